From an optimization exercise on the open Yosys and OpenROAD flow, aimed at small area and a short achievable clock period; shortcuts taken in it are not production practice. At most, simulation tests tie the RTL to the original design; equivalence was not proved. Order is by start time. A run may have started before the one above it ended, and the first run may already hold edits. Not every run is shown, and edits may drop behaviour that the tests do not exercise. The RTL of runs 2, 3, 9 and 10 was laid out without a check of its function.

`flow/run.sh`:
```
#!/bin/bash
# synth_recipe.tcl (not shown) runs the flow's synth.tcl, then flattens the netlist and writes it again
# the make line also repeats each setting of config.mk as NAME=value (left out here)
make -C /OpenROAD-flow-scripts/flow DESIGN_CONFIG=/design/flow/config.mk WORK_HOME=/design/flow/orfs CLKGATE_MAP_FILE= SYNTH_SCRIPT=/design/flow/synth_recipe.tcl finish
```
`flow/config.mk`:
```
export PLATFORM = sky130hd
export DESIGN_NAME = joltage_select_sum
export DESIGN_NICKNAME = joltage_select_sum
export VERILOG_FILES = /design/flow/design.v
export SDC_FILE = /design/flow/constraint.sdc
export NUM_CORES = 4
export LEC_CHECK = 0
export CAP_MARGIN = 20
export CORE_MARGIN = 2
export CORE_UTILIZATION = 40
export SLEW_MARGIN = 20
```
`flow/constraint.sdc`:
```
create_clock -name core_clock -period 9.0 [get_ports {clk}]
set_input_delay 1.8000 -clock core_clock [delete_from_list [all_inputs] [get_ports {clk}]]
set_output_delay 1.8000 -clock core_clock [all_outputs]
set_load 0.01 [all_outputs]
```
`flow/design.v`:
```
module jss_lane #(
  parameter int VAL_W = 40,
  parameter int KW    = 4,
  parameter int IDX   = 0
)(
  input  logic [VAL_W-1:0] prev,
  input  logic [VAL_W-1:0] cur,
  input  logic [3:0]       d,
  input  logic [KW-1:0]    cnt,
  output logic [VAL_W-1:0] nxt
);
  logic [VAL_W-1:0] cand;
  always_comb begin
    cand = (prev << 3) + (prev << 1) + VAL_W'(d);
    nxt  = (cnt >= KW'(IDX) && cand > cur) ? cand : cur;
  end
endmodule
module joltage_select_sum #(
  parameter int MAX_K = 12,
  parameter int VAL_W = 40,
  parameter int SUM_W = 64,
  parameter int CNT_W = 32,
  localparam int KW   = $clog2(MAX_K+1)
)(
  input  logic             clk,
  input  logic             rst_n,
  input  logic [KW-1:0]    k_sel,
  input  logic [3:0]       in_digit,
  input  logic             in_last,
  input  logic             in_valid,
  output logic             in_ready,
  input  logic             sum_clr,
  output logic             line_valid,
  output logic [VAL_W-1:0] line_value,
  output logic             line_short,
  output logic [SUM_W-1:0] sum_out,
  output logic [CNT_W-1:0] lines_done,
  output logic [2:0]       error
);
  localparam int EW = ((SUM_W > VAL_W) ? SUM_W : VAL_W) + 1;
  typedef enum logic {RUN, FINAL} state_t;
  state_t state, state_nxt;
  logic [MAX_K-1:0][VAL_W-1:0] best_q, best_nxt, prev_v;
  logic [KW-1:0]    cnt, k_r;
  logic             live, in_line;
  logic             acc, fin, dig_ok, k_ok, short_l;
  logic [VAL_W-1:0] sel_val;
  logic [EW-1:0]    add_w;
  logic [2:0]       err_set;
  assign prev_v = {best_q[MAX_K-2:0], VAL_W'(0)};
  for (genvar i = 0; i < MAX_K; i++) begin : g_lane
    jss_lane #(.VAL_W(VAL_W), .KW(KW), .IDX(i)) u_lane (
      .prev (prev_v[i]),
      .cur  (best_q[i]),
      .d    (in_digit),
      .cnt  (cnt),
      .nxt  (best_nxt[i])
    );
  end
  assign in_ready = live && (state == RUN);
  assign acc      = in_valid && in_ready;
  assign fin      = (state == FINAL);
  assign dig_ok   = (in_digit <= 4'd9);
  assign k_ok     = (k_sel != '0) && (k_sel <= KW'(MAX_K));
  assign short_l  = (cnt < k_r);
  always_comb begin
    sel_val = '0;
    for (int i = 0; i < MAX_K; i++)
      if (k_r == KW'(i+1)) sel_val = best_q[i];
  end
  assign line_valid = fin;
  assign line_short = fin && short_l;
  assign line_value = (fin && !short_l) ? sel_val : '0;
  assign add_w   = EW'(sum_out) + EW'(line_value);
  assign err_set = {fin && !short_l && (|add_w[EW-1:SUM_W]),
                    (fin && short_l) || (acc && !in_line && !k_ok),
                    acc && !dig_ok};
  always_ff @(posedge clk or negedge rst_n)
    if (!rst_n) state <= RUN;
    else        state <= state_nxt;
  always_comb begin
    state_nxt = state;
    case (state)
      RUN:     if (acc && in_last) state_nxt = FINAL;
      FINAL:   state_nxt = RUN;
      default: state_nxt = RUN;
    endcase
  end
  always_ff @(posedge clk or negedge rst_n) begin
    if (!rst_n) begin
      live    <= 1'b0;
      in_line <= 1'b0;
      best_q  <= '0;
      cnt     <= '0;
      k_r     <= '0;
    end else begin
      live <= 1'b1;
      if (acc) begin
        if (!in_line) k_r <= k_ok ? k_sel : KW'(MAX_K);
        in_line <= !in_last;
        if (dig_ok) begin
          best_q <= best_nxt;
          if (cnt != KW'(MAX_K)) cnt <= cnt + 1'b1;
        end
      end
      if (fin) begin
        best_q <= '0;
        cnt    <= '0;
      end
    end
  end
  always_ff @(posedge clk or negedge rst_n) begin
    if (!rst_n) begin
      sum_out    <= '0;
      lines_done <= '0;
      error      <= '0;
    end else if (sum_clr) begin
      sum_out    <= '0;
      lines_done <= '0;
      error      <= '0;
    end else begin
      error <= error | err_set;
      if (fin) lines_done <= lines_done + 1'b1;
      if (fin && !short_l) sum_out <= add_w[SUM_W-1:0];
    end
  end
endmodule
```
==> qor_table.md, run 1 <==
| Item | Value |
|:---|:---|
| Met2 wire length | 61.0 mm |
| Data arrival time of the critical path | 8640 ps |
| DRT iter0 DRCs | 2564 |
| Post-DP HPWL | 101 mm |
| Hold buffer count at CTS | 0 |
| Max-slew headroom at the worst pin | 30.7% |
| Highest layer used for signal routing | met5 |
| Crit path largest cell delay | 710 ps |
| Wire length reported by the detailed router | 129 mm |
| Largest fanout of any net on the critical path | 29 |
| Top post-synthesis cells by area | sky130_fd_sc_hd__ha_1 (25%), sky130_fd_sc_hd__dfrtp_1 (24%), sky130_fd_sc_hd__mux2_2 (4.9%) |
| Min-Delay Path Class | register to register |
| Sum of negative setup slack | 0 ps |
| Routed WL per cell | 19.8 µm |
| Post-layout minimum cycle time | 8130 ps |
| Max frequency | 123 MHz |
| Number of primary I/O pins | 155 |
| Post-Synthesis Cells | 4981 |
| Cell variety after synth | 83 |
| Mapped Nets | 5863 |
| Max Transition Viols Final | 0 |
| Final routed DRC violation total | 0 |
| Status | finished clean |
| Post-synth top flop | sky130_fd_sc_hd__dfrtp_1 |
| Gr usage total | 23.2% |
| Total number of placement rows | 120 |
| Number of antenna violations at the first check in global routing | 2 |
| Worst-skew pair later-pin latency | 650 ps |
| Layout Area Growth over Synthesis | 11.9% |
| Mean Syn Cell Area | 8.66 µm² |
| DR pass1 iterations | 9 |
| Unrepaired setup endpoints after global routing | false |
| Number of synthesized flops with an enable pin | 0 |
| Final worst clock skew | 31.7 ps |
| CTS-repair resized insts | 0 |
| Cell area after technology mapping | 43100 µm² |
| Top-count cell post-synth | sky130_fd_sc_hd__ha_1 |
| Cell breakdown of the critical path | clkdlybuf4s50_1 -> buf_4 -> fa_1 -> ha_1 -> a21o_1 -> a21oi_1 -> o21bai_1 -> a21oi_1 -> a21oi_1 -> o21ai_0 -> a2111oi_0 -> buf_4 -> o22ai_1 -> o21ai_0 -> a21oi_1 -> ha_1 -> nand4_1 -> nor4_1 -> nand3_1 -> o211ai_1 -> a21oi_1 -> nor4_2 -> buf_4 -> mux2_2 |
| Crit-path slowest cell | sky130_fd_sc_hd__nor4_1 |
| Hold Violations, Final | 0 |
| Category of the most critical setup path | primary input to register |
| Number of nets with antenna violations after detailed routing | 0 |
| Share of the synthesized area in the top cell type | 24.5% |
| Longest Clk Path Bufs | 3 |
| Count of vias placed by the detailed router | 36900 |
| Share of flip-flops with an asynchronous set or reset | 100% |
| Synth cell count leaders | sky130_fd_sc_hd__ha_1 (846), sky130_fd_sc_hd__nor2_1 (442), sky130_fd_sc_hd__inv_1 (425) |
| Initial standard-cell utilization of the core | 40.3% |
| Leading area contributor after synthesis | sky130_fd_sc_hd__ha_1 |
| Die height | 332 µm |
| Number of buffer cells added on primary ports | 154 |
| Req. time, crit path | 9510 ps |
| Wire length of the first global-routing pass | 206 mm |
| Diodes inserted | 0 |
| Fraction of layout cells with a size suffix above 1 | 7.37% |
| Cell chosen for the clock root | sky130_fd_sc_hd__clkbuf_16 |
| Fraction of the yosys area taken by sequential cells | 23.8% |
| Length of routed wiring on met1 | 61.0 mm |
| Crit share post-route | 90.4% |
| Worst-Margin Slew | 1030 ps |
| Utilization after layout | 45.1% |
| Pin count of the biggest net entering global routing | 163 |
| Nets | 5968 |
| Total setup violations reported at the end of the flow | 0 |
| Chip width | 332 µm |
| Sum of overflow across all layers after global routing | 0 |
| CP Launch Type | primary input |
| Number of max-cap violations | 0 |
| Core Footprint | 107000 µm² |
| TritonCTS clock tree | done |
| Met3 wire len | 4.45 mm |
| Setup Buffers After CTS | 0 |
| Number of global-route vias before repair | 36000 |
| Synth Warn # | 13 |
| Largest delay contributor family on the critical path | compound AO/OA/AOI/OAI gates |
| Total of flip-flops plus latches after synthesis | 410 |
| # H-tree levels | 2 |
| Clk slew on worst S/H paths | 60 ps |
| Vias per cell | 5.64 |
| Number of buffers and inverters on the critical path | 4 |
| Number of buffers added by the clock tree synthesis step | 51 |
| Cell occurring most often along the worst timing path | sky130_fd_sc_hd__a21oi_1 |
| Type of element capturing the critical path | register |
| Final GP Congestion | 0.934 |
| Full die area | 110000 µm² |
| Clock sink count | 410 |
[routing by layer]
metal  global-route usage (%)  vias up
met5                        0        -
met4                     5.43        2
met3                     2.12      155
met2                     39.5      692
met1                     31.7    17800
li1                         -    18300
[flip-flops by register name (all words and copies together) (netlist names)]
name and cells:
best_q 300, cnt 4, error 3, in_line 1, k_r 4, lines_done 32, live 1, state 1
sum_out 64
[area by class of cell]
type                    instances  area (µm²)
clock buffers                  73        1500
clock inverters                22         325
fillers                     10500       58800
inverters                     429        1610
multi-input cells            3996       30800
flip-flops and latches        410       10300
well taps                    1403        1760
repair buffers                198        1970
[placed cells by master, fill, tap and decap left out, drive strengths merged, types with 41 or more instances in the layout]
| cell | instances |
|---|---|
| dfrtp | 410 |
| nand3 | 87 |
| a21oi | 424 |
| xor2 | 92 |
| nor2b | 50 |
| clkdlybuf4s50 | 152 |
| xnor2 | 214 |
| o21ai | 246 |
| a21o | 196 |
| o21a | 60 |
| ha | 846 |
| nand2b | 52 |
| nand4 | 85 |
| inv | 426 |
| o21bai | 41 |
| nand2 | 329 |
| clkbuf | 73 |
| o31ai | 103 |
| buf | 46 |
| nor3 | 63 |
| mux2 | 187 |
| nor2 | 442 |
[tightest hold or removal path, stage by stage, from the launching register on]
cell,delay [ps]
sky130_fd_sc_hd__dfrtp_1,340
sky130_fd_sc_hd__nor2_1,50
sky130_fd_sc_hd__nor2_1,70
[cells by family (layout without fill, tap and decap cells)]
logic type / after synthesis / count (layout) / share of synthesized area, %
compound gates: 1367 / 1367 / 20.6
xor+xnor: 306 / 306 / 6.21
simple gates: 1238 / 1238 / 13.2
buf+inv: 575 / 722 / 5.01
flops: 410 / 410 / 23.8
mux: 215 / 215 / 5.56
fa+ha+maj: 869 / 869 / 25.6
other cells: 1 / 1 / 0.00870
[through the flow]
step / setup slack (ps) / cells / area (µm²) / hold slack (ps)
2_1_floorplan: 1920 / 4981 / 43100 / 467
3_3_place_gp: 386 / 6436 / 46400 / 494
3_5_place_dp: 304 / 6436 / 46400 / 496
4_1_cts: 943 / 6531 / 48300 / 510
5_1_grt: 361 / 6531 / 48300 / 553
6_report: 866 / 6531 / 48300 / 505
[worst paths after layout]
kind	startpoint	to	slack, ps	depth (start not counted)
setup reg to reg	k_r[3]	sum_out[62]	1950	24
max in group asynchronous	rst_n	state	6470	2
min in group asynchronous	rst_n	best_q[354]	1130	1
setup / recovery	in_digit[3]	best_q[309]	870	24
hold / removal	in_line	in_line	510	2
hold reg to reg	in_line	in_line	510	2
Power of run 1 is not shown: the default activity estimate is doubtful for this run.
==> run 2, diff against run 1 <==
==> flow/design.v (replaced) <==
module joltage_select_sum #(
  parameter int MAX_K = 12,
  parameter int VAL_W = 40,
  parameter int SUM_W = 64,
  parameter int CNT_W = 32,
  localparam int KW   = $clog2(MAX_K+1)
)(
  input  logic             clk,
  input  logic             rst_n,
  input  logic [KW-1:0]    k_sel,
  input  logic [3:0]       in_digit,
  input  logic             in_last,
  input  logic             in_valid,
  output logic             in_ready,
  input  logic             sum_clr,
  output logic             line_valid,
  output logic [VAL_W-1:0] line_value,
  output logic             line_short,
  output logic [SUM_W-1:0] sum_out,
  output logic [CNT_W-1:0] lines_done,
  output logic [2:0]       error
);
  logic [MAX_K-1:0][3:0] dig, dig_nxt;
  logic [VAL_W-1:0] val;
  logic [KW-1:0]    cnt, k_r;
  logic             live, fin, in_line;
  logic             acc, upd, dig_ok, k_ok, short_l, add_ok;
  logic [MAX_K-1:0] asc, shf;
  logic [VAL_W:0]   add_lo;
  logic [SUM_W-1:0] sum_nxt;
  logic             carry;
  logic [CNT_W-1:0] lines_nxt;
  logic [2:0]       err_set;
  assign in_ready = live && !fin;
  assign acc      = in_valid && in_ready;
  assign dig_ok   = (in_digit <= 4'd9);
  assign upd      = acc && dig_ok;
  assign k_ok     = (k_sel != '0) && (k_sel <= KW'(MAX_K));
  assign short_l  = (cnt < k_r);
  assign add_ok   = fin && !short_l;
  always_comb begin
    asc = '0;
    for (int j = 1; j < MAX_K; j++)
      asc[j] = (KW'(j) < k_r) && (dig[j] < dig[j-1]);
    shf = '0;
    shf[MAX_K-1] = asc[MAX_K-1];
    for (int j = MAX_K-2; j >= 1; j--)
      shf[j] = shf[j+1] | asc[j];
    dig_nxt[0] = (shf[1] || in_digit > dig[0]) ? in_digit : dig[0];
    for (int j = 1; j < MAX_K; j++)
      dig_nxt[j] = shf[j] ? dig[j-1] : dig[j];
  end
  jss_bcd2bin u_conv (.d(dig), .v(val));
  assign line_valid = fin;
  assign line_short = fin && short_l;
  assign line_value = add_ok ? val : '0;
  jss_cpa_bk #(.W(VAL_W+1)) u_add (.a({1'b0, sum_out[VAL_W-1:0]}), .b({1'b0, val}), .s(add_lo));
  always_comb begin
    logic c;
    c = add_lo[VAL_W];
    sum_nxt[VAL_W-1:0] = add_lo[VAL_W-1:0];
    for (int i = VAL_W; i < SUM_W; i++) begin
      sum_nxt[i] = sum_out[i] ^ c;
      c = c & sum_out[i];
    end
    carry = c;
    c = 1'b1;
    for (int i = 0; i < CNT_W; i++) begin
      lines_nxt[i] = lines_done[i] ^ c;
      c = c & lines_done[i];
    end
  end
  assign err_set = {add_ok && carry,
                    (fin && short_l) || (acc && !in_line && !k_ok),
                    acc && !dig_ok};
  always_ff @(posedge clk or negedge rst_n) begin
    if (!rst_n) begin
      live    <= 1'b0;
      fin     <= 1'b0;
      in_line <= 1'b0;
      dig     <= '0;
      cnt     <= '0;
      k_r     <= '0;
    end else begin
      live <= 1'b1;
      fin  <= acc && in_last;
      if (acc) begin
        if (!in_line) k_r <= k_ok ? k_sel : KW'(MAX_K);
        in_line <= !in_last;
      end
      if (upd) begin
        dig <= dig_nxt;
        if (cnt != KW'(MAX_K)) cnt <= cnt + 1'b1;
      end
      if (fin) begin
        dig <= '0;
        cnt <= '0;
      end
    end
  end
  always_ff @(posedge clk or negedge rst_n) begin
    if (!rst_n) begin
      sum_out    <= '0;
      lines_done <= '0;
      error      <= '0;
    end else if (sum_clr) begin
      sum_out    <= '0;
      lines_done <= '0;
      error      <= '0;
    end else begin
      error <= error | err_set;
      if (fin) lines_done <= lines_nxt;
      if (add_ok) sum_out <= sum_nxt;
    end
  end
endmodule
module jss_bcd2bin (input logic [47:0] d, output logic [39:0] v);
  wire w1 = d[0];
  wire w2 = d[1];
  wire w3 = d[4];
  wire w4 = d[2];
  wire w5 = d[5];
  wire w6 = d[8];
  wire w7 = d[3];
  wire w8 = d[6];
  wire w9 = d[4];
  wire w10 = d[9];
  wire w11 = d[12];
  wire w12 = d[10];
  wire w13 = d[13];
  wire w14 = d[16];
  wire w15 = (d[5] | d[7]);
  wire w16 = d[6];
  wire w17 = d[11];
  wire w18 = ~d[8];
  wire w19 = d[14];
  wire w20 = ~d[12];
  wire w21 = d[17];
  wire w22 = d[20];
  wire w23 = d[7];
  wire w24 = d[9];
  wire w25 = d[18];
  wire w26 = d[21];
  wire w27 = d[24];
  wire w28 = (d[13] | d[15]);
  wire w29 = (d[9] ^ d[10]);
  wire w30 = d[8];
  wire w31 = (d[13] ^ d[14]);
  wire w32 = d[19];
  wire w33 = d[22];
  wire w34 = d[20];
  wire w35 = d[25];
  wire w36 = d[28];
  wire w37 = ((~d[12] & ~d[13] & ~d[14] & ~d[15]) | (d[12] & ~d[13] & ~d[14] & ~d[15]));
  wire w38 = ~d[16];
  wire w39 = d[26];
  wire w40 = d[29];
  wire w41 = d[32];
  wire w42 = ((~d[8] & ~d[9] & ~d[10] & ~d[11]) | (d[8] & ~d[9] & ~d[10] & ~d[11]) | (~d[8] & d[9] & ~d[10] & ~d[11]) | (d[8] & d[9] & ~d[10] & ~d[11]) | (~d[8] & d[9] & d[10] & ~d[11]) | (d[8] & d[9] & d[10] & ~d[11]));
  wire w43 = (d[21] | d[23]);
  wire w44 = d[10];
  wire w45 = d[17];
  wire w46 = d[22];
  wire w47 = ~d[20];
  wire w48 = d[27];
  wire w49 = d[24];
  wire w50 = d[30];
  wire w51 = ~d[28];
  wire w52 = d[33];
  wire w53 = d[36];
  wire w54 = d[11];
  wire w55 = d[12];
  wire w56 = (d[17] ^ d[18]);
  wire w57 = d[25];
  wire w58 = d[34];
  wire w59 = d[37];
  wire w60 = d[40];
  wire w61 = (d[21] | d[23]);
  wire w62 = (d[29] | d[31]);
  wire w63 = d[13];
  wire w64 = ((~d[16] & ~d[17] & ~d[18] & ~d[19]) | (d[16] & ~d[17] & ~d[18] & ~d[19]));
  wire w65 = d[16];
  wire w66 = (d[21] ^ d[22]);
  wire w67 = d[20];
  wire w68 = d[26];
  wire w69 = (d[29] ^ d[30]);
  wire w70 = ~d[28];
  wire w71 = d[35];
  wire w72 = d[38];
  wire w73 = d[36];
  wire w74 = d[41];
  wire w75 = d[44];
  wire w76 = d[14];
  wire w77 = d[17];
  wire w78 = d[27];
  wire w79 = d[42];
  wire w80 = d[45];
  wire w81 = ((~d[20] & ~d[21] & ~d[22] & ~d[23]) | (d[20] & ~d[21] & ~d[22] & ~d[23]) | (~d[20] & d[21] & ~d[22] & ~d[23]) | (d[20] & d[21] & ~d[22] & ~d[23]) | (~d[20] & d[21] & d[22] & ~d[23]) | (d[20] & d[21] & d[22] & ~d[23]));
  wire w82 = ((~d[28] & ~d[29] & ~d[30] & ~d[31]) | (d[28] & ~d[29] & ~d[30] & ~d[31]) | (~d[28] & d[29] & ~d[30] & ~d[31]) | (d[28] & d[29] & ~d[30] & ~d[31]) | (~d[28] & d[29] & d[30] & ~d[31]) | (d[28] & d[29] & d[30] & ~d[31]));
  wire w83 = (d[37] | d[39]);
  wire w84 = d[15];
  wire w85 = d[18];
  wire w86 = d[16];
  wire w87 = d[22];
  wire w88 = (d[29] ^ d[30]);
  wire w89 = d[28];
  wire w90 = ~d[32];
  wire w91 = d[38];
  wire w92 = d[43];
  wire w93 = ~d[40];
  wire w94 = d[46];
  wire w95 = ~d[44];
  wire w96 = d[23];
  wire w97 = d[24];
  wire w98 = d[33];
  wire w99 = d[39];
  wire w100 = ~d[36];
  wire w101 = d[41];
  wire w102 = (d[17] | d[19]);
  wire w103 = ((~d[28] & ~d[29] & ~d[30] & ~d[31]) | (d[28] & ~d[29] & ~d[30] & ~d[31]) | (~d[28] & d[29] & ~d[30] & ~d[31]) | (d[28] & d[29] & ~d[30] & ~d[31]) | (~d[28] & d[29] & d[30] & ~d[31]) | (d[28] & d[29] & d[30] & ~d[31]));
  wire w104 = (d[45] | d[47]);
  wire w105 = d[18];
  wire w106 = ~d[20];
  wire w107 = d[25];
  wire w108 = d[30];
  wire w109 = d[28];
  wire w110 = (d[33] ^ d[34]);
  wire w111 = d[37];
  wire w112 = (d[41] ^ d[42]);
  wire w113 = (d[45] ^ d[46]);
  wire w114 = d[19];
  wire w115 = d[21];
  wire w116 = d[26];
  wire w117 = ~d[24];
  wire w118 = ((~d[32] & ~d[33] & ~d[34] & ~d[35]) | (d[32] & ~d[33] & ~d[34] & ~d[35]));
  wire w119 = (d[37] ^ d[38]);
  wire w120 = ~d[36];
  wire w121 = ((~d[40] & ~d[41] & ~d[42] & ~d[43]) | (d[40] & ~d[41] & ~d[42] & ~d[43]));
  wire w122 = ((~d[44] & ~d[45] & ~d[46] & ~d[47]) | (d[44] & ~d[45] & ~d[46] & ~d[47]));
  wire w123 = ~d[44];
  wire w124 = (d[29] | d[31]);
  wire w125 = (d[21] ^ d[22]);
  wire w126 = d[20];
  wire w127 = d[30];
  wire w128 = ~d[32];
  wire w129 = d[45];
  wire w130 = (d[25] | d[27]);
  wire w131 = ((~d[36] & ~d[37] & ~d[38] & ~d[39]) | (d[36] & ~d[37] & ~d[38] & ~d[39]) | (~d[36] & d[37] & ~d[38] & ~d[39]) | (d[36] & d[37] & ~d[38] & ~d[39]) | (~d[36] & d[37] & d[38] & ~d[39]) | (d[36] & d[37] & d[38] & ~d[39]));
  wire w132 = (d[25] ^ d[26]);
  wire w133 = d[31];
  wire w134 = d[33];
  wire w135 = (d[37] ^ d[38]);
  wire w136 = ~d[36];
  wire w137 = ~d[40];
  wire w138 = (d[45] ^ d[46]);
  wire w139 = ((~d[20] & ~d[21] & ~d[22] & ~d[23]) | (d[20] & ~d[21] & ~d[22] & ~d[23]) | (~d[20] & d[21] & ~d[22] & ~d[23]) | (d[20] & d[21] & ~d[22] & ~d[23]) | (~d[20] & d[21] & d[22] & ~d[23]) | (d[20] & d[21] & d[22] & ~d[23]));
  wire w140 = d[22];
  wire w141 = ((~d[24] & ~d[25] & ~d[26] & ~d[27]) | (d[24] & ~d[25] & ~d[26] & ~d[27]));
  wire w142 = ~d[28];
  wire w143 = (d[33] ^ d[34]);
  wire w144 = ~d[32];
  wire w145 = d[41];
  wire w146 = ((~d[44] & ~d[45] & ~d[46] & ~d[47]) | (d[44] & ~d[45] & ~d[46] & ~d[47]));
  wire w147 = ~d[44];
  wire w148 = ((~d[36] & ~d[37] & ~d[38] & ~d[39]) | (d[36] & ~d[37] & ~d[38] & ~d[39]) | (~d[36] & d[37] & ~d[38] & ~d[39]) | (d[36] & d[37] & ~d[38] & ~d[39]) | (~d[36] & d[37] & d[38] & ~d[39]) | (d[36] & d[37] & d[38] & ~d[39]));
  wire w149 = d[23];
  wire w150 = d[24];
  wire w151 = d[29];
  wire w152 = (d[37] ^ d[38]);
  wire w153 = (d[41] ^ d[42]);
  wire w154 = d[40];
  wire w155 = d[45];
  wire w156 = ((~d[32] & ~d[33] & ~d[34] & ~d[35]) | (d[32] & ~d[33] & ~d[34] & ~d[35]) | (~d[32] & d[33] & ~d[34] & ~d[35]) | (d[32] & d[33] & ~d[34] & ~d[35]) | (~d[32] & d[33] & d[34] & ~d[35]) | (d[32] & d[33] & d[34] & ~d[35]));
  wire w157 = d[25];
  wire w158 = (d[29] ^ d[30]);
  wire w159 = d[28];
  wire w160 = (d[33] ^ d[34]);
  wire w161 = ((~d[36] & ~d[37] & ~d[38] & ~d[39]) | (d[36] & ~d[37] & ~d[38] & ~d[39]));
  wire w162 = d[36];
  wire w163 = (d[45] ^ d[46]);
  wire w164 = ((~d[40] & ~d[41] & ~d[42] & ~d[43]) | (d[40] & ~d[41] & ~d[42] & ~d[43]) | (~d[40] & d[41] & ~d[42] & ~d[43]) | (d[40] & d[41] & ~d[42] & ~d[43]) | (~d[40] & d[41] & d[42] & ~d[43]) | (d[40] & d[41] & d[42] & ~d[43]));
  wire w165 = d[26];
  wire w166 = ((~d[32] & ~d[33] & ~d[34] & ~d[35]) | (d[32] & ~d[33] & ~d[34] & ~d[35]));
  wire w167 = d[37];
  wire w168 = d[42];
  wire w169 = ((~d[44] & ~d[45] & ~d[46] & ~d[47]) | (d[44] & ~d[45] & ~d[46] & ~d[47]));
  wire w170 = ((~d[28] & ~d[29] & ~d[30] & ~d[31]) | (d[28] & ~d[29] & ~d[30] & ~d[31]) | (~d[28] & d[29] & ~d[30] & ~d[31]) | (d[28] & d[29] & ~d[30] & ~d[31]) | (~d[28] & d[29] & d[30] & ~d[31]) | (d[28] & d[29] & d[30] & ~d[31]));
  wire w171 = d[27];
  wire w172 = d[30];
  wire w173 = d[28];
  wire w174 = d[38];
  wire w175 = ~d[36];
  wire w176 = d[43];
  wire w177 = d[44];
  wire w178 = d[45];
  wire w179 = (d[29] | d[31]);
  wire w180 = (d[37] | d[39]);
  wire w181 = d[30];
  wire w182 = ~d[32];
  wire w183 = (d[37] ^ d[38]);
  wire w184 = d[46];
  wire w185 = d[31];
  wire w186 = d[33];
  wire w187 = ((~d[36] & ~d[37] & ~d[38] & ~d[39]) | (d[36] & ~d[37] & ~d[38] & ~d[39]));
  wire w188 = ~d[36];
  wire w189 = d[40];
  wire w190 = d[47];
  wire w191 = (d[33] ^ d[34]);
  wire w192 = d[32];
  wire w193 = d[37];
  wire w194 = d[41];
  wire w195 = d[44];
  wire w196 = (d[37] ^ d[38]);
  wire w197 = d[42];
  wire w198 = d[40];
  wire w199 = d[45];
  wire w200 = ((~d[32] & ~d[33] & ~d[34] & ~d[35]) | (d[32] & ~d[33] & ~d[34] & ~d[35]) | (~d[32] & d[33] & ~d[34] & ~d[35]) | (d[32] & d[33] & ~d[34] & ~d[35]) | (~d[32] & d[33] & d[34] & ~d[35]) | (d[32] & d[33] & d[34] & ~d[35]));
  wire w201 = d[34];
  wire w202 = ((~d[36] & ~d[37] & ~d[38] & ~d[39]) | (d[36] & ~d[37] & ~d[38] & ~d[39]));
  wire w203 = d[46];
  wire w204 = (d[41] | d[43]);
  wire w205 = d[35];
  wire w206 = d[36];
  wire w207 = d[42];
  wire w208 = d[40];
  wire w209 = d[47];
  wire w210 = d[44];
  wire w211 = d[37];
  wire w212 = d[45];
  wire w213 = (d[41] | d[43]);
  wire w214 = d[38];
  wire w215 = d[42];
  wire w216 = d[46];
  wire w217 = ~d[44];
  wire w218 = d[39];
  wire w219 = d[43];
  wire w220 = d[40];
  wire w221 = (d[45] | d[47]);
  wire w222 = d[41];
  wire w223 = (d[45] ^ d[46]);
  wire w224 = d[42];
  wire w225 = ((~d[44] & ~d[45] & ~d[46] & ~d[47]) | (d[44] & ~d[45] & ~d[46] & ~d[47]));
  wire w226 = ~d[44];
  wire w227 = d[43];
  wire w228 = d[45];
  wire w229 = (d[45] ^ d[46]);
  wire w230 = d[44];
  wire w231 = ((~d[44] & ~d[45] & ~d[46] & ~d[47]) | (d[44] & ~d[45] & ~d[46] & ~d[47]) | (~d[44] & d[45] & ~d[46] & ~d[47]) | (d[44] & d[45] & ~d[46] & ~d[47]) | (~d[44] & d[45] & d[46] & ~d[47]) | (d[44] & d[45] & d[46] & ~d[47]));
  wire w232 = d[46];
  wire w233 = 1'b1 ^ w75;
  wire w234 = 1'b1 & w75;
  wire w235 = w53 ^ w52;
  wire w236 = w53 & w52;
  wire w237 = w62 ^ w61;
  wire w238 = w62 & w61;
  wire w239 = w233 ^ w74 ^ w73;
  wire w240 = (w233 & w74) | (w233 & w73) | (w74 & w73);
  wire w241 = w72 ^ w71 ^ w70;
  wire w242 = (w72 & w71) | (w72 & w70) | (w71 & w70);
  wire w243 = w69 ^ w68;
  wire w244 = w69 & w68;
  wire w245 = w234 ^ w83 ^ w82;
  wire w246 = (w234 & w83) | (w234 & w82) | (w83 & w82);
  wire w247 = w81 ^ w80;
  wire w248 = w81 & w80;
  wire w249 = 1'b1 ^ w95 ^ w94;
  wire w250 = (1'b1 & w95) | (1'b1 & w94) | (w95 & w94);
  wire w251 = w93 ^ w92 ^ w91;
  wire w252 = (w93 & w92) | (w93 & w91) | (w92 & w91);
  wire w253 = w90 ^ w89 ^ w88;
  wire w254 = (w90 & w89) | (w90 & w88) | (w89 & w88);
  wire w255 = 1'b1 ^ w104 ^ w103;
  wire w256 = (1'b1 & w104) | (1'b1 & w103) | (w104 & w103);
  wire w257 = w102 ^ w101 ^ w100;
  wire w258 = (w102 & w101) | (w102 & w100) | (w101 & w100);
  wire w259 = w113 ^ w112 ^ w111;
  wire w260 = (w113 & w112) | (w113 & w111) | (w112 & w111);
  wire w261 = w124 ^ w123 ^ w122;
  wire w262 = (w124 & w123) | (w124 & w122) | (w123 & w122);
  wire w263 = w121 ^ w120;
  wire w264 = w121 & w120;
  wire w265 = 1'b1 ^ w148;
  wire w266 = 1'b1 & w148;
  wire w267 = w22 ^ w21;
  wire w268 = w22 & w21;
  wire w269 = 1'b1 ^ w28 ^ w27;
  wire w270 = (1'b1 & w28) | (1'b1 & w27) | (w28 & w27);
  wire w271 = 1'b1 ^ w36 ^ w35;
  wire w272 = (1'b1 & w36) | (1'b1 & w35) | (w36 & w35);
  wire w273 = w34 ^ w33 ^ w32;
  wire w274 = (w34 & w33) | (w34 & w32) | (w33 & w32);
  wire w275 = w43 ^ w42 ^ w41;
  wire w276 = (w43 & w42) | (w43 & w41) | (w42 & w41);
  wire w277 = w40 ^ w39;
  wire w278 = w40 & w39;
  wire w279 = w235 ^ w51 ^ w50;
  wire w280 = (w235 & w51) | (w235 & w50) | (w51 & w50);
  wire w281 = w49 ^ w48 ^ w47;
  wire w282 = (w49 & w48) | (w49 & w47) | (w48 & w47);
  wire w283 = w46 ^ w45;
  wire w284 = w46 & w45;
  wire w285 = w236 ^ w237 ^ w60;
  wire w286 = (w236 & w237) | (w236 & w60) | (w237 & w60);
  wire w287 = w59 ^ w58 ^ w57;
  wire w288 = (w59 & w58) | (w59 & w57) | (w58 & w57);
  wire w289 = w56 ^ w55 ^ w54;
  wire w290 = (w56 & w55) | (w56 & w54) | (w55 & w54);
  wire w291 = w238 ^ w243 ^ w241;
  wire w292 = (w238 & w243) | (w238 & w241) | (w243 & w241);
  wire w293 = w239 ^ w67 ^ w66;
  wire w294 = (w239 & w67) | (w239 & w66) | (w67 & w66);
  wire w295 = w65 ^ w64 ^ w63;
  wire w296 = (w65 & w64) | (w65 & w63) | (w64 & w63);
  wire w297 = w244 ^ w242 ^ w240;
  wire w298 = (w244 & w242) | (w244 & w240) | (w242 & w240);
  wire w299 = w247 ^ w245 ^ w79;
  wire w300 = (w247 & w245) | (w247 & w79) | (w245 & w79);
  wire w301 = w78 ^ w77 ^ w76;
  wire w302 = (w78 & w77) | (w78 & w76) | (w77 & w76);
  wire w303 = w248 ^ w246 ^ w253;
  wire w304 = (w248 & w246) | (w248 & w253) | (w246 & w253);
  wire w305 = w251 ^ w249 ^ w87;
  wire w306 = (w251 & w249) | (w251 & w87) | (w249 & w87);
  wire w307 = w86 ^ w85 ^ w84;
  wire w308 = (w86 & w85) | (w86 & w84) | (w85 & w84);
  wire w309 = w254 ^ w252 ^ w250;
  wire w310 = (w254 & w252) | (w254 & w250) | (w252 & w250);
  wire w311 = w257 ^ w255 ^ w99;
  wire w312 = (w257 & w255) | (w257 & w99) | (w255 & w99);
  wire w313 = w98 ^ w97 ^ w96;
  wire w314 = (w98 & w97) | (w98 & w96) | (w97 & w96);
  wire w315 = w258 ^ w256 ^ w259;
  wire w316 = (w258 & w256) | (w258 & w259) | (w256 & w259);
  wire w317 = w110 ^ w109 ^ w108;
  wire w318 = (w110 & w109) | (w110 & w108) | (w109 & w108);
  wire w319 = w107 ^ w106 ^ w105;
  wire w320 = (w107 & w106) | (w107 & w105) | (w106 & w105);
  wire w321 = w260 ^ w263 ^ w261;
  wire w322 = (w260 & w263) | (w260 & w261) | (w263 & w261);
  wire w323 = w119 ^ w118 ^ w117;
  wire w324 = (w119 & w118) | (w119 & w117) | (w118 & w117);
  wire w325 = w116 ^ w115 ^ w114;
  wire w326 = (w116 & w115) | (w116 & w114) | (w115 & w114);
  wire w327 = w264 ^ w262 ^ w131;
  wire w328 = (w264 & w262) | (w264 & w131) | (w262 & w131);
  wire w329 = w130 ^ w129 ^ w128;
  wire w330 = (w130 & w129) | (w130 & w128) | (w129 & w128);
  wire w331 = w127 ^ w126 ^ w125;
  wire w332 = (w127 & w126) | (w127 & w125) | (w126 & w125);
  wire w333 = w139 ^ w138 ^ w137;
  wire w334 = (w139 & w138) | (w139 & w137) | (w138 & w137);
  wire w335 = w136 ^ w135 ^ w134;
  wire w336 = (w136 & w135) | (w136 & w134) | (w135 & w134);
  wire w337 = w133 ^ w132;
  wire w338 = w133 & w132;
  wire w339 = w265 ^ w147 ^ w146;
  wire w340 = (w265 & w147) | (w265 & w146) | (w147 & w146);
  wire w341 = w145 ^ w144 ^ w143;
  wire w342 = (w145 & w144) | (w145 & w143) | (w144 & w143);
  wire w343 = w142 ^ w141 ^ w140;
  wire w344 = (w142 & w141) | (w142 & w140) | (w141 & w140);
  wire w345 = w266 ^ w156 ^ w155;
  wire w346 = (w266 & w156) | (w266 & w155) | (w156 & w155);
  wire w347 = w154 ^ w153 ^ w152;
  wire w348 = (w154 & w153) | (w154 & w152) | (w153 & w152);
  wire w349 = w151 ^ w150 ^ w149;
  wire w350 = (w151 & w150) | (w151 & w149) | (w150 & w149);
  wire w351 = 1'b1 ^ w164 ^ w163;
  wire w352 = (1'b1 & w164) | (1'b1 & w163) | (w164 & w163);
  wire w353 = w162 ^ w161 ^ w160;
  wire w354 = (w162 & w161) | (w162 & w160) | (w161 & w160);
  wire w355 = w159 ^ w158 ^ w157;
  wire w356 = (w159 & w158) | (w159 & w157) | (w158 & w157);
  wire w357 = w170 ^ w169 ^ w168;
  wire w358 = (w170 & w169) | (w170 & w168) | (w169 & w168);
  wire w359 = w167 ^ w166;
  wire w360 = w167 & w166;
  wire w361 = w177 ^ w176 ^ w175;
  wire w362 = (w177 & w176) | (w177 & w175) | (w176 & w175);
  wire w363 = w174 ^ w173;
  wire w364 = w174 & w173;
  wire w365 = 1'b1 ^ w190;
  wire w366 = 1'b1 & w190;
  wire w367 = 1'b1 ^ w210;
  wire w368 = 1'b1 & w210;
  wire w369 = w11 ^ w10;
  wire w370 = w11 & w10;
  wire w371 = w15 ^ w14;
  wire w372 = w15 & w14;
  wire w373 = w267 ^ w20 ^ w19;
  wire w374 = (w267 & w20) | (w267 & w19) | (w20 & w19);
  wire w375 = w18 ^ w17;
  wire w376 = w18 & w17;
  wire w377 = w268 ^ w269 ^ w26;
  wire w378 = (w268 & w269) | (w268 & w26) | (w269 & w26);
  wire w379 = w25 ^ w24 ^ w23;
  wire w380 = (w25 & w24) | (w25 & w23) | (w24 & w23);
  wire w381 = w270 ^ w273 ^ w271;
  wire w382 = (w270 & w273) | (w270 & w271) | (w273 & w271);
  wire w383 = w31 ^ w30 ^ w29;
  wire w384 = (w31 & w30) | (w31 & w29) | (w30 & w29);
  wire w385 = w274 ^ w272 ^ w277;
  wire w386 = (w274 & w272) | (w274 & w277) | (w272 & w277);
  wire w387 = w275 ^ w38 ^ w37;
  wire w388 = (w275 & w38) | (w275 & w37) | (w38 & w37);
  wire w389 = w278 ^ w276 ^ w283;
  wire w390 = (w278 & w276) | (w278 & w283) | (w276 & w283);
  wire w391 = w281 ^ w279 ^ w44;
  wire w392 = (w281 & w279) | (w281 & w44) | (w279 & w44);
  wire w393 = w284 ^ w282 ^ w280;
  wire w394 = (w284 & w282) | (w284 & w280) | (w282 & w280);
  wire w395 = w289 ^ w287 ^ w285;
  wire w396 = (w289 & w287) | (w289 & w285) | (w287 & w285);
  wire w397 = w290 ^ w288 ^ w286;
  wire w398 = (w290 & w288) | (w290 & w286) | (w288 & w286);
  wire w399 = w295 ^ w293 ^ w291;
  wire w400 = (w295 & w293) | (w295 & w291) | (w293 & w291);
  wire w401 = w296 ^ w294 ^ w292;
  wire w402 = (w296 & w294) | (w296 & w292) | (w294 & w292);
  wire w403 = w301 ^ w299 ^ w297;
  wire w404 = (w301 & w299) | (w301 & w297) | (w299 & w297);
  wire w405 = w302 ^ w300 ^ w298;
  wire w406 = (w302 & w300) | (w302 & w298) | (w300 & w298);
  wire w407 = w307 ^ w305 ^ w303;
  wire w408 = (w307 & w305) | (w307 & w303) | (w305 & w303);
  wire w409 = w308 ^ w306 ^ w304;
  wire w410 = (w308 & w306) | (w308 & w304) | (w306 & w304);
  wire w411 = w313 ^ w311 ^ w309;
  wire w412 = (w313 & w311) | (w313 & w309) | (w311 & w309);
  wire w413 = w314 ^ w312 ^ w310;
  wire w414 = (w314 & w312) | (w314 & w310) | (w312 & w310);
  wire w415 = w319 ^ w317 ^ w315;
  wire w416 = (w319 & w317) | (w319 & w315) | (w317 & w315);
  wire w417 = w320 ^ w318 ^ w316;
  wire w418 = (w320 & w318) | (w320 & w316) | (w318 & w316);
  wire w419 = w325 ^ w323 ^ w321;
  wire w420 = (w325 & w323) | (w325 & w321) | (w323 & w321);
  wire w421 = w326 ^ w324 ^ w322;
  wire w422 = (w326 & w324) | (w326 & w322) | (w324 & w322);
  wire w423 = w331 ^ w329 ^ w327;
  wire w424 = (w331 & w329) | (w331 & w327) | (w329 & w327);
  wire w425 = w332 ^ w330 ^ w328;
  wire w426 = (w332 & w330) | (w332 & w328) | (w330 & w328);
  wire w427 = w337 ^ w335 ^ w333;
  wire w428 = (w337 & w335) | (w337 & w333) | (w335 & w333);
  wire w429 = w338 ^ w336 ^ w334;
  wire w430 = (w338 & w336) | (w338 & w334) | (w336 & w334);
  wire w431 = w343 ^ w341 ^ w339;
  wire w432 = (w343 & w341) | (w343 & w339) | (w341 & w339);
  wire w433 = w344 ^ w342 ^ w340;
  wire w434 = (w344 & w342) | (w344 & w340) | (w342 & w340);
  wire w435 = w349 ^ w347 ^ w345;
  wire w436 = (w349 & w347) | (w349 & w345) | (w347 & w345);
  wire w437 = w350 ^ w348 ^ w346;
  wire w438 = (w350 & w348) | (w350 & w346) | (w348 & w346);
  wire w439 = w355 ^ w353 ^ w351;
  wire w440 = (w355 & w353) | (w355 & w351) | (w353 & w351);
  wire w441 = w356 ^ w354 ^ w352;
  wire w442 = (w356 & w354) | (w356 & w352) | (w354 & w352);
  wire w443 = w359 ^ w357 ^ w165;
  wire w444 = (w359 & w357) | (w359 & w165) | (w357 & w165);
  wire w445 = w360 ^ w358 ^ w363;
  wire w446 = (w360 & w358) | (w360 & w363) | (w358 & w363);
  wire w447 = w361 ^ w172 ^ w171;
  wire w448 = (w361 & w172) | (w361 & w171) | (w172 & w171);
  wire w449 = w364 ^ w362 ^ w180;
  wire w450 = (w364 & w362) | (w364 & w180) | (w362 & w180);
  wire w451 = w179 ^ w178;
  wire w452 = w179 & w178;
  wire w453 = w184 ^ w183 ^ w182;
  wire w454 = (w184 & w183) | (w184 & w182) | (w183 & w182);
  wire w455 = w365 ^ w189 ^ w188;
  wire w456 = (w365 & w189) | (w365 & w188) | (w189 & w188);
  wire w457 = w187 ^ w186;
  wire w458 = w187 & w186;
  wire w459 = w366 ^ w195 ^ w194;
  wire w460 = (w366 & w195) | (w366 & w194) | (w195 & w194);
  wire w461 = w193 ^ w192 ^ w191;
  wire w462 = (w193 & w192) | (w193 & w191) | (w192 & w191);
  wire w463 = w200 ^ w199 ^ w198;
  wire w464 = (w200 & w199) | (w200 & w198) | (w199 & w198);
  wire w465 = w197 ^ w196;
  wire w466 = w197 & w196;
  wire w467 = w204 ^ w203 ^ w202;
  wire w468 = (w204 & w203) | (w204 & w202) | (w203 & w202);
  wire w469 = w367 ^ w209 ^ w208;
  wire w470 = (w367 & w209) | (w367 & w208) | (w209 & w208);
  wire w471 = w207 ^ w206;
  wire w472 = w207 & w206;
  wire w473 = w368 ^ 1'b1 ^ w213;
  wire w474 = (w368 & 1'b1) | (w368 & w213) | (1'b1 & w213);
  wire w475 = w212 ^ w211;
  wire w476 = w212 & w211;
  wire w477 = w217 ^ w216 ^ w215;
  wire w478 = (w217 & w216) | (w217 & w215) | (w216 & w215);
  wire w479 = 1'b1 ^ w221 ^ w220;
  wire w480 = (1'b1 & w221) | (1'b1 & w220) | (w221 & w220);
  wire w481 = w369 ^ w9;
  wire w482 = w369 & w9;
  wire w483 = w370 ^ w371 ^ w13;
  wire w484 = (w370 & w371) | (w370 & w13) | (w371 & w13);
  wire w485 = w372 ^ w375 ^ w373;
  wire w486 = (w372 & w375) | (w372 & w373) | (w375 & w373);
  wire w487 = w376 ^ w374 ^ w379;
  wire w488 = (w376 & w374) | (w376 & w379) | (w374 & w379);
  wire w489 = w380 ^ w378 ^ w383;
  wire w490 = (w380 & w378) | (w380 & w383) | (w378 & w383);
  wire w491 = w384 ^ w382 ^ w387;
  wire w492 = (w384 & w382) | (w384 & w387) | (w382 & w387);
  wire w493 = w388 ^ w386 ^ w391;
  wire w494 = (w388 & w386) | (w388 & w391) | (w386 & w391);
  wire w495 = w392 ^ w390 ^ w395;
  wire w496 = (w392 & w390) | (w392 & w395) | (w390 & w395);
  wire w497 = w396 ^ w394 ^ w399;
  wire w498 = (w396 & w394) | (w396 & w399) | (w394 & w399);
  wire w499 = w400 ^ w398 ^ w403;
  wire w500 = (w400 & w398) | (w400 & w403) | (w398 & w403);
  wire w501 = w404 ^ w402 ^ w407;
  wire w502 = (w404 & w402) | (w404 & w407) | (w402 & w407);
  wire w503 = w408 ^ w406 ^ w411;
  wire w504 = (w408 & w406) | (w408 & w411) | (w406 & w411);
  wire w505 = w412 ^ w410 ^ w415;
  wire w506 = (w412 & w410) | (w412 & w415) | (w410 & w415);
  wire w507 = w416 ^ w414 ^ w419;
  wire w508 = (w416 & w414) | (w416 & w419) | (w414 & w419);
  wire w509 = w420 ^ w418 ^ w423;
  wire w510 = (w420 & w418) | (w420 & w423) | (w418 & w423);
  wire w511 = w424 ^ w422 ^ w427;
  wire w512 = (w424 & w422) | (w424 & w427) | (w422 & w427);
  wire w513 = w428 ^ w426 ^ w431;
  wire w514 = (w428 & w426) | (w428 & w431) | (w426 & w431);
  wire w515 = w432 ^ w430 ^ w435;
  wire w516 = (w432 & w430) | (w432 & w435) | (w430 & w435);
  wire w517 = w436 ^ w434 ^ w439;
  wire w518 = (w436 & w434) | (w436 & w439) | (w434 & w439);
  wire w519 = w440 ^ w438 ^ w443;
  wire w520 = (w440 & w438) | (w440 & w443) | (w438 & w443);
  wire w521 = w444 ^ w442 ^ w447;
  wire w522 = (w444 & w442) | (w444 & w447) | (w442 & w447);
  wire w523 = w448 ^ w446 ^ w451;
  wire w524 = (w448 & w446) | (w448 & w451) | (w446 & w451);
  wire w525 = w452 ^ w450 ^ w453;
  wire w526 = (w452 & w450) | (w452 & w453) | (w450 & w453);
  wire w527 = w454 ^ w457 ^ w455;
  wire w528 = (w454 & w457) | (w454 & w455) | (w457 & w455);
  wire w529 = w458 ^ w456 ^ w461;
  wire w530 = (w458 & w456) | (w458 & w461) | (w456 & w461);
  wire w531 = w462 ^ w460 ^ w465;
  wire w532 = (w462 & w460) | (w462 & w465) | (w460 & w465);
  wire w533 = w466 ^ w464 ^ w467;
  wire w534 = (w466 & w464) | (w466 & w467) | (w464 & w467);
  wire w535 = w468 ^ w471 ^ w469;
  wire w536 = (w468 & w471) | (w468 & w469) | (w471 & w469);
  wire w537 = w472 ^ w470 ^ w475;
  wire w538 = (w472 & w470) | (w472 & w475) | (w470 & w475);
  wire w539 = w476 ^ w474 ^ w477;
  wire w540 = (w476 & w474) | (w476 & w477) | (w474 & w477);
  wire w541 = w478 ^ w479 ^ w219;
  wire w542 = (w478 & w479) | (w478 & w219) | (w479 & w219);
  wire w543 = w480 ^ 1'b1 ^ w223;
  wire w544 = (w480 & 1'b1) | (w480 & w223) | (1'b1 & w223);
  wire w545 = 1'b1 ^ w226 ^ w225;
  wire w546 = (1'b1 & w226) | (1'b1 & w225) | (w226 & w225);
  wire w547 = w6 ^ w5;
  wire w548 = w6 & w5;
  wire w549 = w481 ^ w8 ^ w7;
  wire w550 = (w481 & w8) | (w481 & w7) | (w8 & w7);
  wire w551 = w482 ^ w483 ^ w12;
  wire w552 = (w482 & w483) | (w482 & w12) | (w483 & w12);
  wire w553 = w484 ^ w485 ^ w16;
  wire w554 = (w484 & w485) | (w484 & w16) | (w485 & w16);
  wire w555 = w486 ^ w487 ^ w377;
  wire w556 = (w486 & w487) | (w486 & w377) | (w487 & w377);
  wire w557 = w488 ^ w489 ^ w381;
  wire w558 = (w488 & w489) | (w488 & w381) | (w489 & w381);
  wire w559 = w490 ^ w491 ^ w385;
  wire w560 = (w490 & w491) | (w490 & w385) | (w491 & w385);
  wire w561 = w492 ^ w493 ^ w389;
  wire w562 = (w492 & w493) | (w492 & w389) | (w493 & w389);
  wire w563 = w494 ^ w495 ^ w393;
  wire w564 = (w494 & w495) | (w494 & w393) | (w495 & w393);
  wire w565 = w496 ^ w497 ^ w397;
  wire w566 = (w496 & w497) | (w496 & w397) | (w497 & w397);
  wire w567 = w498 ^ w499 ^ w401;
  wire w568 = (w498 & w499) | (w498 & w401) | (w499 & w401);
  wire w569 = w500 ^ w501 ^ w405;
  wire w570 = (w500 & w501) | (w500 & w405) | (w501 & w405);
  wire w571 = w502 ^ w503 ^ w409;
  wire w572 = (w502 & w503) | (w502 & w409) | (w503 & w409);
  wire w573 = w504 ^ w505 ^ w413;
  wire w574 = (w504 & w505) | (w504 & w413) | (w505 & w413);
  wire w575 = w506 ^ w507 ^ w417;
  wire w576 = (w506 & w507) | (w506 & w417) | (w507 & w417);
  wire w577 = w508 ^ w509 ^ w421;
  wire w578 = (w508 & w509) | (w508 & w421) | (w509 & w421);
  wire w579 = w510 ^ w511 ^ w425;
  wire w580 = (w510 & w511) | (w510 & w425) | (w511 & w425);
  wire w581 = w512 ^ w513 ^ w429;
  wire w582 = (w512 & w513) | (w512 & w429) | (w513 & w429);
  wire w583 = w514 ^ w515 ^ w433;
  wire w584 = (w514 & w515) | (w514 & w433) | (w515 & w433);
  wire w585 = w516 ^ w517 ^ w437;
  wire w586 = (w516 & w517) | (w516 & w437) | (w517 & w437);
  wire w587 = w518 ^ w519 ^ w441;
  wire w588 = (w518 & w519) | (w518 & w441) | (w519 & w441);
  wire w589 = w520 ^ w521 ^ w445;
  wire w590 = (w520 & w521) | (w520 & w445) | (w521 & w445);
  wire w591 = w522 ^ w523 ^ w449;
  wire w592 = (w522 & w523) | (w522 & w449) | (w523 & w449);
  wire w593 = w524 ^ w525 ^ w181;
  wire w594 = (w524 & w525) | (w524 & w181) | (w525 & w181);
  wire w595 = w526 ^ w527 ^ w185;
  wire w596 = (w526 & w527) | (w526 & w185) | (w527 & w185);
  wire w597 = w528 ^ w529 ^ w459;
  wire w598 = (w528 & w529) | (w528 & w459) | (w529 & w459);
  wire w599 = w530 ^ w531 ^ w463;
  wire w600 = (w530 & w531) | (w530 & w463) | (w531 & w463);
  wire w601 = w532 ^ w533 ^ w201;
  wire w602 = (w532 & w533) | (w532 & w201) | (w533 & w201);
  wire w603 = w534 ^ w535 ^ w205;
  wire w604 = (w534 & w535) | (w534 & w205) | (w535 & w205);
  wire w605 = w536 ^ w537 ^ w473;
  wire w606 = (w536 & w537) | (w536 & w473) | (w537 & w473);
  wire w607 = w538 ^ w539 ^ w214;
  wire w608 = (w538 & w539) | (w538 & w214) | (w539 & w214);
  wire w609 = w540 ^ w541 ^ w218;
  wire w610 = (w540 & w541) | (w540 & w218) | (w541 & w218);
  wire w611 = w542 ^ w543 ^ w222;
  wire w612 = (w542 & w543) | (w542 & w222) | (w543 & w222);
  wire w613 = w544 ^ w545 ^ w224;
  wire w614 = (w544 & w545) | (w544 & w224) | (w545 & w224);
  wire w615 = w546 ^ w228 ^ w227;
  wire w616 = (w546 & w228) | (w546 & w227) | (w228 & w227);
  wire w617 = 1'b1 ^ w230 ^ w229;
  wire w618 = (1'b1 & w230) | (1'b1 & w229) | (w230 & w229);
  wire [39:0] ra = {w232, w231, w617, w615, w613, w611, w609, w607, w605, w603, w601, w599, w597, w595, w593, w591, w589, w587, w585, w583, w581, w579, w577, w575, w573, w571, w569, w567, w565, w563, w561, w559, w557, w555, w553, w551, w549, w4, w2, w1};
  wire [39:0] rb = {1'b1, w618, w616, w614, w612, w610, w608, w606, w604, w602, w600, w598, w596, w594, w592, w590, w588, w586, w584, w582, w580, w578, w576, w574, w572, w570, w568, w566, w564, w562, w560, w558, w556, w554, w552, w550, w548, w547, w3, 1'b0};
  jss_cpa_sklansky #(.W(40)) u_cpa (.a(ra), .b(rb), .s(v));
endmodule
module jss_cpa_sklansky #(parameter int W = 40) (input logic [W-1:0] a, b, output logic [W-1:0] s);
  localparam int L = $clog2(W);
  logic [W-1:0] g [0:L];
  logic [W-1:0] p [0:L];
  always_comb begin
    g[0] = a & b; p[0] = a ^ b;
    for (int l = 0; l < L; l++)
      for (int i = 0; i < W; i++)
        if ((i >> l) & 1) begin
          g[l+1][i] = g[l][i] | (p[l][i] & g[l][((i >> l) << l) - 1]);
          p[l+1][i] = p[l][i] & p[l][((i >> l) << l) - 1];
        end else begin
          g[l+1][i] = g[l][i]; p[l+1][i] = p[l][i];
        end
    s[0] = p[0][0];
    for (int i = 1; i < W; i++) s[i] = p[0][i] ^ g[L][i-1];
  end
endmodule
module jss_cpa_ripple #(parameter int W = 40) (input logic [W-1:0] a, b, output logic [W-1:0] s);
  logic [W:0] c;
  always_comb begin
    c[0] = 1'b0;
    for (int i = 0; i < W; i++) begin
      s[i] = a[i] ^ b[i] ^ c[i];
      c[i+1] = (a[i] & b[i]) | (a[i] & c[i]) | (b[i] & c[i]);
    end
  end
endmodule
module jss_cpa_bk #(parameter int W = 40) (input logic [W-1:0] a, b, output logic [W-1:0] s);
  localparam int L = $clog2(W);
  logic [W-1:0] g, p;
  always_comb begin
    g = a & b; p = a ^ b;
    for (int l = 0; l < L; l++)
      for (int i = 0; i < W; i++)
        if (((i + 1) % (2 << l)) == 0) begin
          g[i] = g[i] | (p[i] & g[i - (1 << l)]);
          p[i] = p[i] & p[i - (1 << l)];
        end
    for (int l = L - 1; l >= 0; l--)
      for (int i = 0; i < W; i++)
        if (((i + 1) % (2 << l)) == (1 << l) && i >= (2 << l) + (1 << l) - 1) begin
          g[i] = g[i] | (p[i] & g[i - (1 << l)]);
          p[i] = p[i] & p[i - (1 << l)];
        end
    s[0] = a[0] ^ b[0];
    for (int i = 1; i < W; i++) s[i] = a[i] ^ b[i] ^ g[i-1];
  end
endmodule
==> run 2 against run 1 <==
Effect of this change: the layout now fails its checks (setup timing); critical path depth grew 30; critical endpoint is now sum_out[63]; register-to-register slack got worse by 3400 ps; largest cell class unchanged; hold slack got worse by 6.9 ps.
==> qor_table.md, run 2 <==
| Item | Value | Delta |
|:---|:---|:---|
| Status | failed layout checks | was finished clean |
| Fail Reasons | setup timing |  |
| Synth cell count leaders | sky130_fd_sc_hd__inv_1 (265), sky130_fd_sc_hd__ha_1 (208), sky130_fd_sc_hd__fa_1 (183) | was sky130_fd_sc_hd__ha_1 (846), sky130_fd_sc_hd__nor2_1 (442), sky130_fd_sc_hd__inv_1 (425) |
| Final routed DRC violation total | 0 | unchanged |
| Post-DP HPWL | 36.5 mm | was 101 mm |
| Total number of placement rows | 73 | was 120 |
| Count of vias placed by the detailed router | 13000 | was 36900 |
| Clock sink count | 158 | was 410 |
| Initial standard-cell utilization of the core | 40.6% | was 40.3% |
| Clk slew on worst S/H paths | 60 ps | about the same |
| Worst-Margin Slew | 971 ps | was 1030 ps |
| Placed Area | 20700 µm² | was 46400 µm² |
| Total of flip-flops plus latches after synthesis | 158 | was 410 |
| Diodes inserted | 0 | unchanged |
| Largest fanout of any net on the critical path | 5 | was 29 |
| Most common cell after layout, fill and taps aside | sky130_fd_sc_hd__buf_4 | was sky130_fd_sc_hd__ha_1 |
| Number of buffers added by the clock tree synthesis step | 17 | was 51 |
| Cell variety after synth | 62 | was 83 |
| Max-slew headroom at the worst pin | 35.3% | was 30.7% |
| Crit share post-route | 116% | was 90.4% |
| Wire length of the first global-routing pass | 72.8 mm | was 206 mm |
| Category of the most critical setup path | register to register | was primary input to register |
| Cell area after technology mapping | 16200 µm² | was 43100 µm² |
| Final worst clock skew | 17.6 ps | was 31.7 ps |
| Number of flip-flops under the largest register name | 64 | was 300 |
| Number of nets with antenna violations after detailed routing | 0 | unchanged |
| DR pass1 iterations | 5 | was 9 |
| DRT iter0 DRCs | 613 | was 2564 |
| Type of element capturing the critical path | register | unchanged |
| FF-to-FF setup slack | -1410 ps | was 1950 ps |
| Top-count cell post-synth | sky130_fd_sc_hd__inv_1 | was sky130_fd_sc_hd__ha_1 |
| Nets | 2483 | was 5968 |
| Leading area contributor after synthesis | sky130_fd_sc_hd__dfrtp_1 | was sky130_fd_sc_hd__ha_1 |
| Number of stages on the worst hold path | 2 | unchanged |
| Max Transition Viols Final | 0 | unchanged |
| CP Launch Type | register | was primary input |
| Setup slack at placement | -1700 ps | was 304 ps |
| Die height | 205 µm | was 332 µm |
| Reg2Reg Capture Point | sum_out[63] | was sum_out[62] |
| # H-tree levels | 4 | was 2 |
| Number of global-route vias before repair | 13400 | was 36000 |
| Source of the worst register-to-register timing path | dig[46] | was k_r[3] |
| Full die area | 42000 µm² | was 110000 µm² |
| Unrepaired setup endpoints after global routing | true | was false |
| Commonest non-fill, non-tap cells in the layout | sky130_fd_sc_hd__buf_4 (284), sky130_fd_sc_hd__inv_1 (252), sky130_fd_sc_hd__fa_1 (181) | was sky130_fd_sc_hd__ha_1 (846), sky130_fd_sc_hd__nor2_1 (440), sky130_fd_sc_hd__inv_1 (425) |
| Crit-path slowest cell | sky130_fd_sc_hd__fa_1 | was sky130_fd_sc_hd__nor4_1 |
| Max frequency | 96.0 MHz | was 123 MHz |
| Post-layout minimum cycle time | 10410 ps | was 8130 ps |
| Layout Area Growth over Synthesis | 33.3% | was 11.9% |
| Mean Syn Cell Area | 9.67 µm² | was 8.66 µm² |
| Vias per cell | 4.97 | was 5.64 |
| Final GP Congestion | 0.904 | was 0.934 |
| Worst-skew pair later-pin latency | 460 ps | was 650 ps |
| Sum of overflow across all layers after global routing | 0 | unchanged |
| Number of antenna violations at the first check in global routing | 0 | was 2 |
| Core Footprint | 39800 µm² | was 107000 µm² |
| Mapped Nets | 2076 | was 5863 |
| Crit path largest cell delay | 510 ps | was 710 ps |
| Req. time, crit path | 9370 ps | was 9510 ps |
| Setup slack of the critical path after layout | -1410 ps | was 866 ps |
| Data arrival time of the critical path | 10790 ps | was 8640 ps |
| Hold Violations, Final | 0 | unchanged |
| Number of max-cap violations | 0 | unchanged |
| Worst hold slack across all endpoints | 498 ps | was 505 ps |
| Fraction of the yosys area taken by sequential cells | 24.5% | was 23.8% |
| Total setup violations reported at the end of the flow | 11 | was 0 |
| Number of primary I/O pins | 155 | unchanged |
| Top post-synthesis cells by area | sky130_fd_sc_hd__dfrtp_1 (24%), sky130_fd_sc_hd__fa_1 (23%), sky130_fd_sc_hd__ha_1 (16%) | was sky130_fd_sc_hd__ha_1 (25%), sky130_fd_sc_hd__dfrtp_1 (24%), sky130_fd_sc_hd__mux2_2 (4.9%) |
| Routed WL per cell | 17.2 µm | was 19.8 µm |
| Post-synth top flop | sky130_fd_sc_hd__dfrtp_1 | unchanged |
| Fraction of layout cells with a size suffix above 1 | 21.0% | was 7.37% |
| Min-Delay Path Class | register to register | unchanged |
| Longest Clk Path Bufs | 2 | was 3 |
| TritonCTS clock tree | done | unchanged |
| Gr usage total | 22.3% | was 23.2% |
| Synth Warn # | 5 | was 13 |
| Largest registers in the final layout | sum_out (64), dig (48), lines_done (32) | was best_q (300), sum_out (64), lines_done (32) |
| Largest Register | sum_out | was best_q |
| Cell chosen for the clock root | sky130_fd_sc_hd__clkbuf_16 | unchanged |
| Area of all placed cells without fillers | 21600 µm² | was 48300 µm² |
| Share of flip-flops with an asynchronous set or reset | 100% | unchanged |
| Startpoint of the tightest hold check path | in_line | unchanged |
| Share of the synthesized area in the top cell type | 24.5% | about the same |
| Number of buffer cells added on primary ports | 154 | unchanged |
| Endpoint of the worst hold path | in_line | unchanged |
| Cell occurring most often along the worst timing path | sky130_fd_sc_hd__ha_4 | was sky130_fd_sc_hd__a21oi_1 |
| Pin count of the biggest net entering global routing | 100 | was 163 |
| R2R depth | 54 | was 24 |
| Number of synthesized flops with an enable pin | 0 | unchanged |
| Chip width | 205 µm | was 332 µm |
| Wire length reported by the detailed router | 44.9 mm | was 129 mm |
| Post-Synthesis Cells | 1672 | was 4981 |
==> run 2: worst max-delay path: cells and delay by family, from the launching register on <==
family	cells	cell delay, ps
AO/OA/AOI/OAI	13	2320
AND/OR/NAND/NOR	2	210
adder cells (fa/ha/maj)	31	6650
XOR/XNOR	2	360
flip-flops	1	440
buffers and inverters	6	300
==> run 2: what timing repair did <==
action                                  in CTS  in global routing
setup buffers                                6                  3
hold buffers                                 0                  0
endpoints found under the setup margin      13                 14
pin swaps                                   26                 35
resized for setup                           27                 27
==> run 2: how the worst max path moves through the flow <==
| stage | start | endpoint | slack, ps | cells after the start |
|---|---|---|---|---|
| 2_1_floorplan | dig[41] | sum_out[63] | -1290 | 53 |
| 3_3_place_gp | dig[46] | sum_out[63] | -1510 | 54 |
| 3_5_place_dp | dig[31] | sum_out[63] | -1700 | 54 |
| 4_1_cts | dig[29] | sum_out[63] | -1510 | 52 |
| 5_1_grt | dig[46] | sum_out[63] | -1710 | 54 |
| 6_report | dig[46] | sum_out[63] | -1410 | 54 |
==> run 2: layout make-up <==
cell class | instances | area, µm²
Tap cell | 525 | 657
Timing Repair Buffer | 439 | 3700
Inverter | 265 | 1000
Fill cell | 3605 | 18300
Clock buffer | 25 | 505
Multi-Input combinational cell | 1198 | 11700
Clock inverter | 5 | 32.5
Sequential cell | 158 | 3970
==> run 2: cell families after synthesis <==
logic type,count (synthesis),share of synthesized area [%]
other cells,1,0.0232
simple gates,400,11.2
buf+inv,316,7.37
compound gates,294,11.6
mux,55,3.43
fa+ha+maj,391,38.8
flops,158,24.5
xor+xnor,57,3.09
==> run 2: through the flow <==
| stage | util, % | TNS, ps | cells |
|---|---|---|---|
| after floorplan | - | -7370 | 1672 |
| after global placement | 52.0 | -9690 | 2576 |
| after detailed placement | 52.0 | -11850 | 2576 |
| after CTS | 53.8 | -9520 | 2612 |
| after global routing | 54.1 | -12230 | 2615 |
| final | 54.1 | -8680 | 2615 |
==> run 2: routing by layer <==
metal	global-route usage, %	up-vias	routed length, µm
met5	0	-	0
met4	5.14	0	647
met3	3.72	32	1900
met2	34.9	233	20300
met1	32.4	6405	22100
li1	-	6318	-
Power of run 2 is left out: the tool's default activity adds up to more than one toggle a clock period on the data nets, which glitch-free logic cannot reach.
==> run 3, diff against run 2 <==
--- a/flow/config.mk
+++ b/flow/config.mk
@@ -7,5 +7,6 @@
 export LEC_CHECK = 0
 export CAP_MARGIN = 20
 export CORE_MARGIN = 2
-export CORE_UTILIZATION = 40
+export CORE_UTILIZATION = 60
+export SETUP_SLACK_MARGIN = 3
 export SLEW_MARGIN = 20
==> run 3 against run 2 <==
Effect of this change: still fails the layout checks on setup timing; first-iteration DRC count increased by 79%; non-clock buffer count is 61 higher; die area down 33%; register-to-register slack got worse by 510 ps; synthesized cell count stayed put; sequential cell count unchanged; via count increased by 13%; utilization is 32 points higher; maximum frequency decreased by 4.7%; critical path depth down 1.
==> qor_table.md, run 3 <==
| Item | Value | Delta |
|:---|:---|:---|
| Number of buffers added by the clock tree synthesis step | 17 | unchanged |
| Post-synthesis xor/xnor area fraction | 3.09% | unchanged |
| Combinational family with the most area after synthesis | adder cells | unchanged |
| Top-count cell post-synth | sky130_fd_sc_hd__inv_1 | unchanged |
| Req. time, crit path | 9370 ps | about the same |
| Largest Register | sum_out | unchanged |
| Vias per cell | 5.89 | was 4.97 |
| Cell area after technology mapping | 16200 µm² | unchanged |
| Synth cell count leaders | sky130_fd_sc_hd__inv_1 (265), sky130_fd_sc_hd__ha_1 (208), sky130_fd_sc_hd__fa_1 (183) | unchanged |
| Wire length reported by the detailed router | 55.7 mm | was 44.9 mm |
| Unrepaired setup endpoints after global routing | true | unchanged |
| Full die area | 28300 µm² | was 42000 µm² |
| Mean Syn Cell Area | 9.67 µm² | unchanged |
| Source of the worst register-to-register timing path | dig[30] | was dig[46] |
| Wire length of the first global-routing pass | 79.6 mm | was 72.8 mm |
| Largest registers in the final layout | sum_out (64), dig (48), lines_done (32) | unchanged |
| TritonCTS clock tree | done | unchanged |
| Number of antenna violations at the first check in global routing | 1 | was 0 |
| Die height | 168 µm | was 205 µm |
| Compound-Gate Fraction of Synth Area | 11.6% | unchanged |
| Worst-skew pair later-pin latency | 460 ps | about the same |
| Crit share post-route | 121% | was 116% |
| Category of the most critical setup path | register to register | unchanged |
| Gr usage total | 36.6% | was 22.3% |
| Final routed DRC violation total | 0 | unchanged |
| Clk slew on worst S/H paths | 80 ps | was 60 ps |
| Max-slew headroom at the worst pin | 23.4% | was 35.3% |
| Sum of overflow across all layers after global routing | 0 | unchanged |
| Post-layout minimum cycle time | 10930 ps | was 10410 ps |
| Reg2Reg Capture Point | sum_out[63] | unchanged |
| Cell chosen for the clock root | sky130_fd_sc_hd__clkbuf_16 | unchanged |
| Final worst clock skew | 15.7 ps | was 17.6 ps |
| Fraction of layout cells with a size suffix above 1 | 33.3% | was 21.0% |
| Core Footprint | 26700 µm² | was 39800 µm² |
| Post-DP HPWL | 37.6 mm | was 36.5 mm |
| Share of flip-flops with an asynchronous set or reset | 100% | unchanged |
| Min-Delay Path Class | register to register | unchanged |
| Fail Reasons | setup timing | unchanged |
| Number of synthesized flops with an enable pin | 0 | unchanged |
| Share of the synthesized area in the top cell type | 24.5% | unchanged |
| Number of global-route vias before repair | 15000 | was 13400 |
| Number of stages on the worst hold path | 2 | unchanged |
| Startpoint of the tightest hold check path | error[0] | was in_line |
| Sum of negative setup slack | -15200 ps | was -8680 ps |
| CP Launch Type | register | unchanged |
| Initial standard-cell utilization of the core | 60.5% | was 40.6% |
| Final Non-Filler Cells | 2495 | was 2615 |
| Crit-path slowest cell | sky130_fd_sc_hd__fa_2 | was sky130_fd_sc_hd__fa_1 |
| Status | failed layout checks | unchanged |
| Crit path largest cell delay | 550 ps | was 510 ps |
| Number of primary I/O pins | 155 | unchanged |
| FF-to-FF setup slack | -1930 ps | was -1410 ps |
| Hold Violations, Final | 0 | unchanged |
| Total setup violations reported at the end of the flow | 14 | was 11 |
| Commonest non-fill, non-tap cells in the layout | sky130_fd_sc_hd__buf_4 (290), sky130_fd_sc_hd__inv_1 (234), sky130_fd_sc_hd__fa_1 (167) | was sky130_fd_sc_hd__buf_4 (284), sky130_fd_sc_hd__inv_1 (252), sky130_fd_sc_hd__fa_1 (181) |
| Chip width | 168 µm | was 205 µm |
| Clock sink count | 158 | unchanged |
| Final GP Congestion | 0.957 | was 0.904 |
| Routed WL per cell | 22.3 µm | was 17.2 µm |
| Endpoint of the worst hold path | error[0] | was in_line |
| Count of vias placed by the detailed router | 14700 | was 13000 |
| Nets | 2544 | was 2483 |
| Type of element capturing the critical path | register | unchanged |
| Largest fanout of any net on the critical path | 5 | unchanged |
| Share of synthesized area spent on multiplexers | 3.43% | unchanged |
| Leading area contributor after synthesis | sky130_fd_sc_hd__dfrtp_1 | unchanged |
| Max frequency | 91.5 MHz | was 96.0 MHz |
| Most common cell after layout, fill and taps aside | sky130_fd_sc_hd__buf_4 | unchanged |
| Setup slack of the critical path after layout | -1930 ps | was -1410 ps |
| Total number of placement rows | 60 | was 73 |
| Top post-synthesis cells by area | sky130_fd_sc_hd__dfrtp_1 (24%), sky130_fd_sc_hd__fa_1 (23%), sky130_fd_sc_hd__ha_1 (16%) | unchanged |
| Longest Clk Path Bufs | 2 | unchanged |
| Number of buffer cells added on primary ports | 154 | unchanged |
| Arithmetic-cell share of the synthesized area counting full adders, half adders and majority gates | 38.8% | unchanged |
| Data arrival time of the critical path | 11290 ps | was 10790 ps |
| Number of flip-flops under the largest register name | 64 | unchanged |
| Simple-gate area share of the yosys netlist | 11.2% | unchanged |
| Mapped Nets | 2076 | unchanged |
| Cell occurring most often along the worst timing path | sky130_fd_sc_hd__ha_4 | unchanged |
| Total of flip-flops plus latches after synthesis | 158 | unchanged |
| Post-synth top flop | sky130_fd_sc_hd__dfrtp_1 | unchanged |
| Synth Warn # | 5 | unchanged |
| # H-tree levels | 4 | unchanged |
| Cell variety after synth | 62 | unchanged |
| Cell count after placement | 2396 | was 2576 |
| Number of max-cap violations | 0 | unchanged |
| Max Transition Viols Final | 0 | unchanged |
| Number of filler cells placed in the layout | 1363 | was 3605 |
| DR pass1 iterations | 5 | unchanged |
| DRT iter0 DRCs | 1100 | was 613 |
| Pin count of the biggest net entering global routing | 100 | unchanged |
| Fraction of the yosys area taken by sequential cells | 24.5% | unchanged |
| R2R depth | 53 | was 54 |
| Layout Area Growth over Synthesis | 42.9% | was 33.3% |
| Worst-Margin Slew | 1150 ps | was 971 ps |
| Number of nets with antenna violations after detailed routing | 0 | unchanged |
| Post-Synthesis Cells | 1672 | unchanged |
-- run 3: layer usage --
metal  track usage, %  vias up  share of wire [%]
met4             14.9        0                5.8
met2             62.3      698                 50
met3             8.39      233                7.5
li1                 -     6457                  -
met5                0        -                  0
met1             45.6     7310                 37
-- run 3: worst max-delay path, delay by kind of cell (launching register included) --
family,cells,cell delay (ps)
buf+inv,6,460
flops,1,460
fa+ha+maj,32,7430
simple gates,4,400
compound gates,11,2020
-- run 3: what timing repair did --
item,4_1_cts,5_1_grt
resized for setup,305,136
endpoints found under the setup margin,89,91
pin swaps,94,64
setup buffers,40,26
hold buffers,0,0
-- run 3: layout make-up --
| type | count | area (µm²) | share of cell area, % |
|---|---|---|---|
| diodes | 1 | 2.50 | 0.0108 |
| clock buffers | 17 | 425 | 1.84 |
| clock inverters | 15 | 176 | 0.763 |
| inverters | 265 | 1010 | 4.37 |
| multi-input cells | 1198 | 12800 | 55.4 |
| flip-flops and latches | 158 | 3970 | 17.2 |
| well taps | 341 | 427 | 1.85 |
| repair buffers | 500 | 4310 | 18.6 |
-- run 3: logic make-up (layout without fill, tap and decap cells) --
group           count (synthesis)  after routing
flops                         158            158
buf+inv                       316            797
xor+xnor                       57             57
other cells                     1              2
fa+ha+maj                     391            391
simple gates                  400            400
mux                            55             55
compound gates                294            294
-- run 3: stage by stage --
step	hold slack (ps)	cell area [µm²]	worst slack (ps)	utilization, %
2_1_floorplan	467	16900	-1280	-
3_3_place_gp	483	20700	-1470	77.6
3_5_place_dp	496	20700	-1640	77.6
4_1_cts	515	22300	-1440	83.6
5_1_grt	552	23100	-2130	86.5
6_report	522	23100	-1930	86.5
-- run 3: worst max-delay path by stage --
stage,cells past startpoint,to,slack [ps],start
6_report,53,sum_out[63],-1930,dig[30]
5_1_grt,53,sum_out[63],-2130,dig[30]
4_1_cts,53,sum_out[63],-1440,dig[30]
3_5_place_dp,53,sum_out[63],-1640,dig[29]
3_3_place_gp,53,sum_out[63],-1470,dig[29]
2_1_floorplan,53,sum_out[63],-1280,dig[41]
Power of run 3 is left out for the same reason.
==> run 4, diff against run 3 <==
--- a/flow/design.v
+++ b/flow/design.v
@@ -21,7 +21,7 @@
   output logic [2:0]       error
 );
   logic [MAX_K-1:0][3:0] dig, dig_nxt;
-  logic [VAL_W-1:0] val;
+  logic [VAL_W-1:0] val, val_nxt;
   logic [KW-1:0]    cnt, k_r;
   logic             live, fin, in_line;
   logic             acc, upd, dig_ok, k_ok, short_l, add_ok;
@@ -50,7 +50,7 @@
     for (int j = 1; j < MAX_K; j++)
       dig_nxt[j] = shf[j] ? dig[j-1] : dig[j];
   end
-  jss_bcd2bin u_conv (.d(dig), .v(val));
+  jss_bcd2bin u_conv (.d(dig_nxt), .v(val_nxt));
   assign line_valid = fin;
   assign line_short = fin && short_l;
   assign line_value = add_ok ? val : '0;
@@ -98,6 +98,8 @@
       end
     end
   end
+  always_ff @(posedge clk)
+    if (upd) val <= val_nxt;
   always_ff @(posedge clk or negedge rst_n) begin
     if (!rst_n) begin
       sum_out    <= '0;
--- a/flow/config.mk
+++ b/flow/config.mk
@@ -7,6 +7,5 @@
 export LEC_CHECK = 0
 export CAP_MARGIN = 20
 export CORE_MARGIN = 2
-export CORE_UTILIZATION = 60
-export SETUP_SLACK_MARGIN = 3
+export CORE_UTILIZATION = 40
 export SLEW_MARGIN = 20
==> run 4 against run 3 <==
Effect of this change: the run now finishes clean; utilization decreased by 40 points; critical path type unchanged; cell count up 2.5%; first-iteration DRC count fell by 27%; worst setup slack better by 2700 ps; sequential cell count increased by 40; register-to-register slack improved by 2700 ps; clock skew grew 7.9 ps; non-clock buffer count decreased by 323; count of clock-buffer cells in the layout grew 3.
==> qor_table.md, run 4 <==
| Item | Value | Delta |
|:---|:---|:---|
| Number of buffers added by the clock tree synthesis step | 17 | unchanged |
| DR pass1 iterations | 5 | unchanged |
| Wire length reported by the detailed router | 45.6 mm | was 55.7 mm |
| Cell chosen for the clock root | sky130_fd_sc_hd__clkbuf_16 | unchanged |
| Clock sink count | 198 | was 158 |
| Met2 wire length | 21.8 mm | was 27.6 mm |
| Length of routed wiring on met1 | 20.8 mm | was 20.7 mm |
| Final routed DRC violation total | 0 | unchanged |
| Category of the most critical setup path | register to register | unchanged |
| Gr usage total | 20.4% | was 36.6% |
| CTS-repair resized insts | 0 | was 305 |
| Number of filler cells placed in the layout | 4212 | was 1363 |
| Multi-input gate area | 11600 µm² | was 12800 µm² |
| Leading area contributor after synthesis | sky130_fd_sc_hd__dfrtp_1 | unchanged |
| Reg area | 5160 µm² | was 3970 µm² |
| Number of buffer cells added on primary ports | 154 | unchanged |
| Crit share post-route | 91.1% | was 121% |
| DRT iter0 DRCs | 806 | was 1100 |
| Synth Warn # | 5 | unchanged |
| Cell area after technology mapping | 18100 µm² | was 16200 µm² |
| Hold buffer count at CTS | 0 | unchanged |
| Clk slew on worst S/H paths | 90 ps | was 80 ps |
| Total of flip-flops plus latches after synthesis | 198 | was 158 |
| Post-layout minimum cycle time | 8200 ps | was 10930 ps |
| Max-slew headroom at the worst pin | 30.0% | was 23.4% |
| Top post-synthesis cells by area | sky130_fd_sc_hd__dfrtp_1 (22%), sky130_fd_sc_hd__fa_1 (20%), sky130_fd_sc_hd__ha_1 (14%) | was sky130_fd_sc_hd__dfrtp_1 (24%), sky130_fd_sc_hd__fa_1 (23%), sky130_fd_sc_hd__ha_1 (16%) |
| Core Footprint | 45100 µm² | was 26700 µm² |
| Final worst clock skew | 23.6 ps | was 15.7 ps |
| Post-synth top flop | sky130_fd_sc_hd__dfrtp_1 | unchanged |
| Count of vias placed by the detailed router | 13200 | was 14700 |
| Unrepaired setup endpoints after global routing | false | was true |
| Top-count cell post-synth | sky130_fd_sc_hd__inv_1 | unchanged |
| Largest Register | sum_out | unchanged |
| Number of antenna violations at the first check in global routing | 0 | was 1 |
| Worst hold slack across all endpoints | 498 ps | was 522 ps |
| Largest fanout of any net on the critical path | 11 | was 5 |
| # H-tree levels | 4 | unchanged |
| Layout Area Growth over Synthesis | 15.8% | was 42.9% |
| Setup slack of the critical path after layout | 799 ps | was -1930 ps |
| Max frequency | 122 MHz | was 91.5 MHz |
| Met3 wire len | 1.91 mm | was 4.16 mm |
| Number of max-cap violations | 0 | unchanged |
| Most common cell after layout, fill and taps aside | sky130_fd_sc_hd__inv_1 | was sky130_fd_sc_hd__buf_4 |
| Largest registers in the final layout | sum_out (64), dig (48), val (40) | was sum_out (64), dig (48), lines_done (32) |
| Die height | 217 µm | was 168 µm |
| Synth cell count leaders | sky130_fd_sc_hd__inv_1 (290), sky130_fd_sc_hd__ha_1 (207), sky130_fd_sc_hd__fa_1 (183) | was sky130_fd_sc_hd__inv_1 (265), sky130_fd_sc_hd__ha_1 (208), sky130_fd_sc_hd__fa_1 (183) |
| Pin count of the biggest net entering global routing | 112 | was 100 |
| Setup Buffers After CTS | 0 | was 40 |
| Hold Violations, Final | 0 | unchanged |
| Setup slack at placement | 863 ps | was -1640 ps |
| TritonCTS clock tree | done | unchanged |
| Number of primary I/O pins | 155 | unchanged |
| Share of the synthesized area in the top cell type | 21.8% | was 24.5% |
| Share of flip-flops with an asynchronous set or reset | 79.8% | was 100% |
| Mapped Nets | 2210 | was 2076 |
| Longest Clk Path Bufs | 2 | unchanged |
| Worst-Margin Slew | 1050 ps | was 1150 ps |
| Nets | 2347 | was 2544 |
| Number of global-route vias before repair | 13900 | was 15000 |
| Sum of negative setup slack | 0 ps | was -15200 ps |
| Sum of overflow across all layers after global routing | 0 | unchanged |
| Initial standard-cell utilization of the core | 40.2% | was 60.5% |
| Number of synthesized flops with an enable pin | 40 | was 0 |
| CP Launch Type | register | unchanged |
| Total number of placement rows | 78 | was 60 |
| Post-Synthesis Cells | 1807 | was 1672 |
| Total setup violations reported at the end of the flow | 0 | was 14 |
| Cell variety after synth | 67 | was 62 |
| Type of element capturing the critical path | register | unchanged |
| Wire length of the first global-routing pass | 75.9 mm | was 79.6 mm |
| Status | finished clean | was failed layout checks |
| Chip width | 217 µm | was 168 µm |
| Min-Delay Path Class | register to register | unchanged |
| Commonest non-fill, non-tap cells in the layout | sky130_fd_sc_hd__inv_1 (289), sky130_fd_sc_hd__ha_1 (207), sky130_fd_sc_hd__fa_1 (183) | was sky130_fd_sc_hd__buf_4 (290), sky130_fd_sc_hd__inv_1 (234), sky130_fd_sc_hd__fa_1 (167) |
| Worst-skew pair later-pin latency | 470 ps | was 460 ps |
| Routed WL per cell | 17.8 µm | was 22.3 µm |
| Diodes inserted | 0 | was 1 |
| Mean Syn Cell Area | 10.0 µm² | was 9.67 µm² |
| Fraction of layout cells with a size suffix above 1 | 4.55% | was 33.3% |
| Post-DP HPWL | 36.0 mm | was 37.6 mm |
| Full die area | 47100 µm² | was 28300 µm² |
| Number of flip-flops under the largest register name | 64 | unchanged |
| Highest layer used for signal routing | met4 | unchanged |
| Final GP Congestion | 0.935 | was 0.957 |
| Utilization after layout | 46.6% | was 86.5% |
| Number of nets with antenna violations after detailed routing | 0 | unchanged |
| Req. time, crit path | 9200 ps | was 9370 ps |
| Data arrival time of the critical path | 8400 ps | was 11290 ps |
| Max Transition Viols Final | 0 | unchanged |
| Vias per cell | 5.15 | was 5.89 |
| Fraction of the yosys area taken by sequential cells | 28.4% | was 24.5% |
-- run 4: cells by family (layout without fill, tap and decap cells) --
kind of cell	after synthesis	count (layout)	synth area share [%]
adder cells (fa/ha/maj)	390	390	34.5
buffers and inverters	353	503	7.42
flip-flops	198	198	28.4
XOR/XNOR	64	64	3.09
other	1	1	0.0207
AO/OA/AOI/OAI	338	338	12.0
AND/OR/NAND/NOR	394	394	10.5
multiplexers	69	69	4.11
-- run 4: metrics by stage --
stage,cell area (µm²),std cells
finish,21000,2557
global route,21000,2557
CTS,21000,2557
detailed placement,20400,2525
global placement,20400,2525
floorplan,18100,1807
-- run 4: final cells by class --
class / instances / share of cell area, %
clock buffers: 20 / 2.28
repair buffers: 177 / 8.17
multi-input cells: 1256 / 55.5
inverters: 294 / 5.27
flip-flops and latches: 198 / 24.5
clock inverters: 12 / 0.715
well taps: 600 / 3.57
-- run 4: final timing paths --
path / from / to / cells past startpoint / slack [ps]
min reg2reg: error[0] / error[0] / 2 / 500
min: error[0] / error[0] / 2 / 500
max in group asynchronous: rst_n / fin / 2 / 6120
min in group asynchronous: rst_n / lines_done[13] / 1 / 1370
max: dig[41] / val[33] / 26 / 800
max reg2reg: dig[41] / val[33] / 26 / 800
-- run 4: critical path, stage by stage, from the launching register on --
cell	delay, ps
sky130_fd_sc_hd__dfrtp_1	420
sky130_fd_sc_hd__inv_1	70
sky130_fd_sc_hd__ha_1	280
sky130_fd_sc_hd__a21o_1	150
sky130_fd_sc_hd__a21o_1	170
sky130_fd_sc_hd__a2111o_1	590
sky130_fd_sc_hd__and4_1	430
sky130_fd_sc_hd__a21oi_1	220
sky130_fd_sc_hd__a21o_1	180
sky130_fd_sc_hd__inv_1	130
sky130_fd_sc_hd__a21boi_0	450
sky130_fd_sc_hd__fa_1	540
sky130_fd_sc_hd__fa_1	510
sky130_fd_sc_hd__fa_1	410
sky130_fd_sc_hd__inv_1	90
sky130_fd_sc_hd__fa_1	410
sky130_fd_sc_hd__fa_1	510
sky130_fd_sc_hd__inv_1	40
sky130_fd_sc_hd__ha_1	350
sky130_fd_sc_hd__nand3_1	110
sky130_fd_sc_hd__or3_1	380
sky130_fd_sc_hd__nor3_1	440
sky130_fd_sc_hd__o2111ai_1	260
sky130_fd_sc_hd__nand2_1	180
sky130_fd_sc_hd__inv_1	70
sky130_fd_sc_hd__fa_1	380
sky130_fd_sc_hd__xnor2_1	150
-- run 4: routing by layer --
layer / vias up / track usage [%]
met5: - / 0
met4: 0 / 6.30
met3: 67 / 3.13
met2: 278 / 34.2
met1: 6561 / 27.3
li1: 6267 / -
Power of run 4 is not shown: the default activity estimate is doubtful for this run.
==> run 5, diff against run 4 <==
==> flow/design.v (replaced) <==
module joltage_select_sum #(
  parameter int MAX_K = 12,
  parameter int VAL_W = 40,
  parameter int SUM_W = 64,
  parameter int CNT_W = 32,
  localparam int KW   = $clog2(MAX_K+1)
)(
  input  logic             clk,
  input  logic             rst_n,
  input  logic [KW-1:0]    k_sel,
  input  logic [3:0]       in_digit,
  input  logic             in_last,
  input  logic             in_valid,
  output logic             in_ready,
  input  logic             sum_clr,
  output logic             line_valid,
  output logic [VAL_W-1:0] line_value,
  output logic             line_short,
  output logic [SUM_W-1:0] sum_out,
  output logic [CNT_W-1:0] lines_done,
  output logic [2:0]       error
);
  logic [MAX_K-1:0][3:0] dig, cand;
  logic [MAX_K-1:2] asc_q, asc_nxt;
  logic [VAL_W-1:0] val_a, val_b, va_nxt, vb_nxt, val;
  logic [KW-1:0]    cnt, k_r;
  logic             live, fin, in_line;
  logic             acc, upd, clr, dig_ok, k_ok, short_l, add_ok;
  logic [MAX_K-1:1] shf;
  logic [VAL_W:0]   add_lo;
  logic [SUM_W-1:0] sum_nxt;
  logic             carry;
  logic [CNT_W-1:0] lines_nxt;
  logic [2:0]       err_set;
  assign in_ready = live && !fin;
  assign acc      = in_valid && in_ready;
  assign dig_ok   = (in_digit <= 4'd9);
  assign upd      = acc && dig_ok;
  assign clr      = fin || !live;
  assign k_ok     = (k_sel != '0) && (k_sel <= KW'(MAX_K));
  assign short_l  = (cnt < k_r);
  assign add_ok   = fin && !short_l;
  always_comb begin
    shf[MAX_K-1] = asc_q[MAX_K-1];
    for (int j = MAX_K-2; j >= 2; j--)
      shf[j] = shf[j+1] | asc_q[j];
    shf[1] = shf[2] | ((KW'(1) < k_r) && (dig[1] < dig[0]));
    cand[0] = (shf[1] || in_digit > dig[0]) ? in_digit : dig[0];
    for (int j = 1; j < MAX_K; j++)
      cand[j] = shf[j] ? dig[j-1] : dig[j];
    for (int j = 2; j < MAX_K; j++)
      asc_nxt[j] = (KW'(j) < k_r) && (cand[j] < cand[j-1]);
  end
  jss_bcd2bin u_conv (.d(cand), .va(va_nxt), .vb(vb_nxt));
  assign line_valid = fin;
  assign line_short = fin && short_l;
  assign line_value = add_ok ? val : '0;
  jss_cpa_bk #(.W(VAL_W)) u_val (.a(val_a), .b(val_b), .s(val));
  jss_cpa_bk #(.W(VAL_W+1)) u_add (.a({1'b0, sum_out[VAL_W-1:0]}), .b({1'b0, val}), .s(add_lo));
  jss_inc #(.W(SUM_W-VAL_W)) u_inc_hi (.a(sum_out[SUM_W-1:VAL_W]), .ci(add_lo[VAL_W]), .s(sum_nxt[SUM_W-1:VAL_W]), .co(carry));
  assign sum_nxt[VAL_W-1:0] = add_lo[VAL_W-1:0];
  jss_inc #(.W(CNT_W)) u_inc_lines (.a(lines_done), .ci(1'b1), .s(lines_nxt), .co());
  assign err_set = {add_ok && carry,
                    (fin && short_l) || (acc && !in_line && !k_ok),
                    acc && !dig_ok};
  always_ff @(posedge clk or negedge rst_n) begin
    if (!rst_n) begin
      live    <= 1'b0;
      fin     <= 1'b0;
    end else begin
      live <= 1'b1;
      fin  <= acc && in_last;
    end
  end
  always_ff @(posedge clk) begin
    if (clr) begin
      in_line <= 1'b0;
      dig     <= '0;
      asc_q   <= '0;
      cnt     <= '0;
    end else begin
      if (acc) in_line <= !in_last;
      if (upd) begin
        dig   <= cand;
        asc_q <= asc_nxt;
        if (cnt != KW'(MAX_K)) cnt <= cnt + 1'b1;
      end
    end
  end
  always_ff @(posedge clk) begin
    if (acc && !in_line) k_r <= k_ok ? k_sel : KW'(MAX_K);
    if (upd) begin
      val_a <= va_nxt;
      val_b <= vb_nxt;
    end
  end
  always_ff @(posedge clk or negedge rst_n) begin
    if (!rst_n) begin
      sum_out    <= '0;
      lines_done <= '0;
      error      <= '0;
    end else if (sum_clr) begin
      sum_out    <= '0;
      lines_done <= '0;
      error      <= '0;
    end else begin
      error <= error | err_set;
      if (fin) lines_done <= lines_nxt;
      if (add_ok) sum_out <= sum_nxt;
    end
  end
endmodule
module jss_inc #(parameter int W = 24) (
  input  logic [W-1:0] a,
  input  logic         ci,
  output logic [W-1:0] s,
  output logic         co
);
  localparam int L = $clog2(W);
  logic [W-1:0] p [0:L];
  always_comb begin
    p[0] = a;
    for (int l = 0; l < L; l++)
      for (int i = 0; i < W; i++)
        if ((i >> l) & 1) p[l+1][i] = p[l][i] & p[l][((i >> l) << l) - 1];
        else              p[l+1][i] = p[l][i];
    s[0] = a[0] ^ ci;
    for (int i = 1; i < W; i++) s[i] = a[i] ^ (ci & p[L][i-1]);
    co = ci & p[L][W-1];
  end
endmodule
module jss_bcd2bin (input logic [47:0] d, output logic [39:0] va, output logic [39:0] vb);
  wire w1 = d[5] | d[7];
  wire w2 = d[1] ^ d[4];
  wire w3 = d[1] & d[4];
  wire w4 = w3 ^ d[2] ^ d[5];
  wire w5 = (w3 & d[2]) | (w3 & d[5]) | (d[2] & d[5]);
  wire w6 = w5 ^ d[3] ^ d[6];
  wire w7 = (w5 & d[3]) | (w5 & d[6]) | (d[3] & d[6]);
  wire w8 = w6 ^ d[4];
  wire w9 = w6 & d[4];
  wire w10 = w9 ^ w7 ^ w1;
  wire w11 = (w9 & w7) | (w9 & w1) | (w7 & w1);
  wire w12 = w11 ^ d[6];
  wire w13 = w11 & d[6];
  wire w14 = w13 ^ d[7];
  wire w15 = w13 & d[7];
  wire w16 = d[13] | d[15];
  wire w17 = d[9] ^ d[12];
  wire w18 = d[9] & d[12];
  wire w19 = w18 ^ d[10] ^ d[13];
  wire w20 = (w18 & d[10]) | (w18 & d[13]) | (d[10] & d[13]);
  wire w21 = w20 ^ d[11] ^ d[14];
  wire w22 = (w20 & d[11]) | (w20 & d[14]) | (d[11] & d[14]);
  wire w23 = w21 ^ d[12];
  wire w24 = w21 & d[12];
  wire w25 = w24 ^ w22 ^ w16;
  wire w26 = (w24 & w22) | (w24 & w16) | (w22 & w16);
  wire w27 = w26 ^ d[14];
  wire w28 = w26 & d[14];
  wire w29 = w28 ^ d[15];
  wire w30 = w28 & d[15];
  wire w31 = d[21] | d[23];
  wire w32 = d[17] ^ d[20];
  wire w33 = d[17] & d[20];
  wire w34 = w33 ^ d[18] ^ d[21];
  wire w35 = (w33 & d[18]) | (w33 & d[21]) | (d[18] & d[21]);
  wire w36 = w35 ^ d[19] ^ d[22];
  wire w37 = (w35 & d[19]) | (w35 & d[22]) | (d[19] & d[22]);
  wire w38 = w36 ^ d[20];
  wire w39 = w36 & d[20];
  wire w40 = w39 ^ w37 ^ w31;
  wire w41 = (w39 & w37) | (w39 & w31) | (w37 & w31);
  wire w42 = w41 ^ d[22];
  wire w43 = w41 & d[22];
  wire w44 = w43 ^ d[23];
  wire w45 = w43 & d[23];
  wire w46 = d[29] | d[31];
  wire w47 = d[25] ^ d[28];
  wire w48 = d[25] & d[28];
  wire w49 = w48 ^ d[26] ^ d[29];
  wire w50 = (w48 & d[26]) | (w48 & d[29]) | (d[26] & d[29]);
  wire w51 = w50 ^ d[27] ^ d[30];
  wire w52 = (w50 & d[27]) | (w50 & d[30]) | (d[27] & d[30]);
  wire w53 = w51 ^ d[28];
  wire w54 = w51 & d[28];
  wire w55 = w54 ^ w52 ^ w46;
  wire w56 = (w54 & w52) | (w54 & w46) | (w52 & w46);
  wire w57 = w56 ^ d[30];
  wire w58 = w56 & d[30];
  wire w59 = w58 ^ d[31];
  wire w60 = w58 & d[31];
  wire w61 = d[37] | d[39];
  wire w62 = d[33] ^ d[36];
  wire w63 = d[33] & d[36];
  wire w64 = w63 ^ d[34] ^ d[37];
  wire w65 = (w63 & d[34]) | (w63 & d[37]) | (d[34] & d[37]);
  wire w66 = w65 ^ d[35] ^ d[38];
  wire w67 = (w65 & d[35]) | (w65 & d[38]) | (d[35] & d[38]);
  wire w68 = w66 ^ d[36];
  wire w69 = w66 & d[36];
  wire w70 = w69 ^ w67 ^ w61;
  wire w71 = (w69 & w67) | (w69 & w61) | (w67 & w61);
  wire w72 = w71 ^ d[38];
  wire w73 = w71 & d[38];
  wire w74 = w73 ^ d[39];
  wire w75 = w73 & d[39];
  wire w76 = d[45] | d[47];
  wire w77 = d[41] ^ d[44];
  wire w78 = d[41] & d[44];
  wire w79 = w78 ^ d[42] ^ d[45];
  wire w80 = (w78 & d[42]) | (w78 & d[45]) | (d[42] & d[45]);
  wire w81 = w80 ^ d[43] ^ d[46];
  wire w82 = (w80 & d[43]) | (w80 & d[46]) | (d[43] & d[46]);
  wire w83 = w81 ^ d[44];
  wire w84 = w81 & d[44];
  wire w85 = w84 ^ w82 ^ w76;
  wire w86 = (w84 & w82) | (w84 & w76) | (w82 & w76);
  wire w87 = w86 ^ d[46];
  wire w88 = w86 & d[46];
  wire w89 = w88 ^ d[47];
  wire w90 = w88 & d[47];
  wire w91 = 1'b1 ^ ~d[40];
  wire w92 = 1'b1 & ~d[40];
  wire w93 = ~w77 ^ w85;
  wire w94 = ~w77 & w85;
  wire w95 = 1'b1 ^ d[32];
  wire w96 = w95 ^ w49;
  wire w97 = (1'b1 & d[32]) | (w95 & w49);
  wire w98 = w62 ^ d[24];
  wire w99 = w98 ^ w53;
  wire w100 = (w62 & d[24]) | (w98 & w53);
  wire w101 = d[40] ^ w64;
  wire w102 = w101 ^ w47;
  wire w103 = (d[40] & w64) | (w101 & w47);
  wire w104 = w55 ^ ~w34;
  wire w105 = w55 & ~w34;
  wire w106 = w77 ^ w68;
  wire w107 = w106 ^ w49;
  wire w108 = (w77 & w68) | (w106 & w49);
  wire w109 = w57 ^ d[16];
  wire w110 = w109 ^ ~w38;
  wire w111 = (w57 & d[16]) | (w109 & ~w38);
  wire w112 = 1'b1 ^ w79;
  wire w113 = w112 ^ w70;
  wire w114 = (1'b1 & w79) | (w112 & w70);
  wire w115 = w53 ^ w59;
  wire w116 = w115 ^ w32;
  wire w117 = (w53 & w59) | (w115 & w32);
  wire w118 = w91 ^ w83;
  wire w119 = w118 ^ ~d[32];
  wire w120 = (w91 & w83) | (w118 & ~d[32]);
  wire w121 = w72 ^ w55;
  wire w122 = w121 ^ d[16];
  wire w123 = (w72 & w55) | (w121 & d[16]);
  wire w124 = w34 ^ ~w42;
  wire w125 = w34 & ~w42;
  wire w126 = w92 ^ w93;
  wire w127 = w126 ^ ~w62;
  wire w128 = (w92 & w93) | (w126 & ~w62);
  wire w129 = w74 ^ d[24];
  wire w130 = w129 ^ w57;
  wire w131 = (w74 & d[24]) | (w129 & w57);
  wire w132 = w32 ^ w38;
  wire w133 = w132 ^ ~w44;
  wire w134 = (w32 & w38) | (w132 & ~w44);
  wire w135 = w94 ^ 1'b1;
  wire w136 = w135 ^ ~w79;
  wire w137 = (w94 & 1'b1) | (w135 & ~w79);
  wire w138 = w87 ^ ~w64;
  wire w139 = w138 ^ w47;
  wire w140 = (w87 & ~w64) | (w138 & w47);
  wire w141 = w59 ^ w34;
  wire w142 = w141 ^ w40;
  wire w143 = (w59 & w34) | (w141 & w40);
  wire w144 = ~w83 ^ w89;
  wire w145 = w144 ^ ~w68;
  wire w146 = (~w83 & w89) | (w144 & ~w68);
  wire w147 = ~d[24] ^ w49;
  wire w148 = w147 ^ w38;
  wire w149 = (~d[24] & w49) | (w147 & w38);
  wire w150 = 1'b1 ^ ~w85;
  wire w151 = w150 ^ ~d[32];
  wire w152 = (1'b1 & ~w85) | (w150 & ~d[32]);
  wire w153 = ~w70 ^ ~w47;
  wire w154 = w153 ^ w53;
  wire w155 = (~w70 & ~w47) | (w153 & w53);
  wire w156 = 1'b1 ^ ~d[40];
  wire w157 = w156 ^ ~w87;
  wire w158 = (1'b1 & ~d[40]) | (w156 & ~w87);
  wire w159 = ~w62 ^ ~w72;
  wire w160 = w159 ^ ~w49;
  wire w161 = (~w62 & ~w72) | (w159 & ~w49);
  wire w162 = 1'b1 ^ ~w77;
  wire w163 = w162 ^ ~w89;
  wire w164 = (1'b1 & ~w77) | (w162 & ~w89);
  wire w165 = ~d[32] ^ ~w64;
  wire w166 = w165 ^ ~w74;
  wire w167 = (~d[32] & ~w64) | (w165 & ~w74);
  wire w168 = ~w53 ^ w57;
  wire w169 = ~w53 & w57;
  wire w170 = d[40] ^ ~w79;
  wire w171 = w170 ^ ~w62;
  wire w172 = (d[40] & ~w79) | (w170 & ~w62);
  wire w173 = ~w68 ^ d[24];
  wire w174 = w173 ^ ~w55;
  wire w175 = (~w68 & d[24]) | (w173 & ~w55);
  wire w176 = 1'b1 ^ w77;
  wire w177 = w176 ^ ~w83;
  wire w178 = (1'b1 & w77) | (w176 & ~w83);
  wire w179 = ~w64 ^ ~w70;
  wire w180 = ~w64 & ~w70;
  wire w181 = 1'b1 ^ w79;
  wire w182 = w181 ^ ~w85;
  wire w183 = (1'b1 & w79) | (w181 & ~w85);
  wire w184 = ~w68 ^ ~w72;
  wire w185 = ~w68 & ~w72;
  wire w186 = w83 ^ ~w87;
  wire w187 = w83 & ~w87;
  wire w188 = 1'b1 ^ w32;
  wire w189 = 1'b1 & w32;
  wire w190 = d[24] ^ w34;
  wire w191 = w190 ^ ~w17;
  wire w192 = (d[24] & w34) | (w190 & ~w17);
  wire w193 = w47 ^ w38;
  wire w194 = w193 ^ d[8];
  wire w195 = (w47 & w38) | (w193 & d[8]);
  wire w196 = w96 ^ ~d[16];
  wire w197 = w196 ^ w40;
  wire w198 = (w96 & ~d[16]) | (w196 & w40);
  wire w199 = w17 ^ ~w23;
  wire w200 = w17 & ~w23;
  wire w201 = w97 ^ w99;
  wire w202 = w201 ^ ~w32;
  wire w203 = (w97 & w99) | (w201 & ~w32);
  wire w204 = w42 ^ w19;
  wire w205 = w204 ^ ~w25;
  wire w206 = (w42 & w19) | (w204 & ~w25);
  wire w207 = w100 ^ w104;
  wire w208 = w207 ^ w102;
  wire w209 = (w100 & w104) | (w207 & w102);
  wire w210 = w44 ^ w23;
  wire w211 = w210 ^ ~w27;
  wire w212 = (w44 & w23) | (w210 & ~w27);
  wire w213 = w105 ^ w103;
  wire w214 = w213 ^ w110;
  wire w215 = (w105 & w103) | (w213 & w110);
  wire w216 = w107 ^ w25;
  wire w217 = w216 ^ ~w29;
  wire w218 = (w107 & w25) | (w216 & ~w29);
  wire w219 = w111 ^ w108;
  wire w220 = w219 ^ w116;
  wire w221 = (w111 & w108) | (w219 & w116);
  wire w222 = w113 ^ ~w40;
  wire w223 = w222 ^ w27;
  wire w224 = (w113 & ~w40) | (w222 & w27);
  wire w225 = w117 ^ w114;
  wire w226 = w225 ^ w124;
  wire w227 = (w117 & w114) | (w225 & w124);
  wire w228 = w122 ^ w119;
  wire w229 = w228 ^ w29;
  wire w230 = (w122 & w119) | (w228 & w29);
  wire w231 = w125 ^ w123;
  wire w232 = w231 ^ w120;
  wire w233 = (w125 & w123) | (w231 & w120);
  wire w234 = w133 ^ w130;
  wire w235 = w234 ^ w127;
  wire w236 = (w133 & w130) | (w234 & w127);
  wire w237 = w134 ^ w131;
  wire w238 = w237 ^ w128;
  wire w239 = (w134 & w131) | (w237 & w128);
  wire w240 = w142 ^ w139;
  wire w241 = w240 ^ w136;
  wire w242 = (w142 & w139) | (w240 & w136);
  wire w243 = w143 ^ w140;
  wire w244 = w243 ^ w137;
  wire w245 = (w143 & w140) | (w243 & w137);
  wire w246 = w148 ^ w145;
  wire w247 = w246 ^ w42;
  wire w248 = (w148 & w145) | (w246 & w42);
  wire w249 = w149 ^ w146;
  wire w250 = w249 ^ w154;
  wire w251 = (w149 & w146) | (w249 & w154);
  wire w252 = w151 ^ w40;
  wire w253 = w252 ^ w44;
  wire w254 = (w151 & w40) | (w252 & w44);
  wire w255 = w155 ^ w152;
  wire w256 = w255 ^ w160;
  wire w257 = (w155 & w152) | (w255 & w160);
  wire w258 = w157 ^ w55;
  wire w259 = w258 ^ w42;
  wire w260 = (w157 & w55) | (w258 & w42);
  wire w261 = w161 ^ w158;
  wire w262 = w261 ^ w168;
  wire w263 = (w161 & w158) | (w261 & w168);
  wire w264 = w166 ^ w163;
  wire w265 = w264 ^ w44;
  wire w266 = (w166 & w163) | (w264 & w44);
  wire w267 = w169 ^ w167;
  wire w268 = w267 ^ w164;
  wire w269 = (w169 & w167) | (w267 & w164);
  wire w270 = w174 ^ w171;
  wire w271 = w270 ^ w59;
  wire w272 = (w174 & w171) | (w270 & w59);
  wire w273 = w175 ^ w172;
  wire w274 = w273 ^ w179;
  wire w275 = (w175 & w172) | (w273 & w179);
  wire w276 = w177 ^ w47;
  wire w277 = w276 ^ ~w57;
  wire w278 = (w177 & w47) | (w276 & ~w57);
  wire w279 = w180 ^ w178;
  wire w280 = w279 ^ w184;
  wire w281 = (w180 & w178) | (w279 & w184);
  wire w282 = w182 ^ w49;
  wire w283 = w282 ^ ~w59;
  wire w284 = (w182 & w49) | (w282 & ~w59);
  wire w285 = w185 ^ w183;
  wire w286 = w285 ^ w186;
  wire w287 = (w185 & w183) | (w285 & w186);
  wire w288 = ~w70 ^ ~w74;
  wire w289 = w288 ^ w53;
  wire w290 = (~w70 & ~w74) | (w288 & w53);
  wire w291 = w187 ^ w85;
  wire w292 = w291 ^ ~w89;
  wire w293 = (w187 & w85) | (w291 & ~w89);
  wire w294 = ~w72 ^ w55;
  wire w295 = ~w72 & w55;
  wire w296 = 1'b1 ^ w87;
  wire w297 = w296 ^ ~d[32];
  wire w298 = (1'b1 & w87) | (w296 & ~d[32]);
  wire w299 = ~w74 ^ w57;
  wire w300 = ~w74 & w57;
  wire w301 = d[40] ^ w89;
  wire w302 = w301 ^ ~w62;
  wire w303 = (d[40] & w89) | (w301 & ~w62);
  wire w304 = 1'b1 ^ w77;
  wire w305 = 1'b1 & w77;
  wire w306 = 1'b1 ^ d[40];
  wire w307 = w306 ^ w79;
  wire w308 = (1'b1 & d[40]) | (w306 & w79);
  wire w309 = 1'b1 ^ w77;
  wire w310 = w309 ^ w83;
  wire w311 = (1'b1 & w77) | (w309 & w83);
  wire w312 = 1'b1 ^ d[40];
  wire w313 = w312 ^ w79;
  wire w314 = (1'b1 & d[40]) | (w312 & w79);
  wire w315 = w85 ^ w68;
  wire w316 = w85 & w68;
  wire w317 = 1'b1 ^ w77;
  wire w318 = w317 ^ w83;
  wire w319 = (1'b1 & w77) | (w317 & w83);
  wire w320 = w87 ^ w70;
  wire w321 = w320 ^ ~w74;
  wire w322 = (w87 & w70) | (w320 & ~w74);
  wire w323 = w79 ^ w85;
  wire w324 = w323 ^ w89;
  wire w325 = (w79 & w85) | (w323 & w89);
  wire w326 = 1'b1 ^ d[40];
  wire w327 = w326 ^ w83;
  wire w328 = (1'b1 & d[40]) | (w326 & w83);
  wire w329 = 1'b1 ^ w77;
  wire w330 = 1'b1 & w77;
  wire w331 = w188 ^ ~d[8];
  wire w332 = w188 & ~d[8];
  wire w333 = w189 ^ w191;
  wire w334 = w333 ^ w25;
  wire w335 = (w189 & w191) | (w333 & w25);
  wire w336 = w192 ^ w194;
  wire w337 = w336 ^ ~w19;
  wire w338 = (w192 & w194) | (w336 & ~w19);
  wire w339 = w195 ^ w199;
  wire w340 = w339 ^ w197;
  wire w341 = (w195 & w199) | (w339 & w197);
  wire w342 = w200 ^ w198;
  wire w343 = w342 ^ w205;
  wire w344 = (w200 & w198) | (w342 & w205);
  wire w345 = w206 ^ w203;
  wire w346 = w345 ^ w211;
  wire w347 = (w206 & w203) | (w345 & w211);
  wire w348 = w212 ^ w209;
  wire w349 = w348 ^ w217;
  wire w350 = (w212 & w209) | (w348 & w217);
  wire w351 = w218 ^ w215;
  wire w352 = w351 ^ w223;
  wire w353 = (w218 & w215) | (w351 & w223);
  wire w354 = w224 ^ w221;
  wire w355 = w354 ^ w229;
  wire w356 = (w224 & w221) | (w354 & w229);
  wire w357 = w230 ^ w227;
  wire w358 = w357 ^ w235;
  wire w359 = (w230 & w227) | (w357 & w235);
  wire w360 = w236 ^ w233;
  wire w361 = w360 ^ w241;
  wire w362 = (w236 & w233) | (w360 & w241);
  wire w363 = w242 ^ w239;
  wire w364 = w363 ^ w247;
  wire w365 = (w242 & w239) | (w363 & w247);
  wire w366 = w248 ^ w245;
  wire w367 = w366 ^ w253;
  wire w368 = (w248 & w245) | (w366 & w253);
  wire w369 = w254 ^ w251;
  wire w370 = w369 ^ w259;
  wire w371 = (w254 & w251) | (w369 & w259);
  wire w372 = w260 ^ w257;
  wire w373 = w372 ^ w265;
  wire w374 = (w260 & w257) | (w372 & w265);
  wire w375 = w266 ^ w263;
  wire w376 = w375 ^ w271;
  wire w377 = (w266 & w263) | (w375 & w271);
  wire w378 = w272 ^ w269;
  wire w379 = w378 ^ w277;
  wire w380 = (w272 & w269) | (w378 & w277);
  wire w381 = w278 ^ w275;
  wire w382 = w381 ^ w283;
  wire w383 = (w278 & w275) | (w381 & w283);
  wire w384 = w284 ^ w281;
  wire w385 = w384 ^ w289;
  wire w386 = (w284 & w281) | (w384 & w289);
  wire w387 = w290 ^ w287;
  wire w388 = w387 ^ w294;
  wire w389 = (w290 & w287) | (w387 & w294);
  wire w390 = w295 ^ w293;
  wire w391 = w390 ^ w299;
  wire w392 = (w295 & w293) | (w390 & w299);
  wire w393 = w300 ^ w298;
  wire w394 = w393 ^ w302;
  wire w395 = (w300 & w298) | (w393 & w302);
  wire w396 = w303 ^ w304;
  wire w397 = w396 ^ d[32];
  wire w398 = (w303 & w304) | (w396 & d[32]);
  wire w399 = w305 ^ w307;
  wire w400 = w399 ^ w62;
  wire w401 = (w305 & w307) | (w399 & w62);
  wire w402 = w308 ^ w310;
  wire w403 = w402 ^ w64;
  wire w404 = (w308 & w310) | (w402 & w64);
  wire w405 = w311 ^ w315;
  wire w406 = w405 ^ w313;
  wire w407 = (w311 & w315) | (w405 & w313);
  wire w408 = w316 ^ w314;
  wire w409 = w408 ^ w321;
  wire w410 = (w316 & w314) | (w408 & w321);
  wire w411 = w322 ^ w319;
  wire w412 = w411 ^ w324;
  wire w413 = (w322 & w319) | (w411 & w324);
  wire w414 = w325 ^ w327;
  wire w415 = w414 ^ w87;
  wire w416 = (w325 & w327) | (w414 & w87);
  wire w417 = w328 ^ w329;
  wire w418 = w417 ^ w85;
  wire w419 = (w328 & w329) | (w417 & w85);
  wire w420 = w330 ^ 1'b1;
  wire w421 = w420 ^ w79;
  wire w422 = (w330 & 1'b1) | (w420 & w79);
  wire w423 = 1'b1 ^ w83;
  wire w424 = 1'b1 & w83;
  wire w425 = d[16] ^ w19;
  wire w426 = d[16] & w19;
  wire w427 = w331 ^ w23;
  wire w428 = w427 ^ w12;
  wire w429 = (w331 & w23) | (w427 & w12);
  wire w430 = w332 ^ w334;
  wire w431 = w430 ^ w14;
  wire w432 = (w332 & w334) | (w430 & w14);
  wire w433 = w335 ^ w337;
  wire w434 = w433 ^ w27;
  wire w435 = (w335 & w337) | (w433 & w27);
  wire w436 = w338 ^ w340;
  wire w437 = w436 ^ w29;
  wire w438 = (w338 & w340) | (w436 & w29);
  wire w439 = w341 ^ w343;
  wire w440 = w439 ^ w202;
  wire w441 = (w341 & w343) | (w439 & w202);
  wire w442 = w344 ^ w346;
  wire w443 = w442 ^ w208;
  wire w444 = (w344 & w346) | (w442 & w208);
  wire w445 = w347 ^ w349;
  wire w446 = w445 ^ w214;
  wire w447 = (w347 & w349) | (w445 & w214);
  wire w448 = w350 ^ w352;
  wire w449 = w448 ^ w220;
  wire w450 = (w350 & w352) | (w448 & w220);
  wire w451 = w353 ^ w355;
  wire w452 = w451 ^ w226;
  wire w453 = (w353 & w355) | (w451 & w226);
  wire w454 = w356 ^ w358;
  wire w455 = w454 ^ w232;
  wire w456 = (w356 & w358) | (w454 & w232);
  wire w457 = w359 ^ w361;
  wire w458 = w457 ^ w238;
  wire w459 = (w359 & w361) | (w457 & w238);
  wire w460 = w362 ^ w364;
  wire w461 = w460 ^ w244;
  wire w462 = (w362 & w364) | (w460 & w244);
  wire w463 = w365 ^ w367;
  wire w464 = w463 ^ w250;
  wire w465 = (w365 & w367) | (w463 & w250);
  wire w466 = w368 ^ w370;
  wire w467 = w466 ^ w256;
  wire w468 = (w368 & w370) | (w466 & w256);
  wire w469 = w371 ^ w373;
  wire w470 = w469 ^ w262;
  wire w471 = (w371 & w373) | (w469 & w262);
  wire w472 = w374 ^ w376;
  wire w473 = w472 ^ w268;
  wire w474 = (w374 & w376) | (w472 & w268);
  wire w475 = w377 ^ w379;
  wire w476 = w475 ^ w274;
  wire w477 = (w377 & w379) | (w475 & w274);
  wire w478 = w380 ^ w382;
  wire w479 = w478 ^ w280;
  wire w480 = (w380 & w382) | (w478 & w280);
  wire w481 = w383 ^ w385;
  wire w482 = w481 ^ w286;
  wire w483 = (w383 & w385) | (w481 & w286);
  wire w484 = w386 ^ w388;
  wire w485 = w484 ^ w292;
  wire w486 = (w386 & w388) | (w484 & w292);
  wire w487 = w389 ^ w391;
  wire w488 = w487 ^ w297;
  wire w489 = (w389 & w391) | (w487 & w297);
  wire w490 = w392 ^ w394;
  wire w491 = w490 ^ w59;
  wire w492 = (w392 & w394) | (w490 & w59);
  wire w493 = w395 ^ w397;
  wire w494 = w493 ^ ~w64;
  wire w495 = (w395 & w397) | (w493 & ~w64);
  wire w496 = w398 ^ w400;
  wire w497 = w496 ^ ~w68;
  wire w498 = (w398 & w400) | (w496 & ~w68);
  wire w499 = w401 ^ w403;
  wire w500 = w499 ^ ~w70;
  wire w501 = (w401 & w403) | (w499 & ~w70);
  wire w502 = w404 ^ w406;
  wire w503 = w502 ^ ~w72;
  wire w504 = (w404 & w406) | (w502 & ~w72);
  wire w505 = w407 ^ w409;
  wire w506 = w505 ^ w318;
  wire w507 = (w407 & w409) | (w505 & w318);
  wire w508 = w410 ^ w412;
  wire w509 = w508 ^ w72;
  wire w510 = (w410 & w412) | (w508 & w72);
  wire w511 = w413 ^ w415;
  wire w512 = w511 ^ w74;
  wire w513 = (w413 & w415) | (w511 & w74);
  wire w514 = w416 ^ w418;
  wire w515 = w514 ^ w89;
  wire w516 = (w416 & w418) | (w514 & w89);
  wire w517 = w419 ^ w421;
  wire w518 = w517 ^ w87;
  wire w519 = (w419 & w421) | (w517 & w87);
  wire w520 = w422 ^ w423;
  wire w521 = w520 ^ w89;
  wire w522 = (w422 & w423) | (w520 & w89);
  wire w523 = w424 ^ 1'b1;
  wire w524 = w523 ^ w85;
  wire w525 = (w424 & 1'b1) | (w523 & w85);
  wire w526 = 1'b1 ^ w87;
  wire w527 = 1'b1 & w87;
  wire w528 = 1'b1 ^ w89;
  wire w529 = 1'b1 & w89;
  wire [39:0] ra = {w528, w526, w524, w521, w518, w515, w512, w509, w506, w503, w500, w497, w494, w491, w488, w485, w482, w479, w476, w473, w470, w467, w464, w461, w458, w455, w452, w449, w446, w443, w440, w437, w434, w431, w428, w10, w8, w4, w2, d[0]};
  wire [39:0] rb = {w527, w525, w522, w519, w516, w513, w510, w507, w504, w501, w498, w495, w492, w489, w486, w483, w480, w477, w474, w471, w468, w465, w462, w459, w456, w453, w450, w447, w444, w441, w438, w435, w432, w429, w426, w425, w17, d[8], 1'b0, 1'b0};
  assign va = ra;
  assign vb = rb;
endmodule
module jss_cpa_sklansky #(parameter int W = 40) (input logic [W-1:0] a, b, output logic [W-1:0] s);
  localparam int L = $clog2(W);
  logic [W-1:0] g [0:L];
  logic [W-1:0] p [0:L];
  always_comb begin
    g[0] = a & b; p[0] = a ^ b;
    for (int l = 0; l < L; l++)
      for (int i = 0; i < W; i++)
        if ((i >> l) & 1) begin
          g[l+1][i] = g[l][i] | (p[l][i] & g[l][((i >> l) << l) - 1]);
          p[l+1][i] = p[l][i] & p[l][((i >> l) << l) - 1];
        end else begin
          g[l+1][i] = g[l][i]; p[l+1][i] = p[l][i];
        end
    s[0] = p[0][0];
    for (int i = 1; i < W; i++) s[i] = p[0][i] ^ g[L][i-1];
  end
endmodule
module jss_cpa_ripple #(parameter int W = 40) (input logic [W-1:0] a, b, output logic [W-1:0] s);
  logic [W:0] c;
  always_comb begin
    c[0] = 1'b0;
    for (int i = 0; i < W; i++) begin
      s[i] = a[i] ^ b[i] ^ c[i];
      c[i+1] = (a[i] & b[i]) | (a[i] & c[i]) | (b[i] & c[i]);
    end
  end
endmodule
module jss_cpa_bk #(parameter int W = 40) (input logic [W-1:0] a, b, output logic [W-1:0] s);
  localparam int L = $clog2(W);
  logic [W-1:0] g, p;
  always_comb begin
    g = a & b; p = a ^ b;
    for (int l = 0; l < L; l++)
      for (int i = 0; i < W; i++)
        if (((i + 1) % (2 << l)) == 0) begin
          g[i] = g[i] | (p[i] & g[i - (1 << l)]);
          p[i] = p[i] & p[i - (1 << l)];
        end
    for (int l = L - 1; l >= 0; l--)
      for (int i = 0; i < W; i++)
        if (((i + 1) % (2 << l)) == (1 << l) && i >= (2 << l) + (1 << l) - 1) begin
          g[i] = g[i] | (p[i] & g[i - (1 << l)]);
          p[i] = p[i] & p[i - (1 << l)];
        end
    s[0] = a[0] ^ b[0];
    for (int i = 1; i < W; i++) s[i] = a[i] ^ b[i] ^ g[i-1];
  end
endmodule
--- a/flow/config.mk
+++ b/flow/config.mk
@@ -7,5 +7,6 @@
 export LEC_CHECK = 0
 export CAP_MARGIN = 20
 export CORE_MARGIN = 2
-export CORE_UTILIZATION = 40
+export CORE_UTILIZATION = 55
+export SETUP_SLACK_MARGIN = 3.5
 export SLEW_MARGIN = 20
==> run 5 against run 4 <==
Effect of this change: still clean; maximum frequency increased by 33%; register-to-register slack improved by 2500 ps; worst setup slack better by 2000 ps; utilization grew 24 points; non-clock buffer count up 80; die area fell by 26%; first-iteration DRC count decreased by 10%; sequential cell count is 48 higher; wire length down 6.5%; count of clock-buffer cells in the layout grew 13; largest cell class unchanged.
==> qor_table.md, run 5 <==
| Item | Value | Delta |
|:---|:---|:---|
| DRT iter0 DRCs | 724 | was 806 |
| Number of max-cap violations | 0 | unchanged |
| Number of buffers and inverters on the critical path | 2 | was 5 |
| Total number of placement rows | 66 | was 78 |
| Post-synth top flop | sky130_fd_sc_hd__dfrtp_1 | unchanged |
| Top post-synthesis cells by area | sky130_fd_sc_hd__fa_1 (19%), sky130_fd_sc_hd__dfrtp_1 (14%), sky130_fd_sc_hd__edfxtp_1 (13%) | was sky130_fd_sc_hd__dfrtp_1 (22%), sky130_fd_sc_hd__fa_1 (20%), sky130_fd_sc_hd__ha_1 (14%) |
| Max frequency | 162 MHz | was 122 MHz |
| Cell breakdown of the critical path | ha_1 -> inv_1 -> fa_2 -> nor2b_4 -> o2111ai_4 -> a31oi_4 -> o21ai_2 -> or3b_4 -> a31o_4 -> nor4_4 -> o31ai_2 -> o21ai_2 -> o41ai_2 -> fa_2 -> xor2_2 -> xnor2_2 -> and2_1 -> buf_2 |  |
| Clk slew on worst S/H paths | 70 ps | was 90 ps |
| Compound-Gate Fraction of Synth Area | 9.50% | was 12.0% |
| Type of element capturing the critical path | primary output | was register |
| Commonest non-fill, non-tap cells in the layout | sky130_fd_sc_hd__inv_1 (275), sky130_fd_sc_hd__ha_1 (147), sky130_fd_sc_hd__fa_1 (134) | was sky130_fd_sc_hd__inv_1 (289), sky130_fd_sc_hd__ha_1 (207), sky130_fd_sc_hd__fa_1 (183) |
| Number of nets with antenna violations after detailed routing | 0 | unchanged |
| Final worst clock skew | 16.8 ps | was 23.6 ps |
| Wire length of the first global-routing pass | 68.4 mm | was 75.9 mm |
| Worst hold slack across all endpoints | 479 ps | was 498 ps |
| Req. time, crit path | 7200 ps | was 9200 ps |
| Count of vias placed by the detailed router | 13000 | was 13200 |
| Simple-gate area share of the yosys netlist | 11.0% | was 10.5% |
| Number of buffers added by the clock tree synthesis step | 28 | was 17 |
| Synth cell count leaders | sky130_fd_sc_hd__inv_1 (303), sky130_fd_sc_hd__fa_1 (174), sky130_fd_sc_hd__ha_1 (169) | was sky130_fd_sc_hd__inv_1 (290), sky130_fd_sc_hd__ha_1 (207), sky130_fd_sc_hd__fa_1 (183) |
| Die height | 186 µm | was 217 µm |
| Diodes inserted | 0 | unchanged |
| Largest fanout of any net on the critical path | 3 | was 11 |
| Leading area contributor after synthesis | sky130_fd_sc_hd__fa_1 | was sky130_fd_sc_hd__dfrtp_1 |
| # H-tree levels | 1 | was 4 |
| Post-synthesis xor/xnor area fraction | 4.50% | was 3.09% |
| Number of flip-flops under the largest register name | 64 | unchanged |
| Layout Area Growth over Synthesis | 25.2% | was 15.8% |
| DR pass1 iterations | 5 | unchanged |
| Status | finished clean | unchanged |
| Hold Violations, Final | 0 | unchanged |
| Number of primary I/O pins | 155 | unchanged |
| Post-layout minimum cycle time | 6180 ps | was 8200 ps |
| Category of the most critical setup path | register to primary output | was register to register |
| Number of antenna violations at the first check in global routing | 0 | unchanged |
| Total setup violations reported at the end of the flow | 0 | unchanged |
| Full die area | 34800 µm² | was 47100 µm² |
| Fraction of layout cells with a size suffix above 1 | 18.3% | was 4.55% |
| Core Footprint | 32700 µm² | was 45100 µm² |
| Chip width | 186 µm | was 217 µm |
| Arithmetic-cell share of the synthesized area counting full adders, half adders and majority gates | 30.6% | was 34.5% |
| Number of global-route vias before repair | 13000 | was 13900 |
| Startpoint of the worst setup timing path | val_b[2] | was dig[41] |
| Post-DP HPWL | 31.6 mm | was 36.0 mm |
| Worst-Margin Slew | 992 ps | was 1050 ps |
| Worst-skew pair later-pin latency | 550 ps | was 470 ps |
| Routed WL per cell | 17.2 µm | was 17.8 µm |
| Source of the worst register-to-register timing path | val_b[2] | was dig[41] |
| Share of the synthesized area in the top cell type | 19.0% | was 21.8% |
| Data arrival time of the critical path | 4380 ps | was 8400 ps |
| Mean Syn Cell Area | 10.3 µm² | was 10.0 µm² |
| Largest delay contributor family on the critical path | compound AO/OA/AOI/OAI gates | was adder cells |
| Max-slew headroom at the worst pin | 33.8% | was 30.0% |
| Most common cell after layout, fill and taps aside | sky130_fd_sc_hd__inv_1 | unchanged |
| Unrepaired setup endpoints after global routing | true | was false |
| Hold buffer count at CTS | 0 | unchanged |
| Sum of overflow across all layers after global routing | 0 | unchanged |
| Final routed DRC violation total | 0 | unchanged |
| Share of synthesized area spent on multiplexers | 2.81% | was 4.11% |
| Cell area after technology mapping | 18300 µm² | was 18100 µm² |
| CP Launch Type | register | unchanged |
| Initial standard-cell utilization of the core | 56.0% | was 40.2% |
| Final Non-Filler Cells | 2473 | was 2557 |
| Crit path largest cell delay | 390 ps | was 590 ps |
| Pin count of the biggest net entering global routing | 100 | was 112 |
| Synth Warn # | 7 | was 5 |
| Cell count after placement | 2327 | was 2525 |
| Post-Synthesis Cells | 1773 | was 1807 |
| Gr usage total | 24.3% | was 20.4% |
| Crit share post-route | 68.7% | was 91.1% |
| Share of flip-flops with an asynchronous set or reset | 41.1% | was 79.8% |
| Top-count cell post-synth | sky130_fd_sc_hd__inv_1 | unchanged |
| Mapped Nets | 2129 | was 2210 |
| Max Transition Viols Final | 0 | unchanged |
| Cell chosen for the clock root | sky130_fd_sc_hd__clkbuf_16 | unchanged |
| Clock sink count | 246 | was 198 |
| Longest Clk Path Bufs | 3 | was 2 |
| Number of buffer cells added on primary ports | 154 | unchanged |
| Largest registers in the final layout | sum_out (64), dig (48), val_a (40) | was sum_out (64), dig (48), val (40) |
| Sum of negative setup slack | 0 ps | unchanged |
| Vias per cell | 5.27 | was 5.15 |
| TritonCTS clock tree | done | unchanged |
| Min-Delay Path Class | register to register | unchanged |
| Wire length reported by the detailed router | 42.7 mm | was 45.6 mm |
| Final GP Congestion | 0.885 | was 0.935 |
| Combinational family with the most area after synthesis | adder cells | unchanged |
| Crit-path slowest cell | sky130_fd_sc_hd__or3b_4 | was sky130_fd_sc_hd__a2111o_1 |
| Number of synthesized flops with an enable pin | 82 | was 40 |
| Total of flip-flops plus latches after synthesis | 246 | was 198 |
| Startpoint of the tightest hold check path | dig[12] | was error[0] |
| Fraction of the yosys area taken by sequential cells | 34.1% | was 28.4% |
| Nets | 2365 | was 2347 |
| Cell variety after synth | 71 | was 67 |
| Largest Register | sum_out | unchanged |
run 5: per-stage QoR:
step / util (%) / worst slack [ps] / instance area [µm²]
floorplan: - / 3440 / 18500
global placement: 62.6 / 2530 / 20500
detailed placement: 62.6 / 2390 / 20500
CTS: 67.9 / 2710 / 22200
global route: 70.1 / 2610 / 22900
finish: 70.1 / 2820 / 22900
run 5: cells by family after synthesis:
group	Yosys count
AOI/OAI and AO/OA	269
xor gates and xnor gates	94
adders and majority gates	343
buffers and inverters	355
DFF	246
muxes	51
other	1
and+or+nand+nor	414
run 5: layer usage:
layer,up-vias,track usage (%),share of wire [%]
met1,6361,35.0,46
met5,-,0,0
met4,0,6.07,2.3
met2,299,39.6,46
li1,6311,-,-
met3,62,2.88,5.0
run 5: final timing paths:
check                                 end  slack (ps)  cells past startpoint
hold reg to reg                   dig[12]         480                      2
max in group asynchronous     sum_out[40]        6520                      2
hold / removal                    dig[12]         480                      2
setup / recovery           line_value[39]        2820                     18
setup reg to reg              sum_out[38]        3290                     27
min in group asynchronous  lines_done[12]        1160                      1
run 5: final cells by class:
type / count / area (µm²)
Inverter: 304 / 1150
Clock buffer: 33 / 741
Multi-Input combinational cell: 1172 / 11700
Tap cell: 442 / 553
Clock inverter: 19 / 221
Sequential cell: 246 / 6260
Timing Repair Buffer: 257 / 2310
Fill cell: 2547 / 9780
run 5: worst register-to-register path, cell delays in order (launching register included):
cell	delay, ps
sky130_fd_sc_hd__edfxtp_1	340
sky130_fd_sc_hd__ha_1	140
sky130_fd_sc_hd__inv_1	50
sky130_fd_sc_hd__fa_2	360
sky130_fd_sc_hd__nor2b_4	160
sky130_fd_sc_hd__o2111ai_4	160
sky130_fd_sc_hd__a31oi_4	240
sky130_fd_sc_hd__o21ai_2	100
sky130_fd_sc_hd__or3b_4	390
sky130_fd_sc_hd__a31o_4	280
sky130_fd_sc_hd__buf_4	140
sky130_fd_sc_hd__o31a_1	290
sky130_fd_sc_hd__buf_4	140
sky130_fd_sc_hd__fa_2	340
sky130_fd_sc_hd__xnor2_2	180
sky130_fd_sc_hd__buf_4	160
sky130_fd_sc_hd__ha_4	200
sky130_fd_sc_hd__a21o_1	160
sky130_fd_sc_hd__a21o_1	180
sky130_fd_sc_hd__a21oi_2	150
sky130_fd_sc_hd__o21ai_2	90
sky130_fd_sc_hd__a21oi_4	200
sky130_fd_sc_hd__o21ai_2	100
sky130_fd_sc_hd__a21o_1	180
sky130_fd_sc_hd__a21o_1	180
sky130_fd_sc_hd__fa_2	510
sky130_fd_sc_hd__nand2_1	50
sky130_fd_sc_hd__a21oi_1	150
run 5: what timing repair did:
item                       in CTS  in global routing
setup endpoints to repair     108                 95
gates cloned                    0                  0
setup buffers                  57                 36
hold endpoints to repair        0                  0
gates resized for setup       151                113
pin swaps                      51                 84
Power of run 5 is not shown: the default activity estimate is doubtful for this run.
==> run 6, diff against run 5 <==
--- a/flow/config.mk
+++ b/flow/config.mk
@@ -8,5 +8,5 @@
 export CAP_MARGIN = 20
 export CORE_MARGIN = 2
 export CORE_UTILIZATION = 55
-export SETUP_SLACK_MARGIN = 3.5
+export SETUP_SLACK_MARGIN = 4.5
 export SLEW_MARGIN = 20
==> run 6 against run 5 <==
Effect of this change: die area unchanged; register-to-register slack got worse by 140 ps; count of clock-buffer cells in the layout increased by 6; utilization increased by 4.5 points; hold slack got worse by 9.5 ps; cell area increased by 6.5%; sequential share of layout area decreased by 1.6 points; global-route usage increased by 2.5 points; cell count increased by 3.1%; area after synthesis unchanged; critical endpoint is now line_value[31].
==> qor_table.md, run 6 <==
| Item | Value | Delta |
|:---|:---|:---|
| Status | finished clean | unchanged |
| Wire length of the first global-routing pass | 75.0 mm | was 68.4 mm |
| Cell breakdown of the critical path | ha_2 -> inv_2 -> fa_2 -> nor2b_4 -> o2111ai_4 -> a31oi_4 -> o21ai_2 -> or3b_4 -> a31o_4 -> buf_6 -> o31a_1 -> buf_4 -> o21bai_1 -> a21oi_2 -> fa_2 -> xnor2_2 -> and2_1 -> buf_2 | was ha_1 -> inv_1 -> fa_2 -> nor2b_4 -> o2111ai_4 -> a31oi_4 -> o21ai_2 -> or3b_4 -> a31o_4 -> nor4_4 -> o31ai_2 -> o21ai_2 -> o41ai_2 -> fa_2 -> xor2_2 -> xnor2_2 -> and2_1 -> buf_2 |
| Placed Area | 20900 µm² | was 20500 µm² |
| Diodes inserted | 0 | unchanged |
| Largest registers in the final layout | sum_out (64), dig (48), val_a (40) | unchanged |
| Max frequency | 162 MHz | about the same |
| Share of the synthesized area in the top cell type | 19.0% | unchanged |
| Mapped Nets | 2129 | unchanged |
| Crit path largest cell delay | 410 ps | was 390 ps |
| Sum of negative setup slack | 0 ps | unchanged |
| Longest Clk Path Bufs | 3 | unchanged |
| DR pass1 iterations | 6 | was 5 |
| Largest Register | sum_out | unchanged |
| Post-Synthesis Cells | 1773 | unchanged |
| Final routed DRC violation total | 0 | unchanged |
| Cell variety after synth | 71 | unchanged |
| Post-DP HPWL | 32.2 mm | was 31.6 mm |
| Cell chosen for the clock root | sky130_fd_sc_hd__clkbuf_16 | unchanged |
| Cell occurring most often along the worst timing path | sky130_fd_sc_hd__fa_2 |  |
| Top-count cell post-synth | sky130_fd_sc_hd__inv_1 | unchanged |
| Worst-Margin Slew | 950 ps | was 992 ps |
| Number of buffer cells added on primary ports | 154 | unchanged |
| Final worst clock skew | 17.4 ps | was 16.8 ps |
| CP Launch Type | register | unchanged |
| TritonCTS clock tree | done | unchanged |
| Commonest non-fill, non-tap cells in the layout | sky130_fd_sc_hd__inv_1 (237), sky130_fd_sc_hd__ha_1 (137), sky130_fd_sc_hd__nor2_1 (116) | was sky130_fd_sc_hd__inv_1 (275), sky130_fd_sc_hd__ha_1 (147), sky130_fd_sc_hd__fa_1 (134) |
| Full die area | 34800 µm² | unchanged |
| Number of buffers added by the clock tree synthesis step | 29 | was 28 |
| Data arrival time of the critical path | 4370 ps | was 4380 ps |
| Max Transition Viols Final | 0 | unchanged |
| Chip width | 186 µm | unchanged |
| Unrepaired setup endpoints after global routing | true | unchanged |
| Crit-path slowest cell | sky130_fd_sc_hd__or3b_4 | unchanged |
| Hold Violations, Final | 0 | unchanged |
| Req. time, crit path | 7200 ps | about the same |
| Category of the most critical setup path | register to primary output | unchanged |
| Share of flip-flops with an asynchronous set or reset | 41.1% | unchanged |
| Most common cell after layout, fill and taps aside | sky130_fd_sc_hd__inv_1 | unchanged |
| Hold buffer count at CTS | 0 | unchanged |
| Core Footprint | 32700 µm² | unchanged |
| Post-layout minimum cycle time | 6170 ps | was 6180 ps |
| Initial standard-cell utilization of the core | 56.0% | unchanged |
| Pin count of the biggest net entering global routing | 100 | unchanged |
| Top post-synthesis cells by area | sky130_fd_sc_hd__fa_1 (19%), sky130_fd_sc_hd__dfrtp_1 (14%), sky130_fd_sc_hd__edfxtp_1 (13%) | unchanged |
| Area of all placed cells without fillers | 24400 µm² | was 22900 µm² |
| Sum of overflow across all layers after global routing | 0 | unchanged |
| Wire length reported by the detailed router | 47.1 mm | was 42.7 mm |
| Worst-skew pair later-pin latency | 560 ps | was 550 ps |
| Min-Delay Path Class | register to register | unchanged |
| Number of synthesized flops with an enable pin | 82 | unchanged |
| Fraction of the yosys area taken by sequential cells | 34.1% | unchanged |
| Post-synth top flop | sky130_fd_sc_hd__dfrtp_1 | unchanged |
| Nets | 2443 | was 2365 |
| Cell area after technology mapping | 18300 µm² | unchanged |
| Total setup violations reported at the end of the flow | 0 | unchanged |
| Number of max-cap violations | 0 | unchanged |
| Routed WL per cell | 18.5 µm | was 17.2 µm |
| Number of global-route vias before repair | 14200 | was 13000 |
| Number of nets with antenna violations after detailed routing | 0 | unchanged |
| Total of flip-flops plus latches after synthesis | 246 | unchanged |
| Gr usage total | 26.8% | was 24.3% |
| Type of element capturing the critical path | primary output | unchanged |
| Number of flip-flops under the largest register name | 64 | unchanged |
| Number of primary I/O pins | 155 | unchanged |
| Crit share post-route | 68.6% | was 68.7% |
| Synth cell count leaders | sky130_fd_sc_hd__inv_1 (303), sky130_fd_sc_hd__fa_1 (174), sky130_fd_sc_hd__ha_1 (169) | unchanged |
| # H-tree levels | 1 | unchanged |
| Clk slew on worst S/H paths | 60 ps | was 70 ps |
| DRT iter0 DRCs | 776 | was 724 |
| Clock sink count | 246 | unchanged |
| Max-slew headroom at the worst pin | 36.7% | was 33.8% |
| Vias per cell | 5.37 | was 5.27 |
| Count of vias placed by the detailed router | 13700 | was 13000 |
| Number of antenna violations at the first check in global routing | 0 | unchanged |
| Final GP Congestion | 0.852 | was 0.885 |
| Largest fanout of any net on the critical path | 2 | was 3 |
| Leading area contributor after synthesis | sky130_fd_sc_hd__fa_1 | unchanged |
| Fraction of layout cells with a size suffix above 1 | 30.8% | was 18.3% |
| Die height | 186 µm | unchanged |
| Layout Area Growth over Synthesis | 33.3% | was 25.2% |
| Mean Syn Cell Area | 10.3 µm² | unchanged |
| Total number of placement rows | 66 | unchanged |
| Synth Warn # | 7 | unchanged |
## run 6: worst max-delay path, delay by kind of cell (launching register included)
kind	cells	cell delay, ps
fa+ha+maj	3	900
flops	1	330
buf+inv	4	410
compound gates	7	1280
simple gates	3	700
xor+xnor	1	190
## run 6: final timing paths
kind / to / cells after the start / from / slack (ps)
setup / recovery: line_value[31] / 18 / val_a[2] / 2830
min in group asynchronous: lines_done[9] / 1 / rst_n / 1190
max in group asynchronous: sum_out[19] / 2 / rst_n / 6520
hold reg to reg: dig[12] / 2 / dig[12] / 470
hold / removal: dig[12] / 2 / dig[12] / 470
setup reg to reg: sum_out[31] / 33 / val_a[2] / 3150
## run 6: repair_timing
| action | in CTS | in global routing |
|---|---|---|
| pin swaps | 129 | 124 |
| setup buffers | 117 | 49 |
| cloned | 3 | 1 |
| setup endpoints to repair | 151 | 144 |
| gates resized for setup | 355 | 167 |
## run 6: cells by family after synthesis
group | count (synthesis) | synth area share, %
AO/OA/AOI/OAI | 269 | 9.50
XOR/XNOR | 94 | 4.50
adder cells (fa/ha/maj) | 343 | 30.6
buffers and inverters | 355 | 7.41
flip-flops | 246 | 34.1
multiplexers | 51 | 2.81
other | 1 | 0.0205
AND/OR/NAND/NOR | 414 | 11.0
## run 6: metrics by stage
stage / hold slack (ps) / util (%) / instances / worst slack, ps
5_1_grt: 516 / 74.6 / 2550 / 2620
2_1_floorplan: 443 / - / 1773 / 3440
3_3_place_gp: 455 / 63.9 / 2327 / 2700
6_report: 469 / 74.6 / 2550 / 2830
4_1_cts: 475 / 71.8 / 2499 / 2670
3_5_place_dp: 464 / 63.9 / 2327 / 2580
## run 6: final cells by class
type | count | area, µm²
Multi-Input combinational cell | 1172 | 12300
Timing Repair Buffer | 334 | 3200
Clock inverter | 13 | 101
Inverter | 304 | 1180
Fill cell | 2281 | 8300
Tap cell | 442 | 553
Sequential cell | 246 | 6270
Clock buffer | 39 | 813
## run 6: per-layer routing
metal | routed length [µm] | track usage (%)
met4 | 1650 | 8.76
met2 | 22600 | 45.2
met3 | 2110 | 3.35
met5 | 0 | 0
met1 | 20800 | 36.4
Power of run 6 is not shown: the default activity estimate is doubtful for this run.
==> run 7, diff against run 6 <==
--- a/flow/config.mk
+++ b/flow/config.mk
@@ -8,5 +8,5 @@
 export CAP_MARGIN = 20
 export CORE_MARGIN = 2
 export CORE_UTILIZATION = 55
-export SETUP_SLACK_MARGIN = 4.5
+export SETUP_SLACK_MARGIN = 2.5
 export SLEW_MARGIN = 20
==> run 7 against run 6 <==
Effect of this change: still clean; sequential share of layout area up 3.4 points; sequential cell count did not move; critical path type unchanged; count of clock-buffer cells in the layout down 1; critical endpoint is now line_value[29].
==> qor_table.md, run 7 <==
| Item | Value | Delta |
|:---|:---|:---|
| Max-slew headroom at the worst pin | 39.6% | was 36.7% |
| Routed WL per cell | 17.1 µm | was 18.5 µm |
| Number of buffers added by the clock tree synthesis step | 29 | unchanged |
| DRT iter0 DRCs | 649 | was 776 |
| Cell variety after synth | 71 | unchanged |
| CP Launch Type | register | unchanged |
| Fraction of the yosys area taken by sequential cells | 34.1% | unchanged |
| Clock sink count | 246 | unchanged |
| Number of nets with antenna violations after detailed routing | 0 | unchanged |
| Share of flip-flops with an asynchronous set or reset | 41.1% | unchanged |
| Gr usage total | 24.1% | was 26.8% |
| Status | finished clean | unchanged |
| Number of buffer cells added on primary ports | 154 | unchanged |
| Post-synthesis xor/xnor area fraction | 4.50% | unchanged |
| Leading area contributor after synthesis | sky130_fd_sc_hd__fa_1 | unchanged |
| Number of synthesized flops with an enable pin | 82 | unchanged |
| Final routed DRC violation total | 0 | unchanged |
| Clk slew on worst S/H paths | 60 ps | about the same |
| Multi-input gate area | 10900 µm² | was 12300 µm² |
| Commonest non-fill, non-tap cells in the layout | sky130_fd_sc_hd__inv_1 (303), sky130_fd_sc_hd__fa_1 (169), sky130_fd_sc_hd__ha_1 (169) | was sky130_fd_sc_hd__inv_1 (237), sky130_fd_sc_hd__ha_1 (137), sky130_fd_sc_hd__nor2_1 (116) |
| Max Transition Viols Final | 0 | unchanged |
| Diodes inserted | 0 | unchanged |
| Layout Area Growth over Synthesis | 17.2% | was 33.3% |
| Count of vias placed by the detailed router | 12500 | was 13700 |
| Number of global-route vias before repair | 12900 | was 14200 |
| Number of max-cap violations | 0 | unchanged |
| Fraction of layout cells with a size suffix above 1 | 6.27% | was 30.8% |
| Data arrival time of the critical path | 4500 ps | was 4370 ps |
| Final GP Congestion | 0.891 | was 0.852 |
| DR pass1 iterations | 4 | was 6 |
| Hold buffer count at CTS | 0 | unchanged |
| Number of antenna violations at the first check in global routing | 0 | unchanged |
| Total number of placement rows | 66 | unchanged |
| Longest Clk Path Bufs | 3 | unchanged |
| Utilization after layout | 65.6% | was 74.6% |
| Post-layout minimum cycle time | 6300 ps | was 6170 ps |
| Largest Register | sum_out | unchanged |
| Most common cell after layout, fill and taps aside | sky130_fd_sc_hd__inv_1 | unchanged |
| Number of flip-flops under the largest register name | 64 | unchanged |
| Compound-Gate Fraction of Synth Area | 9.50% | unchanged |
| Number of primary I/O pins | 155 | unchanged |
| Area of all placed cells without fillers | 21500 µm² | was 24400 µm² |
| TritonCTS clock tree | done | unchanged |
| Worst hold slack across all endpoints | 472 ps | was 469 ps |
| Chip width | 186 µm | unchanged |
| Pin count of the biggest net entering global routing | 100 | unchanged |
| Wire length of the first global-routing pass | 68.1 mm | was 75.0 mm |
| Max frequency | 159 MHz | was 162 MHz |
| Post-Synthesis Cells | 1773 | unchanged |
| Mean Syn Cell Area | 10.3 µm² | unchanged |
| Placed Area | 20300 µm² | was 20900 µm² |
| Top-count cell post-synth | sky130_fd_sc_hd__inv_1 | unchanged |
| Vias per cell | 5.23 | was 5.37 |
| Wire length reported by the detailed router | 40.8 mm | was 47.1 mm |
| Share of synthesized area spent on multiplexers | 2.81% | unchanged |
| Reg area | 6250 µm² | was 6270 µm² |
| Nets | 2282 | was 2443 |
| Largest registers in the final layout | sum_out (64), dig (48), val_a (40) | unchanged |
| Total of flip-flops plus latches after synthesis | 246 | unchanged |
| Category of the most critical setup path | register to primary output | unchanged |
| Post-synth top flop | sky130_fd_sc_hd__dfrtp_1 | unchanged |
| Mapped Nets | 2129 | unchanged |
| Share of the synthesized area in the top cell type | 19.0% | unchanged |
| Top post-synthesis cells by area | sky130_fd_sc_hd__fa_1 (19%), sky130_fd_sc_hd__dfrtp_1 (14%), sky130_fd_sc_hd__edfxtp_1 (13%) | unchanged |
| Cell chosen for the clock root | sky130_fd_sc_hd__clkbuf_16 | unchanged |
| Die height | 186 µm | unchanged |
| Arithmetic-cell share of the synthesized area counting full adders, half adders and majority gates | 30.6% | unchanged |
| Combinational family with the most area after synthesis | adder cells | unchanged |
| # H-tree levels | 1 | unchanged |
| Total setup violations reported at the end of the flow | 0 | unchanged |
| Worst-skew pair later-pin latency | 560 ps | about the same |
| Synth cell count leaders | sky130_fd_sc_hd__inv_1 (303), sky130_fd_sc_hd__fa_1 (174), sky130_fd_sc_hd__ha_1 (169) | unchanged |
| Worst-Margin Slew | 906 ps | was 950 ps |
| Hold Violations, Final | 0 | unchanged |
| Initial standard-cell utilization of the core | 56.0% | unchanged |
| R2R depth | 16 | was 33 |
| Full die area | 34800 µm² | unchanged |
| Unrepaired setup endpoints after global routing | false | was true |
| Number of filler cells placed in the layout | 2650 | was 2281 |
| Synth Warn # | 7 | unchanged |
| Core Footprint | 32700 µm² | unchanged |
| Sum of overflow across all layers after global routing | 0 | unchanged |
| Simple-gate area share of the yosys netlist | 11.0% | unchanged |
| Cell area after technology mapping | 18300 µm² | unchanged |
| Number of stages on the worst hold path | 2 | unchanged |
| Largest fanout of any net on the critical path | 4 | was 2 |
| Sum of negative setup slack | 0 ps | unchanged |
| Min-Delay Path Class | register to register | unchanged |
| Req. time, crit path | 7200 ps | about the same |
| Post-DP HPWL | 31.7 mm | was 32.2 mm |
| Final worst clock skew | 26.3 ps | was 17.4 ps |
| Type of element capturing the critical path | primary output | unchanged |
| Crit share post-route | 70.0% | was 68.6% |
run 7: changes by cell type in the layout (fill, tap and decap cells not counted), sizes merged, moves of 3 or more:
cell | previous run | this run
dlygate4sd2 | 5 | 2
dlymetal6s2s | 0 | 4
clkbuf | 44 | 39
buf | 211 | 21
clkdlybuf4s50 | 108 | 145
bufbuf | 3 | 0
run 7: layout make-up:
| class | count | share of cell area, % |
|---|---|---|
| well taps | 442 | 2.58 |
| multi-input cells | 1172 | 50.6 |
| repair buffers | 173 | 7.89 |
| clock inverters | 14 | 0.717 |
| clock buffers | 38 | 3.82 |
| flip-flops and latches | 246 | 29.1 |
| inverters | 304 | 5.32 |
run 7: repair_timing:
action                                  in CTS  in global routing
hold endpoints to repair                     0                  0
setup buffers                                7                  1
gates resized for setup                     15                 20
pin swaps                                    8                  6
gates cloned                                 0                  0
endpoints found under the setup margin      11                 23
run 7: kinds of logic (layout without fill, tap and decap cells):
logic type | after synthesis | after routing
muxes | 51 | 51
AOI/OAI and AO/OA | 269 | 269
other | 1 | 1
adders and majority gates | 343 | 343
DFF | 246 | 246
and+or+nand+nor | 414 | 414
xor gates and xnor gates | 94 | 94
buffers and inverters | 355 | 529
run 7: final timing paths:
kind                             endpoint       from  slack (ps)
setup / recovery           line_value[29]   val_b[2]        2700
min in group asynchronous   lines_done[9]      rst_n        1210
hold reg to reg                  asc_q[3]   asc_q[3]         470
hold / removal                   asc_q[3]   asc_q[3]         470
max in group asynchronous     sum_out[45]      rst_n        6540
setup reg to reg                val_a[15]  asc_q[11]        2820
run 7: worst max-delay path, stage by stage, from the launching register on:
cell and delay [ps]:
sky130_fd_sc_hd__edfxtp_1 330, sky130_fd_sc_hd__ha_1 140, sky130_fd_sc_hd__inv_1 50, sky130_fd_sc_hd__fa_2 380, sky130_fd_sc_hd__nor2b_4 140, sky130_fd_sc_hd__o2111ai_2 130
sky130_fd_sc_hd__a31oi_2 190, sky130_fd_sc_hd__o21ai_1 110, sky130_fd_sc_hd__or3b_4 430, sky130_fd_sc_hd__a31o_4 270, sky130_fd_sc_hd__o31a_1 290, sky130_fd_sc_hd__fa_1 440
sky130_fd_sc_hd__xnor2_1 330, sky130_fd_sc_hd__and2_1 180, sky130_fd_sc_hd__clkdlybuf4s50_1 540
run 7: metrics by stage:
| step | worst slack (ps) | instances |
|---|---|---|
| final | 2700 | 2389 |
| after global routing | 2490 | 2389 |
| after CTS | 2440 | 2387 |
| after detailed placement | 2410 | 2328 |
| after global placement | 2520 | 2328 |
| after floorplan | 3040 | 1773 |
run 7: metal layers:
layer	vias to the layer above	track usage (%)	routed length, µm
met5	-	0	0
met4	0	5.71	928
met3	57	2.63	1470
met2	214	38.6	18600
met1	6097	35.6	19700
li1	6138	-	-
Power of run 7 is not shown: the default activity estimate is doubtful for this run.
==> run 8, diff against run 7 <==
--- a/flow/config.mk
+++ b/flow/config.mk
@@ -8,5 +8,4 @@
 export CAP_MARGIN = 20
 export CORE_MARGIN = 2
 export CORE_UTILIZATION = 55
-export SETUP_SLACK_MARGIN = 2.5
 export SLEW_MARGIN = 20
==> run 8 against run 7 <==
Effect of this change: global-route usage fell by 0.069 points; area after synthesis stayed put; synthesized cell count did not move; worst setup slack got worse by 840 ps; non-clock buffer count decreased by 8; first-iteration DRC count down 9.2%; register-to-register slack worse by 260 ps; hold slack barely moved; cell area is 0.92% lower; clock skew down 1.6 ps; highest routed layer unchanged; still clean; critical endpoint is now line_value[39].
==> qor_table.md, run 8 <==
| Item | Value | Delta |
|:---|:---|:---|
| Status | finished clean | unchanged |
| Total of flip-flops plus latches after synthesis | 246 | unchanged |
| Layout Area Growth over Synthesis | 16.2% | was 17.2% |
| Number of flip-flops under the largest register name | 64 | unchanged |
| Fraction of layout cells with a size suffix above 1 | 4.80% | was 6.27% |
| Sum of negative setup slack | 0 ps | unchanged |
| Max-slew headroom at the worst pin | 29.7% | was 39.6% |
| Routed WL per cell | 17.0 µm | was 17.1 µm |
| Sum of overflow across all layers after global routing | 0 | unchanged |
| Mapped Nets | 2129 | unchanged |
| Number of buffer cells added on primary ports | 154 | unchanged |
| Combinational family with the most area after synthesis | adder cells | unchanged |
| Number of buffers added by the clock tree synthesis step | 29 | unchanged |
| Chip width | 186 µm | unchanged |
| Diodes inserted | 0 | unchanged |
| DR pass1 iterations | 4 | unchanged |
| Synth cell count leaders | sky130_fd_sc_hd__inv_1 (303), sky130_fd_sc_hd__fa_1 (174), sky130_fd_sc_hd__ha_1 (169) | unchanged |
| Post-layout minimum cycle time | 7150 ps | was 6300 ps |
| Number of max-cap violations | 0 | unchanged |
| Post-DP HPWL | 31.7 mm | unchanged |
| Total number of placement rows | 66 | unchanged |
| Final worst clock skew | 24.7 ps | was 26.3 ps |
| Number of primary I/O pins | 155 | unchanged |
| Pin count of the biggest net entering global routing | 100 | unchanged |
| Cell count after placement | 2328 | unchanged |
| Req. time, crit path | 7200 ps | about the same |
| Top post-synthesis cells by area | sky130_fd_sc_hd__fa_1 (19%), sky130_fd_sc_hd__dfrtp_1 (14%), sky130_fd_sc_hd__edfxtp_1 (13%) | unchanged |
| # H-tree levels | 1 | unchanged |
| Gr usage total | 24.1% | about the same |
| R2R depth | 18 | was 16 |
| Simple-gate area share of the yosys netlist | 11.0% | unchanged |
| Final Non-Filler Cells | 2381 | was 2389 |
| Initial standard-cell utilization of the core | 56.0% | unchanged |
| Crit path largest cell delay | 530 ps | was 540 ps |
| Unrepaired setup endpoints after global routing | false | unchanged |
| Most common cell after layout, fill and taps aside | sky130_fd_sc_hd__inv_1 | unchanged |
| Share of flip-flops with an asynchronous set or reset | 41.1% | unchanged |
| Number of antenna violations at the first check in global routing | 0 | unchanged |
| Crit-path slowest cell | sky130_fd_sc_hd__clkdlybuf4s50_1 | unchanged |
| Cell breakdown of the critical path | ha_1 -> inv_1 -> fa_1 -> nor2b_1 -> o2111ai_1 -> a31oi_1 -> o21ai_1 -> or3b_2 -> a31o_2 -> nor4_2 -> o31ai_1 -> o21ai_1 -> o41ai_1 -> fa_1 -> xor2_1 -> xnor2_1 -> and2_1 -> clkdlybuf4s50_1 | was ha_1 -> inv_1 -> fa_2 -> nor2b_4 -> o2111ai_2 -> a31oi_2 -> o21ai_1 -> or3b_4 -> a31o_4 -> o31a_1 -> fa_1 -> xnor2_1 -> and2_1 -> clkdlybuf4s50_1 |
| Die height | 186 µm | unchanged |
| Largest registers in the final layout | sum_out (64), dig (48), val_a (40) | unchanged |
| Share of the synthesized area in the top cell type | 19.0% | unchanged |
| Share of synthesized area spent on multiplexers | 2.81% | unchanged |
| Data arrival time of the critical path | 5350 ps | was 4500 ps |
| Max frequency | 140 MHz | was 159 MHz |
| Mean Syn Cell Area | 10.3 µm² | unchanged |
| Cell variety after synth | 71 | unchanged |
| Core Footprint | 32700 µm² | unchanged |
| Largest Register | sum_out | unchanged |
| Hold Violations, Final | 0 | unchanged |
| Number of stages on the worst hold path | 2 | unchanged |
| Cell chosen for the clock root | sky130_fd_sc_hd__clkbuf_16 | unchanged |
| Top-count cell post-synth | sky130_fd_sc_hd__inv_1 | unchanged |
| Hold buffer count at CTS | 0 | unchanged |
| Number of nets with antenna violations after detailed routing | 0 | unchanged |
| Post-Synthesis Cells | 1773 | unchanged |
| Synth Warn # | 7 | unchanged |
| Cell area after technology mapping | 18300 µm² | unchanged |
| Worst-skew pair later-pin latency | 560 ps | about the same |
| Final GP Congestion | 0.891 | unchanged |
| Count of vias placed by the detailed router | 12500 | about the same |
| CTS-repair resized insts | 0 | was 15 |
| Post-synthesis xor/xnor area fraction | 4.50% | unchanged |
| Number of global-route vias before repair | 12800 | was 12900 |
| Number of synthesized flops with an enable pin | 82 | unchanged |
| Total setup violations reported at the end of the flow | 0 | unchanged |
| Longest Clk Path Bufs | 3 | unchanged |
| Utilization after layout | 65.0% | was 65.6% |
| Commonest non-fill, non-tap cells in the layout | sky130_fd_sc_hd__inv_1 (303), sky130_fd_sc_hd__fa_1 (174), sky130_fd_sc_hd__ha_1 (169) | was sky130_fd_sc_hd__inv_1 (303), sky130_fd_sc_hd__fa_1 (169), sky130_fd_sc_hd__ha_1 (169) |
| Final routed DRC violation total | 0 | unchanged |
| DRT iter0 DRCs | 589 | was 649 |
| Post-synth top flop | sky130_fd_sc_hd__dfrtp_1 | unchanged |
| Clk slew on worst S/H paths | 60 ps | about the same |
| TritonCTS clock tree | done | unchanged |
| Crit share post-route | 79.4% | was 70.0% |
| Min-Delay Path Class | register to register | unchanged |
| Arithmetic-cell share of the synthesized area counting full adders, half adders and majority gates | 30.6% | unchanged |
| Nets | 2274 | was 2282 |
| Largest fanout of any net on the critical path | 4 | unchanged |
| Type of element capturing the critical path | primary output | unchanged |
| Full die area | 34800 µm² | unchanged |
| Category of the most critical setup path | register to primary output | unchanged |
| Worst-Margin Slew | 1040 ps | was 906 ps |
| Setup Buffers After CTS | 0 | was 7 |
| Max Transition Viols Final | 0 | unchanged |
| Wire length of the first global-routing pass | 67.9 mm | was 68.1 mm |
| Clock sink count | 246 | unchanged |
| Vias per cell | 5.23 | about the same |
| CP Launch Type | register | unchanged |
| Wire length reported by the detailed router | 40.5 mm | was 40.8 mm |
| Compound-Gate Fraction of Synth Area | 9.50% | unchanged |
| Leading area contributor after synthesis | sky130_fd_sc_hd__fa_1 | unchanged |
| Fraction of the yosys area taken by sequential cells | 34.1% | unchanged |
[run 8: path summary, 6_finish.rpt]
kind                       startpoint              to  slack (ps)
setup reg to reg            asc_q[11]       val_a[14]        2560
min in group asynchronous       rst_n   lines_done[9]        1210
max in group asynchronous       rst_n     sum_out[45]        6520
hold / removal               asc_q[3]        asc_q[3]         470
hold reg to reg              asc_q[3]        asc_q[3]         470
setup / recovery             val_b[2]  line_value[39]        1850
[run 8: layout make-up]
type	count	area, µm²
fillers	2666	11400
well taps	442	553
repair buffers	165	1630
multi-input cells	1172	10700
clock inverters	14	154
inverters	304	1140
flip-flops and latches	246	6250
clock buffers	38	820
[run 8: logic make-up (layout without fill, tap and decap cells)]
logic type	count (synthesis)	count (layout)
XOR/XNOR	94	94
AO/OA/AOI/OAI	269	269
multiplexers	51	51
other	1	1
AND/OR/NAND/NOR	414	414
adder cells (fa/ha/maj)	343	343
flip-flops	246	246
buffers and inverters	355	521
[run 8: worst max-delay path: cells and delay by family (launching register included)]
kind / cells / cell delay, ps
DFF: 1 / 330
xor gates and xnor gates: 2 / 540
buffers and inverters: 2 / 580
adders and majority gates: 3 / 1050
AOI/OAI and AO/OA: 7 / 1250
and+or+nand+nor: 4 / 1070
[run 8: stage by stage]
| step | setup slack [ps] | instance area [µm²] | hold slack (ps) |
|---|---|---|---|
| finish | 1850 | 21300 | 472 |
| global route | 1520 | 21300 | 504 |
| CTS | 1810 | 21300 | 476 |
| detailed placement | 2410 | 20300 | 464 |
| global placement | 2520 | 20300 | 454 |
| floorplan | 3040 | 18300 | 443 |
[run 8: routing by layer]
metal,routed length [µm],track usage (%),vias up
met2,18300,38.3,213
met5,0,0,-
met4,947,5.77,0
li1,-,-,6129
met1,19800,35.6,6061
met3,1430,2.61,56
Power of run 8 is not shown: the default activity estimate is doubtful for this run.
==> run 9, diff against run 8 <==
--- a/flow/design.v
+++ b/flow/design.v
@@ -21,12 +21,12 @@
   output logic [2:0]       error
 );
   logic [MAX_K-1:0][3:0] dig, cand;
-  logic [MAX_K-1:2] asc_q, asc_nxt;
-  logic [VAL_W-1:0] val_a, val_b, va_nxt, vb_nxt, val;
-  logic [KW-1:0]    cnt, k_r;
+  logic [MAX_K-1:1] shf_q, asc_nxt, shf_nxt;
+  logic [VAL_W:0]   val_a, val_b, va_nxt, vb_nxt, csa_s, csa_c;
+  logic [VAL_W-1:0] val;
+  logic [KW-1:0]    cnt, k_r, k_nxt;
   logic             live, fin, in_line;
   logic             acc, upd, clr, dig_ok, k_ok, short_l, add_ok;
-  logic [MAX_K-1:1] shf;
   logic [VAL_W:0]   add_lo;
   logic [SUM_W-1:0] sum_nxt;
   logic             carry;
@@ -40,23 +40,26 @@
   assign k_ok     = (k_sel != '0) && (k_sel <= KW'(MAX_K));
   assign short_l  = (cnt < k_r);
   assign add_ok   = fin && !short_l;
+  assign k_nxt = in_line ? k_r : (k_ok ? k_sel : KW'(MAX_K));
   always_comb begin
-    shf[MAX_K-1] = asc_q[MAX_K-1];
-    for (int j = MAX_K-2; j >= 2; j--)
-      shf[j] = shf[j+1] | asc_q[j];
-    shf[1] = shf[2] | ((KW'(1) < k_r) && (dig[1] < dig[0]));
-    cand[0] = (shf[1] || in_digit > dig[0]) ? in_digit : dig[0];
+    cand[0] = (shf_q[1] || in_digit > dig[0]) ? in_digit : dig[0];
     for (int j = 1; j < MAX_K; j++)
-      cand[j] = shf[j] ? dig[j-1] : dig[j];
-    for (int j = 2; j < MAX_K; j++)
-      asc_nxt[j] = (KW'(j) < k_r) && (cand[j] < cand[j-1]);
+      cand[j] = shf_q[j] ? dig[j-1] : dig[j];
+    for (int j = 1; j < MAX_K; j++)
+      asc_nxt[j] = (KW'(j) < k_nxt) && (cand[j] < cand[j-1]);
+    shf_nxt[MAX_K-1] = asc_nxt[MAX_K-1];
+    for (int j = MAX_K-2; j >= 1; j--)
+      shf_nxt[j] = shf_nxt[j+1] | asc_nxt[j];
   end
   jss_bcd2bin u_conv (.d(cand), .va(va_nxt), .vb(vb_nxt));
   assign line_valid = fin;
   assign line_short = fin && short_l;
   assign line_value = add_ok ? val : '0;
-  jss_cpa_bk #(.W(VAL_W)) u_val (.a(val_a), .b(val_b), .s(val));
-  jss_cpa_bk #(.W(VAL_W+1)) u_add (.a({1'b0, sum_out[VAL_W-1:0]}), .b({1'b0, val}), .s(add_lo));
+  jss_cpa_bk #(.W(VAL_W)) u_val (.a(val_a[VAL_W-1:0]), .b(val_b[VAL_W-1:0]), .s(val));
+  assign csa_s = {1'b0, sum_out[VAL_W-1:0]} ^ val_a ^ val_b;
+  assign csa_c = {(sum_out[VAL_W-1:0] & val_a[VAL_W-1:0]) | (sum_out[VAL_W-1:0] & val_b[VAL_W-1:0]) |
+                   (val_a[VAL_W-1:0] & val_b[VAL_W-1:0]), 1'b0};
+  jss_cpa_bk #(.W(VAL_W+1)) u_add (.a(csa_s), .b(csa_c), .s(add_lo));
   jss_inc #(.W(SUM_W-VAL_W)) u_inc_hi (.a(sum_out[SUM_W-1:VAL_W]), .ci(add_lo[VAL_W]), .s(sum_nxt[SUM_W-1:VAL_W]), .co(carry));
   assign sum_nxt[VAL_W-1:0] = add_lo[VAL_W-1:0];
   jss_inc #(.W(CNT_W)) u_inc_lines (.a(lines_done), .ci(1'b1), .s(lines_nxt), .co());
@@ -76,13 +79,13 @@
     if (clr) begin
       in_line <= 1'b0;
       dig     <= '0;
-      asc_q   <= '0;
+      shf_q   <= '0;
       cnt     <= '0;
     end else begin
       if (acc) in_line <= !in_last;
       if (upd) begin
         dig   <= cand;
-        asc_q <= asc_nxt;
+        shf_q <= shf_nxt;
         if (cnt != KW'(MAX_K)) cnt <= cnt + 1'b1;
       end
     end
@@ -129,7 +132,7 @@
     co = ci & p[L][W-1];
   end
 endmodule
-module jss_bcd2bin (input logic [47:0] d, output logic [39:0] va, output logic [39:0] vb);
+module jss_bcd2bin (input logic [47:0] d, output logic [40:0] va, output logic [40:0] vb);
   wire w1 = d[5] | d[7];
   wire w2 = d[1] ^ d[4];
   wire w3 = d[1] & d[4];
@@ -659,8 +662,8 @@
   wire w527 = 1'b1 & w87;
   wire w528 = 1'b1 ^ w89;
   wire w529 = 1'b1 & w89;
-  wire [39:0] ra = {w528, w526, w524, w521, w518, w515, w512, w509, w506, w503, w500, w497, w494, w491, w488, w485, w482, w479, w476, w473, w470, w467, w464, w461, w458, w455, w452, w449, w446, w443, w440, w437, w434, w431, w428, w10, w8, w4, w2, d[0]};
-  wire [39:0] rb = {w527, w525, w522, w519, w516, w513, w510, w507, w504, w501, w498, w495, w492, w489, w486, w483, w480, w477, w474, w471, w468, w465, w462, w459, w456, w453, w450, w447, w444, w441, w438, w435, w432, w429, w426, w425, w17, d[8], 1'b0, 1'b0};
+  wire [40:0] ra = {1'b1, w528, w526, w524, w521, w518, w515, w512, w509, w506, w503, w500, w497, w494, w491, w488, w485, w482, w479, w476, w473, w470, w467, w464, w461, w458, w455, w452, w449, w446, w443, w440, w437, w434, w431, w428, w10, w8, w4, w2, d[0]};
+  wire [40:0] rb = {w529, w527, w525, w522, w519, w516, w513, w510, w507, w504, w501, w498, w495, w492, w489, w486, w483, w480, w477, w474, w471, w468, w465, w462, w459, w456, w453, w450, w447, w444, w441, w438, w435, w432, w429, w426, w425, w17, d[8], 1'b0, 1'b0};
   assign va = ra;
   assign vb = rb;
 endmodule
--- a/flow/config.mk
+++ b/flow/config.mk
@@ -8,4 +8,5 @@
 export CAP_MARGIN = 20
 export CORE_MARGIN = 2
 export CORE_UTILIZATION = 55
+export SETUP_SLACK_MARGIN = 3.5
 export SLEW_MARGIN = 20
==> run 9 against run 8 <==
Effect of this change: count of clock-buffer cells in the layout fell by 7; still clean on timing, DRC and antenna; register-to-register slack better by 1100 ps; synthesized cell count up 4.7%.
==> qor_table.md, run 9 <==
| Item | Value | Delta |
|:---|:---|:---|
| Cell chosen for the clock root | sky130_fd_sc_hd__clkbuf_16 | unchanged |
| Number of max-cap violations | 0 | unchanged |
| Chip width | 191 µm | was 186 µm |
| Longest Clk Path Bufs | 3 | unchanged |
| Min-Delay Path Class | register to register | unchanged |
| Cell area after technology mapping | 19300 µm² | was 18300 µm² |
| Final worst clock skew | 20.2 ps | was 24.7 ps |
| Number of buffer cells added on primary ports | 154 | unchanged |
| Crit share post-route | 60.3% | was 79.4% |
| Fraction of layout cells with a size suffix above 1 | 8.14% | was 4.80% |
| Final Non-Filler Cells | 2482 | was 2381 |
| Synth Warn # | 7 | unchanged |
| Layout Area Growth over Synthesis | 16.8% | was 16.2% |
| Largest registers in the final layout | sum_out (64), dig (48), val_a (40) | unchanged |
| Clk slew on worst S/H paths | 60 ps | about the same |
| Sum of overflow across all layers after global routing | 0 | unchanged |
| Die height | 191 µm | was 186 µm |
| Multi-input gate area | 11900 µm² | was 10700 µm² |
| # H-tree levels | 1 | unchanged |
| Total setup violations reported at the end of the flow | 0 | unchanged |
| Worst-skew pair later-pin latency | 570 ps | was 560 ps |
| Worst-Margin Slew | 1000 ps | was 1040 ps |
| Status | finished clean | unchanged |
| Diodes inserted | 0 | unchanged |
| Largest fanout of any net on the critical path | 4 | unchanged |
| Number of filler cells placed in the layout | 2869 | was 2666 |
| Number of global-route vias before repair | 13600 | was 12800 |
| Gr usage total | 24.9% | was 24.1% |
| Core Footprint | 34500 µm² | was 32700 µm² |
| Req. time, crit path | 7200 ps | about the same |
| Reg area | 6320 µm² | was 6250 µm² |
| Vias per cell | 5.43 | was 5.23 |
| Post-layout minimum cycle time | 5430 ps | was 7150 ps |
| Type of element capturing the critical path | primary output | unchanged |
| Synth cell count leaders | sky130_fd_sc_hd__inv_1 (290), sky130_fd_sc_hd__fa_1 (211), sky130_fd_sc_hd__ha_1 (172) | was sky130_fd_sc_hd__inv_1 (303), sky130_fd_sc_hd__fa_1 (174), sky130_fd_sc_hd__ha_1 (169) |
| Max Transition Viols Final | 0 | unchanged |
| Max frequency | 184 MHz | was 140 MHz |
| Share of flip-flops with an asynchronous set or reset | 40.7% | was 41.1% |
| TritonCTS clock tree | done | unchanged |
| Wire length reported by the detailed router | 44.0 mm | was 40.5 mm |
| DR pass1 iterations | 5 | was 4 |
| Largest Register | sum_out | unchanged |
| Full die area | 36600 µm² | was 34800 µm² |
| Routed WL per cell | 17.7 µm | was 17.0 µm |
| Share of the synthesized area in the top cell type | 21.9% | was 19.0% |
| Number of primary I/O pins | 155 | unchanged |
| Most common cell after layout, fill and taps aside | sky130_fd_sc_hd__inv_1 | unchanged |
| Total of flip-flops plus latches after synthesis | 248 | was 246 |
| Fraction of the yosys area taken by sequential cells | 32.6% | was 34.1% |
| Count of vias placed by the detailed router | 13500 | was 12500 |
| Pin count of the biggest net entering global routing | 97 | was 100 |
| DRT iter0 DRCs | 713 | was 589 |
| Final GP Congestion | 0.914 | was 0.891 |
| Wire length of the first global-routing pass | 72.1 mm | was 67.9 mm |
| Mapped Nets | 2253 | was 2129 |
| Total number of placement rows | 68 | was 66 |
| Number of flip-flops under the largest register name | 64 | unchanged |
| Crit path largest cell delay | 560 ps | was 530 ps |
| Number of nets with antenna violations after detailed routing | 0 | unchanged |
| Category of the most critical setup path | register to primary output | unchanged |
| Cell occurring most often along the worst timing path | sky130_fd_sc_hd__fa_2 |  |
| Unrepaired setup endpoints after global routing | true | was false |
| Number of antenna violations at the first check in global routing | 0 | unchanged |
| Number of buffers added by the clock tree synthesis step | 28 | was 29 |
| Post-synth top flop | sky130_fd_sc_hd__dfrtp_1 | unchanged |
| Cell variety after synth | 74 | was 71 |
| Top post-synthesis cells by area | sky130_fd_sc_hd__fa_1 (22%), sky130_fd_sc_hd__dfrtp_1 (13%), sky130_fd_sc_hd__edfxtp_1 (13%) | was sky130_fd_sc_hd__fa_1 (19%), sky130_fd_sc_hd__dfrtp_1 (14%), sky130_fd_sc_hd__edfxtp_1 (13%) |
| Max-slew headroom at the worst pin | 32.8% | was 29.7% |
| Number of synthesized flops with an enable pin | 83 | was 82 |
| Cell breakdown of the critical path | ha_2 -> fa_2 -> nand3_2 -> a21oi_2 -> o21ai_1 -> and2_4 -> o21ai_4 -> o2bb2ai_4 -> a311oi_4 -> o31ai_4 -> fa_2 -> and2_1 -> clkdlybuf4s15_2 | was ha_1 -> inv_1 -> fa_1 -> nor2b_1 -> o2111ai_1 -> a31oi_1 -> o21ai_1 -> or3b_2 -> a31o_2 -> nor4_2 -> o31ai_1 -> o21ai_1 -> o41ai_1 -> fa_1 -> xor2_1 -> xnor2_1 -> and2_1 -> clkdlybuf4s50_1 |
| Post-DP HPWL | 34.8 mm | was 31.7 mm |
| Data arrival time of the critical path | 3630 ps | was 5350 ps |
| Crit-path slowest cell | sky130_fd_sc_hd__fa_2 | was sky130_fd_sc_hd__clkdlybuf4s50_1 |
| Sum of negative setup slack | 0 ps | unchanged |
| Mean Syn Cell Area | 10.4 µm² | was 10.3 µm² |
| Post-Synthesis Cells | 1857 | was 1773 |
| Clock sink count | 248 | was 246 |
| Nets | 2401 | was 2274 |
| Leading area contributor after synthesis | sky130_fd_sc_hd__fa_1 | unchanged |
| Top-count cell post-synth | sky130_fd_sc_hd__inv_1 | unchanged |
| Initial standard-cell utilization of the core | 55.9% | was 56.0% |
| Final routed DRC violation total | 0 | unchanged |
| Commonest non-fill, non-tap cells in the layout | sky130_fd_sc_hd__inv_1 (285), sky130_fd_sc_hd__fa_1 (206), sky130_fd_sc_hd__ha_1 (163) | was sky130_fd_sc_hd__inv_1 (303), sky130_fd_sc_hd__fa_1 (174), sky130_fd_sc_hd__ha_1 (169) |
| Hold Violations, Final | 0 | unchanged |
| Cell count after placement | 2416 | was 2328 |
| CP Launch Type | register | unchanged |
==> run 9: cell count changes in the layout (fill, tap and decap cells not counted), moves of 8 or more <==
| cell | change |
|---|---|
| sky130_fd_sc_hd__fa_1 | +32 |
| sky130_fd_sc_hd__clkdlybuf4s50_1 | -23 |
| sky130_fd_sc_hd__nor2_1 | -20 |
| sky130_fd_sc_hd__inv_1 | -18 |
| sky130_fd_sc_hd__xor2_1 | -17 |
| sky130_fd_sc_hd__buf_4 | +16 |
| sky130_fd_sc_hd__o211ai_1 | -8 |
| sky130_fd_sc_hd__nand3_1 | +18 |
| sky130_fd_sc_hd__dlymetal6s2s_1 | +9 |
| sky130_fd_sc_hd__or4_1 | +8 |
| sky130_fd_sc_hd__nand2_1 | +21 |
| sky130_fd_sc_hd__a21oi_1 | +20 |
==> run 9: cells by family after synthesis <==
kind of cell	Yosys count	synth area share [%]
AOI/OAI and AO/OA	299	10.0
xor gates and xnor gates	74	3.36
adders and majority gates	383	33.0
buffers and inverters	354	6.95
DFF	248	32.6
muxes	57	3.01
other	1	0.0194
and+or+nand+nor	441	11.0
==> run 9: worst paths after layout <==
| check | to | start | slack (ps) | cells after the start |
|---|---|---|---|---|
| setup / recovery | line_value[38] | val_b[2] | 3570 | 13 |
| hold / removal | dig[46] | dig[46] | 450 | 2 |
| setup reg to reg | val_a[14] | shf_q[11] | 3680 | 17 |
| hold reg to reg | dig[46] | dig[46] | 450 | 2 |
| max in group asynchronous | sum_out[39] | rst_n | 6570 | 2 |
| min in group asynchronous | error[0] | rst_n | 1300 | 1 |
==> run 9: metrics by stage <==
| stage | hold slack (ps) | utilization, % | instance area, µm² | setup WS, ps |
|---|---|---|---|---|
| 6_report | 452 | 65.3 | 22600 | 3570 |
| 5_1_grt | 473 | 65.3 | 22600 | 3390 |
| 4_1_cts | 459 | 64.7 | 22400 | 3450 |
| 3_5_place_dp | 449 | 61.7 | 21300 | 2740 |
| 3_3_place_gp | 441 | 61.7 | 21300 | 2810 |
| 2_1_floorplan | 432 | - | 19300 | 3500 |
==> run 9: per-layer routing <==
layer | track usage (%) | wire, µm
met5 | 0 | 0
met4 | 7.49 | 1220
met3 | 2.86 | 1840
met2 | 38.3 | 19600
met1 | 37.3 | 21400
==> run 9: layout make-up <==
class                   count  share of cell area (%)
flip-flops and latches    248                    28.0
inverters                 292                    4.90
well taps                 455                    2.52
clock inverters            21                   0.777
multi-input cells        1255                    53.0
clock buffers              31                    3.20
repair buffers            180                    7.63
==> run 9: repair_timing <==
action                                  in CTS  in global routing
hold buffers                                 0                  0
hold endpoints to repair                     0                  0
pin swaps                                    7                  8
setup buffers                                5                  9
endpoints found under the setup margin      39                 38
gates cloned                                 0                  0
gates resized for setup                     48                 45
==> run 9: worst max-delay path: cells and delay by family (launching register included) <==
family                     cells  cell delay (ps)
AOI/OAI and AO/OA              6              880
and+or+nand+nor                3              400
adders and majority gates      3             1150
buffers and inverters          1              220
DFF                            1              420
Power of run 9 is not shown: the default activity estimate is doubtful for this run.
==> run 10, diff against run 9 <==
--- a/flow/config.mk
+++ b/flow/config.mk
@@ -8,5 +8,5 @@
 export CAP_MARGIN = 20
 export CORE_MARGIN = 2
 export CORE_UTILIZATION = 55
-export SETUP_SLACK_MARGIN = 3.5
+export SETUP_SLACK_MARGIN = 4.5
 export SLEW_MARGIN = 20
==> run 10 against run 9 <==
Effect of this change: hold slack better by 2.6 ps; cell count increased by 7.5%; area after synthesis unchanged; utilization rose by 7.8 points; critical path depth is 2 lower; wire length grew 17%; critical path type unchanged; largest cell class unchanged.
==> qor_table.md, run 10 <==
| Item | Value | Delta |
|:---|:---|:---|
| Crit share post-route | 59.3% | was 60.3% |
| Chip width | 191 µm | unchanged |
| Cell variety after synth | 74 | unchanged |
| Initial standard-cell utilization of the core | 55.9% | unchanged |
| DR pass1 iterations | 5 | unchanged |
| Cell area after technology mapping | 19300 µm² | unchanged |
| Post-synth top flop | sky130_fd_sc_hd__dfrtp_1 | unchanged |
| Hold buffer count at CTS | 0 | unchanged |
| Most common cell after layout, fill and taps aside | sky130_fd_sc_hd__inv_1 | unchanged |
| Arithmetic-cell share of the synthesized area counting full adders, half adders and majority gates | 33.0% | unchanged |
| Clock sink count | 248 | unchanged |
| Number of antenna violations at the first check in global routing | 0 | unchanged |
| Cell breakdown of the critical path | ha_1 -> a21oi_1 -> o21bai_1 -> a21oi_1 -> o2bb2ai_4 -> a311oi_2 -> buf_4 -> nor2_1 -> fa_2 -> and2_4 -> buf_6 | was ha_2 -> fa_2 -> nand3_2 -> a21oi_2 -> o21ai_1 -> and2_4 -> o21ai_4 -> o2bb2ai_4 -> a311oi_4 -> o31ai_4 -> fa_2 -> and2_1 -> clkdlybuf4s15_2 |
| Vias per cell | 5.49 | was 5.43 |
| Largest registers in the final layout | sum_out (64), dig (48), val_a (40) | unchanged |
| CP Launch Type | register | unchanged |
| Crit-path slowest cell | sky130_fd_sc_hd__fa_2 | unchanged |
| Hold Violations, Final | 0 | unchanged |
| Number of buffers and inverters on the critical path | 2 | was 1 |
| Synth Warn # | 7 | unchanged |
| Leading area contributor after synthesis | sky130_fd_sc_hd__fa_1 | unchanged |
| Final routed DRC violation total | 0 | unchanged |
| Number of global-route vias before repair | 14700 | was 13600 |
| Req. time, crit path | 7200 ps | about the same |
| Number of buffer cells added on primary ports | 154 | unchanged |
| Count of vias placed by the detailed router | 14600 | was 13500 |
| Number of flip-flops under the largest register name | 64 | unchanged |
| Top post-synthesis cells by area | sky130_fd_sc_hd__fa_1 (22%), sky130_fd_sc_hd__dfrtp_1 (13%), sky130_fd_sc_hd__edfxtp_1 (13%) | unchanged |
| Number of nets with antenna violations after detailed routing | 0 | unchanged |
| Combinational family with the most area after synthesis | adder cells | unchanged |
| Number of max-cap violations | 0 | unchanged |
| Data arrival time of the critical path | 3540 ps | was 3630 ps |
| Diodes inserted | 0 | unchanged |
| Final worst clock skew | 16.5 ps | was 20.2 ps |
| Simple-gate area share of the yosys netlist | 11.0% | unchanged |
| FF-to-FF setup slack | 3980 ps | was 3680 ps |
| Crit path largest cell delay | 540 ps | was 560 ps |
| Top-count cell post-synth | sky130_fd_sc_hd__inv_1 | unchanged |
| Share of the synthesized area in the top cell type | 21.9% | unchanged |
| Largest fanout of any net on the critical path | 4 | unchanged |
| Fraction of layout cells with a size suffix above 1 | 26.7% | was 8.14% |
| Number of primary I/O pins | 155 | unchanged |
| Full die area | 36600 µm² | unchanged |
| Routed WL per cell | 19.2 µm | was 17.7 µm |
| Category of the most critical setup path | register to primary output | unchanged |
| Sum of negative setup slack | 0 ps | unchanged |
| Post-Synthesis Cells | 1857 | unchanged |
| Max Transition Viols Final | 0 | unchanged |
| Cell chosen for the clock root | sky130_fd_sc_hd__clkbuf_16 | unchanged |
| Mapped Nets | 2253 | unchanged |
| Final GP Congestion | 0.874 | was 0.914 |
| Min-Delay Path Class | register to register | unchanged |
| Wire length reported by the detailed router | 51.3 mm | was 44.0 mm |
| Post-layout minimum cycle time | 5340 ps | was 5430 ps |
| Total of flip-flops plus latches after synthesis | 248 | unchanged |
| Unrepaired setup endpoints after global routing | true | unchanged |
| Sum of overflow across all layers after global routing | 0 | unchanged |
| Number of filler cells placed in the layout | 2431 | was 2869 |
| Post-DP HPWL | 34.6 mm | was 34.8 mm |
| Wire length of the first global-routing pass | 78.8 mm | was 72.1 mm |
| Total number of placement rows | 68 | unchanged |
| Fraction of the yosys area taken by sequential cells | 32.6% | unchanged |
| Die height | 191 µm | unchanged |
| Clk slew on worst S/H paths | 60 ps | about the same |
| Compound-Gate Fraction of Synth Area | 10.0% | unchanged |
| Mean Syn Cell Area | 10.4 µm² | unchanged |
| Worst-skew pair later-pin latency | 580 ps | was 570 ps |
| Share of synthesized area spent on multiplexers | 3.01% | unchanged |
| Max frequency | 187 MHz | was 184 MHz |
| Largest delay contributor family on the critical path | compound AO/OA/AOI/OAI gates | was adder cells |
| DRT iter0 DRCs | 798 | was 713 |
| Gr usage total | 27.4% | was 24.9% |
| Max-slew headroom at the worst pin | 29.3% | was 32.8% |
| Largest Register | sum_out | unchanged |
| Type of element capturing the critical path | primary output | unchanged |
| # H-tree levels | 1 | unchanged |
| Nets | 2586 | was 2401 |
| Cell occurring most often along the worst timing path | sky130_fd_sc_hd__a21oi_1 | was sky130_fd_sc_hd__fa_2 |
| Synth cell count leaders | sky130_fd_sc_hd__inv_1 (290), sky130_fd_sc_hd__fa_1 (211), sky130_fd_sc_hd__ha_1 (172) | unchanged |
| Core Footprint | 34500 µm² | unchanged |
| Layout Area Growth over Synthesis | 30.9% | was 16.8% |
| Status | finished clean | unchanged |
| Commonest non-fill, non-tap cells in the layout | sky130_fd_sc_hd__inv_1 (232), sky130_fd_sc_hd__fa_1 (142), sky130_fd_sc_hd__ha_1 (136) | was sky130_fd_sc_hd__inv_1 (285), sky130_fd_sc_hd__fa_1 (206), sky130_fd_sc_hd__ha_1 (163) |
| TritonCTS clock tree | done | unchanged |
| Pin count of the biggest net entering global routing | 99 | was 97 |
| Longest Clk Path Bufs | 3 | unchanged |
| Number of synthesized flops with an enable pin | 83 | unchanged |
| Worst-Margin Slew | 1050 ps | was 1000 ps |
| Share of flip-flops with an asynchronous set or reset | 40.7% | unchanged |
| Total setup violations reported at the end of the flow | 0 | unchanged |
| Post-synthesis xor/xnor area fraction | 3.36% | unchanged |
| Number of buffers added by the clock tree synthesis step | 30 | was 28 |
## run 10: cell counts after synthesis
Identical to the previous run, type by type.
## run 10: worst paths after layout
path | startpoint | end | cells past startpoint
max | val_a[25] | line_value[36] | 11
min | dig[46] | dig[46] | 2
max reg2reg | shf_q[10] | val_a[14] | 18
min reg2reg | dig[46] | dig[46] | 2
max in group asynchronous | rst_n | sum_out[32] | 2
min in group asynchronous | rst_n | lines_done[3] | 1
## run 10: kinds of logic after synthesis
group | Yosys count
AO/OA/AOI/OAI | 299
flip-flops | 248
adder cells (fa/ha/maj) | 383
other | 1
AND/OR/NAND/NOR | 441
multiplexers | 57
buffers and inverters | 354
XOR/XNOR | 74
## run 10: layout make-up
type | count | area, µm² | share of cell area (%)
clock buffer | 41 | 853 | 3.38
tap | 455 | 569 | 2.25
clock inverter | 15 | 149 | 0.589
multi-input combinational | 1256 | 12800 | 50.8
timing repair buffer | 362 | 3380 | 13.4
inverter | 292 | 1130 | 4.48
sequential | 248 | 6350 | 25.1
## run 10: per-stage QoR
| stage | util [%] | cells | setup WS (ps) | instance area (µm²) | hold slack, ps |
|---|---|---|---|---|---|
| global route | 73.1 | 2669 | 3530 | 25300 | 478 |
| global placement | 62.5 | 2415 | 2820 | 21600 | 442 |
| finish | 73.1 | 2669 | 3660 | 25300 | 455 |
| CTS | 71.2 | 2628 | 3650 | 24600 | 458 |
| floorplan | - | 1857 | 3500 | 19700 | 432 |
| detailed placement | 62.5 | 2415 | 2700 | 21600 | 448 |
## run 10: worst register-to-register path: cells and delay by family, from the launching register on
family     cells  cell delay, ps
fa+ha+maj     10            3760
buf+inv        7             360
flops          1             390
mux            1             250
## run 10: repair_timing
| action | CTS | global route |
|---|---|---|
| gates resized for setup | 335 | 131 |
| pin swaps | 109 | 68 |
| setup buffers | 155 | 40 |
| endpoints found under the setup margin | 122 | 125 |
| gates cloned | 2 | 1 |
## run 10: layer usage
metal / vias to the layer above / routed length [µm] / global-route usage (%)
met5: - / 0 / 0
met4: 0 / 2160 / 8.22
met3: 125 / 2250 / 3.60
met2: 382 / 24200 / 45.2
met1: 7251 / 22700 / 38.0
li1: 6884 / - / -
Power of run 10 is not shown: the default activity estimate is doubtful for this run.
==> run 11, diff against run 10 <==
==> flow/design.v (replaced) <==
module joltage_select_sum #(
  parameter int MAX_K = 12,
  parameter int VAL_W = 40,
  parameter int SUM_W = 64,
  parameter int CNT_W = 32,
  localparam int KW   = $clog2(MAX_K+1)
)(
  input  logic             clk,
  input  logic             rst_n,
  input  logic [KW-1:0]    k_sel,
  input  logic [3:0]       in_digit,
  input  logic             in_last,
  input  logic             in_valid,
  output logic             in_ready,
  input  logic             sum_clr,
  output logic             line_valid,
  output logic [VAL_W-1:0] line_value,
  output logic             line_short,
  output logic [SUM_W-1:0] sum_out,
  output logic [CNT_W-1:0] lines_done,
  output logic [2:0]       error
);
  logic [MAX_K-1:0][3:0] dig, cand;
  logic [MAX_K-1:1] shf_q, asc_nxt, shf_nxt;
  logic [VAL_W-1:0] val_p, val_g, va_nxt, vb_nxt;
  logic [VAL_W-1:0] val;
  logic [KW-1:0]    cnt, k_r, k_nxt;
  logic             live, fin, rdy, in_line;
  logic             acc, upd, clr, dig_ok, k_ok, short_l, add_ok;
  logic [VAL_W:0]   add_lo;
  logic [SUM_W-1:0] sum_nxt;
  logic             carry;
  logic [CNT_W-1:0] lines_nxt;
  logic [2:0]       err_set;
  assign in_ready = rdy;
  assign acc      = in_valid && in_ready;
  assign dig_ok   = (in_digit <= 4'd9);
  assign upd      = acc && dig_ok;
  assign clr      = fin || !live;
  assign k_ok     = (k_sel != '0) && (k_sel <= KW'(MAX_K));
  assign short_l  = (cnt < k_r);
  assign add_ok   = fin && !short_l;
  assign k_nxt = in_line ? k_r : (k_ok ? k_sel : KW'(MAX_K));
  always_comb begin
    cand[0] = (shf_q[1] || in_digit > dig[0]) ? in_digit : dig[0];
    for (int j = 1; j < MAX_K; j++)
      cand[j] = shf_q[j] ? dig[j-1] : dig[j];
    for (int j = 1; j < MAX_K; j++)
      asc_nxt[j] = (KW'(j) < k_nxt) && (cand[j] < cand[j-1]);
    shf_nxt[MAX_K-1] = asc_nxt[MAX_K-1];
    for (int j = MAX_K-2; j >= 1; j--)
      shf_nxt[j] = shf_nxt[j+1] | asc_nxt[j];
  end
  jss_bcd2bin u_conv (.d(cand), .va(va_nxt), .vb(vb_nxt));
  assign line_valid = fin;
  assign line_short = fin && short_l;
  assign line_value = add_ok ? val : '0;
  jss_cpa_pg #(.W(VAL_W)) u_val (.p_in(val_p), .g_in(val_g), .s(val));
  jss_cpa_bk #(.W(VAL_W+1)) u_add (.a({1'b0, sum_out[VAL_W-1:0]}), .b({1'b0, val}), .s(add_lo));
  jss_inc #(.W(SUM_W-VAL_W)) u_inc_hi (.a(sum_out[SUM_W-1:VAL_W]), .ci(add_lo[VAL_W]), .s(sum_nxt[SUM_W-1:VAL_W]), .co(carry));
  assign sum_nxt[VAL_W-1:0] = add_lo[VAL_W-1:0];
  assign lines_nxt = lines_done + 1'b1;
  assign err_set = {add_ok && carry,
                    (fin && short_l) || (acc && !in_line && !k_ok),
                    acc && !dig_ok};
  always_ff @(posedge clk or negedge rst_n) begin
    if (!rst_n) begin
      live    <= 1'b0;
      fin     <= 1'b0;
      rdy     <= 1'b0;
    end else begin
      live <= 1'b1;
      fin  <= acc && in_last;
      rdy  <= !(acc && in_last);
    end
  end
  always_ff @(posedge clk) begin
    if (clr) begin
      in_line <= 1'b0;
      dig     <= '0;
      shf_q   <= '0;
      cnt     <= '0;
    end else begin
      if (acc) in_line <= !in_last;
      if (upd) begin
        dig   <= cand;
        shf_q <= shf_nxt;
        if (cnt != KW'(MAX_K)) cnt <= cnt + 1'b1;
      end
    end
  end
  always_ff @(posedge clk) begin
    if (acc && !in_line) k_r <= k_ok ? k_sel : KW'(MAX_K);
    if (upd) begin
      val_p <= va_nxt ^ vb_nxt;
      val_g <= va_nxt & vb_nxt;
    end
  end
  always_ff @(posedge clk or negedge rst_n) begin
    if (!rst_n) begin
      sum_out    <= '0;
      lines_done <= '0;
      error      <= '0;
    end else if (sum_clr) begin
      sum_out    <= '0;
      lines_done <= '0;
      error      <= '0;
    end else begin
      error <= error | err_set;
      if (fin) lines_done <= lines_nxt;
      if (add_ok) sum_out <= sum_nxt;
    end
  end
endmodule
module jss_inc #(parameter int W = 24) (
  input  logic [W-1:0] a,
  input  logic         ci,
  output logic [W-1:0] s,
  output logic         co
);
  localparam int L = $clog2(W);
  logic [W-1:0] p [0:L];
  always_comb begin
    p[0] = a;
    for (int l = 0; l < L; l++)
      for (int i = 0; i < W; i++)
        if ((i >> l) & 1) p[l+1][i] = p[l][i] & p[l][((i >> l) << l) - 1];
        else              p[l+1][i] = p[l][i];
    s[0] = a[0] ^ ci;
    for (int i = 1; i < W; i++) s[i] = a[i] ^ (ci & p[L][i-1]);
    co = ci & p[L][W-1];
  end
endmodule
module jss_bcd2bin (input logic [47:0] d, output logic [39:0] va, output logic [39:0] vb);
  wire w1 = d[0];
  wire w2 = d[1];
  wire w3 = d[4];
  wire w4 = d[2];
  wire w5 = d[5];
  wire w6 = d[8];
  wire w7 = d[3];
  wire w8 = d[6];
  wire w9 = d[4];
  wire w10 = d[9];
  wire w11 = d[12];
  wire w12 = d[10];
  wire w13 = d[13];
  wire w14 = d[16];
  wire w15 = (d[5] | d[7]);
  wire w16 = d[6];
  wire w17 = d[11];
  wire w18 = ~d[8];
  wire w19 = d[14];
  wire w20 = ~d[12];
  wire w21 = d[17];
  wire w22 = d[20];
  wire w23 = d[7];
  wire w24 = d[9];
  wire w25 = d[18];
  wire w26 = d[21];
  wire w27 = d[24];
  wire w28 = (d[13] | d[15]);
  wire w29 = (d[9] ^ d[10]);
  wire w30 = d[8];
  wire w31 = (d[13] ^ d[14]);
  wire w32 = d[19];
  wire w33 = d[22];
  wire w34 = d[20];
  wire w35 = d[25];
  wire w36 = d[28];
  wire w37 = ((~d[12] & ~d[13] & ~d[14] & ~d[15]) | (d[12] & ~d[13] & ~d[14] & ~d[15]));
  wire w38 = ~d[16];
  wire w39 = d[26];
  wire w40 = d[29];
  wire w41 = d[32];
  wire w42 = ((~d[8] & ~d[9] & ~d[10] & ~d[11]) | (d[8] & ~d[9] & ~d[10] & ~d[11]) | (~d[8] & d[9] & ~d[10] & ~d[11]) | (d[8] & d[9] & ~d[10] & ~d[11]) | (~d[8] & d[9] & d[10] & ~d[11]) | (d[8] & d[9] & d[10] & ~d[11]));
  wire w43 = (d[21] | d[23]);
  wire w44 = d[10];
  wire w45 = d[17];
  wire w46 = d[22];
  wire w47 = ~d[20];
  wire w48 = d[27];
  wire w49 = d[24];
  wire w50 = d[30];
  wire w51 = ~d[28];
  wire w52 = d[33];
  wire w53 = d[36];
  wire w54 = d[11];
  wire w55 = d[12];
  wire w56 = (d[17] ^ d[18]);
  wire w57 = d[25];
  wire w58 = d[34];
  wire w59 = d[37];
  wire w60 = d[40];
  wire w61 = (d[21] | d[23]);
  wire w62 = (d[29] | d[31]);
  wire w63 = d[13];
  wire w64 = ((~d[16] & ~d[17] & ~d[18] & ~d[19]) | (d[16] & ~d[17] & ~d[18] & ~d[19]));
  wire w65 = d[16];
  wire w66 = (d[21] ^ d[22]);
  wire w67 = d[20];
  wire w68 = d[26];
  wire w69 = (d[29] ^ d[30]);
  wire w70 = ~d[28];
  wire w71 = d[35];
  wire w72 = d[38];
  wire w73 = d[36];
  wire w74 = d[41];
  wire w75 = d[44];
  wire w76 = d[14];
  wire w77 = d[17];
  wire w78 = d[27];
  wire w79 = d[42];
  wire w80 = d[45];
  wire w81 = ((~d[20] & ~d[21] & ~d[22] & ~d[23]) | (d[20] & ~d[21] & ~d[22] & ~d[23]) | (~d[20] & d[21] & ~d[22] & ~d[23]) | (d[20] & d[21] & ~d[22] & ~d[23]) | (~d[20] & d[21] & d[22] & ~d[23]) | (d[20] & d[21] & d[22] & ~d[23]));
  wire w82 = ((~d[28] & ~d[29] & ~d[30] & ~d[31]) | (d[28] & ~d[29] & ~d[30] & ~d[31]) | (~d[28] & d[29] & ~d[30] & ~d[31]) | (d[28] & d[29] & ~d[30] & ~d[31]) | (~d[28] & d[29] & d[30] & ~d[31]) | (d[28] & d[29] & d[30] & ~d[31]));
  wire w83 = (d[37] | d[39]);
  wire w84 = d[15];
  wire w85 = d[18];
  wire w86 = d[16];
  wire w87 = d[22];
  wire w88 = (d[29] ^ d[30]);
  wire w89 = d[28];
  wire w90 = ~d[32];
  wire w91 = d[38];
  wire w92 = d[43];
  wire w93 = ~d[40];
  wire w94 = d[46];
  wire w95 = ~d[44];
  wire w96 = d[23];
  wire w97 = d[24];
  wire w98 = d[33];
  wire w99 = d[39];
  wire w100 = ~d[36];
  wire w101 = d[41];
  wire w102 = (d[17] | d[19]);
  wire w103 = ((~d[28] & ~d[29] & ~d[30] & ~d[31]) | (d[28] & ~d[29] & ~d[30] & ~d[31]) | (~d[28] & d[29] & ~d[30] & ~d[31]) | (d[28] & d[29] & ~d[30] & ~d[31]) | (~d[28] & d[29] & d[30] & ~d[31]) | (d[28] & d[29] & d[30] & ~d[31]));
  wire w104 = (d[45] | d[47]);
  wire w105 = d[18];
  wire w106 = ~d[20];
  wire w107 = d[25];
  wire w108 = d[30];
  wire w109 = d[28];
  wire w110 = (d[33] ^ d[34]);
  wire w111 = d[37];
  wire w112 = (d[41] ^ d[42]);
  wire w113 = (d[45] ^ d[46]);
  wire w114 = d[19];
  wire w115 = d[21];
  wire w116 = d[26];
  wire w117 = ~d[24];
  wire w118 = ((~d[32] & ~d[33] & ~d[34] & ~d[35]) | (d[32] & ~d[33] & ~d[34] & ~d[35]));
  wire w119 = (d[37] ^ d[38]);
  wire w120 = ~d[36];
  wire w121 = ((~d[40] & ~d[41] & ~d[42] & ~d[43]) | (d[40] & ~d[41] & ~d[42] & ~d[43]));
  wire w122 = ((~d[44] & ~d[45] & ~d[46] & ~d[47]) | (d[44] & ~d[45] & ~d[46] & ~d[47]));
  wire w123 = ~d[44];
  wire w124 = (d[29] | d[31]);
  wire w125 = (d[21] ^ d[22]);
  wire w126 = d[20];
  wire w127 = d[30];
  wire w128 = ~d[32];
  wire w129 = d[45];
  wire w130 = (d[25] | d[27]);
  wire w131 = ((~d[36] & ~d[37] & ~d[38] & ~d[39]) | (d[36] & ~d[37] & ~d[38] & ~d[39]) | (~d[36] & d[37] & ~d[38] & ~d[39]) | (d[36] & d[37] & ~d[38] & ~d[39]) | (~d[36] & d[37] & d[38] & ~d[39]) | (d[36] & d[37] & d[38] & ~d[39]));
  wire w132 = (d[25] ^ d[26]);
  wire w133 = d[31];
  wire w134 = d[33];
  wire w135 = (d[37] ^ d[38]);
  wire w136 = ~d[36];
  wire w137 = ~d[40];
  wire w138 = (d[45] ^ d[46]);
  wire w139 = ((~d[20] & ~d[21] & ~d[22] & ~d[23]) | (d[20] & ~d[21] & ~d[22] & ~d[23]) | (~d[20] & d[21] & ~d[22] & ~d[23]) | (d[20] & d[21] & ~d[22] & ~d[23]) | (~d[20] & d[21] & d[22] & ~d[23]) | (d[20] & d[21] & d[22] & ~d[23]));
  wire w140 = d[22];
  wire w141 = ((~d[24] & ~d[25] & ~d[26] & ~d[27]) | (d[24] & ~d[25] & ~d[26] & ~d[27]));
  wire w142 = ~d[28];
  wire w143 = (d[33] ^ d[34]);
  wire w144 = ~d[32];
  wire w145 = d[41];
  wire w146 = ((~d[44] & ~d[45] & ~d[46] & ~d[47]) | (d[44] & ~d[45] & ~d[46] & ~d[47]));
  wire w147 = ~d[44];
  wire w148 = ((~d[36] & ~d[37] & ~d[38] & ~d[39]) | (d[36] & ~d[37] & ~d[38] & ~d[39]) | (~d[36] & d[37] & ~d[38] & ~d[39]) | (d[36] & d[37] & ~d[38] & ~d[39]) | (~d[36] & d[37] & d[38] & ~d[39]) | (d[36] & d[37] & d[38] & ~d[39]));
  wire w149 = d[23];
  wire w150 = d[24];
  wire w151 = d[29];
  wire w152 = (d[37] ^ d[38]);
  wire w153 = (d[41] ^ d[42]);
  wire w154 = d[40];
  wire w155 = d[45];
  wire w156 = ((~d[32] & ~d[33] & ~d[34] & ~d[35]) | (d[32] & ~d[33] & ~d[34] & ~d[35]) | (~d[32] & d[33] & ~d[34] & ~d[35]) | (d[32] & d[33] & ~d[34] & ~d[35]) | (~d[32] & d[33] & d[34] & ~d[35]) | (d[32] & d[33] & d[34] & ~d[35]));
  wire w157 = d[25];
  wire w158 = (d[29] ^ d[30]);
  wire w159 = d[28];
  wire w160 = (d[33] ^ d[34]);
  wire w161 = ((~d[36] & ~d[37] & ~d[38] & ~d[39]) | (d[36] & ~d[37] & ~d[38] & ~d[39]));
  wire w162 = d[36];
  wire w163 = (d[45] ^ d[46]);
  wire w164 = ((~d[40] & ~d[41] & ~d[42] & ~d[43]) | (d[40] & ~d[41] & ~d[42] & ~d[43]) | (~d[40] & d[41] & ~d[42] & ~d[43]) | (d[40] & d[41] & ~d[42] & ~d[43]) | (~d[40] & d[41] & d[42] & ~d[43]) | (d[40] & d[41] & d[42] & ~d[43]));
  wire w165 = d[26];
  wire w166 = ((~d[32] & ~d[33] & ~d[34] & ~d[35]) | (d[32] & ~d[33] & ~d[34] & ~d[35]));
  wire w167 = d[37];
  wire w168 = d[42];
  wire w169 = ((~d[44] & ~d[45] & ~d[46] & ~d[47]) | (d[44] & ~d[45] & ~d[46] & ~d[47]));
  wire w170 = ((~d[28] & ~d[29] & ~d[30] & ~d[31]) | (d[28] & ~d[29] & ~d[30] & ~d[31]) | (~d[28] & d[29] & ~d[30] & ~d[31]) | (d[28] & d[29] & ~d[30] & ~d[31]) | (~d[28] & d[29] & d[30] & ~d[31]) | (d[28] & d[29] & d[30] & ~d[31]));
  wire w171 = d[27];
  wire w172 = d[30];
  wire w173 = d[28];
  wire w174 = d[38];
  wire w175 = ~d[36];
  wire w176 = d[43];
  wire w177 = d[44];
  wire w178 = d[45];
  wire w179 = (d[29] | d[31]);
  wire w180 = (d[37] | d[39]);
  wire w181 = d[30];
  wire w182 = ~d[32];
  wire w183 = (d[37] ^ d[38]);
  wire w184 = d[46];
  wire w185 = d[31];
  wire w186 = d[33];
  wire w187 = ((~d[36] & ~d[37] & ~d[38] & ~d[39]) | (d[36] & ~d[37] & ~d[38] & ~d[39]));
  wire w188 = ~d[36];
  wire w189 = d[40];
  wire w190 = d[47];
  wire w191 = (d[33] ^ d[34]);
  wire w192 = d[32];
  wire w193 = d[37];
  wire w194 = d[41];
  wire w195 = d[44];
  wire w196 = (d[37] ^ d[38]);
  wire w197 = d[42];
  wire w198 = d[40];
  wire w199 = d[45];
  wire w200 = ((~d[32] & ~d[33] & ~d[34] & ~d[35]) | (d[32] & ~d[33] & ~d[34] & ~d[35]) | (~d[32] & d[33] & ~d[34] & ~d[35]) | (d[32] & d[33] & ~d[34] & ~d[35]) | (~d[32] & d[33] & d[34] & ~d[35]) | (d[32] & d[33] & d[34] & ~d[35]));
  wire w201 = d[34];
  wire w202 = ((~d[36] & ~d[37] & ~d[38] & ~d[39]) | (d[36] & ~d[37] & ~d[38] & ~d[39]));
  wire w203 = d[46];
  wire w204 = (d[41] | d[43]);
  wire w205 = d[35];
  wire w206 = d[36];
  wire w207 = d[42];
  wire w208 = d[40];
  wire w209 = d[47];
  wire w210 = d[44];
  wire w211 = d[37];
  wire w212 = d[45];
  wire w213 = (d[41] | d[43]);
  wire w214 = d[38];
  wire w215 = d[42];
  wire w216 = d[46];
  wire w217 = ~d[44];
  wire w218 = d[39];
  wire w219 = d[43];
  wire w220 = d[40];
  wire w221 = (d[45] | d[47]);
  wire w222 = d[41];
  wire w223 = (d[45] ^ d[46]);
  wire w224 = d[42];
  wire w225 = ((~d[44] & ~d[45] & ~d[46] & ~d[47]) | (d[44] & ~d[45] & ~d[46] & ~d[47]));
  wire w226 = ~d[44];
  wire w227 = d[43];
  wire w228 = d[45];
  wire w229 = (d[45] ^ d[46]);
  wire w230 = d[44];
  wire w231 = ((~d[44] & ~d[45] & ~d[46] & ~d[47]) | (d[44] & ~d[45] & ~d[46] & ~d[47]) | (~d[44] & d[45] & ~d[46] & ~d[47]) | (d[44] & d[45] & ~d[46] & ~d[47]) | (~d[44] & d[45] & d[46] & ~d[47]) | (d[44] & d[45] & d[46] & ~d[47]));
  wire w232 = d[46];
  wire w233 = 1'b1 ^ w75;
  wire w234 = 1'b1 & w75;
  wire w235 = w53 ^ w52;
  wire w236 = w53 & w52;
  wire w237 = w62 ^ w61;
  wire w238 = w62 & w61;
  wire w239 = w233 ^ w74;
  wire w240 = w239 ^ w73;
  wire w241 = (w233 & w74) | (w239 & w73);
  wire w242 = w72 ^ w71;
  wire w243 = w242 ^ w70;
  wire w244 = (w72 & w71) | (w242 & w70);
  wire w245 = w69 ^ w68;
  wire w246 = w69 & w68;
  wire w247 = w234 ^ w83;
  wire w248 = w247 ^ w82;
  wire w249 = (w234 & w83) | (w247 & w82);
  wire w250 = w81 ^ w80;
  wire w251 = w81 & w80;
  wire w252 = 1'b1 ^ w95;
  wire w253 = w252 ^ w94;
  wire w254 = (1'b1 & w95) | (w252 & w94);
  wire w255 = w93 ^ w92;
  wire w256 = w255 ^ w91;
  wire w257 = (w93 & w92) | (w255 & w91);
  wire w258 = w90 ^ w89;
  wire w259 = w258 ^ w88;
  wire w260 = (w90 & w89) | (w258 & w88);
  wire w261 = 1'b1 ^ w104;
  wire w262 = w261 ^ w103;
  wire w263 = (1'b1 & w104) | (w261 & w103);
  wire w264 = w102 ^ w101;
  wire w265 = w264 ^ w100;
  wire w266 = (w102 & w101) | (w264 & w100);
  wire w267 = w113 ^ w112;
  wire w268 = w267 ^ w111;
  wire w269 = (w113 & w112) | (w267 & w111);
  wire w270 = w124 ^ w123;
  wire w271 = w270 ^ w122;
  wire w272 = (w124 & w123) | (w270 & w122);
  wire w273 = w121 ^ w120;
  wire w274 = w121 & w120;
  wire w275 = 1'b1 ^ w148;
  wire w276 = 1'b1 & w148;
  wire w277 = w22 ^ w21;
  wire w278 = w22 & w21;
  wire w279 = 1'b1 ^ w28;
  wire w280 = w279 ^ w27;
  wire w281 = (1'b1 & w28) | (w279 & w27);
  wire w282 = 1'b1 ^ w36;
  wire w283 = w282 ^ w35;
  wire w284 = (1'b1 & w36) | (w282 & w35);
  wire w285 = w34 ^ w33;
  wire w286 = w285 ^ w32;
  wire w287 = (w34 & w33) | (w285 & w32);
  wire w288 = w43 ^ w42;
  wire w289 = w288 ^ w41;
  wire w290 = (w43 & w42) | (w288 & w41);
  wire w291 = w40 ^ w39;
  wire w292 = w40 & w39;
  wire w293 = w235 ^ w51;
  wire w294 = w293 ^ w50;
  wire w295 = (w235 & w51) | (w293 & w50);
  wire w296 = w49 ^ w48;
  wire w297 = w296 ^ w47;
  wire w298 = (w49 & w48) | (w296 & w47);
  wire w299 = w46 ^ w45;
  wire w300 = w46 & w45;
  wire w301 = w236 ^ w237;
  wire w302 = w301 ^ w60;
  wire w303 = (w236 & w237) | (w301 & w60);
  wire w304 = w59 ^ w58;
  wire w305 = w304 ^ w57;
  wire w306 = (w59 & w58) | (w304 & w57);
  wire w307 = w56 ^ w55;
  wire w308 = w307 ^ w54;
  wire w309 = (w56 & w55) | (w307 & w54);
  wire w310 = w238 ^ w245;
  wire w311 = w310 ^ w243;
  wire w312 = (w238 & w245) | (w310 & w243);
  wire w313 = w240 ^ w67;
  wire w314 = w313 ^ w66;
  wire w315 = (w240 & w67) | (w313 & w66);
  wire w316 = w65 ^ w64;
  wire w317 = w316 ^ w63;
  wire w318 = (w65 & w64) | (w316 & w63);
  wire w319 = w246 ^ w244;
  wire w320 = w319 ^ w241;
  wire w321 = (w246 & w244) | (w319 & w241);
  wire w322 = w250 ^ w248;
  wire w323 = w322 ^ w79;
  wire w324 = (w250 & w248) | (w322 & w79);
  wire w325 = w78 ^ w77;
  wire w326 = w325 ^ w76;
  wire w327 = (w78 & w77) | (w325 & w76);
  wire w328 = w251 ^ w249;
  wire w329 = w328 ^ w259;
  wire w330 = (w251 & w249) | (w328 & w259);
  wire w331 = w256 ^ w253;
  wire w332 = w331 ^ w87;
  wire w333 = (w256 & w253) | (w331 & w87);
  wire w334 = w86 ^ w85;
  wire w335 = w334 ^ w84;
  wire w336 = (w86 & w85) | (w334 & w84);
  wire w337 = w260 ^ w257;
  wire w338 = w337 ^ w254;
  wire w339 = (w260 & w257) | (w337 & w254);
  wire w340 = w265 ^ w262;
  wire w341 = w340 ^ w99;
  wire w342 = (w265 & w262) | (w340 & w99);
  wire w343 = w98 ^ w97;
  wire w344 = w343 ^ w96;
  wire w345 = (w98 & w97) | (w343 & w96);
  wire w346 = w266 ^ w263;
  wire w347 = w346 ^ w268;
  wire w348 = (w266 & w263) | (w346 & w268);
  wire w349 = w110 ^ w109;
  wire w350 = w349 ^ w108;
  wire w351 = (w110 & w109) | (w349 & w108);
  wire w352 = w107 ^ w106;
  wire w353 = w352 ^ w105;
  wire w354 = (w107 & w106) | (w352 & w105);
  wire w355 = w269 ^ w273;
  wire w356 = w355 ^ w271;
  wire w357 = (w269 & w273) | (w355 & w271);
  wire w358 = w119 ^ w118;
  wire w359 = w358 ^ w117;
  wire w360 = (w119 & w118) | (w358 & w117);
  wire w361 = w116 ^ w115;
  wire w362 = w361 ^ w114;
  wire w363 = (w116 & w115) | (w361 & w114);
  wire w364 = w274 ^ w272;
  wire w365 = w364 ^ w131;
  wire w366 = (w274 & w272) | (w364 & w131);
  wire w367 = w130 ^ w129;
  wire w368 = w367 ^ w128;
  wire w369 = (w130 & w129) | (w367 & w128);
  wire w370 = w127 ^ w126;
  wire w371 = w370 ^ w125;
  wire w372 = (w127 & w126) | (w370 & w125);
  wire w373 = w139 ^ w138;
  wire w374 = w373 ^ w137;
  wire w375 = (w139 & w138) | (w373 & w137);
  wire w376 = w136 ^ w135;
  wire w377 = w376 ^ w134;
  wire w378 = (w136 & w135) | (w376 & w134);
  wire w379 = w133 ^ w132;
  wire w380 = w133 & w132;
  wire w381 = w275 ^ w147;
  wire w382 = w381 ^ w146;
  wire w383 = (w275 & w147) | (w381 & w146);
  wire w384 = w145 ^ w144;
  wire w385 = w384 ^ w143;
  wire w386 = (w145 & w144) | (w384 & w143);
  wire w387 = w142 ^ w141;
  wire w388 = w387 ^ w140;
  wire w389 = (w142 & w141) | (w387 & w140);
  wire w390 = w276 ^ w156;
  wire w391 = w390 ^ w155;
  wire w392 = (w276 & w156) | (w390 & w155);
  wire w393 = w154 ^ w153;
  wire w394 = w393 ^ w152;
  wire w395 = (w154 & w153) | (w393 & w152);
  wire w396 = w151 ^ w150;
  wire w397 = w396 ^ w149;
  wire w398 = (w151 & w150) | (w396 & w149);
  wire w399 = 1'b1 ^ w164;
  wire w400 = w399 ^ w163;
  wire w401 = (1'b1 & w164) | (w399 & w163);
  wire w402 = w162 ^ w161;
  wire w403 = w402 ^ w160;
  wire w404 = (w162 & w161) | (w402 & w160);
  wire w405 = w159 ^ w158;
  wire w406 = w405 ^ w157;
  wire w407 = (w159 & w158) | (w405 & w157);
  wire w408 = w170 ^ w169;
  wire w409 = w408 ^ w168;
  wire w410 = (w170 & w169) | (w408 & w168);
  wire w411 = w167 ^ w166;
  wire w412 = w167 & w166;
  wire w413 = w177 ^ w176;
  wire w414 = w413 ^ w175;
  wire w415 = (w177 & w176) | (w413 & w175);
  wire w416 = w174 ^ w173;
  wire w417 = w174 & w173;
  wire w418 = 1'b1 ^ w190;
  wire w419 = 1'b1 & w190;
  wire w420 = 1'b1 ^ w210;
  wire w421 = 1'b1 & w210;
  wire w422 = w11 ^ w10;
  wire w423 = w11 & w10;
  wire w424 = w15 ^ w14;
  wire w425 = w15 & w14;
  wire w426 = w277 ^ w20;
  wire w427 = w426 ^ w19;
  wire w428 = (w277 & w20) | (w426 & w19);
  wire w429 = w18 ^ w17;
  wire w430 = w18 & w17;
  wire w431 = w278 ^ w280;
  wire w432 = w431 ^ w26;
  wire w433 = (w278 & w280) | (w431 & w26);
  wire w434 = w25 ^ w24;
  wire w435 = w434 ^ w23;
  wire w436 = (w25 & w24) | (w434 & w23);
  wire w437 = w281 ^ w286;
  wire w438 = w437 ^ w283;
  wire w439 = (w281 & w286) | (w437 & w283);
  wire w440 = w31 ^ w30;
  wire w441 = w440 ^ w29;
  wire w442 = (w31 & w30) | (w440 & w29);
  wire w443 = w287 ^ w284;
  wire w444 = w443 ^ w291;
  wire w445 = (w287 & w284) | (w443 & w291);
  wire w446 = w289 ^ w38;
  wire w447 = w446 ^ w37;
  wire w448 = (w289 & w38) | (w446 & w37);
  wire w449 = w292 ^ w290;
  wire w450 = w449 ^ w299;
  wire w451 = (w292 & w290) | (w449 & w299);
  wire w452 = w297 ^ w294;
  wire w453 = w452 ^ w44;
  wire w454 = (w297 & w294) | (w452 & w44);
  wire w455 = w300 ^ w298;
  wire w456 = w455 ^ w295;
  wire w457 = (w300 & w298) | (w455 & w295);
  wire w458 = w308 ^ w305;
  wire w459 = w458 ^ w302;
  wire w460 = (w308 & w305) | (w458 & w302);
  wire w461 = w309 ^ w306;
  wire w462 = w461 ^ w303;
  wire w463 = (w309 & w306) | (w461 & w303);
  wire w464 = w317 ^ w314;
  wire w465 = w464 ^ w311;
  wire w466 = (w317 & w314) | (w464 & w311);
  wire w467 = w318 ^ w315;
  wire w468 = w467 ^ w312;
  wire w469 = (w318 & w315) | (w467 & w312);
  wire w470 = w326 ^ w323;
  wire w471 = w470 ^ w320;
  wire w472 = (w326 & w323) | (w470 & w320);
  wire w473 = w327 ^ w324;
  wire w474 = w473 ^ w321;
  wire w475 = (w327 & w324) | (w473 & w321);
  wire w476 = w335 ^ w332;
  wire w477 = w476 ^ w329;
  wire w478 = (w335 & w332) | (w476 & w329);
  wire w479 = w336 ^ w333;
  wire w480 = w479 ^ w330;
  wire w481 = (w336 & w333) | (w479 & w330);
  wire w482 = w344 ^ w341;
  wire w483 = w482 ^ w338;
  wire w484 = (w344 & w341) | (w482 & w338);
  wire w485 = w345 ^ w342;
  wire w486 = w485 ^ w339;
  wire w487 = (w345 & w342) | (w485 & w339);
  wire w488 = w353 ^ w350;
  wire w489 = w488 ^ w347;
  wire w490 = (w353 & w350) | (w488 & w347);
  wire w491 = w354 ^ w351;
  wire w492 = w491 ^ w348;
  wire w493 = (w354 & w351) | (w491 & w348);
  wire w494 = w362 ^ w359;
  wire w495 = w494 ^ w356;
  wire w496 = (w362 & w359) | (w494 & w356);
  wire w497 = w363 ^ w360;
  wire w498 = w497 ^ w357;
  wire w499 = (w363 & w360) | (w497 & w357);
  wire w500 = w371 ^ w368;
  wire w501 = w500 ^ w365;
  wire w502 = (w371 & w368) | (w500 & w365);
  wire w503 = w372 ^ w369;
  wire w504 = w503 ^ w366;
  wire w505 = (w372 & w369) | (w503 & w366);
  wire w506 = w379 ^ w377;
  wire w507 = w506 ^ w374;
  wire w508 = (w379 & w377) | (w506 & w374);
  wire w509 = w380 ^ w378;
  wire w510 = w509 ^ w375;
  wire w511 = (w380 & w378) | (w509 & w375);
  wire w512 = w388 ^ w385;
  wire w513 = w512 ^ w382;
  wire w514 = (w388 & w385) | (w512 & w382);
  wire w515 = w389 ^ w386;
  wire w516 = w515 ^ w383;
  wire w517 = (w389 & w386) | (w515 & w383);
  wire w518 = w397 ^ w394;
  wire w519 = w518 ^ w391;
  wire w520 = (w397 & w394) | (w518 & w391);
  wire w521 = w398 ^ w395;
  wire w522 = w521 ^ w392;
  wire w523 = (w398 & w395) | (w521 & w392);
  wire w524 = w406 ^ w403;
  wire w525 = w524 ^ w400;
  wire w526 = (w406 & w403) | (w524 & w400);
  wire w527 = w407 ^ w404;
  wire w528 = w527 ^ w401;
  wire w529 = (w407 & w404) | (w527 & w401);
  wire w530 = w411 ^ w409;
  wire w531 = w530 ^ w165;
  wire w532 = (w411 & w409) | (w530 & w165);
  wire w533 = w412 ^ w410;
  wire w534 = w533 ^ w416;
  wire w535 = (w412 & w410) | (w533 & w416);
  wire w536 = w414 ^ w172;
  wire w537 = w536 ^ w171;
  wire w538 = (w414 & w172) | (w536 & w171);
  wire w539 = w417 ^ w415;
  wire w540 = w539 ^ w180;
  wire w541 = (w417 & w415) | (w539 & w180);
  wire w542 = w179 ^ w178;
  wire w543 = w179 & w178;
  wire w544 = w184 ^ w183;
  wire w545 = w544 ^ w182;
  wire w546 = (w184 & w183) | (w544 & w182);
  wire w547 = w418 ^ w189;
  wire w548 = w547 ^ w188;
  wire w549 = (w418 & w189) | (w547 & w188);
  wire w550 = w187 ^ w186;
  wire w551 = w187 & w186;
  wire w552 = w419 ^ w195;
  wire w553 = w552 ^ w194;
  wire w554 = (w419 & w195) | (w552 & w194);
  wire w555 = w193 ^ w192;
  wire w556 = w555 ^ w191;
  wire w557 = (w193 & w192) | (w555 & w191);
  wire w558 = w200 ^ w199;
  wire w559 = w558 ^ w198;
  wire w560 = (w200 & w199) | (w558 & w198);
  wire w561 = w197 ^ w196;
  wire w562 = w197 & w196;
  wire w563 = w204 ^ w203;
  wire w564 = w563 ^ w202;
  wire w565 = (w204 & w203) | (w563 & w202);
  wire w566 = w420 ^ w209;
  wire w567 = w566 ^ w208;
  wire w568 = (w420 & w209) | (w566 & w208);
  wire w569 = w207 ^ w206;
  wire w570 = w207 & w206;
  wire w571 = w421 ^ 1'b1;
  wire w572 = w571 ^ w213;
  wire w573 = (w421 & 1'b1) | (w571 & w213);
  wire w574 = w212 ^ w211;
  wire w575 = w212 & w211;
  wire w576 = w217 ^ w216;
  wire w577 = w576 ^ w215;
  wire w578 = (w217 & w216) | (w576 & w215);
  wire w579 = 1'b1 ^ w221;
  wire w580 = w579 ^ w220;
  wire w581 = (1'b1 & w221) | (w579 & w220);
  wire w582 = w422 ^ w9;
  wire w583 = w422 & w9;
  wire w584 = w423 ^ w424;
  wire w585 = w584 ^ w13;
  wire w586 = (w423 & w424) | (w584 & w13);
  wire w587 = w425 ^ w429;
  wire w588 = w587 ^ w427;
  wire w589 = (w425 & w429) | (w587 & w427);
  wire w590 = w430 ^ w428;
  wire w591 = w590 ^ w435;
  wire w592 = (w430 & w428) | (w590 & w435);
  wire w593 = w436 ^ w433;
  wire w594 = w593 ^ w441;
  wire w595 = (w436 & w433) | (w593 & w441);
  wire w596 = w442 ^ w439;
  wire w597 = w596 ^ w447;
  wire w598 = (w442 & w439) | (w596 & w447);
  wire w599 = w448 ^ w445;
  wire w600 = w599 ^ w453;
  wire w601 = (w448 & w445) | (w599 & w453);
  wire w602 = w454 ^ w451;
  wire w603 = w602 ^ w459;
  wire w604 = (w454 & w451) | (w602 & w459);
  wire w605 = w460 ^ w457;
  wire w606 = w605 ^ w465;
  wire w607 = (w460 & w457) | (w605 & w465);
  wire w608 = w466 ^ w463;
  wire w609 = w608 ^ w471;
  wire w610 = (w466 & w463) | (w608 & w471);
  wire w611 = w472 ^ w469;
  wire w612 = w611 ^ w477;
  wire w613 = (w472 & w469) | (w611 & w477);
  wire w614 = w478 ^ w475;
  wire w615 = w614 ^ w483;
  wire w616 = (w478 & w475) | (w614 & w483);
  wire w617 = w484 ^ w481;
  wire w618 = w617 ^ w489;
  wire w619 = (w484 & w481) | (w617 & w489);
  wire w620 = w490 ^ w487;
  wire w621 = w620 ^ w495;
  wire w622 = (w490 & w487) | (w620 & w495);
  wire w623 = w496 ^ w493;
  wire w624 = w623 ^ w501;
  wire w625 = (w496 & w493) | (w623 & w501);
  wire w626 = w502 ^ w499;
  wire w627 = w626 ^ w507;
  wire w628 = (w502 & w499) | (w626 & w507);
  wire w629 = w508 ^ w505;
  wire w630 = w629 ^ w513;
  wire w631 = (w508 & w505) | (w629 & w513);
  wire w632 = w514 ^ w511;
  wire w633 = w632 ^ w519;
  wire w634 = (w514 & w511) | (w632 & w519);
  wire w635 = w520 ^ w517;
  wire w636 = w635 ^ w525;
  wire w637 = (w520 & w517) | (w635 & w525);
  wire w638 = w526 ^ w523;
  wire w639 = w638 ^ w531;
  wire w640 = (w526 & w523) | (w638 & w531);
  wire w641 = w532 ^ w529;
  wire w642 = w641 ^ w537;
  wire w643 = (w532 & w529) | (w641 & w537);
  wire w644 = w538 ^ w535;
  wire w645 = w644 ^ w542;
  wire w646 = (w538 & w535) | (w644 & w542);
  wire w647 = w543 ^ w541;
  wire w648 = w647 ^ w545;
  wire w649 = (w543 & w541) | (w647 & w545);
  wire w650 = w546 ^ w550;
  wire w651 = w650 ^ w548;
  wire w652 = (w546 & w550) | (w650 & w548);
  wire w653 = w551 ^ w549;
  wire w654 = w653 ^ w556;
  wire w655 = (w551 & w549) | (w653 & w556);
  wire w656 = w557 ^ w554;
  wire w657 = w656 ^ w561;
  wire w658 = (w557 & w554) | (w656 & w561);
  wire w659 = w562 ^ w560;
  wire w660 = w659 ^ w564;
  wire w661 = (w562 & w560) | (w659 & w564);
  wire w662 = w565 ^ w569;
  wire w663 = w662 ^ w567;
  wire w664 = (w565 & w569) | (w662 & w567);
  wire w665 = w570 ^ w568;
  wire w666 = w665 ^ w574;
  wire w667 = (w570 & w568) | (w665 & w574);
  wire w668 = w575 ^ w573;
  wire w669 = w668 ^ w577;
  wire w670 = (w575 & w573) | (w668 & w577);
  wire w671 = w578 ^ w580;
  wire w672 = w671 ^ w219;
  wire w673 = (w578 & w580) | (w671 & w219);
  wire w674 = w581 ^ 1'b1;
  wire w675 = w674 ^ w223;
  wire w676 = (w581 & 1'b1) | (w674 & w223);
  wire w677 = 1'b1 ^ w226;
  wire w678 = w677 ^ w225;
  wire w679 = (1'b1 & w226) | (w677 & w225);
  wire w680 = w6 ^ w5;
  wire w681 = w6 & w5;
  wire w682 = w582 ^ w8;
  wire w683 = w682 ^ w7;
  wire w684 = (w582 & w8) | (w682 & w7);
  wire w685 = w583 ^ w585;
  wire w686 = w685 ^ w12;
  wire w687 = (w583 & w585) | (w685 & w12);
  wire w688 = w586 ^ w588;
  wire w689 = w688 ^ w16;
  wire w690 = (w586 & w588) | (w688 & w16);
  wire w691 = w589 ^ w591;
  wire w692 = w691 ^ w432;
  wire w693 = (w589 & w591) | (w691 & w432);
  wire w694 = w592 ^ w594;
  wire w695 = w694 ^ w438;
  wire w696 = (w592 & w594) | (w694 & w438);
  wire w697 = w595 ^ w597;
  wire w698 = w697 ^ w444;
  wire w699 = (w595 & w597) | (w697 & w444);
  wire w700 = w598 ^ w600;
  wire w701 = w700 ^ w450;
  wire w702 = (w598 & w600) | (w700 & w450);
  wire w703 = w601 ^ w603;
  wire w704 = w703 ^ w456;
  wire w705 = (w601 & w603) | (w703 & w456);
  wire w706 = w604 ^ w606;
  wire w707 = w706 ^ w462;
  wire w708 = (w604 & w606) | (w706 & w462);
  wire w709 = w607 ^ w609;
  wire w710 = w709 ^ w468;
  wire w711 = (w607 & w609) | (w709 & w468);
  wire w712 = w610 ^ w612;
  wire w713 = w712 ^ w474;
  wire w714 = (w610 & w612) | (w712 & w474);
  wire w715 = w613 ^ w615;
  wire w716 = w715 ^ w480;
  wire w717 = (w613 & w615) | (w715 & w480);
  wire w718 = w616 ^ w618;
  wire w719 = w718 ^ w486;
  wire w720 = (w616 & w618) | (w718 & w486);
  wire w721 = w619 ^ w621;
  wire w722 = w721 ^ w492;
  wire w723 = (w619 & w621) | (w721 & w492);
  wire w724 = w622 ^ w624;
  wire w725 = w724 ^ w498;
  wire w726 = (w622 & w624) | (w724 & w498);
  wire w727 = w625 ^ w627;
  wire w728 = w727 ^ w504;
  wire w729 = (w625 & w627) | (w727 & w504);
  wire w730 = w628 ^ w630;
  wire w731 = w730 ^ w510;
  wire w732 = (w628 & w630) | (w730 & w510);
  wire w733 = w631 ^ w633;
  wire w734 = w733 ^ w516;
  wire w735 = (w631 & w633) | (w733 & w516);
  wire w736 = w634 ^ w636;
  wire w737 = w736 ^ w522;
  wire w738 = (w634 & w636) | (w736 & w522);
  wire w739 = w637 ^ w639;
  wire w740 = w739 ^ w528;
  wire w741 = (w637 & w639) | (w739 & w528);
  wire w742 = w640 ^ w642;
  wire w743 = w742 ^ w534;
  wire w744 = (w640 & w642) | (w742 & w534);
  wire w745 = w643 ^ w645;
  wire w746 = w745 ^ w540;
  wire w747 = (w643 & w645) | (w745 & w540);
  wire w748 = w646 ^ w648;
  wire w749 = w748 ^ w181;
  wire w750 = (w646 & w648) | (w748 & w181);
  wire w751 = w649 ^ w651;
  wire w752 = w751 ^ w185;
  wire w753 = (w649 & w651) | (w751 & w185);
  wire w754 = w652 ^ w654;
  wire w755 = w754 ^ w553;
  wire w756 = (w652 & w654) | (w754 & w553);
  wire w757 = w655 ^ w657;
  wire w758 = w757 ^ w559;
  wire w759 = (w655 & w657) | (w757 & w559);
  wire w760 = w658 ^ w660;
  wire w761 = w760 ^ w201;
  wire w762 = (w658 & w660) | (w760 & w201);
  wire w763 = w661 ^ w663;
  wire w764 = w763 ^ w205;
  wire w765 = (w661 & w663) | (w763 & w205);
  wire w766 = w664 ^ w666;
  wire w767 = w766 ^ w572;
  wire w768 = (w664 & w666) | (w766 & w572);
  wire w769 = w667 ^ w669;
  wire w770 = w769 ^ w214;
  wire w771 = (w667 & w669) | (w769 & w214);
  wire w772 = w670 ^ w672;
  wire w773 = w772 ^ w218;
  wire w774 = (w670 & w672) | (w772 & w218);
  wire w775 = w673 ^ w675;
  wire w776 = w775 ^ w222;
  wire w777 = (w673 & w675) | (w775 & w222);
  wire w778 = w676 ^ w678;
  wire w779 = w778 ^ w224;
  wire w780 = (w676 & w678) | (w778 & w224);
  wire w781 = w679 ^ w228;
  wire w782 = w781 ^ w227;
  wire w783 = (w679 & w228) | (w781 & w227);
  wire w784 = 1'b1 ^ w230;
  wire w785 = w784 ^ w229;
  wire w786 = (1'b1 & w230) | (w784 & w229);
  wire [39:0] ra = {w232, w231, w785, w782, w779, w776, w773, w770, w767, w764, w761, w758, w755, w752, w749, w746, w743, w740, w737, w734, w731, w728, w725, w722, w719, w716, w713, w710, w707, w704, w701, w698, w695, w692, w689, w686, w683, w4, w2, w1};
  wire [39:0] rb = {1'b1, w786, w783, w780, w777, w774, w771, w768, w765, w762, w759, w756, w753, w750, w747, w744, w741, w738, w735, w732, w729, w726, w723, w720, w717, w714, w711, w708, w705, w702, w699, w696, w693, w690, w687, w684, w681, w680, w3, 1'b0};
  assign va = ra;
  assign vb = rb;
endmodule
module jss_cpa_sklansky #(parameter int W = 40) (input logic [W-1:0] a, b, output logic [W-1:0] s);
  localparam int L = $clog2(W);
  logic [W-1:0] g [0:L];
  logic [W-1:0] p [0:L];
  always_comb begin
    g[0] = a & b; p[0] = a ^ b;
    for (int l = 0; l < L; l++)
      for (int i = 0; i < W; i++)
        if ((i >> l) & 1) begin
          g[l+1][i] = g[l][i] | (p[l][i] & g[l][((i >> l) << l) - 1]);
          p[l+1][i] = p[l][i] & p[l][((i >> l) << l) - 1];
        end else begin
          g[l+1][i] = g[l][i]; p[l+1][i] = p[l][i];
        end
    s[0] = p[0][0];
    for (int i = 1; i < W; i++) s[i] = p[0][i] ^ g[L][i-1];
  end
endmodule
module jss_cpa_ripple #(parameter int W = 40) (input logic [W-1:0] a, b, output logic [W-1:0] s);
  logic [W:0] c;
  always_comb begin
    c[0] = 1'b0;
    for (int i = 0; i < W; i++) begin
      s[i] = a[i] ^ b[i] ^ c[i];
      c[i+1] = (a[i] & b[i]) | (a[i] & c[i]) | (b[i] & c[i]);
    end
  end
endmodule
module jss_cpa_bk #(parameter int W = 40) (input logic [W-1:0] a, b, output logic [W-1:0] s);
  localparam int L = $clog2(W);
  logic [W-1:0] g, p;
  always_comb begin
    g = a & b; p = a ^ b;
    for (int l = 0; l < L; l++)
      for (int i = 0; i < W; i++)
        if (((i + 1) % (2 << l)) == 0) begin
          g[i] = g[i] | (p[i] & g[i - (1 << l)]);
          p[i] = p[i] & p[i - (1 << l)];
        end
    for (int l = L - 1; l >= 0; l--)
      for (int i = 0; i < W; i++)
        if (((i + 1) % (2 << l)) == (1 << l) && i >= (2 << l) + (1 << l) - 1) begin
          g[i] = g[i] | (p[i] & g[i - (1 << l)]);
          p[i] = p[i] & p[i - (1 << l)];
        end
    s[0] = a[0] ^ b[0];
    for (int i = 1; i < W; i++) s[i] = a[i] ^ b[i] ^ g[i-1];
  end
endmodule
module jss_cpa_pg #(parameter int W = 40) (input logic [W-1:0] p_in, g_in, output logic [W-1:0] s);
  localparam int L = $clog2(W);
  logic [W-1:0] g [0:L];
  logic [W-1:0] p [0:L];
  always_comb begin
    g[0] = g_in; p[0] = p_in;
    for (int l = 0; l < L; l++)
      for (int i = 0; i < W; i++)
        if ((i >> l) & 1) begin
          g[l+1][i] = g[l][i] | (p[l][i] & g[l][((i >> l) << l) - 1]);
          p[l+1][i] = p[l][i] & p[l][((i >> l) << l) - 1];
        end else begin
          g[l+1][i] = g[l][i]; p[l+1][i] = p[l][i];
        end
    s[0] = p_in[0];
    for (int i = 1; i < W; i++) s[i] = p_in[i] ^ g[L][i-1];
  end
endmodule
--- a/flow/config.mk
+++ b/flow/config.mk
@@ -8,5 +8,5 @@
 export CAP_MARGIN = 20
 export CORE_MARGIN = 2
 export CORE_UTILIZATION = 55
-export SETUP_SLACK_MARGIN = 4.5
+export SETUP_SLACK_MARGIN = 3.5
 export SLEW_MARGIN = 20
==> run 11 against run 10 <==
Effect of this change: still clean; first-iteration DRC count rose by 19%; area after synthesis fell by 1.5%; maximum frequency fell by 0.25%; utilization fell by 8.5 points; worst setup slack got worse by 13 ps; hold slack improved by 41 ps; wire length fell by 8.5%; register-to-register slack got worse by 90 ps.
==> qor_table.md, run 11 <==
| Item | Value | Delta |
|:---|:---|:---|
| Status | finished clean | unchanged |
| Req. time, crit path | 7200 ps | about the same |
| WP depth | 11 | unchanged |
| Wire length reported by the detailed router | 46.9 mm | was 51.3 mm |
| Mapped Nets | 2220 | was 2253 |
| Number of max-cap violations | 0 | unchanged |
| Total setup violations reported at the end of the flow | 0 | unchanged |
| Final routed DRC violation total | 0 | unchanged |
| Fraction of the yosys area taken by sequential cells | 33.1% | was 32.6% |
| Top post-synthesis cells by area | sky130_fd_sc_hd__fa_1 (19%), sky130_fd_sc_hd__dfrtp_1 (13%), sky130_fd_sc_hd__edfxtp_1 (13%) | was sky130_fd_sc_hd__fa_1 (22%), sky130_fd_sc_hd__dfrtp_1 (13%), sky130_fd_sc_hd__edfxtp_1 (13%) |
| Number of buffers and inverters on the critical path | 1 | was 2 |
| Total of flip-flops plus latches after synthesis | 248 | unchanged |
| Longest Clk Path Bufs | 3 | unchanged |
| Final worst clock skew | 19.0 ps | was 16.5 ps |
| Post-DP HPWL | 36.8 mm | was 34.6 mm |
| Synth cell count leaders | sky130_fd_sc_hd__inv_1 (264), sky130_fd_sc_hd__fa_1 (178), sky130_fd_sc_hd__nor2_1 (176) | was sky130_fd_sc_hd__inv_1 (290), sky130_fd_sc_hd__fa_1 (211), sky130_fd_sc_hd__ha_1 (172) |
| Sum of negative setup slack | 0 ps | unchanged |
| Share of the synthesized area in the top cell type | 18.7% | was 21.9% |
| Startpoint of the tightest hold check path | dig[47] | was dig[46] |
| Max frequency | 187 MHz | about the same |
| Die height | 190 µm | was 191 µm |
| CP Launch Type | register | unchanged |
| Post-synth top flop | sky130_fd_sc_hd__dfrtp_1 | unchanged |
| Reg2Reg Capture Point | sum_out[41] | was val_a[14] |
| Total number of placement rows | 68 | unchanged |
| Mean Syn Cell Area | 10.2 µm² | was 10.4 µm² |
| Post-Synthesis Cells | 1871 | was 1857 |
| Count of vias placed by the detailed router | 13800 | was 14600 |
| Min-Delay Path Class | register to register | unchanged |
| Diodes inserted | 0 | unchanged |
| Initial standard-cell utilization of the core | 55.5% | was 55.9% |
| Critical path capture point | line_value[33] | was line_value[36] |
| Commonest non-fill, non-tap cells in the layout | sky130_fd_sc_hd__inv_1 (264), sky130_fd_sc_hd__fa_1 (178), sky130_fd_sc_hd__nor2_1 (175) | was sky130_fd_sc_hd__inv_1 (232), sky130_fd_sc_hd__fa_1 (142), sky130_fd_sc_hd__ha_1 (136) |
| Crit-path slowest cell | sky130_fd_sc_hd__clkdlybuf4s50_1 | was sky130_fd_sc_hd__fa_2 |
| Layout Area Growth over Synthesis | 16.6% | was 30.9% |
| Cell variety after synth | 69 | was 74 |
| Worst-skew pair later-pin latency | 580 ps | about the same |
| Crit share post-route | 59.4% | was 59.3% |
| Unrepaired setup endpoints after global routing | true | unchanged |
| Hold Violations, Final | 0 | unchanged |
| Category of the most critical setup path | register to primary output | unchanged |
| Routed WL per cell | 18.8 µm | was 19.2 µm |
| Largest fanout of any net on the critical path | 4 | unchanged |
| Number of buffer cells added on primary ports | 154 | unchanged |
| Number of buffers added by the clock tree synthesis step | 29 | was 30 |
| Clk slew on worst S/H paths | 60 ps | about the same |
| Gr usage total | 26.9% | was 27.4% |
| Largest Register | sum_out | unchanged |
| Type of element capturing the critical path | primary output | unchanged |
| Data arrival time of the critical path | 3550 ps | was 3540 ps |
| Startpoint of the worst setup timing path | val_p[5] | was val_a[25] |
| Number of global-route vias before repair | 14100 | was 14700 |
| Wire length of the first global-routing pass | 76.1 mm | was 78.8 mm |
| FF-to-FF setup slack | 3890 ps | was 3980 ps |
| Core Footprint | 34300 µm² | was 34500 µm² |
| Max-slew headroom at the worst pin | 27.8% | was 29.3% |
| DR pass1 iterations | 5 | unchanged |
| Largest delay contributor family on the critical path | compound AO/OA/AOI/OAI gates | unchanged |
| Sum of overflow across all layers after global routing | 0 | unchanged |
| Vias per cell | 5.55 | was 5.49 |
| Cell area after technology mapping | 19000 µm² | was 19300 µm² |
| Chip width | 190 µm | was 191 µm |
| Synth Warn # | 7 | unchanged |
| Number of antenna violations at the first check in global routing | 0 | unchanged |
| Crit path largest cell delay | 550 ps | was 540 ps |
| Largest registers in the final layout | sum_out (64), dig (48), val_p (40) | was sum_out (64), dig (48), val_a (40) |
| Number of primary I/O pins | 155 | unchanged |
| DRT iter0 DRCs | 952 | was 798 |
| Leading area contributor after synthesis | sky130_fd_sc_hd__fa_1 | unchanged |
| Worst-Margin Slew | 1080 ps | was 1050 ps |
| Nets | 2367 | was 2586 |
| Top-count cell post-synth | sky130_fd_sc_hd__inv_1 | unchanged |
| Number of nets with antenna violations after detailed routing | 0 | unchanged |
| Most common cell after layout, fill and taps aside | sky130_fd_sc_hd__inv_1 | unchanged |
| Pin count of the biggest net entering global routing | 104 | was 99 |
| Cell chosen for the clock root | sky130_fd_sc_hd__clkbuf_16 | unchanged |
| Number of synthesized flops with an enable pin | 82 | was 83 |
| Clock sink count | 248 | unchanged |
| TritonCTS clock tree | done | unchanged |
| Cell breakdown of the critical path | o211ai_2 -> o211ai_4 -> nand3_2 -> a2111oi_2 -> o21ai_1 -> nand2_1 -> ha_1 -> nor2_1 -> xnor2_1 -> and2_1 -> clkdlybuf4s50_1 | was ha_1 -> a21oi_1 -> o21bai_1 -> a21oi_1 -> o2bb2ai_4 -> a311oi_2 -> buf_4 -> nor2_1 -> fa_2 -> and2_4 -> buf_6 |
| Share of flip-flops with an asynchronous set or reset | 41.1% | was 40.7% |
| Post-layout minimum cycle time | 5350 ps | was 5340 ps |
| R2R depth | 21 | was 18 |
| # H-tree levels | 1 | unchanged |
| Fraction of layout cells with a size suffix above 1 | 6.12% | was 26.7% |
| Number of flip-flops under the largest register name | 64 | unchanged |
| Final GP Congestion | 0.931 | was 0.874 |
| Full die area | 36100 µm² | was 36600 µm² |
| Max Transition Viols Final | 0 | unchanged |
| Source of the worst register-to-register timing path | val_p[11] | was shf_q[10] |
==> run 11: cell types whose count changed after synthesis, moves of 14 or more <==
| cell | previous run | this run |
|---|---|---|
| sky130_fd_sc_hd__a211oi_1 | 19 | 77 |
| sky130_fd_sc_hd__fa_1 | 211 | 178 |
| sky130_fd_sc_hd__ha_1 | 172 | 158 |
| sky130_fd_sc_hd__inv_1 | 290 | 264 |
| sky130_fd_sc_hd__nand3_1 | 83 | 28 |
| sky130_fd_sc_hd__nor2_1 | 120 | 176 |
| sky130_fd_sc_hd__o21ai_0 | 75 | 45 |
| sky130_fd_sc_hd__xnor2_1 | 55 | 70 |
| sky130_fd_sc_hd__xor2_1 | 19 | 33 |
==> run 11: cell families (layout without fill, tap and decap cells) <==
family / after synthesis / after routing / synth area share [%]
buf+inv: 327 / 497 / 6.51
fa+ha+maj: 336 / 336 / 29.1
other cells: 1 / 1 / 0.0197
flops: 248 / 248 / 33.1
xor+xnor: 103 / 103 / 4.74
compound gates: 324 / 324 / 11.7
mux: 59 / 59 / 3.14
simple gates: 473 / 473 / 11.7
==> run 11: worst min-delay path by stage <==
stage | slack (ps) | cells after the start | end
detailed placement | 490 | 2 | dig[47]
CTS | 500 | 2 | dig[47]
global placement | 480 | 2 | dig[46]
floorplan | 470 | 2 | dig[45]
global route | 510 | 2 | dig[46]
finish | 500 | 2 | dig[47]
==> run 11: metrics by stage <==
step / hold WS, ps / util [%] / instance area [µm²] / setup WS, ps / cells
6_report: 496 / 64.7 / 22200 / 3650 / 2496
4_1_cts: 499 / 64.5 / 22100 / 3430 / 2493
3_3_place_gp: 479 / 61.4 / 21100 / 3910 / 2438
5_1_grt: 505 / 64.7 / 22200 / 3470 / 2496
3_5_place_dp: 494 / 61.4 / 21100 / 3790 / 2438
2_1_floorplan: 471 / - / 19000 / 3820 / 1871
==> run 11: metal layers <==
metal	track usage (%)	up-vias	part of all wire [%]
met2	42.9	358	46
met3	3.45	86	4.7
met5	0	-	0
met4	7.22	0	2.9
met1	38.9	6777	47
li1	-	6622	-
==> run 11: what timing repair did <==
item	CTS	global route
resized for setup	9	10
hold buffers	0	0
pin swaps	2	9
setup buffers	1	3
endpoints found under the setup margin	10	15
==> run 11: final cells by class <==
cell class,instances,area [µm²]
clock buffers,37,787
clock inverters,17,208
fillers,2843,12100
inverters,264,991
multi-input cells,1296,11600
flip-flops and latches,248,6300
well taps,455,569
repair buffers,179,1730
==> run 11: worst min-delay path: stages (launching register included) <==
cell and delay [ps]:
sky130_fd_sc_hd__dfxtp_1 310, sky130_fd_sc_hd__nor2_1 90, sky130_fd_sc_hd__a211oi_1 50
Power of run 11 is not shown: the default activity estimate is doubtful for this run.
==> run 12, diff against run 11 <==
==> flow/flow/run.sh (new file) <==
#!/bin/bash
set -euo pipefail
export BUFFER_PORTS_ARGS="-buffer_cell sky130_fd_sc_hd__buf_1"
bash standard.sh finish > standard_flow.log 2>&1
==> flow/standard.sh (new file) <==
#!/bin/bash
# synth_recipe.tcl (not shown) runs the flow's synth.tcl, then flattens the netlist and writes it again
# the make line also repeats each setting of config.mk as NAME=value (left out here)
make -C /OpenROAD-flow-scripts/flow DESIGN_CONFIG=/design/flow/config.mk WORK_HOME=/design/flow/orfs CLKGATE_MAP_FILE= SYNTH_SCRIPT=/design/flow/synth_recipe.tcl "${@:-finish}"
removed: flow/run.sh
==> run 12 against run 11 <==
Effect of this change: still clean on timing, DRC and antenna; cell count is essentially flat; count of clock-buffer cells in the layout grew 2; worst setup slack gained 100 ps; clock skew shrank 6.9 ps; cell area shrank 4.9%; non-clock buffer count shrank 1; die area is the same; utilization shrank 3.2 points; sequential cell count is the same; register-to-register slack lost 140 ps; area after synthesis is the same; hold slack lost 3.6 ps.
==> qor_table.md, run 12 <==
| Item | Value | Delta |
|:---|:---|:---|
| Crit path largest cell delay | 840 ps | was 550 ps |
| Nets | 2366 | was 2367 |
| Top post-synthesis cells by area | sky130_fd_sc_hd__fa_1 (19%), sky130_fd_sc_hd__dfrtp_1 (13%), sky130_fd_sc_hd__edfxtp_1 (13%) | unchanged |
| Min-Delay Path Class | register to register | unchanged |
| Final routed DRC violation total | 0 | unchanged |
| Worst-Margin Slew | 1030 ps | was 1080 ps |
| DR pass1 iterations | 5 | unchanged |
| Cell variety after synth | 69 | unchanged |
| Longest Clk Path Bufs | 3 | unchanged |
| CP Launch Type | register | unchanged |
| Crit share post-route | 58.3% | was 59.4% |
| Unrepaired setup endpoints after global routing | false | was true |
| Share of flip-flops with an asynchronous set or reset | 41.1% | unchanged |
| Type of element capturing the critical path | register | was primary output |
| TritonCTS clock tree | done | unchanged |
| Number of buffers added by the clock tree synthesis step | 29 | unchanged |
| Most common cell after layout, fill and taps aside | sky130_fd_sc_hd__inv_1 | unchanged |
| Data arrival time of the critical path | 5550 ps | was 3550 ps |
| Number of synthesized flops with an enable pin | 82 | unchanged |
| Post-Synthesis Cells | 1871 | unchanged |
| Fraction of layout cells with a size suffix above 1 | 5.79% | was 6.12% |
| Total number of placement rows | 68 | unchanged |
| Sum of overflow across all layers after global routing | 0 | unchanged |
| Largest Register | sum_out | unchanged |
| Diodes inserted | 0 | unchanged |
| Gr usage total | 25.9% | was 26.9% |
| Wire length of the first global-routing pass | 73.9 mm | was 76.1 mm |
| Status | finished clean | unchanged |
| Clk slew on worst S/H paths | 60 ps | about the same |
| Final Non-Filler Cells | 2494 | was 2496 |
| Synth cell count leaders | sky130_fd_sc_hd__inv_1 (264), sky130_fd_sc_hd__fa_1 (178), sky130_fd_sc_hd__nor2_1 (176) | unchanged |
| Setup slack of the critical path after layout | 3750 ps | was 3650 ps |
| Cell count after placement | 2434 | was 2438 |
| Core Footprint | 34300 µm² | unchanged |
| Post-synth top flop | sky130_fd_sc_hd__dfrtp_1 | unchanged |
| Worst-skew pair later-pin latency | 560 ps | was 580 ps |
| # H-tree levels | 1 | unchanged |
| Final GP Congestion | 0.932 | was 0.931 |
| Number of max-cap violations | 0 | unchanged |
| Crit-path slowest cell | sky130_fd_sc_hd__mux2i_1 | was sky130_fd_sc_hd__clkdlybuf4s50_1 |
| Number of buffer cells added on primary ports | 154 | unchanged |
| Die height | 190 µm | unchanged |
| Full die area | 36100 µm² | unchanged |
| Final worst clock skew | 12.1 ps | was 19.0 ps |
| Vias per cell | 5.44 | was 5.55 |
| Post-DP HPWL | 36.2 mm | was 36.8 mm |
| Worst hold slack across all endpoints | 492 ps | was 496 ps |
| Layout Area Growth over Synthesis | 10.9% | was 16.6% |
| Total setup violations reported at the end of the flow | 0 | unchanged |
| Number of global-route vias before repair | 13500 | was 14100 |
| Number of flip-flops under the largest register name | 64 | unchanged |
| Initial standard-cell utilization of the core | 55.5% | unchanged |
| Category of the most critical setup path | register to register | was register to primary output |
| Top-count cell post-synth | sky130_fd_sc_hd__inv_1 | unchanged |
| Clock sink count | 248 | unchanged |
| Synth Warn # | 7 | unchanged |
| Post-layout minimum cycle time | 5250 ps | was 5350 ps |
| Routed WL per cell | 18.4 µm | was 18.8 µm |
| Number of antenna violations at the first check in global routing | 0 | unchanged |
| Total of flip-flops plus latches after synthesis | 248 | unchanged |
| Cell chosen for the clock root | sky130_fd_sc_hd__clkbuf_16 | unchanged |
| Number of nets with antenna violations after detailed routing | 0 | unchanged |
| Setup slack at placement | 3800 ps | was 3790 ps |
| Hold buffer count at CTS | 0 | unchanged |
| Cell area after technology mapping | 19000 µm² | unchanged |
| Largest registers in the final layout | sum_out (64), dig (48), val_p (40) | unchanged |
| Number of primary I/O pins | 155 | unchanged |
| Cell occurring most often along the worst timing path | sky130_fd_sc_hd__fa_1 |  |
| Wire length reported by the detailed router | 45.8 mm | was 46.9 mm |
| Commonest non-fill, non-tap cells in the layout | sky130_fd_sc_hd__inv_1 (264), sky130_fd_sc_hd__fa_1 (178), sky130_fd_sc_hd__nor2_1 (175) | unchanged |
| Max-slew headroom at the worst pin | 29.0% | was 27.8% |
| Cell breakdown of the critical path | mux2i_1 -> inv_1 -> a21oi_1 -> fa_1 -> fa_1 -> inv_1 -> fa_1 -> fa_1 -> fa_1 -> inv_1 -> ha_1 | was o211ai_2 -> o211ai_4 -> nand3_2 -> a2111oi_2 -> o21ai_1 -> nand2_1 -> ha_1 -> nor2_1 -> xnor2_1 -> and2_1 -> clkdlybuf4s50_1 |
| Hold Violations, Final | 0 | unchanged |
| Fraction of the yosys area taken by sequential cells | 33.1% | unchanged |
| Pin count of the biggest net entering global routing | 104 | unchanged |
| Chip width | 190 µm | unchanged |
| Leading area contributor after synthesis | sky130_fd_sc_hd__fa_1 | unchanged |
| Req. time, crit path | 9310 ps | was 7200 ps |
| Number of filler cells placed in the layout | 2998 | was 2843 |
| Count of vias placed by the detailed router | 13600 | was 13800 |
| Sum of negative setup slack | 0 ps | unchanged |
| Max frequency | 191 MHz | was 187 MHz |
| Share of the synthesized area in the top cell type | 18.7% | unchanged |
| DRT iter0 DRCs | 775 | was 952 |
| Mean Syn Cell Area | 10.2 µm² | unchanged |
| Mapped Nets | 2220 | unchanged |
| Max Transition Viols Final | 0 | unchanged |
| Largest fanout of any net on the critical path | 7 | was 4 |
[run 12: cell counts after synthesis]
No cell type changed its count.
[run 12: metal layers]
metal	up-vias	wire (µm)	share of wire, %	track usage, %
met5	-	0	0	0
met4	0	977	2.1	6.47
met3	58	2310	5.1	3.21
met2	302	20600	45	40.3
met1	6608	21900	48	38.6
li1	6594	-	-	-
[run 12: cell type report]
| cell class | count | area (µm²) | area share, % |
|---|---|---|---|
| flip-flops and latches | 248 | 6300 | 29.9 |
| well taps | 455 | 569 | 2.70 |
| clock buffers | 39 | 850 | 4.03 |
| inverters | 264 | 991 | 4.70 |
| multi-input cells | 1296 | 11500 | 54.6 |
| repair buffers | 178 | 769 | 3.65 |
| clock inverters | 14 | 88.8 | 0.421 |
[run 12: logic make-up after synthesis]
| logic type | count (synthesis) | share of synthesized area, % |
|---|---|---|
| compound gates | 324 | 11.7 |
| xor+xnor | 103 | 4.74 |
| fa+ha+maj | 336 | 29.1 |
| buf+inv | 327 | 6.51 |
| flops | 248 | 33.1 |
| mux | 59 | 3.14 |
| other cells | 1 | 0.0197 |
| simple gates | 473 | 11.7 |
[run 12: worst paths after layout]
path / from / end / slack, ps / depth (start not counted)
setup / recovery: shf_q[7] / val_p[12] / 3750 / 11
hold / removal: dig[46] / dig[46] / 490 / 2
setup reg to reg: shf_q[7] / val_p[12] / 3750 / 11
hold reg to reg: dig[46] / dig[46] / 490 / 2
max in group asynchronous: rst_n / sum_out[25] / 6500 / 2
min in group asynchronous: rst_n / lines_done[28] / 1260 / 1
[run 12: worst max-delay path: cells and delay by family, from the launching register on]
kind | cells | cell delay (ps)
adders and majority gates | 6 | 2750
muxes | 1 | 840
DFF | 1 | 490
AOI/OAI and AO/OA | 1 | 460
buffers and inverters | 3 | 450
[run 12: repair_timing]
| item | CTS | global route |
|---|---|---|
| setup buffers | 0 | 7 |
| gates resized for setup | 1 | 3 |
| pin swaps | 0 | 1 |
| endpoints found under the setup margin | 2 | 8 |
[run 12: through the flow]
step / util (%) / area, µm²
after detailed placement: 58.6 / 20100
after global placement: 58.6 / 20100
after floorplan: - / 19000
after global routing: 61.5 / 21100
final: 61.5 / 21100
after CTS: 61.3 / 21000
Power of run 12 is not shown: the default activity estimate is doubtful for this run.
==> run 13, diff against run 12 <==
==> flow/run.sh (new file) <==
#!/bin/bash
# synth_recipe.tcl (not shown) runs the flow's synth.tcl, then flattens the netlist and writes it again
# the make line also repeats each setting of config.mk as NAME=value (left out here)
make -C /OpenROAD-flow-scripts/flow DESIGN_CONFIG=/design/flow/config.mk WORK_HOME=/design/flow/orfs CLKGATE_MAP_FILE= SYNTH_SCRIPT=/design/flow/synth_recipe.tcl finish
--- a/flow/config.mk
+++ b/flow/config.mk
@@ -8,5 +8,5 @@
 export CAP_MARGIN = 20
 export CORE_MARGIN = 2
 export CORE_UTILIZATION = 55
-export SETUP_SLACK_MARGIN = 3.5
+export SETUP_SLACK_MARGIN = 4.0
 export SLEW_MARGIN = 20
removed: flow/flow/run.sh
removed: flow/standard.sh
==> run 13 against run 12 <==
Effect of this change: still clean; die area unchanged; maximum frequency is 3.3% higher; via count is 3.1% higher; highest routed layer unchanged.
==> qor_table.md, run 13 <==
| Item | Value | Delta |
|:---|:---|:---|
| Fraction of layout cells with a size suffix above 1 | 9.84% | was 5.79% |
| Max frequency | 197 MHz | was 191 MHz |
| Synth cell count leaders | sky130_fd_sc_hd__inv_1 (264), sky130_fd_sc_hd__fa_1 (178), sky130_fd_sc_hd__nor2_1 (176) | unchanged |
| Number of max-cap violations | 0 | unchanged |
| Nets | 2400 | was 2366 |
| Type of element capturing the critical path | primary output | was register |
| Die height | 190 µm | unchanged |
| Largest fanout of any net on the critical path | 4 | was 7 |
| Startpoint of the worst setup timing path | val_g[3] | was shf_q[7] |
| Number of nets with antenna violations after detailed routing | 0 | unchanged |
| Total setup violations reported at the end of the flow | 0 | unchanged |
| Post-DP HPWL | 36.7 mm | was 36.2 mm |
| Final worst clock skew | 12.4 ps | was 12.1 ps |
| Sum of overflow across all layers after global routing | 0 | unchanged |
| Commonest non-fill, non-tap cells in the layout | sky130_fd_sc_hd__inv_1 (264), sky130_fd_sc_hd__fa_1 (178), sky130_fd_sc_hd__nor2_1 (174) | was sky130_fd_sc_hd__inv_1 (264), sky130_fd_sc_hd__fa_1 (178), sky130_fd_sc_hd__nor2_1 (175) |
| Core Footprint | 34300 µm² | unchanged |
| DRT iter0 DRCs | 775 | unchanged |
| Diodes inserted | 0 | unchanged |
| Wire length of the first global-routing pass | 77.2 mm | was 73.9 mm |
| Post-Synthesis Cells | 1871 | unchanged |
| Min-Delay Path Class | register to register | unchanged |
| Cell variety after synth | 69 | unchanged |
| Top-count cell post-synth | sky130_fd_sc_hd__inv_1 | unchanged |
| Largest Register | sum_out | unchanged |
| Vias per cell | 5.53 | was 5.44 |
| Final GP Congestion | 0.946 | was 0.932 |
| Number of synthesized flops with an enable pin | 82 | unchanged |
| Worst hold slack across all endpoints | 498 ps | was 492 ps |
| Status | finished clean | unchanged |
| FF-to-FF setup slack | 4150 ps | was 3750 ps |
| Max-slew headroom at the worst pin | 35.1% | was 29.0% |
| Initial standard-cell utilization of the core | 55.5% | unchanged |
| Routed WL per cell | 18.9 µm | was 18.4 µm |
| Number of flip-flops under the largest register name | 64 | unchanged |
| Multi-input gate area | 11900 µm² | was 11500 µm² |
| # H-tree levels | 1 | unchanged |
| Final routed DRC violation total | 0 | unchanged |
| Number of global-route vias before repair | 14000 | was 13500 |
| Data arrival time of the critical path | 3280 ps | was 5550 ps |
| CP Launch Type | register | unchanged |
| Reg area | 6300 µm² | unchanged |
| Number of filler cells placed in the layout | 2778 | was 2998 |
| Sum of negative setup slack | 0 ps | unchanged |
| Wire length reported by the detailed router | 47.8 mm | was 45.8 mm |
| Fraction of the yosys area taken by sequential cells | 33.1% | unchanged |
| TritonCTS clock tree | done | unchanged |
| Leading area contributor after synthesis | sky130_fd_sc_hd__fa_1 | unchanged |
| Count of vias placed by the detailed router | 14000 | was 13600 |
| Mapped Nets | 2220 | unchanged |
| Number of buffers added by the clock tree synthesis step | 29 | unchanged |
| Critical path capture point | line_value[38] | was val_p[12] |
| Post-layout minimum cycle time | 5080 ps | was 5250 ps |
| Placed Area | 21100 µm² | was 20100 µm² |
| Cell area after technology mapping | 19000 µm² | unchanged |
| Gr usage total | 27.2% | was 25.9% |
| Hold buffer count at CTS | 0 | unchanged |
| Req. time, crit path | 7200 ps | was 9310 ps |
| Total of flip-flops plus latches after synthesis | 248 | unchanged |
| Area of all placed cells without fillers | 22700 µm² | was 21100 µm² |
| Synth Warn # | 7 | unchanged |
| Worst-skew pair later-pin latency | 580 ps | was 560 ps |
| Number of antenna violations at the first check in global routing | 0 | unchanged |
| Source of the worst register-to-register timing path | shf_q[9] | was shf_q[7] |
| Top post-synthesis cells by area | sky130_fd_sc_hd__fa_1 (19%), sky130_fd_sc_hd__dfrtp_1 (13%), sky130_fd_sc_hd__edfxtp_1 (13%) | unchanged |
| Number of primary I/O pins | 155 | unchanged |
| Longest Clk Path Bufs | 3 | unchanged |
| Post-synth top flop | sky130_fd_sc_hd__dfrtp_1 | unchanged |
| Share of the synthesized area in the top cell type | 18.7% | unchanged |
| Crit share post-route | 56.4% | was 58.3% |
| Number of buffer cells added on primary ports | 154 | unchanged |
| Pin count of the biggest net entering global routing | 107 | was 104 |
| Category of the most critical setup path | register to primary output | was register to register |
| Layout Area Growth over Synthesis | 19.1% | was 10.9% |
| Unrepaired setup endpoints after global routing | true | was false |
| Clock sink count | 248 | unchanged |
| Cell chosen for the clock root | sky130_fd_sc_hd__clkbuf_16 | unchanged |
| Full die area | 36100 µm² | unchanged |
| Largest registers in the final layout | sum_out (64), dig (48), val_p (40) | unchanged |
| Clk slew on worst S/H paths | 60 ps | about the same |
| Chip width | 190 µm | unchanged |
| R2R depth | 10 | was 11 |
| Hold Violations, Final | 0 | unchanged |
| Most common cell after layout, fill and taps aside | sky130_fd_sc_hd__inv_1 | unchanged |
| Worst-Margin Slew | 946 ps | was 1030 ps |
| Reg2Reg Capture Point | val_p[15] | was val_p[12] |
| Max Transition Viols Final | 0 | unchanged |
| DR pass1 iterations | 4 | was 5 |
| Share of flip-flops with an asynchronous set or reset | 41.1% | unchanged |
| Mean Syn Cell Area | 10.2 µm² | unchanged |
| Total number of placement rows | 68 | unchanged |
-- run 13: worst min-delay path by stage --
stage | from | to | slack (ps) | cells after the start
after floorplan | dig[45] | dig[45] | 470 | 2
after global placement | dig[45] | dig[45] | 480 | 2
after detailed placement | dig[45] | dig[45] | 490 | 2
after CTS | dig[45] | dig[45] | 500 | 2
after global routing | dig[45] | dig[45] | 520 | 2
final | error[0] | error[0] | 500 | 2
-- run 13: repair_timing --
item,in CTS,in global routing
endpoints found under the setup margin,52,69
cloned,1,0
pin swaps,17,22
setup buffers,19,16
resized for setup,52,69
-- run 13: worst max-delay path, cell delays in order, from the launching register on --
cell and delay, ps:
sky130_fd_sc_hd__edfxtp_1 420, sky130_fd_sc_hd__o211ai_2 110, sky130_fd_sc_hd__o211ai_2 250, sky130_fd_sc_hd__nand3_2 180, sky130_fd_sc_hd__a2111o_1 540, sky130_fd_sc_hd__a2111oi_4 450, sky130_fd_sc_hd__buf_4 180, sky130_fd_sc_hd__o31ai_2 90
sky130_fd_sc_hd__a311oi_2 290, sky130_fd_sc_hd__buf_2 190
-- run 13: routing by layer --
metal | share of wire (%) | GRT usage, % | wire length [µm] | up-vias
met5 | 0 | 0 | 0 | -
met4 | 3.1 | 7.84 | 1460 | 0
met3 | 5.5 | 3.52 | 2620 | 87
met2 | 45 | 42.3 | 21500 | 383
met1 | 47 | 40.1 | 22200 | 6840
li1 | - | - | - | 6679
-- run 13: area by class of cell --
type	count	share of cell area [%]
inverters	264	4.37
multi-input cells	1297	52.7
flip-flops and latches	248	27.8
well taps	455	2.51
clock buffers	36	3.36
repair buffers	211	8.59
clock inverters	18	0.701
-- run 13: logic make-up (layout without fill, tap and decap cells) --
kind of cell	Yosys count	count (layout)	share of synthesized area (%)
muxes	59	59	3.14
adders and majority gates	336	336	29.1
DFF	248	248	33.1
buffers and inverters	327	529	6.51
other	1	1	0.0197
AOI/OAI and AO/OA	324	324	11.7
xor gates and xnor gates	103	103	4.74
and+or+nand+nor	473	474	11.7
-- run 13: per-stage QoR --
step,instances,util (%),worst slack (ps)
2_1_floorplan,1871,-,4360
3_3_place_gp,2439,61.4,3880
3_5_place_dp,2439,61.4,3760
4_1_cts,2513,65.0,3810
5_1_grt,2529,66.1,3770
6_report,2529,66.1,3920
Power of run 13 is not shown: the default activity estimate is doubtful for this run.
==> run 14, diff against run 13 <==
--- a/flow/design.v
+++ b/flow/design.v
@@ -56,7 +56,7 @@
   assign line_short = fin && short_l;
   assign line_value = add_ok ? val : '0;
   jss_cpa_pg #(.W(VAL_W)) u_val (.p_in(val_p), .g_in(val_g), .s(val));
-  jss_cpa_bk #(.W(VAL_W+1)) u_add (.a({1'b0, sum_out[VAL_W-1:0]}), .b({1'b0, val}), .s(add_lo));
+  jss_cpa_sklansky #(.W(VAL_W+1)) u_add (.a({1'b0, sum_out[VAL_W-1:0]}), .b({1'b0, val}), .s(add_lo));
   jss_inc #(.W(SUM_W-VAL_W)) u_inc_hi (.a(sum_out[SUM_W-1:VAL_W]), .ci(add_lo[VAL_W]), .s(sum_nxt[SUM_W-1:VAL_W]), .co(carry));
   assign sum_nxt[VAL_W-1:0] = add_lo[VAL_W-1:0];
   assign lines_nxt = lines_done + 1'b1;
==> flow/flow/run.sh (new file) <==
#!/bin/bash
set -euo pipefail
export BUFFER_PORTS_ARGS="-buffer_cell sky130_fd_sc_hd__buf_1"
bash standard.sh finish > standard_flow.log 2>&1
==> flow/standard.sh (new file) <==
#!/bin/bash
# synth_recipe.tcl (not shown) runs the flow's synth.tcl, then flattens the netlist and writes it again
# the make line also repeats each setting of config.mk as NAME=value (left out here)
make -C /OpenROAD-flow-scripts/flow DESIGN_CONFIG=/design/flow/config.mk WORK_HOME=/design/flow/orfs CLKGATE_MAP_FILE= SYNTH_SCRIPT=/design/flow/synth_recipe.tcl "${@:-finish}"
--- a/flow/config.mk
+++ b/flow/config.mk
@@ -8,5 +8,5 @@
 export CAP_MARGIN = 20
 export CORE_MARGIN = 2
 export CORE_UTILIZATION = 55
-export SETUP_SLACK_MARGIN = 4.0
+export SETUP_SLACK_MARGIN = 4.5
 export SLEW_MARGIN = 20
removed: flow/run.sh
==> run 14 against run 13 <==
Effect of this change: cell count up 1.5%; sequential share of layout area rose by 0.24 points; critical path depth increased by 4; cell area down 0.66%; count of clock-buffer cells in the layout increased by 2; non-clock buffer count is 28 higher; maximum frequency fell by 1.1%; still clean on timing, DRC and antenna; register-to-register slack lost 160 ps; area after synthesis is 1.2% lower; via count grew 1.1%; sequential cell count is the same.
==> qor_table.md, run 14 <==
| Item | Value | Delta |
|:---|:---|:---|
| Longest Clk Path Bufs | 3 | unchanged |
| Setup slack of the critical path after layout | 3860 ps | was 3920 ps |
| R2R depth | 27 | was 10 |
| Nets | 2432 | was 2400 |
| Wire length reported by the detailed router | 47.0 mm | was 47.8 mm |
| Sum of negative setup slack | 0 ps | unchanged |
| Vias per cell | 5.51 | was 5.53 |
| Largest Register | sum_out | unchanged |
| Chip width | 189 µm | was 190 µm |
| Synth cell count leaders | sky130_fd_sc_hd__inv_1 (258), sky130_fd_sc_hd__fa_1 (164), sky130_fd_sc_hd__ha_1 (158) | was sky130_fd_sc_hd__inv_1 (264), sky130_fd_sc_hd__fa_1 (178), sky130_fd_sc_hd__nor2_1 (176) |
| Synth Warn # | 9 | was 7 |
| Share of the synthesized area in the top cell type | 17.5% | was 18.7% |
| DRT iter0 DRCs | 803 | was 775 |
| Top post-synthesis cells by area | sky130_fd_sc_hd__fa_1 (17%), sky130_fd_sc_hd__dfrtp_1 (14%), sky130_fd_sc_hd__edfxtp_1 (13%) | was sky130_fd_sc_hd__fa_1 (19%), sky130_fd_sc_hd__dfrtp_1 (13%), sky130_fd_sc_hd__edfxtp_1 (13%) |
| Cell chosen for the clock root | sky130_fd_sc_hd__clkbuf_16 | unchanged |
| CP Launch Type | register | unchanged |
| Worst-Margin Slew | 984 ps | was 946 ps |
| Die height | 189 µm | was 190 µm |
| Crit-path slowest cell | sky130_fd_sc_hd__edfxtp_1 | was sky130_fd_sc_hd__a2111o_1 |
| Number of stages on the worst hold path | 2 | unchanged |
| Final Non-Filler Cells | 2568 | was 2529 |
| Commonest non-fill, non-tap cells in the layout | sky130_fd_sc_hd__inv_1 (251), sky130_fd_sc_hd__fa_1 (163), sky130_fd_sc_hd__ha_1 (152) | was sky130_fd_sc_hd__inv_1 (264), sky130_fd_sc_hd__fa_1 (178), sky130_fd_sc_hd__nor2_1 (174) |
| Diodes inserted | 0 | unchanged |
| Total setup violations reported at the end of the flow | 0 | unchanged |
| # H-tree levels | 1 | unchanged |
| Number of global-route vias before repair | 14200 | was 14000 |
| Top-count cell post-synth | sky130_fd_sc_hd__inv_1 | unchanged |
| Number of primary I/O pins | 155 | unchanged |
| Max-slew headroom at the worst pin | 32.5% | was 35.1% |
| Reg2Reg Capture Point | sum_out[47] | was val_p[15] |
| Leading area contributor after synthesis | sky130_fd_sc_hd__fa_1 | unchanged |
| Req. time, crit path | 7200 ps | about the same |
| Post-DP HPWL | 34.3 mm | was 36.7 mm |
| Fraction of layout cells with a size suffix above 1 | 15.0% | was 9.84% |
| Most common cell after layout, fill and taps aside | sky130_fd_sc_hd__inv_1 | unchanged |
| Largest registers in the final layout | sum_out (64), dig (48), val_p (40) | unchanged |
| Cell count after placement | 2444 | was 2439 |
| Wire length of the first global-routing pass | 76.2 mm | was 77.2 mm |
| Cell variety after synth | 70 | was 69 |
| Min-Delay Path Class | register to register | unchanged |
| Hold buffer count at CTS | 0 | unchanged |
| Mean Syn Cell Area | 9.96 µm² | was 10.2 µm² |
| Cell breakdown of the critical path | a21oi_2 -> a21oi_2 -> o211ai_1 -> nand3_2 -> a41o_4 -> a22o_4 -> or2_4 -> a21o_1 -> ha_4 -> nor2_4 -> xnor2_2 -> and2_4 -> buf_6 | was o211ai_2 -> o211ai_2 -> nand3_2 -> a2111o_1 -> a2111oi_4 -> buf_4 -> o31ai_2 -> a311oi_2 -> buf_2 |
| FF-to-FF setup slack | 3990 ps | was 4150 ps |
| Type of element capturing the critical path | primary output | unchanged |
| Pin count of the biggest net entering global routing | 102 | was 107 |
| Layout Area Growth over Synthesis | 19.8% | was 19.1% |
| Final worst clock skew | 14.7 ps | was 12.4 ps |
| Startpoint of the tightest hold check path | error[0] | unchanged |
| Cell area after technology mapping | 18800 µm² | was 19000 µm² |
| Final GP Congestion | 0.920 | was 0.946 |
| Max Transition Viols Final | 0 | unchanged |
| Cell occurring most often along the worst timing path | sky130_fd_sc_hd__a21oi_2 | was sky130_fd_sc_hd__o211ai_2 |
| Source of the worst register-to-register timing path | val_p[3] | was shf_q[9] |
| Sum of overflow across all layers after global routing | 0 | unchanged |
| Count of vias placed by the detailed router | 14100 | was 14000 |
| Status | finished clean | unchanged |
| Full die area | 35700 µm² | was 36100 µm² |
| Post-synth top flop | sky130_fd_sc_hd__dfrtp_1 | unchanged |
| Total number of placement rows | 67 | was 68 |
| Routed WL per cell | 18.3 µm | was 18.9 µm |
| Final routed DRC violation total | 0 | unchanged |
| Total of flip-flops plus latches after synthesis | 248 | unchanged |
| Unrepaired setup endpoints after global routing | true | unchanged |
| Gr usage total | 26.7% | was 27.2% |
| Initial standard-cell utilization of the core | 55.9% | was 55.5% |
| Largest fanout of any net on the critical path | 3 | was 4 |
| Number of antenna violations at the first check in global routing | 0 | unchanged |
| Number of buffer cells added on primary ports | 154 | unchanged |
| Data arrival time of the critical path | 3340 ps | was 3280 ps |
| Hold Violations, Final | 0 | unchanged |
| DR pass1 iterations | 5 | was 4 |
| Number of synthesized flops with an enable pin | 82 | unchanged |
| Crit share post-route | 57.1% | was 56.4% |
| Setup slack at placement | 3700 ps | was 3760 ps |
| Number of max-cap violations | 0 | unchanged |
| Mapped Nets | 2222 | was 2220 |
| Category of the most critical setup path | register to primary output | unchanged |
| Number of nets with antenna violations after detailed routing | 0 | unchanged |
| TritonCTS clock tree | done | unchanged |
| Post-layout minimum cycle time | 5140 ps | was 5080 ps |
| Core Footprint | 33600 µm² | was 34300 µm² |
| Clk slew on worst S/H paths | 60 ps | about the same |
| Number of buffers added by the clock tree synthesis step | 29 | unchanged |
| Fraction of the yosys area taken by sequential cells | 33.5% | was 33.1% |
| Share of flip-flops with an asynchronous set or reset | 41.1% | unchanged |
| Endpoint of the worst hold path | error[0] | unchanged |
| Number of flip-flops under the largest register name | 64 | unchanged |
| Worst-skew pair later-pin latency | 570 ps | was 580 ps |
| Max frequency | 195 MHz | was 197 MHz |
| Clock sink count | 248 | unchanged |
| Post-Synthesis Cells | 1887 | was 1871 |
| Crit path largest cell delay | 430 ps | was 540 ps |
==> run 14: cell count changes after synthesis, sizes merged, moves of 9 or more <==
| cell | before | now |
|---|---|---|
| or3 | 8 | 24 |
| fa | 178 | 164 |
| a211oi | 79 | 60 |
| o21ai | 50 | 77 |
| clkbuf | 44 | 56 |
| o21a | 5 | 14 |
| and2 | 36 | 45 |
| nor2 | 176 | 150 |
| a2111oi | 10 | 1 |
| xor2 | 33 | 50 |
| a21oi | 92 | 115 |
| xnor2 | 70 | 46 |
| buf | 19 | 6 |
| nand3 | 29 | 43 |
==> run 14: cell families after synthesis <==
kind of cell	after synthesis	share of synthesized area, %
adders and majority gates	322	28.0
other	1	0.0200
xor gates and xnor gates	96	4.47
AOI/OAI and AO/OA	358	12.2
DFF	248	33.5
muxes	52	2.78
buffers and inverters	321	6.42
and+or+nand+nor	489	12.6
==> run 14: cell type report <==
cell class	instances	area, µm²
clock buffer	38	769
clock inverter	16	126
fill	2735	11100
inverter	259	988
multi-input combinational	1320	12400
sequential	248	6310
tap	448	561
timing repair buffer	239	1400
==> run 14: worst max path at each step <==
stage	startpoint	to	slack [ps]	depth (start not counted)
3_5_place_dp	val_p[3]	sum_out[42]	3700	20
2_1_floorplan	val_p[3]	sum_out[41]	4520	23
4_1_cts	val_p[3]	line_value[33]	3830	13
5_1_grt	val_p[3]	line_value[33]	3650	13
3_3_place_gp	val_p[3]	sum_out[42]	3820	20
6_report	val_p[3]	line_value[33]	3860	13
==> run 14: metrics by stage <==
step                util (%)  instance area, µm²  hold slack, ps
floorplan                  -               18800             471
global placement        59.2               19900             484
detailed placement      59.2               19900             490
CTS                     64.7               21700             508
global route            67.0               22500             518
finish                  67.0               22500             505
==> run 14: repair_timing <==
action                     CTS  global route
hold endpoints to repair     0             0
pin swaps                   46            62
setup buffers               44            24
setup endpoints to repair  106           103
resized for setup          143           120
gates cloned                 2             0
==> run 14: per-layer routing <==
| metal | up-vias | GRT usage (%) | share of wire, % |
|---|---|---|---|
| met5 | - | 0 | 0 |
| met4 | 0 | 6.91 | 2.6 |
| li1 | 6829 | - | - |
| met2 | 342 | 42.4 | 47 |
| met3 | 80 | 2.97 | 4.4 |
| met1 | 6894 | 39.3 | 46 |
==> run 14: critical path: cells and delay by family, from the launching register on <==
| kind | cells | cell delay, ps |
|---|---|---|
| compound gates | 6 | 1290 |
| simple gates | 4 | 660 |
| flops | 1 | 430 |
| fa+ha+maj | 1 | 170 |
| xor+xnor | 1 | 120 |
| buf+inv | 1 | 100 |
Power of run 14 is not shown: the default activity estimate is doubtful for this run.
==> run 15, diff against run 14 <==
--- a/flow/config.mk
+++ b/flow/config.mk
@@ -8,5 +8,6 @@
 export CAP_MARGIN = 20
 export CORE_MARGIN = 2
 export CORE_UTILIZATION = 55
-export SETUP_SLACK_MARGIN = 4.5
+export CTS_BUF_LIST = sky130_fd_sc_hd__clkbuf_4
+export SETUP_SLACK_MARGIN = 4.0
 export SLEW_MARGIN = 20
==> run 15 against run 14 <==
Effect of this change: via count shrank 0.57%; count of clock-buffer cells in the layout grew 64; utilization shrank 3.5 points; first-iteration DRC count shrank 20%; cell count grew 1.1%; clock skew grew 24 ps; critical endpoint unchanged.
==> qor_table.md, run 15 <==
| Item | Value | Delta |
|:---|:---|:---|
| Status | finished clean | unchanged |
| Crit share post-route | 57.7% | was 57.1% |
| Full die area | 35700 µm² | unchanged |
| Fraction of the yosys area taken by sequential cells | 33.5% | unchanged |
| Met1 usage in global routing | 38.1% | was 39.3% |
| Number of stages on the worst hold path | 1 | was 2 |
| Setup slack of the critical path after layout | 3800 ps | was 3860 ps |
| DR pass1 iterations | 5 | unchanged |
| Clk slew on worst S/H paths | 60 ps | about the same |
| Nets | 2428 | was 2432 |
| Cell count after placement | 2444 | unchanged |
| Type of element capturing the critical path | primary output | unchanged |
| Startpoint of the tightest hold check path | error[2] | was error[0] |
| Final GP Congestion | 0.901 | was 0.920 |
| Hold Violations, Final | 0 | unchanged |
| CP Launch Type | register | unchanged |
| Number of synthesized flops with an enable pin | 82 | unchanged |
| Cell variety after synth | 70 | unchanged |
| Longest Clk Path Bufs | 3 | unchanged |
| Post-Synthesis Cells | 1887 | unchanged |
| Req. time, crit path | 7200 ps | about the same |
| Gr usage total | 26.4% | was 26.7% |
| Number of buffer cells added on primary ports | 154 | unchanged |
| Largest fanout of any net on the critical path | 5 | was 3 |
| Setup slack at placement | 3700 ps | about the same |
| Layout Area Growth over Synthesis | 13.5% | was 19.8% |
| Clock sink count | 248 | unchanged |
| R2R depth | 12 | was 27 |
| Post-synth top flop | sky130_fd_sc_hd__dfrtp_1 | unchanged |
| Routed WL per cell | 17.6 µm | was 18.3 µm |
| Leading area contributor after synthesis | sky130_fd_sc_hd__fa_1 | unchanged |
| Chip width | 189 µm | unchanged |
| Data arrival time of the critical path | 3400 ps | was 3340 ps |
| Sum of negative setup slack | 0 ps | unchanged |
| Max frequency | 192 MHz | was 195 MHz |
| FF-to-FF setup slack | 4220 ps | was 3990 ps |
| Total of flip-flops plus latches after synthesis | 248 | unchanged |
| Final Non-Filler Cells | 2597 | was 2568 |
| Count of vias placed by the detailed router | 14100 | about the same |
| Core Footprint | 33600 µm² | unchanged |
| Number of flip-flops under the largest register name | 64 | unchanged |
| Mapped Nets | 2222 | unchanged |
| Wire length reported by the detailed router | 45.8 mm | was 47.0 mm |
| Post-layout minimum cycle time | 5200 ps | was 5140 ps |
| Share of the synthesized area in the top cell type | 17.5% | unchanged |
| Grt met3 use | 4.69% | was 2.97% |
| Final worst clock skew | 39.0 ps | was 14.7 ps |
| Min-Delay Path Class | register to register | unchanged |
| GR Util met2 | 40.3% | was 42.4% |
| Category of the most critical setup path | register to primary output | unchanged |
| Synth Warn # | 9 | unchanged |
| Number of buffers added by the clock tree synthesis step | 70 | was 29 |
| Largest Register | sum_out | unchanged |
| Synth cell count leaders | sky130_fd_sc_hd__inv_1 (258), sky130_fd_sc_hd__fa_1 (164), sky130_fd_sc_hd__ha_1 (158) | unchanged |
| Share of flip-flops with an asynchronous set or reset | 41.1% | unchanged |
| Die height | 189 µm | unchanged |
| # H-tree levels | 3 | was 1 |
| Gr busiest metal | met2 | unchanged |
| Source of the worst register-to-register timing path | shf_q[11] | was val_p[3] |
| Number of max-cap violations | 0 | unchanged |
| Total setup violations reported at the end of the flow | 0 | unchanged |
| Number of global-route vias before repair | 14100 | was 14200 |
| Largest registers in the final layout | sum_out (64), dig (48), val_p (40) | unchanged |
| Number of primary I/O pins | 155 | unchanged |
| Max Transition Viols Final | 0 | unchanged |
| Top-count cell post-synth | sky130_fd_sc_hd__inv_1 | unchanged |
| Mean Syn Cell Area | 9.96 µm² | unchanged |
| Sum of overflow across all layers after global routing | 0 | unchanged |
| Final routed DRC violation total | 0 | unchanged |
| Unrepaired setup endpoints after global routing | true | unchanged |
| Area of all placed cells without fillers | 21300 µm² | was 22500 µm² |
| Number of antenna violations at the first check in global routing | 2 | was 0 |
| Hold buffer count at CTS | 0 | unchanged |
| Placed Area | 19800 µm² | was 19900 µm² |
| Reg2Reg Capture Point | val_p[16] | was sum_out[47] |
| Cell chosen for the clock root | sky130_fd_sc_hd__clkbuf_4 | was sky130_fd_sc_hd__clkbuf_16 |
| Commonest non-fill, non-tap cells in the layout | sky130_fd_sc_hd__inv_1 (257), sky130_fd_sc_hd__fa_1 (164), sky130_fd_sc_hd__ha_1 (156) | was sky130_fd_sc_hd__inv_1 (251), sky130_fd_sc_hd__fa_1 (163), sky130_fd_sc_hd__ha_1 (152) |
| Cell area after technology mapping | 18800 µm² | unchanged |
| Total number of placement rows | 67 | unchanged |
| Most common cell after layout, fill and taps aside | sky130_fd_sc_hd__inv_1 | unchanged |
| Initial standard-cell utilization of the core | 55.9% | unchanged |
| Number of nets with antenna violations after detailed routing | 0 | unchanged |
| Wire length of the first global-routing pass | 74.2 mm | was 76.2 mm |
| Max-slew headroom at the worst pin | 28.6% | was 32.5% |
| Post-DP HPWL | 34.8 mm | was 34.3 mm |
| TritonCTS clock tree | done | unchanged |
| Worst-Margin Slew | 1040 ps | was 984 ps |
| Fraction of layout cells with a size suffix above 1 | 11.3% | was 15.0% |
| Pin count of the biggest net entering global routing | 100 | was 102 |
| Vias per cell | 5.42 | was 5.51 |
| Endpoint of the worst hold path | error[2] | was error[0] |
| Worst-skew pair later-pin latency | 760 ps | was 570 ps |
| DRT iter0 DRCs | 646 | was 803 |
| Top post-synthesis cells by area | sky130_fd_sc_hd__fa_1 (17%), sky130_fd_sc_hd__dfrtp_1 (14%), sky130_fd_sc_hd__edfxtp_1 (13%) | unchanged |
## run 15: changes by cell type in the layout (fill, tap and decap cells not counted), sizes merged
cell,before,now
buf,236,193
clkinvlp,4,0
o211ai,13,11
inv,257,263
diode,0,3
clkbuf,41,105
clkinv,13,18
## run 15: layout make-up
| cell class | count | area [µm²] |
|---|---|---|
| multi-input cells | 1318 | 11700 |
| diodes | 3 | 7.51 |
| repair buffers | 196 | 941 |
| well taps | 448 | 561 |
| inverters | 259 | 977 |
| clock inverters | 23 | 120 |
| clock buffers | 102 | 766 |
| fillers | 2949 | 12300 |
| flip-flops and latches | 248 | 6300 |
## run 15: how the worst max path moves through the flow
stage / startpoint / to / cells past startpoint
after floorplan: shf_q[11] / val_p[16] / 12
after CTS: val_g[2] / line_value[33] / 13
after global routing: val_p[5] / line_value[33] / 13
final: val_p[25] / line_value[33] / 12
after detailed placement: val_p[3] / sum_out[48] / 20
after global placement: val_p[3] / sum_out[44] / 20
## run 15: kinds of logic after synthesis
group	share of synthesized area (%)
AO/OA/AOI/OAI	12.2
XOR/XNOR	4.47
adder cells (fa/ha/maj)	28.0
buffers and inverters	6.42
flip-flops	33.5
multiplexers	2.78
other	0.0200
AND/OR/NAND/NOR	12.6
## run 15: what timing repair did
item,CTS,global route
setup endpoints to repair,43,68
setup buffers,15,10
cloned,0,0
pin swaps,16,13
gates resized for setup,46,45
## run 15: worst max-delay path, cell delays in order, from the launching register on
cell and delay (ps):
sky130_fd_sc_hd__edfxtp_1 490, sky130_fd_sc_hd__a21o_1 200, sky130_fd_sc_hd__a21o_1 160, sky130_fd_sc_hd__a21oi_1 260
sky130_fd_sc_hd__o21ai_0 190, sky130_fd_sc_hd__a22o_4 290, sky130_fd_sc_hd__or2_4 230, sky130_fd_sc_hd__a21o_1 180
sky130_fd_sc_hd__ha_4 170, sky130_fd_sc_hd__nor2_4 90, sky130_fd_sc_hd__xnor2_2 120, sky130_fd_sc_hd__and2_4 180
sky130_fd_sc_hd__buf_6 100
## run 15: through the flow
| step | util (%) | hold slack, ps |
|---|---|---|
| 5_1_grt | 63.5 | 505 |
| 3_3_place_gp | 59.0 | 477 |
| 6_report | 63.5 | 491 |
| 4_1_cts | 62.5 | 493 |
| 2_1_floorplan | - | 471 |
| 3_5_place_dp | 59.0 | 484 |
## run 15: per-layer routing
layer	part of all wire, %	vias to the layer above
met5	0	-
met3	4.8	101
met1	48	6749
met4	3.0	0
li1	-	6874
met2	44	341
Power of run 15 is not shown: the default activity estimate is doubtful for this run.
==> run 16, diff against run 15 <==
--- a/flow/config.mk
+++ b/flow/config.mk
@@ -8,6 +8,5 @@
 export CAP_MARGIN = 20
 export CORE_MARGIN = 2
 export CORE_UTILIZATION = 55
-export CTS_BUF_LIST = sky130_fd_sc_hd__clkbuf_4
 export SETUP_SLACK_MARGIN = 4.0
 export SLEW_MARGIN = 20
==> run 16 against run 15 <==
Effect of this change: cell area down 0.64%; clock skew is 29 ps lower; count of clock-buffer cells in the layout is 66 lower; synthesized cell count unchanged; critical path depth rose by 1; via count shrank 1.9%; maximum frequency increased by 2.6%; non-clock buffer count shrank 3; hold slack worse by 0.71 ps; critical path type unchanged; critical endpoint unchanged; largest cell class unchanged; highest routed layer unchanged.
==> qor_table.md, run 16 <==
| Item | Value | Delta |
|:---|:---|:---|
| Worst-skew pair later-pin latency | 560 ps | was 760 ps |
| Share of the synthesized area in the top cell type | 17.5% | unchanged |
| Wire length reported by the detailed router | 45.4 mm | was 45.8 mm |
| Req. time, crit path | 7200 ps | about the same |
| Die height | 189 µm | unchanged |
| Max-slew headroom at the worst pin | 30.0% | was 28.6% |
| Final routed DRC violation total | 0 | unchanged |
| Sum of negative setup slack | 0 ps | unchanged |
| Number of max-cap violations | 0 | unchanged |
| Crit-path slowest cell | sky130_fd_sc_hd__edfxtp_1 | unchanged |
| Share of flip-flops with an asynchronous set or reset | 41.1% | unchanged |
| Number of buffers added by the clock tree synthesis step | 28 | was 70 |
| Startpoint of the tightest hold check path | dig[46] | was error[2] |
| Cell count after placement | 2444 | unchanged |
| Crit path largest cell delay | 420 ps | was 490 ps |
| # H-tree levels | 1 | was 3 |
| Final GP Congestion | 0.901 | unchanged |
| Commonest non-fill, non-tap cells in the layout | sky130_fd_sc_hd__inv_1 (258), sky130_fd_sc_hd__fa_1 (164), sky130_fd_sc_hd__ha_1 (156) | was sky130_fd_sc_hd__inv_1 (257), sky130_fd_sc_hd__fa_1 (164), sky130_fd_sc_hd__ha_1 (156) |
| Type of element capturing the critical path | primary output | unchanged |
| Largest Register | sum_out | unchanged |
| Count of vias placed by the detailed router | 13800 | was 14100 |
| Number of flip-flops under the largest register name | 64 | unchanged |
| Largest registers in the final layout | sum_out (64), dig (48), val_p (40) | unchanged |
| Crit share post-route | 56.3% | was 57.7% |
| Fraction of the yosys area taken by sequential cells | 33.5% | unchanged |
| Largest fanout of any net on the critical path | 3 | was 5 |
| Most common cell after layout, fill and taps aside | sky130_fd_sc_hd__inv_1 | unchanged |
| Wire length of the first global-routing pass | 73.3 mm | was 74.2 mm |
| Total number of placement rows | 67 | unchanged |
| Cell variety after synth | 70 | unchanged |
| Number of buffer cells added on primary ports | 154 | unchanged |
| Total setup violations reported at the end of the flow | 0 | unchanged |
| Cell chosen for the clock root | sky130_fd_sc_hd__clkbuf_16 | was sky130_fd_sc_hd__clkbuf_4 |
| Pin count of the biggest net entering global routing | 100 | unchanged |
| Post-DP HPWL | 34.8 mm | unchanged |
| Total of flip-flops plus latches after synthesis | 248 | unchanged |
| DRT iter0 DRCs | 725 | was 646 |
| Chip width | 189 µm | unchanged |
| Final worst clock skew | 9.61 ps | was 39.0 ps |
| Post-synth top flop | sky130_fd_sc_hd__dfrtp_1 | unchanged |
| Cell area after technology mapping | 18800 µm² | unchanged |
| Full die area | 35700 µm² | unchanged |
| Vias per cell | 5.48 | was 5.42 |
| Status | finished clean | unchanged |
| Mean Syn Cell Area | 9.96 µm² | unchanged |
| Number of primary I/O pins | 155 | unchanged |
| Source of the worst register-to-register timing path | shf_q[7] | was shf_q[11] |
| Unrepaired setup endpoints after global routing | true | unchanged |
| Leading area contributor after synthesis | sky130_fd_sc_hd__fa_1 | unchanged |
| Sum of overflow across all layers after global routing | 0 | unchanged |
| Worst-Margin Slew | 1020 ps | was 1040 ps |
| Min-Delay Path Class | register to register | unchanged |
| Final Non-Filler Cells | 2519 | was 2597 |
| TritonCTS clock tree | done | unchanged |
| Number of global-route vias before repair | 13700 | was 14100 |
| Longest Clk Path Bufs | 3 | unchanged |
| Top-count cell post-synth | sky130_fd_sc_hd__inv_1 | unchanged |
| Clock sink count | 248 | unchanged |
| Startpoint of the worst setup timing path | val_p[3] | was val_p[25] |
| Diodes inserted | 0 | was 3 |
| Max Transition Viols Final | 0 | unchanged |
| Hold Violations, Final | 0 | unchanged |
| Cell breakdown of the critical path | a21oi_2 -> a21oi_2 -> o211ai_1 -> nand3_2 -> a41o_4 -> a22o_4 -> or2_4 -> a21o_1 -> ha_4 -> nor2_4 -> xnor2_2 -> and2_4 -> buf_6 | was a21o_1 -> a21o_1 -> a21oi_1 -> o21ai_0 -> a22o_4 -> or2_4 -> a21o_1 -> ha_4 -> nor2_4 -> xnor2_2 -> and2_4 -> buf_6 |
| Core Footprint | 33600 µm² | unchanged |
| Clk slew on worst S/H paths | 60 ps | about the same |
| Mapped Nets | 2222 | unchanged |
| Worst hold slack across all endpoints | 490 ps | was 491 ps |
| Synth cell count leaders | sky130_fd_sc_hd__inv_1 (258), sky130_fd_sc_hd__fa_1 (164), sky130_fd_sc_hd__ha_1 (158) | unchanged |
| Number of nets with antenna violations after detailed routing | 0 | unchanged |
| Data arrival time of the critical path | 3260 ps | was 3400 ps |
| Post-layout minimum cycle time | 5060 ps | was 5200 ps |
| DR pass1 iterations | 5 | unchanged |
| Number of synthesized flops with an enable pin | 82 | unchanged |
| Gr usage total | 25.8% | was 26.4% |
| Layout Area Growth over Synthesis | 12.8% | was 13.5% |
| Cell occurring most often along the worst timing path | sky130_fd_sc_hd__a21oi_2 | was sky130_fd_sc_hd__a21o_1 |
| Top post-synthesis cells by area | sky130_fd_sc_hd__fa_1 (17%), sky130_fd_sc_hd__dfrtp_1 (14%), sky130_fd_sc_hd__edfxtp_1 (13%) | unchanged |
| CP Launch Type | register | unchanged |
| Category of the most critical setup path | register to primary output | unchanged |
| Post-Synthesis Cells | 1887 | unchanged |
| Initial standard-cell utilization of the core | 55.9% | unchanged |
| Nets | 2384 | was 2428 |
| Number of antenna violations at the first check in global routing | 0 | was 2 |
| Fraction of layout cells with a size suffix above 1 | 7.29% | was 11.3% |
| Hold buffer count at CTS | 0 | unchanged |
| Synth Warn # | 9 | unchanged |
| Max frequency | 197 MHz | was 192 MHz |
| Routed WL per cell | 18.0 µm | was 17.6 µm |
-- run 16: critical path: cells and delay by family, from the launching register on --
family	cells	cell delay [ps]
AO/OA/AOI/OAI	6	1250
XOR/XNOR	1	120
adder cells (fa/ha/maj)	1	160
buffers and inverters	1	100
flip-flops	1	420
AND/OR/NAND/NOR	4	650
-- run 16: kinds of logic after synthesis --
| group | share of synthesized area (%) |
|---|---|
| flip-flops | 33.5 |
| multiplexers | 2.78 |
| AND/OR/NAND/NOR | 12.6 |
| buffers and inverters | 6.42 |
| XOR/XNOR | 4.47 |
| other | 0.0200 |
| adder cells (fa/ha/maj) | 28.0 |
| AO/OA/AOI/OAI | 12.2 |
-- run 16: path summary, 6_finish.rpt --
check / end / slack (ps) / cells after the start
max: line_value[33] / 3940 / 13
min: dig[46] / 490 / 2
max reg2reg: val_p[12] / 4190 / 11
min reg2reg: dig[46] / 490 / 2
max in group asynchronous: sum_out[26] / 6480 / 2
min in group asynchronous: lines_done[9] / 1270 / 1
-- run 16: area by class of cell --
cell class                      count  area [µm²]
Clock inverter                     16         110
Sequential cell                   248        6300
Multi-Input combinational cell   1319       11600
Clock buffer                       36         771
Timing Repair Buffer              193         922
Tap cell                          448         561
Inverter                          259         977
Fill cell                        2922       12400
-- run 16: timing repair --
action / CTS / global route
gates resized for setup: 20 / 38
gates cloned: 0 / 1
hold endpoints to repair: 0 / 0
pin swaps: 9 / 17
setup buffers: 6 / 16
setup endpoints to repair: 40 / 46
-- run 16: routing by layer --
layer	global-route usage (%)	vias to the layer above	part of all wire [%]
met4	6.19	0	2.5
met3	3.34	72	4.7
met1	38.6	6686	48
li1	-	6733	-
met5	0	-	0
met2	40.1	304	45
-- run 16: through the flow --
step / cell area (µm²) / utilization (%) / setup slack (ps)
3_5_place_dp: 19800 / 59.0 / 3700
2_1_floorplan: 18800 / - / 4250
6_report: 21200 / 63.0 / 3940
3_3_place_gp: 19800 / 59.0 / 3840
5_1_grt: 21200 / 63.0 / 3790
4_1_cts: 20900 / 62.0 / 3810
Power of run 16 is not shown: the default activity estimate is doubtful for this run.
==> run 17, diff against run 16 <==
==> flow/flow/run.sh (replaced) <==
#!/bin/bash
set -euo pipefail
export BUFFER_PORTS_ARGS="-buffer_cell sky130_fd_sc_hd__buf_1"
export CTS_ARGS="-sink_clustering_enable -repair_clock_nets -dont_use_dummy_load"
bash standard.sh finish > standard_flow.log 2>&1
==> run 17 against run 16 <==
Effect of this change: cell area fell by 1.4%; cell count is 1.2% lower; register-to-register slack about the same; critical path depth did not move; critical path type unchanged; highest routed layer unchanged.
==> qor_table.md, run 17 <==
| Item | Value | Delta |
|:---|:---|:---|
| Setup slack at placement | 3700 ps | unchanged |
| Type of element capturing the critical path | primary output | unchanged |
| Crit-path slowest cell | sky130_fd_sc_hd__edfxtp_1 | unchanged |
| Nets | 2377 | was 2384 |
| Chip width | 189 µm | unchanged |
| Commonest non-fill, non-tap cells in the layout | sky130_fd_sc_hd__inv_1 (258), sky130_fd_sc_hd__fa_1 (164), sky130_fd_sc_hd__ha_1 (157) | was sky130_fd_sc_hd__inv_1 (258), sky130_fd_sc_hd__fa_1 (164), sky130_fd_sc_hd__ha_1 (156) |
| Count of vias placed by the detailed router | 13700 | was 13800 |
| Hold Violations, Final | 0 | unchanged |
| Final routed DRC violation total | 0 | unchanged |
| Cell chosen for the clock root | sky130_fd_sc_hd__clkbuf_16 | unchanged |
| Number of flip-flops under the largest register name | 64 | unchanged |
| Routed WL per cell | 18.1 µm | was 18.0 µm |
| Largest registers in the final layout | sum_out (64), dig (48), val_p (40) | unchanged |
| Status | finished clean | unchanged |
| Highest layer used for signal routing | met4 | unchanged |
| Source of the worst register-to-register timing path | val_p[3] | was shf_q[7] |
| Largest Register | sum_out | unchanged |
| Length of routed wiring on met1 | 21.7 mm | was 21.8 mm |
| Synth Warn # | 9 | unchanged |
| Area of all placed cells without fillers | 20900 µm² | was 21200 µm² |
| Fraction of layout cells with a size suffix above 1 | 6.23% | was 7.29% |
| Number of primary I/O pins | 155 | unchanged |
| Number of max-cap violations | 0 | unchanged |
| Endpoint of the worst hold path | error[2] | was dig[46] |
| Die height | 189 µm | unchanged |
| Longest Clk Path Bufs | 3 | unchanged |
| Crit path largest cell delay | 420 ps | about the same |
| Number of buffers and inverters on the critical path | 1 | unchanged |
| Max frequency | 199 MHz | was 197 MHz |
| Max Transition Viols Final | 0 | unchanged |
| Multi-input gate area | 11500 µm² | was 11600 µm² |
| Clock sink count | 248 | unchanged |
| Post-synthesis xor/xnor area fraction | 4.47% | unchanged |
| Total number of placement rows | 67 | unchanged |
| FF-to-FF setup slack | 4200 ps | was 4190 ps |
| Diodes inserted | 0 | unchanged |
| Startpoint of the tightest hold check path | error[2] | was dig[46] |
| Worst-skew pair later-pin latency | 550 ps | was 560 ps |
| Sum of overflow across all layers after global routing | 0 | unchanged |
| Number of buffers added by the clock tree synthesis step | 28 | unchanged |
| Clk slew on worst S/H paths | 50 ps | was 60 ps |
| Post-layout minimum cycle time | 5030 ps | was 5060 ps |
| Wire length reported by the detailed router | 45.0 mm | was 45.4 mm |
| Unrepaired setup endpoints after global routing | true | unchanged |
| Number of buffer cells added on primary ports | 154 | unchanged |
| Top post-synthesis cells by area | sky130_fd_sc_hd__fa_1 (17%), sky130_fd_sc_hd__dfrtp_1 (14%), sky130_fd_sc_hd__edfxtp_1 (13%) | unchanged |
| Wire length of the first global-routing pass | 73.1 mm | was 73.3 mm |
| Category of the most critical setup path | register to primary output | unchanged |
| Utilization after layout | 62.2% | was 63.0% |
| Req. time, crit path | 7200 ps | about the same |
| Mean Syn Cell Area | 9.96 µm² | unchanged |
| Post-DP HPWL | 34.8 mm | unchanged |
| Fraction of the yosys area taken by sequential cells | 33.5% | unchanged |
| # H-tree levels | 1 | unchanged |
| Number of global-route vias before repair | 13700 | about the same |
| Number of nets with antenna violations after detailed routing | 0 | unchanged |
| Post-Synthesis Cells | 1887 | unchanged |
| Leading area contributor after synthesis | sky130_fd_sc_hd__fa_1 | unchanged |
| Met2 wire length | 20.0 mm | was 20.3 mm |
| Synth cell count leaders | sky130_fd_sc_hd__inv_1 (258), sky130_fd_sc_hd__fa_1 (164), sky130_fd_sc_hd__ha_1 (158) | unchanged |
| Final worst clock skew | 26.3 ps | was 9.61 ps |
| Reg2Reg Capture Point | sum_out[39] | was val_p[12] |
| Number of synthesized flops with an enable pin | 82 | unchanged |
| Placed Area | 19800 µm² | unchanged |
| Reg area | 6300 µm² | unchanged |
| Largest delay contributor family on the critical path | compound AO/OA/AOI/OAI gates | unchanged |
| Gr usage total | 25.7% | was 25.8% |
| Layout Area Growth over Synthesis | 11.2% | was 12.8% |
| Total setup violations reported at the end of the flow | 0 | unchanged |
| Largest fanout of any net on the critical path | 3 | unchanged |
| Hold buffer count at CTS | 0 | unchanged |
| DR pass1 iterations | 7 | was 5 |
| CP Launch Type | register | unchanged |
| Cell area after technology mapping | 18800 µm² | unchanged |
| Worst-Margin Slew | 1030 ps | was 1020 ps |
| Min-Delay Path Class | register to register | unchanged |
| Max-slew headroom at the worst pin | 29.5% | was 30.0% |
| Final GP Congestion | 0.901 | unchanged |
| Number of filler cells placed in the layout | 2952 | was 2922 |
| DRT iter0 DRCs | 745 | was 725 |
| Pin count of the biggest net entering global routing | 100 | unchanged |
| Share of flip-flops with an asynchronous set or reset | 41.1% | unchanged |
| Mapped Nets | 2222 | unchanged |
| Crit share post-route | 55.9% | was 56.3% |
| Data arrival time of the critical path | 3230 ps | was 3260 ps |
| TritonCTS clock tree | done | unchanged |
| Cell variety after synth | 70 | unchanged |
| Share of the synthesized area in the top cell type | 17.5% | unchanged |
| Total of flip-flops plus latches after synthesis | 248 | unchanged |
| Cell breakdown of the critical path | a21oi_2 -> a21oi_2 -> o211ai_1 -> nand3_2 -> a41o_4 -> a22o_4 -> or2_4 -> a21o_1 -> ha_4 -> nor2_4 -> xnor2_2 -> and2_4 -> buf_6 | unchanged |
| Number of stages on the worst hold path | 1 | was 2 |
| Share of synthesized area spent on multiplexers | 2.78% | unchanged |
| Core Footprint | 33600 µm² | unchanged |
| Number of antenna violations at the first check in global routing | 0 | unchanged |
| Cell occurring most often along the worst timing path | sky130_fd_sc_hd__a21oi_2 | unchanged |
| Arithmetic-cell share of the synthesized area counting full adders, half adders and majority gates | 28.0% | unchanged |
| Initial standard-cell utilization of the core | 55.9% | unchanged |
| R2R depth | 21 | was 11 |
| Post-synth top flop | sky130_fd_sc_hd__dfrtp_1 | unchanged |
| Top-count cell post-synth | sky130_fd_sc_hd__inv_1 | unchanged |
| Sum of negative setup slack | 0 ps | unchanged |
| Combinational family with the most area after synthesis | adder cells | unchanged |
| Simple-gate area share of the yosys netlist | 12.6% | unchanged |
| Vias per cell | 5.51 | was 5.48 |
| Compound-Gate Fraction of Synth Area | 12.2% | unchanged |
| Full die area | 35700 µm² | unchanged |
| Setup slack of the critical path after layout | 3970 ps | was 3940 ps |
| Most common cell after layout, fill and taps aside | sky130_fd_sc_hd__inv_1 | unchanged |
| Met3 wire len | 1.98 mm | was 2.12 mm |
-- run 17: changes by cell type in the layout (fill, tap and decap cells not counted), sizes merged --
cell / previous run / this run
clkinv: 15 / 0
bufinv: 1 / 0
buf: 191 / 185
clkbuf: 38 / 30
o211ai: 12 / 11
-- run 17: cell families after synthesis --
kind of cell,count (synthesis)
AO/OA/AOI/OAI,358
XOR/XNOR,96
adder cells (fa/ha/maj),322
buffers and inverters,321
flip-flops,248
multiplexers,52
other,1
AND/OR/NAND/NOR,489
-- run 17: metal layers --
metal,up-vias,GRT usage (%)
met5,-,0
met2,296,39.9
li1,6691,-
met1,6643,38.5
met4,0,6.49
met3,76,3.32
-- run 17: area by class of cell --
type | instances | share of cell area, %
well taps | 448 | 2.68
multi-input cells | 1318 | 55.1
inverters | 259 | 4.68
flip-flops and latches | 248 | 30.1
clock buffers | 28 | 3.35
repair buffers | 187 | 4.08
-- run 17: per-stage QoR --
step                hold WS [ps]  instances
floorplan                    471       1887
global placement             477       2444
detailed placement           484       2444
CTS                          491       2480
global route                 502       2488
finish                       489       2488
-- run 17: what timing repair did --
| item | 4_1_cts | 5_1_grt |
|---|---|---|
| gates cloned | 0 | 0 |
| gates resized for setup | 24 | 28 |
| setup endpoints to repair | 36 | 41 |
| setup buffers | 8 | 8 |
| pin swaps | 10 | 14 |
-- run 17: worst max path at each step --
stage	start	end	slack [ps]	depth (start not counted)
6_report	val_p[3]	line_value[33]	3970	13
5_1_grt	val_p[3]	line_value[33]	3820	13
4_1_cts	val_g[2]	line_value[33]	3850	13
3_5_place_dp	val_p[3]	sum_out[48]	3700	20
3_3_place_gp	val_p[3]	sum_out[44]	3840	20
2_1_floorplan	shf_q[11]	val_p[16]	4250	12
-- run 17: worst reg2reg max path, cell delays in order, from the launching register on --
cell                       delay (ps)
sky130_fd_sc_hd__edfxtp_1         420
sky130_fd_sc_hd__a21oi_2          190
sky130_fd_sc_hd__a21oi_2           90
sky130_fd_sc_hd__o211ai_1         280
sky130_fd_sc_hd__nand3_2          150
sky130_fd_sc_hd__a41o_4           280
sky130_fd_sc_hd__buf_4            150
sky130_fd_sc_hd__a21oi_2          190
sky130_fd_sc_hd__o21ai_0          120
sky130_fd_sc_hd__xor2_1           170
sky130_fd_sc_hd__buf_4            160
sky130_fd_sc_hd__ha_1             340
sky130_fd_sc_hd__a211o_1          270
sky130_fd_sc_hd__a31o_2           220
sky130_fd_sc_hd__a221oi_1         300
sky130_fd_sc_hd__o21ai_1          140
sky130_fd_sc_hd__inv_1            140
sky130_fd_sc_hd__a211oi_4         140
sky130_fd_sc_hd__buf_4            170
sky130_fd_sc_hd__o21a_1           200
sky130_fd_sc_hd__or4_1            510
sky130_fd_sc_hd__nand3_1           90
Power of run 17 is not shown: the default activity estimate is doubtful for this run.
==> run 18, diff against run 17 <==
--- a/flow/config.mk
+++ b/flow/config.mk
@@ -7,6 +7,7 @@
 export LEC_CHECK = 0
 export CAP_MARGIN = 20
 export CORE_MARGIN = 2
-export CORE_UTILIZATION = 55
+export CORE_UTILIZATION = 65
+export PLACE_DENSITY = 0.75
 export SETUP_SLACK_MARGIN = 4.0
 export SLEW_MARGIN = 20
==> run 18 against run 17 <==
Effect of this change: register-to-register slack worse by 60 ps; clock skew up 18 ps; die area down 15%; cell count down 2.5%; hold slack better by 2.6 ps; global-route usage rose by 4.3 points; maximum frequency shrank 1.2%; via count up 3.3%; wire length is 0.65% higher; critical endpoint unchanged.
==> qor_table.md, run 18 <==
| Item | Value | Delta |
|:---|:---|:---|
| Status | finished clean | unchanged |
| Final routed DRC violation total | 0 | unchanged |
| Type of element capturing the critical path | primary output | unchanged |
| Most common cell after layout, fill and taps aside | sky130_fd_sc_hd__inv_1 | unchanged |
| Wire length of the first global-routing pass | 73.5 mm | was 73.1 mm |
| Max frequency | 197 MHz | was 199 MHz |
| Vias per cell | 5.83 | was 5.51 |
| DR pass1 iterations | 5 | was 7 |
| Crit path largest cell delay | 430 ps | was 420 ps |
| Wire length reported by the detailed router | 45.3 mm | was 45.0 mm |
| Total setup violations reported at the end of the flow | 0 | unchanged |
| Post-synth top flop | sky130_fd_sc_hd__dfrtp_1 | unchanged |
| Min-Delay Path Class | register to register | unchanged |
| Cell breakdown of the critical path | a21oi_1 -> nor2b_1 -> o211ai_1 -> nand3_2 -> a41o_4 -> a22o_4 -> or2_4 -> a21o_1 -> ha_4 -> nor2_4 -> xnor2_2 -> and2_1 -> buf_2 | was a21oi_2 -> a21oi_2 -> o211ai_1 -> nand3_2 -> a41o_4 -> a22o_4 -> or2_4 -> a21o_1 -> ha_4 -> nor2_4 -> xnor2_2 -> and2_4 -> buf_6 |
| Initial standard-cell utilization of the core | 65.8% | was 55.9% |
| Number of buffer cells added on primary ports | 154 | unchanged |
| Gr usage total | 30.1% | was 25.7% |
| Longest Clk Path Bufs | 3 | unchanged |
| Total of flip-flops plus latches after synthesis | 248 | unchanged |
| Leading area contributor after synthesis | sky130_fd_sc_hd__fa_1 | unchanged |
| Mapped Nets | 2222 | unchanged |
| Top-count cell post-synth | sky130_fd_sc_hd__inv_1 | unchanged |
| Total number of placement rows | 62 | was 67 |
| Max-slew headroom at the worst pin | 35.4% | was 29.5% |
| Sum of overflow across all layers after global routing | 0 | unchanged |
| Max Transition Viols Final | 0 | unchanged |
| # H-tree levels | 1 | unchanged |
| Cell chosen for the clock root | sky130_fd_sc_hd__clkbuf_16 | unchanged |
| Share of the synthesized area in the top cell type | 17.5% | unchanged |
| Count of vias placed by the detailed router | 14200 | was 13700 |
| Cell variety after synth | 70 | unchanged |
| Share of flip-flops with an asynchronous set or reset | 41.1% | unchanged |
| Number of nets with antenna violations after detailed routing | 0 | unchanged |
| Largest fanout of any net on the critical path | 4 | was 3 |
| Category of the most critical setup path | register to primary output | unchanged |
| Synth cell count leaders | sky130_fd_sc_hd__inv_1 (258), sky130_fd_sc_hd__fa_1 (164), sky130_fd_sc_hd__ha_1 (158) | unchanged |
| Synth Warn # | 9 | unchanged |
| Clk slew on worst S/H paths | 50 ps | about the same |
| Fraction of layout cells with a size suffix above 1 | 6.17% | was 6.23% |
| Layout Area Growth over Synthesis | 10.9% | was 11.2% |
| TritonCTS clock tree | done | unchanged |
| Post-Synthesis Cells | 1887 | unchanged |
| CP Launch Type | register | unchanged |
| Final GP Congestion | 0.956 | was 0.901 |
| Number of antenna violations at the first check in global routing | 0 | unchanged |
| Largest registers in the final layout | sum_out (64), dig (48), val_p (40) | unchanged |
| Number of max-cap violations | 0 | unchanged |
| Routed WL per cell | 18.6 µm | was 18.1 µm |
| Top post-synthesis cells by area | sky130_fd_sc_hd__fa_1 (17%), sky130_fd_sc_hd__dfrtp_1 (14%), sky130_fd_sc_hd__edfxtp_1 (13%) | unchanged |
| Core Footprint | 28500 µm² | was 33600 µm² |
| Sum of negative setup slack | 0 ps | unchanged |
| Full die area | 30300 µm² | was 35700 µm² |
| Number of buffers added by the clock tree synthesis step | 28 | unchanged |
| Crit-path slowest cell | sky130_fd_sc_hd__edfxtp_1 | unchanged |
| Data arrival time of the critical path | 3290 ps | was 3230 ps |
| Diodes inserted | 0 | unchanged |
| Hold Violations, Final | 0 | unchanged |
| Number of flip-flops under the largest register name | 64 | unchanged |
| Nets | 2380 | was 2377 |
| Post-DP HPWL | 34.1 mm | was 34.8 mm |
| Commonest non-fill, non-tap cells in the layout | sky130_fd_sc_hd__inv_1 (257), sky130_fd_sc_hd__fa_1 (164), sky130_fd_sc_hd__ha_1 (157) | was sky130_fd_sc_hd__inv_1 (258), sky130_fd_sc_hd__fa_1 (164), sky130_fd_sc_hd__ha_1 (157) |
| Number of global-route vias before repair | 14200 | was 13700 |
| Req. time, crit path | 7200 ps | about the same |
| Largest Register | sum_out | unchanged |
| Post-layout minimum cycle time | 5090 ps | was 5030 ps |
| Clock sink count | 248 | unchanged |
| Worst-Margin Slew | 942 ps | was 1030 ps |
| Final worst clock skew | 44.1 ps | was 26.3 ps |
| Number of synthesized flops with an enable pin | 82 | unchanged |
| Fraction of the yosys area taken by sequential cells | 33.5% | unchanged |
| Cell area after technology mapping | 18800 µm² | unchanged |
| Crit share post-route | 56.5% | was 55.9% |
| Chip width | 174 µm | was 189 µm |
| DRT iter0 DRCs | 968 | was 745 |
| Die height | 174 µm | was 189 µm |
| Number of primary I/O pins | 155 | unchanged |
| Hold buffer count at CTS | 0 | unchanged |
| Pin count of the biggest net entering global routing | 105 | was 100 |
| Mean Syn Cell Area | 9.96 µm² | unchanged |
| Worst-skew pair later-pin latency | 550 ps | about the same |
| Unrepaired setup endpoints after global routing | true | unchanged |
run 18: cell count changes in the layout (fill, tap and decap cells not counted), moves of 2 or more:
cell	previous run	this run
sky130_fd_sc_hd__a21oi_1	106	109
sky130_fd_sc_hd__a21oi_2	9	5
sky130_fd_sc_hd__buf_4	34	36
sky130_fd_sc_hd__mux2i_1	46	48
sky130_fd_sc_hd__mux2i_2	5	3
run 18: cell type report:
class | instances | area [µm²]
clock buffer | 28 | 701
inverter | 259 | 977
tap | 384 | 480
fill | 2160 | 7710
sequential | 248 | 6300
timing repair buffer | 190 | 890
multi-input combinational | 1318 | 11500
run 18: final timing paths:
| kind | from | end | slack [ps] | cells past startpoint |
|---|---|---|---|---|
| max | val_p[5] | line_value[33] | 3910 | 13 |
| min | dig[47] | dig[47] | 490 | 2 |
| max reg2reg | val_p[5] | sum_out[48] | 4140 | 21 |
| min reg2reg | dig[47] | dig[47] | 490 | 2 |
| max in group asynchronous | rst_n | sum_out[22] | 6710 | 3 |
| min in group asynchronous | rst_n | lines_done[6] | 1190 | 1 |
run 18: per-layer routing:
metal  GRT usage, %  routed length (µm)  vias up
met1           42.3               20200     6940
met2           50.8               21700      440
met5              0                   0        -
met3           3.57                2550       87
met4           6.23                 858        0
li1               -                   -     6687
run 18: metrics by stage:
stage          worst slack [ps]  cell area, µm²  utilization, %  hold WS, ps  cells
4_1_cts                    3890           20600            72.2          492   2417
5_1_grt                    3810           20800            73.0          523   2427
3_5_place_dp               3740           19800            69.2          487   2380
2_1_floorplan              4250           18800               -          471   1887
6_report                   3910           20800            73.0          492   2427
3_3_place_gp               3900           19800            69.2          479   2380
run 18: critical path: cells and delay by family, from the launching register on:
family | cells | cell delay, ps
compound gates | 5 | 1160
flops | 1 | 430
buf+inv | 1 | 140
fa+ha+maj | 1 | 170
simple gates | 5 | 710
xor+xnor | 1 | 120
run 18: timing repair:
item	4_1_cts	5_1_grt
gates resized for setup	17	34
pin swaps	10	10
setup buffers	9	9
setup endpoints to repair	35	52
run 18: logic make-up (layout without fill, tap and decap cells):
kind of cell	count (synthesis)	in the layout	share of synthesized area (%)
buffers and inverters	321	477	6.42
other	1	1	0.0200
multiplexers	52	52	2.78
XOR/XNOR	96	96	4.47
AO/OA/AOI/OAI	358	358	12.2
adder cells (fa/ha/maj)	322	322	28.0
flip-flops	248	248	33.5
AND/OR/NAND/NOR	489	489	12.6
Power of run 18 is not shown: the default activity estimate is doubtful for this run.
==> run 19, diff against run 18 <==
==> flow/design.v (replaced) <==
module joltage_select_sum #(
  parameter int MAX_K = 12,
  parameter int VAL_W = 40,
  parameter int SUM_W = 64,
  parameter int CNT_W = 32,
  localparam int KW   = $clog2(MAX_K+1)
)(
  input  logic             clk,
  input  logic             rst_n,
  input  logic [KW-1:0]    k_sel,
  input  logic [3:0]       in_digit,
  input  logic             in_last,
  input  logic             in_valid,
  output logic             in_ready,
  input  logic             sum_clr,
  output logic             line_valid,
  output logic [VAL_W-1:0] line_value,
  output logic             line_short,
  output logic [SUM_W-1:0] sum_out,
  output logic [CNT_W-1:0] lines_done,
  output logic [2:0]       error
);
  logic [MAX_K-1:0][3:0] dig, cand;
  logic [MAX_K-1:1] shf_q, asc_nxt, shf_nxt;
  logic [VAL_W-1:0] val_p, val_g, va_nxt, vb_nxt;
  logic [VAL_W-1:0] val;
  logic [KW-1:0]    cnt, k_r, k_nxt;
  logic             live, fin, rdy, in_line;
  logic             acc, upd, clr, dig_ok, k_ok, short_l, add_ok;
  logic [VAL_W:0]   add_lo;
  logic [SUM_W-1:0] sum_nxt;
  logic             carry;
  logic [CNT_W-1:0] lines_nxt;
  logic [2:0]       err_set;
  assign in_ready = rdy;
  assign acc      = in_valid && in_ready;
  assign dig_ok   = (in_digit <= 4'd9);
  assign upd      = acc && dig_ok;
  assign clr      = fin || !live;
  assign k_ok     = (k_sel != '0) && (k_sel <= KW'(MAX_K));
  assign short_l  = (cnt < k_r);
  assign add_ok   = fin && !short_l;
  assign k_nxt = in_line ? k_r : (k_ok ? k_sel : KW'(MAX_K));
  always_comb begin
    cand[0] = (shf_q[1] || in_digit > dig[0]) ? in_digit : dig[0];
    for (int j = 1; j < MAX_K; j++)
      cand[j] = shf_q[j] ? dig[j-1] : dig[j];
    for (int j = 1; j < MAX_K; j++)
      asc_nxt[j] = (KW'(j) < k_nxt) && (cand[j] < cand[j-1]);
    shf_nxt[MAX_K-1] = asc_nxt[MAX_K-1];
    for (int j = MAX_K-2; j >= 1; j--)
      shf_nxt[j] = shf_nxt[j+1] | asc_nxt[j];
  end
  jss_bcd2bin u_conv (.d(cand), .va(va_nxt), .vb(vb_nxt));
  assign line_valid = fin;
  assign line_short = fin && short_l;
  assign line_value = add_ok ? val : '0;
  jss_cpa_pg #(.W(VAL_W)) u_val (.p_in(val_p), .g_in(val_g), .s(val));
  jss_cpa_sklansky #(.W(VAL_W+1)) u_add (.a({1'b0, sum_out[VAL_W-1:0]}), .b({1'b0, val}), .s(add_lo));
  jss_inc #(.W(SUM_W-VAL_W)) u_inc_hi (.a(sum_out[SUM_W-1:VAL_W]), .ci(add_lo[VAL_W]), .s(sum_nxt[SUM_W-1:VAL_W]), .co(carry));
  assign sum_nxt[VAL_W-1:0] = add_lo[VAL_W-1:0];
  assign lines_nxt = lines_done + 1'b1;
  assign err_set = {add_ok && carry,
                    (fin && short_l) || (acc && !in_line && !k_ok),
                    acc && !dig_ok};
  always_ff @(posedge clk or negedge rst_n) begin
    if (!rst_n) begin
      live    <= 1'b0;
      fin     <= 1'b0;
      rdy     <= 1'b0;
    end else begin
      live <= 1'b1;
      fin  <= acc && in_last;
      rdy  <= !(acc && in_last);
    end
  end
  always_ff @(posedge clk) begin
    if (clr) begin
      in_line <= 1'b0;
      dig     <= '0;
      shf_q   <= '0;
      cnt     <= '0;
    end else begin
      if (acc) in_line <= !in_last;
      if (upd) begin
        dig   <= cand;
        shf_q <= shf_nxt;
        if (cnt != KW'(MAX_K)) cnt <= cnt + 1'b1;
      end
    end
  end
  always_ff @(posedge clk) begin
    if (acc && !in_line) k_r <= k_ok ? k_sel : KW'(MAX_K);
    if (upd) begin
      val_p <= va_nxt ^ vb_nxt;
      val_g <= va_nxt & vb_nxt;
    end
  end
  always_ff @(posedge clk or negedge rst_n) begin
    if (!rst_n) begin
      sum_out    <= '0;
      lines_done <= '0;
      error      <= '0;
    end else if (sum_clr) begin
      sum_out    <= '0;
      lines_done <= '0;
      error      <= '0;
    end else begin
      error <= error | err_set;
      if (fin) lines_done <= lines_nxt;
      if (add_ok) sum_out <= sum_nxt;
    end
  end
endmodule
module jss_inc #(parameter int W = 24) (
  input  logic [W-1:0] a,
  input  logic         ci,
  output logic [W-1:0] s,
  output logic         co
);
  localparam int L = $clog2(W);
  logic [W-1:0] p [0:L];
  always_comb begin
    p[0] = a;
    for (int l = 0; l < L; l++)
      for (int i = 0; i < W; i++)
        if ((i >> l) & 1) p[l+1][i] = p[l][i] & p[l][((i >> l) << l) - 1];
        else              p[l+1][i] = p[l][i];
    s[0] = a[0] ^ ci;
    for (int i = 1; i < W; i++) s[i] = a[i] ^ (ci & p[L][i-1]);
    co = ci & p[L][W-1];
  end
endmodule
module jss_bcd2bin (input logic [47:0] d, output logic [39:0] va, output logic [39:0] vb);
  wire w1 = d[0];
  wire w2 = d[1];
  wire w3 = d[4];
  wire w4 = d[2];
  wire w5 = d[5];
  wire w6 = d[8];
  wire w7 = d[3];
  wire w8 = d[6];
  wire w9 = d[4];
  wire w10 = d[9];
  wire w11 = d[12];
  wire w12 = d[10];
  wire w13 = d[13];
  wire w14 = d[16];
  wire w15 = (d[5] | d[7]);
  wire w16 = d[6];
  wire w17 = d[11];
  wire w18 = ~d[8];
  wire w19 = d[14];
  wire w20 = ~d[12];
  wire w21 = d[17];
  wire w22 = d[20];
  wire w23 = d[7];
  wire w24 = d[9];
  wire w25 = d[18];
  wire w26 = d[21];
  wire w27 = d[24];
  wire w28 = (d[13] | d[15]);
  wire w29 = (d[9] ^ d[10]);
  wire w30 = d[8];
  wire w31 = (d[13] ^ d[14]);
  wire w32 = d[19];
  wire w33 = d[22];
  wire w34 = d[20];
  wire w35 = d[25];
  wire w36 = d[28];
  wire w37 = ((~d[12] & ~d[13] & ~d[14] & ~d[15]) | (d[12] & ~d[13] & ~d[14] & ~d[15]));
  wire w38 = ~d[16];
  wire w39 = d[26];
  wire w40 = d[29];
  wire w41 = d[32];
  wire w42 = ((~d[8] & ~d[9] & ~d[10] & ~d[11]) | (d[8] & ~d[9] & ~d[10] & ~d[11]) | (~d[8] & d[9] & ~d[10] & ~d[11]) | (d[8] & d[9] & ~d[10] & ~d[11]) | (~d[8] & d[9] & d[10] & ~d[11]) | (d[8] & d[9] & d[10] & ~d[11]));
  wire w43 = (d[21] | d[23]);
  wire w44 = d[10];
  wire w45 = d[17];
  wire w46 = d[22];
  wire w47 = ~d[20];
  wire w48 = d[27];
  wire w49 = d[24];
  wire w50 = d[30];
  wire w51 = ~d[28];
  wire w52 = d[33];
  wire w53 = d[36];
  wire w54 = d[11];
  wire w55 = d[12];
  wire w56 = (d[17] ^ d[18]);
  wire w57 = d[25];
  wire w58 = d[34];
  wire w59 = d[37];
  wire w60 = d[40];
  wire w61 = (d[21] | d[23]);
  wire w62 = (d[29] | d[31]);
  wire w63 = d[13];
  wire w64 = ((~d[16] & ~d[17] & ~d[18] & ~d[19]) | (d[16] & ~d[17] & ~d[18] & ~d[19]));
  wire w65 = d[16];
  wire w66 = (d[21] ^ d[22]);
  wire w67 = d[20];
  wire w68 = d[26];
  wire w69 = (d[29] ^ d[30]);
  wire w70 = ~d[28];
  wire w71 = d[35];
  wire w72 = d[38];
  wire w73 = d[36];
  wire w74 = d[41];
  wire w75 = d[44];
  wire w76 = d[14];
  wire w77 = d[17];
  wire w78 = d[27];
  wire w79 = d[42];
  wire w80 = d[45];
  wire w81 = ((~d[20] & ~d[21] & ~d[22] & ~d[23]) | (d[20] & ~d[21] & ~d[22] & ~d[23]) | (~d[20] & d[21] & ~d[22] & ~d[23]) | (d[20] & d[21] & ~d[22] & ~d[23]) | (~d[20] & d[21] & d[22] & ~d[23]) | (d[20] & d[21] & d[22] & ~d[23]));
  wire w82 = ((~d[28] & ~d[29] & ~d[30] & ~d[31]) | (d[28] & ~d[29] & ~d[30] & ~d[31]) | (~d[28] & d[29] & ~d[30] & ~d[31]) | (d[28] & d[29] & ~d[30] & ~d[31]) | (~d[28] & d[29] & d[30] & ~d[31]) | (d[28] & d[29] & d[30] & ~d[31]));
  wire w83 = (d[37] | d[39]);
  wire w84 = d[15];
  wire w85 = d[18];
  wire w86 = d[16];
  wire w87 = d[22];
  wire w88 = (d[29] ^ d[30]);
  wire w89 = d[28];
  wire w90 = ~d[32];
  wire w91 = d[38];
  wire w92 = d[43];
  wire w93 = ~d[40];
  wire w94 = d[46];
  wire w95 = ~d[44];
  wire w96 = d[23];
  wire w97 = d[24];
  wire w98 = d[33];
  wire w99 = d[39];
  wire w100 = ~d[36];
  wire w101 = d[41];
  wire w102 = (d[17] | d[19]);
  wire w103 = ((~d[28] & ~d[29] & ~d[30] & ~d[31]) | (d[28] & ~d[29] & ~d[30] & ~d[31]) | (~d[28] & d[29] & ~d[30] & ~d[31]) | (d[28] & d[29] & ~d[30] & ~d[31]) | (~d[28] & d[29] & d[30] & ~d[31]) | (d[28] & d[29] & d[30] & ~d[31]));
  wire w104 = (d[45] | d[47]);
  wire w105 = d[18];
  wire w106 = ~d[20];
  wire w107 = d[25];
  wire w108 = d[30];
  wire w109 = d[28];
  wire w110 = (d[33] ^ d[34]);
  wire w111 = d[37];
  wire w112 = (d[41] ^ d[42]);
  wire w113 = (d[45] ^ d[46]);
  wire w114 = d[19];
  wire w115 = d[21];
  wire w116 = d[26];
  wire w117 = ~d[24];
  wire w118 = ((~d[32] & ~d[33] & ~d[34] & ~d[35]) | (d[32] & ~d[33] & ~d[34] & ~d[35]));
  wire w119 = (d[37] ^ d[38]);
  wire w120 = ~d[36];
  wire w121 = ((~d[40] & ~d[41] & ~d[42] & ~d[43]) | (d[40] & ~d[41] & ~d[42] & ~d[43]));
  wire w122 = ((~d[44] & ~d[45] & ~d[46] & ~d[47]) | (d[44] & ~d[45] & ~d[46] & ~d[47]));
  wire w123 = ~d[44];
  wire w124 = (d[29] | d[31]);
  wire w125 = (d[21] ^ d[22]);
  wire w126 = d[20];
  wire w127 = d[30];
  wire w128 = ~d[32];
  wire w129 = d[45];
  wire w130 = (d[25] | d[27]);
  wire w131 = ((~d[36] & ~d[37] & ~d[38] & ~d[39]) | (d[36] & ~d[37] & ~d[38] & ~d[39]) | (~d[36] & d[37] & ~d[38] & ~d[39]) | (d[36] & d[37] & ~d[38] & ~d[39]) | (~d[36] & d[37] & d[38] & ~d[39]) | (d[36] & d[37] & d[38] & ~d[39]));
  wire w132 = (d[25] ^ d[26]);
  wire w133 = d[31];
  wire w134 = d[33];
  wire w135 = (d[37] ^ d[38]);
  wire w136 = ~d[36];
  wire w137 = ~d[40];
  wire w138 = (d[45] ^ d[46]);
  wire w139 = ((~d[20] & ~d[21] & ~d[22] & ~d[23]) | (d[20] & ~d[21] & ~d[22] & ~d[23]) | (~d[20] & d[21] & ~d[22] & ~d[23]) | (d[20] & d[21] & ~d[22] & ~d[23]) | (~d[20] & d[21] & d[22] & ~d[23]) | (d[20] & d[21] & d[22] & ~d[23]));
  wire w140 = d[22];
  wire w141 = ((~d[24] & ~d[25] & ~d[26] & ~d[27]) | (d[24] & ~d[25] & ~d[26] & ~d[27]));
  wire w142 = ~d[28];
  wire w143 = (d[33] ^ d[34]);
  wire w144 = ~d[32];
  wire w145 = d[41];
  wire w146 = ((~d[44] & ~d[45] & ~d[46] & ~d[47]) | (d[44] & ~d[45] & ~d[46] & ~d[47]));
  wire w147 = ~d[44];
  wire w148 = ((~d[36] & ~d[37] & ~d[38] & ~d[39]) | (d[36] & ~d[37] & ~d[38] & ~d[39]) | (~d[36] & d[37] & ~d[38] & ~d[39]) | (d[36] & d[37] & ~d[38] & ~d[39]) | (~d[36] & d[37] & d[38] & ~d[39]) | (d[36] & d[37] & d[38] & ~d[39]));
  wire w149 = d[23];
  wire w150 = d[24];
  wire w151 = d[29];
  wire w152 = (d[37] ^ d[38]);
  wire w153 = (d[41] ^ d[42]);
  wire w154 = d[40];
  wire w155 = d[45];
  wire w156 = ((~d[32] & ~d[33] & ~d[34] & ~d[35]) | (d[32] & ~d[33] & ~d[34] & ~d[35]) | (~d[32] & d[33] & ~d[34] & ~d[35]) | (d[32] & d[33] & ~d[34] & ~d[35]) | (~d[32] & d[33] & d[34] & ~d[35]) | (d[32] & d[33] & d[34] & ~d[35]));
  wire w157 = d[25];
  wire w158 = (d[29] ^ d[30]);
  wire w159 = d[28];
  wire w160 = (d[33] ^ d[34]);
  wire w161 = ((~d[36] & ~d[37] & ~d[38] & ~d[39]) | (d[36] & ~d[37] & ~d[38] & ~d[39]));
  wire w162 = d[36];
  wire w163 = (d[45] ^ d[46]);
  wire w164 = ((~d[40] & ~d[41] & ~d[42] & ~d[43]) | (d[40] & ~d[41] & ~d[42] & ~d[43]) | (~d[40] & d[41] & ~d[42] & ~d[43]) | (d[40] & d[41] & ~d[42] & ~d[43]) | (~d[40] & d[41] & d[42] & ~d[43]) | (d[40] & d[41] & d[42] & ~d[43]));
  wire w165 = d[26];
  wire w166 = ((~d[32] & ~d[33] & ~d[34] & ~d[35]) | (d[32] & ~d[33] & ~d[34] & ~d[35]));
  wire w167 = d[37];
  wire w168 = d[42];
  wire w169 = ((~d[44] & ~d[45] & ~d[46] & ~d[47]) | (d[44] & ~d[45] & ~d[46] & ~d[47]));
  wire w170 = ((~d[28] & ~d[29] & ~d[30] & ~d[31]) | (d[28] & ~d[29] & ~d[30] & ~d[31]) | (~d[28] & d[29] & ~d[30] & ~d[31]) | (d[28] & d[29] & ~d[30] & ~d[31]) | (~d[28] & d[29] & d[30] & ~d[31]) | (d[28] & d[29] & d[30] & ~d[31]));
  wire w171 = d[27];
  wire w172 = d[30];
  wire w173 = d[28];
  wire w174 = d[38];
  wire w175 = ~d[36];
  wire w176 = d[43];
  wire w177 = d[44];
  wire w178 = d[45];
  wire w179 = (d[29] | d[31]);
  wire w180 = (d[37] | d[39]);
  wire w181 = d[30];
  wire w182 = ~d[32];
  wire w183 = (d[37] ^ d[38]);
  wire w184 = d[46];
  wire w185 = d[31];
  wire w186 = d[33];
  wire w187 = ((~d[36] & ~d[37] & ~d[38] & ~d[39]) | (d[36] & ~d[37] & ~d[38] & ~d[39]));
  wire w188 = ~d[36];
  wire w189 = d[40];
  wire w190 = d[47];
  wire w191 = (d[33] ^ d[34]);
  wire w192 = d[32];
  wire w193 = d[37];
  wire w194 = d[41];
  wire w195 = d[44];
  wire w196 = (d[37] ^ d[38]);
  wire w197 = d[42];
  wire w198 = d[40];
  wire w199 = d[45];
  wire w200 = ((~d[32] & ~d[33] & ~d[34] & ~d[35]) | (d[32] & ~d[33] & ~d[34] & ~d[35]) | (~d[32] & d[33] & ~d[34] & ~d[35]) | (d[32] & d[33] & ~d[34] & ~d[35]) | (~d[32] & d[33] & d[34] & ~d[35]) | (d[32] & d[33] & d[34] & ~d[35]));
  wire w201 = d[34];
  wire w202 = ((~d[36] & ~d[37] & ~d[38] & ~d[39]) | (d[36] & ~d[37] & ~d[38] & ~d[39]));
  wire w203 = d[46];
  wire w204 = (d[41] | d[43]);
  wire w205 = d[35];
  wire w206 = d[36];
  wire w207 = d[42];
  wire w208 = d[40];
  wire w209 = d[47];
  wire w210 = d[44];
  wire w211 = d[37];
  wire w212 = d[45];
  wire w213 = (d[41] | d[43]);
  wire w214 = d[38];
  wire w215 = d[42];
  wire w216 = d[46];
  wire w217 = ~d[44];
  wire w218 = d[39];
  wire w219 = d[43];
  wire w220 = d[40];
  wire w221 = (d[45] | d[47]);
  wire w222 = d[41];
  wire w223 = (d[45] ^ d[46]);
  wire w224 = d[42];
  wire w225 = ((~d[44] & ~d[45] & ~d[46] & ~d[47]) | (d[44] & ~d[45] & ~d[46] & ~d[47]));
  wire w226 = ~d[44];
  wire w227 = d[43];
  wire w228 = d[45];
  wire w229 = (d[45] ^ d[46]);
  wire w230 = d[44];
  wire w231 = ((~d[44] & ~d[45] & ~d[46] & ~d[47]) | (d[44] & ~d[45] & ~d[46] & ~d[47]) | (~d[44] & d[45] & ~d[46] & ~d[47]) | (d[44] & d[45] & ~d[46] & ~d[47]) | (~d[44] & d[45] & d[46] & ~d[47]) | (d[44] & d[45] & d[46] & ~d[47]));
  wire w232 = d[46];
  wire w233 = w4 ^ w5;
  wire w234 = w233 ^ w6;
  wire w235 = (w4 & w5) | (w233 & w6);
  wire w236 = w10 ^ w11;
  wire w237 = w236 ^ w7;
  wire w238 = (w10 & w11) | (w236 & w7);
  wire w239 = w8 ^ w9;
  wire w240 = w239 ^ w235;
  wire w241 = (w8 & w9) | (w239 & w235);
  wire w242 = w12 ^ w13;
  wire w243 = w242 ^ w14;
  wire w244 = (w12 & w13) | (w242 & w14);
  wire w245 = w15 ^ w238;
  wire w246 = w245 ^ w243;
  wire w247 = (w15 & w238) | (w245 & w243);
  wire w248 = w16 ^ w17;
  wire w249 = w248 ^ w19;
  wire w250 = (w16 & w17) | (w248 & w19);
  wire w251 = w21 ^ w22;
  wire w252 = w251 ^ w18;
  wire w253 = (w21 & w22) | (w251 & w18);
  wire w254 = w20 ^ w244;
  wire w255 = w254 ^ w249;
  wire w256 = (w20 & w244) | (w254 & w249);
  wire w257 = w252 ^ w247;
  wire w258 = w257 ^ w255;
  wire w259 = (w252 & w247) | (w257 & w255);
  wire w260 = 1'b1 ^ w23;
  wire w261 = w260 ^ w24;
  wire w262 = (1'b1 & w23) | (w260 & w24);
  wire w263 = w25 ^ w26;
  wire w264 = w263 ^ w27;
  wire w265 = (w25 & w26) | (w263 & w27);
  wire w266 = w28 ^ w250;
  wire w267 = w266 ^ w253;
  wire w268 = (w28 & w250) | (w266 & w253);
  wire w269 = w261 ^ w264;
  wire w270 = w269 ^ w256;
  wire w271 = (w261 & w264) | (w269 & w256);
  wire w272 = w267 ^ w259;
  wire w273 = w272 ^ w270;
  wire w274 = (w267 & w259) | (w272 & w270);
  wire w275 = 1'b1 ^ w30;
  wire w276 = w275 ^ w32;
  wire w277 = (1'b1 & w30) | (w275 & w32);
  wire w278 = w33 ^ w34;
  wire w279 = w278 ^ w35;
  wire w280 = (w33 & w34) | (w278 & w35);
  wire w281 = w36 ^ w29;
  wire w282 = w281 ^ w31;
  wire w283 = (w36 & w29) | (w281 & w31);
  wire w284 = w262 ^ w265;
  wire w285 = w284 ^ w276;
  wire w286 = (w262 & w265) | (w284 & w276);
  wire w287 = w279 ^ w282;
  wire w288 = w287 ^ w268;
  wire w289 = (w279 & w282) | (w287 & w268);
  wire w290 = w285 ^ w271;
  wire w291 = w290 ^ w288;
  wire w292 = (w285 & w271) | (w290 & w288);
  wire w293 = w39 ^ w40;
  wire w294 = w293 ^ w41;
  wire w295 = (w39 & w40) | (w293 & w41);
  wire w296 = w38 ^ w37;
  wire w297 = w296 ^ w42;
  wire w298 = (w38 & w37) | (w296 & w42);
  wire w299 = w43 ^ w277;
  wire w300 = w299 ^ w280;
  wire w301 = (w43 & w277) | (w299 & w280);
  wire w302 = w294 ^ w283;
  wire w303 = w302 ^ w297;
  wire w304 = (w294 & w283) | (w302 & w297);
  wire w305 = w286 ^ w300;
  wire w306 = w305 ^ w289;
  wire w307 = (w286 & w300) | (w305 & w289);
  wire w308 = w303 ^ w292;
  wire w309 = w308 ^ w306;
  wire w310 = (w303 & w292) | (w308 & w306);
  wire w311 = w44 ^ w45;
  wire w312 = w311 ^ w46;
  wire w313 = (w44 & w45) | (w311 & w46);
  wire w314 = w48 ^ w49;
  wire w315 = w314 ^ w50;
  wire w316 = (w48 & w49) | (w314 & w50);
  wire w317 = w52 ^ w53;
  wire w318 = w317 ^ w47;
  wire w319 = (w52 & w53) | (w317 & w47);
  wire w320 = w51 ^ w295;
  wire w321 = w320 ^ w312;
  wire w322 = (w51 & w295) | (w320 & w312);
  wire w323 = w315 ^ w318;
  wire w324 = w323 ^ w298;
  wire w325 = (w315 & w318) | (w323 & w298);
  wire w326 = w301 ^ w321;
  wire w327 = w326 ^ w324;
  wire w328 = (w301 & w321) | (w326 & w324);
  wire w329 = w304 ^ w327;
  wire w330 = w329 ^ w307;
  wire w331 = (w304 & w327) | (w329 & w307);
  wire w332 = w54 ^ w55;
  wire w333 = w332 ^ w57;
  wire w334 = (w54 & w55) | (w332 & w57);
  wire w335 = w58 ^ w59;
  wire w336 = w335 ^ w60;
  wire w337 = (w58 & w59) | (w335 & w60);
  wire w338 = w56 ^ w61;
  wire w339 = w338 ^ w62;
  wire w340 = (w56 & w61) | (w338 & w62);
  wire w341 = w313 ^ w316;
  wire w342 = w341 ^ w319;
  wire w343 = (w313 & w316) | (w341 & w319);
  wire w344 = w333 ^ w336;
  wire w345 = w344 ^ w339;
  wire w346 = (w333 & w336) | (w344 & w339);
  wire w347 = w322 ^ w342;
  wire w348 = w347 ^ w325;
  wire w349 = (w322 & w342) | (w347 & w325);
  wire w350 = w345 ^ w328;
  wire w351 = w350 ^ w348;
  wire w352 = (w345 & w328) | (w350 & w348);
  wire w353 = 1'b1 ^ w63;
  wire w354 = w353 ^ w65;
  wire w355 = (1'b1 & w63) | (w353 & w65);
  wire w356 = w67 ^ w68;
  wire w357 = w356 ^ w71;
  wire w358 = (w67 & w68) | (w356 & w71);
  wire w359 = w72 ^ w73;
  wire w360 = w359 ^ w74;
  wire w361 = (w72 & w73) | (w359 & w74);
  wire w362 = w75 ^ w70;
  wire w363 = w362 ^ w64;
  wire w364 = (w75 & w70) | (w362 & w64);
  wire w365 = w66 ^ w69;
  wire w366 = w365 ^ w334;
  wire w367 = (w66 & w69) | (w365 & w334);
  wire w368 = w337 ^ w354;
  wire w369 = w368 ^ w357;
  wire w370 = (w337 & w354) | (w368 & w357);
  wire w371 = w360 ^ w340;
  wire w372 = w371 ^ w363;
  wire w373 = (w360 & w340) | (w371 & w363);
  wire w374 = w343 ^ w366;
  wire w375 = w374 ^ w369;
  wire w376 = (w343 & w366) | (w374 & w369);
  wire w377 = w346 ^ w372;
  wire w378 = w377 ^ w349;
  wire w379 = (w346 & w372) | (w377 & w349);
  wire w380 = w375 ^ w352;
  wire w381 = w380 ^ w378;
  wire w382 = (w375 & w352) | (w380 & w378);
  wire w383 = w76 ^ w77;
  wire w384 = w383 ^ w78;
  wire w385 = (w76 & w77) | (w383 & w78);
  wire w386 = w79 ^ w80;
  wire w387 = w386 ^ w81;
  wire w388 = (w79 & w80) | (w386 & w81);
  wire w389 = w82 ^ w83;
  wire w390 = w389 ^ w355;
  wire w391 = (w82 & w83) | (w389 & w355);
  wire w392 = w358 ^ w361;
  wire w393 = w392 ^ w384;
  wire w394 = (w358 & w361) | (w392 & w384);
  wire w395 = w364 ^ w367;
  wire w396 = w395 ^ w387;
  wire w397 = (w364 & w367) | (w395 & w387);
  wire w398 = w370 ^ w390;
  wire w399 = w398 ^ w393;
  wire w400 = (w370 & w390) | (w398 & w393);
  wire w401 = w373 ^ w396;
  wire w402 = w401 ^ w376;
  wire w403 = (w373 & w396) | (w401 & w376);
  wire w404 = w399 ^ w379;
  wire w405 = w404 ^ w402;
  wire w406 = (w399 & w379) | (w404 & w402);
  wire w407 = 1'b1 ^ w84;
  wire w408 = w407 ^ w85;
  wire w409 = (1'b1 & w84) | (w407 & w85);
  wire w410 = w86 ^ w87;
  wire w411 = w410 ^ w89;
  wire w412 = (w86 & w87) | (w410 & w89);
  wire w413 = w91 ^ w92;
  wire w414 = w413 ^ w94;
  wire w415 = (w91 & w92) | (w413 & w94);
  wire w416 = w90 ^ w93;
  wire w417 = w416 ^ w95;
  wire w418 = (w90 & w93) | (w416 & w95);
  wire w419 = w88 ^ w385;
  wire w420 = w419 ^ w408;
  wire w421 = (w88 & w385) | (w419 & w408);
  wire w422 = w411 ^ w414;
  wire w423 = w422 ^ w417;
  wire w424 = (w411 & w414) | (w422 & w417);
  wire w425 = w388 ^ w391;
  wire w426 = w425 ^ w394;
  wire w427 = (w388 & w391) | (w425 & w394);
  wire w428 = w420 ^ w423;
  wire w429 = w428 ^ w397;
  wire w430 = (w420 & w423) | (w428 & w397);
  wire w431 = w400 ^ w426;
  wire w432 = w431 ^ w429;
  wire w433 = (w400 & w426) | (w431 & w429);
  wire w434 = w403 ^ w432;
  wire w435 = w434 ^ w406;
  wire w436 = (w403 & w432) | (w434 & w406);
  wire w437 = 1'b1 ^ w101;
  wire w438 = w437 ^ w96;
  wire w439 = (1'b1 & w101) | (w437 & w96);
  wire w440 = w97 ^ w98;
  wire w441 = w440 ^ w99;
  wire w442 = (w97 & w98) | (w440 & w99);
  wire w443 = w100 ^ w102;
  wire w444 = w443 ^ w103;
  wire w445 = (w100 & w102) | (w443 & w103);
  wire w446 = w104 ^ w409;
  wire w447 = w446 ^ w412;
  wire w448 = (w104 & w409) | (w446 & w412);
  wire w449 = w415 ^ w418;
  wire w450 = w449 ^ w438;
  wire w451 = (w415 & w418) | (w449 & w438);
  wire w452 = w441 ^ w444;
  wire w453 = w452 ^ w421;
  wire w454 = (w441 & w444) | (w452 & w421);
  wire w455 = w447 ^ w424;
  wire w456 = w455 ^ w450;
  wire w457 = (w447 & w424) | (w455 & w450);
  wire w458 = w427 ^ w453;
  wire w459 = w458 ^ w456;
  wire w460 = (w427 & w453) | (w458 & w456);
  wire w461 = w430 ^ w459;
  wire w462 = w461 ^ w433;
  wire w463 = (w430 & w459) | (w461 & w433);
  wire w464 = w105 ^ w107;
  wire w465 = w464 ^ w108;
  wire w466 = (w105 & w107) | (w464 & w108);
  wire w467 = w109 ^ w111;
  wire w468 = w467 ^ w106;
  wire w469 = (w109 & w111) | (w467 & w106);
  wire w470 = w110 ^ w112;
  wire w471 = w470 ^ w113;
  wire w472 = (w110 & w112) | (w470 & w113);
  wire w473 = w439 ^ w442;
  wire w474 = w473 ^ w465;
  wire w475 = (w439 & w442) | (w473 & w465);
  wire w476 = w468 ^ w445;
  wire w477 = w476 ^ w448;
  wire w478 = (w468 & w445) | (w476 & w448);
  wire w479 = w471 ^ w451;
  wire w480 = w479 ^ w474;
  wire w481 = (w471 & w451) | (w479 & w474);
  wire w482 = w454 ^ w477;
  wire w483 = w482 ^ w457;
  wire w484 = (w454 & w477) | (w482 & w457);
  wire w485 = w480 ^ w460;
  wire w486 = w485 ^ w483;
  wire w487 = (w480 & w460) | (w485 & w483);
  wire w488 = w114 ^ w115;
  wire w489 = w488 ^ w116;
  wire w490 = (w114 & w115) | (w488 & w116);
  wire w491 = w117 ^ w120;
  wire w492 = w491 ^ w123;
  wire w493 = (w117 & w120) | (w491 & w123);
  wire w494 = w118 ^ w119;
  wire w495 = w494 ^ w121;
  wire w496 = (w118 & w119) | (w494 & w121);
  wire w497 = w122 ^ w124;
  wire w498 = w497 ^ w466;
  wire w499 = (w122 & w124) | (w497 & w466);
  wire w500 = w469 ^ w489;
  wire w501 = w500 ^ w492;
  wire w502 = (w469 & w489) | (w500 & w492);
  wire w503 = w472 ^ w495;
  wire w504 = w503 ^ w475;
  wire w505 = (w472 & w495) | (w503 & w475);
  wire w506 = w498 ^ w501;
  wire w507 = w506 ^ w478;
  wire w508 = (w498 & w501) | (w506 & w478);
  wire w509 = w481 ^ w504;
  wire w510 = w509 ^ w507;
  wire w511 = (w481 & w504) | (w509 & w507);
  wire w512 = w484 ^ w510;
  wire w513 = w512 ^ w487;
  wire w514 = (w484 & w510) | (w512 & w487);
  wire w515 = w126 ^ w127;
  wire w516 = w515 ^ w129;
  wire w517 = (w126 & w127) | (w515 & w129);
  wire w518 = w128 ^ w125;
  wire w519 = w518 ^ w130;
  wire w520 = (w128 & w125) | (w518 & w130);
  wire w521 = w131 ^ w490;
  wire w522 = w521 ^ w493;
  wire w523 = (w131 & w490) | (w521 & w493);
  wire w524 = w516 ^ w496;
  wire w525 = w524 ^ w499;
  wire w526 = (w516 & w496) | (w524 & w499);
  wire w527 = w519 ^ w502;
  wire w528 = w527 ^ w522;
  wire w529 = (w519 & w502) | (w527 & w522);
  wire w530 = w505 ^ w525;
  wire w531 = w530 ^ w528;
  wire w532 = (w505 & w525) | (w530 & w528);
  wire w533 = w508 ^ w531;
  wire w534 = w533 ^ w511;
  wire w535 = (w508 & w531) | (w533 & w511);
  wire w536 = w133 ^ w134;
  wire w537 = w536 ^ w136;
  wire w538 = (w133 & w134) | (w536 & w136);
  wire w539 = w137 ^ w132;
  wire w540 = w539 ^ w135;
  wire w541 = (w137 & w132) | (w539 & w135);
  wire w542 = w138 ^ w139;
  wire w543 = w542 ^ w517;
  wire w544 = (w138 & w139) | (w542 & w517);
  wire w545 = w537 ^ w520;
  wire w546 = w545 ^ w540;
  wire w547 = (w537 & w520) | (w545 & w540);
  wire w548 = w523 ^ w543;
  wire w549 = w548 ^ w526;
  wire w550 = (w523 & w543) | (w548 & w526);
  wire w551 = w546 ^ w529;
  wire w552 = w551 ^ w549;
  wire w553 = (w546 & w529) | (w551 & w549);
  wire w554 = w532 ^ w552;
  wire w555 = w554 ^ w535;
  wire w556 = (w532 & w552) | (w554 & w535);
  wire w557 = 1'b1 ^ w140;
  wire w558 = w557 ^ w145;
  wire w559 = (1'b1 & w140) | (w557 & w145);
  wire w560 = w142 ^ w144;
  wire w561 = w560 ^ w147;
  wire w562 = (w142 & w144) | (w560 & w147);
  wire w563 = w141 ^ w143;
  wire w564 = w563 ^ w146;
  wire w565 = (w141 & w143) | (w563 & w146);
  wire w566 = w148 ^ w538;
  wire w567 = w566 ^ w558;
  wire w568 = (w148 & w538) | (w566 & w558);
  wire w569 = w561 ^ w541;
  wire w570 = w569 ^ w544;
  wire w571 = (w561 & w541) | (w569 & w544);
  wire w572 = w564 ^ w567;
  wire w573 = w572 ^ w547;
  wire w574 = (w564 & w567) | (w572 & w547);
  wire w575 = w570 ^ w550;
  wire w576 = w575 ^ w573;
  wire w577 = (w570 & w550) | (w575 & w573);
  wire w578 = w553 ^ w576;
  wire w579 = w578 ^ w556;
  wire w580 = (w553 & w576) | (w578 & w556);
  wire w581 = w149 ^ w150;
  wire w582 = w581 ^ w151;
  wire w583 = (w149 & w150) | (w581 & w151);
  wire w584 = w154 ^ w155;
  wire w585 = w584 ^ w152;
  wire w586 = (w154 & w155) | (w584 & w152);
  wire w587 = w153 ^ w156;
  wire w588 = w587 ^ w559;
  wire w589 = (w153 & w156) | (w587 & w559);
  wire w590 = w562 ^ w582;
  wire w591 = w590 ^ w565;
  wire w592 = (w562 & w582) | (w590 & w565);
  wire w593 = w585 ^ w568;
  wire w594 = w593 ^ w588;
  wire w595 = (w585 & w568) | (w593 & w588);
  wire w596 = w591 ^ w571;
  wire w597 = w596 ^ w594;
  wire w598 = (w591 & w571) | (w596 & w594);
  wire w599 = w574 ^ w597;
  wire w600 = w599 ^ w577;
  wire w601 = (w574 & w597) | (w599 & w577);
  wire w602 = 1'b1 ^ w157;
  wire w603 = w602 ^ w159;
  wire w604 = (1'b1 & w157) | (w602 & w159);
  wire w605 = w162 ^ w158;
  wire w606 = w605 ^ w160;
  wire w607 = (w162 & w158) | (w605 & w160);
  wire w608 = w161 ^ w163;
  wire w609 = w608 ^ w164;
  wire w610 = (w161 & w163) | (w608 & w164);
  wire w611 = w583 ^ w603;
  wire w612 = w611 ^ w586;
  wire w613 = (w583 & w603) | (w611 & w586);
  wire w614 = w589 ^ w606;
  wire w615 = w614 ^ w609;
  wire w616 = (w589 & w606) | (w614 & w609);
  wire w617 = w592 ^ w612;
  wire w618 = w617 ^ w595;
  wire w619 = (w592 & w612) | (w617 & w595);
  wire w620 = w615 ^ w598;
  wire w621 = w620 ^ w618;
  wire w622 = (w615 & w598) | (w620 & w618);
  wire w623 = w165 ^ w167;
  wire w624 = w623 ^ w168;
  wire w625 = (w165 & w167) | (w623 & w168);
  wire w626 = w166 ^ w169;
  wire w627 = w626 ^ w170;
  wire w628 = (w166 & w169) | (w626 & w170);
  wire w629 = w604 ^ w624;
  wire w630 = w629 ^ w607;
  wire w631 = (w604 & w624) | (w629 & w607);
  wire w632 = w610 ^ w627;
  wire w633 = w632 ^ w613;
  wire w634 = (w610 & w627) | (w632 & w613);
  wire w635 = w630 ^ w616;
  wire w636 = w635 ^ w633;
  wire w637 = (w630 & w616) | (w635 & w633);
  wire w638 = w619 ^ w636;
  wire w639 = w638 ^ w622;
  wire w640 = (w619 & w636) | (w638 & w622);
  wire w641 = w171 ^ w172;
  wire w642 = w641 ^ w173;
  wire w643 = (w171 & w172) | (w641 & w173);
  wire w644 = w174 ^ w176;
  wire w645 = w644 ^ w177;
  wire w646 = (w174 & w176) | (w644 & w177);
  wire w647 = w175 ^ w625;
  wire w648 = w647 ^ w642;
  wire w649 = (w175 & w625) | (w647 & w642);
  wire w650 = w645 ^ w628;
  wire w651 = w650 ^ w648;
  wire w652 = (w645 & w628) | (w650 & w648);
  wire w653 = w631 ^ w634;
  wire w654 = w653 ^ w651;
  wire w655 = (w631 & w634) | (w653 & w651);
  wire w656 = w637 ^ w654;
  wire w657 = w656 ^ w640;
  wire w658 = (w637 & w654) | (w656 & w640);
  wire w659 = w178 ^ w179;
  wire w660 = w659 ^ w180;
  wire w661 = (w178 & w179) | (w659 & w180);
  wire w662 = w643 ^ w646;
  wire w663 = w662 ^ w660;
  wire w664 = (w643 & w646) | (w662 & w660);
  wire w665 = w649 ^ w663;
  wire w666 = w665 ^ w652;
  wire w667 = (w649 & w663) | (w665 & w652);
  wire w668 = w655 ^ w666;
  wire w669 = w668 ^ w658;
  wire w670 = (w655 & w666) | (w668 & w658);
  wire w671 = w181 ^ w184;
  wire w672 = w671 ^ w182;
  wire w673 = (w181 & w184) | (w671 & w182);
  wire w674 = w183 ^ w672;
  wire w675 = w674 ^ w661;
  wire w676 = (w183 & w672) | (w674 & w661);
  wire w677 = w675 ^ w664;
  wire w678 = w677 ^ w667;
  wire w679 = (w675 & w664) | (w677 & w667);
  wire w680 = 1'b1 ^ w185;
  wire w681 = w680 ^ w186;
  wire w682 = (1'b1 & w185) | (w680 & w186);
  wire w683 = w189 ^ w190;
  wire w684 = w683 ^ w188;
  wire w685 = (w189 & w190) | (w683 & w188);
  wire w686 = w187 ^ w673;
  wire w687 = w686 ^ w681;
  wire w688 = (w187 & w673) | (w686 & w681);
  wire w689 = w684 ^ w687;
  wire w690 = w689 ^ w676;
  wire w691 = (w684 & w687) | (w689 & w676);
  wire w692 = w192 ^ w193;
  wire w693 = w692 ^ w194;
  wire w694 = (w192 & w193) | (w692 & w194);
  wire w695 = w195 ^ w191;
  wire w696 = w695 ^ w682;
  wire w697 = (w195 & w191) | (w695 & w682);
  wire w698 = w685 ^ w693;
  wire w699 = w698 ^ w688;
  wire w700 = (w685 & w693) | (w698 & w688);
  wire w701 = w696 ^ w699;
  wire w702 = w701 ^ w691;
  wire w703 = (w696 & w699) | (w701 & w691);
  wire w704 = w197 ^ w198;
  wire w705 = w704 ^ w199;
  wire w706 = (w197 & w198) | (w704 & w199);
  wire w707 = w196 ^ w200;
  wire w708 = w707 ^ w694;
  wire w709 = (w196 & w200) | (w707 & w694);
  wire w710 = w705 ^ w697;
  wire w711 = w710 ^ w708;
  wire w712 = (w705 & w697) | (w710 & w708);
  wire w713 = w700 ^ w711;
  wire w714 = w713 ^ w703;
  wire w715 = (w700 & w711) | (w713 & w703);
  wire w716 = w201 ^ w203;
  wire w717 = w716 ^ w202;
  wire w718 = (w201 & w203) | (w716 & w202);
  wire w719 = w204 ^ w706;
  wire w720 = w719 ^ w709;
  wire w721 = (w204 & w706) | (w719 & w709);
  wire w722 = w717 ^ w712;
  wire w723 = w722 ^ w720;
  wire w724 = (w717 & w712) | (w722 & w720);
  wire w725 = 1'b1 ^ w205;
  wire w726 = w725 ^ w206;
  wire w727 = (1'b1 & w205) | (w725 & w206);
  wire w728 = w207 ^ w208;
  wire w729 = w728 ^ w209;
  wire w730 = (w207 & w208) | (w728 & w209);
  wire w731 = w210 ^ w726;
  wire w732 = w731 ^ w729;
  wire w733 = (w210 & w726) | (w731 & w729);
  wire w734 = w718 ^ w732;
  wire w735 = w734 ^ w721;
  wire w736 = (w718 & w732) | (w734 & w721);
  wire w737 = 1'b1 ^ w211;
  wire w738 = w737 ^ w212;
  wire w739 = (1'b1 & w211) | (w737 & w212);
  wire w740 = w213 ^ w727;
  wire w741 = w740 ^ w730;
  wire w742 = (w213 & w727) | (w740 & w730);
  wire w743 = w738 ^ w733;
  wire w744 = w743 ^ w741;
  wire w745 = (w738 & w733) | (w743 & w741);
  wire w746 = w214 ^ w215;
  wire w747 = w746 ^ w216;
  wire w748 = (w214 & w215) | (w746 & w216);
  wire w749 = w217 ^ w739;
  wire w750 = w749 ^ w747;
  wire w751 = (w217 & w739) | (w749 & w747);
  wire w752 = w742 ^ w750;
  wire w753 = w752 ^ w745;
  wire w754 = (w742 & w750) | (w752 & w745);
  wire w755 = 1'b1 ^ w218;
  wire w756 = w755 ^ w219;
  wire w757 = (1'b1 & w218) | (w755 & w219);
  wire w758 = w220 ^ w221;
  wire w759 = w758 ^ w748;
  wire w760 = (w220 & w221) | (w758 & w748);
  wire w761 = w756 ^ w751;
  wire w762 = w761 ^ w759;
  wire w763 = (w756 & w751) | (w761 & w759);
  wire w764 = 1'b1 ^ w222;
  wire w765 = w764 ^ w223;
  wire w766 = (1'b1 & w222) | (w764 & w223);
  wire w767 = w757 ^ w760;
  wire w768 = w767 ^ w765;
  wire w769 = (w757 & w760) | (w767 & w765);
  wire w770 = 1'b1 ^ w224;
  wire w771 = w770 ^ w226;
  wire w772 = (1'b1 & w224) | (w770 & w226);
  wire w773 = w225 ^ w771;
  wire w774 = w773 ^ w766;
  wire w775 = (w225 & w771) | (w773 & w766);
  wire w776 = w227 ^ w228;
  wire w777 = w776 ^ w772;
  wire w778 = (w227 & w228) | (w776 & w772);
  wire w779 = 1'b1 ^ w230;
  wire w780 = w779 ^ w229;
  wire w781 = (1'b1 & w230) | (w779 & w229);
  wire [39:0] ra = {1'b1, w231, w780, w777, w774, w763, w762, w753, w744, w724, w723, w714, w702, w690, w678, w669, w657, w639, w621, w600, w579, w555, w534, w513, w486, w462, w435, w382, w381, w331, w310, w309, w274, w273, w258, w241, w237, w234, w2, w1};
  wire [39:0] rb = {w232, w781, w778, w775, w769, w768, w754, 1'b0, w736, w735, w715, 1'b0, 1'b0, w679, w670, 1'b0, 1'b0, 1'b0, w601, w580, 1'b0, 1'b0, w514, 1'b0, w463, w436, 1'b0, w405, 1'b0, w351, w330, 1'b0, w291, 1'b0, 1'b0, w246, w240, 1'b0, w3, 1'b0};
  assign va = ra;
  assign vb = rb;
endmodule
module jss_cpa_sklansky #(parameter int W = 40) (input logic [W-1:0] a, b, output logic [W-1:0] s);
  localparam int L = $clog2(W);
  logic [W-1:0] g [0:L];
  logic [W-1:0] p [0:L];
  always_comb begin
    g[0] = a & b; p[0] = a ^ b;
    for (int l = 0; l < L; l++)
      for (int i = 0; i < W; i++)
        if ((i >> l) & 1) begin
          g[l+1][i] = g[l][i] | (p[l][i] & g[l][((i >> l) << l) - 1]);
          p[l+1][i] = p[l][i] & p[l][((i >> l) << l) - 1];
        end else begin
          g[l+1][i] = g[l][i]; p[l+1][i] = p[l][i];
        end
    s[0] = p[0][0];
    for (int i = 1; i < W; i++) s[i] = p[0][i] ^ g[L][i-1];
  end
endmodule
module jss_cpa_ripple #(parameter int W = 40) (input logic [W-1:0] a, b, output logic [W-1:0] s);
  logic [W:0] c;
  always_comb begin
    c[0] = 1'b0;
    for (int i = 0; i < W; i++) begin
      s[i] = a[i] ^ b[i] ^ c[i];
      c[i+1] = (a[i] & b[i]) | (a[i] & c[i]) | (b[i] & c[i]);
    end
  end
endmodule
module jss_cpa_bk #(parameter int W = 40) (input logic [W-1:0] a, b, output logic [W-1:0] s);
  localparam int L = $clog2(W);
  logic [W-1:0] g, p;
  always_comb begin
    g = a & b; p = a ^ b;
    for (int l = 0; l < L; l++)
      for (int i = 0; i < W; i++)
        if (((i + 1) % (2 << l)) == 0) begin
          g[i] = g[i] | (p[i] & g[i - (1 << l)]);
          p[i] = p[i] & p[i - (1 << l)];
        end
    for (int l = L - 1; l >= 0; l--)
      for (int i = 0; i < W; i++)
        if (((i + 1) % (2 << l)) == (1 << l) && i >= (2 << l) + (1 << l) - 1) begin
          g[i] = g[i] | (p[i] & g[i - (1 << l)]);
          p[i] = p[i] & p[i - (1 << l)];
        end
    s[0] = a[0] ^ b[0];
    for (int i = 1; i < W; i++) s[i] = a[i] ^ b[i] ^ g[i-1];
  end
endmodule
module jss_cpa_pg #(parameter int W = 40) (input logic [W-1:0] p_in, g_in, output logic [W-1:0] s);
  localparam int L = $clog2(W);
  logic [W-1:0] g [0:L];
  logic [W-1:0] p [0:L];
  always_comb begin
    g[0] = g_in; p[0] = p_in;
    for (int l = 0; l < L; l++)
      for (int i = 0; i < W; i++)
        if ((i >> l) & 1) begin
          g[l+1][i] = g[l][i] | (p[l][i] & g[l][((i >> l) << l) - 1]);
          p[l+1][i] = p[l][i] & p[l][((i >> l) << l) - 1];
        end else begin
          g[l+1][i] = g[l][i]; p[l+1][i] = p[l][i];
        end
    s[0] = p_in[0];
    for (int i = 1; i < W; i++) s[i] = p_in[i] ^ g[L][i-1];
  end
endmodule
--- a/flow/config.mk
+++ b/flow/config.mk
@@ -7,7 +7,6 @@
 export LEC_CHECK = 0
 export CAP_MARGIN = 20
 export CORE_MARGIN = 2
-export CORE_UTILIZATION = 65
-export PLACE_DENSITY = 0.75
+export CORE_UTILIZATION = 55
 export SETUP_SLACK_MARGIN = 4.0
 export SLEW_MARGIN = 20
==> run 19 against run 18 <==
Effect of this change: area after synthesis shrank 4.4%; maximum frequency grew 2.4%; worst setup slack better by 120 ps; synthesized cell count decreased by 5.7%; clock skew fell by 1.4 ps; utilization down 11 points; wire length down 3.3%.
==> qor_table.md, run 19 <==
| Item | Value | Delta |
|:---|:---|:---|
| Post-DP HPWL | 34.7 mm | was 34.1 mm |
| Post-layout minimum cycle time | 4970 ps | was 5090 ps |
| CP Launch Type | register | unchanged |
| Critical path capture point | val_p[25] | was line_value[33] |
| Final GP Congestion | 0.925 | was 0.956 |
| Max frequency | 201 MHz | was 197 MHz |
| DRT iter0 DRCs | 753 | was 968 |
| Hold Violations, Final | 0 | unchanged |
| Number of max-cap violations | 0 | unchanged |
| Number of filler cells placed in the layout | 2819 | was 2160 |
| Worst-Margin Slew | 973 ps | was 942 ps |
| Fraction of layout cells with a size suffix above 1 | 6.98% | was 6.17% |
| Reg area | 5850 µm² | was 6300 µm² |
| Leading area contributor after synthesis | sky130_fd_sc_hd__fa_1 | unchanged |
| Sum of overflow across all layers after global routing | 0 | unchanged |
| Most common cell after layout, fill and taps aside | sky130_fd_sc_hd__inv_1 | unchanged |
| Met1 usage in global routing | 37.5% | was 42.3% |
| Source of the worst register-to-register timing path | shf_q[9] | was val_p[5] |
| DR pass1 iterations | 5 | unchanged |
| Cell variety after synth | 87 | was 70 |
| Routed WL per cell | 18.4 µm | was 18.6 µm |
| Wire length of the first global-routing pass | 70.5 mm | was 73.5 mm |
| Gr busiest metal | met2 | unchanged |
| Type of element capturing the critical path | register | was primary output |
| R2R depth | 13 | was 21 |
| Number of nets with antenna violations after detailed routing | 0 | unchanged |
| Core Footprint | 32400 µm² | was 28500 µm² |
| Gr usage total | 26.4% | was 30.1% |
| Number of primary I/O pins | 155 | unchanged |
| Worst-skew pair later-pin latency | 540 ps | was 550 ps |
| # H-tree levels | 1 | unchanged |
| Data arrival time of the critical path | 5240 ps | was 3290 ps |
| Crit share post-route | 55.2% | was 56.5% |
| Clk slew on worst S/H paths | 60 ps | was 50 ps |
| Total of flip-flops plus latches after synthesis | 233 | was 248 |
| Number of buffer cells added on primary ports | 154 | unchanged |
| Number of flip-flops under the largest register name | 64 | unchanged |
| Vias per cell | 5.48 | was 5.83 |
| Top post-synthesis cells by area | sky130_fd_sc_hd__fa_1 (19%), sky130_fd_sc_hd__dfrtp_1 (14%), sky130_fd_sc_hd__edfxtp_1 (11%) | was sky130_fd_sc_hd__fa_1 (17%), sky130_fd_sc_hd__dfrtp_1 (14%), sky130_fd_sc_hd__edfxtp_1 (13%) |
| Grt met3 use | 3.52% | was 3.57% |
| Die height | 185 µm | was 174 µm |
| Min-Delay Path Class | register to register | unchanged |
| Synth cell count leaders | sky130_fd_sc_hd__inv_1 (223), sky130_fd_sc_hd__fa_1 (175), sky130_fd_sc_hd__nor2_1 (157) | was sky130_fd_sc_hd__inv_1 (258), sky130_fd_sc_hd__fa_1 (164), sky130_fd_sc_hd__ha_1 (158) |
| Longest Clk Path Bufs | 3 | unchanged |
| Max-slew headroom at the worst pin | 35.1% | was 35.4% |
| Status | finished clean | unchanged |
| Worst hold slack across all endpoints | 497 ps | was 492 ps |
| TritonCTS clock tree | done | unchanged |
| Number of buffers added by the clock tree synthesis step | 28 | unchanged |
| Largest Register | sum_out | unchanged |
| Number of synthesized flops with an enable pin | 67 | was 82 |
| Sum of negative setup slack | 0 ps | unchanged |
| Total setup violations reported at the end of the flow | 0 | unchanged |
| Number of antenna violations at the first check in global routing | 0 | unchanged |
| Cell count after placement | 2336 | was 2380 |
| Post-Synthesis Cells | 1779 | was 1887 |
| Top-count cell post-synth | sky130_fd_sc_hd__inv_1 | unchanged |
| Total number of placement rows | 66 | was 62 |
| Commonest non-fill, non-tap cells in the layout | sky130_fd_sc_hd__inv_1 (221), sky130_fd_sc_hd__fa_1 (175), sky130_fd_sc_hd__nor2_1 (155) | was sky130_fd_sc_hd__inv_1 (257), sky130_fd_sc_hd__fa_1 (164), sky130_fd_sc_hd__ha_1 (157) |
| Wire length reported by the detailed router | 43.7 mm | was 45.3 mm |
| Unrepaired setup endpoints after global routing | true | unchanged |
| Final Non-Filler Cells | 2378 | was 2427 |
| Nets | 2251 | was 2380 |
| Final worst clock skew | 42.7 ps | was 44.1 ps |
| Initial standard-cell utilization of the core | 55.5% | was 65.8% |
| Clock sink count | 233 | was 248 |
| Share of flip-flops with an asynchronous set or reset | 43.8% | was 41.1% |
| Share of the synthesized area in the top cell type | 19.5% | was 17.5% |
| Count of vias placed by the detailed router | 13000 | was 14200 |
| Pin count of the biggest net entering global routing | 100 | was 105 |
| Full die area | 34100 µm² | was 30300 µm² |
| Category of the most critical setup path | register to register | was register to primary output |
| Number of global-route vias before repair | 13100 | was 14200 |
| Largest fanout of any net on the critical path | 8 | was 4 |
| Largest registers in the final layout | sum_out (64), dig (48), val_p (40) | unchanged |
| Layout Area Growth over Synthesis | 11.6% | was 10.9% |
| Mean Syn Cell Area | 10.1 µm² | was 9.96 µm² |
| Chip width | 185 µm | was 174 µm |
| Fraction of the yosys area taken by sequential cells | 32.5% | was 33.5% |
| Startpoint of the worst setup timing path | shf_q[9] | was val_p[5] |
| Cell chosen for the clock root | sky130_fd_sc_hd__clkbuf_16 | unchanged |
| Cell area after technology mapping | 18000 µm² | was 18800 µm² |
| Req. time, crit path | 9270 ps | was 7200 ps |
| Reg2Reg Capture Point | val_p[25] | was sum_out[48] |
| Multi-input gate area | 11200 µm² | was 11500 µm² |
| GR Util met2 | 42.9% | was 50.8% |
| Synth Warn # | 9 | unchanged |
| FF-to-FF setup slack | 4030 ps | was 4140 ps |
| Final routed DRC violation total | 0 | unchanged |
| Mapped Nets | 2093 | was 2222 |
| Post-synth top flop | sky130_fd_sc_hd__dfrtp_1 | unchanged |
| Max Transition Viols Final | 0 | unchanged |
==> run 19: cell count changes after synthesis, moves of 9 or more <==
cell | previous run | this run
sky130_fd_sc_hd__inv_1 | 258 | 223
sky130_fd_sc_hd__ha_1 | 158 | 126
sky130_fd_sc_hd__a21oi_1 | 114 | 90
sky130_fd_sc_hd__o21ai_0 | 75 | 59
sky130_fd_sc_hd__edfxtp_1 | 82 | 67
sky130_fd_sc_hd__nor3_1 | 27 | 14
sky130_fd_sc_hd__clkbuf_1 | 55 | 43
sky130_fd_sc_hd__fa_1 | 164 | 175
sky130_fd_sc_hd__nand3_1 | 43 | 33
sky130_fd_sc_hd__xnor2_1 | 46 | 56
sky130_fd_sc_hd__and3_1 | 13 | 22
==> run 19: final cells by class <==
class,count,share of cell area (%)
Inverter,226,4.26
Clock buffer,28,3.50
Tap cell,442,2.76
Antenna cell,1,0.0125
Timing Repair Buffer,188,4.19
Sequential cell,233,29.2
Multi-Input combinational cell,1260,56.1
==> run 19: timing repair <==
item / CTS / global route
resized for setup: 15 / 28
hold buffers: 0 / 0
pin swaps: 0 / 6
setup buffers: 1 / 12
setup endpoints to repair: 16 / 25
gates cloned: 0 / 0
==> run 19: cell families after synthesis <==
kind of cell	count (synthesis)	synth area share (%)
other	1	0.0209
multiplexers	52	2.95
XOR/XNOR	108	5.31
flip-flops	233	32.5
AND/OR/NAND/NOR	479	13.0
buffers and inverters	286	6.11
AO/OA/AOI/OAI	319	11.8
adder cells (fa/ha/maj)	301	28.3
==> run 19: worst min path at each step <==
stage,start,to,slack [ps],cells after the start
after floorplan,dig[46],dig[46],470,2
after global routing,error[2],error[2],520,1
after global placement,error[0],error[0],480,2
final,error[0],error[0],500,2
after CTS,dig[46],dig[46],500,2
after detailed placement,error[0],error[0],490,2
==> run 19: through the flow <==
step / cell area, µm² / utilization [%] / worst slack, ps
final: 20000 / 61.9 / 4030
after global routing: 20000 / 61.9 / 3870
after detailed placement: 19000 / 58.8 / 3480
after global placement: 19000 / 58.8 / 3610
after CTS: 19800 / 61.2 / 3960
after floorplan: 18000 / - / 4010
==> run 19: routing by layer <==
layer	wire length (µm)	part of all wire [%]
met2	20300	46
met3	2030	4.6
met5	0	0
met4	1060	2.4
met1	20300	46
==> run 19: critical path, stage by stage (launching register included) <==
cell and delay [ps]:
sky130_fd_sc_hd__dfxtp_2 450, sky130_fd_sc_hd__mux2i_4 370, sky130_fd_sc_hd__clkinvlp_4 240, sky130_fd_sc_hd__buf_4 180, sky130_fd_sc_hd__nor2_1 300, sky130_fd_sc_hd__nand2_1 240
sky130_fd_sc_hd__fa_1 470, sky130_fd_sc_hd__fa_1 500, sky130_fd_sc_hd__fa_1 490, sky130_fd_sc_hd__inv_1 50, sky130_fd_sc_hd__fa_1 400, sky130_fd_sc_hd__fa_1 390
sky130_fd_sc_hd__fa_1 370, sky130_fd_sc_hd__ha_1 270
Power of run 19 is not shown: the default activity estimate is doubtful for this run.
==> run 20, diff against run 19 <==
--- a/flow/config.mk
+++ b/flow/config.mk
@@ -8,5 +8,5 @@
 export CAP_MARGIN = 20
 export CORE_MARGIN = 2
 export CORE_UTILIZATION = 55
-export SETUP_SLACK_MARGIN = 4.0
+export SETUP_SLACK_MARGIN = 4.4
 export SLEW_MARGIN = 20
==> run 20 against run 19 <==
Effect of this change: utilization rose by 3.4 points; largest cell class unchanged; die area did not move; worst setup slack improved by 280 ps; synthesized cell count did not move.
==> qor_table.md, run 20 <==
| Item | Value | Delta |
|:---|:---|:---|
| Crit-path slowest cell | sky130_fd_sc_hd__edfxtp_1 | was sky130_fd_sc_hd__fa_1 |
| Vias per cell | 5.47 | was 5.48 |
| Number of max-cap violations | 0 | unchanged |
| Post-synthesis xor/xnor area fraction | 5.31% | unchanged |
| Commonest non-fill, non-tap cells in the layout | sky130_fd_sc_hd__inv_1 (208), sky130_fd_sc_hd__fa_1 (166), sky130_fd_sc_hd__nor2_1 (148) | was sky130_fd_sc_hd__inv_1 (221), sky130_fd_sc_hd__fa_1 (175), sky130_fd_sc_hd__nor2_1 (155) |
| Status | finished clean | unchanged |
| Wire length of the first global-routing pass | 71.7 mm | was 70.5 mm |
| Count of vias placed by the detailed router | 13400 | was 13000 |
| Unrepaired setup endpoints after global routing | true | unchanged |
| Total of flip-flops plus latches after synthesis | 233 | unchanged |
| Simple-gate area share of the yosys netlist | 13.0% | unchanged |
| Fraction of the yosys area taken by sequential cells | 32.5% | unchanged |
| Fraction of layout cells with a size suffix above 1 | 14.6% | was 6.98% |
| Category of the most critical setup path | register to primary output | was register to register |
| Largest registers in the final layout | sum_out (64), dig (48), val_p (40) | unchanged |
| Max Transition Viols Final | 0 | unchanged |
| Wire length reported by the detailed router | 45.7 mm | was 43.7 mm |
| Setup slack at placement | 3770 ps | was 3480 ps |
| Synth cell count leaders | sky130_fd_sc_hd__inv_1 (223), sky130_fd_sc_hd__fa_1 (175), sky130_fd_sc_hd__nor2_1 (157) | unchanged |
| Highest layer used for signal routing | met4 | unchanged |
| Share of synthesized area spent on multiplexers | 2.95% | unchanged |
| Number of buffers and inverters on the critical path | 1 | was 3 |
| Length of routed wiring on met1 | 21.4 mm | was 20.3 mm |
| Largest delay contributor family on the critical path | compound AO/OA/AOI/OAI gates | was adder cells |
| Req. time, crit path | 7200 ps | was 9270 ps |
| Crit path largest cell delay | 410 ps | was 500 ps |
| Number of primary I/O pins | 155 | unchanged |
| Nets | 2319 | was 2251 |
| Core Footprint | 32400 µm² | unchanged |
| Worst-Margin Slew | 1050 ps | was 973 ps |
| Pin count of the biggest net entering global routing | 94 | was 100 |
| Min-Delay Path Class | register to register | unchanged |
| Leading area contributor after synthesis | sky130_fd_sc_hd__fa_1 | unchanged |
| Initial standard-cell utilization of the core | 55.5% | unchanged |
| R2R depth | 21 | was 13 |
| Combinational family with the most area after synthesis | adder cells | unchanged |
| Type of element capturing the critical path | primary output | was register |
| Layout Area Growth over Synthesis | 17.8% | was 11.6% |
| CP Launch Type | register | unchanged |
| Cell occurring most often along the worst timing path | sky130_fd_sc_hd__o21a_1 | was sky130_fd_sc_hd__fa_1 |
| DR pass1 iterations | 8 | was 5 |
| Most common cell after layout, fill and taps aside | sky130_fd_sc_hd__inv_1 | unchanged |
| Die height | 185 µm | unchanged |
| Largest Register | sum_out | unchanged |
| Compound-Gate Fraction of Synth Area | 11.8% | unchanged |
| Final GP Congestion | 0.906 | was 0.925 |
| Diodes inserted | 0 | was 1 |
| Full die area | 34100 µm² | unchanged |
| Gr usage total | 27.1% | was 26.4% |
| Number of nets with antenna violations after detailed routing | 0 | unchanged |
| Clk slew on worst S/H paths | 60 ps | about the same |
| Arithmetic-cell share of the synthesized area counting full adders, half adders and majority gates | 28.3% | unchanged |
| Final Non-Filler Cells | 2445 | was 2378 |
| Final worst clock skew | 34.5 ps | was 42.7 ps |
| Clock sink count | 233 | unchanged |
| Max frequency | 213 MHz | was 201 MHz |
| Number of buffer cells added on primary ports | 154 | unchanged |
| Number of synthesized flops with an enable pin | 67 | unchanged |
| Cell chosen for the clock root | sky130_fd_sc_hd__clkbuf_16 | unchanged |
| # H-tree levels | 1 | unchanged |
| DRT iter0 DRCs | 750 | was 753 |
| Total number of placement rows | 66 | unchanged |
| TritonCTS clock tree | done | unchanged |
| Worst hold slack across all endpoints | 494 ps | was 497 ps |
| Crit share post-route | 52.1% | was 55.2% |
| Post-DP HPWL | 35.1 mm | was 34.7 mm |
| Longest Clk Path Bufs | 3 | unchanged |
| Mapped Nets | 2093 | unchanged |
| Met2 wire length | 21.2 mm | was 20.3 mm |
| Post-synth top flop | sky130_fd_sc_hd__dfrtp_1 | unchanged |
| Routed WL per cell | 18.7 µm | was 18.4 µm |
| Hold buffer count at CTS | 0 | unchanged |
| Synth Warn # | 9 | unchanged |
| Post-Synthesis Cells | 1779 | unchanged |
| Cell count after placement | 2330 | was 2336 |
| Mean Syn Cell Area | 10.1 µm² | unchanged |
| Cell variety after synth | 87 | unchanged |
| Sum of overflow across all layers after global routing | 0 | unchanged |
| Hold Violations, Final | 0 | unchanged |
| Number of global-route vias before repair | 13100 | about the same |
| Post-layout minimum cycle time | 4690 ps | was 4970 ps |
| Met3 wire len | 2.11 mm | was 2.03 mm |
| Chip width | 185 µm | unchanged |
| Number of flip-flops under the largest register name | 64 | unchanged |
| Cell area after technology mapping | 18000 µm² | unchanged |
| Number of buffers added by the clock tree synthesis step | 26 | was 28 |
| Share of flip-flops with an asynchronous set or reset | 43.8% | unchanged |
| Sum of negative setup slack | 0 ps | unchanged |
| Worst-skew pair later-pin latency | 550 ps | was 540 ps |
| Setup slack of the critical path after layout | 4310 ps | was 4030 ps |
| Number of antenna violations at the first check in global routing | 0 | unchanged |
| Top post-synthesis cells by area | sky130_fd_sc_hd__fa_1 (19%), sky130_fd_sc_hd__dfrtp_1 (14%), sky130_fd_sc_hd__edfxtp_1 (11%) | unchanged |
| Total setup violations reported at the end of the flow | 0 | unchanged |
| Final routed DRC violation total | 0 | unchanged |
| Top-count cell post-synth | sky130_fd_sc_hd__inv_1 | unchanged |
| Share of the synthesized area in the top cell type | 19.5% | unchanged |
| Cell breakdown of the critical path | and3_4 -> a221oi_4 -> o21a_1 -> or2_1 -> o311a_4 -> nor3b_4 -> o21a_1 -> o21a_1 -> nor3_2 -> buf_2 | was mux2i_4 -> clkinvlp_4 -> buf_4 -> nor2_1 -> nand2_1 -> fa_1 -> fa_1 -> fa_1 -> inv_1 -> fa_1 -> fa_1 -> fa_1 -> ha_1 |
| Max-slew headroom at the worst pin | 29.8% | was 35.1% |
| Data arrival time of the critical path | 2890 ps | was 5240 ps |
| Largest fanout of any net on the critical path | 4 | was 8 |
| Number of stages on the worst hold path | 2 | unchanged |
| WP depth | 10 | was 13 |
==> run 20: cell counts after synthesis <==
No cell type changed its count.
==> run 20: area by class of cell <==
cell class / count / area, µm²
Clock buffer: 26 / 651
Multi-Input combinational cell: 1260 / 11800
Sequential cell: 233 / 5870
Inverter: 226 / 867
Tap cell: 442 / 553
Fill cell: 2655 / 11200
Timing Repair Buffer: 258 / 1390
==> run 20: path summary, 6_finish.rpt <==
| check | slack (ps) | endpoint | startpoint |
|---|---|---|---|
| setup / recovery | 4310 | line_value[38] | val_p[14] |
| hold / removal | 490 | error[0] | error[0] |
| setup reg to reg | 4490 | sum_out[41] | val_p[9] |
| max in group asynchronous | 6440 | sum_out[20] | rst_n |
| min in group asynchronous | 1260 | lines_done[18] | rst_n |
| hold reg to reg | 490 | error[0] | error[0] |
==> run 20: repair_timing <==
action | CTS | global route
resized for setup | 110 | 56
setup buffers | 46 | 43
pin swaps | 27 | 28
cloned | 0 | 0
setup endpoints to repair | 76 | 75
==> run 20: logic make-up (layout without fill, tap and decap cells) <==
| kind of cell | count (synthesis) | in the layout |
|---|---|---|
| AO/OA/AOI/OAI | 319 | 319 |
| XOR/XNOR | 108 | 108 |
| adder cells (fa/ha/maj) | 301 | 301 |
| buffers and inverters | 286 | 510 |
| flip-flops | 233 | 233 |
| multiplexers | 52 | 52 |
| other | 1 | 1 |
| AND/OR/NAND/NOR | 479 | 479 |
==> run 20: tightest hold or removal path, stage by stage (launching register included) <==
cell,delay (ps)
sky130_fd_sc_hd__dfrtp_1,340
sky130_fd_sc_hd__a31oi_1,40
sky130_fd_sc_hd__nor2_1,70
==> run 20: routing by layer <==
metal	up-vias	GRT usage (%)
met3	76	3.18
met5	-	0
li1	6443	-
met1	6545	38.9
met2	298	44.1
met4	0	6.89
==> run 20: stage by stage <==
step / cell area (µm²) / util [%]
after floorplan: 18100 / -
after global placement: 19100 / 58.9
after detailed placement: 19100 / 58.9
after CTS: 20600 / 63.6
after global routing: 21200 / 65.4
final: 21200 / 65.4
Power of run 20 is not shown: the default activity estimate is doubtful for this run.
==> run 21, diff against run 20 <==
--- a/flow/config.mk
+++ b/flow/config.mk
@@ -8,5 +8,5 @@
 export CAP_MARGIN = 20
 export CORE_MARGIN = 2
 export CORE_UTILIZATION = 55
-export SETUP_SLACK_MARGIN = 4.4
+export SETUP_SLACK_MARGIN = 4.7
 export SLEW_MARGIN = 20
==> run 21 against run 20 <==
Effect of this change: sequential share of layout area down 1.9 points; area after synthesis unchanged; worst setup slack worse by 110 ps; highest routed layer unchanged.
==> qor_table.md, run 21 <==
| Item | Value | Delta |
|:---|:---|:---|
| Nets | 2392 | was 2319 |
| Utilization after layout | 70.4% | was 65.4% |
| Mapped Nets | 2093 | unchanged |
| Number of flip-flops under the largest register name | 64 | unchanged |
| Leading area contributor after synthesis | sky130_fd_sc_hd__fa_1 | unchanged |
| Longest Clk Path Bufs | 3 | unchanged |
| Gr usage total | 27.3% | was 27.1% |
| Pin count of the biggest net entering global routing | 94 | unchanged |
| Req. time, crit path | 7200 ps | about the same |
| Clock sink count | 233 | unchanged |
| Number of filler cells placed in the layout | 2468 | was 2655 |
| Setup slack at placement | 3940 ps | was 3770 ps |
| Unrepaired setup endpoints after global routing | true | unchanged |
| Fraction of layout cells with a size suffix above 1 | 24.8% | was 14.6% |
| Crit path largest cell delay | 440 ps | was 410 ps |
| Diodes inserted | 0 | unchanged |
| Crit share post-route | 53.3% | was 52.1% |
| Fraction of the yosys area taken by sequential cells | 32.5% | unchanged |
| Number of global-route vias before repair | 13500 | was 13100 |
| Clk slew on worst S/H paths | 50 ps | was 60 ps |
| Share of flip-flops with an asynchronous set or reset | 43.8% | unchanged |
| Number of primary I/O pins | 155 | unchanged |
| Cell chosen for the clock root | sky130_fd_sc_hd__clkbuf_16 | unchanged |
| Cell variety after synth | 87 | unchanged |
| Total of flip-flops plus latches after synthesis | 233 | unchanged |
| Chip width | 185 µm | unchanged |
| Data arrival time of the critical path | 3000 ps | was 2890 ps |
| Worst-Margin Slew | 1100 ps | was 1050 ps |
| Layout Area Growth over Synthesis | 26.8% | was 17.8% |
| Post-synth top flop | sky130_fd_sc_hd__dfrtp_1 | unchanged |
| Routed WL per cell | 19.0 µm | was 18.7 µm |
| # H-tree levels | 1 | unchanged |
| Number of buffers and inverters on the critical path | 1 | unchanged |
| Max-slew headroom at the worst pin | 26.7% | was 29.8% |
| Number of antenna violations at the first check in global routing | 0 | unchanged |
| Final routed DRC violation total | 0 | unchanged |
| Count of vias placed by the detailed router | 14000 | was 13400 |
| Full die area | 34100 µm² | unchanged |
| Hold Violations, Final | 0 | unchanged |
| Largest delay contributor family on the critical path | simple AND/OR/NAND/NOR gates | was compound AO/OA/AOI/OAI gates |
| Hold buffer count at CTS | 0 | unchanged |
| Synth Warn # | 9 | unchanged |
| Top-count cell post-synth | sky130_fd_sc_hd__inv_1 | unchanged |
| Min-Delay Path Class | register to register | unchanged |
| TritonCTS clock tree | done | unchanged |
| Sum of overflow across all layers after global routing | 0 | unchanged |
| Number of nets with antenna violations after detailed routing | 0 | unchanged |
| DRT iter0 DRCs | 851 | was 750 |
| Number of buffers added by the clock tree synthesis step | 27 | was 26 |
| Mean Syn Cell Area | 10.1 µm² | unchanged |
| Status | finished clean | unchanged |
| Wire length reported by the detailed router | 47.8 mm | was 45.7 mm |
| Final worst clock skew | 50.1 ps | was 34.5 ps |
| Largest fanout of any net on the critical path | 4 | unchanged |
| Post-DP HPWL | 33.9 mm | was 35.1 mm |
| Core Footprint | 32400 µm² | unchanged |
| DR pass1 iterations | 5 | was 8 |
| Total setup violations reported at the end of the flow | 0 | unchanged |
| Post-Synthesis Cells | 1779 | unchanged |
| Max Transition Viols Final | 0 | unchanged |
| Category of the most critical setup path | register to primary output | unchanged |
| Sum of negative setup slack | 0 ps | unchanged |
| Wire length of the first global-routing pass | 72.9 mm | was 71.7 mm |
| Crit-path slowest cell | sky130_fd_sc_hd__edfxtp_1 | unchanged |
| Worst-skew pair later-pin latency | 570 ps | was 550 ps |
| Total number of placement rows | 66 | unchanged |
| Setup slack of the critical path after layout | 4200 ps | was 4310 ps |
| Number of buffer cells added on primary ports | 154 | unchanged |
| Cell area after technology mapping | 18000 µm² | unchanged |
| Largest Register | sum_out | unchanged |
| FF-to-FF setup slack | 4450 ps | was 4490 ps |
| Number of max-cap violations | 0 | unchanged |
| CP Launch Type | register | unchanged |
| Initial standard-cell utilization of the core | 55.5% | unchanged |
| Die height | 185 µm | unchanged |
| Final GP Congestion | 0.958 | was 0.906 |
| Commonest non-fill, non-tap cells in the layout | sky130_fd_sc_hd__inv_1 (198), sky130_fd_sc_hd__nor2_1 (145), sky130_fd_sc_hd__fa_1 (144) | was sky130_fd_sc_hd__inv_1 (208), sky130_fd_sc_hd__fa_1 (166), sky130_fd_sc_hd__nor2_1 (148) |
| Share of the synthesized area in the top cell type | 19.5% | unchanged |
| Most common cell after layout, fill and taps aside | sky130_fd_sc_hd__inv_1 | unchanged |
| Largest registers in the final layout | sum_out (64), dig (48), val_p (40) | unchanged |
| Max frequency | 208 MHz | was 213 MHz |
| Type of element capturing the critical path | primary output | unchanged |
| Top post-synthesis cells by area | sky130_fd_sc_hd__fa_1 (19%), sky130_fd_sc_hd__dfrtp_1 (14%), sky130_fd_sc_hd__edfxtp_1 (11%) | unchanged |
| Post-layout minimum cycle time | 4800 ps | was 4690 ps |
| Cell breakdown of the critical path | nand3_2 -> nor2_4 -> nand4bb_4 -> and2_4 -> o21a_4 -> o31a_1 -> o21bai_1 -> xor2_1 -> and2_1 -> clkbuf_2 | was and3_4 -> a221oi_4 -> o21a_1 -> or2_1 -> o311a_4 -> nor3b_4 -> o21a_1 -> o21a_1 -> nor3_2 -> buf_2 |
| Synth cell count leaders | sky130_fd_sc_hd__inv_1 (223), sky130_fd_sc_hd__fa_1 (175), sky130_fd_sc_hd__nor2_1 (157) | unchanged |
| Number of synthesized flops with an enable pin | 67 | unchanged |
| Vias per cell | 5.55 | was 5.47 |
## run 21: cell counts after synthesis
No cell type changed its count.
## run 21: repair_timing
item	CTS	global route
resized for setup	155	226
gates cloned	1	1
endpoints found under the setup margin	96	88
setup buffers	87	77
pin swaps	53	83
## run 21: through the flow
step           area [µm²]  cells  hold WS (ps)
3_3_place_gp        19200   2325           478
4_1_cts             21200   2440           510
5_1_grt             22800   2518           524
2_1_floorplan       18200   1779           471
6_report            22800   2518           507
3_5_place_dp        19200   2325           497
## run 21: cell type report
| cell class | instances | area [µm²] | area share (%) |
|---|---|---|---|
| inverter | 226 | 885 | 3.88 |
| multi-input combinational | 1261 | 12600 | 55.3 |
| timing repair buffer | 329 | 2190 | 9.61 |
| tap | 442 | 553 | 2.43 |
| sequential | 233 | 5880 | 25.8 |
| clock buffer | 27 | 676 | 2.97 |
## run 21: final timing paths
kind | end | cells past startpoint | startpoint
max in group asynchronous | sum_out[31] | 2 | rst_n
worst max register to register | sum_out[57] | 22 | val_p[10]
worst min-delay path | error[2] | 1 | error[2]
worst max-delay path | line_value[31] | 10 | val_p[10]
worst min register to register | error[2] | 1 | error[2]
min in group asynchronous | lines_done[25] | 1 | rst_n
## run 21: logic make-up after synthesis
| kind of cell | after synthesis | synth area share (%) |
|---|---|---|
| fa+ha+maj | 301 | 28.3 |
| compound gates | 319 | 11.8 |
| xor+xnor | 108 | 5.31 |
| mux | 52 | 2.95 |
| flops | 233 | 32.5 |
| simple gates | 479 | 13.0 |
| buf+inv | 286 | 6.11 |
| other cells | 1 | 0.0209 |
## run 21: metal layers
layer,vias to the layer above,track usage (%),part of all wire (%)
met5,-,0,0
met4,0,7.37,2.8
met3,90,4.66,5.6
met2,399,42.9,46
met1,6891,39.3,45
li1,6583,-,-
Power of run 21 is not shown: the default activity estimate is doubtful for this run.
==> run 22, diff against run 21 <==
--- a/flow/config.mk
+++ b/flow/config.mk
@@ -7,6 +7,6 @@
 export LEC_CHECK = 0
 export CAP_MARGIN = 20
 export CORE_MARGIN = 2
-export CORE_UTILIZATION = 55
-export SETUP_SLACK_MARGIN = 4.7
+export CORE_UTILIZATION = 45
+export SETUP_SLACK_MARGIN = 4.4
 export SLEW_MARGIN = 20
==> run 22 against run 21 <==
Effect of this change: still clean on timing, DRC and antenna; non-clock buffer count down 76; global-route usage decreased by 5.0 points; via count down 3.2%; highest routed layer unchanged; register-to-register slack got worse by 30 ps.
==> qor_table.md, run 22 <==
| Item | Value | Delta |
|:---|:---|:---|
| Share of the synthesized area in the top cell type | 19.5% | unchanged |
| Max Transition Viols Final | 0 | unchanged |
| Share of flip-flops with an asynchronous set or reset | 43.8% | unchanged |
| Synth Warn # | 9 | unchanged |
| Final worst clock skew | 71.9 ps | was 50.1 ps |
| Req. time, crit path | 7200 ps | about the same |
| Gr usage total | 22.3% | was 27.3% |
| Type of element capturing the critical path | primary output | unchanged |
| R2R depth | 13 | was 22 |
| Vias per cell | 5.35 | was 5.55 |
| Data arrival time of the critical path | 2910 ps | was 3000 ps |
| Worst-Margin Slew | 1080 ps | was 1100 ps |
| Max-slew headroom at the worst pin | 28.2% | was 26.7% |
| Reg area | 5870 µm² | was 5880 µm² |
| Wire length reported by the detailed router | 46.3 mm | was 47.8 mm |
| Final routed DRC violation total | 0 | unchanged |
| Longest Clk Path Bufs | 3 | unchanged |
| Top post-synthesis cells by area | sky130_fd_sc_hd__fa_1 (19%), sky130_fd_sc_hd__dfrtp_1 (14%), sky130_fd_sc_hd__edfxtp_1 (11%) | unchanged |
| Final GP Congestion | 0.962 | was 0.958 |
| Mapped Nets | 2093 | unchanged |
| Fraction of layout cells with a size suffix above 1 | 14.9% | was 24.8% |
| Hold Violations, Final | 0 | unchanged |
| Post-Synthesis Cells | 1779 | unchanged |
| FF-to-FF setup slack | 4420 ps | was 4450 ps |
| Commonest non-fill, non-tap cells in the layout | sky130_fd_sc_hd__inv_1 (212), sky130_fd_sc_hd__fa_1 (166), sky130_fd_sc_hd__nor2_1 (150) | was sky130_fd_sc_hd__inv_1 (198), sky130_fd_sc_hd__nor2_1 (145), sky130_fd_sc_hd__fa_1 (144) |
| Min-Delay Path Class | register to register | unchanged |
| Die height | 204 µm | was 185 µm |
| # H-tree levels | 1 | unchanged |
| Number of synthesized flops with an enable pin | 67 | unchanged |
| Cell chosen for the clock root | sky130_fd_sc_hd__clkbuf_16 | unchanged |
| Leading area contributor after synthesis | sky130_fd_sc_hd__fa_1 | unchanged |
| Category of the most critical setup path | register to primary output | unchanged |
| Synth cell count leaders | sky130_fd_sc_hd__inv_1 (223), sky130_fd_sc_hd__fa_1 (175), sky130_fd_sc_hd__nor2_1 (157) | unchanged |
| Most common cell after layout, fill and taps aside | sky130_fd_sc_hd__inv_1 | unchanged |
| Nets | 2317 | was 2392 |
| Source of the worst register-to-register timing path | shf_q[9] | was val_p[10] |
| Max frequency | 212 MHz | was 208 MHz |
| Post-DP HPWL | 35.1 mm | was 33.9 mm |
| Core Footprint | 39500 µm² | was 32400 µm² |
| Number of flip-flops under the largest register name | 64 | unchanged |
| Worst-skew pair later-pin latency | 580 ps | was 570 ps |
| Sum of negative setup slack | 0 ps | unchanged |
| Cell area after technology mapping | 18000 µm² | unchanged |
| Startpoint of the worst setup timing path | val_p[28] | was val_p[10] |
| Initial standard-cell utilization of the core | 45.4% | was 55.5% |
| Routed WL per cell | 18.3 µm | was 19.0 µm |
| Total setup violations reported at the end of the flow | 0 | unchanged |
| Crit share post-route | 52.3% | was 53.3% |
| Fraction of the yosys area taken by sequential cells | 32.5% | unchanged |
| Largest registers in the final layout | sum_out (64), dig (48), val_p (40) | unchanged |
| Cell variety after synth | 87 | unchanged |
| Total of flip-flops plus latches after synthesis | 233 | unchanged |
| Status | finished clean | unchanged |
| Number of buffers added by the clock tree synthesis step | 28 | was 27 |
| Hold buffer count at CTS | 0 | unchanged |
| Sum of overflow across all layers after global routing | 0 | unchanged |
| Worst hold slack across all endpoints | 508 ps | was 507 ps |
| DRT iter0 DRCs | 719 | was 851 |
| TritonCTS clock tree | done | unchanged |
| Wire length of the first global-routing pass | 73.9 mm | was 72.9 mm |
| Post-synth top flop | sky130_fd_sc_hd__dfrtp_1 | unchanged |
| Cell count after placement | 2414 | was 2325 |
| DR pass1 iterations | 7 | was 5 |
| Critical path capture point | line_value[38] | was line_value[31] |
| Largest fanout of any net on the critical path | 4 | unchanged |
| Number of buffer cells added on primary ports | 154 | unchanged |
| Reg2Reg Capture Point | val_p[25] | was sum_out[57] |
| Full die area | 41500 µm² | was 34100 µm² |
| Multi-input gate area | 11900 µm² | was 12600 µm² |
| Number of primary I/O pins | 155 | unchanged |
| Post-layout minimum cycle time | 4710 ps | was 4800 ps |
| Largest Register | sum_out | unchanged |
| CP Launch Type | register | unchanged |
| Number of global-route vias before repair | 13700 | was 13500 |
| Chip width | 204 µm | was 185 µm |
| Total number of placement rows | 73 | was 66 |
| Number of nets with antenna violations after detailed routing | 0 | unchanged |
| Number of filler cells placed in the layout | 3530 | was 2468 |
| Layout Area Growth over Synthesis | 19.3% | was 26.8% |
| Clk slew on worst S/H paths | 60 ps | was 50 ps |
| Diodes inserted | 0 | unchanged |
| Final Non-Filler Cells | 2526 | was 2518 |
| Clock sink count | 233 | unchanged |
| Pin count of the biggest net entering global routing | 106 | was 94 |
| Unrepaired setup endpoints after global routing | true | unchanged |
| Number of max-cap violations | 0 | unchanged |
| Mean Syn Cell Area | 10.1 µm² | unchanged |
| Top-count cell post-synth | sky130_fd_sc_hd__inv_1 | unchanged |
| Count of vias placed by the detailed router | 13500 | was 14000 |
| Number of antenna violations at the first check in global routing | 0 | unchanged |
## run 22: cell count changes in the layout (fill, tap and decap cells not counted), sizes merged
| cell | delta |
|---|---|
| clkinvlp | -1 |
| clkbuf | -2 |
| buf | -73 |
| clkinv | +1 |
## run 22: how the worst min path moves through the flow
stage | from | endpoint | depth (start not counted) | slack [ps]
finish | dig[8] | dig[8] | 2 | 510
global route | error[2] | error[2] | 1 | 530
CTS | dig[8] | dig[8] | 2 | 510
detailed placement | dig[47] | dig[47] | 2 | 500
global placement | error[0] | error[0] | 2 | 480
floorplan | dig[47] | dig[47] | 2 | 470
## run 22: through the flow
step | utilization, % | setup slack (ps) | instance area (µm²)
finish | 54.2 | 4290 | 21400
global route | 54.2 | 4160 | 21400
CTS | 52.2 | 4240 | 20700
detailed placement | 48.5 | 3750 | 19200
global placement | 48.5 | 3850 | 19200
floorplan | - | 4340 | 18100
## run 22: cell type report
type,instances,area share (%)
Multi-Input combinational cell,1261,55.7
Sequential cell,233,27.4
Timing Repair Buffer,253,6.53
Inverter,226,4.08
Clock buffer,28,3.27
Tap cell,525,3.07
## run 22: worst max-delay path, cell delays in order, from the launching register on
cell                       delay (ps)
sky130_fd_sc_hd__edfxtp_1         450
sky130_fd_sc_hd__nand4_1          170
sky130_fd_sc_hd__or4_4            580
sky130_fd_sc_hd__or2_1            240
sky130_fd_sc_hd__o311a_4          150
sky130_fd_sc_hd__nor3b_4          230
sky130_fd_sc_hd__o21a_1           180
sky130_fd_sc_hd__nor3_1            80
sky130_fd_sc_hd__nor3_2           170
sky130_fd_sc_hd__buf_2            170
## run 22: what timing repair did
action / 4_1_cts / 5_1_grt
endpoints found under the setup margin: 63 / 58
pin swaps: 24 / 26
gates cloned: 0 / 1
resized for setup: 94 / 86
setup buffers: 38 / 45
## run 22: metal layers
metal | vias to the layer above | GRT usage (%) | part of all wire, %
li1 | 6438 | - | -
met1 | 6676 | 31.3 | 46
met2 | 326 | 36.6 | 46
met3 | 71 | 2.92 | 4.8
met4 | 0 | 5.34 | 2.5
met5 | - | 0 | 0
## run 22: cell families (layout without fill, tap and decap cells)
family,Yosys count,in the layout,share of synthesized area (%)
compound gates,319,320,11.8
fa+ha+maj,301,301,28.3
flops,233,233,32.5
buf+inv,286,507,6.11
simple gates,479,479,13.0
other cells,1,1,0.0209
mux,52,52,2.95
xor+xnor,108,108,5.31
Power of run 22 is not shown: the default activity estimate is doubtful for this run.
==> run 23, diff against run 22 <==
--- a/flow/design.v
+++ b/flow/design.v
@@ -56,11 +56,11 @@
   assign line_short = fin && short_l;
   assign line_value = add_ok ? val : '0;
   jss_cpa_pg #(.W(VAL_W)) u_val (.p_in(val_p), .g_in(val_g), .s(val));
-  jss_cpa_sklansky #(.W(VAL_W+1)) u_add (.a({1'b0, sum_out[VAL_W-1:0]}), .b({1'b0, val}), .s(add_lo));
+  jss_cpa_sklansky #(.W(VAL_W+1)) u_add (.a({1'b0, sum_out[VAL_W-1:0]}), .b({1'b0, line_value}), .s(add_lo));
   jss_inc #(.W(SUM_W-VAL_W)) u_inc_hi (.a(sum_out[SUM_W-1:VAL_W]), .ci(add_lo[VAL_W]), .s(sum_nxt[SUM_W-1:VAL_W]), .co(carry));
   assign sum_nxt[VAL_W-1:0] = add_lo[VAL_W-1:0];
-  assign lines_nxt = lines_done + 1'b1;
-  assign err_set = {add_ok && carry,
+  assign lines_nxt = lines_done + CNT_W'(fin);
+  assign err_set = {carry,
                     (fin && short_l) || (acc && !in_line && !k_ok),
                     acc && !dig_ok};
   always_ff @(posedge clk or negedge rst_n) begin
@@ -107,8 +107,8 @@
       error      <= '0;
     end else begin
       error <= error | err_set;
-      if (fin) lines_done <= lines_nxt;
-      if (add_ok) sum_out <= sum_nxt;
+      lines_done <= lines_nxt;
+      sum_out    <= sum_nxt;
     end
   end
 endmodule
--- a/flow/config.mk
+++ b/flow/config.mk
@@ -7,6 +7,6 @@
 export LEC_CHECK = 0
 export CAP_MARGIN = 20
 export CORE_MARGIN = 2
-export CORE_UTILIZATION = 45
+export CORE_UTILIZATION = 55
 export SETUP_SLACK_MARGIN = 4.4
 export SLEW_MARGIN = 20
==> run 23 against run 22 <==
Effect of this change: critical path depth up 1; sequential cell count unchanged; die area down 20%; sequential share of layout area up 1.3 points; non-clock buffer count down 15; highest routed layer unchanged.
==> qor_table.md, run 23 <==
| Item | Value | Delta |
|:---|:---|:---|
| Full die area | 33000 µm² | was 41500 µm² |
| Max Transition Viols Final | 0 | unchanged |
| Crit share post-route | 51.8% | was 52.3% |
| Post-DP HPWL | 32.6 mm | was 35.1 mm |
| Source of the worst register-to-register timing path | val_g[4] | was shf_q[9] |
| Number of buffers added by the clock tree synthesis step | 27 | was 28 |
| Number of stages on the worst hold path | 2 | unchanged |
| Vias per cell | 5.47 | was 5.35 |
| Gr usage total | 26.2% | was 22.3% |
| Cell area after technology mapping | 17400 µm² | was 18000 µm² |
| CP Launch Type | register | unchanged |
| Startpoint of the tightest hold check path | dig[10] | was dig[8] |
| # H-tree levels | 1 | unchanged |
| Total setup violations reported at the end of the flow | 0 | unchanged |
| Hold buffer count at CTS | 0 | unchanged |
| Mean Syn Cell Area | 10.3 µm² | was 10.1 µm² |
| Req. time, crit path | 7200 ps | about the same |
| Mapped Nets | 2001 | was 2093 |
| Cell variety after synth | 76 | was 87 |
| Worst-skew pair later-pin latency | 550 ps | was 580 ps |
| Fraction of layout cells with a size suffix above 1 | 15.5% | was 14.9% |
| Largest Register | sum_out | unchanged |
| Number of antenna violations at the first check in global routing | 0 | unchanged |
| Count of vias placed by the detailed router | 12600 | was 13500 |
| Final GP Congestion | 0.915 | was 0.962 |
| Cell breakdown of the critical path | o211ai_1 -> a211oi_4 -> o2111ai_2 -> a21boi_2 -> or2_4 -> a22o_4 -> a31oi_4 -> xor2_1 -> nor2_1 -> buf_2 | was nand4_1 -> or4_4 -> or2_1 -> o311a_4 -> nor3b_4 -> o21a_1 -> nor3_1 -> nor3_2 -> buf_2 |
| Final worst clock skew | 53.4 ps | was 71.9 ps |
| Reg2Reg Capture Point | sum_out[41] | was val_p[25] |
| Wire length reported by the detailed router | 42.7 mm | was 46.3 mm |
| Synth cell count leaders | sky130_fd_sc_hd__inv_1 (236), sky130_fd_sc_hd__nor2_1 (202), sky130_fd_sc_hd__fa_1 (175) | was sky130_fd_sc_hd__inv_1 (223), sky130_fd_sc_hd__fa_1 (175), sky130_fd_sc_hd__nor2_1 (157) |
| Data arrival time of the critical path | 2860 ps | was 2910 ps |
| R2R depth | 23 | was 13 |
| Status | finished clean | unchanged |
| Die height | 182 µm | was 204 µm |
| Number of global-route vias before repair | 12800 | was 13700 |
| Max frequency | 214 MHz | was 212 MHz |
| Post-Synthesis Cells | 1686 | was 1779 |
| DR pass1 iterations | 5 | was 7 |
| Number of flip-flops under the largest register name | 64 | unchanged |
| Number of filler cells placed in the layout | 2567 | was 3530 |
| Total number of placement rows | 65 | was 73 |
| Unrepaired setup endpoints after global routing | true | unchanged |
| Sum of overflow across all layers after global routing | 0 | unchanged |
| Nets | 2218 | was 2317 |
| Multi-input gate area | 11300 µm² | was 11900 µm² |
| Commonest non-fill, non-tap cells in the layout | sky130_fd_sc_hd__inv_1 (220), sky130_fd_sc_hd__nor2_1 (185), sky130_fd_sc_hd__fa_1 (168) | was sky130_fd_sc_hd__inv_1 (212), sky130_fd_sc_hd__fa_1 (166), sky130_fd_sc_hd__nor2_1 (150) |
| TritonCTS clock tree | done | unchanged |
| Top post-synthesis cells by area | sky130_fd_sc_hd__fa_1 (20%), sky130_fd_sc_hd__dfrtp_1 (15%), sky130_fd_sc_hd__edfxtp_1 (12%) | was sky130_fd_sc_hd__fa_1 (19%), sky130_fd_sc_hd__dfrtp_1 (14%), sky130_fd_sc_hd__edfxtp_1 (11%) |
| Final routed DRC violation total | 0 | unchanged |
| Sum of negative setup slack | 0 ps | unchanged |
| Max-slew headroom at the worst pin | 30.9% | was 28.2% |
| Wire length of the first global-routing pass | 69.0 mm | was 73.9 mm |
| Reg area | 5870 µm² | about the same |
| Min-Delay Path Class | register to register | unchanged |
| Number of nets with antenna violations after detailed routing | 0 | unchanged |
| Clock sink count | 233 | unchanged |
| Routed WL per cell | 18.5 µm | was 18.3 µm |
| Total of flip-flops plus latches after synthesis | 233 | unchanged |
| Number of buffer cells added on primary ports | 154 | unchanged |
| Share of flip-flops with an asynchronous set or reset | 43.8% | unchanged |
| Crit path largest cell delay | 420 ps | was 580 ps |
| FF-to-FF setup slack | 4510 ps | was 4420 ps |
| Share of the synthesized area in the top cell type | 20.2% | was 19.5% |
| Largest registers in the final layout | sum_out (64), dig (48), val_p (40) | unchanged |
| Diodes inserted | 0 | unchanged |
| Pin count of the biggest net entering global routing | 109 | was 106 |
| Number of primary I/O pins | 155 | unchanged |
| Largest fanout of any net on the critical path | 5 | was 4 |
| Leading area contributor after synthesis | sky130_fd_sc_hd__fa_1 | unchanged |
| Fraction of the yosys area taken by sequential cells | 33.6% | was 32.5% |
| Post-synth top flop | sky130_fd_sc_hd__dfrtp_1 | unchanged |
| Most common cell after layout, fill and taps aside | sky130_fd_sc_hd__inv_1 | unchanged |
| Top-count cell post-synth | sky130_fd_sc_hd__inv_1 | unchanged |
| Category of the most critical setup path | register to primary output | unchanged |
| Endpoint of the worst hold path | dig[10] | was dig[8] |
| DRT iter0 DRCs | 659 | was 719 |
| Number of synthesized flops with an enable pin | 67 | unchanged |
| Initial standard-cell utilization of the core | 55.5% | was 45.4% |
| Post-layout minimum cycle time | 4660 ps | was 4710 ps |
| Longest Clk Path Bufs | 3 | unchanged |
| Crit-path slowest cell | sky130_fd_sc_hd__edfxtp_1 | was sky130_fd_sc_hd__or4_4 |
| Core Footprint | 31300 µm² | was 39500 µm² |
| Type of element capturing the critical path | primary output | unchanged |
| Hold Violations, Final | 0 | unchanged |
| Synth Warn # | 9 | unchanged |
| Chip width | 182 µm | was 204 µm |
| Clk slew on worst S/H paths | 50 ps | was 60 ps |
| Number of max-cap violations | 0 | unchanged |
| Cell chosen for the clock root | sky130_fd_sc_hd__clkbuf_16 | unchanged |
| Layout Area Growth over Synthesis | 17.9% | was 19.3% |
| Worst-Margin Slew | 1040 ps | was 1080 ps |
## run 23: changes by cell type in the layout (fill, tap and decap cells not counted), sizes merged, moves of 11 or more
cell	delta
o21ai	-11
buf	-11
nand2	-47
and2	-41
nor2	+44
a21oi	-32
inv	+13
## run 23: layout make-up
cell class,count,area share (%)
Timing Repair Buffer,238,6.14
Sequential cell,233,28.7
Tap cell,402,2.45
Inverter,237,4.45
Clock buffer,27,3.30
Multi-Input combinational cell,1166,55.0
## run 23: cells by family after synthesis
logic type / after synthesis / synth area share [%]
XOR/XNOR: 100 / 5.04
other: 1 / 0.0216
multiplexers: 52 / 3.11
AO/OA/AOI/OAI: 282 / 11.1
AND/OR/NAND/NOR: 429 / 11.5
buffers and inverters: 287 / 6.31
adder cells (fa/ha/maj): 302 / 29.3
flip-flops: 233 / 33.6
## run 23: worst max-delay path by stage
stage | from | slack [ps] | cells past startpoint | endpoint
finish | val_g[4] | 4340 | 10 | line_value[30]
global route | val_g[4] | 4180 | 10 | line_value[38]
CTS | shf_q[9] | 4360 | 12 | val_p[25]
detailed placement | shf_q[10] | 3780 | 12 | val_p[20]
global placement | shf_q[10] | 3810 | 11 | val_p[25]
floorplan | shf_q[7] | 4330 | 12 | val_p[25]
## run 23: what timing repair did
action / CTS / global route
pin swaps: 24 / 26
setup endpoints to repair: 71 / 77
resized for setup: 88 / 105
setup buffers: 22 / 50
## run 23: metrics by stage
stage	instances	util [%]	instance area [µm²]	hold slack [ps]	setup slack (ps)
after CTS	2253	62.7	19600	505	4360
final	2303	65.4	20500	509	4340
after floorplan	1686	-	17500	471	4330
after global placement	2204	58.9	18400	475	3810
after detailed placement	2204	58.9	18400	486	3780
after global routing	2303	65.4	20500	539	4180
## run 23: routing by layer
layer	vias to the layer above	track usage [%]	wire (µm)
met4	0	6.47	1060
met2	268	41.7	19700
li1	6097	-	-
met5	-	0	0
met1	6168	38.6	20000
met3	55	3.25	1880
## run 23: worst max-delay path: cells and delay by family, from the launching register on
kind	cells	cell delay [ps]
buffers and inverters	1	150
XOR/XNOR	1	200
AND/OR/NAND/NOR	2	380
flip-flops	1	420
AO/OA/AOI/OAI	6	1190
Power of run 23 is not shown: the default activity estimate is doubtful for this run.
==> run 24, diff against run 23 <==
--- a/flow/config.mk
+++ b/flow/config.mk
@@ -8,5 +8,6 @@
 export CAP_MARGIN = 20
 export CORE_MARGIN = 2
 export CORE_UTILIZATION = 55
+export PLACE_DENSITY = 0.7
 export SETUP_SLACK_MARGIN = 4.4
 export SLEW_MARGIN = 20
==> run 24 against run 23 <==
Effect of this change: worst setup slack lost 100 ps; die area is the same; hold slack got worse by 11 ps; wire length fell by 1.7%; register-to-register slack got worse by 60 ps; sequential share of layout area about the same; synthesized cell count is the same; first-iteration DRC count grew 13%.
==> qor_table.md, run 24 <==
| Item | Value | Delta |
|:---|:---|:---|
| Hold Violations, Final | 0 | unchanged |
| Post-DP HPWL | 31.8 mm | was 32.6 mm |
| Total setup violations reported at the end of the flow | 0 | unchanged |
| Wire length of the first global-routing pass | 67.3 mm | was 69.0 mm |
| Synth cell count leaders | sky130_fd_sc_hd__inv_1 (236), sky130_fd_sc_hd__nor2_1 (202), sky130_fd_sc_hd__fa_1 (175) | unchanged |
| Fraction of layout cells with a size suffix above 1 | 15.6% | was 15.5% |
| Crit path largest cell delay | 420 ps | about the same |
| DRT iter0 DRCs | 745 | was 659 |
| Crit-path slowest cell | sky130_fd_sc_hd__edfxtp_1 | unchanged |
| Number of filler cells placed in the layout | 2471 | was 2567 |
| Data arrival time of the critical path | 2970 ps | was 2860 ps |
| Final GP Congestion | 0.939 | was 0.915 |
| Wire length reported by the detailed router | 42.0 mm | was 42.7 mm |
| Total number of placement rows | 65 | unchanged |
| Cell area after technology mapping | 17400 µm² | unchanged |
| Cell chosen for the clock root | sky130_fd_sc_hd__clkbuf_16 | unchanged |
| Nets | 2218 | unchanged |
| Number of buffers added by the clock tree synthesis step | 26 | was 27 |
| Req. time, crit path | 7200 ps | about the same |
| Sum of overflow across all layers after global routing | 0 | unchanged |
| Cell occurring most often along the worst timing path | sky130_fd_sc_hd__o211ai_1 |  |
| Chip width | 182 µm | unchanged |
| Final Non-Filler Cells | 2303 | unchanged |
| Top-count cell post-synth | sky130_fd_sc_hd__inv_1 | unchanged |
| Fraction of the yosys area taken by sequential cells | 33.6% | unchanged |
| Crit share post-route | 53.0% | was 51.8% |
| Utilization after layout | 65.5% | was 65.4% |
| Number of flip-flops under the largest register name | 64 | unchanged |
| Post-synth top flop | sky130_fd_sc_hd__dfrtp_1 | unchanged |
| Largest Register | sum_out | unchanged |
| Vias per cell | 5.58 | was 5.47 |
| Max frequency | 210 MHz | was 214 MHz |
| Source of the worst register-to-register timing path | val_g[4] | unchanged |
| Final worst clock skew | 45.7 ps | was 53.4 ps |
| Worst-skew pair later-pin latency | 550 ps | about the same |
| Number of max-cap violations | 0 | unchanged |
| Number of stages on the worst hold path | 2 | unchanged |
| # H-tree levels | 1 | unchanged |
| TritonCTS clock tree | done | unchanged |
| Number of antenna violations at the first check in global routing | 0 | unchanged |
| Gr usage total | 25.4% | was 26.2% |
| Synth Warn # | 9 | unchanged |
| Number of buffer cells added on primary ports | 154 | unchanged |
| Clk slew on worst S/H paths | 60 ps | was 50 ps |
| Number of global-route vias before repair | 13000 | was 12800 |
| Pin count of the biggest net entering global routing | 105 | was 109 |
| Unrepaired setup endpoints after global routing | true | unchanged |
| Mean Syn Cell Area | 10.3 µm² | unchanged |
| Clock sink count | 233 | unchanged |
| Endpoint of the worst hold path | dig[47] | was dig[10] |
| Cell count after placement | 2205 | was 2204 |
| Number of primary I/O pins | 155 | unchanged |
| Hold buffer count at CTS | 0 | unchanged |
| Sum of negative setup slack | 0 ps | unchanged |
| Initial standard-cell utilization of the core | 55.5% | unchanged |
| Category of the most critical setup path | register to primary output | unchanged |
| Commonest non-fill, non-tap cells in the layout | sky130_fd_sc_hd__inv_1 (224), sky130_fd_sc_hd__nor2_1 (183), sky130_fd_sc_hd__fa_1 (166) | was sky130_fd_sc_hd__inv_1 (220), sky130_fd_sc_hd__nor2_1 (185), sky130_fd_sc_hd__fa_1 (168) |
| Diodes inserted | 0 | unchanged |
| Layout Area Growth over Synthesis | 18.0% | was 17.9% |
| Number of synthesized flops with an enable pin | 67 | unchanged |
| Max Transition Viols Final | 0 | unchanged |
| Top post-synthesis cells by area | sky130_fd_sc_hd__fa_1 (20%), sky130_fd_sc_hd__dfrtp_1 (15%), sky130_fd_sc_hd__edfxtp_1 (12%) | unchanged |
| Startpoint of the tightest hold check path | dig[47] | was dig[10] |
| Routed WL per cell | 18.2 µm | was 18.5 µm |
| Largest registers in the final layout | sum_out (64), dig (48), val_p (40) | unchanged |
| Leading area contributor after synthesis | sky130_fd_sc_hd__fa_1 | unchanged |
| Status | finished clean | unchanged |
| Final routed DRC violation total | 0 | unchanged |
| Full die area | 33000 µm² | unchanged |
| Reg2Reg Capture Point | sum_out[40] | was sum_out[41] |
| Post-layout minimum cycle time | 4770 ps | was 4660 ps |
| Share of the synthesized area in the top cell type | 20.2% | unchanged |
| Largest fanout of any net on the critical path | 5 | unchanged |
| DR pass1 iterations | 5 | unchanged |
| Reg area | 5870 µm² | about the same |
| Share of flip-flops with an asynchronous set or reset | 43.8% | unchanged |
| Longest Clk Path Bufs | 3 | unchanged |
| Cell breakdown of the critical path | o211ai_1 -> a211oi_4 -> o2111ai_2 -> a21boi_2 -> o211ai_1 -> a21oi_2 -> o41ai_2 -> xor2_1 -> nor2_2 -> buf_2 | was o211ai_1 -> a211oi_4 -> o2111ai_2 -> a21boi_2 -> or2_4 -> a22o_4 -> a31oi_4 -> xor2_1 -> nor2_1 -> buf_2 |
| Post-Synthesis Cells | 1686 | unchanged |
| Count of vias placed by the detailed router | 12900 | was 12600 |
| CP Launch Type | register | unchanged |
| Die height | 182 µm | unchanged |
| Multi-input gate area | 11300 µm² | about the same |
| Core Footprint | 31300 µm² | unchanged |
| FF-to-FF setup slack | 4450 ps | was 4510 ps |
| Type of element capturing the critical path | primary output | unchanged |
| Number of nets with antenna violations after detailed routing | 0 | unchanged |
| Min-Delay Path Class | register to register | unchanged |
| Total of flip-flops plus latches after synthesis | 233 | unchanged |
| R2R depth | 18 | was 23 |
| Max-slew headroom at the worst pin | 36.7% | was 30.9% |
| Most common cell after layout, fill and taps aside | sky130_fd_sc_hd__inv_1 | unchanged |
| Cell variety after synth | 76 | unchanged |
| Mapped Nets | 2001 | unchanged |
| Worst-Margin Slew | 950 ps | was 1040 ps |
## run 24: cell counts after synthesis
No cell type changed its count.
## run 24: timing repair
| item | in CTS | in global routing |
|---|---|---|
| endpoints found under the setup margin | 82 | 79 |
| setup buffers | 29 | 43 |
| gates resized for setup | 92 | 115 |
| pin swaps | 19 | 26 |
| gates cloned | 0 | 0 |
## run 24: routing by layer
metal  share of wire (%)  global-route usage (%)  vias to the layer above
li1                    -                       -                     6095
met2                  47                    41.4                      354
met1                  45                    35.4                     6324
met4                 2.9                    7.93                        0
met3                 5.6                    3.85                       87
met5                   0                       0                        -
## run 24: cell type report
type	instances	share of cell area, %
tap	402	2.45
inverter	237	4.44
multi-input combinational	1166	54.9
timing repair buffer	239	6.36
sequential	233	28.6
clock buffer	26	3.17
## run 24: logic make-up after synthesis
kind of cell	synth area share (%)
mux	3.11
xor+xnor	5.04
fa+ha+maj	29.3
flops	33.6
simple gates	11.5
compound gates	11.1
other cells	0.0216
buf+inv	6.31
## run 24: worst max-delay path: cells and delay by family, from the launching register on
family	cells	cell delay [ps]
simple gates	1	170
compound gates	7	1550
xor+xnor	1	130
buf+inv	1	170
flops	1	420
## run 24: stage by stage
step | setup slack (ps) | area, µm² | hold WS [ps]
finish | 4230 | 20500 | 497
floorplan | 4330 | 17500 | 471
detailed placement | 3500 | 18400 | 490
global placement | 3720 | 18400 | 480
CTS | 4300 | 19700 | 501
global route | 4100 | 20500 | 532
## run 24: worst max-delay path by stage
stage	depth (start not counted)	from	slack [ps]	to
floorplan	12	shf_q[7]	4330	val_p[25]
global placement	12	shf_q[10]	3720	val_p[20]
detailed placement	12	shf_q[10]	3500	val_p[20]
CTS	9	val_p[3]	4300	line_value[39]
global route	10	val_g[4]	4100	line_value[38]
finish	10	val_g[4]	4230	line_value[38]
Power of run 24 is not shown: the default activity estimate is doubtful for this run.
==> run 25, diff against run 24 <==
--- a/flow/config.mk
+++ b/flow/config.mk
@@ -8,6 +8,5 @@
 export CAP_MARGIN = 20
 export CORE_MARGIN = 2
 export CORE_UTILIZATION = 55
-export PLACE_DENSITY = 0.7
-export SETUP_SLACK_MARGIN = 4.4
+export SETUP_SLACK_MARGIN = 3.8
 export SLEW_MARGIN = 20
==> run 25 against run 24 <==
Effect of this change: maximum frequency fell by 6.0%; synthesized cell count did not move; global-route usage fell by 0.74 points; worst setup slack got worse by 300 ps; first-iteration DRC count fell by 24%; via count fell by 5.0%; still clean on timing, DRC and antenna; utilization fell by 4.2 points; non-clock buffer count fell by 64; hold slack got worse by 3.4 ps; cell area fell by 6.4%.
==> qor_table.md, run 25 <==
| Item | Value | Delta |
|:---|:---|:---|
| Clk slew on worst S/H paths | 60 ps | about the same |
| Category of the most critical setup path | register to register | was register to primary output |
| Chip width | 182 µm | unchanged |
| Worst-Margin Slew | 1070 ps | was 950 ps |
| Final worst clock skew | 51.6 ps | was 45.7 ps |
| Top post-synthesis cells by area | sky130_fd_sc_hd__fa_1 (20%), sky130_fd_sc_hd__dfrtp_1 (15%), sky130_fd_sc_hd__edfxtp_1 (12%) | unchanged |
| Sum of negative setup slack | 0 ps | unchanged |
| Most common cell after layout, fill and taps aside | sky130_fd_sc_hd__inv_1 | unchanged |
| Layout Area Growth over Synthesis | 10.4% | was 18.0% |
| Wire length reported by the detailed router | 40.2 mm | was 42.0 mm |
| Utilization after layout | 61.3% | was 65.5% |
| Type of element capturing the critical path | register | was primary output |
| Routed WL per cell | 18.0 µm | was 18.2 µm |
| Fraction of the yosys area taken by sequential cells | 33.6% | unchanged |
| TritonCTS clock tree | done | unchanged |
| Number of nets with antenna violations after detailed routing | 0 | unchanged |
| Nets | 2156 | was 2218 |
| Number of antenna violations at the first check in global routing | 0 | unchanged |
| R2R depth | 12 | was 18 |
| Worst-skew pair later-pin latency | 550 ps | about the same |
| Startpoint of the tightest hold check path | dig[47] | unchanged |
| Commonest non-fill, non-tap cells in the layout | sky130_fd_sc_hd__inv_1 (235), sky130_fd_sc_hd__nor2_1 (201), sky130_fd_sc_hd__fa_1 (175) | was sky130_fd_sc_hd__inv_1 (224), sky130_fd_sc_hd__nor2_1 (183), sky130_fd_sc_hd__fa_1 (166) |
| Max frequency | 197 MHz | was 210 MHz |
| Largest Register | sum_out | unchanged |
| Pin count of the biggest net entering global routing | 95 | was 105 |
| Synth cell count leaders | sky130_fd_sc_hd__inv_1 (236), sky130_fd_sc_hd__nor2_1 (202), sky130_fd_sc_hd__fa_1 (175) | unchanged |
| Number of primary I/O pins | 155 | unchanged |
| Sum of overflow across all layers after global routing | 0 | unchanged |
| Endpoint of the worst hold path | dig[47] | unchanged |
| Share of the synthesized area in the top cell type | 20.2% | unchanged |
| Synth Warn # | 9 | unchanged |
| Core Footprint | 31300 µm² | unchanged |
| Top-count cell post-synth | sky130_fd_sc_hd__inv_1 | unchanged |
| Total of flip-flops plus latches after synthesis | 233 | unchanged |
| DRT iter0 DRCs | 569 | was 745 |
| Setup slack at placement | 3370 ps | was 3500 ps |
| Final routed DRC violation total | 0 | unchanged |
| Cell chosen for the clock root | sky130_fd_sc_hd__clkbuf_16 | unchanged |
| Data arrival time of the critical path | 5330 ps | was 2970 ps |
| # H-tree levels | 1 | unchanged |
| Number of buffers added by the clock tree synthesis step | 27 | was 26 |
| FF-to-FF setup slack | 3930 ps | was 4450 ps |
| Source of the worst register-to-register timing path | shf_q[9] | was val_g[4] |
| Cell variety after synth | 76 | unchanged |
| Vias per cell | 5.45 | was 5.58 |
| Area of all placed cells without fillers | 19200 µm² | was 20500 µm² |
| DR pass1 iterations | 4 | was 5 |
| Post-Synthesis Cells | 1686 | unchanged |
| Share of flip-flops with an asynchronous set or reset | 43.8% | unchanged |
| Placed Area | 18400 µm² | about the same |
| Total setup violations reported at the end of the flow | 0 | unchanged |
| Number of flip-flops under the largest register name | 64 | unchanged |
| Post-DP HPWL | 31.9 mm | was 31.8 mm |
| Number of stages on the worst hold path | 2 | unchanged |
| Post-synth top flop | sky130_fd_sc_hd__dfrtp_1 | unchanged |
| Fraction of layout cells with a size suffix above 1 | 5.49% | was 15.6% |
| Total number of placement rows | 65 | unchanged |
| Reg2Reg Capture Point | val_p[25] | was sum_out[40] |
| Max Transition Viols Final | 0 | unchanged |
| Wire length of the first global-routing pass | 65.2 mm | was 67.3 mm |
| Number of synthesized flops with an enable pin | 67 | unchanged |
| Hold Violations, Final | 0 | unchanged |
| Number of global-route vias before repair | 12300 | was 13000 |
| Gr usage total | 24.7% | was 25.4% |
| Full die area | 33000 µm² | unchanged |
| Longest Clk Path Bufs | 3 | unchanged |
| Diodes inserted | 0 | unchanged |
| Mapped Nets | 2001 | unchanged |
| Largest registers in the final layout | sum_out (64), dig (48), val_p (40) | unchanged |
| Leading area contributor after synthesis | sky130_fd_sc_hd__fa_1 | unchanged |
| Cell area after technology mapping | 17400 µm² | unchanged |
| Number of max-cap violations | 0 | unchanged |
| Status | finished clean | unchanged |
| Count of vias placed by the detailed router | 12200 | was 12900 |
| Max-slew headroom at the worst pin | 28.6% | was 36.7% |
| Die height | 182 µm | unchanged |
| Final GP Congestion | 0.954 | was 0.939 |
| Crit share post-route | 56.3% | was 53.0% |
| CP Launch Type | register | unchanged |
| Min-Delay Path Class | register to register | unchanged |
| Largest fanout of any net on the critical path | 8 | was 5 |
| Setup slack of the critical path after layout | 3930 ps | was 4230 ps |
| Number of buffer cells added on primary ports | 154 | unchanged |
| Req. time, crit path | 9260 ps | was 7200 ps |
| Post-layout minimum cycle time | 5070 ps | was 4770 ps |
| Initial standard-cell utilization of the core | 55.5% | unchanged |
| Hold buffer count at CTS | 0 | unchanged |
| Clock sink count | 233 | unchanged |
| Mean Syn Cell Area | 10.3 µm² | unchanged |
| Unrepaired setup endpoints after global routing | true | unchanged |
==> run 25: cell counts after synthesis <==
No cell type changed its count.
==> run 25: kinds of logic (layout without fill, tap and decap cells) <==
group	after synthesis	after routing	synth area share [%]
and+or+nand+nor	429	429	11.5
adders and majority gates	302	302	29.3
buffers and inverters	287	439	6.31
AOI/OAI and AO/OA	282	283	11.1
DFF	233	233	33.6
xor gates and xnor gates	100	100	5.04
muxes	52	52	3.11
other	1	1	0.0216
==> run 25: repair_timing <==
item	4_1_cts	5_1_grt
endpoints found under the hold margin	0	0
gates resized for setup	4	14
setup buffers	0	3
cloned	0	1
pin swaps	0	3
endpoints found under the setup margin	6	23
==> run 25: layer usage <==
metal | global-route usage [%] | vias up | share of wire, %
li1 | - | 5957 | -
met1 | 36.1 | 5921 | 48
met2 | 39.3 | 272 | 45
met3 | 3.17 | 68 | 4.7
met4 | 6.31 | 0 | 2.4
met5 | 0 | - | 0
==> run 25: worst max path at each step <==
stage	from	to	slack, ps
after CTS	shf_q[7]	val_p[25]	3750
after floorplan	in_digit[1]	val_p[7]	3920
final	shf_q[9]	val_p[25]	3930
after global placement	in_digit[1]	val_p[7]	3460
after detailed placement	in_digit[1]	val_p[7]	3370
after global routing	shf_q[9]	val_p[25]	3720
==> run 25: area by class of cell <==
| cell class | count | area [µm²] |
|---|---|---|
| Clock buffer | 27 | 676 |
| Fill cell | 2712 | 12100 |
| Inverter | 237 | 892 |
| Multi-Input combinational cell | 1167 | 10500 |
| Sequential cell | 233 | 5850 |
| Tap cell | 402 | 503 |
| Timing Repair Buffer | 175 | 743 |
==> run 25: per-stage QoR <==
stage	std cells	hold WS, ps
after detailed placement	2210	490
after floorplan	1686	471
after CTS	2237	498
after global routing	2241	520
final	2241	494
after global placement	2210	485
==> run 25: critical path: stages (launching register included) <==
cell	delay, ps
sky130_fd_sc_hd__dfxtp_2	460
sky130_fd_sc_hd__mux2i_1	550
sky130_fd_sc_hd__inv_1	210
sky130_fd_sc_hd__nor2_1	330
sky130_fd_sc_hd__nand2_1	250
sky130_fd_sc_hd__fa_1	500
sky130_fd_sc_hd__fa_1	540
sky130_fd_sc_hd__fa_1	490
sky130_fd_sc_hd__inv_1	50
sky130_fd_sc_hd__fa_1	410
sky130_fd_sc_hd__fa_1	400
sky130_fd_sc_hd__fa_1	370
sky130_fd_sc_hd__ha_1	270
Power of run 25 is not shown: the default activity estimate is doubtful for this run.
==> run 26, diff against run 25 <==
--- a/flow/config.mk
+++ b/flow/config.mk
@@ -8,5 +8,5 @@
 export CAP_MARGIN = 20
 export CORE_MARGIN = 2
 export CORE_UTILIZATION = 55
-export SETUP_SLACK_MARGIN = 3.8
+export SETUP_SLACK_MARGIN = 4.0
 export SLEW_MARGIN = 20
==> run 26 against run 25 <==
Effect of this change: still clean; worst setup slack improved by 210 ps; maximum frequency is 4.4% higher; clock skew is 11 ps higher; synthesized cell count is the same; wire length grew 1.0%; first-iteration DRC count grew 2.3%; critical endpoint unchanged; largest cell class unchanged.
==> qor_table.md, run 26 <==
| Item | Value | Delta |
|:---|:---|:---|
| Pin count of the biggest net entering global routing | 109 | was 95 |
| Cell occurring most often along the worst timing path | sky130_fd_sc_hd__fa_1 | unchanged |
| Clock sink count | 233 | unchanged |
| Sum of negative setup slack | 0 ps | unchanged |
| Number of antenna violations at the first check in global routing | 0 | unchanged |
| Mapped Nets | 2001 | unchanged |
| Met1 usage in global routing | 36.5% | was 36.1% |
| Gr usage total | 25.2% | was 24.7% |
| Worst-skew pair later-pin latency | 560 ps | was 550 ps |
| Clk slew on worst S/H paths | 60 ps | about the same |
| Layout Area Growth over Synthesis | 11.3% | was 10.4% |
| Number of primary I/O pins | 155 | unchanged |
| Startpoint of the worst setup timing path | shf_q[5] | was shf_q[9] |
| Number of buffer cells added on primary ports | 154 | unchanged |
| Combinational family with the most area after synthesis | adder cells | unchanged |
| Top post-synthesis cells by area | sky130_fd_sc_hd__fa_1 (20%), sky130_fd_sc_hd__dfrtp_1 (15%), sky130_fd_sc_hd__edfxtp_1 (12%) | unchanged |
| Total number of placement rows | 65 | unchanged |
| Share of the synthesized area in the top cell type | 20.2% | unchanged |
| Synth cell count leaders | sky130_fd_sc_hd__inv_1 (236), sky130_fd_sc_hd__nor2_1 (202), sky130_fd_sc_hd__fa_1 (175) | unchanged |
| Post-synthesis xor/xnor area fraction | 5.04% | unchanged |
| Diodes inserted | 0 | unchanged |
| Worst-Margin Slew | 1010 ps | was 1070 ps |
| Mean Syn Cell Area | 10.3 µm² | unchanged |
| Cell variety after synth | 76 | unchanged |
| Number of filler cells placed in the layout | 2737 | was 2712 |
| Area of all placed cells without fillers | 19300 µm² | was 19200 µm² |
| Post-synth top flop | sky130_fd_sc_hd__dfrtp_1 | unchanged |
| Data arrival time of the critical path | 5110 ps | was 5330 ps |
| Compound-Gate Fraction of Synth Area | 11.1% | unchanged |
| Final worst clock skew | 62.5 ps | was 51.6 ps |
| Synth Warn # | 9 | unchanged |
| DRT iter0 DRCs | 582 | was 569 |
| Fraction of the yosys area taken by sequential cells | 33.6% | unchanged |
| Wire length of the first global-routing pass | 66.2 mm | was 65.2 mm |
| Status | finished clean | unchanged |
| Final GP Congestion | 0.930 | was 0.954 |
| Core Footprint | 31300 µm² | unchanged |
| Crit path largest cell delay | 590 ps | was 550 ps |
| Post-DP HPWL | 32.4 mm | was 31.9 mm |
| Final routed DRC violation total | 0 | unchanged |
| Final Non-Filler Cells | 2243 | was 2241 |
| Cell breakdown of the critical path | mux2i_2 -> inv_1 -> fa_1 -> inv_1 -> fa_1 -> fa_1 -> fa_1 -> inv_1 -> fa_1 -> fa_1 -> fa_1 -> ha_1 | was mux2i_1 -> inv_1 -> nor2_1 -> nand2_1 -> fa_1 -> fa_1 -> fa_1 -> inv_1 -> fa_1 -> fa_1 -> fa_1 -> ha_1 |
| Total of flip-flops plus latches after synthesis | 233 | unchanged |
| Top-count cell post-synth | sky130_fd_sc_hd__inv_1 | unchanged |
| Share of synthesized area spent on multiplexers | 3.11% | unchanged |
| Cell count after placement | 2207 | was 2210 |
| Max frequency | 206 MHz | was 197 MHz |
| Arithmetic-cell share of the synthesized area counting full adders, half adders and majority gates | 29.3% | unchanged |
| Routed WL per cell | 18.1 µm | was 18.0 µm |
| Wire length reported by the detailed router | 40.7 mm | was 40.2 mm |
| Largest Register | sum_out | unchanged |
| Full die area | 33000 µm² | unchanged |
| Grt met3 use | 2.87% | was 3.17% |
| Crit-path slowest cell | sky130_fd_sc_hd__fa_1 | was sky130_fd_sc_hd__mux2i_1 |
| Largest fanout of any net on the critical path | 7 | was 8 |
| Number of global-route vias before repair | 12400 | was 12300 |
| Largest registers in the final layout | sum_out (64), dig (48), val_p (40) | unchanged |
| GR Util met2 | 40.9% | was 39.3% |
| Gr busiest metal | met2 | unchanged |
| TritonCTS clock tree | done | unchanged |
| Unrepaired setup endpoints after global routing | true | unchanged |
| Cell area after technology mapping | 17400 µm² | unchanged |
| Simple-gate area share of the yosys netlist | 11.5% | unchanged |
| Setup slack at placement | 3620 ps | was 3370 ps |
| Number of nets with antenna violations after detailed routing | 0 | unchanged |
| Commonest non-fill, non-tap cells in the layout | sky130_fd_sc_hd__inv_1 (234), sky130_fd_sc_hd__nor2_1 (200), sky130_fd_sc_hd__fa_1 (175) | was sky130_fd_sc_hd__inv_1 (235), sky130_fd_sc_hd__nor2_1 (201), sky130_fd_sc_hd__fa_1 (175) |
| Req. time, crit path | 9250 ps | was 9260 ps |
| Max Transition Viols Final | 0 | unchanged |
| Largest delay contributor family on the critical path | adder cells | unchanged |
| Hold Violations, Final | 0 | unchanged |
| Placed Area | 18400 µm² | about the same |
| Crit share post-route | 54.0% | was 56.3% |
| Fraction of layout cells with a size suffix above 1 | 6.90% | was 5.49% |
| Chip width | 182 µm | unchanged |
| Number of max-cap violations | 0 | unchanged |
| Category of the most critical setup path | register to register | unchanged |
| Die height | 182 µm | unchanged |
| DR pass1 iterations | 5 | was 4 |
| Total setup violations reported at the end of the flow | 0 | unchanged |
| Nets | 2158 | was 2156 |
| Number of buffers added by the clock tree synthesis step | 27 | unchanged |
| Startpoint of the tightest hold check path | error[0] | was dig[47] |
| Vias per cell | 5.46 | was 5.45 |
| Leading area contributor after synthesis | sky130_fd_sc_hd__fa_1 | unchanged |
| Post-layout minimum cycle time | 4860 ps | was 5070 ps |
| Initial standard-cell utilization of the core | 55.5% | unchanged |
| Setup slack of the critical path after layout | 4140 ps | was 3930 ps |
| Longest Clk Path Bufs | 3 | unchanged |
| Sum of overflow across all layers after global routing | 0 | unchanged |
| Most common cell after layout, fill and taps aside | sky130_fd_sc_hd__inv_1 | unchanged |
| Number of flip-flops under the largest register name | 64 | unchanged |
| Type of element capturing the critical path | register | unchanged |
| Count of vias placed by the detailed router | 12300 | was 12200 |
| Min-Delay Path Class | register to register | unchanged |
| Post-Synthesis Cells | 1686 | unchanged |
| Max-slew headroom at the worst pin | 32.9% | was 28.6% |
| Number of buffers and inverters on the critical path | 3 | was 2 |
| Source of the worst register-to-register timing path | shf_q[5] | was shf_q[9] |
| Cell chosen for the clock root | sky130_fd_sc_hd__clkbuf_16 | unchanged |
| # H-tree levels | 1 | unchanged |
| Number of synthesized flops with an enable pin | 67 | unchanged |
| Share of flip-flops with an asynchronous set or reset | 43.8% | unchanged |
| CP Launch Type | register | unchanged |
[run 26: cell counts after synthesis]
No cell type changed its count.
[run 26: metal layers]
| layer | routed length, µm | vias up |
|---|---|---|
| met3 | 1770 | 53 |
| met4 | 867 | 0 |
| li1 | - | 5959 |
| met5 | 0 | - |
| met1 | 19500 | 5990 |
| met2 | 18500 | 254 |
[run 26: worst reg2reg max path, stage by stage (launching register included)]
cell                      delay [ps]
sky130_fd_sc_hd__dfxtp_1         550
sky130_fd_sc_hd__mux2i_2         500
sky130_fd_sc_hd__inv_1           230
sky130_fd_sc_hd__fa_1            590
sky130_fd_sc_hd__inv_1            70
sky130_fd_sc_hd__fa_1            420
sky130_fd_sc_hd__fa_1            560
sky130_fd_sc_hd__fa_1            160
sky130_fd_sc_hd__inv_1            50
sky130_fd_sc_hd__fa_1            390
sky130_fd_sc_hd__fa_1            400
sky130_fd_sc_hd__fa_1            370
sky130_fd_sc_hd__ha_1            270
[run 26: cell families after synthesis]
group / count (synthesis)
and+or+nand+nor: 429
adders and majority gates: 302
buffers and inverters: 287
AOI/OAI and AO/OA: 282
DFF: 233
xor gates and xnor gates: 100
muxes: 52
other: 1
[run 26: what timing repair did]
item,4_1_cts,5_1_grt
resized for setup,17,30
hold endpoints to repair,0,0
cloned,0,0
setup endpoints to repair,23,36
hold buffers,0,0
setup buffers,4,5
pin swaps,1,5
[run 26: through the flow]
step | hold slack (ps) | util (%)
floorplan | 471 | -
global placement | 485 | 58.7
detailed placement | 491 | 58.7
CTS | 502 | 61.2
global route | 519 | 61.8
finish | 502 | 61.8
[run 26: path summary, 6_finish.rpt]
kind	slack (ps)	cells after the start	to
min	500	2	error[0]
min in group asynchronous	1230	1	lines_done[14]
max	4140	12	val_p[25]
max in group asynchronous	6430	2	sum_out[34]
min reg2reg	500	2	error[0]
max reg2reg	4140	12	val_p[25]
[run 26: final cells by class]
class                           count  area, µm²  share of cell area [%]
Multi-Input combinational cell   1166      10600                    55.0
Sequential cell                   233       5850                    30.3
Inverter                          237        892                    4.61
Timing Repair Buffer              178        778                    4.02
Clock buffer                       27        676                    3.49
Tap cell                          402        503                    2.60
Power of run 26 is not shown: the default activity estimate is doubtful for this run.
==> run 27, diff against run 26 <==
--- a/flow/config.mk
+++ b/flow/config.mk
@@ -8,5 +8,5 @@
 export CAP_MARGIN = 20
 export CORE_MARGIN = 2
 export CORE_UTILIZATION = 55
-export SETUP_SLACK_MARGIN = 4.0
+export SETUP_SLACK_MARGIN = 4.1
 export SLEW_MARGIN = 20
==> run 27 against run 26 <==
Effect of this change: still clean; sequential share of layout area decreased by 0.31 points; wire length increased by 1.2%; register-to-register slack improved by 120 ps; cell area increased by 1.1%; non-clock buffer count increased by 7; worst setup slack improved by 120 ps; via count increased by 0.16%; critical path type unchanged; largest cell class unchanged.
==> qor_table.md, run 27 <==
| Item | Value | Delta |
|:---|:---|:---|
| Crit-path slowest cell | sky130_fd_sc_hd__fa_1 | unchanged |
| Wire length of the first global-routing pass | 67.2 mm | was 66.2 mm |
| Number of global-route vias before repair | 12500 | was 12400 |
| Number of nets with antenna violations after detailed routing | 0 | unchanged |
| Crit path largest cell delay | 510 ps | was 590 ps |
| Sum of overflow across all layers after global routing | 0 | unchanged |
| Number of max-cap violations | 0 | unchanged |
| Largest delay contributor family on the critical path | adder cells | unchanged |
| Multi-input gate area | 10800 µm² | was 10600 µm² |
| DR pass1 iterations | 5 | unchanged |
| Diodes inserted | 0 | unchanged |
| GR Util met2 | 40.5% | was 40.9% |
| Post-Synthesis Cells | 1686 | unchanged |
| Grt met3 use | 3.79% | was 2.87% |
| Most common cell after layout, fill and taps aside | sky130_fd_sc_hd__inv_1 | unchanged |
| Clock sink count | 233 | unchanged |
| Vias per cell | 5.46 | about the same |
| Data arrival time of the critical path | 5000 ps | was 5110 ps |
| Post-layout minimum cycle time | 4740 ps | was 4860 ps |
| Pin count of the biggest net entering global routing | 99 | was 109 |
| Full die area | 33000 µm² | unchanged |
| CP Launch Type | register | unchanged |
| Wire length reported by the detailed router | 41.2 mm | was 40.7 mm |
| Number of buffers added by the clock tree synthesis step | 26 | was 27 |
| Max frequency | 211 MHz | was 206 MHz |
| Gr busiest metal | met2 | unchanged |
| Met1 usage in global routing | 37.3% | was 36.5% |
| Final worst clock skew | 46.0 ps | was 62.5 ps |
| Number of antenna violations at the first check in global routing | 0 | unchanged |
| Total setup violations reported at the end of the flow | 0 | unchanged |
| Mapped Nets | 2001 | unchanged |
| Number of filler cells placed in the layout | 2695 | was 2737 |
| Leading area contributor after synthesis | sky130_fd_sc_hd__fa_1 | unchanged |
| Routed WL per cell | 18.3 µm | was 18.1 µm |
| Req. time, crit path | 9260 ps | was 9250 ps |
| Gr usage total | 25.6% | was 25.2% |
| Initial standard-cell utilization of the core | 55.5% | unchanged |
| Sum of negative setup slack | 0 ps | unchanged |
| Number of stages on the worst hold path | 2 | unchanged |
| Fraction of the yosys area taken by sequential cells | 33.6% | unchanged |
| Reg area | 5860 µm² | was 5850 µm² |
| Total of flip-flops plus latches after synthesis | 233 | unchanged |
| Post-synth top flop | sky130_fd_sc_hd__dfrtp_1 | unchanged |
| Mean Syn Cell Area | 10.3 µm² | unchanged |
| Startpoint of the tightest hold check path | dig[47] | was error[0] |
| Die height | 182 µm | unchanged |
| Hold Violations, Final | 0 | unchanged |
| Fraction of layout cells with a size suffix above 1 | 8.61% | was 6.90% |
| Cell occurring most often along the worst timing path | sky130_fd_sc_hd__fa_1 | unchanged |
| Min-Delay Path Class | register to register | unchanged |
| Final routed DRC violation total | 0 | unchanged |
| Commonest non-fill, non-tap cells in the layout | sky130_fd_sc_hd__inv_1 (232), sky130_fd_sc_hd__nor2_1 (196), sky130_fd_sc_hd__fa_1 (174) | was sky130_fd_sc_hd__inv_1 (234), sky130_fd_sc_hd__nor2_1 (200), sky130_fd_sc_hd__fa_1 (175) |
| Synth cell count leaders | sky130_fd_sc_hd__inv_1 (236), sky130_fd_sc_hd__nor2_1 (202), sky130_fd_sc_hd__fa_1 (175) | unchanged |
| Unrepaired setup endpoints after global routing | false | was true |
| Largest fanout of any net on the critical path | 8 | was 7 |
| Total number of placement rows | 65 | unchanged |
| Longest Clk Path Bufs | 3 | unchanged |
| Worst-skew pair later-pin latency | 550 ps | was 560 ps |
| # H-tree levels | 1 | unchanged |
| TritonCTS clock tree | done | unchanged |
| Chip width | 182 µm | unchanged |
| Number of buffer cells added on primary ports | 154 | unchanged |
| Largest registers in the final layout | sum_out (64), dig (48), val_p (40) | unchanged |
| Share of flip-flops with an asynchronous set or reset | 43.8% | unchanged |
| Nets | 2164 | was 2158 |
| Max Transition Viols Final | 0 | unchanged |
| Largest Register | sum_out | unchanged |
| Synth Warn # | 9 | unchanged |
| Layout Area Growth over Synthesis | 12.5% | was 11.3% |
| Status | finished clean | unchanged |
| Number of flip-flops under the largest register name | 64 | unchanged |
| Crit share post-route | 52.6% | was 54.0% |
| Source of the worst register-to-register timing path | shf_q[9] | was shf_q[5] |
| Final GP Congestion | 0.913 | was 0.930 |
| Type of element capturing the critical path | register | unchanged |
| Number of primary I/O pins | 155 | unchanged |
| Number of synthesized flops with an enable pin | 67 | unchanged |
| R2R depth | 13 | was 12 |
| Cell area after technology mapping | 17400 µm² | unchanged |
| DRT iter0 DRCs | 786 | was 582 |
| Endpoint of the worst hold path | dig[47] | was error[0] |
| Core Footprint | 31300 µm² | unchanged |
| Cell variety after synth | 76 | unchanged |
| Worst-Margin Slew | 885 ps | was 1010 ps |
| Share of the synthesized area in the top cell type | 20.2% | unchanged |
| Post-DP HPWL | 32.4 mm | about the same |
| Max-slew headroom at the worst pin | 41.0% | was 32.9% |
| Cell chosen for the clock root | sky130_fd_sc_hd__clkbuf_16 | unchanged |
| Cell breakdown of the critical path | mux2i_2 -> buf_4 -> fa_1 -> inv_1 -> fa_1 -> fa_1 -> fa_1 -> fa_1 -> inv_1 -> fa_1 -> fa_1 -> fa_1 -> ha_1 | was mux2i_2 -> inv_1 -> fa_1 -> inv_1 -> fa_1 -> fa_1 -> fa_1 -> inv_1 -> fa_1 -> fa_1 -> fa_1 -> ha_1 |
| FF-to-FF setup slack | 4260 ps | was 4140 ps |
| Count of vias placed by the detailed router | 12300 | about the same |
| Number of buffers and inverters on the critical path | 3 | unchanged |
| Reg2Reg Capture Point | val_p[25] | unchanged |
| Top-count cell post-synth | sky130_fd_sc_hd__inv_1 | unchanged |
| Clk slew on worst S/H paths | 50 ps | was 60 ps |
| Category of the most critical setup path | register to register | unchanged |
| Top post-synthesis cells by area | sky130_fd_sc_hd__fa_1 (20%), sky130_fd_sc_hd__dfrtp_1 (15%), sky130_fd_sc_hd__edfxtp_1 (12%) | unchanged |
[run 27: worst max-delay path by stage]
stage	start	to	slack [ps]	cells after the start
after floorplan	shf_q[11]	val_p[25]	4100	14
after global placement	shf_q[11]	val_p[25]	3720	13
after detailed placement	shf_q[11]	val_p[25]	3590	13
after CTS	shf_q[8]	val_p[25]	4020	12
after global routing	val_p[3]	sum_out[50]	4090	19
final	shf_q[9]	val_p[25]	4260	13
[run 27: cell type report]
class	count	area share, %
Multi-Input combinational cell	1166	55.3
Sequential cell	233	30.0
Inverter	237	4.58
Timing Repair Buffer	185	4.29
Clock buffer	26	3.33
Tap cell	402	2.57
[run 27: per-stage QoR]
step                      utilization (%)  cell area (µm²)  instances  worst slack (ps)  hold slack [ps]
final                                62.4            19600       2249              4260              496
after global routing                 62.4            19600       2249              4090              521
after CTS                            61.2            19200       2234              4020              502
after detailed placement             58.8            18400       2207              3590              491
after global placement               58.8            18400       2207              3720              485
after floorplan                         -            17400       1686              4100              471
[run 27: routing by layer]
layer,up-vias,wire length (µm)
met5,-,0
met3,62,2110
li1,5974,-
met4,0,1040
met2,279,18600
met1,5960,19400
[run 27: logic make-up (layout without fill, tap and decap cells)]
family | count (synthesis) | after routing | share of synthesized area (%)
AOI/OAI and AO/OA | 282 | 282 | 11.1
xor gates and xnor gates | 100 | 100 | 5.04
adders and majority gates | 302 | 302 | 29.3
buffers and inverters | 287 | 448 | 6.31
DFF | 233 | 233 | 33.6
muxes | 52 | 52 | 3.11
other | 1 | 1 | 0.0216
and+or+nand+nor | 429 | 429 | 11.5
[run 27: tightest hold or removal path, delay by kind of cell, from the launching register on]
kind / cells / cell delay [ps]
flops: 1 / 300
simple gates: 2 / 140
[run 27: what timing repair did]
item	CTS	global route
setup buffers	1	15
pin swaps	0	14
resized for setup	28	58
gates cloned	0	0
hold buffers	0	0
setup endpoints to repair	38	51
Power of run 27 is not shown: the default activity estimate is doubtful for this run.
==> run 28, diff against run 27 <==
==> flow/flow/run.sh (replaced) <==
#!/bin/bash
set -euo pipefail
export BUFFER_PORTS_ARGS="-buffer_cell sky130_fd_sc_hd__buf_1"
export CTS_ARGS="-sink_clustering_enable -repair_clock_nets -dont_use_dummy_load -sink_clustering_size 24 -sink_clustering_max_diameter 100"
bash standard.sh finish > standard_flow.log 2>&1
==> run 28 against run 27 <==
Effect of this change: still clean on timing, DRC and antenna; cell count decreased by 0.53%; first-iteration DRC count decreased by 7.5%; via count decreased by 0.42%; wire length decreased by 0.96%; critical path depth decreased by 4; die area unchanged; area after synthesis unchanged.
==> qor_table.md, run 28 <==
| Item | Value | Delta |
|:---|:---|:---|
| Status | finished clean | unchanged |
| Number of flip-flops under the largest register name | 64 | unchanged |
| Compound-Gate Fraction of Synth Area | 11.1% | unchanged |
| Post-DP HPWL | 32.4 mm | unchanged |
| Min-Delay Path Class | register to register | unchanged |
| Wire length of the first global-routing pass | 66.7 mm | was 67.2 mm |
| Nets | 2152 | was 2164 |
| Wire length reported by the detailed router | 40.8 mm | was 41.2 mm |
| Worst-Margin Slew | 885 ps | about the same |
| Clk slew on worst S/H paths | 90 ps | was 50 ps |
| Sum of negative setup slack | 0 ps | unchanged |
| Number of primary I/O pins | 155 | unchanged |
| Cell area after technology mapping | 17400 µm² | unchanged |
| Number of global-route vias before repair | 12400 | was 12500 |
| Sum of overflow across all layers after global routing | 0 | unchanged |
| Post-Synthesis Cells | 1686 | unchanged |
| Count of vias placed by the detailed router | 12200 | was 12300 |
| Vias per cell | 5.46 | about the same |
| Max Transition Viols Final | 0 | unchanged |
| Share of the synthesized area in the top cell type | 20.2% | unchanged |
| Mapped Nets | 2001 | unchanged |
| Simple-gate area share of the yosys netlist | 11.5% | unchanged |
| Largest fanout of any net on the critical path | 5 | was 8 |
| Leading area contributor after synthesis | sky130_fd_sc_hd__fa_1 | unchanged |
| Post-synthesis xor/xnor area fraction | 5.04% | unchanged |
| Fraction of layout cells with a size suffix above 1 | 7.79% | was 8.61% |
| Number of nets with antenna violations after detailed routing | 0 | unchanged |
| Number of buffers added by the clock tree synthesis step | 14 | was 26 |
| CP Launch Type | register | unchanged |
| Pin count of the biggest net entering global routing | 99 | unchanged |
| Layout Area Growth over Synthesis | 10.8% | was 12.5% |
| Max-slew headroom at the worst pin | 41.0% | about the same |
| Clock sink count | 233 | unchanged |
| Crit share post-route | 52.8% | was 52.6% |
| Cell chosen for the clock root | sky130_fd_sc_hd__clkbuf_16 | unchanged |
| Largest Register | sum_out | unchanged |
| Final worst clock skew | 65.2 ps | was 46.0 ps |
| Crit path largest cell delay | 410 ps | was 510 ps |
| Number of synthesized flops with an enable pin | 67 | unchanged |
| Crit-path slowest cell | sky130_fd_sc_hd__nor3_1 | was sky130_fd_sc_hd__fa_1 |
| Combinational family with the most area after synthesis | adder cells | unchanged |
| Total number of placement rows | 65 | unchanged |
| Commonest non-fill, non-tap cells in the layout | sky130_fd_sc_hd__inv_1 (233), sky130_fd_sc_hd__nor2_1 (196), sky130_fd_sc_hd__fa_1 (173) | was sky130_fd_sc_hd__inv_1 (232), sky130_fd_sc_hd__nor2_1 (196), sky130_fd_sc_hd__fa_1 (174) |
| Final GP Congestion | 0.913 | unchanged |
| Diodes inserted | 0 | unchanged |
| Routed WL per cell | 18.2 µm | was 18.3 µm |
| Die height | 182 µm | unchanged |
| DRT iter0 DRCs | 727 | was 786 |
| DR pass1 iterations | 5 | unchanged |
| Full die area | 33000 µm² | unchanged |
| Number of antenna violations at the first check in global routing | 0 | unchanged |
| Final routed DRC violation total | 0 | unchanged |
| Unrepaired setup endpoints after global routing | false | unchanged |
| Synth Warn # | 9 | unchanged |
| Number of buffer cells added on primary ports | 154 | unchanged |
| Number of filler cells placed in the layout | 2741 | was 2695 |
| Total setup violations reported at the end of the flow | 0 | unchanged |
| Cell count after placement | 2207 | unchanged |
| Mean Syn Cell Area | 10.3 µm² | unchanged |
| Longest Clk Path Bufs | 3 | unchanged |
| Post-layout minimum cycle time | 4750 ps | was 4740 ps |
| Number of max-cap violations | 0 | unchanged |
| Type of element capturing the critical path | primary output | was register |
| Fraction of the yosys area taken by sequential cells | 33.6% | unchanged |
| Arithmetic-cell share of the synthesized area counting full adders, half adders and majority gates | 29.3% | unchanged |
| Initial standard-cell utilization of the core | 55.5% | unchanged |
| Gr usage total | 25.4% | was 25.6% |
| Req. time, crit path | 7200 ps | was 9260 ps |
| Most common cell after layout, fill and taps aside | sky130_fd_sc_hd__inv_1 | unchanged |
| Share of flip-flops with an asynchronous set or reset | 43.8% | unchanged |
| Final Non-Filler Cells | 2237 | was 2249 |
| # H-tree levels | 1 | unchanged |
| Synth cell count leaders | sky130_fd_sc_hd__inv_1 (236), sky130_fd_sc_hd__nor2_1 (202), sky130_fd_sc_hd__fa_1 (175) | unchanged |
| Post-synth top flop | sky130_fd_sc_hd__dfrtp_1 | unchanged |
| Data arrival time of the critical path | 2950 ps | was 5000 ps |
| TritonCTS clock tree | done | unchanged |
| Cell variety after synth | 76 | unchanged |
| Largest registers in the final layout | sum_out (64), dig (48), val_p (40) | unchanged |
| Category of the most critical setup path | register to primary output | was register to register |
| Chip width | 182 µm | unchanged |
| Total of flip-flops plus latches after synthesis | 233 | unchanged |
| Share of synthesized area spent on multiplexers | 3.11% | unchanged |
| Cell breakdown of the critical path | nand3_1 -> a211oi_2 -> o2111ai_2 -> a21boi_2 -> o211ai_1 -> a21oi_2 -> nor4_1 -> nor3_1 -> buf_1 | was mux2i_2 -> buf_4 -> fa_1 -> inv_1 -> fa_1 -> fa_1 -> fa_1 -> fa_1 -> inv_1 -> fa_1 -> fa_1 -> fa_1 -> ha_1 |
| Top-count cell post-synth | sky130_fd_sc_hd__inv_1 | unchanged |
| Hold Violations, Final | 0 | unchanged |
| Max frequency | 211 MHz | about the same |
| Worst-skew pair later-pin latency | 520 ps | was 550 ps |
| Core Footprint | 31300 µm² | unchanged |
| Top post-synthesis cells by area | sky130_fd_sc_hd__fa_1 (20%), sky130_fd_sc_hd__dfrtp_1 (15%), sky130_fd_sc_hd__edfxtp_1 (12%) | unchanged |
-- run 28: cell counts after synthesis --
Identical to the previous run, type by type.
-- run 28: what timing repair did --
item	4_1_cts	5_1_grt
pin swaps	0	11
hold buffers	0	0
setup endpoints to repair	36	50
setup buffers	1	15
gates resized for setup	26	53
-- run 28: per-stage QoR --
step	setup WS (ps)	util [%]	hold slack [ps]	instance area [µm²]
2_1_floorplan	4100	-	471	17400
6_report	4250	61.5	498	19200
3_3_place_gp	3720	58.8	485	18400
4_1_cts	4020	60.2	505	18900
5_1_grt	4090	61.5	532	19200
3_5_place_dp	3590	58.8	491	18400
-- run 28: worst max-delay path: cells and delay by family (launching register included) --
kind,cells,cell delay [ps]
AO/OA/AOI/OAI,5,1220
AND/OR/NAND/NOR,3,650
flip-flops,1,380
buffers and inverters,1,200
-- run 28: path summary, 6_finish.rpt --
path | slack (ps) | cells after the start | start | endpoint
min in group asynchronous | 1300 | 1 | rst_n | lines_done[16]
worst max-delay path | 4250 | 9 | val_p[3] | line_value[37]
worst max register to register | 4280 | 13 | shf_q[9] | val_p[25]
max in group asynchronous | 6440 | 2 | rst_n | sum_out[52]
worst min register to register | 500 | 2 | dig[47] | dig[47]
worst min-delay path | 500 | 2 | dig[47] | dig[47]
-- run 28: routing by layer --
metal / GRT usage, % / part of all wire, %
met1: 37.3 / 48
met3: 3.43 / 4.9
met5: 0 / 0
met4: 6.18 / 2.4
met2: 40.2 / 45
-- run 28: logic make-up (layout without fill, tap and decap cells) --
group,after synthesis,after routing
and+or+nand+nor,429,429
other,1,1
adders and majority gates,302,302
xor gates and xnor gates,100,100
DFF,233,233
AOI/OAI and AO/OA,282,282
buffers and inverters,287,436
muxes,52,52
-- run 28: area by class of cell --
type	instances	area, µm²	share of cell area (%)
Clock buffer	14	350	1.82
Tap cell	402	503	2.61
Timing Repair Buffer	185	862	4.48
Multi-Input combinational cell	1166	10800	56.0
Inverter	237	897	4.66
Sequential cell	233	5860	30.4
Power of run 28 is not shown: the default activity estimate is doubtful for this run.
==> run 29, diff against run 28 <==
==> flow/flow/run.sh (replaced) <==
#!/bin/bash
set -euo pipefail
export BUFFER_PORTS_ARGS="-buffer_cell sky130_fd_sc_hd__buf_1"
export CTS_ARGS="-sink_clustering_enable -repair_clock_nets -dont_use_dummy_load -sink_clustering_size 32 -sink_clustering_max_diameter 120"
bash standard.sh finish > standard_flow.log 2>&1
==> run 29 against run 28 <==
Effect of this change: hold slack gained 6.8 ps; via count barely moved; utilization fell by 0.30 points; die area unchanged; sequential share of layout area rose by 0.15 points; still clean on timing, DRC and antenna; register-to-register slack lost 30 ps; first-iteration DRC count rose by 0.55%; synthesized cell count stayed put; clock skew fell by 20 ps.
==> qor_table.md, run 29 <==
| Item | Value | Delta |
|:---|:---|:---|
| DRT iter0 DRCs | 731 | was 727 |
| Worst-Margin Slew | 886 ps | was 885 ps |
| Reg2Reg Capture Point | val_p[20] | was val_p[25] |
| Max frequency | 211 MHz | about the same |
| Req. time, crit path | 9250 ps | was 7200 ps |
| CP Launch Type | register | unchanged |
| Number of primary I/O pins | 155 | unchanged |
| Post-Synthesis Cells | 1686 | unchanged |
| Chip width | 182 µm | unchanged |
| Post-layout minimum cycle time | 4750 ps | about the same |
| Commonest non-fill, non-tap cells in the layout | sky130_fd_sc_hd__inv_1 (233), sky130_fd_sc_hd__nor2_1 (195), sky130_fd_sc_hd__fa_1 (173) | was sky130_fd_sc_hd__inv_1 (233), sky130_fd_sc_hd__nor2_1 (196), sky130_fd_sc_hd__fa_1 (173) |
| Number of stages on the worst hold path | 2 | unchanged |
| Cell count after placement | 2207 | unchanged |
| Number of buffers added by the clock tree synthesis step | 11 | was 14 |
| Synth cell count leaders | sky130_fd_sc_hd__inv_1 (236), sky130_fd_sc_hd__nor2_1 (202), sky130_fd_sc_hd__fa_1 (175) | unchanged |
| # H-tree levels | 1 | unchanged |
| Largest delay contributor family on the critical path | adder cells | was compound AO/OA/AOI/OAI gates |
| Initial standard-cell utilization of the core | 55.5% | unchanged |
| Final GP Congestion | 0.913 | unchanged |
| Max-slew headroom at the worst pin | 41.0% | about the same |
| Min-Delay Path Class | register to register | unchanged |
| Vias per cell | 5.48 | was 5.46 |
| Type of element capturing the critical path | register | was primary output |
| Die height | 182 µm | unchanged |
| Max Transition Viols Final | 0 | unchanged |
| Total of flip-flops plus latches after synthesis | 233 | unchanged |
| Wire length of the first global-routing pass | 66.4 mm | was 66.7 mm |
| Number of nets with antenna violations after detailed routing | 0 | unchanged |
| Cell occurring most often along the worst timing path | sky130_fd_sc_hd__fa_1 |  |
| Total number of placement rows | 65 | unchanged |
| Cell area after technology mapping | 17400 µm² | unchanged |
| DR pass1 iterations | 5 | unchanged |
| Share of the synthesized area in the top cell type | 20.2% | unchanged |
| Number of buffer cells added on primary ports | 154 | unchanged |
| Final Non-Filler Cells | 2231 | was 2237 |
| Nets | 2146 | was 2152 |
| Mean Syn Cell Area | 10.3 µm² | unchanged |
| Endpoint of the worst hold path | dig[47] | unchanged |
| Data arrival time of the critical path | 5000 ps | was 2950 ps |
| Crit-path slowest cell | sky130_fd_sc_hd__fa_1 | was sky130_fd_sc_hd__nor3_1 |
| Longest Clk Path Bufs | 3 | unchanged |
| Hold buffer count at CTS | 0 | unchanged |
| Hold Violations, Final | 0 | unchanged |
| Diodes inserted | 0 | unchanged |
| Clock sink count | 233 | unchanged |
| Gr usage total | 25.2% | was 25.4% |
| Top-count cell post-synth | sky130_fd_sc_hd__inv_1 | unchanged |
| Number of synthesized flops with an enable pin | 67 | unchanged |
| Crit path largest cell delay | 640 ps | was 410 ps |
| Post-DP HPWL | 32.4 mm | unchanged |
| Most common cell after layout, fill and taps aside | sky130_fd_sc_hd__inv_1 | unchanged |
| Cell breakdown of the critical path | mux2i_2 -> inv_1 -> fa_1 -> inv_1 -> fa_1 -> fa_1 -> fa_1 -> inv_1 -> fa_1 -> fa_1 -> ha_1 | was nand3_1 -> a211oi_2 -> o2111ai_2 -> a21boi_2 -> o211ai_1 -> a21oi_2 -> nor4_1 -> nor3_1 -> buf_1 |
| Pin count of the biggest net entering global routing | 99 | unchanged |
| Leading area contributor after synthesis | sky130_fd_sc_hd__fa_1 | unchanged |
| Number of max-cap violations | 0 | unchanged |
| Largest fanout of any net on the critical path | 7 | was 5 |
| Crit share post-route | 52.8% | about the same |
| Top post-synthesis cells by area | sky130_fd_sc_hd__fa_1 (20%), sky130_fd_sc_hd__dfrtp_1 (15%), sky130_fd_sc_hd__edfxtp_1 (12%) | unchanged |
| Clk slew on worst S/H paths | 120 ps | was 90 ps |
| R2R depth | 11 | was 13 |
| Full die area | 33000 µm² | unchanged |
| Post-synth top flop | sky130_fd_sc_hd__dfrtp_1 | unchanged |
| Category of the most critical setup path | register to register | was register to primary output |
| Startpoint of the tightest hold check path | dig[47] | unchanged |
| Wire length reported by the detailed router | 40.7 mm | was 40.8 mm |
| Routed WL per cell | 18.2 µm | about the same |
| Sum of overflow across all layers after global routing | 0 | unchanged |
| Status | finished clean | unchanged |
| Number of global-route vias before repair | 12300 | was 12400 |
| Layout Area Growth over Synthesis | 10.2% | was 10.8% |
| Sum of negative setup slack | 0 ps | unchanged |
| Number of flip-flops under the largest register name | 64 | unchanged |
| Fraction of layout cells with a size suffix above 1 | 7.60% | was 7.79% |
| Synth Warn # | 9 | unchanged |
| Final routed DRC violation total | 0 | unchanged |
| FF-to-FF setup slack | 4250 ps | was 4280 ps |
| Core Footprint | 31300 µm² | unchanged |
| Cell variety after synth | 76 | unchanged |
| Mapped Nets | 2001 | unchanged |
| Final worst clock skew | 44.7 ps | was 65.2 ps |
| Fraction of the yosys area taken by sequential cells | 33.6% | unchanged |
| Source of the worst register-to-register timing path | shf_q[5] | was shf_q[9] |
| Number of antenna violations at the first check in global routing | 0 | unchanged |
| Worst-skew pair later-pin latency | 500 ps | was 520 ps |
| Largest registers in the final layout | sum_out (64), dig (48), val_p (40) | unchanged |
| Total setup violations reported at the end of the flow | 0 | unchanged |
| Number of buffers and inverters on the critical path | 3 | was 1 |
| Cell chosen for the clock root | sky130_fd_sc_hd__clkbuf_16 | unchanged |
| Worst hold slack across all endpoints | 505 ps | was 498 ps |
| TritonCTS clock tree | done | unchanged |
| Unrepaired setup endpoints after global routing | false | unchanged |
| Largest Register | sum_out | unchanged |
| Count of vias placed by the detailed router | 12200 | about the same |
| Share of flip-flops with an asynchronous set or reset | 43.8% | unchanged |
run 29: repair_timing:
action / 4_1_cts / 5_1_grt
gates cloned: 0 / 0
endpoints found under the setup margin: 29 / 40
setup buffers: 1 / 12
resized for setup: 32 / 49
pin swaps: 0 / 7
run 29: logic make-up after synthesis:
family,share of synthesized area (%)
AND/OR/NAND/NOR,11.5
adder cells (fa/ha/maj),29.3
buffers and inverters,6.31
AO/OA/AOI/OAI,11.1
flip-flops,33.6
XOR/XNOR,5.04
multiplexers,3.11
other,0.0216
run 29: stage by stage:
stage | setup WS [ps] | instance area [µm²] | utilization, %
after floorplan | 4100 | 17400 | -
after global placement | 3720 | 18400 | 58.8
after detailed placement | 3590 | 18400 | 58.8
after CTS | 4070 | 18800 | 60.1
after global routing | 4090 | 19100 | 61.2
final | 4250 | 19100 | 61.2
run 29: how the worst max path moves through the flow:
stage	start	endpoint	slack, ps	cells after the start
after floorplan	shf_q[11]	val_p[25]	4100	14
after global placement	shf_q[11]	val_p[25]	3720	13
after detailed placement	shf_q[11]	val_p[25]	3590	13
after CTS	shf_q[6]	val_p[25]	4070	13
after global routing	val_p[10]	line_value[38]	4090	10
final	shf_q[5]	val_p[20]	4250	11
run 29: area by class of cell:
| cell class | count | area [µm²] |
|---|---|---|
| clock buffer | 11 | 275 |
| fill | 2741 | 12200 |
| inverter | 237 | 897 |
| multi-input combinational | 1166 | 10800 |
| sequential | 233 | 5860 |
| tap | 402 | 503 |
| timing repair buffer | 182 | 823 |
run 29: worst register-to-register path: cells and delay by family (launching register included):
family,cells,cell delay [ps]
flops,1,480
fa+ha+maj,7,3120
mux,1,490
buf+inv,3,430
run 29: layer usage:
metal,global-route usage (%),vias to the layer above,part of all wire (%),wire [µm]
li1,-,5938,-,-
met1,37.1,5973,48,19500
met2,40.2,263,45,18300
met3,2.93,49,4.3,1760
met4,6.44,0,2.7,1080
met5,0,-,0,0
Power of run 29 is not shown: the default activity estimate is doubtful for this run.
==> run 30, diff against run 29 <==
==> flow/flow/run.sh (replaced) <==
#!/bin/bash
set -euo pipefail
export BUFFER_PORTS_ARGS="-buffer_cell sky130_fd_sc_hd__buf_1"
export CTS_ARGS="-sink_clustering_enable -repair_clock_nets -dont_use_dummy_load -sink_clustering_size 24 -sink_clustering_max_diameter 100"
bash standard.sh finish > standard_flow.log 2>&1
==> run 30 against run 29 <==
Effect of this change: still clean; count of clock-buffer cells in the layout rose by 3; utilization grew 0.30 points; via count about the same; sequential cell count is the same; non-clock buffer count up 3; maximum frequency about the same; first-iteration DRC count is 0.55% lower; worst setup slack is essentially flat; hold slack worse by 6.8 ps; sequential share of layout area is 0.15 points lower; critical endpoint is now line_value[37]; highest routed layer unchanged.
==> qor_table.md, run 30 <==
| Item | Value | Delta |
|:---|:---|:---|
| Status | finished clean | unchanged |
| Top post-synthesis cells by area | sky130_fd_sc_hd__fa_1 (20%), sky130_fd_sc_hd__dfrtp_1 (15%), sky130_fd_sc_hd__edfxtp_1 (12%) | unchanged |
| Hold buffer count at CTS | 0 | unchanged |
| Min-Delay Path Class | register to register | unchanged |
| Final routed DRC violation total | 0 | unchanged |
| Synth cell count leaders | sky130_fd_sc_hd__inv_1 (236), sky130_fd_sc_hd__nor2_1 (202), sky130_fd_sc_hd__fa_1 (175) | unchanged |
| Setup slack at placement | 3590 ps | unchanged |
| Crit-path slowest cell | sky130_fd_sc_hd__nor3_1 | was sky130_fd_sc_hd__fa_1 |
| Core Footprint | 31300 µm² | unchanged |
| Category of the most critical setup path | register to primary output | was register to register |
| Post-synth top flop | sky130_fd_sc_hd__dfrtp_1 | unchanged |
| Number of antenna violations at the first check in global routing | 0 | unchanged |
| Synth Warn # | 9 | unchanged |
| Sum of negative setup slack | 0 ps | unchanged |
| TritonCTS clock tree | done | unchanged |
| WP depth | 9 | was 11 |
| Post-DP HPWL | 32.4 mm | unchanged |
| Number of buffer cells added on primary ports | 154 | unchanged |
| Most common cell after layout, fill and taps aside | sky130_fd_sc_hd__inv_1 | unchanged |
| DRT iter0 DRCs | 727 | was 731 |
| Mean Syn Cell Area | 10.3 µm² | unchanged |
| Utilization after layout | 61.5% | was 61.2% |
| Largest fanout of any net on the critical path | 5 | was 7 |
| Max frequency | 211 MHz | about the same |
| Post-Synthesis Cells | 1686 | unchanged |
| Total number of placement rows | 65 | unchanged |
| R2R depth | 13 | was 11 |
| Layout Area Growth over Synthesis | 10.8% | was 10.2% |
| Clk slew on worst S/H paths | 90 ps | was 120 ps |
| Number of nets with antenna violations after detailed routing | 0 | unchanged |
| Share of the synthesized area in the top cell type | 20.2% | unchanged |
| Req. time, crit path | 7200 ps | was 9250 ps |
| Count of vias placed by the detailed router | 12200 | about the same |
| Data arrival time of the critical path | 2950 ps | was 5000 ps |
| Top-count cell post-synth | sky130_fd_sc_hd__inv_1 | unchanged |
| Commonest non-fill, non-tap cells in the layout | sky130_fd_sc_hd__inv_1 (233), sky130_fd_sc_hd__nor2_1 (196), sky130_fd_sc_hd__fa_1 (173) | was sky130_fd_sc_hd__inv_1 (233), sky130_fd_sc_hd__nor2_1 (195), sky130_fd_sc_hd__fa_1 (173) |
| Number of buffers added by the clock tree synthesis step | 14 | was 11 |
| Number of max-cap violations | 0 | unchanged |
| Total setup violations reported at the end of the flow | 0 | unchanged |
| Number of primary I/O pins | 155 | unchanged |
| Cell variety after synth | 76 | unchanged |
| Largest registers in the final layout | sum_out (64), dig (48), val_p (40) | unchanged |
| Worst hold slack across all endpoints | 498 ps | was 505 ps |
| Longest Clk Path Bufs | 3 | unchanged |
| Largest Register | sum_out | unchanged |
| Fraction of layout cells with a size suffix above 1 | 7.79% | was 7.60% |
| Number of buffers and inverters on the critical path | 1 | was 3 |
| Nets | 2152 | was 2146 |
| CP Launch Type | register | unchanged |
| Crit share post-route | 52.8% | about the same |
| Initial standard-cell utilization of the core | 55.5% | unchanged |
| Full die area | 33000 µm² | unchanged |
| Cell area after technology mapping | 17400 µm² | unchanged |
| Sum of overflow across all layers after global routing | 0 | unchanged |
| Post-layout minimum cycle time | 4750 ps | about the same |
| Unrepaired setup endpoints after global routing | false | unchanged |
| Wire length reported by the detailed router | 40.8 mm | was 40.7 mm |
| Pin count of the biggest net entering global routing | 99 | unchanged |
| Final worst clock skew | 65.2 ps | was 44.7 ps |
| Worst-skew pair later-pin latency | 520 ps | was 500 ps |
| Cell breakdown of the critical path | nand3_1 -> a211oi_2 -> o2111ai_2 -> a21boi_2 -> o211ai_1 -> a21oi_2 -> nor4_1 -> nor3_1 -> buf_1 | was mux2i_2 -> inv_1 -> fa_1 -> inv_1 -> fa_1 -> fa_1 -> fa_1 -> inv_1 -> fa_1 -> fa_1 -> ha_1 |
| Number of stages on the worst hold path | 2 | unchanged |
| Fraction of the yosys area taken by sequential cells | 33.6% | unchanged |
| Largest delay contributor family on the critical path | compound AO/OA/AOI/OAI gates | was adder cells |
| Routed WL per cell | 18.2 µm | about the same |
| Max-slew headroom at the worst pin | 41.0% | about the same |
| Mapped Nets | 2001 | unchanged |
| Cell chosen for the clock root | sky130_fd_sc_hd__clkbuf_16 | unchanged |
| Number of global-route vias before repair | 12400 | was 12300 |
| Wire length of the first global-routing pass | 66.7 mm | was 66.4 mm |
| # H-tree levels | 1 | unchanged |
| Leading area contributor after synthesis | sky130_fd_sc_hd__fa_1 | unchanged |
| Clock sink count | 233 | unchanged |
| Worst-Margin Slew | 885 ps | was 886 ps |
| Crit path largest cell delay | 410 ps | was 640 ps |
| Hold Violations, Final | 0 | unchanged |
| Number of flip-flops under the largest register name | 64 | unchanged |
| Die height | 182 µm | unchanged |
| Gr usage total | 25.4% | was 25.2% |
| Vias per cell | 5.46 | was 5.48 |
| Final GP Congestion | 0.913 | unchanged |
| Max Transition Viols Final | 0 | unchanged |
| Type of element capturing the critical path | primary output | was register |
| Total of flip-flops plus latches after synthesis | 233 | unchanged |
| DR pass1 iterations | 5 | unchanged |
| Setup slack of the critical path after layout | 4250 ps | about the same |
| Diodes inserted | 0 | unchanged |
| Share of flip-flops with an asynchronous set or reset | 43.8% | unchanged |
| Chip width | 182 µm | unchanged |
| Number of synthesized flops with an enable pin | 67 | unchanged |
[run 30: cell counts after synthesis]
Identical to the previous run, type by type.
[run 30: final cells by class]
cell class	count	area [µm²]
Tap cell	402	503
Inverter	237	897
Timing Repair Buffer	185	862
Sequential cell	233	5860
Fill cell	2741	12100
Multi-Input combinational cell	1166	10800
Clock buffer	14	350
[run 30: logic make-up (layout without fill, tap and decap cells)]
logic type	count (synthesis)	in the layout	share of synthesized area (%)
xor+xnor	100	100	5.04
buf+inv	287	436	6.31
fa+ha+maj	302	302	29.3
mux	52	52	3.11
compound gates	282	282	11.1
flops	233	233	33.6
other cells	1	1	0.0216
simple gates	429	429	11.5
[run 30: stage by stage]
stage / std cells / cell area [µm²]
after floorplan: 1686 / 17400
after global placement: 2207 / 18400
after detailed placement: 2207 / 18400
after CTS: 2222 / 18900
after global routing: 2237 / 19200
final: 2237 / 19200
[run 30: worst paths after layout]
check / start / to / slack (ps)
worst max-delay path: val_p[3] / line_value[37] / 4250
worst min-delay path: dig[47] / dig[47] / 500
worst max register to register: shf_q[9] / val_p[25] / 4280
worst min register to register: dig[47] / dig[47] / 500
max in group asynchronous: rst_n / sum_out[52] / 6440
min in group asynchronous: rst_n / lines_done[16] / 1300
[run 30: tightest hold or removal path, delay by kind of cell, from the launching register on]
family / cells / cell delay, ps
flops: 1 / 310
simple gates: 2 / 140
[run 30: routing by layer]
metal  vias to the layer above  part of all wire [%]  global-route usage [%]
met2                       247                    45                    40.2
met1                      5963                    48                    37.3
met3                        58                   4.9                    3.43
met4                         0                   2.4                    6.18
li1                       5956                     -                       -
met5                         -                     0                       0
[run 30: repair_timing]
action | in CTS | in global routing
pin swaps | 0 | 11
endpoints found under the setup margin | 36 | 50
setup buffers | 1 | 15
gates resized for setup | 26 | 53
Power of run 30 is not shown: the default activity estimate is doubtful for this run.
==> run 31, diff against run 30 <==
--- a/flow/config.mk
+++ b/flow/config.mk
@@ -8,5 +8,5 @@
 export CAP_MARGIN = 20
 export CORE_MARGIN = 2
 export CORE_UTILIZATION = 55
-export SETUP_SLACK_MARGIN = 4.1
+export SETUP_SLACK_MARGIN = 4.3
 export SLEW_MARGIN = 20
==> run 31 against run 30 <==
Effect of this change: maximum frequency rose by 2.5%; global-route usage rose by 0.38 points; clock skew fell by 25 ps; hold slack improved by 8.7 ps; die area did not move; utilization rose by 1.1 points; register-to-register slack improved by 150 ps; highest routed layer unchanged.
==> qor_table.md, run 31 <==
| Item | Value | Delta |
|:---|:---|:---|
| Commonest non-fill, non-tap cells in the layout | sky130_fd_sc_hd__inv_1 (231), sky130_fd_sc_hd__nor2_1 (193), sky130_fd_sc_hd__fa_1 (167) | was sky130_fd_sc_hd__inv_1 (233), sky130_fd_sc_hd__nor2_1 (196), sky130_fd_sc_hd__fa_1 (173) |
| Startpoint of the tightest hold check path | dig[47] | unchanged |
| Number of flip-flops under the largest register name | 64 | unchanged |
| FF-to-FF setup slack | 4430 ps | was 4280 ps |
| Routed WL per cell | 18.4 µm | was 18.2 µm |
| Chip width | 182 µm | unchanged |
| Number of antenna violations at the first check in global routing | 0 | unchanged |
| Top-count cell post-synth | sky130_fd_sc_hd__inv_1 | unchanged |
| Layout Area Growth over Synthesis | 12.7% | was 10.8% |
| DRT iter0 DRCs | 752 | was 727 |
| Hold Violations, Final | 0 | unchanged |
| Largest registers in the final layout | sum_out (64), dig (48), val_p (40) | unchanged |
| Type of element capturing the critical path | primary output | unchanged |
| Number of buffer cells added on primary ports | 154 | unchanged |
| Cell area after technology mapping | 17400 µm² | unchanged |
| TritonCTS clock tree | done | unchanged |
| Category of the most critical setup path | register to primary output | unchanged |
| Crit share post-route | 51.5% | was 52.8% |
| Startpoint of the worst setup timing path | val_g[4] | was val_p[3] |
| CP Launch Type | register | unchanged |
| Sum of overflow across all layers after global routing | 0 | unchanged |
| Min-Delay Path Class | register to register | unchanged |
| Reg2Reg Capture Point | val_p[25] | unchanged |
| Final worst clock skew | 40.4 ps | was 65.2 ps |
| Sum of negative setup slack | 0 ps | unchanged |
| Pin count of the biggest net entering global routing | 107 | was 99 |
| Number of nets with antenna violations after detailed routing | 0 | unchanged |
| Utilization after layout | 62.6% | was 61.5% |
| Nets | 2169 | was 2152 |
| Worst-Margin Slew | 999 ps | was 885 ps |
| R2R depth | 13 | unchanged |
| Number of max-cap violations | 0 | unchanged |
| Vias per cell | 5.46 | about the same |
| Data arrival time of the critical path | 2830 ps | was 2950 ps |
| Number of buffers added by the clock tree synthesis step | 13 | was 14 |
| Post-Synthesis Cells | 1686 | unchanged |
| Post-layout minimum cycle time | 4630 ps | was 4750 ps |
| Area of all placed cells without fillers | 19600 µm² | was 19200 µm² |
| Met2 wire length | 19.0 mm | was 18.2 mm |
| Top post-synthesis cells by area | sky130_fd_sc_hd__fa_1 (20%), sky130_fd_sc_hd__dfrtp_1 (15%), sky130_fd_sc_hd__edfxtp_1 (12%) | unchanged |
| Most common cell after layout, fill and taps aside | sky130_fd_sc_hd__inv_1 | unchanged |
| Count of vias placed by the detailed router | 12300 | was 12200 |
| Number of synthesized flops with an enable pin | 67 | unchanged |
| Initial standard-cell utilization of the core | 55.5% | unchanged |
| Mapped Nets | 2001 | unchanged |
| Fraction of layout cells with a size suffix above 1 | 10.4% | was 7.79% |
| Full die area | 33000 µm² | unchanged |
| Synth cell count leaders | sky130_fd_sc_hd__inv_1 (236), sky130_fd_sc_hd__nor2_1 (202), sky130_fd_sc_hd__fa_1 (175) | unchanged |
| Post-DP HPWL | 32.9 mm | was 32.4 mm |
| Status | finished clean | unchanged |
| Share of the synthesized area in the top cell type | 20.2% | unchanged |
| Number of stages on the worst hold path | 2 | unchanged |
| Endpoint of the worst hold path | dig[47] | unchanged |
| Total number of placement rows | 65 | unchanged |
| Diodes inserted | 0 | unchanged |
| Worst-skew pair later-pin latency | 490 ps | was 520 ps |
| Unrepaired setup endpoints after global routing | true | was false |
| Clock sink count | 233 | unchanged |
| Max-slew headroom at the worst pin | 33.4% | was 41.0% |
| Final routed DRC violation total | 0 | unchanged |
| Wire length of the first global-routing pass | 67.8 mm | was 66.7 mm |
| Cell variety after synth | 76 | unchanged |
| Hold buffer count at CTS | 0 | unchanged |
| DR pass1 iterations | 5 | unchanged |
| Largest Register | sum_out | unchanged |
| Cell chosen for the clock root | sky130_fd_sc_hd__clkbuf_16 | unchanged |
| Total of flip-flops plus latches after synthesis | 233 | unchanged |
| Wire length reported by the detailed router | 41.4 mm | was 40.8 mm |
| Max Transition Viols Final | 0 | unchanged |
| Largest fanout of any net on the critical path | 4 | was 5 |
| Placed Area | 18400 µm² | about the same |
| Core Footprint | 31300 µm² | unchanged |
| Synth Warn # | 9 | unchanged |
| # H-tree levels | 1 | unchanged |
| Source of the worst register-to-register timing path | shf_q[9] | unchanged |
| Leading area contributor after synthesis | sky130_fd_sc_hd__fa_1 | unchanged |
| Total setup violations reported at the end of the flow | 0 | unchanged |
| Share of flip-flops with an asynchronous set or reset | 43.8% | unchanged |
| Number of primary I/O pins | 155 | unchanged |
| Post-synth top flop | sky130_fd_sc_hd__dfrtp_1 | unchanged |
| Highest layer used for signal routing | met4 | unchanged |
| Clk slew on worst S/H paths | 100 ps | was 90 ps |
| Final GP Congestion | 0.948 | was 0.913 |
| Mean Syn Cell Area | 10.3 µm² | unchanged |
| Max frequency | 216 MHz | was 211 MHz |
| Number of global-route vias before repair | 12600 | was 12400 |
| Gr usage total | 25.7% | was 25.4% |
| Die height | 182 µm | unchanged |
| Met3 wire len | 1.90 mm | was 1.98 mm |
| Req. time, crit path | 7200 ps | about the same |
| Fraction of the yosys area taken by sequential cells | 33.6% | unchanged |
| Length of routed wiring on met1 | 19.7 mm | was 19.6 mm |
| Longest Clk Path Bufs | 3 | unchanged |
==> run 31: cell type report <==
class | instances | area [µm²]
clock buffer | 13 | 325
sequential | 233 | 5870
timing repair buffer | 203 | 1020
fill | 2661 | 11700
multi-input combinational | 1166 | 11000
inverter | 237 | 900
tap | 402 | 503
==> run 31: cells by family (layout without fill, tap and decap cells) <==
| family | Yosys count | in the layout | share of synthesized area, % |
|---|---|---|---|
| other | 1 | 1 | 0.0216 |
| flip-flops | 233 | 233 | 33.6 |
| XOR/XNOR | 100 | 100 | 5.04 |
| multiplexers | 52 | 52 | 3.11 |
| buffers and inverters | 287 | 453 | 6.31 |
| adder cells (fa/ha/maj) | 302 | 302 | 29.3 |
| AO/OA/AOI/OAI | 282 | 282 | 11.1 |
| AND/OR/NAND/NOR | 429 | 429 | 11.5 |
==> run 31: through the flow <==
step / hold slack (ps) / instances / worst slack (ps)
after floorplan: 471 / 1686 / 4210
after global placement: 484 / 2205 / 3750
after detailed placement: 489 / 2205 / 3650
after CTS: 510 / 2227 / 4210
after global routing: 535 / 2254 / 4220
final: 507 / 2254 / 4370
==> run 31: worst max-delay path by stage <==
stage | end | cells after the start
after floorplan | val_p[25] | 14
after global placement | val_p[25] | 13
after detailed placement | val_p[25] | 13
after CTS | val_p[25] | 13
after global routing | sum_out[41] | 20
final | line_value[13] | 8
==> run 31: critical path, cell delays in order (launching register included) <==
cell                       delay [ps]
sky130_fd_sc_hd__edfxtp_1         450
sky130_fd_sc_hd__o211ai_1         300
sky130_fd_sc_hd__a211oi_4          80
sky130_fd_sc_hd__or2_2            290
sky130_fd_sc_hd__nor2b_1          160
sky130_fd_sc_hd__a41o_1           250
sky130_fd_sc_hd__and2_1           190
sky130_fd_sc_hd__nor3_1           440
sky130_fd_sc_hd__buf_1            210
==> run 31: metal layers <==
layer	track usage (%)	up-vias
met5	0	-
met4	5.04	0
met3	2.95	48
met2	41.6	277
met1	38.0	5998
li1	-	5976
==> run 31: timing repair <==
item	4_1_cts	5_1_grt
gates resized for setup	62	69
pin swaps	7	19
cloned	0	0
setup endpoints to repair	58	75
setup buffers	9	27
Power of run 31 is not shown: the default activity estimate is doubtful for this run.
==> run 32, diff against run 31 <==
--- a/flow/config.mk
+++ b/flow/config.mk
@@ -8,5 +8,6 @@
 export CAP_MARGIN = 20
 export CORE_MARGIN = 2
 export CORE_UTILIZATION = 55
-export SETUP_SLACK_MARGIN = 4.3
+export GPL_ROUTABILITY_DRIVEN = 0
+export SETUP_SLACK_MARGIN = 4.1
 export SLEW_MARGIN = 20
==> run 32 against run 31 <==
Effect of this change: still clean; first-iteration DRC count is 14% lower; clock skew decreased by 1.0 ps; area after synthesis stayed put.
==> qor_table.md, run 32 <==
| Item | Value | Delta |
|:---|:---|:---|
| DR pass1 iterations | 5 | unchanged |
| Number of buffers added by the clock tree synthesis step | 13 | unchanged |
| Cell variety after synth | 76 | unchanged |
| Share of the synthesized area in the top cell type | 20.2% | unchanged |
| Combinational family with the most area after synthesis | adder cells | unchanged |
| Cell area after technology mapping | 17400 µm² | unchanged |
| Max-slew headroom at the worst pin | 37.4% | was 33.4% |
| Synth Warn # | 9 | unchanged |
| Routed WL per cell | 18.2 µm | was 18.4 µm |
| Simple-gate area share of the yosys netlist | 11.5% | unchanged |
| Core Footprint | 31300 µm² | unchanged |
| Cell chosen for the clock root | sky130_fd_sc_hd__clkbuf_16 | unchanged |
| Share of flip-flops with an asynchronous set or reset | 43.8% | unchanged |
| Hold Violations, Final | 0 | unchanged |
| Max frequency | 207 MHz | was 216 MHz |
| Sum of overflow across all layers after global routing | 0 | unchanged |
| Number of primary I/O pins | 155 | unchanged |
| Hold buffer count at CTS | 0 | unchanged |
| Category of the most critical setup path | register to register | was register to primary output |
| Post-layout minimum cycle time | 4830 ps | was 4630 ps |
| Req. time, crit path | 9220 ps | was 7200 ps |
| Number of flip-flops under the largest register name | 64 | unchanged |
| Total number of placement rows | 65 | unchanged |
| Top-count cell post-synth | sky130_fd_sc_hd__inv_1 | unchanged |
| Longest Clk Path Bufs | 3 | unchanged |
| Largest Register | sum_out | unchanged |
| Unrepaired setup endpoints after global routing | true | unchanged |
| Final routed DRC violation total | 0 | unchanged |
| Fraction of layout cells with a size suffix above 1 | 6.70% | was 10.4% |
| Largest registers in the final layout | sum_out (64), dig (48), val_p (40) | unchanged |
| Post-synth top flop | sky130_fd_sc_hd__dfrtp_1 | unchanged |
| Setup slack of the critical path after layout | 4170 ps | was 4370 ps |
| Sum of negative setup slack | 0 ps | unchanged |
| Arithmetic-cell share of the synthesized area counting full adders, half adders and majority gates | 29.3% | unchanged |
| Fraction of the yosys area taken by sequential cells | 33.6% | unchanged |
| Chip width | 182 µm | unchanged |
| Die height | 182 µm | unchanged |
| Total of flip-flops plus latches after synthesis | 233 | unchanged |
| Leading area contributor after synthesis | sky130_fd_sc_hd__fa_1 | unchanged |
| Clk slew on worst S/H paths | 90 ps | was 100 ps |
| Top post-synthesis cells by area | sky130_fd_sc_hd__fa_1 (20%), sky130_fd_sc_hd__dfrtp_1 (15%), sky130_fd_sc_hd__edfxtp_1 (12%) | unchanged |
| DRT iter0 DRCs | 646 | was 752 |
| Initial standard-cell utilization of the core | 55.5% | unchanged |
| Total setup violations reported at the end of the flow | 0 | unchanged |
| Number of global-route vias before repair | 12200 | was 12600 |
| Number of filler cells placed in the layout | 2689 | was 2661 |
| Largest fanout of any net on the critical path | 8 | was 4 |
| Type of element capturing the critical path | register | was primary output |
| Min-Delay Path Class | register to register | unchanged |
| Final worst clock skew | 39.4 ps | was 40.4 ps |
| Layout Area Growth over Synthesis | 9.54% | was 12.7% |
| Vias per cell | 5.49 | was 5.46 |
| Post-DP HPWL | 32.4 mm | was 32.9 mm |
| Number of max-cap violations | 0 | unchanged |
| Nets | 2139 | was 2169 |
| Clock sink count | 233 | unchanged |
| Max Transition Viols Final | 0 | unchanged |
| Count of vias placed by the detailed router | 12200 | was 12300 |
| Gr usage total | 25.0% | was 25.7% |
| Number of synthesized flops with an enable pin | 67 | unchanged |
| CP Launch Type | register | unchanged |
| # H-tree levels | 1 | unchanged |
| Most common cell after layout, fill and taps aside | sky130_fd_sc_hd__inv_1 | unchanged |
| Synth cell count leaders | sky130_fd_sc_hd__inv_1 (236), sky130_fd_sc_hd__nor2_1 (202), sky130_fd_sc_hd__fa_1 (175) | unchanged |
| Worst-Margin Slew | 939 ps | was 999 ps |
| Full die area | 33000 µm² | unchanged |
| Number of buffer cells added on primary ports | 154 | unchanged |
| Crit share post-route | 53.7% | was 51.5% |
| Status | finished clean | unchanged |
| Mean Syn Cell Area | 10.3 µm² | unchanged |
| Number of antenna violations at the first check in global routing | 0 | unchanged |
| Number of nets with antenna violations after detailed routing | 0 | unchanged |
| Share of synthesized area spent on multiplexers | 3.11% | unchanged |
| Post-synthesis xor/xnor area fraction | 5.04% | unchanged |
| Wire length of the first global-routing pass | 65.4 mm | was 67.8 mm |
| Diodes inserted | 0 | unchanged |
| Mapped Nets | 2001 | unchanged |
| Post-Synthesis Cells | 1686 | unchanged |
| Wire length reported by the detailed router | 40.4 mm | was 41.4 mm |
| Worst-skew pair later-pin latency | 500 ps | was 490 ps |
| Commonest non-fill, non-tap cells in the layout | sky130_fd_sc_hd__inv_1 (234), sky130_fd_sc_hd__nor2_1 (198), sky130_fd_sc_hd__fa_1 (174) | was sky130_fd_sc_hd__inv_1 (231), sky130_fd_sc_hd__nor2_1 (193), sky130_fd_sc_hd__fa_1 (167) |
| TritonCTS clock tree | done | unchanged |
| Pin count of the biggest net entering global routing | 99 | was 107 |
| Compound-Gate Fraction of Synth Area | 11.1% | unchanged |
| Data arrival time of the critical path | 5050 ps | was 2830 ps |
| Setup slack at placement | 3560 ps | was 3650 ps |
-- run 32: cell count changes in the layout (fill, tap and decap cells not counted), sizes merged --
cell	change
clkinv	-1
buf	-27
clkbuf	-3
inv	+1
-- run 32: area by class of cell --
class	instances	area, µm²	area share (%)
Timing Repair Buffer	173	728	3.83
Clock buffer	13	325	1.71
Sequential cell	233	5850	30.8
Tap cell	402	503	2.64
Inverter	237	895	4.70
Multi-Input combinational cell	1166	10700	56.4
-- run 32: worst paths after layout --
kind	startpoint	slack (ps)	cells past startpoint	endpoint
min	error[0]	510	2	error[0]
max reg2reg	shf_q[9]	4170	13	val_p[25]
max in group asynchronous	rst_n	6410	2	sum_out[28]
min in group asynchronous	rst_n	1250	1	lines_done[14]
min reg2reg	error[0]	510	2	error[0]
max	shf_q[9]	4170	13	val_p[25]
-- run 32: cell families (layout without fill, tap and decap cells) --
family                     count (synthesis)  count (layout)
DFF                                      233             233
xor gates and xnor gates                 100             100
muxes                                     52              52
AOI/OAI and AO/OA                        282             282
other                                      1               1
adders and majority gates                302             302
buffers and inverters                    287             423
and+or+nand+nor                          429             429
-- run 32: what timing repair did --
action,CTS,global route
endpoints found under the setup margin,25,41
pin swaps,1,4
gates resized for setup,21,43
setup buffers,3,2
-- run 32: critical path, cell delays in order, from the launching register on --
cell                      delay, ps
sky130_fd_sc_hd__dfxtp_4        450
sky130_fd_sc_hd__mux2i_4        350
sky130_fd_sc_hd__inv_4          140
sky130_fd_sc_hd__xnor2_4        210
sky130_fd_sc_hd__inv_2          110
sky130_fd_sc_hd__fa_1           390
sky130_fd_sc_hd__fa_1           390
sky130_fd_sc_hd__fa_1           470
sky130_fd_sc_hd__fa_1           500
sky130_fd_sc_hd__inv_1           50
sky130_fd_sc_hd__fa_1           420
sky130_fd_sc_hd__fa_1           410
sky130_fd_sc_hd__fa_1           390
sky130_fd_sc_hd__ha_1           290
-- run 32: stage by stage --
| step | instance area [µm²] | hold WS (ps) | util [%] | std cells |
|---|---|---|---|---|
| after floorplan | 17400 | 471 | - | 1686 |
| after global placement | 18400 | 485 | 58.8 | 2206 |
| after CTS | 18800 | 511 | 60.1 | 2222 |
| final | 19000 | 510 | 60.8 | 2224 |
| after global routing | 19000 | 524 | 60.8 | 2224 |
| after detailed placement | 18400 | 489 | 58.8 | 2206 |
-- run 32: layer usage --
| layer | GRT usage, % | wire length, µm | vias up |
|---|---|---|---|
| met3 | 3.17 | 2020 | 59 |
| met4 | 6.60 | 1050 | 0 |
| met2 | 39.6 | 18100 | 269 |
| li1 | - | - | 5916 |
| met5 | 0 | 0 | - |
| met1 | 36.5 | 19300 | 5965 |
Power of run 32 is not shown: the default activity estimate is doubtful for this run.
==> run 33, diff against run 32 <==
--- a/flow/config.mk
+++ b/flow/config.mk
@@ -7,7 +7,6 @@
 export LEC_CHECK = 0
 export CAP_MARGIN = 20
 export CORE_MARGIN = 2
-export CORE_UTILIZATION = 55
-export GPL_ROUTABILITY_DRIVEN = 0
+export CORE_UTILIZATION = 60
 export SETUP_SLACK_MARGIN = 4.1
 export SLEW_MARGIN = 20
==> run 33 against run 32 <==
Effect of this change: sequential cell count did not move; count of clock-buffer cells in the layout did not move; cell count fell by 0.63%; largest cell class unchanged; highest routed layer unchanged.
==> qor_table.md, run 33 <==
| Item | Value | Delta |
|:---|:---|:---|
| Diodes inserted | 0 | unchanged |
| Worst-Margin Slew | 1050 ps | was 939 ps |
| Reg2Reg Capture Point | val_p[25] | unchanged |
| Grt met3 use | 3.83% | was 3.17% |
| Final routed DRC violation total | 0 | unchanged |
| Post-DP HPWL | 31.8 mm | was 32.4 mm |
| Number of filler cells placed in the layout | 2308 | was 2689 |
| Gr usage total | 27.0% | was 25.0% |
| Number of nets with antenna violations after detailed routing | 0 | unchanged |
| GR Util met2 | 42.0% | was 39.6% |
| Worst-skew pair later-pin latency | 490 ps | was 500 ps |
| Startpoint of the tightest hold check path | dig[47] | was error[0] |
| TritonCTS clock tree | done | unchanged |
| Number of flip-flops under the largest register name | 64 | unchanged |
| Leading area contributor after synthesis | sky130_fd_sc_hd__fa_1 | unchanged |
| Most common cell after layout, fill and taps aside | sky130_fd_sc_hd__inv_1 | unchanged |
| Unrepaired setup endpoints after global routing | true | unchanged |
| Min-Delay Path Class | register to register | unchanged |
| Synth Warn # | 9 | unchanged |
| Number of primary I/O pins | 155 | unchanged |
| Hold Violations, Final | 0 | unchanged |
| Wire length of the first global-routing pass | 65.2 mm | was 65.4 mm |
| Mean Syn Cell Area | 10.3 µm² | unchanged |
| Sum of overflow across all layers after global routing | 0 | unchanged |
| Source of the worst register-to-register timing path | shf_q[9] | unchanged |
| Count of vias placed by the detailed router | 12300 | was 12200 |
| Number of synthesized flops with an enable pin | 67 | unchanged |
| Total of flip-flops plus latches after synthesis | 233 | unchanged |
| Total setup violations reported at the end of the flow | 0 | unchanged |
| Longest Clk Path Bufs | 3 | unchanged |
| DR pass1 iterations | 5 | unchanged |
| Top-count cell post-synth | sky130_fd_sc_hd__inv_1 | unchanged |
| R2R depth | 13 | unchanged |
| Fraction of layout cells with a size suffix above 1 | 6.90% | was 6.70% |
| Startpoint of the worst setup timing path | shf_q[9] | unchanged |
| Number of max-cap violations | 0 | unchanged |
| Top post-synthesis cells by area | sky130_fd_sc_hd__fa_1 (20%), sky130_fd_sc_hd__dfrtp_1 (15%), sky130_fd_sc_hd__edfxtp_1 (12%) | unchanged |
| Largest registers in the final layout | sum_out (64), dig (48), val_p (40) | unchanged |
| Number of antenna violations at the first check in global routing | 0 | unchanged |
| Cell variety after synth | 76 | unchanged |
| DRT iter0 DRCs | 791 | was 646 |
| Final worst clock skew | 24.5 ps | was 39.4 ps |
| Share of the synthesized area in the top cell type | 20.2% | unchanged |
| Full die area | 30300 µm² | was 33000 µm² |
| Category of the most critical setup path | register to register | unchanged |
| Cell area after technology mapping | 17400 µm² | unchanged |
| Number of buffer cells added on primary ports | 154 | unchanged |
| Clk slew on worst S/H paths | 90 ps | about the same |
| Largest fanout of any net on the critical path | 8 | unchanged |
| Core Footprint | 28600 µm² | was 31300 µm² |
| Fraction of the yosys area taken by sequential cells | 33.6% | unchanged |
| Post-Synthesis Cells | 1686 | unchanged |
| Max Transition Viols Final | 0 | unchanged |
| Pin count of the biggest net entering global routing | 111 | was 99 |
| Post-layout minimum cycle time | 4810 ps | was 4830 ps |
| Routed WL per cell | 18.1 µm | was 18.2 µm |
| Commonest non-fill, non-tap cells in the layout | sky130_fd_sc_hd__inv_1 (234), sky130_fd_sc_hd__nor2_1 (196), sky130_fd_sc_hd__fa_1 (174) | was sky130_fd_sc_hd__inv_1 (234), sky130_fd_sc_hd__nor2_1 (198), sky130_fd_sc_hd__fa_1 (174) |
| Max frequency | 208 MHz | was 207 MHz |
| Layout Area Growth over Synthesis | 9.61% | was 9.54% |
| Mapped Nets | 2001 | unchanged |
| Number of stages on the worst hold path | 2 | unchanged |
| Type of element capturing the critical path | register | unchanged |
| Number of global-route vias before repair | 12300 | was 12200 |
| Sum of negative setup slack | 0 ps | unchanged |
| Number of buffers added by the clock tree synthesis step | 13 | unchanged |
| Post-synth top flop | sky130_fd_sc_hd__dfrtp_1 | unchanged |
| Met1 usage in global routing | 39.5% | was 36.5% |
| Cell chosen for the clock root | sky130_fd_sc_hd__clkbuf_16 | unchanged |
| FF-to-FF setup slack | 4190 ps | was 4170 ps |
| Final GP Congestion | 0.965 |  |
| Die height | 174 µm | was 182 µm |
| Nets | 2143 | was 2139 |
| Synth cell count leaders | sky130_fd_sc_hd__inv_1 (236), sky130_fd_sc_hd__nor2_1 (202), sky130_fd_sc_hd__fa_1 (175) | unchanged |
| Wire length reported by the detailed router | 40.1 mm | was 40.4 mm |
| Crit share post-route | 53.5% | was 53.7% |
| Vias per cell | 5.58 | was 5.49 |
| Total number of placement rows | 62 | was 65 |
| Data arrival time of the critical path | 5060 ps | was 5050 ps |
| Max-slew headroom at the worst pin | 29.9% | was 37.4% |
| # H-tree levels | 1 | unchanged |
| Chip width | 174 µm | was 182 µm |
| Req. time, crit path | 9250 ps | was 9220 ps |
| Gr busiest metal | met2 | unchanged |
| Share of flip-flops with an asynchronous set or reset | 43.8% | unchanged |
| CP Launch Type | register | unchanged |
| Endpoint of the worst hold path | dig[47] | was error[0] |
| Status | finished clean | unchanged |
| Initial standard-cell utilization of the core | 60.7% | was 55.5% |
| Largest Register | sum_out | unchanged |
| Clock sink count | 233 | unchanged |
## run 33: through the flow
step	cells	hold WS [ps]	area, µm²	utilization (%)	setup slack [ps]
after floorplan	1686	471	17400	-	4100
after global placement	2184	477	18300	64.1	3720
after detailed placement	2184	491	18300	64.1	3650
after CTS	2201	513	18800	65.7	4000
after global routing	2210	538	19000	66.5	4010
final	2210	508	19000	66.5	4190
## run 33: what timing repair did
action / 4_1_cts / 5_1_grt
setup buffers: 4 / 9
hold buffers: 0 / 0
setup endpoints to repair: 27 / 46
gates cloned: 0 / 0
pin swaps: 2 / 7
resized for setup: 26 / 38
## run 33: metal layers
metal / routed length [µm] / part of all wire, % / up-vias
met5: 0 / 0 / -
met4: 1260 / 3.2 / 0
met3: 2060 / 5.1 / 77
met2: 17700 / 44 / 322
met1: 19000 / 47 / 5996
li1: - / - / 5928
## run 33: how the worst max path moves through the flow
stage                end  slack, ps  cells past startpoint
2_1_floorplan  val_p[25]       4100                     14
5_1_grt        val_p[25]       4010                     12
4_1_cts        val_p[25]       4000                     12
3_3_place_gp   val_p[25]       3720                     11
6_report       val_p[25]       4190                     13
3_5_place_dp   val_p[25]       3650                     13
## run 33: cells by family after synthesis
kind of cell / share of synthesized area (%)
compound gates: 11.1
xor+xnor: 5.04
fa+ha+maj: 29.3
buf+inv: 6.31
flops: 33.6
mux: 3.11
other cells: 0.0216
simple gates: 11.5
## run 33: worst max-delay path, cell delays in order, from the launching register on
cell and delay, ps:
sky130_fd_sc_hd__dfxtp_4 450, sky130_fd_sc_hd__mux2i_4 310, sky130_fd_sc_hd__inv_2 180, sky130_fd_sc_hd__xnor2_4 220
sky130_fd_sc_hd__inv_2 100, sky130_fd_sc_hd__fa_1 390, sky130_fd_sc_hd__fa_1 390, sky130_fd_sc_hd__fa_1 460
sky130_fd_sc_hd__fa_1 500, sky130_fd_sc_hd__inv_1 70, sky130_fd_sc_hd__fa_1 420, sky130_fd_sc_hd__fa_1 400
sky130_fd_sc_hd__fa_1 380, sky130_fd_sc_hd__ha_1 270
## run 33: layout make-up
cell class / count / area [µm²] / share of cell area [%]
sequential: 233 / 5850 / 30.7
tap: 384 / 480 / 2.52
timing repair buffer: 177 / 756 / 3.97
multi-input combinational: 1166 / 10700 / 56.4
clock buffer: 13 / 325 / 1.71
inverter: 237 / 892 / 4.68
Power of run 33 is not shown: the default activity estimate is doubtful for this run.
==> run 34, diff against run 33 <==
--- a/flow/design.v
+++ b/flow/design.v
@@ -40,13 +40,18 @@
   assign k_ok     = (k_sel != '0) && (k_sel <= KW'(MAX_K));
   assign short_l  = (cnt < k_r);
   assign add_ok   = fin && !short_l;
+  function automatic logic dig_lt(input logic [3:0] a, input logic [3:0] b);
+    logic lt3;
+    lt3 = a[2:0] < b[2:0];
+    dig_lt = (!a[3] && (b[3] || lt3)) || (b[3] && lt3);
+  endfunction
   assign k_nxt = in_line ? k_r : (k_ok ? k_sel : KW'(MAX_K));
   always_comb begin
     cand[0] = (shf_q[1] || in_digit > dig[0]) ? in_digit : dig[0];
     for (int j = 1; j < MAX_K; j++)
       cand[j] = shf_q[j] ? dig[j-1] : dig[j];
     for (int j = 1; j < MAX_K; j++)
-      asc_nxt[j] = (KW'(j) < k_nxt) && (cand[j] < cand[j-1]);
+      asc_nxt[j] = (KW'(j) < k_nxt) && dig_lt(cand[j], cand[j-1]);
     shf_nxt[MAX_K-1] = asc_nxt[MAX_K-1];
     for (int j = MAX_K-2; j >= 1; j--)
       shf_nxt[j] = shf_nxt[j+1] | asc_nxt[j];
--- a/flow/config.mk
+++ b/flow/config.mk
@@ -7,6 +7,6 @@
 export LEC_CHECK = 0
 export CAP_MARGIN = 20
 export CORE_MARGIN = 2
-export CORE_UTILIZATION = 60
+export CORE_UTILIZATION = 55
 export SETUP_SLACK_MARGIN = 4.1
 export SLEW_MARGIN = 20
==> run 34 against run 33 <==
Effect of this change: sequential cell count unchanged; utilization decreased by 4.6 points; cell area decreased by 0.20%; die area increased by 7.7%; wire length increased by 0.12%.
==> qor_table.md, run 34 <==
| Item | Value | Delta |
|:---|:---|:---|
| Crit share post-route | 53.1% | was 53.5% |
| Core Footprint | 30700 µm² | was 28600 µm² |
| Vias per cell | 5.50 | was 5.58 |
| Post-synth top flop | sky130_fd_sc_hd__dfrtp_1 | unchanged |
| Cell breakdown of the critical path | mux2i_2 -> inv_2 -> fa_1 -> inv_1 -> fa_1 -> fa_1 -> fa_1 -> inv_1 -> fa_1 -> fa_1 -> fa_1 -> ha_1 | was mux2i_4 -> inv_2 -> xnor2_4 -> inv_2 -> fa_1 -> fa_1 -> fa_1 -> fa_1 -> inv_1 -> fa_1 -> fa_1 -> fa_1 -> ha_1 |
| CP Launch Type | register | unchanged |
| Share of synthesized area spent on multiplexers | 3.42% | was 3.11% |
| Diodes inserted | 0 | unchanged |
| Count of vias placed by the detailed router | 12200 | was 12300 |
| Cell variety after synth | 76 | unchanged |
| Area of all placed cells without fillers | 19000 µm² | about the same |
| Synth cell count leaders | sky130_fd_sc_hd__inv_1 (220), sky130_fd_sc_hd__nor2_1 (193), sky130_fd_sc_hd__fa_1 (175) | was sky130_fd_sc_hd__inv_1 (236), sky130_fd_sc_hd__nor2_1 (202), sky130_fd_sc_hd__fa_1 (175) |
| Arithmetic-cell share of the synthesized area counting full adders, half adders and majority gates | 29.0% | was 29.3% |
| Mean Syn Cell Area | 10.3 µm² | about the same |
| Synth Warn # | 9 | unchanged |
| Hold Violations, Final | 0 | unchanged |
| Largest Register | sum_out | unchanged |
| Post-layout minimum cycle time | 4780 ps | was 4810 ps |
| Number of flip-flops under the largest register name | 64 | unchanged |
| Post-synthesis xor/xnor area fraction | 5.05% | was 5.04% |
| Req. time, crit path | 9230 ps | was 9250 ps |
| Initial standard-cell utilization of the core | 56.0% | was 60.7% |
| Max-slew headroom at the worst pin | 24.9% | was 29.9% |
| Max Transition Viols Final | 0 | unchanged |
| Largest registers in the final layout | sum_out (64), dig (48), val_p (40) | unchanged |
| Crit-path slowest cell | sky130_fd_sc_hd__fa_1 | unchanged |
| Layout Area Growth over Synthesis | 10.6% | was 9.61% |
| Chip width | 181 µm | was 174 µm |
| Total of flip-flops plus latches after synthesis | 233 | unchanged |
| Largest delay contributor family on the critical path | adder cells | unchanged |
| Cell area after technology mapping | 17200 µm² | was 17400 µm² |
| Combinational family with the most area after synthesis | adder cells | unchanged |
| Number of antenna violations at the first check in global routing | 0 | unchanged |
| Placed Area | 18200 µm² | was 18300 µm² |
| Number of nets with antenna violations after detailed routing | 0 | unchanged |
| Crit path largest cell delay | 570 ps | was 500 ps |
| Wire length reported by the detailed router | 40.1 mm | about the same |
| Final worst clock skew | 15.9 ps | was 24.5 ps |
| Simple-gate area share of the yosys netlist | 11.8% | was 11.5% |
| Mapped Nets | 1965 | was 2001 |
| DR pass1 iterations | 5 | unchanged |
| Share of the synthesized area in the top cell type | 20.4% | was 20.2% |
| Number of synthesized flops with an enable pin | 67 | unchanged |
| Status | finished clean | unchanged |
| Cell chosen for the clock root | sky130_fd_sc_hd__clkbuf_16 | unchanged |
| Cell occurring most often along the worst timing path | sky130_fd_sc_hd__fa_1 | unchanged |
| Longest Clk Path Bufs | 3 | unchanged |
| DRT iter0 DRCs | 620 | was 791 |
| Type of element capturing the critical path | register | unchanged |
| Total number of placement rows | 64 | was 62 |
| Number of primary I/O pins | 155 | unchanged |
| Total setup violations reported at the end of the flow | 0 | unchanged |
| Number of buffer cells added on primary ports | 154 | unchanged |
| Fraction of the yosys area taken by sequential cells | 34.0% | was 33.6% |
| Leading area contributor after synthesis | sky130_fd_sc_hd__fa_1 | unchanged |
| Sum of overflow across all layers after global routing | 0 | unchanged |
| Data arrival time of the critical path | 5010 ps | was 5060 ps |
| Commonest non-fill, non-tap cells in the layout | sky130_fd_sc_hd__inv_1 (217), sky130_fd_sc_hd__nor2_1 (188), sky130_fd_sc_hd__fa_1 (173) | was sky130_fd_sc_hd__inv_1 (234), sky130_fd_sc_hd__nor2_1 (196), sky130_fd_sc_hd__fa_1 (174) |
| Final GP Congestion | 0.948 | was 0.965 |
| Die height | 181 µm | was 174 µm |
| Most common cell after layout, fill and taps aside | sky130_fd_sc_hd__inv_1 | unchanged |
| Clk slew on worst S/H paths | 90 ps | about the same |
| Nets | 2120 | was 2143 |
| Worst hold slack across all endpoints | 496 ps | was 508 ps |
| Final routed DRC violation total | 0 | unchanged |
| Routed WL per cell | 18.1 µm | about the same |
| Clock sink count | 233 | unchanged |
| Max frequency | 209 MHz | was 208 MHz |
| Post-Synthesis Cells | 1661 | was 1686 |
| Worst-Margin Slew | 1110 ps | was 1050 ps |
| # H-tree levels | 1 | unchanged |
| Min-Delay Path Class | register to register | unchanged |
| Full die area | 32700 µm² | was 30300 µm² |
| Top-count cell post-synth | sky130_fd_sc_hd__inv_1 | unchanged |
| TritonCTS clock tree | done | unchanged |
| Wire length of the first global-routing pass | 65.9 mm | was 65.2 mm |
| Gr usage total | 25.0% | was 27.0% |
| Number of max-cap violations | 0 | unchanged |
| Share of flip-flops with an asynchronous set or reset | 43.8% | unchanged |
| Sum of negative setup slack | 0 ps | unchanged |
| Top post-synthesis cells by area | sky130_fd_sc_hd__fa_1 (20%), sky130_fd_sc_hd__dfrtp_1 (15%), sky130_fd_sc_hd__edfxtp_1 (12%) | unchanged |
| Unrepaired setup endpoints after global routing | false | was true |
| Category of the most critical setup path | register to register | unchanged |
| Largest fanout of any net on the critical path | 5 | was 8 |
| Number of buffers and inverters on the critical path | 3 | unchanged |
| Number of global-route vias before repair | 12300 | about the same |
| Number of buffers added by the clock tree synthesis step | 13 | unchanged |
| Fraction of layout cells with a size suffix above 1 | 7.39% | was 6.90% |
| Compound-Gate Fraction of Synth Area | 10.5% | was 11.1% |
| Worst-skew pair later-pin latency | 480 ps | was 490 ps |
| Post-DP HPWL | 31.9 mm | was 31.8 mm |
| Pin count of the biggest net entering global routing | 91 | was 111 |
## run 34: changes by cell type in the layout (fill, tap and decap cells not counted), sizes merged, moves of 5 or more
cell / previous run / this run
xnor2: 48 / 42
xor2: 52 / 57
or4: 2 / 9
o21ai: 60 / 54
nor2: 202 / 193
nor3: 19 / 24
buf: 176 / 187
ha: 127 / 116
nand3: 30 / 36
a31oi: 11 / 6
inv: 237 / 225
## run 34: logic make-up after synthesis
kind of cell / Yosys count
xor gates and xnor gates: 99
other: 1
buffers and inverters: 276
adders and majority gates: 294
AOI/OAI and AO/OA: 269
muxes: 53
DFF: 233
and+or+nand+nor: 436
## run 34: worst paths after layout
check                      startpoint     endpoint  slack (ps)  cells past startpoint
setup / recovery             shf_q[6]    val_p[25]        4220                     12
setup reg to reg             shf_q[6]    val_p[25]        4220                     12
min in group asynchronous       rst_n     error[2]        1290                      1
hold reg to reg               dig[45]      dig[45]         500                      2
max in group asynchronous       rst_n  sum_out[20]        6410                      2
hold / removal                dig[45]      dig[45]         500                      2
## run 34: tightest hold or removal path, delay by kind of cell (launching register included)
kind | cells | cell delay [ps]
flops | 1 | 320
simple gates | 1 | 90
compound gates | 1 | 40
## run 34: per-stage QoR
stage               utilization, %  cells  worst slack, ps
detailed placement            59.4   2179             3550
floorplan                        -   1661             4110
CTS                           61.1   2200             4100
finish                        62.0   2210             4220
global placement              59.4   2179             3660
global route                  62.0   2210             4100
## run 34: routing by layer
| metal | wire, µm | track usage [%] |
|---|---|---|
| met4 | 1070 | 6.39 |
| met5 | 0 | 0 |
| met2 | 18300 | 40.1 |
| met1 | 19000 | 36.7 |
| met3 | 1740 | 2.66 |
## run 34: cell type report
| type | instances | area (µm²) |
|---|---|---|
| fill | 2649 | 11700 |
| multi-input combinational | 1152 | 10600 |
| sequential | 233 | 5850 |
| inverter | 227 | 862 |
| timing repair buffer | 189 | 856 |
| tap | 396 | 495 |
| clock buffer | 13 | 325 |
## run 34: what timing repair did
action                     4_1_cts  5_1_grt
hold buffers                     0        0
gates resized for setup         29       41
pin swaps                        3        8
setup endpoints to repair       38       45
setup buffers                    8       10
Power of run 34 is not shown: the default activity estimate is doubtful for this run.
==> run 35, diff against run 34 <==
--- a/flow/config.mk
+++ b/flow/config.mk
@@ -8,5 +8,5 @@
 export CAP_MARGIN = 20
 export CORE_MARGIN = 2
 export CORE_UTILIZATION = 55
-export SETUP_SLACK_MARGIN = 4.1
+export SETUP_SLACK_MARGIN = 4.3
 export SLEW_MARGIN = 20
==> run 35 against run 34 <==
Effect of this change: still clean on timing, DRC and antenna; via count up 2.1%; cell area up 2.6%; area after synthesis unchanged; register-to-register slack better by 160 ps; non-clock buffer count up 32; sequential cell count unchanged; largest cell class unchanged.
==> qor_table.md, run 35 <==
| Item | Value | Delta |
|:---|:---|:---|
| # H-tree levels | 1 | unchanged |
| Routed WL per cell | 18.0 µm | was 18.1 µm |
| Cell count after placement | 2176 | was 2179 |
| Vias per cell | 5.53 | was 5.50 |
| Synth cell count leaders | sky130_fd_sc_hd__inv_1 (220), sky130_fd_sc_hd__nor2_1 (193), sky130_fd_sc_hd__fa_1 (175) | unchanged |
| Number of antenna violations at the first check in global routing | 0 | unchanged |
| Number of max-cap violations | 0 | unchanged |
| Final worst clock skew | 20.6 ps | was 15.9 ps |
| Top-count cell post-synth | sky130_fd_sc_hd__inv_1 | unchanged |
| Cell area after technology mapping | 17200 µm² | unchanged |
| Core Footprint | 30700 µm² | unchanged |
| Max frequency | 212 MHz | was 209 MHz |
| Worst-skew pair later-pin latency | 490 ps | was 480 ps |
| DRT iter0 DRCs | 661 | was 620 |
| Leading area contributor after synthesis | sky130_fd_sc_hd__fa_1 | unchanged |
| Number of buffer cells added on primary ports | 154 | unchanged |
| Max Transition Viols Final | 0 | unchanged |
| Post-synth top flop | sky130_fd_sc_hd__dfrtp_1 | unchanged |
| Longest Clk Path Bufs | 3 | unchanged |
| Cell chosen for the clock root | sky130_fd_sc_hd__clkbuf_16 | unchanged |
| Clock sink count | 233 | unchanged |
| Post-DP HPWL | 31.8 mm | was 31.9 mm |
| Full die area | 32700 µm² | unchanged |
| Status | finished clean | unchanged |
| Mapped Nets | 1965 | unchanged |
| Clk slew on worst S/H paths | 90 ps | about the same |
| Nets | 2152 | was 2120 |
| Req. time, crit path | 7200 ps | was 9230 ps |
| Min-Delay Path Class | register to register | unchanged |
| Largest registers in the final layout | sum_out (64), dig (48), val_p (40) | unchanged |
| Hold buffer count at CTS | 0 | unchanged |
| Pin count of the biggest net entering global routing | 89 | was 91 |
| Source of the worst register-to-register timing path | shf_q[11] | was shf_q[6] |
| Initial standard-cell utilization of the core | 56.0% | unchanged |
| Post-layout minimum cycle time | 4710 ps | was 4780 ps |
| Largest fanout of any net on the critical path | 4 | was 5 |
| Worst hold slack across all endpoints | 509 ps | was 496 ps |
| Hold Violations, Final | 0 | unchanged |
| Count of vias placed by the detailed router | 12400 | was 12200 |
| Total setup violations reported at the end of the flow | 0 | unchanged |
| Wire length of the first global-routing pass | 65.1 mm | was 65.9 mm |
| TritonCTS clock tree | done | unchanged |
| Category of the most critical setup path | register to primary output | was register to register |
| Number of buffers added by the clock tree synthesis step | 13 | unchanged |
| Sum of negative setup slack | 0 ps | unchanged |
| Sum of overflow across all layers after global routing | 0 | unchanged |
| CP Launch Type | register | unchanged |
| Number of primary I/O pins | 155 | unchanged |
| Largest Register | sum_out | unchanged |
| Diodes inserted | 0 | unchanged |
| Share of the synthesized area in the top cell type | 20.4% | unchanged |
| Final Non-Filler Cells | 2242 | was 2210 |
| Crit share post-route | 52.4% | was 53.1% |
| Fraction of the yosys area taken by sequential cells | 34.0% | unchanged |
| Gr usage total | 24.8% | was 25.0% |
| Startpoint of the worst setup timing path | val_p[10] | was shf_q[6] |
| Layout Area Growth over Synthesis | 13.5% | was 10.6% |
| Post-Synthesis Cells | 1661 | unchanged |
| Total of flip-flops plus latches after synthesis | 233 | unchanged |
| Number of synthesized flops with an enable pin | 67 | unchanged |
| Share of flip-flops with an asynchronous set or reset | 43.8% | unchanged |
| Commonest non-fill, non-tap cells in the layout | sky130_fd_sc_hd__inv_1 (215), sky130_fd_sc_hd__nor2_1 (183), sky130_fd_sc_hd__fa_1 (169) | was sky130_fd_sc_hd__inv_1 (217), sky130_fd_sc_hd__nor2_1 (188), sky130_fd_sc_hd__fa_1 (173) |
| Most common cell after layout, fill and taps aside | sky130_fd_sc_hd__inv_1 | unchanged |
| DR pass1 iterations | 6 | was 5 |
| Number of global-route vias before repair | 12200 | was 12300 |
| Startpoint of the tightest hold check path | dig[44] | was dig[45] |
| Top post-synthesis cells by area | sky130_fd_sc_hd__fa_1 (20%), sky130_fd_sc_hd__dfrtp_1 (15%), sky130_fd_sc_hd__edfxtp_1 (12%) | unchanged |
| Cell variety after synth | 76 | unchanged |
| Type of element capturing the critical path | primary output | was register |
| Unrepaired setup endpoints after global routing | true | was false |
| Total number of placement rows | 64 | unchanged |
| Mean Syn Cell Area | 10.3 µm² | unchanged |
| Number of nets with antenna violations after detailed routing | 0 | unchanged |
| Final GP Congestion | 0.979 | was 0.948 |
| Wire length reported by the detailed router | 40.5 mm | was 40.1 mm |
| Number of flip-flops under the largest register name | 64 | unchanged |
| Final routed DRC violation total | 0 | unchanged |
| Die height | 181 µm | unchanged |
| Chip width | 181 µm | unchanged |
| Synth Warn # | 9 | unchanged |
| Max-slew headroom at the worst pin | 34.6% | was 24.9% |
| Fraction of layout cells with a size suffix above 1 | 11.2% | was 7.39% |
| Worst-Margin Slew | 981 ps | was 1110 ps |
| Data arrival time of the critical path | 2910 ps | was 5010 ps |
run 35: cell counts after synthesis:
Identical to the previous run, type by type.
run 35: path summary, 6_finish.rpt:
kind                                   to  slack (ps)  depth (start not counted)
max in group asynchronous      sum_out[0]        6430                          2
setup reg to reg                val_p[20]        4380                         11
min in group asynchronous     sum_out[37]        1240                          1
hold reg to reg                   dig[44]         510                          2
setup / recovery           line_value[39]        4290                          9
hold / removal                    dig[44]         510                          2
run 35: per-layer routing:
metal / share of wire (%) / global-route usage [%]
met1: 47 / 36.7
met5: 0 / 0
met4: 3.3 / 7.48
met2: 45 / 38.3
met3: 5.0 / 3.43
run 35: cell families (layout without fill, tap and decap cells):
logic type,Yosys count,after routing,share of synthesized area (%)
compound gates,269,269,10.5
mux,53,53,3.42
fa+ha+maj,294,294,29.0
flops,233,233,34.0
other cells,1,1,0.0218
simple gates,436,436,11.8
buf+inv,276,461,6.16
xor+xnor,99,99,5.05
run 35: repair_timing:
item	4_1_cts	5_1_grt
setup endpoints to repair	64	58
resized for setup	66	56
pin swaps	14	35
setup buffers	18	35
run 35: layout make-up:
| class | instances | area (µm²) |
|---|---|---|
| clock buffers | 13 | 325 |
| fillers | 2595 | 11200 |
| inverters | 227 | 866 |
| multi-input cells | 1152 | 10800 |
| flip-flops and latches | 233 | 5860 |
| well taps | 396 | 495 |
| repair buffers | 221 | 1110 |
run 35: critical path, cell delays in order, from the launching register on:
cell and delay [ps]:
sky130_fd_sc_hd__edfxtp_1 440, sky130_fd_sc_hd__a21o_1 200, sky130_fd_sc_hd__a221o_1 400, sky130_fd_sc_hd__a22oi_2 340, sky130_fd_sc_hd__a21oi_4 130, sky130_fd_sc_hd__a211o_1 300, sky130_fd_sc_hd__a31oi_1 160, sky130_fd_sc_hd__xor2_1 220
sky130_fd_sc_hd__nor2_2 90, sky130_fd_sc_hd__buf_2 140
run 35: stage by stage:
stage | cell area (µm²) | utilization, % | setup WS [ps]
after floorplan | 17300 | - | 4310
after global placement | 18200 | 59.4 | 3700
after detailed placement | 18200 | 59.5 | 3600
after CTS | 19000 | 62.0 | 4290
after global routing | 19500 | 63.6 | 4180
final | 19500 | 63.6 | 4290
Power of run 35 is not shown: the default activity estimate is doubtful for this run.
==> run 36, diff against run 35 <==
--- a/flow/config.mk
+++ b/flow/config.mk
@@ -8,5 +8,5 @@
 export CAP_MARGIN = 20
 export CORE_MARGIN = 2
 export CORE_UTILIZATION = 55
-export SETUP_SLACK_MARGIN = 4.3
+export SETUP_SLACK_MARGIN = 4.0
 export SLEW_MARGIN = 20
==> run 36 against run 35 <==
Effect of this change: hold slack lost 13 ps; die area is the same; clock skew shrank 0.96 ps; highest routed layer unchanged.
==> qor_table.md, run 36 <==
| Item | Value | Delta |
|:---|:---|:---|
| Status | finished clean | unchanged |
| Cell count after placement | 2182 | was 2176 |
| Fraction of layout cells with a size suffix above 1 | 6.19% | was 11.2% |
| Count of vias placed by the detailed router | 12100 | was 12400 |
| Post-synth top flop | sky130_fd_sc_hd__dfrtp_1 | unchanged |
| Cell area after technology mapping | 17200 µm² | unchanged |
| Final GP Congestion | 0.930 | was 0.979 |
| Crit share post-route | 53.5% | was 52.4% |
| Most common cell after layout, fill and taps aside | sky130_fd_sc_hd__inv_1 | unchanged |
| Clock sink count | 233 | unchanged |
| Share of flip-flops with an asynchronous set or reset | 43.8% | unchanged |
| Wire length reported by the detailed router | 39.5 mm | was 40.5 mm |
| Max-slew headroom at the worst pin | 35.0% | was 34.6% |
| Number of nets with antenna violations after detailed routing | 0 | unchanged |
| Synth cell count leaders | sky130_fd_sc_hd__inv_1 (220), sky130_fd_sc_hd__nor2_1 (193), sky130_fd_sc_hd__fa_1 (175) | unchanged |
| Unrepaired setup endpoints after global routing | true | unchanged |
| Total setup violations reported at the end of the flow | 0 | unchanged |
| Type of element capturing the critical path | register | was primary output |
| Max Transition Viols Final | 0 | unchanged |
| Hold buffer count at CTS | 0 | unchanged |
| Initial standard-cell utilization of the core | 56.0% | unchanged |
| Full die area | 32700 µm² | unchanged |
| Min-Delay Path Class | register to register | unchanged |
| Fraction of the yosys area taken by sequential cells | 34.0% | unchanged |
| Top post-synthesis cells by area | sky130_fd_sc_hd__fa_1 (20%), sky130_fd_sc_hd__dfrtp_1 (15%), sky130_fd_sc_hd__edfxtp_1 (12%) | unchanged |
| Number of flip-flops under the largest register name | 64 | unchanged |
| Vias per cell | 5.49 | was 5.53 |
| Req. time, crit path | 9240 ps | was 7200 ps |
| Final worst clock skew | 19.6 ps | was 20.6 ps |
| Cell chosen for the clock root | sky130_fd_sc_hd__clkbuf_16 | unchanged |
| Share of the synthesized area in the top cell type | 20.4% | unchanged |
| Cell occurring most often along the worst timing path | sky130_fd_sc_hd__fa_1 |  |
| Cell variety after synth | 76 | unchanged |
| Number of max-cap violations | 0 | unchanged |
| Largest registers in the final layout | sum_out (64), dig (48), val_p (40) | unchanged |
| Final Non-Filler Cells | 2205 | was 2242 |
| Crit-path slowest cell | sky130_fd_sc_hd__fa_1 | was sky130_fd_sc_hd__edfxtp_1 |
| Grt met3 use | 2.70% | was 3.43% |
| Top-count cell post-synth | sky130_fd_sc_hd__inv_1 | unchanged |
| CP Launch Type | register | unchanged |
| Category of the most critical setup path | register to register | was register to primary output |
| Final routed DRC violation total | 0 | unchanged |
| Die height | 181 µm | unchanged |
| Number of global-route vias before repair | 12200 | about the same |
| Gr usage total | 24.5% | was 24.8% |
| R2R depth | 11 | unchanged |
| Total of flip-flops plus latches after synthesis | 233 | unchanged |
| Total number of placement rows | 64 | unchanged |
| Post-Synthesis Cells | 1661 | unchanged |
| Cell breakdown of the critical path | mux2i_2 -> inv_1 -> fa_1 -> inv_1 -> fa_1 -> fa_1 -> fa_1 -> inv_1 -> fa_1 -> fa_1 -> ha_1 | was a21o_1 -> a221o_1 -> a22oi_2 -> a21oi_4 -> a211o_1 -> a31oi_1 -> xor2_1 -> nor2_2 -> buf_2 |
| Number of buffers added by the clock tree synthesis step | 13 | unchanged |
| Post-layout minimum cycle time | 4820 ps | was 4710 ps |
| Wire length of the first global-routing pass | 64.6 mm | was 65.1 mm |
| Number of buffer cells added on primary ports | 154 | unchanged |
| Max frequency | 208 MHz | was 212 MHz |
| Pin count of the biggest net entering global routing | 99 | was 89 |
| Worst hold slack across all endpoints | 497 ps | was 509 ps |
| Sum of negative setup slack | 0 ps | unchanged |
| Core Footprint | 30700 µm² | unchanged |
| Layout Area Growth over Synthesis | 9.71% | was 13.5% |
| Synth Warn # | 9 | unchanged |
| Diodes inserted | 0 | unchanged |
| Sum of overflow across all layers after global routing | 0 | unchanged |
| Leading area contributor after synthesis | sky130_fd_sc_hd__fa_1 | unchanged |
| Routed WL per cell | 17.9 µm | was 18.0 µm |
| # H-tree levels | 1 | unchanged |
| TritonCTS clock tree | done | unchanged |
| Commonest non-fill, non-tap cells in the layout | sky130_fd_sc_hd__inv_1 (217), sky130_fd_sc_hd__nor2_1 (192), sky130_fd_sc_hd__fa_1 (175) | was sky130_fd_sc_hd__inv_1 (215), sky130_fd_sc_hd__nor2_1 (183), sky130_fd_sc_hd__fa_1 (169) |
| Longest Clk Path Bufs | 3 | unchanged |
| DR pass1 iterations | 5 | was 6 |
| GR Util met2 | 38.9% | was 38.3% |
| DRT iter0 DRCs | 700 | was 661 |
| Worst-skew pair later-pin latency | 490 ps | about the same |
| Gr busiest metal | met2 | unchanged |
| Clk slew on worst S/H paths | 90 ps | about the same |
| Hold Violations, Final | 0 | unchanged |
| Chip width | 181 µm | unchanged |
| Crit path largest cell delay | 600 ps | was 440 ps |
| Largest Register | sum_out | unchanged |
| Mapped Nets | 1965 | unchanged |
| Post-DP HPWL | 31.7 mm | was 31.8 mm |
| Number of primary I/O pins | 155 | unchanged |
| Worst-Margin Slew | 972 ps | was 981 ps |
| Met1 usage in global routing | 36.2% | was 36.7% |
| Number of synthesized flops with an enable pin | 67 | unchanged |
| Mean Syn Cell Area | 10.3 µm² | unchanged |
| Number of antenna violations at the first check in global routing | 0 | unchanged |
| Data arrival time of the critical path | 5060 ps | was 2910 ps |
| Nets | 2115 | was 2152 |
| Largest fanout of any net on the critical path | 6 | was 4 |
| Number of stages on the worst hold path | 2 | unchanged |
-- run 36: final timing paths --
path / startpoint / slack [ps] / end
hold reg to reg: dig[46] / 500 / dig[46]
hold / removal: dig[46] / 500 / dig[46]
setup / recovery: shf_q[5] / 4180 / val_p[20]
max in group asynchronous: rst_n / 6410 / live
setup reg to reg: shf_q[5] / 4180 / val_p[20]
min in group asynchronous: rst_n / 1380 / sum_out[38]
-- run 36: worst max-delay path: cells and delay by family (launching register included) --
family	cells	cell delay, ps
adders and majority gates	7	3060
buffers and inverters	3	450
DFF	1	490
muxes	1	580
-- run 36: timing repair --
action	in CTS	in global routing
endpoints found under the hold margin	0	0
pin swaps	2	5
setup buffers	2	8
endpoints found under the setup margin	32	44
gates cloned	0	0
resized for setup	18	32
-- run 36: kinds of logic after synthesis --
| group | Yosys count | synth area share [%] |
|---|---|---|
| muxes | 53 | 3.42 |
| xor gates and xnor gates | 99 | 5.05 |
| buffers and inverters | 276 | 6.16 |
| other | 1 | 0.0218 |
| DFF | 233 | 34.0 |
| and+or+nand+nor | 436 | 11.8 |
| adders and majority gates | 294 | 29.0 |
| AOI/OAI and AO/OA | 269 | 10.5 |
-- run 36: per-layer routing --
layer | wire (µm) | vias up
li1 | - | 5888
met1 | 19000 | 5899
met2 | 17700 | 252
met3 | 1730 | 64
met4 | 1100 | 0
met5 | 0 | -
-- run 36: layout make-up --
class                           instances  area, µm²
Clock buffer                           13        325
Fill cell                            2709      11800
Inverter                              227        858
Multi-Input combinational cell       1152      10500
Sequential cell                       233       5850
Tap cell                              396        495
Timing Repair Buffer                  184        815
-- run 36: metrics by stage --
stage | setup WS [ps] | area [µm²] | utilization (%)
final | 4180 | 18800 | 61.4
after global routing | 3970 | 18800 | 61.4
after CTS | 4000 | 18600 | 60.8
after detailed placement | 3510 | 18200 | 59.4
after global placement | 3640 | 18200 | 59.4
after floorplan | 4010 | 17200 | -
Power of run 36 is not shown: the default activity estimate is doubtful for this run.

what the ideal ports hide:
Ports are ideal in the flow. The routed layouts listed here were re-timed in OpenROAD.
Step 1 sets driving cells, clkbuf_16 on the clock port and buf_2 on the other inputs (assumed; they add their load-dependent delay and slew).
Step 2 also shifts input and output timing later by t, the mid clock arrival at the registers, as if the neighbouring blocks saw the same clock.
Slacks: no drivers / after step 1 / after step 2; pairs: no drivers / after step 1.
run	t, ns	setup slack, ns	worst setup path after step 2	worst slew at a driven data input, ns	pins driven straight from the clock port
run 1	0.700	0.866 / 0.911 / 0.211	input to register	0.06	1
run 2	0.496	-1.414 / -1.414 / -1.414	register to register	0.04	1
run 3	0.507	-1.926 / -1.926 / -1.926	register to register	0.06	1
run 4	0.510	0.799 / 0.799 / 0.799	register to register	0.05	1
run 5	0.595	2.821 / 2.768 / 3.159	input to register	0.03	1
run 6	0.601	2.827 / 2.772 / 3.147	register to register	0.06	1
run 7	0.599	2.697 / 2.643 / 2.496	input to register	0.04	1
run 8	0.599	1.853 / 1.799 / 2.398	register to output	0.04	1
run 9	0.608	3.572 / 3.519 / 3.108	input to register	0.04	1
run 10	0.629	3.665 / 3.604 / 3.230	input to register	0.05	1
run 11	0.627	3.651 / 3.597 / 3.888	register to register	0.03	1
run 12	0.606	3.753 / 3.721 / 3.753	register to register	0.05	1
run 13	0.627	3.920 / 3.867 / 3.990	input to register	0.04	1
run 14	0.616	3.862 / 3.810 / 3.988	register to register	0.04	1
run 15	0.786	3.804 / 3.755 / 4.223	register to register	0.05	1
run 16	0.609	3.936 / 3.886 / 4.189	register to register	0.04	1
run 17	0.593	3.973 / 3.922 / 4.200	register to register	0.04	1
run 18	0.579	3.913 / 3.866 / 4.145	register to register	0.04	1
run 19	0.574	4.030 / 4.030 / 3.673	input to register	0.04	1
run 20	0.586	4.307 / 4.253 / 4.002	input to register	0.03	1
run 21	0.597	4.202 / 4.148 / 4.167	input to register	0.04	1
run 22	0.594	4.292 / 4.239 / 4.077	input to register	0.03	1
run 23	0.579	4.336 / 4.282 / 4.026	input to register	0.03	1
run 24	0.578	4.232 / 4.180 / 4.047	input to register	0.04	1
run 25	0.574	3.929 / 3.929 / 3.497	input to register	0.04	1
run 26	0.582	4.143 / 4.143 / 3.693	input to register	0.03	1
run 27	0.582	4.262 / 4.258 / 3.752	input to register	0.03	1
run 28	0.538	4.252 / 4.198 / 3.834	input to register	0.03	1
run 29	0.528	4.252 / 4.221 / 3.826	input to register	0.03	1
run 30	0.538	4.252 / 4.198 / 3.834	input to register	0.03	1
run 31	0.526	4.367 / 4.316 / 3.950	input to register	0.05	1
run 32	0.530	4.170 / 4.170 / 3.789	input to register	0.03	1
run 33	0.530	4.187 / 4.151 / 3.790	input to register	0.03	1
run 34	0.524	4.222 / 4.184 / 3.840	input to register	0.03	1
run 35	0.536	4.286 / 4.233 / 3.993	input to register	0.03	1
run 36	0.526	4.184 / 4.146 / 3.717	input to register	0.03	1
The setup slack of run 1, which loses most, moves by +0.045 ns with the drivers and by -0.655 ns with both steps.
